This design comes from an exercise in tuning for small area on the open sky130 flow, not from production work.
RTL that was checked went through simulation tests only; none was proved equivalent to the original.
Runs are listed by start time; runs that overlapped did not see each other's results, and the first one shown may already differ from the original design.
Not every run is shown, and edits may drop behaviour that the tests do not exercise.
No functional check of the RTL was part of runs 4 to 10 and 30.

### run.sh
#!/bin/bash
# synth_recipe.tcl (not shown) runs the flow's synth.tcl, then flattens the netlist and writes it again
# the make line also repeats each setting of config.mk as NAME=value (left out here)
make -C /OpenROAD-flow-scripts/flow DESIGN_CONFIG=/design/flow/config.mk WORK_HOME=/design/flow/orfs CLKGATE_MAP_FILE= SYNTH_SCRIPT=/design/flow/synth_recipe.tcl finish
### config.mk
export PLATFORM = sky130hd
export DESIGN_NAME = ballDisplay
export DESIGN_NICKNAME = ballDisplay
export VERILOG_FILES = /design/flow/design.v
export SDC_FILE = /design/flow/constraint.sdc
export NUM_CORES = 4
export LEC_CHECK = 0
export CAP_MARGIN = 20
export CORE_MARGIN = 2
export CORE_UTILIZATION = 40
export SLEW_MARGIN = 20
### constraint.sdc
create_clock -name core_clock -period 12.0 [get_ports {clk}]
set_input_delay 2.4000 -clock core_clock [delete_from_list [all_inputs] [get_ports {clk}]]
set_output_delay 2.4000 -clock core_clock [all_outputs]
set_load 0.01 [all_outputs]
### design.v
package displayPkg;
    localparam int coordW = 10;
    localparam int angleW = 6;
    typedef struct packed {
        logic [coordW-1:0] x;
        logic [coordW-1:0] y;
        logic              displayOn;
    } pixelT;
    typedef struct packed {
        logic [7:0] red;
        logic [7:0] green;
        logic [7:0] blue;
    } rgbT;
    typedef struct packed {
        logic [coordW-1:0] x;
        logic [coordW-1:0] y;
        logic              xNeg;
        logic              yNeg;
    } ballT;
    typedef struct packed {
        logic signed [7:0] sin;
        logic signed [7:0] cos;
    } trigT;
    localparam rgbT ball1Color = 24'hffbb00;
    localparam rgbT ball2Color = 24'hff0000;
    localparam rgbT backColor  = 24'h555555;
    localparam rgbT blankColor = 24'h000000;
endpackage
module ballDisplay
(
    input  logic        clk,
    input  logic        reset,
    input  logic        run,
    input  logic [9:0]  ballSize,
    output logic [23:0] rgb,
    output logic [9:0]  pixelX,
    output logic [9:0]  pixelY,
    output logic        displayOn,
    output logic        hSyncN,
    output logic        vSyncN
);
    logic       justReset;
    logic       xEnd;
    logic       yEnd;
    logic [9:0] xInc;
    logic [9:0] curX;
    logic [9:0] curY;
    logic       onNext;
    logic       hSyncNext;
    logic       vSyncNext;
    logic       frameTick;
    logic       step;
    always_comb
    begin
        xEnd = (pixelX == 10'd799);
        yEnd = (pixelY == 10'd524);
        xInc = pixelX + 1'b1;
        curX = xEnd ? 10'd0 : {xInc[9:1], xInc[0] & ~justReset};
        if (!xEnd)
            curY = pixelY;
        else if (yEnd)
            curY = 10'd0;
        else
            curY = pixelY + 1'b1;
        onNext    = (curX < 10'd640) && (curY < 10'd480);
        hSyncNext = !((curX >= 10'd656) && (curX < 10'd752));
        vSyncNext = !((curY >= 10'd490) && (curY < 10'd492));
        frameTick = (curX == 10'd0) && (curY == 10'd480);
        step      = frameTick && run;
    end
    logic [9:0] b1x;
    logic [9:0] b1y;
    logic       b1xNeg;
    logic       b1yNeg;
    logic [9:0] b2x;
    logic [9:0] b2y;
    logic       b2xNeg;
    logic       b2yNeg;
    logic [5:0] angle;
    function automatic logic [10:0] stepAxis(
        input logic [9:0]  pos,
        input logic        neg,
        input logic [9:0]  size,
        input logic [10:0] limit
    );
        logic [11:0] t;
        logic        newNeg;
        t = {2'b0, size} + ({2'b0, pos} ^ {12{neg}}) + (neg ? 12'd1 : 12'd4096 - {1'b0, limit});
        newNeg = neg ^ ~t[11];
        stepAxis = {newNeg, pos + {{9{newNeg}}, 1'b1}};
    endfunction
    always_ff @(posedge clk)
    begin
        if (reset)
        begin
            {b1xNeg, b1x} <= {1'b0, 10'd320};
            {b1yNeg, b1y} <= {1'b0, 10'd240};
            {b2xNeg, b2x} <= {1'b1, 10'd200};
            {b2yNeg, b2y} <= {1'b1, 10'd150};
            angle         <= 6'd0;
        end
        else if (step)
        begin
            {b1xNeg, b1x} <= stepAxis(b1x, b1xNeg, ballSize, 11'd639);
            {b1yNeg, b1y} <= stepAxis(b1y, b1yNeg, ballSize, 11'd479);
            {b2xNeg, b2x} <= stepAxis(b2x, b2xNeg, ballSize, 11'd639);
            {b2yNeg, b2y} <= stepAxis(b2y, b2yNeg, ballSize, 11'd479);
            angle         <= angle + 1'b1;
        end
    end
    function automatic logic [6:0] quarterSine(input logic [3:0] j);
        case (j)
            4'd0:  quarterSine = 7'd0;
            4'd1:  quarterSine = 7'd12;
            4'd2:  quarterSine = 7'd25;
            4'd3:  quarterSine = 7'd37;
            4'd4:  quarterSine = 7'd49;
            4'd5:  quarterSine = 7'd60;
            4'd6:  quarterSine = 7'd71;
            4'd7:  quarterSine = 7'd81;
            4'd8:  quarterSine = 7'd90;
            4'd9:  quarterSine = 7'd98;
            4'd10: quarterSine = 7'd106;
            4'd11: quarterSine = 7'd112;
            4'd12: quarterSine = 7'd117;
            4'd13: quarterSine = 7'd122;
            4'd14: quarterSine = 7'd125;
            default: quarterSine = 7'd126;
        endcase
    endfunction
    function automatic logic [6:0] quarterCosine(input logic [3:0] j);
        case (j)
            4'd0:  quarterCosine = 7'd127;
            4'd1:  quarterCosine = 7'd126;
            4'd2:  quarterCosine = 7'd125;
            4'd3:  quarterCosine = 7'd122;
            4'd4:  quarterCosine = 7'd117;
            4'd5:  quarterCosine = 7'd112;
            4'd6:  quarterCosine = 7'd106;
            4'd7:  quarterCosine = 7'd98;
            4'd8:  quarterCosine = 7'd90;
            4'd9:  quarterCosine = 7'd81;
            4'd10: quarterCosine = 7'd71;
            4'd11: quarterCosine = 7'd60;
            4'd12: quarterCosine = 7'd49;
            4'd13: quarterCosine = 7'd37;
            4'd14: quarterCosine = 7'd25;
            default: quarterCosine = 7'd12;
        endcase
    endfunction
    localparam logic [18:0] accA0 = 19'h79cc8;  
    localparam logic [18:0] accB0 = 19'h7b596;  
    logic [18:0] accA;
    logic [18:0] accB;
    logic        visLine;
    logic        accEn;
    logic        accX8;
    logic        accSwap;
    logic        accSubA;
    logic        accSubB;
    logic        accClr;
    logic        initCnt;
    logic [6:0]  sinQ;
    logic [6:0]  cosQ;
    logic        pickSin;
    logic [6:0]  magA;
    logic [6:0]  magB;
    logic        negA;
    logic        negB;
    logic [9:0]  addA;
    logic [9:0]  addB;
    logic [18:0] sumA;
    logic [18:0] sumB;
    always_comb
    begin
        visLine = (curY < 10'd480);
        accEn   = 1'b0;
        accX8   = 1'b0;
        accSwap = 1'b0;
        accSubA = 1'b0;
        accSubB = 1'b0;
        accClr  = 1'b0;
        case (curY[1:0])
            2'd0:    initCnt = curX[8:0] < b2x[8:0];
            2'd1:    initCnt = b2x[9];
            2'd2:    initCnt = curX[8:0] < b2y[8:0];
            default: initCnt = b2y[9];
        endcase
        if (visLine)
        begin
            if (curX < 10'd640)
            begin
                accEn   = 1'b1;
                accSubB = 1'b1;
            end
            else if (curX < 10'd720)
            begin
                accEn   = 1'b1;
                accX8   = 1'b1;
                accSubA = 1'b1;
            end
            else if (curX == 10'd799)
            begin
                accEn   = 1'b1;
                accSwap = 1'b1;
            end
        end
        else if (curY[9:2] == 8'd120)
        begin
            accClr = 1'b1;
        end
        else if (curY[9:2] == 8'd121)
        begin
            accEn   = !curX[9] && initCnt;
            accSwap = curY[1];
            accSubA = 1'b1;
            accSubB = curY[1];
        end
        sinQ    = quarterSine(angle[3:0]);
        cosQ    = quarterCosine(angle[3:0]);
        pickSin = angle[4] ^ accSwap;
        magA    = pickSin ? sinQ : cosQ;
        magB    = pickSin ? cosQ : sinQ;
        negA    = accEn && (angle[5] ^ (angle[4] && !accSwap) ^ accSubA);
        negB    = accEn && (angle[5] ^ (angle[4] && accSwap) ^ accSubB);
        addA    = !accEn ? 10'd0 : accX8 ? {magA, 3'd0} : {3'd0, magA};
        addB    = !accEn ? 10'd0 : accX8 ? {magB, 3'd0} : {3'd0, magB};
        sumA    = accA + ({19{negA}} ^ {9'd0, addA}) + {18'd0, negA};
        sumB    = accB + ({19{negB}} ^ {9'd0, addB}) + {18'd0, negB};
    end
    always_ff @(posedge clk)
    begin
        if (reset)
        begin
            accA <= accA0;
            accB <= accB0;
        end
        else if (accClr)
        begin
            accA <= 19'd0;
            accB <= 19'd0;
        end
        else
        begin
            accA <= sumA;
            accB <= sumB;
        end
    end
    function automatic logic within10(input logic [10:0] d, input logic [9:0] size);
        logic [9:0]  u;
        logic [10:0] t;
        u = d[9:0] ^ {10{d[10]}};
        t = {1'b0, size} + {1'b0, ~u} + {10'd0, ~d[10]};
        within10 = t[10];
    endfunction
    function automatic logic within12(input logic [11:0] d, input logic [9:0] size);
        logic [10:0] u;
        logic [11:0] t;
        u = d[10:0] ^ {11{d[11]}};
        t = {2'b0, size} + {1'b0, ~u} + {11'd0, ~d[11]};
        within12 = t[11];
    endfunction
    logic ball1On;
    logic ball2On;
    always_comb
    begin
        ball1On = within10({1'b0, curX} - {1'b0, b1x}, ballSize) &&
                  within10({1'b0, curY} - {1'b0, b1y}, ballSize);
        ball2On = within12(accA[18:7], ballSize) && within12(accB[18:7], ballSize);
    end
    logic rBall;
    logic rOrange;
    logic rGrey;
    logic rOrGrey;
    always_ff @(posedge clk)
    begin
        if (reset)
        begin
            pixelX    <= 10'd0;
            pixelY    <= 10'd0;
            justReset <= 1'b1;
            displayOn <= 1'b0;
            hSyncN    <= 1'b1;
            vSyncN    <= 1'b1;
            rBall     <= 1'b0;
            rOrange   <= 1'b0;
            rGrey     <= 1'b0;
            rOrGrey   <= 1'b0;
        end
        else
        begin
            pixelX    <= curX;
            pixelY    <= curY;
            justReset <= 1'b0;
            displayOn <= onNext;
            hSyncN    <= hSyncNext;
            vSyncN    <= vSyncNext;
            rBall     <= onNext && (ball1On || ball2On);
            rOrange   <= onNext && ball1On;
            rGrey     <= onNext && !ball1On && !ball2On;
            rOrGrey   <= onNext && (ball1On || !ball2On);
        end
    end
    assign rgb = {rBall, displayOn, rBall, displayOn, rBall, displayOn, rBall, displayOn,
                  rOrange, rGrey, rOrange, rOrGrey, rOrange, rGrey, rOrange, rOrGrey,
                  1'b0, rGrey, 1'b0, rGrey, 1'b0, rGrey, 1'b0, rGrey};
endmodule
==> metrics.log, run 1 <==
INFO  metric dp.final_hpwl = ~24 mm
INFO  metric ff_latch_area = ~2600 µm²
INFO  metric setup_repair_after_global_routing_missed_its_margin = false
INFO  metric synth_comb_area_leader = adder cells
INFO  metric placeableCoreArea = 31390 µm²
INFO  metric clock-skew-final = roughly 0.01 ns
INFO  metric vias_in_the_first_global_route = between 10000 and 15000
INFO  metric synth_compound_gate_area_share = between 10% and 20%
INFO  metric start_util = 40.41%
INFO  metric max_cap_violations = 0
INFO  metric setup-tns-final = 0 ns
INFO  metric setup.worst_path.class = flop to flop
INFO  metric cts_hold_buffers = 0
INFO  metric post_synthesis_sequential_area_ratio = approximately a fifth
INFO  metric cpMaxStageDelayCell = sky130_fd_sc_hd__a2111oi_2
INFO  metric clk_pin_slew_worst_paths = 0.06 ns
INFO  metric numPortBuffers = 55
INFO  metric drt-total-wl = around 33 mm
INFO  metric design.die.area = 33150 µm²
INFO  metric ys_async_sr_fraction = 0%
INFO  metric worst_hold_path_type = flop to flop
INFO  metric clk-insertion-delay-late = 0.43 ns
INFO  metric routed-via-count = between 10000 and 15000
INFO  metric setup-violations-final = 0
INFO  metric maximum_number_of_pins_on_one_net_before_global_route_repair = 60
INFO  metric timing.critical_path.mode_cell = sky130_fd_sc_hd__o21ai_0
INFO  metric layout_min_cycle_time = around 7.7 ns
INFO  metric postRouteAntennaNets = 0
INFO  metric fin_crit_sh = 64.04%
INFO  metric worst-endpoint-arrival = just under 8 ns
INFO  metric worst_slew_margin_rel = 32.70%
INFO  metric rows = 65
INFO  metric ys_dominant_reg_cell = sky130_fd_sc_hd__dfxtp_1
INFO  metric routed_via_density = about 5.4
INFO  metric insertedDiodeCount = 0
INFO  metric yosysWarnings = 2
INFO  metric flow.area_growth_from_synthesis = 10.64%
INFO  metric critPathBufInv = 2
INFO  metric synth_simple_gate_area_share = ~16%
INFO  metric cts.path.max_buffers = 2
INFO  metric die_height = 182.1 µm
INFO  metric timing_worst_slew_pin_value = about 1.0 ns
INFO  metric initial_antenna_violation_count = 0
INFO  metric clkSinkCount = 130
INFO  metric worstPathRequired = around 12 ns
INFO  metric syn_area = ~13000 µm²
INFO  metric hold_violations = 0
INFO  metric critical_path.endpoint_type = flop
INFO  metric grt_remaining_overflow = 0
INFO  metric netlist_instances = between 1500 and 2000
INFO  metric critical_path.max_stage_delay = ~0.6 ns
INFO  metric grt_util_all_layers = between 20 and 25%
INFO  metric count_of_instances_resized_after_the_clock_tree_is_built = 0
INFO  metric cts_inserted_buffers = 17
INFO  metric multi_input_comb_area = just over 9000 µm²
INFO  metric drive_above_1_share = 4.607%
INFO  metric die_width = around 180 µm
INFO  metric worstPathMaxFanout = 10
INFO  metric post_synth.cell_area_avg = around 8.3 µm²
INFO  metric synth_cell_types = 86
INFO  metric run_status = complete, no violations
INFO  metric drv_slew = 0
INFO  metric ys_seq_elements = 130
INFO  metric cts_root_buffer = sky130_fd_sc_hd__clkbuf_16
INFO  metric crit_path_start_kind = flop
INFO  metric detailedRoute.firstPassIterationCount = 5
INFO  metric cts.htree.levels = 4
INFO  metric synth_edf_count = 0
INFO  metric final_routed_drc_violation_total = 0
INFO  metric max_freq = 0.1301 GHz
INFO  metric critical-path-top-delay-family = compound AO/OA/AOI/OAI gates
INFO  metric synth_xor_area_share = between 10% and 20%
INFO  metric yosys-mux-area-fraction = about 2.2%
INFO  metric drt_iter0_drc = around 580
INFO  metric post_cts.repair.setup_buffers = 0
INFO  metric io-pin-count = 60
INFO  metric fin_nets = 1784
INFO  metric grt_pass1_wl = 53.43 mm
INFO  metric yosys.area_share.adder = about 22%
INFO  metric gp_congestion = 0.8329
INFO  metric filler_cell_count = between 3000 and 4000
INFO  metric wire_per_inst = approximately 17 µm
INFO  metric tritoncts = done
==> per-stage QoR <==
step / setup WS, ns / hold WS [ns] / util [%] / instances / area, µm²
floorplan: 5.144 / 0.4725 / - / 1538 / 12700
global placement: 3.985 / 0.4906 / 42.89 / 1934 / 13470
detailed placement: 3.960 / 0.4984 / 42.89 / 1934 / 13470
CTS: 4.187 / 0.5073 / 44.66 / 1964 / 14020
global route: 3.818 / 0.5272 / 44.71 / 1965 / 14040
finish: 4.316 / 0.5029 / 44.71 / 1965 / 14040
==> layout make-up <==
class	count	area share, %
Clock buffer	22	3.378
Clock inverter	8	0.5794
Inverter	108	2.888
Multi-Input combinational cell	1228	66.45
Sequential cell	130	18.54
Tap cell	402	3.584
Timing Repair Buffer	67	4.582
==> worst register-to-register path, delay by kind of cell, from the launching register on <==
family                     cells  cell delay [ns]
buffers and inverters          2             0.20
adders and majority gates      3             1.01
and+or+nand+nor                8             2.19
xor gates and xnor gates       2             0.38
DFF                            1             0.41
AOI/OAI and AO/OA             14             3.34
==> synth_stat cells, drive strengths merged (4+ instances only) <==
cell type	n	area, µm²
nor4	11	90.08
nor3b	5	37.54
o21bai	20	150.1
xnor2	113	989.7
and4	4	35.03
or2	11	68.82
o211a	4	40.04
or3	11	68.82
a31oi	12	81.33
a21oi	112	564.3
o21a	19	145.1
nand2b	22	137.6
a21boi	12	90.09
o211ai	15	117.6
clkbuf	37	138.9
inv	108	405.4
and3	19	118.9
nand3	16	80.08
nor3	32	182.7
nand3b	4	30.03
o22ai	10	62.56
ha	209	2615
dfxtp	130	2603
o311ai	5	43.80
a211o	4	35.03
a211oi	12	115.1
and2	11	68.82
o21ai	79	406.7
o31ai	10	75.07
mux2i	24	240.2
xor2	76	665.6
nand4	21	137.6
a21o	41	307.8
or4	4	30.03
fa	10	200.2
buf	35	235.2
o31a	4	35.03
nor2	106	397.9
nor2b	15	93.84
nand2	104	390.4
==> cells by family (layout without fill, tap and decap cells) <==
family          count (synthesis)  count (layout)
compound gates                387             387
xor+xnor                      189             189
fa+ha+maj                     219             219
buf+inv                       180             205
flops                         130             130
mux                            27              27
other cells                     1               4
simple gates                  402             402
==> flip-flops by register name (all words and copies together), names as in the netlist, 6 cells and up <==
register  flops
sinQ          7
b1x          10
angle         6
b2x          10
cosQ          7
b1y          10
pixelY       10
accA         19
pixelX       10
b2y          10
accB         19
==> cells in the final DEF (no fill, tap or decap), drive strengths merged, types with 16 or more instances in the layout <==
cell	Yosys	layout
nand2	104	104
o21ai	79	79
nand3	16	16
and3	19	19
xnor2	113	113
clkdlybuf4s50	0	54
nor3	32	32
xor2	76	76
o21a	19	19
a21o	41	41
ha	209	209
mux2i	24	24
clkbuf	37	22
o21bai	20	20
nor2	106	106
a21oi	112	112
nand2b	22	22
nand4	21	21
dfxtp	130	130
inv	108	108
==> routing by layer <==
metal / vias to the layer above / share of wire, % / track usage, %
met5: - / 0 / 0
met4: 0 / 1.7 / 4.581
met3: 35 / 4.8 / 3.033
met2: 207 / 45 / 33.68
met1: 5023 / 48 / 27.44
li1: 5440 / - / -
==> path summary, 6_finish.rpt <==
kind	cells after the start	start	endpoint	slack (ns)
setup / recovery	29	pixelX[0]	accB[18]	4.32
hold / removal	2	angle[1]	angle[1]	0.50
setup reg to reg	29	pixelX[0]	accB[18]	4.32
hold reg to reg	2	angle[1]	angle[1]	0.50
Power of run 1 is not shown: the default activity estimate is doubtful for this run.
==> inputs of run 2 (changes only) <==
==> design.v (replaced) <==
package displayPkg;
    localparam int coordW = 10;
    localparam int angleW = 6;
    typedef struct packed {
        logic [coordW-1:0] x;
        logic [coordW-1:0] y;
        logic              displayOn;
    } pixelT;
    typedef struct packed {
        logic [7:0] red;
        logic [7:0] green;
        logic [7:0] blue;
    } rgbT;
    typedef struct packed {
        logic [coordW-1:0] x;
        logic [coordW-1:0] y;
        logic              xNeg;
        logic              yNeg;
    } ballT;
    typedef struct packed {
        logic signed [7:0] sin;
        logic signed [7:0] cos;
    } trigT;
    localparam rgbT ball1Color = 24'hffbb00;
    localparam rgbT ball2Color = 24'hff0000;
    localparam rgbT backColor  = 24'h555555;
    localparam rgbT blankColor = 24'h000000;
endpackage
module rippleAdd
#(
    parameter int W = 8
)
(
    input  logic [W-1:0] a,
    input  logic [W-1:0] b,
    input  logic         ci,
    output logic [W-1:0] s,
    output logic         co
);
    logic [W:0] c;
    assign c[0] = ci;
    for (genvar i = 0; i < W; i++)
    begin : g_bit
        assign s[i]   = a[i] ^ b[i] ^ c[i];
        assign c[i+1] = (a[i] & b[i]) | (c[i] & (a[i] ^ b[i]));
    end
    assign co = c[W];
endmodule
module rippleCarry
#(
    parameter int W = 8
)
(
    input  logic [W-1:0] a,
    input  logic [W-1:0] b,
    input  logic         ci,
    output logic         co
);
    logic [W:0] c;
    assign c[0] = ci;
    for (genvar i = 0; i < W; i++)
    begin : g_bit
        assign c[i+1] = (a[i] & b[i]) | (a[i] & c[i]) | (b[i] & c[i]);
    end
    assign co = c[W];
endmodule
module ballDisplay
(
    input  logic        clk,
    input  logic        reset,
    input  logic        run,
    input  logic [9:0]  ballSize,
    output logic [23:0] rgb,
    output logic [9:0]  pixelX,
    output logic [9:0]  pixelY,
    output logic        displayOn,
    output logic        hSyncN,
    output logic        vSyncN
);
    logic       justReset;
    logic       xEnd;
    logic       yEnd;
    logic [9:0] xInc;
    logic [9:0] yInc;
    logic [9:0] curX;
    logic [9:0] curY;
    logic       xVis;
    logic       yVis;
    logic       onNext;
    logic       hSyncNext;
    logic       vSyncNext;
    logic       frameTick;
    rippleAdd #(.W(10)) i_xInc (.a(pixelX), .b(10'd0), .ci(1'b1), .s(xInc), .co());
    rippleAdd #(.W(10)) i_yInc (.a(pixelY), .b(10'd0), .ci(1'b1), .s(yInc), .co());
    always_comb
    begin
        xEnd = (pixelX == 10'd799);
        yEnd = (pixelY == 10'd524);
        curX = xEnd ? 10'd0 : {xInc[9:1], xInc[0] & ~justReset};
        if (!xEnd)
            curY = pixelY;
        else if (yEnd)
            curY = 10'd0;
        else
            curY = yInc;
        xVis      = !(curX[9] && (curX[8] || curX[7]));
        yVis      = !curY[9] && (curY[8:5] != 4'b1111);
        onNext    = xVis && yVis;
        hSyncNext = !((curX[9:7] == 3'b101) && (curX[6:4] != 3'b000) && (curX[6:4] != 3'b111));
        vSyncNext = !(curY[9:1] == 9'd245);
        frameTick = (curX == 10'd0) && (curY == 10'd480);
    end
    logic [9:0] b1x;
    logic [9:0] b1y;
    logic       b1xNeg;
    logic       b1yNeg;
    logic [9:0] b2x;
    logic [9:0] b2y;
    logic       b2xNeg;
    logic       b2yNeg;
    logic [5:0] angle;
    logic [5:0] angleInc;
    logic [9:0] sizeHeld;
    logic       runHeld;
    logic       initLines;
    logic       moveWin;
    logic [1:0] sel;
    logic [9:0] posSel;
    logic       negSel;
    logic       isY;
    logic [11:0] bounceQ;
    logic [11:0] bounceT;
    logic       newNeg;
    logic [9:0] newPos;
    always_comb
    begin
        initLines = (curY[9:2] == 8'd121);
        moveWin   = runHeld && (curY == 10'd480) && (curX[9:2] == 8'd1);
        sel = initLines ? {1'b1, curY[1]} : curX[1:0];
        case (sel)
            2'd0:    {negSel, posSel} = {b1xNeg, b1x};
            2'd1:    {negSel, posSel} = {b1yNeg, b1y};
            2'd2:    {negSel, posSel} = {b2xNeg, b2x};
            default: {negSel, posSel} = {b2yNeg, b2y};
        endcase
        isY = sel[0];
        bounceQ = {{2{negSel}}, posSel ^ {10{negSel}}};
    end
    logic [11:0] bounceK;
    assign bounceK = negSel ? 12'd0 : (isY ? 12'he20 : 12'hd80);
    logic [11:0] bounceQK;
    rippleAdd #(.W(12)) i_bounceK (.a(bounceQ), .b(bounceK), .ci(1'b0), .s(bounceQK), .co());
    rippleAdd #(.W(12)) i_bounceT (.a({2'b0, sizeHeld}), .b(bounceQK), .ci(1'b1), .s(bounceT), .co());
    assign newNeg = negSel ^ ~bounceT[11];
    rippleAdd #(.W(10)) i_step (.a(posSel), .b({{9{newNeg}}, 1'b1}), .ci(1'b0), .s(newPos), .co());
    rippleAdd #(.W(6)) i_angle (.a(angle), .b(6'd0), .ci(1'b1), .s(angleInc), .co());
    always_ff @(posedge clk)
    begin
        if (frameTick)
        begin
            sizeHeld <= ballSize;
            runHeld  <= run;
        end
    end
    always_ff @(posedge clk)
    begin
        if (reset)
        begin
            {b1xNeg, b1x} <= {1'b0, 10'd320};
            {b1yNeg, b1y} <= {1'b0, 10'd240};
            {b2xNeg, b2x} <= {1'b1, 10'd200};
            {b2yNeg, b2y} <= {1'b1, 10'd150};
            angle         <= 6'd0;
        end
        else if (moveWin)
        begin
            case (sel)
                2'd0:
                begin
                    {b1xNeg, b1x} <= {newNeg, newPos};
                    angle         <= angleInc;
                end
                2'd1:    {b1yNeg, b1y} <= {newNeg, newPos};
                2'd2:    {b2xNeg, b2x} <= {newNeg, newPos};
                default: {b2yNeg, b2y} <= {newNeg, newPos};
            endcase
        end
    end
    localparam logic [18:0] accA0 = 19'h79cc8;  
    localparam logic [18:0] accB0 = 19'h7b596;  
    localparam logic [111:0] sineTab = {
        7'd126, 7'd125, 7'd122, 7'd117, 7'd112, 7'd106, 7'd98, 7'd90,
        7'd81,  7'd71,  7'd60,  7'd49,  7'd37,  7'd25,  7'd12, 7'd0};
    localparam logic [111:0] cosineTab = {
        7'd12,  7'd25,  7'd37,  7'd49,  7'd60,  7'd71,  7'd81,  7'd90,
        7'd98,  7'd106, 7'd112, 7'd117, 7'd122, 7'd125, 7'd126, 7'd127};
    logic [18:0] accA;
    logic [18:0] accB;
    logic        accEn;
    logic        accX8;
    logic        accSwap;
    logic        accSubA;
    logic        accSubB;
    logic        accClr;
    logic        initGe;
    logic        initCnt;
    logic [6:0]  sinQ;
    logic [6:0]  cosQ;
    logic        pickSin;
    logic [6:0]  magA;
    logic [6:0]  magB;
    logic        negA;
    logic        negB;
    logic [9:0]  addA;
    logic [9:0]  addB;
    logic [18:0] sumA;
    logic [18:0] sumB;
    rippleCarry #(.W(9)) i_initCmp (.a(curX[8:0]), .b(~posSel[8:0]), .ci(1'b1), .co(initGe));
    always_comb
    begin
        accEn   = 1'b0;
        accX8   = 1'b0;
        accSwap = 1'b0;
        accSubA = 1'b0;
        accSubB = 1'b0;
        accClr  = 1'b0;
        initCnt = curY[0] ? posSel[9] : !initGe;
        if (yVis)
        begin
            if (xVis)
            begin
                accEn   = 1'b1;
                accSubB = 1'b1;
            end
            else if ((curX[9:7] == 3'b101) && (!curX[6] || (curX[5:4] == 2'b00)))
            begin
                accEn   = 1'b1;
                accX8   = 1'b1;
                accSubA = 1'b1;
            end
            else if (curX == 10'd799)
            begin
                accEn   = 1'b1;
                accSwap = 1'b1;
            end
        end
        else if (curY[9:2] == 8'd120)
        begin
            accClr = 1'b1;
        end
        else if (initLines)
        begin
            accEn   = !curX[9] && initCnt;
            accSwap = curY[1];
            accSubA = 1'b1;
            accSubB = curY[1];
        end
        sinQ    = sineTab[7 * angle[3:0] +: 7];
        cosQ    = cosineTab[7 * angle[3:0] +: 7];
        pickSin = angle[4] ^ accSwap;
        magA    = pickSin ? sinQ : cosQ;
        magB    = pickSin ? cosQ : sinQ;
        negA    = accEn && (angle[5] ^ (angle[4] && !accSwap) ^ accSubA);
        negB    = accEn && (angle[5] ^ (angle[4] && accSwap) ^ accSubB);
        addA    = !accEn ? 10'd0 : accX8 ? {magA, 3'd0} : {3'd0, magA};
        addB    = !accEn ? 10'd0 : accX8 ? {magB, 3'd0} : {3'd0, magB};
    end
    rippleAdd #(.W(19)) i_sumA (.a(accA), .b({{9{negA}}, addA ^ {10{negA}}}), .ci(negA), .s(sumA), .co());
    rippleAdd #(.W(19)) i_sumB (.a(accB), .b({{9{negB}}, addB ^ {10{negB}}}), .ci(negB), .s(sumB), .co());
    always_ff @(posedge clk)
    begin
        if (reset)
        begin
            accA <= accA0;
            accB <= accB0;
        end
        else if (accClr)
        begin
            accA <= 19'd0;
            accB <= 19'd0;
        end
        else
        begin
            accA <= sumA;
            accB <= sumB;
        end
    end
    logic [10:0] d1x;
    logic [10:0] d1y;
    logic        in1x;
    logic        in1y;
    logic        in2x;
    logic        in2y;
    rippleAdd #(.W(11)) i_d1x (.a({1'b0, curX}), .b(~{1'b0, b1x}), .ci(1'b1), .s(d1x), .co());
    rippleAdd #(.W(11)) i_d1y (.a({1'b0, curY}), .b(~{1'b0, b1y}), .ci(1'b1), .s(d1y), .co());
    rippleCarry #(.W(10)) i_in1x (.a(ballSize), .b(d1x[9:0] ^ {10{~d1x[10]}}), .ci(~d1x[10]), .co(in1x));
    rippleCarry #(.W(10)) i_in1y (.a(ballSize), .b(d1y[9:0] ^ {10{~d1y[10]}}), .ci(~d1y[10]), .co(in1y));
    rippleCarry #(.W(11)) i_in2x (.a({1'b0, ballSize}), .b(accA[17:7] ^ {11{~accA[18]}}), .ci(~accA[18]), .co(in2x));
    rippleCarry #(.W(11)) i_in2y (.a({1'b0, ballSize}), .b(accB[17:7] ^ {11{~accB[18]}}), .ci(~accB[18]), .co(in2y));
    logic ball1On;
    logic ball2On;
    assign ball1On = in1x && in1y;
    assign ball2On = in2x && in2y;
    logic rBall;
    logic rOrange;
    logic rGrey;
    logic rOrGrey;
    always_ff @(posedge clk)
    begin
        if (reset)
        begin
            pixelX    <= 10'd0;
            pixelY    <= 10'd0;
            justReset <= 1'b1;
            displayOn <= 1'b0;
            hSyncN    <= 1'b1;
            vSyncN    <= 1'b1;
            rBall     <= 1'b0;
            rOrange   <= 1'b0;
            rGrey     <= 1'b0;
            rOrGrey   <= 1'b0;
        end
        else
        begin
            pixelX    <= curX;
            pixelY    <= curY;
            justReset <= 1'b0;
            displayOn <= onNext;
            hSyncN    <= hSyncNext;
            vSyncN    <= vSyncNext;
            rBall     <= onNext && (ball1On || ball2On);
            rOrange   <= onNext && ball1On;
            rGrey     <= onNext && !ball1On && !ball2On;
            rOrGrey   <= onNext && (ball1On || !ball2On);
        end
    end
    assign rgb = {rBall, displayOn, rBall, displayOn, rBall, displayOn, rBall, displayOn,
                  rOrange, rGrey, rOrange, rOrGrey, rOrange, rGrey, rOrange, rOrGrey,
                  1'b0, rGrey, 1'b0, rGrey, 1'b0, rGrey, 1'b0, rGrey};
endmodule
--- a/config.mk
+++ b/config.mk
@@ -5,6 +5,7 @@
 export SDC_FILE = /design/flow/constraint.sdc
 export NUM_CORES = 4
 export LEC_CHECK = 0
+export ABC_AREA = 1
 export CAP_MARGIN = 20
 export CORE_MARGIN = 2
 export CORE_UTILIZATION = 40
==> run 2 against run 1 <==
Net effect:
- synthesized area decreased by 28%
- global-route usage rose by 1.1 points
- critical endpoint unchanged
- setup slack worse by 3.5 ns
==> metrics.log, run 2 <==
INFO  metric start_util = 40.68% (+0.27 points)
INFO  metric setup.worst_path.class = flop to flop
INFO  metric setup_repair_after_global_routing_missed_its_margin = false
INFO  metric final_routed_drc_violation_total = 0 (unchanged)
INFO  metric cts_hold_buffers = 0 (unchanged)
INFO  metric layout_commonest_cell = sky130_fd_sc_hd__nand2_1
INFO  metric placeableCoreArea = 22570 µm² (-28%)
INFO  metric drive_above_1_share = 6.988% (+2.4 points)
INFO  metric grt_pass1_wl = 39.94 mm (-25%)
INFO  metric detailedRoute.firstPassIterationCount = 6 (+1)
INFO  metric worstPathRequired = 12.30 ns (+0.03 ns)
INFO  metric cts_inserted_buffers = 17 (unchanged)
INFO  metric ys_async_sr_fraction = 0% (unchanged)
INFO  metric run_status = complete, no violations
INFO  metric setup-violations-final = 0 (unchanged)
INFO  metric post_cts.repair.setup_buffers = 0 (unchanged)
INFO  metric synth_largest_area_cell = sky130_fd_sc_hd__dfxtp_1
INFO  metric hold-path-endpoint = accB[0]
INFO  metric synth_edf_count = 11 (+11)
INFO  metric routed_via_density = 5.102 (-6.4%)
INFO  metric die_height = 155.5 µm (-15%)
INFO  metric critical_path.max_stage_delay = 0.42 ns (-0.18 ns)
INFO  metric yosys-top-cells-count = sky130_fd_sc_hd__nand2_1, sky130_fd_sc_hd__inv_1, sky130_fd_sc_hd__dfxtp_1
INFO  metric gp_congestion = 0.9101 (+9.3%)
INFO  metric holdPathStages = 2 (unchanged)
INFO  metric yosysMostFrequentCell = sky130_fd_sc_hd__nand2_1
INFO  metric setup-tns-final = 0 ns (unchanged)
INFO  metric io-pin-count = 60 (unchanged)
INFO  metric timing.critical_path.mode_cell = sky130_fd_sc_hd__fa_1
INFO  metric max_cap_violations = 0 (unchanged)
INFO  metric wire_per_inst = 16.35 µm (-2.3%)
INFO  metric largest_registers = accA (19), accB (19)
INFO  metric grt_util_all_layers = 21.29% (+1.1 points)
INFO  metric grt_remaining_overflow = 0 (unchanged)
INFO  metric ys_seq_elements = 127 (-2.3%)
INFO  metric fin_nets = 1306 (-27%)
INFO  metric clkSinkCount = 127 (-2.3%)
INFO  metric worst-endpoint-arrival = 11.46 ns (+3.50 ns)
INFO  metric regToRegStartpoint = pixelY[0]
INFO  metric placed_cell_area = 9842 µm² (-27%)
INFO  metric fin_worst_hold_slack = 0.4650 ns (-0.03791 ns)
INFO  metric most-common-layout-cells = sky130_fd_sc_hd__nand2_1, sky130_fd_sc_hd__inv_1, sky130_fd_sc_hd__dfxtp_1, sky130_fd_sc_hd__nor2_1, sky130_fd_sc_hd__o21ai_0
INFO  metric fin_crit_sh = 92.93% (+29 points)
INFO  metric numPortBuffers = 55 (unchanged)
INFO  metric ys_dominant_reg_cell = sky130_fd_sc_hd__dfxtp_1
INFO  metric synth_area_leaders = sky130_fd_sc_hd__dfxtp_1, sky130_fd_sc_hd__fa_1, sky130_fd_sc_hd__nand2_1, sky130_fd_sc_hd__inv_1, sky130_fd_sc_hd__ha_1
INFO  metric routed-via-count = 7586 (-29%)
INFO  metric drv_slew = 0 (unchanged)
INFO  metric flow.area_growth_from_synthesis = 13.50%
INFO  metric drt-total-wl = 24.32 mm (-26%)
INFO  metric cpMaxStageDelayCell = sky130_fd_sc_hd__fa_1
INFO  metric cts_root_buffer = sky130_fd_sc_hd__clkbuf_16
INFO  metric dp.final_hpwl = 18.51 mm (-24%)
INFO  metric netlist_instances = 1159 (-24%)
INFO  metric worst_slew_margin_rel = 31.81% (-0.89 points)
INFO  metric max_freq = 0.08967 GHz (-31%)
INFO  metric worst_hold_path_type = flop to flop
INFO  metric post_synth.cell_area_avg = 7.923 µm² (-4.1%)
INFO  metric cts.path.max_buffers = 2 (unchanged)
INFO  metric design.die.area = 24180 µm² (-27%)
INFO  metric initial_antenna_violation_count = 0 (unchanged)
INFO  metric design_area = 10420 µm² (-26%)
INFO  metric hold_violations = 0 (unchanged)
INFO  metric count_of_instances_resized_after_the_clock_tree_is_built = 0 (unchanged)
INFO  metric syn_area = 9183 µm² (-28%)
INFO  metric maximum_number_of_pins_on_one_net_before_global_route_repair = 37 (-38%)
INFO  metric r2r_slack = 0.85 ns (-3.47 ns)
INFO  metric synth_cell_types = 59 (-31%)
INFO  metric crit_path_start_kind = flop
INFO  metric critical_path.endpoint_type = flop
INFO  metric timing_worst_slew_pin_value = 1.017 ns (+0.01422 ns)
INFO  metric worst_hold_startpoint = accB[0]
INFO  metric clock-skew-final = 0.01025 ns (+0.0002219 ns)
INFO  metric clk-insertion-delay-late = 0.42 ns (about the same)
INFO  metric tritoncts = done
INFO  metric filler_cell_count = 2230 (-29%)
INFO  metric cts.htree.levels = 4 (unchanged)
INFO  metric layout_min_cycle_time = 11.15 ns (+3.468 ns)
INFO  metric rows = 55 (-15%)
INFO  metric postRouteAntennaNets = 0 (unchanged)
INFO  metric regToRegEndpoint = accB[18]
INFO  metric drt_iter0_drc = 522 (-10%)
INFO  metric reg2regPathDepth = 65 (+120%)
INFO  metric yosysWarnings = 1 (-1)
INFO  metric synth_top_area_share = 25.29% (+4.7 points)
INFO  metric clk_pin_slew_worst_paths = 0.06 ns (about the same)
INFO  metric worstPathMaxFanout = 16 (+6)
INFO  metric vias_in_the_first_global_route = 7286 (-29%)
INFO  metric die_width = 155.5 µm (-15%)
INFO  metric insertedDiodeCount = 0 (unchanged)
INFO  metric post_synthesis_sequential_area_ratio = 28.89% (+8.4 points)
[run 2: cell type report]
class | instances | area (µm²) | share of cell area, %
Sequential cell | 127 | 2653 | 25.45
Tap cell | 285 | 356.6 | 3.421
Inverter | 177 | 671.9 | 6.447
Multi-Input combinational cell | 801 | 5538 | 53.13
Timing Repair Buffer | 65 | 625.6 | 6.002
Clock inverter | 9 | 108.9 | 1.044
Clock buffer | 23 | 469.2 | 4.502
[run 2: per-layer routing]
layer	track usage, %	part of all wire, %	vias to the layer above
met5	0	0	-
met4	5.111	1.2	0
met3	3.510	6.5	24
met2	31.88	43	238
met1	31.96	49	3553
li1	-	-	3771
[run 2: worst max path at each step]
stage | start | end | slack [ns] | cells after the start
after floorplan | pixelY[0] | accB[18] | 2.02 | 64
after global placement | pixelY[0] | accB[18] | 1.10 | 66
after detailed placement | pixelY[0] | accB[18] | 0.92 | 67
after CTS | pixelY[0] | accB[18] | 0.85 | 67
after global routing | pixelY[0] | accB[18] | 0.15 | 65
final | pixelY[0] | accB[18] | 0.85 | 65
[run 2: logic make-up (layout without fill, tap and decap cells)]
logic type | count (synthesis) | after routing | synth area share (%)
flops | 127 | 127 | 28.89
compound gates | 202 | 202 | 13.26
buf+inv | 234 | 274 | 10.96
simple gates | 408 | 408 | 19.69
xor+xnor | 70 | 70 | 6.677
other cells | 1 | 4 | 0.04084
fa+ha+maj | 117 | 117 | 20.49
[run 2: worst max-delay path: cells and delay by family (launching register included)]
kind / cells / cell delay, ns
adders and majority gates: 25 / 6.31
AOI/OAI and AO/OA: 8 / 1.21
xor gates and xnor gates: 2 / 0.48
DFF: 1 / 0.32
and+or+nand+nor: 19 / 1.98
buffers and inverters: 11 / 0.68
[run 2: per-stage QoR]
step                worst slack, ns  cells  utilization, %
floorplan                     2.023   1162               -
global placement              1.095   1455           43.60
detailed placement           0.9196   1455           43.60
CTS                          0.8477   1487           46.16
global route                 0.1480   1487           46.18
finish                       0.8480   1487           46.18
Power of run 2 is not shown: the default activity estimate is doubtful for this run.
==> inputs of run 3 (changes only) <==
--- a/design.v
+++ b/design.v
@@ -110,82 +110,68 @@
         vSyncNext = !(curY[9:1] == 9'd245);
         frameTick = (curX == 10'd0) && (curY == 10'd480);
     end
-    logic [9:0] b1x;
-    logic [9:0] b1y;
-    logic       b1xNeg;
-    logic       b1yNeg;
-    logic [9:0] b2x;
-    logic [9:0] b2y;
-    logic       b2xNeg;
-    logic       b2yNeg;
-    logic [5:0] angle;
-    logic [5:0] angleInc;
-    logic [9:0] sizeHeld;
-    logic       runHeld;
-    logic       initLines;
-    logic       moveWin;
-    logic [1:0] sel;
-    logic [9:0] posSel;
-    logic       negSel;
-    logic       isY;
+    logic [10:0] slot0;
+    logic [10:0] slot1;
+    logic [10:0] slot2;
+    logic [10:0] slot3;
+    logic [5:0]  angle;
+    logic [5:0]  angleInc;
+    logic [18:0] accA;
+    logic [18:0] accB;
+    logic        turnLines;
+    logic        turn;
+    logic        step;
+    logic        initLines;
+    logic [9:0]  pos0;
+    logic        neg0;
+    logic [9:0]  sizeHeld;
+    logic        runHeld;
     logic [11:0] bounceQ;
+    logic [11:0] bounceK;
+    logic [11:0] bounceQK;
     logic [11:0] bounceT;
-    logic       newNeg;
-    logic [9:0] newPos;
+    logic        newNeg;
+    logic [9:0]  newPos;
     always_comb
     begin
-        initLines = (curY[9:2] == 8'd121);
-        moveWin   = runHeld && (curY == 10'd480) && (curX[9:2] == 8'd1);
-        sel = initLines ? {1'b1, curY[1]} : curX[1:0];
-        case (sel)
-            2'd0:    {negSel, posSel} = {b1xNeg, b1x};
-            2'd1:    {negSel, posSel} = {b1yNeg, b1y};
-            2'd2:    {negSel, posSel} = {b2xNeg, b2x};
-            default: {negSel, posSel} = {b2yNeg, b2y};
-        endcase
-        isY = sel[0];
-        bounceQ = {{2{negSel}}, posSel ^ {10{negSel}}};
+        {neg0, pos0} = slot0;
+        {runHeld, sizeHeld} = accA[10:0];
+        turnLines = (curY[9:3] == 7'd60);
+        turn      = turnLines && (curX == 10'd799);
+        step      = turn && !curY[2] && runHeld;
+        initLines = (curY[9:1] == 9'd242);
+        bounceQ = {{2{neg0}}, pos0 ^ {10{neg0}}};
+        bounceK = neg0 ? 12'd0 : (curY[0] ? 12'he20 : 12'hd80);
     end
-    logic [11:0] bounceK;
-    assign bounceK = negSel ? 12'd0 : (isY ? 12'he20 : 12'hd80);
-    logic [11:0] bounceQK;
     rippleAdd #(.W(12)) i_bounceK (.a(bounceQ), .b(bounceK), .ci(1'b0), .s(bounceQK), .co());
     rippleAdd #(.W(12)) i_bounceT (.a({2'b0, sizeHeld}), .b(bounceQK), .ci(1'b1), .s(bounceT), .co());
-    assign newNeg = negSel ^ ~bounceT[11];
-    rippleAdd #(.W(10)) i_step (.a(posSel), .b({{9{newNeg}}, 1'b1}), .ci(1'b0), .s(newPos), .co());
+    assign newNeg = neg0 ^ (step && !bounceT[11]);
+    rippleAdd #(.W(10)) i_step (.a(pos0), .b({{9{step && newNeg}}, step}), .ci(1'b0), .s(newPos), .co());
     rippleAdd #(.W(6)) i_angle (.a(angle), .b(6'd0), .ci(1'b1), .s(angleInc), .co());
     always_ff @(posedge clk)
     begin
-        if (frameTick)
-        begin
-            sizeHeld <= ballSize;
-            runHeld  <= run;
-        end
-    end
-    always_ff @(posedge clk)
-    begin
         if (reset)
         begin
-            {b1xNeg, b1x} <= {1'b0, 10'd320};
-            {b1yNeg, b1y} <= {1'b0, 10'd240};
-            {b2xNeg, b2x} <= {1'b1, 10'd200};
-            {b2yNeg, b2y} <= {1'b1, 10'd150};
-            angle         <= 6'd0;
-        end
-        else if (moveWin)
-        begin
-            case (sel)
-                2'd0:
-                begin
-                    {b1xNeg, b1x} <= {newNeg, newPos};
-                    angle         <= angleInc;
-                end
-                2'd1:    {b1yNeg, b1y} <= {newNeg, newPos};
-                2'd2:    {b2xNeg, b2x} <= {newNeg, newPos};
-                default: {b2yNeg, b2y} <= {newNeg, newPos};
-            endcase
+            slot0 <= {1'b1, 10'd200};
+            slot1 <= {1'b1, 10'd150};
+            slot2 <= {1'b0, 10'd320};
+            slot3 <= {1'b0, 10'd240};
+            angle <= 6'd0;
+        end
+        else if (turn)
+        begin
+            slot0 <= slot1;
+            slot1 <= slot2;
+            slot2 <= slot3;
+            slot3 <= {newNeg, newPos};
+            if (curY[2:0] == 3'd0 && runHeld)
+                angle <= angleInc;
         end
     end
+    logic [9:0] b1x;
+    logic [9:0] b1y;
+    assign b1x = slot2[9:0];
+    assign b1y = slot3[9:0];
     localparam logic [18:0] accA0 = 19'h79cc8;  
     localparam logic [18:0] accB0 = 19'h7b596;  
     localparam logic [111:0] sineTab = {
@@ -194,8 +180,6 @@
     localparam logic [111:0] cosineTab = {
         7'd12,  7'd25,  7'd37,  7'd49,  7'd60,  7'd71,  7'd81,  7'd90,
         7'd98,  7'd106, 7'd112, 7'd117, 7'd122, 7'd125, 7'd126, 7'd127};
-    logic [18:0] accA;
-    logic [18:0] accB;
     logic        accEn;
     logic        accX8;
     logic        accSwap;
@@ -203,7 +187,6 @@
     logic        accSubB;
     logic        accClr;
     logic        initGe;
-    logic        initCnt;
     logic [6:0]  sinQ;
     logic [6:0]  cosQ;
     logic        pickSin;
@@ -215,7 +198,7 @@
     logic [9:0]  addB;
     logic [18:0] sumA;
     logic [18:0] sumB;
-    rippleCarry #(.W(9)) i_initCmp (.a(curX[8:0]), .b(~posSel[8:0]), .ci(1'b1), .co(initGe));
+    rippleCarry #(.W(9)) i_initCmp (.a(curX[8:0]), .b(~pos0[8:0]), .ci(1'b1), .co(initGe));
     always_comb
     begin
         accEn   = 1'b0;
@@ -223,8 +206,7 @@
         accSwap = 1'b0;
         accSubA = 1'b0;
         accSubB = 1'b0;
-        accClr  = 1'b0;
-        initCnt = curY[0] ? posSel[9] : !initGe;
+        accClr  = turn && (curY[2:0] == 3'd3);
         if (yVis)
         begin
             if (xVis)
@@ -244,16 +226,20 @@
                 accSwap = 1'b1;
             end
         end
-        else if (curY[9:2] == 8'd120)
-        begin
-            accClr = 1'b1;
-        end
         else if (initLines)
         begin
-            accEn   = !curX[9] && initCnt;
-            accSwap = curY[1];
+            if (!curX[9])
+            begin
+                accEn = !initGe;
+            end
+            else if (curX[8:6] == 3'b000)
+            begin
+                accEn = pos0[9];
+                accX8 = 1'b1;
+            end
+            accSwap = curY[0];
             accSubA = 1'b1;
-            accSubB = curY[1];
+            accSubB = curY[0];
         end
         sinQ    = sineTab[7 * angle[3:0] +: 7];
         cosQ    = cosineTab[7 * angle[3:0] +: 7];
@@ -274,6 +260,11 @@
             accA <= accA0;
             accB <= accB0;
         end
+        else if (frameTick)
+        begin
+            accA <= {8'd0, run, ballSize};
+            accB <= 19'd0;
+        end
         else if (accClr)
         begin
             accA <= 19'd0;
==> run 3 against run 2 <==
Net effect:
- count of clock-buffer cells in the layout decreased by 5
- non-clock buffer count shrank 6
- synthesized area shrank 6.0%
- hold slack lost 0.012 ns
==> metrics.log, run 3 <==
INFO  metric run_status = complete, no violations
INFO  metric critical_path.endpoint_type = flop
INFO  metric cpMaxStageDelayCell = sky130_fd_sc_hd__ha_1
INFO  metric synth_largest_area_cell = sky130_fd_sc_hd__dfxtp_1
INFO  metric timing_worst_slew_pin_value = 0.8615 ns (-0.1550 ns)
INFO  metric drt-total-wl = 21.25 mm (-13%)
INFO  metric multi_input_comb_area = 5301 µm² (-4.3%)
INFO  metric initial_antenna_violation_count = 0 (unchanged)
INFO  metric ys_async_sr_fraction = 0% (unchanged)
INFO  metric yosysMostFrequentCell = sky130_fd_sc_hd__nand2_1
INFO  metric clk-insertion-delay-late = 0.43 ns (about the same)
INFO  metric clk_pin_slew_worst_paths = 0.06 ns (about the same)
INFO  metric setup-violations-final = 0 (unchanged)
INFO  metric worst_slew_margin_rel = 42.04% (+10 points)
INFO  metric max_cap_violations = 0 (unchanged)
INFO  metric grt_remaining_overflow = 0 (unchanged)
INFO  metric r2r_slack = 1.34 ns (+0.49 ns)
INFO  metric worstPathRequired = 12.29 ns (about the same)
INFO  metric tritoncts = done
INFO  metric crit_path_start_kind = flop
INFO  metric cts.path.max_buffers = 2 (unchanged)
INFO  metric start_util = 40.94% (+0.26 points)
INFO  metric max_freq = 0.09381 GHz (+4.6%)
INFO  metric flow.area_growth_from_synthesis = 13.42% (about the same)
INFO  metric rows = 53 (-3.6%)
INFO  metric largest_registers = accA (19), accB (19)
INFO  metric clock-skew-final = 0.008994 ns (-0.001254 ns)
INFO  metric wire_per_inst = 15.13 µm (-7.4%)
INFO  metric fin_crit_sh = 88.83% (-4.1 points)
INFO  metric most-common-layout-cells = sky130_fd_sc_hd__nand2_1, sky130_fd_sc_hd__inv_1, sky130_fd_sc_hd__dfxtp_1, sky130_fd_sc_hd__o21ai_0, sky130_fd_sc_hd__nor2_1
INFO  metric drive_above_1_share = 7.706% (+0.72 points)
INFO  metric synth_area_leaders = sky130_fd_sc_hd__dfxtp_1, sky130_fd_sc_hd__fa_1, sky130_fd_sc_hd__nand2_1, sky130_fd_sc_hd__inv_1, sky130_fd_sc_hd__ha_1
INFO  metric detailedRoute.firstPassIterationCount = 5 (-1)
INFO  metric worst_hold_path_type = flop to flop
INFO  metric critical-path-top-delay-family = adder cells
INFO  metric synth_cell_types = 59 (unchanged)
INFO  metric grt_util_all_layers = 19.77% (-1.5 points)
INFO  metric final_critical_path_setup_slack = 1.340 ns (+0.4922 ns)
INFO  metric cts_root_buffer = sky130_fd_sc_hd__clkbuf_16
INFO  metric netlist_instances = 1099 (-5.2%)
INFO  metric design_area = 9792 µm² (-6.1%)
INFO  metric setup.worst_path.class = flop to flop
INFO  metric timing.critical_path.mode_cell = sky130_fd_sc_hd__fa_1
INFO  metric maximum_number_of_pins_on_one_net_before_global_route_repair = 55 (+49%)
INFO  metric synth_top_area_share = 26.90% (+1.6 points)
INFO  metric cts_inserted_buffers = 17 (unchanged)
INFO  metric placeableCoreArea = 21090 µm² (-6.6%)
INFO  metric gp_congestion = 0.8842 (-2.8%)
INFO  metric ys_seq_elements = 116 (-8.7%)
INFO  metric cts_hold_buffers = 0 (unchanged)
INFO  metric design.die.area = 22770 µm² (-5.8%)
INFO  metric routed-via-count = 6962 (-8.2%)
INFO  metric worstPathMaxFanout = 16 (unchanged)
INFO  metric post_synthesis_sequential_area_ratio = 26.90% (-2.0 points)
INFO  metric setup-tns-final = 0 ns (unchanged)
INFO  metric grt_pass1_wl = 34.34 mm (-14%)
INFO  metric critical_path.max_stage_delay = 0.49 ns (+0.07 ns)
INFO  metric post_synth.cell_area_avg = 7.856 µm² (-0.85%)
INFO  metric syn_area = 8633 µm² (-6.0%)
INFO  metric dp.final_hpwl = 16.14 mm (-13%)
INFO  metric yosys-top-cells-count = sky130_fd_sc_hd__nand2_1, sky130_fd_sc_hd__inv_1, sky130_fd_sc_hd__dfxtp_1
INFO  metric critPathBufInv = 14 (+3)
INFO  metric routed_via_density = 4.959 (-2.8%)
INFO  metric hold_violations = 0 (unchanged)
INFO  metric placed_cell_area = 9188 µm² (-6.6%)
INFO  metric die_width = 150.9 µm (-3.0%)
INFO  metric fin_worst_hold_slack = 0.4528 ns (-0.01214 ns)
INFO  metric synth_edf_count = 0 (-11)
INFO  metric ys_dominant_reg_cell = sky130_fd_sc_hd__dfxtp_1
INFO  metric insertedDiodeCount = 0 (unchanged)
INFO  metric post_cts.repair.setup_buffers = 0 (unchanged)
INFO  metric layout_min_cycle_time = 10.66 ns (-0.4922 ns)
INFO  metric final_routed_drc_violation_total = 0 (unchanged)
INFO  metric count_of_instances_resized_after_the_clock_tree_is_built = 0 (unchanged)
INFO  metric fin_nets = 1234 (-5.5%)
INFO  metric filler_cell_count = 2074 (-7.0%)
INFO  metric drt_iter0_drc = 529 (+1.3%)
INFO  metric drv_slew = 0 (unchanged)
INFO  metric yosysWarnings = 1 (unchanged)
INFO  metric clkSinkCount = 116 (-8.7%)
INFO  metric postRouteAntennaNets = 0 (unchanged)
INFO  metric cts.htree.levels = 4 (unchanged)
INFO  metric numPortBuffers = 55 (unchanged)
INFO  metric worst-endpoint-arrival = 10.95 ns (-0.51 ns)
INFO  metric io-pin-count = 60 (unchanged)
INFO  metric setup_repair_after_global_routing_missed_its_margin = false
INFO  metric worst_setup_slack_before_clock_tree_synthesis = 1.402 ns (+0.4826 ns)
INFO  metric die_height = 150.9 µm (-3.0%)
INFO  metric layout_commonest_cell = sky130_fd_sc_hd__nand2_1
INFO  metric ff_latch_area = 2322 µm² (-12%)
INFO  metric vias_in_the_first_global_route = 6527 (-10%)
==> run 3: cell types whose count changed after synthesis, moves of 11 or more <==
cell                       previous run  this run
sky130_fd_sc_hd__nand2_1            219       202
sky130_fd_sc_hd__edfxtp_1            11         0
sky130_fd_sc_hd__maj3_1              13         1
sky130_fd_sc_hd__o211ai_1            29        15
sky130_fd_sc_hd__nor2_1              93        75
==> run 3: final cells by class <==
| cell class | instances | share of cell area (%) |
|---|---|---|
| Clock buffer | 18 | 4.485 |
| Clock inverter | 14 | 1.687 |
| Inverter | 169 | 6.530 |
| Multi-Input combinational cell | 753 | 54.14 |
| Sequential cell | 116 | 23.72 |
| Tap cell | 275 | 3.514 |
| Timing Repair Buffer | 59 | 5.929 |
==> run 3: cells by family after synthesis <==
group / share of synthesized area [%]
AOI/OAI and AO/OA: 14.03
other: 0.04344
xor gates and xnor gates: 8.522
and+or+nand+nor: 18.30
buffers and inverters: 11.83
adders and majority gates: 20.38
DFF: 26.90
==> run 3: per-layer routing <==
metal  vias to the layer above  share of wire, %  GRT usage, %  wire (µm)
met5                         -                 0             0          0
met4                         0               1.7         5.981        360
met3                        27               6.3         4.910       1330
met2                       196                44         30.75       9432
met1                      3219                48         27.16      10130
li1                       3520                 -             -          -
==> run 3: worst register-to-register path: cells and delay by family, from the launching register on <==
family,cells,cell delay [ns]
adders and majority gates,26,6.65
AOI/OAI and AO/OA,4,1.08
DFF,1,0.32
and+or+nand+nor,12,1.28
xor gates and xnor gates,1,0.12
buffers and inverters,14,1.04
==> run 3: stage by stage <==
stage | instances | util (%)
floorplan | 1102 | -
global placement | 1372 | 43.57
detailed placement | 1372 | 43.57
CTS | 1404 | 46.43
global route | 1404 | 46.43
finish | 1404 | 46.43
==> run 3: final timing paths <==
kind                                 from        to  cells past startpoint
worst min register to register   slot1[3]  slot1[3]                      2
worst max register to register  pixelY[0]  accB[18]                     57
worst min-delay path             slot1[3]  slot1[3]                      2
worst max-delay path            pixelY[0]  accB[18]                     57
Power of run 3 is not shown: the default activity estimate is doubtful for this run.
==> inputs of run 4 (changes only) <==
--- a/design.v
+++ b/design.v
@@ -116,13 +116,13 @@
     logic [10:0] slot3;
     logic [5:0]  angle;
     logic [5:0]  angleInc;
-    logic [18:0] accA;
-    logic [18:0] accB;
+    logic [17:0] accA;
+    logic [17:0] accB;
     logic        turnLines;
     logic        turn;
     logic        step;
     logic        initLines;
-    logic [9:0]  pos0;
+    logic [9:0]  pos0N;
     logic        neg0;
     logic [9:0]  sizeHeld;
     logic        runHeld;
@@ -134,28 +134,28 @@
     logic [9:0]  newPos;
     always_comb
     begin
-        {neg0, pos0} = slot0;
+        {neg0, pos0N} = slot0;
         {runHeld, sizeHeld} = accA[10:0];
         turnLines = (curY[9:3] == 7'd60);
         turn      = turnLines && (curX == 10'd799);
         step      = turn && !curY[2] && runHeld;
         initLines = (curY[9:1] == 9'd242);
-        bounceQ = {{2{neg0}}, pos0 ^ {10{neg0}}};
+        bounceQ = {{2{neg0}}, pos0N ^ {10{~neg0}}};
         bounceK = neg0 ? 12'd0 : (curY[0] ? 12'he20 : 12'hd80);
     end
     rippleAdd #(.W(12)) i_bounceK (.a(bounceQ), .b(bounceK), .ci(1'b0), .s(bounceQK), .co());
     rippleAdd #(.W(12)) i_bounceT (.a({2'b0, sizeHeld}), .b(bounceQK), .ci(1'b1), .s(bounceT), .co());
     assign newNeg = neg0 ^ (step && !bounceT[11]);
-    rippleAdd #(.W(10)) i_step (.a(pos0), .b({{9{step && newNeg}}, step}), .ci(1'b0), .s(newPos), .co());
+    rippleAdd #(.W(10)) i_step (.a(pos0N), .b({{9{step && !newNeg}}, step}), .ci(1'b0), .s(newPos), .co());
     rippleAdd #(.W(6)) i_angle (.a(angle), .b(6'd0), .ci(1'b1), .s(angleInc), .co());
     always_ff @(posedge clk)
     begin
         if (reset)
         begin
-            slot0 <= {1'b1, 10'd200};
-            slot1 <= {1'b1, 10'd150};
-            slot2 <= {1'b0, 10'd320};
-            slot3 <= {1'b0, 10'd240};
+            slot0 <= {1'b1, ~10'd200};
+            slot1 <= {1'b1, ~10'd150};
+            slot2 <= {1'b0, ~10'd320};
+            slot3 <= {1'b0, ~10'd240};
             angle <= 6'd0;
         end
         else if (turn)
@@ -168,12 +168,12 @@
                 angle <= angleInc;
         end
     end
-    logic [9:0] b1x;
-    logic [9:0] b1y;
-    assign b1x = slot2[9:0];
-    assign b1y = slot3[9:0];
-    localparam logic [18:0] accA0 = 19'h79cc8;  
-    localparam logic [18:0] accB0 = 19'h7b596;  
+    logic [9:0] b1xN;
+    logic [9:0] b1yN;
+    assign b1xN = slot2[9:0];
+    assign b1yN = slot3[9:0];
+    localparam logic [17:0] accA0 = 18'h39cc8;  
+    localparam logic [17:0] accB0 = 18'h3b596;  
     localparam logic [111:0] sineTab = {
         7'd126, 7'd125, 7'd122, 7'd117, 7'd112, 7'd106, 7'd98, 7'd90,
         7'd81,  7'd71,  7'd60,  7'd49,  7'd37,  7'd25,  7'd12, 7'd0};
@@ -196,9 +196,9 @@
     logic        negB;
     logic [9:0]  addA;
     logic [9:0]  addB;
-    logic [18:0] sumA;
-    logic [18:0] sumB;
-    rippleCarry #(.W(9)) i_initCmp (.a(curX[8:0]), .b(~pos0[8:0]), .ci(1'b1), .co(initGe));
+    logic [17:0] sumA;
+    logic [17:0] sumB;
+    rippleCarry #(.W(9)) i_initCmp (.a(curX[8:0]), .b(pos0N[8:0]), .ci(1'b1), .co(initGe));
     always_comb
     begin
         accEn   = 1'b0;
@@ -234,7 +234,7 @@
             end
             else if (curX[8:6] == 3'b000)
             begin
-                accEn = pos0[9];
+                accEn = !pos0N[9];
                 accX8 = 1'b1;
             end
             accSwap = curY[0];
@@ -251,8 +251,8 @@
         addA    = !accEn ? 10'd0 : accX8 ? {magA, 3'd0} : {3'd0, magA};
         addB    = !accEn ? 10'd0 : accX8 ? {magB, 3'd0} : {3'd0, magB};
     end
-    rippleAdd #(.W(19)) i_sumA (.a(accA), .b({{9{negA}}, addA ^ {10{negA}}}), .ci(negA), .s(sumA), .co());
-    rippleAdd #(.W(19)) i_sumB (.a(accB), .b({{9{negB}}, addB ^ {10{negB}}}), .ci(negB), .s(sumB), .co());
+    rippleAdd #(.W(18)) i_sumA (.a(accA), .b({{8{negA}}, addA ^ {10{negA}}}), .ci(negA), .s(sumA), .co());
+    rippleAdd #(.W(18)) i_sumB (.a(accB), .b({{8{negB}}, addB ^ {10{negB}}}), .ci(negB), .s(sumB), .co());
     always_ff @(posedge clk)
     begin
         if (reset)
@@ -262,13 +262,13 @@
         end
         else if (frameTick)
         begin
-            accA <= {8'd0, run, ballSize};
-            accB <= 19'd0;
+            accA <= {7'd0, run, ballSize};
+            accB <= 18'd0;
         end
         else if (accClr)
         begin
-            accA <= 19'd0;
-            accB <= 19'd0;
+            accA <= 18'd0;
+            accB <= 18'd0;
         end
         else
         begin
@@ -277,17 +277,19 @@
         end
     end
     logic [10:0] d1x;
-    logic [10:0] d1y;
+    logic [9:0]  d1y;
+    logic        in1yLow;
     logic        in1x;
     logic        in1y;
     logic        in2x;
     logic        in2y;
-    rippleAdd #(.W(11)) i_d1x (.a({1'b0, curX}), .b(~{1'b0, b1x}), .ci(1'b1), .s(d1x), .co());
-    rippleAdd #(.W(11)) i_d1y (.a({1'b0, curY}), .b(~{1'b0, b1y}), .ci(1'b1), .s(d1y), .co());
+    rippleAdd #(.W(11)) i_d1x (.a({1'b0, curX}), .b({1'b1, b1xN}), .ci(1'b1), .s(d1x), .co());
+    rippleAdd #(.W(10)) i_d1y (.a({1'b0, curY[8:0]}), .b({1'b1, b1yN[8:0]}), .ci(1'b1), .s(d1y), .co());
     rippleCarry #(.W(10)) i_in1x (.a(ballSize), .b(d1x[9:0] ^ {10{~d1x[10]}}), .ci(~d1x[10]), .co(in1x));
-    rippleCarry #(.W(10)) i_in1y (.a(ballSize), .b(d1y[9:0] ^ {10{~d1y[10]}}), .ci(~d1y[10]), .co(in1y));
-    rippleCarry #(.W(11)) i_in2x (.a({1'b0, ballSize}), .b(accA[17:7] ^ {11{~accA[18]}}), .ci(~accA[18]), .co(in2x));
-    rippleCarry #(.W(11)) i_in2y (.a({1'b0, ballSize}), .b(accB[17:7] ^ {11{~accB[18]}}), .ci(~accB[18]), .co(in2y));
+    rippleCarry #(.W(9)) i_in1y (.a(ballSize[8:0]), .b(d1y[8:0] ^ {9{~d1y[9]}}), .ci(~d1y[9]), .co(in1yLow));
+    assign in1y = ballSize[9] || in1yLow;
+    rippleCarry #(.W(10)) i_in2x (.a(ballSize), .b(accA[16:7] ^ {10{~accA[17]}}), .ci(~accA[17]), .co(in2x));
+    rippleCarry #(.W(10)) i_in2y (.a(ballSize), .b(accB[16:7] ^ {10{~accB[17]}}), .ci(~accB[17]), .co(in2y));
     logic ball1On;
     logic ball2On;
     assign ball1On = in1x && in1y;
--- a/config.mk
+++ b/config.mk
@@ -9,4 +9,6 @@
 export CAP_MARGIN = 20
 export CORE_MARGIN = 2
 export CORE_UTILIZATION = 40
+export CTS_BUF_LIST = sky130_fd_sc_hd__clkbuf_4
+export CTS_CLUSTER_SIZE = 30
 export SLEW_MARGIN = 20
==> run 4 against run 3 <==
Net effect:
- register-to-register slack worse by 0.62 ns
- synthesized area is 2.8% lower
- maximum frequency is 5.5% lower
- critical path depth is 10 lower
==> metrics.log, run 4 <==
INFO  metric run_status = complete, no violations
INFO  metric layout_min_cycle_time = 11.28 ns (+0.6239 ns)
INFO  metric synth_edf_count = 0 (unchanged)
INFO  metric numPortBuffers = 55 (unchanged)
INFO  metric worst_hold_path_type = flop to flop
INFO  metric r2r_slack = 0.72 ns (-0.62 ns)
INFO  metric routed_via_density = 4.977 (+0.37%)
INFO  metric ys_dominant_reg_cell = sky130_fd_sc_hd__dfxtp_1
INFO  metric fin_crit_sh = 94.03% (+5.2 points)
INFO  metric final_core_utilization = 45.05% (-1.4 points)
INFO  metric most-common-layout-cells = sky130_fd_sc_hd__nand2_1, sky130_fd_sc_hd__inv_1, sky130_fd_sc_hd__dfxtp_1, sky130_fd_sc_hd__nor2_1, sky130_fd_sc_hd__o21ai_0
INFO  metric cts.path.max_buffers = 2 (unchanged)
INFO  metric timing.critical_path.mode_cell = sky130_fd_sc_hd__fa_1
INFO  metric synth_top_area_share = 27.21% (+0.31 points)
INFO  metric regToRegStartpoint = pixelY[0]
INFO  metric reg2regPathDepth = 47 (-18%)
INFO  metric worstPathMaxFanout = 18 (+2)
INFO  metric design.die.area = 22140 µm² (-2.8%)
INFO  metric yosys-top-cells-count = sky130_fd_sc_hd__nand2_1, sky130_fd_sc_hd__inv_1, sky130_fd_sc_hd__dfxtp_1
INFO  metric drive_above_1_share = 8.280% (+0.57 points)
INFO  metric drt-total-wl = 20.20 mm (-5.0%)
INFO  metric crit_path_start_kind = flop
INFO  metric grt_pass1_wl = 33.23 mm (-3.2%)
INFO  metric yosysMostFrequentCell = sky130_fd_sc_hd__nand2_1
INFO  metric max_cap_violations = 0 (unchanged)
INFO  metric post_cts.repair.setup_buffers = 0 (unchanged)
INFO  metric layout_commonest_cell = sky130_fd_sc_hd__nand2_1
INFO  metric grt_remaining_overflow = 0 (unchanged)
INFO  metric post_synthesis_sequential_area_ratio = 27.21% (+0.31 points)
INFO  metric hold-path-endpoint = slot0[7]
INFO  metric cpMaxStageDelayCell = sky130_fd_sc_hd__fa_1
INFO  metric fin_nets = 1190 (-3.6%)
INFO  metric placeableCoreArea = 20430 µm² (-3.1%)
INFO  metric worst-endpoint-arrival = 11.71 ns (+0.76 ns)
INFO  metric placed_cell_area = 8936 µm² (-2.7%)
INFO  metric cts.htree.levels = 4 (unchanged)
INFO  metric critical_path.max_stage_delay = 0.42 ns (-0.07 ns)
INFO  metric worst_setup_slack_before_clock_tree_synthesis = 0.7566 ns (-0.6457 ns)
INFO  metric max_freq = 0.08862 GHz (-5.5%)
INFO  metric ys_async_sr_fraction = 0% (unchanged)
INFO  metric final_critical_path_setup_slack = 0.7163 ns (-0.6239 ns)
INFO  metric tritoncts = done
INFO  metric maximum_number_of_pins_on_one_net_before_global_route_repair = 55 (unchanged)
INFO  metric drt_iter0_drc = 478 (-9.6%)
INFO  metric clkSinkCount = 114 (-1.7%)
INFO  metric final_routed_drc_violation_total = 0 (unchanged)
INFO  metric drv_slew = 0 (unchanged)
INFO  metric initial_antenna_violation_count = 1 (+1)
INFO  metric routed-via-count = 6759 (-2.9%)
INFO  metric regToRegEndpoint = accA[17]
INFO  metric start_util = 41.06% (+0.12 points)
INFO  metric postRouteAntennaNets = 0 (unchanged)
INFO  metric rows = 52 (-1.9%)
INFO  metric design_area = 9203 µm² (-6.0%)
INFO  metric worst_hold_startpoint = slot1[7]
INFO  metric clk_pin_slew_worst_paths = 0.11 ns (+0.05 ns)
INFO  metric critical_path.endpoint_type = flop
INFO  metric setup-violations-final = 0 (unchanged)
INFO  metric grt_util_all_layers = 19.29% (-0.49 points)
INFO  metric flow.area_growth_from_synthesis = 9.711%
INFO  metric post_synth.cell_area_avg = 7.928 µm² (+0.92%)
INFO  metric ys_seq_elements = 114 (-1.7%)
INFO  metric setup-tns-final = 0 ns (unchanged)
INFO  metric die_width = 148.8 µm (-1.4%)
INFO  metric wire_per_inst = 14.87 µm (-1.7%)
INFO  metric largest_registers = accA (18), accB (18)
INFO  metric dp.final_hpwl = 15.34 mm (-4.9%)
INFO  metric cts_root_buffer = sky130_fd_sc_hd__clkbuf_4
INFO  metric cts_inserted_buffers = 17 (unchanged)
INFO  metric synth_area_leaders = sky130_fd_sc_hd__dfxtp_1, sky130_fd_sc_hd__fa_1, sky130_fd_sc_hd__nand2_1, sky130_fd_sc_hd__ha_1, sky130_fd_sc_hd__inv_1
INFO  metric vias_in_the_first_global_route = 6302 (-3.4%)
INFO  metric hold_violations = 0 (unchanged)
INFO  metric detailedRoute.firstPassIterationCount = 5 (unchanged)
INFO  metric worst_slew_margin_rel = 51.97% (+9.9 points)
INFO  metric worstPathRequired = 12.42 ns (+0.13 ns)
INFO  metric synth_largest_area_cell = sky130_fd_sc_hd__dfxtp_1
INFO  metric netlist_instances = 1058 (-3.7%)
INFO  metric clock-skew-final = 0.01678 ns (+0.007788 ns)
INFO  metric setup.worst_path.class = flop to flop
INFO  metric yosysWarnings = 1 (unchanged)
INFO  metric syn_area = 8388 µm² (-2.8%)
INFO  metric timing_worst_slew_pin_value = 0.7129 ns (-0.1486 ns)
INFO  metric setup_repair_after_global_routing_missed_its_margin = false
INFO  metric synth_cell_types = 59 (unchanged)
INFO  metric gp_congestion = 0.8772 (-0.79%)
INFO  metric holdPathStages = 2 (unchanged)
INFO  metric clk-insertion-delay-late = 0.55 ns (+0.12 ns)
INFO  metric die_height = 148.8 µm (-1.4%)
INFO  metric io-pin-count = 60 (unchanged)
[run 4: cell types whose count changed in the layout (fill, tap and decap cells not counted), sizes merged, moves of 10 or more]
cell / delta
nand2: +18
xor2: -24
inv: -42
or2: -10
a21oi: -12
xnor2: +20
nor2: +16
[run 4: cell type report]
cell class	count	area, µm²
Fill cell	2088	11230
Multi-Input combinational cell	746	5224
Sequential cell	114	2282
Timing Repair Buffer	58	568.0
Inverter	138	528.0
Tap cell	270	337.8
Clock buffer	19	142.6
Clock inverter	12	117.6
Antenna cell	1	2.502
[run 4: worst max-delay path: cells and delay by family (launching register included)]
family / cells / cell delay (ns)
xor gates and xnor gates: 2 / 0.35
and+or+nand+nor: 7 / 0.78
AOI/OAI and AO/OA: 7 / 1.20
adders and majority gates: 25 / 7.76
buffers and inverters: 6 / 0.71
DFF: 1 / 0.34
[run 4: routing by layer]
metal | wire length, µm | global-route usage (%) | up-vias
li1 | - | - | 3406
met1 | 10190 | 28.14 | 3189
met2 | 8875 | 29.40 | 144
met3 | 840 | 3.761 | 20
met4 | 286 | 4.857 | 0
met5 | 0 | 0 | -
[run 4: how the worst max path moves through the flow]
stage | startpoint | end | slack, ns
floorplan | pixelY[0] | accA[17] | 1.62
global placement | pixelY[0] | accA[17] | 0.96
detailed placement | pixelY[0] | accA[17] | 0.76
CTS | pixelY[0] | accA[17] | 0.64
global route | pixelY[0] | accA[17] | 0.09
finish | pixelY[0] | accA[17] | 0.72
[run 4: logic make-up (layout without fill, tap and decap cells)]
group	count (synthesis)	after routing	synth area share, %
buffers and inverters	201	227	10.65
other	1	5	0.04471
adder cells (fa/ha/maj)	103	103	20.44
XOR/XNOR	74	74	8.174
AND/OR/NAND/NOR	377	377	19.67
AO/OA/AOI/OAI	188	188	13.81
flip-flops	114	114	27.21
[run 4: stage by stage]
step,std cells,hold WS [ns]
floorplan,1061,0.4206
global placement,1326,0.4292
detailed placement,1326,0.4362
CTS,1357,0.4569
global route,1358,0.4742
finish,1358,0.4483
[run 4: repair_timing]
action,4_1_cts,5_1_grt
gates resized for setup,0,1
endpoints found under the hold margin,0,0
endpoints found under the setup margin,0,1
hold buffers,0,0
Power of run 4 is not shown: the default activity estimate is doubtful for this run.
==> inputs of run 5 (changes only) <==
--- a/config.mk
+++ b/config.mk
@@ -10,5 +10,6 @@
 export CORE_MARGIN = 2
 export CORE_UTILIZATION = 40
 export CTS_BUF_LIST = sky130_fd_sc_hd__clkbuf_4
-export CTS_CLUSTER_SIZE = 30
+export CTS_CLUSTER_DIAMETER = 200
+export CTS_CLUSTER_SIZE = 60
 export SLEW_MARGIN = 20
==> run 5 against run 4 <==
Net effect:
- still clean on timing, DRC and antenna
- synthesized cell count did not move
- cell area did not move
- cell count did not move
- non-clock buffer count did not move
- first-iteration DRC count did not move
- critical endpoint unchanged
==> metrics.log, run 5 <==
INFO  metric setup_repair_after_global_routing_missed_its_margin = false
INFO  metric drv_slew = 0 (unchanged)
INFO  metric reg2regPathDepth = 47 (unchanged)
INFO  metric rows = 52 (unchanged)
INFO  metric fin_nets = 1190 (unchanged)
INFO  metric start_util = 41.06% (unchanged)
INFO  metric setup-violations-final = 0 (unchanged)
INFO  metric count_of_instances_resized_after_the_clock_tree_is_built = 0 (unchanged)
INFO  metric setup.worst_path.class = flop to flop
INFO  metric cts.path.max_buffers = 2 (unchanged)
INFO  metric timing_worst_slew_pin_value = 0.7129 ns (unchanged)
INFO  metric filler_cell_count = 2088 (unchanged)
INFO  metric cpMaxStageDelayCell = sky130_fd_sc_hd__fa_1
INFO  metric clk_pin_slew_worst_paths = 0.11 ns (about the same)
INFO  metric placeableCoreArea = 20430 µm² (unchanged)
INFO  metric worst-endpoint-arrival = 11.71 ns (about the same)
INFO  metric synth_edf_count = 0 (unchanged)
INFO  metric synth_top_area_share = 27.21% (unchanged)
INFO  metric max_cap_violations = 0 (unchanged)
INFO  metric crit_path_start_kind = flop
INFO  metric max_freq = 0.08862 GHz (unchanged)
INFO  metric clk-insertion-delay-late = 0.55 ns (about the same)
INFO  metric cts_hold_buffers = 0 (unchanged)
INFO  metric cts_root_buffer = sky130_fd_sc_hd__clkbuf_4
INFO  metric synth_area_leaders = sky130_fd_sc_hd__dfxtp_1, sky130_fd_sc_hd__fa_1, sky130_fd_sc_hd__nand2_1, sky130_fd_sc_hd__ha_1, sky130_fd_sc_hd__inv_1
INFO  metric grt_remaining_overflow = 0 (unchanged)
INFO  metric die_width = 148.8 µm (unchanged)
INFO  metric worst_hold_path_type = flop to flop
INFO  metric netlist_instances = 1058 (unchanged)
INFO  metric hold_violations = 0 (unchanged)
INFO  metric yosysMostFrequentCell = sky130_fd_sc_hd__nand2_1
INFO  metric largest_registers = accA (18), accB (18)
INFO  metric clock-skew-final = 0.01678 ns (unchanged)
INFO  metric drive_above_1_share = 8.280% (unchanged)
INFO  metric worstPathRequired = 12.42 ns (about the same)
INFO  metric worstPathMaxFanout = 18 (unchanged)
INFO  metric yosysWarnings = 1 (unchanged)
INFO  metric numPortBuffers = 55 (unchanged)
INFO  metric run_status = complete, no violations
INFO  metric cts_inserted_buffers = 17 (unchanged)
INFO  metric final_routed_drc_violation_total = 0 (unchanged)
INFO  metric yosys-top-cells-count = sky130_fd_sc_hd__nand2_1, sky130_fd_sc_hd__inv_1, sky130_fd_sc_hd__dfxtp_1
INFO  metric postRouteAntennaNets = 0 (unchanged)
INFO  metric wire_per_inst = 14.87 µm (unchanged)
INFO  metric routed_via_density = 4.977 (unchanged)
INFO  metric worst_slew_margin_rel = 51.97% (unchanged)
INFO  metric synth_largest_area_cell = sky130_fd_sc_hd__dfxtp_1
INFO  metric post_synth.cell_area_avg = 7.928 µm² (unchanged)
INFO  metric cts.htree.levels = 4 (unchanged)
INFO  metric syn_area = 8388 µm² (unchanged)
INFO  metric gp_congestion = 0.8772 (unchanged)
INFO  metric maximum_number_of_pins_on_one_net_before_global_route_repair = 55 (unchanged)
INFO  metric grt_util_all_layers = 19.29% (unchanged)
INFO  metric most-common-layout-cells = sky130_fd_sc_hd__nand2_1, sky130_fd_sc_hd__inv_1, sky130_fd_sc_hd__dfxtp_1, sky130_fd_sc_hd__nor2_1, sky130_fd_sc_hd__o21ai_0
INFO  metric ys_async_sr_fraction = 0% (unchanged)
INFO  metric fin_crit_sh = 94.03% (unchanged)
INFO  metric post_cts.repair.setup_buffers = 0 (unchanged)
INFO  metric regToRegStartpoint = pixelY[0]
INFO  metric ys_seq_elements = 114 (unchanged)
INFO  metric layout_min_cycle_time = 11.28 ns (unchanged)
INFO  metric initial_antenna_violation_count = 1 (unchanged)
INFO  metric setup-tns-final = 0 ns (unchanged)
INFO  metric timing.critical_path.mode_cell = sky130_fd_sc_hd__fa_1
INFO  metric drt-total-wl = 20.20 mm (unchanged)
INFO  metric grt_pass1_wl = 33.23 mm (unchanged)
INFO  metric worst_hold_startpoint = slot1[7]
INFO  metric launch_point_of_the_worst_path = pixelY[0]
INFO  metric drt_iter0_drc = 478 (unchanged)
INFO  metric routed-via-count = 6759 (unchanged)
INFO  metric final_core_utilization = 45.05% (unchanged)
INFO  metric timing.critical_path.to = accA[17]
INFO  metric post_synthesis_sequential_area_ratio = 27.21% (unchanged)
INFO  metric clkSinkCount = 114 (unchanged)
INFO  metric die_height = 148.8 µm (unchanged)
INFO  metric regToRegEndpoint = accA[17]
INFO  metric synth_cell_types = 59 (unchanged)
INFO  metric ys_dominant_reg_cell = sky130_fd_sc_hd__dfxtp_1
INFO  metric flow.area_growth_from_synthesis = 9.711% (unchanged)
INFO  metric detailedRoute.firstPassIterationCount = 5 (unchanged)
INFO  metric io-pin-count = 60 (unchanged)
INFO  metric design.die.area = 22140 µm² (unchanged)
INFO  metric critical_path.endpoint_type = flop
INFO  metric r2r_slack = 0.72 ns (about the same)
INFO  metric tritoncts = done
INFO  metric dp.final_hpwl = 15.34 mm (unchanged)
INFO  metric vias_in_the_first_global_route = 6302 (unchanged)
INFO  metric critical_path.max_stage_delay = 0.42 ns (about the same)
INFO  metric layout_commonest_cell = sky130_fd_sc_hd__nand2_1
==> run 5: cell counts in the layout (fill, tap and decap cells not counted) <==
Identical to the previous run, type by type.
==> run 5: area by class of cell <==
cell class	instances	area [µm²]	area share (%)
Multi-Input combinational cell	746	5224	56.76
Sequential cell	114	2282	24.80
Timing Repair Buffer	58	568.0	6.173
Inverter	138	528.0	5.738
Tap cell	270	337.8	3.671
Clock buffer	19	142.6	1.550
Clock inverter	12	117.6	1.278
Antenna cell	1	2.502	0.02719
==> run 5: worst min path at each step <==
stage | cells after the start | end
2_1_floorplan | 2 | slot0[7]
3_3_place_gp | 2 | slot0[7]
3_5_place_dp | 2 | slot0[7]
4_1_cts | 2 | slot0[7]
5_1_grt | 2 | slot0[7]
6_report | 2 | slot0[7]
==> run 5: layer usage <==
metal	track usage (%)	part of all wire, %
met2	29.40	44
met3	3.761	4.2
met4	4.857	1.4
met1	28.14	50
met5	0	0
==> run 5: stage by stage <==
stage	area [µm²]	setup WS (ns)	hold WS (ns)	instances
CTS	9196	0.6408	0.4569	1357
finish	9203	0.7163	0.4483	1358
global route	9203	0.08544	0.4742	1358
global placement	8936	0.9604	0.4292	1326
detailed placement	8936	0.7566	0.4362	1326
floorplan	8399	1.616	0.4206	1061
==> run 5: critical path: cells and delay by family, from the launching register on <==
| family | cells | cell delay [ns] |
|---|---|---|
| buf+inv | 6 | 0.71 |
| xor+xnor | 2 | 0.35 |
| fa+ha+maj | 25 | 7.76 |
| compound gates | 7 | 1.20 |
| flops | 1 | 0.34 |
| simple gates | 7 | 0.78 |
==> run 5: logic make-up (layout without fill, tap and decap cells) <==
group / count (synthesis) / in the layout / share of synthesized area (%)
adder cells (fa/ha/maj): 103 / 103 / 20.44
other: 1 / 5 / 0.04471
buffers and inverters: 201 / 227 / 10.65
flip-flops: 114 / 114 / 27.21
AO/OA/AOI/OAI: 188 / 188 / 13.81
XOR/XNOR: 74 / 74 / 8.174
AND/OR/NAND/NOR: 377 / 377 / 19.67
Power of run 5 is not shown: the default activity estimate is doubtful for this run.
==> inputs of run 6 (changes only) <==
==> flow/run.sh (new file) <==
#!/bin/bash
# The standard layout (standard.sh: standard synthesis, floorplan, placement, CTS,
# routing, finish) with three ORFS settings changed:
# * the buffer that placement puts on every input and output port is the smallest buffer,
#   sky130_fd_sc_hd__buf_1, instead of the one buffer_ports picks itself (every port still gets
#   its own buffer);
# * clock tree synthesis builds the tree from clkbuf_4 and adds no dummy load cells;
# * the repair after global routing downsizes cells off the critical paths (RECOVER_POWER).
set -euo pipefail
export BUFFER_PORTS_ARGS="-buffer_cell sky130_fd_sc_hd__buf_1"
export CTS_ARGS="-sink_clustering_enable -repair_clock_nets -buf_list sky130_fd_sc_hd__clkbuf_4 -dont_use_dummy_load"
export RECOVER_POWER=100
bash standard.sh finish > standard_flow.log 2>&1
==> standard.sh (new file) <==
#!/bin/bash
# synth_recipe.tcl (not shown) runs the flow's synth.tcl, then flattens the netlist and writes it again
# the make line also repeats each setting of config.mk as NAME=value (left out here)
make -C /OpenROAD-flow-scripts/flow DESIGN_CONFIG=/design/flow/config.mk WORK_HOME=/design/flow/orfs CLKGATE_MAP_FILE= SYNTH_SCRIPT=/design/flow/synth_recipe.tcl "${@:-finish}"
--- a/config.mk
+++ b/config.mk
@@ -10,6 +10,5 @@
 export CORE_MARGIN = 2
 export CORE_UTILIZATION = 40
 export CTS_BUF_LIST = sky130_fd_sc_hd__clkbuf_4
-export CTS_CLUSTER_DIAMETER = 200
-export CTS_CLUSTER_SIZE = 60
+export CTS_CLUSTER_SIZE = 30
 export SLEW_MARGIN = 20
removed: run.sh
==> run 6 against run 5 <==
Net effect:
- the layout now fails its checks (max-capacitance violations, max-slew violations)
- setup slack improved by 0.044 ns
- via count decreased by 2.2%
- first-iteration DRC count fell by 9.8%
- die area unchanged
- maximum frequency up 0.39%
- core utilization fell by 2.5 points
- hold slack gained 0.0049 ns
==> metrics.log, run 6 <==
INFO  metric timing_worst_slew_pin_value = 2.450 ns (+1.737 ns)
INFO  metric dp.final_hpwl = 14.78 mm (-3.6%)
INFO  metric setup_repair_after_global_routing_missed_its_margin = false
INFO  metric design.die.area = 22140 µm² (unchanged)
INFO  metric clkSinkCount = 114 (unchanged)
INFO  metric worstPathMaxFanout = 18 (unchanged)
INFO  metric synth_top_area_share = 27.21% (unchanged)
INFO  metric layout_commonest_cell = sky130_fd_sc_hd__nand2_1
INFO  metric synth_largest_area_cell = sky130_fd_sc_hd__dfxtp_1
INFO  metric worst_slew_margin_rel = -63.32% (-120 points)
INFO  metric setup-tns-final = 0 ns (unchanged)
INFO  metric hold_violations = 0 (unchanged)
INFO  metric postRouteAntennaNets = 0 (unchanged)
INFO  metric yosys-top-cells-count = sky130_fd_sc_hd__nand2_1, sky130_fd_sc_hd__inv_1, sky130_fd_sc_hd__dfxtp_1
INFO  metric numPortBuffers = 55 (unchanged)
INFO  metric max_cap_violations = 2 (+2)
INFO  metric most-common-layout-cells = sky130_fd_sc_hd__nand2_1, sky130_fd_sc_hd__inv_1, sky130_fd_sc_hd__dfxtp_1, sky130_fd_sc_hd__nor2_1, sky130_fd_sc_hd__o21ai_0
INFO  metric yosysMostFrequentCell = sky130_fd_sc_hd__nand2_1
INFO  metric count_of_instances_resized_after_the_clock_tree_is_built = 0 (unchanged)
INFO  metric worst-endpoint-arrival = 11.67 ns (-0.04 ns)
INFO  metric grt_remaining_overflow = 0 (unchanged)
INFO  metric cts_root_buffer = sky130_fd_sc_hd__clkbuf_4
INFO  metric ys_dominant_reg_cell = sky130_fd_sc_hd__dfxtp_1
INFO  metric regToRegStartpoint = pixelY[0]
INFO  metric post_synthesis_sequential_area_ratio = 27.21% (unchanged)
INFO  metric run_status = failed layout checks
INFO  metric launch_point_of_the_worst_path = pixelY[0]
INFO  metric final_routed_drc_violation_total = 0 (unchanged)
INFO  metric r2r_slack = 0.76 ns (+0.04 ns)
INFO  metric clk_pin_slew_worst_paths = 0.11 ns (about the same)
INFO  metric worst_hold_path_type = flop to flop
INFO  metric detailedRoute.firstPassIterationCount = 5 (unchanged)
INFO  metric drt-total-wl = 19.32 mm (-4.3%)
INFO  metric final_core_utilization = 42.57% (-2.5 points)
INFO  metric critical_path.max_stage_delay = 0.41 ns (about the same)
INFO  metric rows = 52 (unchanged)
INFO  metric drv_slew = 106 (+106)
INFO  metric die_width = 148.8 µm (unchanged)
INFO  metric timing.critical_path.mode_cell = sky130_fd_sc_hd__fa_1
INFO  metric timing.critical_path.to = accA[17]
INFO  metric tritoncts = done
INFO  metric setup.worst_path.class = flop to flop
INFO  metric clk-insertion-delay-late = 0.56 ns (about the same)
INFO  metric cts.htree.levels = 4 (unchanged)
INFO  metric netlist_instances = 1058 (unchanged)
INFO  metric syn_area = 8388 µm² (unchanged)
INFO  metric grt_pass1_wl = 31.23 mm (-6.0%)
INFO  metric place.detailed.instances = 1326 (unchanged)
INFO  metric die_height = 148.8 µm (unchanged)
INFO  metric finalNonFillerCells = 1344 (-1.0%)
INFO  metric wire_per_inst = 14.38 µm (-3.3%)
INFO  metric routed-via-count = 6607 (-2.2%)
INFO  metric cts.path.max_buffers = 2 (unchanged)
INFO  metric largest_registers = accA (18), accB (18)
INFO  metric synth_edf_count = 0 (unchanged)
INFO  metric cts_inserted_buffers = 17 (unchanged)
INFO  metric routed_via_density = 4.916 (-1.2%)
INFO  metric initial_antenna_violation_count = 1 (unchanged)
INFO  metric ys_seq_elements = 114 (unchanged)
INFO  metric clock-skew-final = 0.06084 ns (+0.04406 ns)
INFO  metric fin_worst_hold_slack = 0.4532 ns (+0.004909 ns)
INFO  metric reg2regPathDepth = 47 (unchanged)
INFO  metric setup-violations-final = 0 (unchanged)
INFO  metric worstPathRequired = 12.43 ns (about the same)
INFO  metric synth_area_leaders = sky130_fd_sc_hd__dfxtp_1, sky130_fd_sc_hd__fa_1, sky130_fd_sc_hd__nand2_1, sky130_fd_sc_hd__ha_1, sky130_fd_sc_hd__inv_1
INFO  metric gp_congestion = 0.8700 (-0.82%)
INFO  metric fin_crit_sh = 93.67% (-0.36 points)
INFO  metric drive_above_1_share = 6.524% (-1.8 points)
INFO  metric cpMaxStageDelayCell = sky130_fd_sc_hd__fa_1
INFO  metric yosysWarnings = 1 (unchanged)
INFO  metric regToRegEndpoint = accA[17]
INFO  metric violatedChecks = max-capacitance violations, max-slew violations
INFO  metric max_freq = 0.08897 GHz (+0.39%)
INFO  metric vias_in_the_first_global_route = 5993 (-4.9%)
INFO  metric grt_util_all_layers = 18.11% (-1.2 points)
INFO  metric fin_nets = 1190 (unchanged)
INFO  metric ys_async_sr_fraction = 0% (unchanged)
INFO  metric start_util = 41.06% (unchanged)
INFO  metric flow.area_growth_from_synthesis = 3.684%
INFO  metric drt_iter0_drc = 431 (-9.8%)
INFO  metric layout_min_cycle_time = 11.24 ns (-0.04353 ns)
INFO  metric placeableCoreArea = 20430 µm² (unchanged)
INFO  metric io-pin-count = 60 (unchanged)
INFO  metric cts_hold_buffers = 0 (unchanged)
INFO  metric maximum_number_of_pins_on_one_net_before_global_route_repair = 55 (unchanged)
INFO  metric crit_path_start_kind = flop
INFO  metric post_cts.repair.setup_buffers = 0 (unchanged)
INFO  metric critical_path.endpoint_type = flop
INFO  metric post_synth.cell_area_avg = 7.928 µm² (unchanged)
INFO  metric synth_cell_types = 59 (unchanged)
[run 6: changes by cell type in the layout (fill, tap and decap cells not counted), sizes merged]
cell           change
buf               +51
bufinv             -2
clkinvlp           -2
inv                -1
clkinv             -7
clkbuf             +1
clkdlybuf4s50     -54
[run 6: how the worst min path moves through the flow]
| stage | end | slack [ns] | start | cells past startpoint |
|---|---|---|---|---|
| global route | slot0[7] | 0.48 | slot1[7] | 2 |
| floorplan | slot0[7] | 0.42 | slot1[7] | 2 |
| detailed placement | slot0[5] | 0.44 | slot1[5] | 2 |
| finish | slot0[7] | 0.45 | slot1[7] | 2 |
| CTS | slot0[5] | 0.46 | slot1[5] | 2 |
| global placement | slot0[7] | 0.43 | slot1[7] | 2 |
[run 6: cells by family after synthesis]
family | after synthesis | share of synthesized area [%]
adders and majority gates | 103 | 20.44
AOI/OAI and AO/OA | 188 | 13.81
other | 1 | 0.04471
and+or+nand+nor | 377 | 19.67
buffers and inverters | 201 | 10.65
xor gates and xnor gates | 74 | 8.174
DFF | 114 | 27.21
[run 6: layout make-up]
cell class | count | area, µm²
Clock buffer | 17 | 127.6
Antenna cell | 1 | 2.502
Fill cell | 2101 | 11730
Tap cell | 270 | 337.8
Inverter | 138 | 520.5
Multi-Input combinational cell | 746 | 5204
Sequential cell | 114 | 2282
Timing Repair Buffer | 58 | 222.7
[run 6: metrics by stage]
step,cell area (µm²),setup WS [ns]
after CTS,8726,0.7841
after floorplan,8399,1.616
after detailed placement,8598,0.8866
after global placement,8598,0.9881
after global routing,8697,0.03571
final,8697,0.7598
[run 6: per-layer routing]
layer / share of wire (%) / vias to the layer above / track usage [%]
li1: - / 3393 / -
met1: 51 / 3061 / 26.01
met2: 43 / 131 / 27.64
met3: 4.2 / 22 / 3.792
met4: 1.6 / 0 / 5.143
met5: 0 / - / 0
[run 6: critical path: cells and delay by family (launching register included)]
family	cells	cell delay, ns
simple gates	7	0.78
fa+ha+maj	25	7.64
xor+xnor	2	0.36
compound gates	7	1.21
buf+inv	6	0.75
flops	1	0.34
Power of run 6 is not shown: the default activity estimate is doubtful for this run.
==> inputs of run 7 (changes only) <==
==> flow/run.sh (replaced) <==
#!/bin/bash
# The standard layout (standard.sh: standard synthesis, floorplan, placement, CTS,
# routing, finish) with two ORFS settings changed:
# * the buffer that placement puts on every input and output port is the smallest buffer,
#   sky130_fd_sc_hd__buf_1, instead of the one buffer_ports picks itself (every port still gets
#   its own buffer);
# * clock tree synthesis builds the tree from clkbuf_4 below a clkbuf_8 root and adds no
#   dummy load cells.
set -euo pipefail
export BUFFER_PORTS_ARGS="-buffer_cell sky130_fd_sc_hd__buf_1"
export CTS_ARGS="-sink_clustering_enable -repair_clock_nets -root_buf sky130_fd_sc_hd__clkbuf_8 -buf_list sky130_fd_sc_hd__clkbuf_4 -dont_use_dummy_load"
bash standard.sh finish > standard_flow.log 2>&1
--- a/config.mk
+++ b/config.mk
@@ -9,6 +9,4 @@
 export CAP_MARGIN = 20
 export CORE_MARGIN = 2
 export CORE_UTILIZATION = 40
-export CTS_BUF_LIST = sky130_fd_sc_hd__clkbuf_4
-export CTS_CLUSTER_SIZE = 30
 export SLEW_MARGIN = 20
==> run 7 against run 6 <==
Net effect:
- now clean on timing, DRC and antenna
- clock skew is essentially flat
- synthesized area is the same
- sequential share of layout area shrank 0.11 points
- setup slack lost 0.039 ns
- flip-flop and latch count is the same
- via count shrank 0.38%
- cell count is essentially flat
- critical endpoint unchanged
==> metrics.log, run 7 <==
INFO  metric dp.final_hpwl = 14.78 mm (unchanged)
INFO  metric layout_commonest_cell = sky130_fd_sc_hd__nand2_1
INFO  metric fin_nets = 1190 (unchanged)
INFO  metric die_width = 148.8 µm (unchanged)
INFO  metric layout_min_cycle_time = 11.28 ns (+0.03915 ns)
INFO  metric max_cap_violations = 0 (-2)
INFO  metric ys_async_sr_fraction = 0% (unchanged)
INFO  metric insertedDiodeCount = 0 (-1)
INFO  metric worst_slew_margin_rel = 49.19% (+110 points)
INFO  metric start_util = 41.06% (unchanged)
INFO  metric synth_edf_count = 0 (unchanged)
INFO  metric ys_seq_elements = 114 (unchanged)
INFO  metric timing.critical_path.mode_cell = sky130_fd_sc_hd__fa_1
INFO  metric most-common-layout-cells = sky130_fd_sc_hd__nand2_1, sky130_fd_sc_hd__inv_1, sky130_fd_sc_hd__dfxtp_1, sky130_fd_sc_hd__nor2_1, sky130_fd_sc_hd__o21ai_0
INFO  metric gp_congestion = 0.8700 (unchanged)
INFO  metric drt_iter0_drc = 478 (+11%)
INFO  metric routed-via-count = 6582 (-0.38%)
INFO  metric final_critical_path_setup_slack = 0.7207 ns (-0.03915 ns)
INFO  metric final_routed_drc_violation_total = 0 (unchanged)
INFO  metric drt-total-wl = 19.33 mm (about the same)
INFO  metric grtUsageMet2 = 27.64% (unchanged)
INFO  metric drive_above_1_share = 7.363% (+0.84 points)
INFO  metric clkSinkCount = 114 (unchanged)
INFO  metric run_status = complete, no violations
INFO  metric design.die.area = 22140 µm² (unchanged)
INFO  metric synth_top_area_share = 27.21% (unchanged)
INFO  metric rows = 52 (unchanged)
INFO  metric io-pin-count = 60 (unchanged)
INFO  metric fin_crit_sh = 93.99% (+0.33 points)
INFO  metric placeableCoreArea = 20430 µm² (unchanged)
INFO  metric timing_worst_slew_pin_value = 0.7542 ns (-1.695 ns)
INFO  metric worstPathMaxFanout = 18 (unchanged)
INFO  metric fin_worst_hold_slack = 0.4531 ns (-0.0001050 ns)
INFO  metric initial_antenna_violation_count = 0 (-1)
INFO  metric post_synthesis_sequential_area_ratio = 27.21% (unchanged)
INFO  metric count_of_instances_resized_after_the_clock_tree_is_built = 0 (unchanged)
INFO  metric hold_violations = 0 (unchanged)
INFO  metric netlist_instances = 1058 (unchanged)
INFO  metric yosys-top-cells-count = sky130_fd_sc_hd__nand2_1, sky130_fd_sc_hd__inv_1, sky130_fd_sc_hd__dfxtp_1
INFO  metric cts_root_buffer = sky130_fd_sc_hd__clkbuf_8
INFO  metric routed_via_density = 4.901 (-0.30%)
INFO  metric clk_pin_slew_worst_paths = 0.11 ns (about the same)
INFO  metric worst_hold_path_type = flop to flop
INFO  metric post_cts.repair.setup_buffers = 0 (unchanged)
INFO  metric wire_per_inst = 14.39 µm (about the same)
INFO  metric cpMaxStageDelayCell = sky130_fd_sc_hd__fa_1
INFO  metric postRouteAntennaNets = 0 (unchanged)
INFO  metric grt_util_all_layers = 18.15% (+0.039 points)
INFO  metric critical_path.endpoint_type = flop
INFO  metric placed_cell_area = 8598 µm² (unchanged)
INFO  metric flow.area_growth_from_synthesis = 4.102%
INFO  metric setup-tns-final = 0 ns (unchanged)
INFO  metric clk-insertion-delay-late = 0.44 ns (-0.12 ns)
INFO  metric vias_in_the_first_global_route = 6000 (+0.12%)
INFO  metric max_freq = 0.08866 GHz (-0.35%)
INFO  metric yosysMostFrequentCell = sky130_fd_sc_hd__nand2_1
INFO  metric setup.worst_path.class = flop to flop
INFO  metric design_area = 8732 µm² (+0.40%)
INFO  metric setup_repair_after_global_routing_missed_its_margin = false
INFO  metric largest_registers = accA (18), accB (18)
INFO  metric drv_slew = 0 (-100%)
INFO  metric synth_largest_area_cell = sky130_fd_sc_hd__dfxtp_1
INFO  metric crit_path_start_kind = flop
INFO  metric synth_area_leaders = sky130_fd_sc_hd__dfxtp_1, sky130_fd_sc_hd__fa_1, sky130_fd_sc_hd__nand2_1, sky130_fd_sc_hd__ha_1, sky130_fd_sc_hd__inv_1
INFO  metric critical_path.max_stage_delay = 0.41 ns (about the same)
INFO  metric worst_setup_slack_before_clock_tree_synthesis = 0.8866 ns (unchanged)
INFO  metric grt_remaining_overflow = 0 (unchanged)
INFO  metric grt.busiest_layer = met2
INFO  metric cts_hold_buffers = 0 (unchanged)
INFO  metric maximum_number_of_pins_on_one_net_before_global_route_repair = 55 (unchanged)
INFO  metric clock-skew-final = 0.06089 ns (+0.00005010 ns)
INFO  metric post_synth.cell_area_avg = 7.928 µm² (unchanged)
INFO  metric grt_pass1_wl = 31.24 mm (about the same)
INFO  metric yosysWarnings = 1 (unchanged)
INFO  metric numPortBuffers = 55 (unchanged)
INFO  metric detailedRoute.firstPassIterationCount = 5 (unchanged)
INFO  metric synth_cell_types = 59 (unchanged)
INFO  metric die_height = 148.8 µm (unchanged)
INFO  metric ys_dominant_reg_cell = sky130_fd_sc_hd__dfxtp_1
INFO  metric worst-endpoint-arrival = 11.59 ns (-0.08 ns)
INFO  metric grt_use_met1 = 25.89% (-0.12 points)
INFO  metric cts_inserted_buffers = 17 (unchanged)
INFO  metric syn_area = 8388 µm² (unchanged)
INFO  metric cts.htree.levels = 4 (unchanged)
INFO  metric filler_cell_count = 2090 (-0.52%)
INFO  metric worstPathRequired = 12.31 ns (-0.12 ns)
INFO  metric tritoncts = done
INFO  metric met3_usage = 3.792% (unchanged)
INFO  metric cts.path.max_buffers = 2 (unchanged)
INFO  metric setup-violations-final = 0 (unchanged)
-- run 7: path summary, 6_finish.rpt --
kind | from | endpoint | slack (ns) | cells after the start
worst max-delay path | pixelY[0] | accA[17] | 0.72 | 47
worst min-delay path | slot1[7] | slot0[7] | 0.45 | 2
worst max register to register | pixelY[0] | accA[17] | 0.72 | 47
worst min register to register | slot1[7] | slot0[7] | 0.45 | 2
-- run 7: metal layers --
metal	part of all wire [%]	wire (µm)
met1	51	9874
met3	4.4	848
met2	43	8282
met4	1.7	320
met5	0	0
-- run 7: worst max-delay path, delay by kind of cell (launching register included) --
kind                     cells  cell delay, ns
AO/OA/AOI/OAI                7            1.22
adder cells (fa/ha/maj)     25            7.65
buffers and inverters        6            0.75
AND/OR/NAND/NOR              7            0.79
flip-flops                   1            0.34
XOR/XNOR                     2            0.36
-- run 7: through the flow --
stage | cells | utilization (%)
after detailed placement | 1326 | 42.09
after global placement | 1326 | 42.09
after CTS | 1343 | 42.74
final | 1343 | 42.74
after global routing | 1343 | 42.74
after floorplan | 1061 | -
-- run 7: layout make-up --
| cell class | instances | area (µm²) | area share (%) |
|---|---|---|---|
| multi-input cells | 746 | 5224 | 59.82 |
| flip-flops and latches | 114 | 2282 | 26.14 |
| inverters | 138 | 524.3 | 6.004 |
| well taps | 270 | 337.8 | 3.869 |
| repair buffers | 58 | 230.2 | 2.636 |
| clock buffers | 17 | 133.9 | 1.533 |
-- run 7: kinds of logic after synthesis --
kind of cell	share of synthesized area, %
xor gates and xnor gates	8.174
adders and majority gates	20.44
other	0.04471
buffers and inverters	10.65
AOI/OAI and AO/OA	13.81
and+or+nand+nor	19.67
DFF	27.21
Power of run 7 is not shown: the default activity estimate is doubtful for this run.
==> inputs of run 8 (changes only) <==
==> run.sh (new file) <==
#!/bin/bash
# synth_recipe.tcl (not shown) runs the flow's synth.tcl, then flattens the netlist and writes it again
# the make line also repeats each setting of config.mk as NAME=value (left out here)
make -C /OpenROAD-flow-scripts/flow DESIGN_CONFIG=/design/flow/config.mk WORK_HOME=/design/flow/orfs CLKGATE_MAP_FILE= SYNTH_SCRIPT=/design/flow/synth_recipe.tcl finish
--- a/config.mk
+++ b/config.mk
@@ -9,4 +9,5 @@
 export CAP_MARGIN = 20
 export CORE_MARGIN = 2
 export CORE_UTILIZATION = 40
+export CTS_BUF_LIST = sky130_fd_sc_hd__clkbuf_4 sky130_fd_sc_hd__clkbuf_8
 export SLEW_MARGIN = 20
removed: flow/run.sh
removed: standard.sh
==> run 8 against run 7 <==
Net effect:
- still clean
- hold slack worse by 0.0067 ns
- critical path depth did not move
- count of clock-buffer cells in the layout up 6
- cell area rose by 7.0%
- critical path type unchanged
- largest cell class unchanged
- highest routed layer unchanged
==> metrics.log, run 8 <==
INFO  metric run_status = complete, no violations
INFO  metric grt_remaining_overflow = 0 (unchanged)
INFO  metric postRouteAntennaNets = 0 (unchanged)
INFO  metric drv_slew = 0 (unchanged)
INFO  metric tritoncts = done
INFO  metric die_width = 148.8 µm (unchanged)
INFO  metric insertedDiodeCount = 0 (unchanged)
INFO  metric max_freq = 0.08812 GHz (-0.60%)
INFO  metric synth_top_area_share = 27.21% (unchanged)
INFO  metric ys_async_sr_fraction = 0% (unchanged)
INFO  metric grt.busiest_layer = met2
INFO  metric yosys-top-cells-count = sky130_fd_sc_hd__nand2_1, sky130_fd_sc_hd__inv_1, sky130_fd_sc_hd__dfxtp_1
INFO  metric yosysWarnings = 1 (unchanged)
INFO  metric worstPathRequired = 12.31 ns (about the same)
INFO  metric worst_hold_path_type = flop to flop
INFO  metric cpMaxStageDelayCell = sky130_fd_sc_hd__fa_1
INFO  metric grtUsageMet2 = 29.38% (+1.7 points)
INFO  metric filler_cell_count = 2065 (-1.2%)
INFO  metric netlist_instances = 1058 (unchanged)
INFO  metric setup-tns-final = 0 ns (unchanged)
INFO  metric clk_pin_slew_worst_paths = 0.07 ns (-0.04 ns)
INFO  metric synth_area_leaders = sky130_fd_sc_hd__dfxtp_1, sky130_fd_sc_hd__fa_1, sky130_fd_sc_hd__nand2_1, sky130_fd_sc_hd__ha_1, sky130_fd_sc_hd__inv_1
INFO  metric design.die.area = 22140 µm² (unchanged)
INFO  metric holdPathStages = 2 (unchanged)
INFO  metric routed-via-count = 6675 (+1.4%)
INFO  metric synth_largest_area_cell = sky130_fd_sc_hd__dfxtp_1
INFO  metric grt_util_all_layers = 19.26% (+1.1 points)
INFO  metric worst-endpoint-arrival = 11.66 ns (+0.07 ns)
INFO  metric grt_pass1_wl = 33.22 mm (+6.3%)
INFO  metric yosysMostFrequentCell = sky130_fd_sc_hd__nand2_1
INFO  metric max_cap_violations = 0 (unchanged)
INFO  metric setup-violations-final = 0 (unchanged)
INFO  metric setup_repair_after_global_routing_missed_its_margin = false
INFO  metric die_height = 148.8 µm (unchanged)
INFO  metric cts.path.max_buffers = 2 (unchanged)
INFO  metric worst_slew_margin_rel = 52.53% (+3.3 points)
INFO  metric maximum_number_of_pins_on_one_net_before_global_route_repair = 55 (unchanged)
INFO  metric post_synth.cell_area_avg = 7.928 µm² (unchanged)
INFO  metric critical_path.max_stage_delay = 0.42 ns (about the same)
INFO  metric timing.critical_path.mode_cell = sky130_fd_sc_hd__fa_1
INFO  metric crit_path_start_kind = flop
INFO  metric worst_hold_startpoint = slot1[7]
INFO  metric cts.htree.levels = 4 (unchanged)
INFO  metric layout_min_cycle_time = 11.35 ns (+0.06845 ns)
INFO  metric clkSinkCount = 114 (unchanged)
INFO  metric initial_antenna_violation_count = 0 (unchanged)
INFO  metric place.detailed.instances = 1326 (unchanged)
INFO  metric critical_path.endpoint_type = flop
INFO  metric post_synthesis_sequential_area_ratio = 27.21% (unchanged)
INFO  metric start_util = 41.06% (unchanged)
INFO  metric ys_seq_elements = 114 (unchanged)
INFO  metric grt_use_met1 = 27.84% (+1.9 points)
INFO  metric clock-skew-final = 0.01070 ns (-0.05019 ns)
INFO  metric routed_via_density = 4.919 (+0.37%)
INFO  metric cts_inserted_buffers = 17 (unchanged)
INFO  metric fin_crit_sh = 94.56% (+0.57 points)
INFO  metric drt-total-wl = 20.20 mm (+4.5%)
INFO  metric synth_cell_types = 59 (unchanged)
INFO  metric finalNonFillerCells = 1357 (+1.0%)
INFO  metric count_of_instances_resized_after_the_clock_tree_is_built = 0 (unchanged)
INFO  metric dp.final_hpwl = 15.34 mm (+3.8%)
INFO  metric cts_hold_buffers = 0 (unchanged)
INFO  metric largest_registers = accA (18), accB (18)
INFO  metric clk-insertion-delay-late = 0.45 ns (about the same)
INFO  metric setup.worst_path.class = flop to flop
INFO  metric syn_area = 8388 µm² (unchanged)
INFO  metric detailedRoute.firstPassIterationCount = 4 (-1)
INFO  metric placeableCoreArea = 20430 µm² (unchanged)
INFO  metric fin_nets = 1190 (unchanged)
INFO  metric numPortBuffers = 55 (unchanged)
INFO  metric ys_dominant_reg_cell = sky130_fd_sc_hd__dfxtp_1
INFO  metric flow.area_growth_from_synthesis = 11.38%
INFO  metric post_cts.repair.setup_buffers = 0 (unchanged)
INFO  metric wire_per_inst = 14.89 µm (+3.5%)
INFO  metric final_routed_drc_violation_total = 0 (unchanged)
INFO  metric cts_root_buffer = sky130_fd_sc_hd__clkbuf_8
INFO  metric io-pin-count = 60 (unchanged)
INFO  metric reg2regPathDepth = 47 (unchanged)
INFO  metric vias_in_the_first_global_route = 6311 (+5.2%)
INFO  metric gp_congestion = 0.8772 (+0.83%)
INFO  metric timing_worst_slew_pin_value = 0.7046 ns (-0.04959 ns)
INFO  metric r2r_slack = 0.65 ns (-0.07 ns)
INFO  metric synth_edf_count = 0 (unchanged)
INFO  metric layout_commonest_cell = sky130_fd_sc_hd__nand2_1
INFO  metric met3_usage = 3.578% (-0.21 points)
INFO  metric hold_violations = 0 (unchanged)
INFO  metric drt_iter0_drc = 459 (-4.0%)
INFO  metric hold-path-endpoint = slot0[7]
INFO  metric worstPathMaxFanout = 18 (unchanged)
INFO  metric rows = 52 (unchanged)
INFO  metric most-common-layout-cells = sky130_fd_sc_hd__nand2_1, sky130_fd_sc_hd__inv_1, sky130_fd_sc_hd__dfxtp_1, sky130_fd_sc_hd__nor2_1, sky130_fd_sc_hd__o21ai_0
INFO  metric regToRegEndpoint = accA[17]
INFO  metric regToRegStartpoint = pixelY[0]
INFO  metric drive_above_1_share = 8.556% (+1.2 points)
-- run 8: critical path, delay by kind of cell (launching register included) --
kind | cells | cell delay [ns]
AOI/OAI and AO/OA | 7 | 1.21
and+or+nand+nor | 7 | 0.82
xor gates and xnor gates | 2 | 0.35
adders and majority gates | 25 | 7.73
DFF | 1 | 0.33
buffers and inverters | 6 | 0.76
-- run 8: cell type report --
cell class	instances	area, µm²	share of cell area (%)
clock inverters	8	102.6	1.098
flip-flops and latches	114	2282	24.43
well taps	270	337.8	3.616
inverters	138	524.3	5.611
repair buffers	58	568.0	6.080
multi-input cells	746	5224	55.91
clock buffers	23	304.0	3.254
-- run 8: kinds of logic (layout without fill, tap and decap cells) --
| kind of cell | count (synthesis) | count (layout) | share of synthesized area, % |
|---|---|---|---|
| AO/OA/AOI/OAI | 188 | 188 | 13.81 |
| buffers and inverters | 201 | 227 | 10.65 |
| other | 1 | 4 | 0.04471 |
| adder cells (fa/ha/maj) | 103 | 103 | 20.44 |
| XOR/XNOR | 74 | 74 | 8.174 |
| AND/OR/NAND/NOR | 377 | 377 | 19.67 |
| flip-flops | 114 | 114 | 27.21 |
-- run 8: per-stage QoR --
stage	util (%)	area, µm²	setup slack [ns]	hold slack (ns)
final	45.73	9343	0.6522	0.4463
after global routing	45.73	9343	0.002510	0.4692
after CTS	45.73	9343	0.6501	0.4476
after detailed placement	43.74	8936	0.7566	0.4362
after global placement	43.74	8936	0.9604	0.4292
after floorplan	-	8399	1.616	0.4206
-- run 8: how the worst max path moves through the flow --
| stage | from | to | cells past startpoint |
|---|---|---|---|
| 5_1_grt | pixelY[0] | accA[17] | 47 |
| 4_1_cts | pixelY[0] | accA[17] | 47 |
| 3_3_place_gp | pixelY[0] | accA[17] | 47 |
| 3_5_place_dp | pixelY[0] | accA[17] | 47 |
| 2_1_floorplan | pixelY[0] | accA[17] | 47 |
| 6_report | pixelY[0] | accA[17] | 47 |
-- run 8: per-layer routing --
| layer | wire length (µm) | part of all wire [%] |
|---|---|---|
| met1 | 10320 | 51 |
| met2 | 8762 | 43 |
| met3 | 779 | 3.9 |
| met4 | 340 | 1.7 |
| met5 | 0 | 0 |
Power of run 8 is not shown: the default activity estimate is doubtful for this run.
==> inputs of run 9 (changes only) <==
==> flow/run.sh (new file) <==
#!/bin/bash
# The standard layout (standard.sh: standard synthesis, floorplan, placement, CTS,
# routing, finish) with two ORFS settings changed:
# * the buffer that placement puts on every input and output port is the smallest buffer,
#   sky130_fd_sc_hd__buf_1, instead of the one buffer_ports picks itself (every port still gets
#   its own buffer);
# * clock tree synthesis builds the tree from clkbuf_4 below a clkbuf_8 root and adds no
#   dummy load cells.
set -euo pipefail
export BUFFER_PORTS_ARGS="-buffer_cell sky130_fd_sc_hd__buf_1"
export CTS_ARGS="-sink_clustering_enable -repair_clock_nets -root_buf sky130_fd_sc_hd__clkbuf_16 -buf_list sky130_fd_sc_hd__clkbuf_4 -sink_clustering_size 10 -sink_clustering_max_diameter 60 -dont_use_dummy_load"
bash standard.sh finish > standard_flow.log 2>&1
==> standard.sh (new file) <==
#!/bin/bash
# synth_recipe.tcl (not shown) runs the flow's synth.tcl, then flattens the netlist and writes it again
# the make line also repeats each setting of config.mk as NAME=value (left out here)
make -C /OpenROAD-flow-scripts/flow DESIGN_CONFIG=/design/flow/config.mk WORK_HOME=/design/flow/orfs CLKGATE_MAP_FILE= SYNTH_SCRIPT=/design/flow/synth_recipe.tcl "${@:-finish}"
--- a/config.mk
+++ b/config.mk
@@ -9,5 +9,4 @@
 export CAP_MARGIN = 20
 export CORE_MARGIN = 2
 export CORE_UTILIZATION = 40
-export CTS_BUF_LIST = sky130_fd_sc_hd__clkbuf_4 sky130_fd_sc_hd__clkbuf_8
 export SLEW_MARGIN = 20
removed: run.sh
==> run 9 against run 8 <==
Net effect:
- clock skew up 0.051 ns
- wire length down 4.5%
- critical path type unchanged
- via count fell by 1.5%
- cell area is 6.4% lower
- largest cell class unchanged
- still clean
- synthesized cell count unchanged
- die area is the same
- register-to-register slack better by 0.07 ns
- hold slack better by 0.0068 ns
- global-route usage shrank 1.1 points
- core utilization shrank 2.9 points
==> metrics.log, run 9 <==
INFO  metric run_status = complete, no violations
INFO  metric clk_pin_slew_worst_paths = 0.11 ns (+0.04 ns)
INFO  metric insertedDiodeCount = 0 (unchanged)
INFO  metric netlist_instances = 1058 (unchanged)
INFO  metric drt-total-wl = 19.29 mm (-4.5%)
INFO  metric cpMaxStageDelayCell = sky130_fd_sc_hd__fa_1
INFO  metric multi_input_comb_area = 5224 µm² (unchanged)
INFO  metric timing.critical_path.mode_cell = sky130_fd_sc_hd__fa_1
INFO  metric rows = 52 (unchanged)
INFO  metric post_synth.cell_area_avg = 7.928 µm² (unchanged)
INFO  metric yosysWarnings = 1 (unchanged)
INFO  metric flow.area_growth_from_synthesis = 4.236%
INFO  metric layout_commonest_cell = sky130_fd_sc_hd__nand2_1
INFO  metric ys_dominant_reg_cell = sky130_fd_sc_hd__dfxtp_1
INFO  metric initial_antenna_violation_count = 0 (unchanged)
INFO  metric count_of_instances_resized_after_the_clock_tree_is_built = 0 (unchanged)
INFO  metric cts_inserted_buffers = 17 (unchanged)
INFO  metric final_core_utilization = 42.80% (-2.9 points)
INFO  metric wire_per_inst = 14.36 µm (-3.5%)
INFO  metric crit_path_start_kind = flop
INFO  metric worst_hold_path_type = flop to flop
INFO  metric worst_slew_margin_rel = 49.08% (-3.4 points)
INFO  metric synth_cell_types = 59 (unchanged)
INFO  metric ff_latch_area = 2282 µm² (unchanged)
INFO  metric cts.htree.levels = 4 (unchanged)
INFO  metric synth_top_area_share = 27.21% (unchanged)
INFO  metric max_cap_violations = 0 (unchanged)
INFO  metric grt_use_met1 = 25.89% (-1.9 points)
INFO  metric yosysMostFrequentCell = sky130_fd_sc_hd__nand2_1
INFO  metric hold_violations = 0 (unchanged)
INFO  metric setup-violations-final = 0 (unchanged)
INFO  metric synth_largest_area_cell = sky130_fd_sc_hd__dfxtp_1
INFO  metric grt_util_all_layers = 18.13% (-1.1 points)
INFO  metric tritoncts = done
INFO  metric grtUsageMet2 = 27.64% (-1.7 points)
INFO  metric setup_repair_after_global_routing_missed_its_margin = false
INFO  metric fin_crit_sh = 93.95% (-0.61 points)
INFO  metric worst-endpoint-arrival = 11.53 ns (-0.13 ns)
INFO  metric routed_via_density = 4.895 (-0.49%)
INFO  metric timing_worst_slew_pin_value = 0.7558 ns (+0.05116 ns)
INFO  metric drt_iter0_drc = 461 (+0.44%)
INFO  metric ys_seq_elements = 114 (unchanged)
INFO  metric critical_path.endpoint_type = flop
INFO  metric detailedRoute.firstPassIterationCount = 5 (+1)
INFO  metric cts_root_buffer = sky130_fd_sc_hd__clkbuf_16
INFO  metric die_width = 148.8 µm (unchanged)
INFO  metric post_cts.repair.setup_buffers = 0 (unchanged)
INFO  metric clock-skew-final = 0.06212 ns (+0.05142 ns)
INFO  metric io-pin-count = 60 (unchanged)
INFO  metric grt.busiest_layer = met2
INFO  metric maximum_number_of_pins_on_one_net_before_global_route_repair = 55 (unchanged)
INFO  metric layout_min_cycle_time = 11.27 ns (-0.07369 ns)
INFO  metric die_height = 148.8 µm (unchanged)
INFO  metric placeableCoreArea = 20430 µm² (unchanged)
INFO  metric most-common-layout-cells = sky130_fd_sc_hd__nand2_1, sky130_fd_sc_hd__inv_1, sky130_fd_sc_hd__dfxtp_1, sky130_fd_sc_hd__nor2_1, sky130_fd_sc_hd__o21ai_0
INFO  metric vias_in_the_first_global_route = 6000 (-4.9%)
INFO  metric worstPathMaxFanout = 18 (unchanged)
INFO  metric routed-via-count = 6574 (-1.5%)
INFO  metric grt_remaining_overflow = 0 (unchanged)
INFO  metric filler_cell_count = 2088 (+1.1%)
INFO  metric drive_above_1_share = 7.363% (-1.2 points)
INFO  metric cts.path.max_buffers = 2 (unchanged)
INFO  metric numPortBuffers = 55 (unchanged)
INFO  metric fin_nets = 1190 (unchanged)
INFO  metric post_synthesis_sequential_area_ratio = 27.21% (unchanged)
INFO  metric setup.worst_path.class = flop to flop
INFO  metric max_freq = 0.08870 GHz (+0.65%)
INFO  metric final_routed_drc_violation_total = 0 (unchanged)
INFO  metric postRouteAntennaNets = 0 (unchanged)
INFO  metric synth_area_leaders = sky130_fd_sc_hd__dfxtp_1, sky130_fd_sc_hd__fa_1, sky130_fd_sc_hd__nand2_1, sky130_fd_sc_hd__ha_1, sky130_fd_sc_hd__inv_1
INFO  metric drv_slew = 0 (unchanged)
INFO  metric worstPathRequired = 12.26 ns (-0.05 ns)
INFO  metric critical_path.max_stage_delay = 0.41 ns (about the same)
INFO  metric start_util = 41.06% (unchanged)
INFO  metric synth_edf_count = 0 (unchanged)
INFO  metric grt_pass1_wl = 31.23 mm (-6.0%)
INFO  metric gp_congestion = 0.8700 (-0.82%)
INFO  metric largest_registers = accA (18), accB (18)
INFO  metric clkSinkCount = 114 (unchanged)
INFO  metric ys_async_sr_fraction = 0% (unchanged)
INFO  metric yosys-top-cells-count = sky130_fd_sc_hd__nand2_1, sky130_fd_sc_hd__inv_1, sky130_fd_sc_hd__dfxtp_1
INFO  metric design.die.area = 22140 µm² (unchanged)
INFO  metric clk-insertion-delay-late = 0.38 ns (-0.07 ns)
INFO  metric cts_hold_buffers = 0 (unchanged)
INFO  metric met3_usage = 3.792% (+0.21 points)
INFO  metric setup-tns-final = 0 ns (unchanged)
INFO  metric syn_area = 8388 µm² (unchanged)
INFO  metric dp.final_hpwl = 14.78 mm (-3.6%)
==> run 9: changes by cell type in the layout (fill, tap and decap cells not counted), moves of 2 or more <==
cell,before,now
sky130_fd_sc_hd__clkdlybuf4s50_1,54,0
sky130_fd_sc_hd__clkbuf_8,21,0
sky130_fd_sc_hd__buf_1,0,54
sky130_fd_sc_hd__clkinv_4,3,1
sky130_fd_sc_hd__clkinvlp_4,2,0
sky130_fd_sc_hd__clkinv_2,3,1
sky130_fd_sc_hd__bufinv_16,2,0
sky130_fd_sc_hd__clkbuf_4,2,16
==> run 9: cell type report <==
type                       count  share of cell area, %
inverter                     138                  5.996
multi-input combinational    746                  59.75
sequential                   114                  26.10
tap                          270                  3.864
timing repair buffer          58                  2.633
clock buffer                  17                  1.660
==> run 9: per-layer routing <==
metal / vias to the layer above / routed length (µm)
met5: - / 0
met4: 0 / 307
met3: 23 / 805
met2: 147 / 8242
met1: 3011 / 9931
li1: 3393 / -
==> run 9: worst paths after layout <==
path / start / end / slack [ns] / cells past startpoint
setup reg to reg: pixelY[0] / accA[17] / 0.73 / 47
hold reg to reg: slot1[7] / slot0[7] / 0.45 / 2
setup / recovery: pixelY[0] / accA[17] / 0.73 / 47
hold / removal: slot1[7] / slot0[7] / 0.45 / 2
==> run 9: critical path, delay by kind of cell, from the launching register on <==
kind,cells,cell delay (ns)
simple gates,7,0.79
fa+ha+maj,25,7.64
compound gates,7,1.22
buf+inv,6,0.75
xor+xnor,2,0.36
flops,1,0.34
==> run 9: through the flow <==
| step | area (µm²) | setup WS [ns] | hold WS, ns | instances |
|---|---|---|---|---|
| final | 8743 | 0.7259 | 0.4531 | 1343 |
| after global routing | 8743 | 0.02478 | 0.4755 | 1343 |
| after CTS | 8743 | 0.7844 | 0.4565 | 1343 |
| after detailed placement | 8598 | 0.8866 | 0.4367 | 1326 |
| after global placement | 8598 | 0.9881 | 0.4329 | 1326 |
| after floorplan | 8399 | 1.616 | 0.4206 | 1061 |
==> run 9: cells by family after synthesis <==
| logic type | synth area share (%) |
|---|---|
| AO/OA/AOI/OAI | 13.81 |
| XOR/XNOR | 8.174 |
| adder cells (fa/ha/maj) | 20.44 |
| buffers and inverters | 10.65 |
| flip-flops | 27.21 |
| other | 0.04471 |
| AND/OR/NAND/NOR | 19.67 |
Power of run 9 is not shown: the default activity estimate is doubtful for this run.
==> inputs of run 10 (changes only) <==
--- a/flow/run.sh
+++ b/flow/run.sh
@@ -8,5 +8,5 @@
 #   dummy load cells.
 set -euo pipefail
 export BUFFER_PORTS_ARGS="-buffer_cell sky130_fd_sc_hd__buf_1"
-export CTS_ARGS="-sink_clustering_enable -repair_clock_nets -root_buf sky130_fd_sc_hd__clkbuf_16 -buf_list sky130_fd_sc_hd__clkbuf_4 -sink_clustering_size 10 -sink_clustering_max_diameter 60 -dont_use_dummy_load"
+export CTS_ARGS="-sink_clustering_enable -repair_clock_nets -buf_list \"sky130_fd_sc_hd__clkbuf_4 sky130_fd_sc_hd__clkbuf_8\" -dont_use_dummy_load"
 bash standard.sh finish > standard_flow.log 2>&1
==> run 10 against run 9 <==
Net effect:
- register-to-register slack hardly changed
- count of clock-buffer cells in the layout unchanged
- cell area rose by 1.0%
- largest cell class unchanged
==> metrics.log, run 10 <==
INFO  metric worst_slew_margin_rel = 48.32% (-0.76 points)
INFO  metric most-common-layout-cells = sky130_fd_sc_hd__nand2_1, sky130_fd_sc_hd__inv_1, sky130_fd_sc_hd__dfxtp_1, sky130_fd_sc_hd__nor2_1, sky130_fd_sc_hd__o21ai_0
INFO  metric vias_in_the_first_global_route = 6010 (+0.17%)
INFO  metric critical_path.endpoint_type = flop
INFO  metric routed_via_density = 4.891 (about the same)
INFO  metric start_util = 41.06% (unchanged)
INFO  metric layout_min_cycle_time = 11.26 ns (-0.01018 ns)
INFO  metric grt_remaining_overflow = 0 (unchanged)
INFO  metric drive_above_1_share = 7.363% (unchanged)
INFO  metric largest_registers = accA (18), accB (18)
INFO  metric synth_area_leaders = sky130_fd_sc_hd__dfxtp_1, sky130_fd_sc_hd__fa_1, sky130_fd_sc_hd__nand2_1, sky130_fd_sc_hd__ha_1, sky130_fd_sc_hd__inv_1
INFO  metric met2_wirelength = 8.305 mm (+0.76%)
INFO  metric post_synth.cell_area_avg = 7.928 µm² (unchanged)
INFO  metric fin_nets = 1190 (unchanged)
INFO  metric crit_path_start_kind = flop
INFO  metric design_area = 8832 µm² (+1.0%)
INFO  metric drt-total-wl = 19.37 mm (+0.40%)
INFO  metric gp_congestion = 0.8700 (unchanged)
INFO  metric ys_seq_elements = 114 (unchanged)
INFO  metric ys_async_sr_fraction = 0% (unchanged)
INFO  metric max_cap_violations = 0 (unchanged)
INFO  metric cpMaxStageDelayCell = sky130_fd_sc_hd__fa_1
INFO  metric die_height = 148.8 µm (unchanged)
INFO  metric synth_largest_area_cell = sky130_fd_sc_hd__dfxtp_1
INFO  metric setup-tns-final = 0 ns (unchanged)
INFO  metric timing.critical_path.mode_cell = sky130_fd_sc_hd__fa_1
INFO  metric ys_dominant_reg_cell = sky130_fd_sc_hd__dfxtp_1
INFO  metric cts_root_buffer = sky130_fd_sc_hd__clkbuf_8
INFO  metric yosysMostFrequentCell = sky130_fd_sc_hd__nand2_1
INFO  metric placed_cell_area = 8598 µm² (unchanged)
INFO  metric detailedRoute.firstPassIterationCount = 5 (unchanged)
INFO  metric die_width = 148.8 µm (unchanged)
INFO  metric hold_violations = 0 (unchanged)
INFO  metric initial_antenna_violation_count = 0 (unchanged)
INFO  metric wire_per_inst = 14.42 µm (+0.40%)
INFO  metric synth_edf_count = 0 (unchanged)
INFO  metric topRoutingLayerUsed = met4
INFO  metric placeableCoreArea = 20430 µm² (unchanged)
INFO  metric tritoncts = done
INFO  metric worst-endpoint-arrival = 11.58 ns (+0.05 ns)
INFO  metric drt_iter0_drc = 455 (-1.3%)
INFO  metric critical_path.max_stage_delay = 0.41 ns (about the same)
INFO  metric routedLengthMet1 = 9.924 mm (about the same)
INFO  metric setup-violations-final = 0 (unchanged)
INFO  metric fin_crit_sh = 93.87% (about the same)
INFO  metric post_synthesis_sequential_area_ratio = 27.21% (unchanged)
INFO  metric count_of_instances_resized_after_the_clock_tree_is_built = 0 (unchanged)
INFO  metric maximum_number_of_pins_on_one_net_before_global_route_repair = 55 (unchanged)
INFO  metric numPortBuffers = 55 (unchanged)
INFO  metric yosys-top-cells-count = sky130_fd_sc_hd__nand2_1, sky130_fd_sc_hd__inv_1, sky130_fd_sc_hd__dfxtp_1
INFO  metric synth_cell_types = 59 (unchanged)
INFO  metric io-pin-count = 60 (unchanged)
INFO  metric layout_commonest_cell = sky130_fd_sc_hd__nand2_1
INFO  metric reg2regPathDepth = 47 (unchanged)
INFO  metric wl_met3 = 853 µm (+6.0%)
INFO  metric timing_worst_slew_pin_value = 0.7671 ns (+0.01133 ns)
INFO  metric r2r_slack = 0.74 ns (about the same)
INFO  metric max_freq = 0.08878 GHz (about the same)
INFO  metric grt_util_all_layers = 18.17% (+0.039 points)
INFO  metric worstPathRequired = 12.32 ns (+0.06 ns)
INFO  metric run_status = complete, no violations
INFO  metric flow.area_growth_from_synthesis = 5.295%
INFO  metric rows = 52 (unchanged)
INFO  metric yosysWarnings = 1 (unchanged)
INFO  metric design.die.area = 22140 µm² (unchanged)
INFO  metric setup.worst_path.class = flop to flop
INFO  metric worst_hold_path_type = flop to flop
INFO  metric cts.path.max_buffers = 2 (unchanged)
INFO  metric netlist_instances = 1058 (unchanged)
INFO  metric clock-skew-final = 0.04048 ns (-0.02164 ns)
INFO  metric clkSinkCount = 114 (unchanged)
INFO  metric postRouteAntennaNets = 0 (unchanged)
INFO  metric setup_repair_after_global_routing_missed_its_margin = false
INFO  metric holdPathStages = 2 (unchanged)
INFO  metric drv_slew = 0 (unchanged)
INFO  metric syn_area = 8388 µm² (unchanged)
INFO  metric insertedDiodeCount = 0 (unchanged)
INFO  metric synth_top_area_share = 27.21% (unchanged)
INFO  metric cts.htree.levels = 4 (unchanged)
INFO  metric cts_inserted_buffers = 17 (unchanged)
INFO  metric cts_hold_buffers = 0 (unchanged)
INFO  metric final_routed_drc_violation_total = 0 (unchanged)
INFO  metric post_cts.repair.setup_buffers = 0 (unchanged)
INFO  metric worstPathMaxFanout = 18 (unchanged)
INFO  metric grt_pass1_wl = 31.29 mm (+0.20%)
INFO  metric clk-insertion-delay-late = 0.45 ns (+0.07 ns)
INFO  metric routed-via-count = 6569 (-0.076%)
INFO  metric dp.final_hpwl = 14.78 mm (unchanged)
INFO  metric clk_pin_slew_worst_paths = 0.07 ns (-0.04 ns)
-- run 10: cell families after synthesis --
group                    count (synthesis)  share of synthesized area (%)
buffers and inverters                  201                          10.65
AO/OA/AOI/OAI                          188                          13.81
flip-flops                             114                          27.21
XOR/XNOR                                74                          8.174
adder cells (fa/ha/maj)                103                          20.44
other                                    1                        0.04471
AND/OR/NAND/NOR                        377                          19.67
-- run 10: worst max-delay path: cells and delay by family (launching register included) --
kind,cells,cell delay [ns]
fa+ha+maj,25,7.65
flops,1,0.33
xor+xnor,2,0.35
buf+inv,6,0.75
simple gates,7,0.80
compound gates,7,1.22
-- run 10: final timing paths --
path              from        to
max          pixelY[0]  accA[17]
min           slot1[7]  slot0[7]
max reg2reg  pixelY[0]  accA[17]
min reg2reg   slot1[7]  slot0[7]
-- run 10: per-stage QoR --
stage	hold WS, ns	std cells	utilization (%)	setup WS [ns]
2_1_floorplan	0.4206	1061	-	1.616
3_3_place_gp	0.4329	1326	42.09	0.9881
3_5_place_dp	0.4367	1326	42.09	0.8866
4_1_cts	0.4514	1343	43.23	0.7948
5_1_grt	0.4696	1343	43.23	0.03126
6_report	0.4484	1343	43.23	0.7361
-- run 10: area by class of cell --
type | count | area [µm²]
sequential | 114 | 2282
inverter | 138 | 524.3
tap | 270 | 337.8
timing repair buffer | 58 | 230.2
multi-input combinational | 746 | 5224
clock buffer | 17 | 234.0
fill | 2070 | 11600
-- run 10: layer usage --
layer,GRT usage (%),vias to the layer above
met5,0,-
met4,5.429,0
li1,-,3390
met1,25.95,3027
met3,3.976,18
met2,27.64,134
Power of run 10 is not shown: the default activity estimate is doubtful for this run.
==> inputs of run 11 (changes only) <==
--- a/design.v
+++ b/design.v
@@ -118,35 +118,29 @@
     logic [5:0]  angleInc;
     logic [17:0] accA;
     logic [17:0] accB;
-    logic        turnLines;
     logic        turn;
+    logic        stepLines;
+    logic        stepSlot;
     logic        step;
+    logic        xBehind;
     logic        initLines;
-    logic [9:0]  pos0N;
-    logic        neg0;
+    logic        flip;
     logic [9:0]  sizeHeld;
     logic        runHeld;
-    logic [11:0] bounceQ;
-    logic [11:0] bounceK;
-    logic [11:0] bounceQK;
-    logic [11:0] bounceT;
     logic        newNeg;
     logic [9:0]  newPos;
     always_comb
     begin
-        {neg0, pos0N} = slot0;
         {runHeld, sizeHeld} = accA[10:0];
-        turnLines = (curY[9:3] == 7'd60);
-        turn      = turnLines && (curX == 10'd799);
-        step      = turn && !curY[2] && runHeld;
+        stepLines = (curY[9:2] == 8'd120);
+        turn      = (curX == 10'd799) && ((curY[9:3] == 7'd60) && (curY[2:1] != 2'b11))
+                  || (curX[9:1] == 9'd399) && (curY == 10'd479);
+        stepSlot  = (curX == 10'd799) && stepLines;
+        step      = stepSlot && runHeld;
         initLines = (curY[9:1] == 9'd242);
-        bounceQ = {{2{neg0}}, pos0N ^ {10{~neg0}}};
-        bounceK = neg0 ? 12'd0 : (curY[0] ? 12'he20 : 12'hd80);
     end
-    rippleAdd #(.W(12)) i_bounceK (.a(bounceQ), .b(bounceK), .ci(1'b0), .s(bounceQK), .co());
-    rippleAdd #(.W(12)) i_bounceT (.a({2'b0, sizeHeld}), .b(bounceQK), .ci(1'b1), .s(bounceT), .co());
-    assign newNeg = neg0 ^ (step && !bounceT[11]);
-    rippleAdd #(.W(10)) i_step (.a(pos0N), .b({{9{step && !newNeg}}, step}), .ci(1'b0), .s(newPos), .co());
+    assign newNeg = slot2[10] ^ (step && flip);
+    rippleAdd #(.W(10)) i_step (.a(slot2[9:0]), .b({{9{step && !newNeg}}, step}), .ci(1'b0), .s(newPos), .co());
     rippleAdd #(.W(6)) i_angle (.a(angle), .b(6'd0), .ci(1'b1), .s(angleInc), .co());
     always_ff @(posedge clk)
     begin
@@ -161,10 +155,10 @@
         else if (turn)
         begin
             slot0 <= slot1;
-            slot1 <= slot2;
+            slot1 <= {newNeg, newPos};
             slot2 <= slot3;
-            slot3 <= {newNeg, newPos};
-            if (curY[2:0] == 3'd0 && runHeld)
+            slot3 <= slot0;
+            if (step && curY[1:0] == 2'd0)
                 angle <= angleInc;
         end
     end
@@ -186,7 +180,6 @@
     logic        accSubA;
     logic        accSubB;
     logic        accClr;
-    logic        initGe;
     logic [6:0]  sinQ;
     logic [6:0]  cosQ;
     logic        pickSin;
@@ -198,7 +191,6 @@
     logic [9:0]  addB;
     logic [17:0] sumA;
     logic [17:0] sumB;
-    rippleCarry #(.W(9)) i_initCmp (.a(curX[8:0]), .b(pos0N[8:0]), .ci(1'b1), .co(initGe));
     always_comb
     begin
         accEn   = 1'b0;
@@ -206,7 +198,7 @@
         accSwap = 1'b0;
         accSubA = 1'b0;
         accSubB = 1'b0;
-        accClr  = turn && (curY[2:0] == 3'd3);
+        accClr  = stepSlot && (curY[1:0] == 2'd3);
         if (yVis)
         begin
             if (xVis)
@@ -228,15 +220,7 @@
         end
         else if (initLines)
         begin
-            if (!curX[9])
-            begin
-                accEn = !initGe;
-            end
-            else if (curX[8:6] == 3'b000)
-            begin
-                accEn = !pos0N[9];
-                accX8 = 1'b1;
-            end
+            accEn   = xBehind;
             accSwap = curY[0];
             accSubA = 1'b1;
             accSubB = curY[0];
@@ -265,17 +249,14 @@
             accA <= {7'd0, run, ballSize};
             accB <= 18'd0;
         end
-        else if (accClr)
-        begin
-            accA <= 18'd0;
-            accB <= 18'd0;
-        end
         else
         begin
-            accA <= sumA;
+            accA <= accClr ? 18'd0 : sumA;
             accB <= sumB;
         end
     end
+    logic [9:0]  xOp;
+    logic [9:0]  sizeOp;
     logic [10:0] d1x;
     logic [9:0]  d1y;
     logic        in1yLow;
@@ -283,9 +264,24 @@
     logic        in1y;
     logic        in2x;
     logic        in2y;
-    rippleAdd #(.W(11)) i_d1x (.a({1'b0, curX}), .b({1'b1, b1xN}), .ci(1'b1), .s(d1x), .co());
+    always_comb
+    begin
+        if (step)
+        begin
+            xOp    = slot2[10] ? 10'd0 : (curY[0] ? 10'd479 : 10'd639);
+            sizeOp = sizeHeld;
+        end
+        else
+        begin
+            xOp    = curX;
+            sizeOp = ballSize;
+        end
+    end
+    rippleAdd #(.W(11)) i_d1x (.a({1'b0, xOp}), .b({1'b1, b1xN}), .ci(1'b1), .s(d1x), .co());
     rippleAdd #(.W(10)) i_d1y (.a({1'b0, curY[8:0]}), .b({1'b1, b1yN[8:0]}), .ci(1'b1), .s(d1y), .co());
-    rippleCarry #(.W(10)) i_in1x (.a(ballSize), .b(d1x[9:0] ^ {10{~d1x[10]}}), .ci(~d1x[10]), .co(in1x));
+    rippleCarry #(.W(10)) i_in1x (.a(sizeOp), .b(d1x[9:0] ^ {10{~d1x[10]}}), .ci(~d1x[10]), .co(in1x));
+    assign flip    = in1x;
+    assign xBehind = d1x[10];
     rippleCarry #(.W(9)) i_in1y (.a(ballSize[8:0]), .b(d1y[8:0] ^ {9{~d1y[9]}}), .ci(~d1y[9]), .co(in1yLow));
     assign in1y = ballSize[9] || in1yLow;
     rippleCarry #(.W(10)) i_in2x (.a(ballSize), .b(accA[16:7] ^ {10{~accA[17]}}), .ci(~accA[17]), .co(in2x));
==> flow/run.sh (replaced) <==
#!/bin/bash
# The standard layout (standard.sh: standard synthesis, floorplan, placement, CTS,
# routing, finish) with two ORFS settings changed:
# * the buffer that placement puts on every input and output port is the smallest buffer,
#   sky130_fd_sc_hd__buf_1, instead of the one buffer_ports picks itself (every port still gets
#   its own buffer);
# * clock tree synthesis builds the tree from clkbuf_4 and clkbuf_8 only (not clkbuf_16) and
#   adds no dummy load cells.
set -euo pipefail
export BUFFER_PORTS_ARGS="-buffer_cell sky130_fd_sc_hd__buf_1"
export CTS_ARGS="-sink_clustering_enable -repair_clock_nets -root_buf sky130_fd_sc_hd__clkbuf_8 -buf_list sky130_fd_sc_hd__clkbuf_4 -sink_buffer_max_cap_derate 0.5 -dont_use_dummy_load"
bash standard.sh finish > standard_flow.log 2>&1
==> run 11 against run 10 <==
Net effect:
- non-clock buffer count is 40 higher
- maximum frequency is 4.4% lower
- hold slack better by 0.015 ns
- clock skew is 0.0062 ns higher
- critical path depth is 18 higher
- critical endpoint is now accB[17]
==> metrics.log, run 11 <==
INFO  metric run_status = complete, no violations
INFO  metric vias_in_the_first_global_route = 6308 (+5.0%)
INFO  metric layout_min_cycle_time = 11.78 ns (+0.5195 ns)
INFO  metric synth_cell_types = 49 (-17%)
INFO  metric post_synthesis_sequential_area_ratio = 28.09% (+0.88 points)
INFO  metric ys_dominant_reg_cell = sky130_fd_sc_hd__dfxtp_1
INFO  metric critical_path.endpoint_type = flop
INFO  metric routed_via_density = 4.871 (-0.42%)
INFO  metric synth_largest_area_cell = sky130_fd_sc_hd__dfxtp_1
INFO  metric multi_input_comb_area = 5300 µm² (+1.5%)
INFO  metric ys_seq_elements = 114 (unchanged)
INFO  metric synth_edf_count = 0 (unchanged)
INFO  metric worst_hold_path_type = flop to flop
INFO  metric grt_remaining_overflow = 0 (unchanged)
INFO  metric postRouteAntennaNets = 0 (unchanged)
INFO  metric die_width = 146.5 µm (-1.5%)
INFO  metric setup-violations-final = 0 (unchanged)
INFO  metric drt-total-wl = 19.99 mm (+3.2%)
INFO  metric worstPathMaxFanout = 2 (-16)
INFO  metric largest_registers = accA (18), accB (18)
INFO  metric crit_path_start_kind = flop
INFO  metric wire_per_inst = 14.41 µm (about the same)
INFO  metric cts_inserted_buffers = 17 (unchanged)
INFO  metric rows = 52 (unchanged)
INFO  metric ys_async_sr_fraction = 0% (unchanged)
INFO  metric setup-tns-final = 0 ns (unchanged)
INFO  metric setup.worst_path.class = flop to flop
INFO  metric netlist_instances = 1057 (-0.095%)
INFO  metric syn_area = 8125 µm² (-3.1%)
INFO  metric post_synth.cell_area_avg = 7.687 µm² (-3.0%)
INFO  metric yosysWarnings = 1 (unchanged)
INFO  metric final_routed_drc_violation_total = 0 (unchanged)
INFO  metric worst_hold_startpoint = slot0[6]
INFO  metric flow.area_growth_from_synthesis = 13.97%
INFO  metric ff_latch_area = 2287 µm² (+0.22%)
INFO  metric design.die.area = 21470 µm² (-3.0%)
INFO  metric cts.htree.levels = 4 (unchanged)
INFO  metric maximum_number_of_pins_on_one_net_before_global_route_repair = 70 (+27%)
INFO  metric placeableCoreArea = 20100 µm² (-1.6%)
INFO  metric tritoncts = done
INFO  metric numPortBuffers = 55 (unchanged)
INFO  metric clk-insertion-delay-late = 0.43 ns (-0.02 ns)
INFO  metric clock-skew-final = 0.04671 ns (+0.006232 ns)
INFO  metric worst-endpoint-arrival = 12.07 ns (+0.49 ns)
INFO  metric insertedDiodeCount = 0 (unchanged)
INFO  metric yosys-top-cells-count = sky130_fd_sc_hd__nand2_1, sky130_fd_sc_hd__inv_1, sky130_fd_sc_hd__dfxtp_1
INFO  metric die_height = 146.5 µm (-1.5%)
INFO  metric synth_top_area_share = 28.09% (+0.88 points)
INFO  metric yosysMostFrequentCell = sky130_fd_sc_hd__nand2_1
INFO  metric drt_iter0_drc = 509 (+12%)
INFO  metric drive_above_1_share = 18.44% (+11 points)
INFO  metric fin_crit_sh = 98.19% (+4.3 points)
INFO  metric synth_area_leaders = sky130_fd_sc_hd__dfxtp_1, sky130_fd_sc_hd__fa_1, sky130_fd_sc_hd__nand2_1, sky130_fd_sc_hd__inv_1, sky130_fd_sc_hd__nor2_1
INFO  metric max_cap_violations = 0 (unchanged)
INFO  metric worstPathRequired = 12.28 ns (-0.04 ns)
INFO  metric cts.path.max_buffers = 2 (unchanged)
INFO  metric clkSinkCount = 114 (unchanged)
INFO  metric initial_antenna_violation_count = 0 (unchanged)
INFO  metric detailedRoute.firstPassIterationCount = 5 (unchanged)
INFO  metric max_freq = 0.08487 GHz (-4.4%)
INFO  metric layout_commonest_cell = sky130_fd_sc_hd__nand2_1
INFO  metric dp.final_hpwl = 14.95 mm (+1.1%)
INFO  metric io-pin-count = 60 (unchanged)
INFO  metric timing_worst_slew_pin_value = 0.7541 ns (-0.01300 ns)
INFO  metric fin_worst_hold_slack = 0.4634 ns (+0.01495 ns)
INFO  metric grt_util_all_layers = 18.86% (+0.68 points)
INFO  metric grt_pass1_wl = 32.10 mm (+2.6%)
INFO  metric regToRegStartpoint = pixelX[0]
INFO  metric drv_slew = 0 (unchanged)
INFO  metric gp_congestion = 0.8773 (+0.84%)
INFO  metric worst_slew_margin_rel = 49.72% (+1.4 points)
INFO  metric cts_root_buffer = sky130_fd_sc_hd__clkbuf_8
INFO  metric routed-via-count = 6756 (+2.8%)
INFO  metric most-common-layout-cells = sky130_fd_sc_hd__nand2_1, sky130_fd_sc_hd__inv_1, sky130_fd_sc_hd__dfxtp_1, sky130_fd_sc_hd__nor2_1, sky130_fd_sc_hd__o21ai_0
INFO  metric setup_repair_after_global_routing_missed_its_margin = true
INFO  metric critical_path.max_stage_delay = 0.40 ns (about the same)
INFO  metric start_util = 40.42% (-0.64 points)
INFO  metric cpMaxStageDelayCell = sky130_fd_sc_hd__fa_2
INFO  metric fin_nets = 1220 (+2.5%)
INFO  metric launch_point_of_the_worst_path = pixelX[0]
INFO  metric hold_violations = 0 (unchanged)
INFO  metric clk_pin_slew_worst_paths = 0.12 ns (+0.05 ns)
INFO  metric filler_cell_count = 2008 (-3.0%)
INFO  metric timing.critical_path.mode_cell = sky130_fd_sc_hd__fa_2
run 11: cell type report:
type	instances	share of cell area [%]
clock buffer	17	1.446
inverter	168	6.864
multi-input combinational	720	57.24
sequential	114	24.70
tap	270	3.648
timing repair buffer	98	6.107
run 11: stage by stage:
| stage | instance area, µm² | setup slack (ns) | std cells | utilization, % |
|---|---|---|---|---|
| global route | 9260 | -0.2147 | 1387 | 46.06 |
| detailed placement | 8678 | -0.2404 | 1361 | 43.17 |
| CTS | 8936 | -0.03967 | 1385 | 44.45 |
| finish | 9260 | 0.2166 | 1387 | 46.06 |
| floorplan | 8213 | 0.03227 | 1060 | - |
| global placement | 8678 | -0.09607 | 1361 | 43.17 |
run 11: critical path, delay by kind of cell, from the launching register on:
kind,cells,cell delay (ns)
AO/OA/AOI/OAI,1,0.08
XOR/XNOR,3,0.31
adder cells (fa/ha/maj),34,8.92
buffers and inverters,16,1.04
flip-flops,1,0.36
AND/OR/NAND/NOR,11,0.91
run 11: path summary, 6_finish.rpt:
kind / cells after the start / slack (ns) / endpoint
worst min-delay path: 2 / 0.46 / slot0[6]
worst max-delay path: 65 / 0.22 / accB[17]
worst min register to register: 2 / 0.46 / slot0[6]
worst max register to register: 65 / 0.22 / accB[17]
run 11: routing by layer:
metal	vias up	part of all wire, %	global-route usage [%]
met5	-	0	0
met2	153	46	30.35
li1	3411	-	-
met4	0	1.9	5.437
met1	3168	48	25.91
met3	24	4.0	3.625
run 11: timing repair:
action	CTS	global route
pin swaps	8	21
gates cloned	0	0
setup buffers	7	2
hold buffers	0	0
resized for setup	25	79
setup endpoints to repair	5	6
run 11: cell families after synthesis:
| group | share of synthesized area, % |
|---|---|
| adders and majority gates | 20.13 |
| AOI/OAI and AO/OA | 11.33 |
| xor gates and xnor gates | 6.683 |
| buffers and inverters | 11.93 |
| DFF | 28.09 |
| and+or+nand+nor | 21.79 |
| other | 0.04615 |
Power of run 11 is not shown: the default activity estimate is doubtful for this run.
==> inputs of run 12 (changes only) <==
--- a/design.v
+++ b/design.v
@@ -120,9 +120,12 @@
     logic [17:0] accB;
     logic        turn;
     logic        stepLines;
+    logic        bounceSlot;
     logic        stepSlot;
     logic        step;
     logic        xBehind;
+    logic        behindHeld;
+    logic        flipHeld;
     logic        initLines;
     logic        flip;
     logic [9:0]  sizeHeld;
@@ -135,11 +138,12 @@
         stepLines = (curY[9:2] == 8'd120);
         turn      = (curX == 10'd799) && ((curY[9:3] == 7'd60) && (curY[2:1] != 2'b11))
                   || (curX[9:1] == 9'd399) && (curY == 10'd479);
+        bounceSlot = (curX == 10'd798) && stepLines;
         stepSlot  = (curX == 10'd799) && stepLines;
         step      = stepSlot && runHeld;
         initLines = (curY[9:1] == 9'd242);
     end
-    assign newNeg = slot2[10] ^ (step && flip);
+    assign newNeg = slot2[10] ^ (step && flipHeld);
     rippleAdd #(.W(10)) i_step (.a(slot2[9:0]), .b({{9{step && !newNeg}}, step}), .ci(1'b0), .s(newPos), .co());
     rippleAdd #(.W(6)) i_angle (.a(angle), .b(6'd0), .ci(1'b1), .s(angleInc), .co());
     always_ff @(posedge clk)
@@ -220,7 +224,7 @@
         end
         else if (initLines)
         begin
-            accEn   = xBehind;
+            accEn   = behindHeld;
             accSwap = curY[0];
             accSubA = 1'b1;
             accSubB = curY[0];
@@ -266,7 +270,7 @@
     logic        in2y;
     always_comb
     begin
-        if (step)
+        if (bounceSlot)
         begin
             xOp    = slot2[10] ? 10'd0 : (curY[0] ? 10'd479 : 10'd639);
             sizeOp = sizeHeld;
@@ -282,6 +286,11 @@
     rippleCarry #(.W(10)) i_in1x (.a(sizeOp), .b(d1x[9:0] ^ {10{~d1x[10]}}), .ci(~d1x[10]), .co(in1x));
     assign flip    = in1x;
     assign xBehind = d1x[10];
+    always_ff @(posedge clk)
+    begin
+        flipHeld   <= flip;
+        behindHeld <= initLines && xBehind;
+    end
     rippleCarry #(.W(9)) i_in1y (.a(ballSize[8:0]), .b(d1y[8:0] ^ {9{~d1y[9]}}), .ci(~d1y[9]), .co(in1yLow));
     assign in1y = ballSize[9] || in1yLow;
     rippleCarry #(.W(10)) i_in2x (.a(ballSize), .b(accA[16:7] ^ {10{~accA[17]}}), .ci(~accA[17]), .co(in2x));
--- a/flow/run.sh
+++ b/flow/run.sh
@@ -8,5 +8,5 @@
 #   adds no dummy load cells.
 set -euo pipefail
 export BUFFER_PORTS_ARGS="-buffer_cell sky130_fd_sc_hd__buf_1"
-export CTS_ARGS="-sink_clustering_enable -repair_clock_nets -root_buf sky130_fd_sc_hd__clkbuf_8 -buf_list sky130_fd_sc_hd__clkbuf_4 -sink_buffer_max_cap_derate 0.5 -dont_use_dummy_load"
+export CTS_ARGS="-sink_clustering_enable -repair_clock_nets -buf_list \"sky130_fd_sc_hd__clkbuf_4 sky130_fd_sc_hd__clkbuf_8\" -dont_use_dummy_load"
 bash standard.sh finish > standard_flow.log 2>&1
==> run 12 against run 11 <==
Net effect:
- global-route usage is 0.13 points lower
- cell area is 5.1% lower
- register-to-register slack better by 1.2 ns
- synthesized cell count is 1.3% higher
- highest routed layer unchanged
- via count is 1.1% lower
- flip-flop and latch count is 2 higher
- still clean
- critical path depth is 18 lower
- sequential share of layout area is 1.7 points higher
- wire length is 2.4% lower
==> metrics.log, run 12 <==
INFO  metric worst_hold_path_type = flop to flop
INFO  metric reg2regPathDepth = 47 (-28%)
INFO  metric worstPathRequired = 12.29 ns (about the same)
INFO  metric critical_path.endpoint_type = flop
INFO  metric count_of_instances_resized_after_the_clock_tree_is_built = 0 (-100%)
INFO  metric detailedRoute.firstPassIterationCount = 5 (unchanged)
INFO  metric numPortBuffers = 55 (unchanged)
INFO  metric yosysWarnings = 1 (unchanged)
INFO  metric cts_inserted_buffers = 17 (unchanged)
INFO  metric vias_in_the_first_global_route = 6246 (-0.98%)
INFO  metric setup-tns-final = 0 ns (unchanged)
INFO  metric final_routed_drc_violation_total = 0 (unchanged)
INFO  metric routed-via-count = 6681 (-1.1%)
INFO  metric critical_path.max_stage_delay = 0.50 ns (+0.10 ns)
INFO  metric max_freq = 0.09448 GHz (+11%)
INFO  metric max_cap_violations = 0 (unchanged)
INFO  metric worst_setup_slack_before_clock_tree_synthesis = 1.491 ns (+1.731 ns)
INFO  metric ys_dominant_reg_cell = sky130_fd_sc_hd__dfxtp_1
INFO  metric placeableCoreArea = 20300 µm² (+0.97%)
INFO  metric insertedDiodeCount = 0 (unchanged)
INFO  metric rows = 52 (unchanged)
INFO  metric timing_worst_slew_pin_value = 0.6925 ns (-0.06168 ns)
INFO  metric clk_pin_slew_worst_paths = 0.07 ns (-0.05 ns)
INFO  metric drv_slew = 0 (unchanged)
INFO  metric fin_nets = 1192 (-2.3%)
INFO  metric run_status = complete, no violations
INFO  metric place.detailed.instances = 1341 (-1.5%)
INFO  metric synth_top_area_share = 27.95% (-0.14 points)
INFO  metric maximum_number_of_pins_on_one_net_before_global_route_repair = 69 (-1.4%)
INFO  metric flow.area_growth_from_synthesis = 5.768%
INFO  metric layout_min_cycle_time = 10.58 ns (-1.199 ns)
INFO  metric ys_seq_elements = 116 (+1.8%)
INFO  metric cts_root_buffer = sky130_fd_sc_hd__clkbuf_8
INFO  metric setup-violations-final = 0 (unchanged)
INFO  metric r2r_slack = 1.42 ns (+1.20 ns)
INFO  metric hold_violations = 0 (unchanged)
INFO  metric wire_per_inst = 14.36 µm (-0.39%)
INFO  metric worstPathMaxFanout = 15 (+13)
INFO  metric grt_pass1_wl = 32.46 mm (+1.1%)
INFO  metric drive_above_1_share = 7.530% (-11 points)
INFO  metric crit_path_start_kind = flop
INFO  metric clk-insertion-delay-late = 0.44 ns (about the same)
INFO  metric worst-endpoint-arrival = 10.87 ns (-1.20 ns)
INFO  metric clock-skew-final = 0.02110 ns (-0.02562 ns)
INFO  metric drt_iter0_drc = 402 (-21%)
INFO  metric routed_via_density = 4.916 (+0.93%)
INFO  metric synth_largest_area_cell = sky130_fd_sc_hd__dfxtp_1
INFO  metric clkSinkCount = 116 (+1.8%)
INFO  metric holdPathStages = 2 (unchanged)
INFO  metric post_synth.cell_area_avg = 7.757 µm² (+0.91%)
INFO  metric postRouteAntennaNets = 0 (unchanged)
INFO  metric netlist_instances = 1071 (+1.3%)
INFO  metric grt_remaining_overflow = 0 (unchanged)
INFO  metric initial_antenna_violation_count = 0 (unchanged)
INFO  metric start_util = 40.93% (+0.51 points)
INFO  metric setup.worst_path.class = flop to flop
INFO  metric design.die.area = 21940 µm² (+2.2%)
INFO  metric post_cts.repair.setup_buffers = 0 (-7)
INFO  metric cts.htree.levels = 4 (unchanged)
INFO  metric finalNonFillerCells = 1359 (-2.0%)
INFO  metric worst_hold_startpoint = slot0[4]
INFO  metric final_core_utilization = 43.29% (-2.8 points)
INFO  metric io-pin-count = 60 (unchanged)
INFO  metric fin_crit_sh = 88.20% (-10 points)
INFO  metric largest_registers = accA (18), accB (18)
INFO  metric most-common-layout-cells = sky130_fd_sc_hd__nand2_1, sky130_fd_sc_hd__inv_1, sky130_fd_sc_hd__dfxtp_1, sky130_fd_sc_hd__nor2_1, sky130_fd_sc_hd__o21ai_0
INFO  metric die_width = 148.1 µm (+1.1%)
INFO  metric setup_repair_after_global_routing_missed_its_margin = false
INFO  metric die_height = 148.1 µm (+1.1%)
INFO  metric synth_cell_types = 55 (+12%)
INFO  metric regToRegStartpoint = pixelY[0]
INFO  metric tritoncts = done
INFO  metric ys_async_sr_fraction = 0% (unchanged)
INFO  metric cpMaxStageDelayCell = sky130_fd_sc_hd__ha_1
INFO  metric yosysMostFrequentCell = sky130_fd_sc_hd__nand2_1
INFO  metric drt-total-wl = 19.51 mm (-2.4%)
INFO  metric layout_commonest_cell = sky130_fd_sc_hd__nand2_1
INFO  metric gp_congestion = 0.9060 (+3.3%)
INFO  metric yosys-top-cells-count = sky130_fd_sc_hd__nand2_1, sky130_fd_sc_hd__inv_1, sky130_fd_sc_hd__dfxtp_1
INFO  metric worst_slew_margin_rel = 53.84% (+4.1 points)
INFO  metric hold-path-endpoint = slot0[4]
INFO  metric cts_hold_buffers = 0 (unchanged)
INFO  metric timing.critical_path.mode_cell = sky130_fd_sc_hd__fa_1
INFO  metric dp.final_hpwl = 14.97 mm (+0.16%)
INFO  metric final_critical_path_setup_slack = 1.416 ns (+1.199 ns)
INFO  metric post_synthesis_sequential_area_ratio = 27.95% (-0.14 points)
INFO  metric synth_area_leaders = sky130_fd_sc_hd__dfxtp_1, sky130_fd_sc_hd__fa_1, sky130_fd_sc_hd__nand2_1, sky130_fd_sc_hd__inv_1, sky130_fd_sc_hd__ha_1
INFO  metric grt_util_all_layers = 18.73% (-0.13 points)
INFO  metric filler_cell_count = 2068 (+3.0%)
INFO  metric syn_area = 8308 µm² (+2.2%)
INFO  metric synth_edf_count = 0 (unchanged)
INFO  metric cts.path.max_buffers = 2 (unchanged)
INFO  metric regToRegEndpoint = accA[17]
INFO  metric launch_point_of_the_worst_path = pixelY[0]
## run 12: how the worst max path moves through the flow
stage          endpoint  slack (ns)  cells after the start
2_1_floorplan  accA[17]        2.28                     45
3_3_place_gp   accA[17]        1.69                     47
3_5_place_dp   accA[17]        1.49                     47
4_1_cts        accA[17]        1.49                     47
5_1_grt        accA[17]        0.73                     47
6_report       accA[17]        1.42                     47
## run 12: cell families (layout without fill, tap and decap cells)
logic type	after synthesis	in the layout	share of synthesized area [%]
AND/OR/NAND/NOR	414	414	23.40
buffers and inverters	229	244	11.97
AO/OA/AOI/OAI	155	155	10.99
flip-flops	116	116	27.95
adder cells (fa/ha/maj)	92	92	18.89
XOR/XNOR	64	64	6.747
other	1	4	0.04514
## run 12: per-stage QoR
step | hold WS [ns] | cell area, µm²
detailed placement | 0.4372 | 8526
global route | 0.4809 | 8787
global placement | 0.4341 | 8526
CTS | 0.4575 | 8760
floorplan | 0.4236 | 8319
finish | 0.4550 | 8787
## run 12: final cells by class
type                       instances  area, µm²  area share [%]
multi-input combinational        729       5002           56.93
sequential                       116       2322           26.43
inverter                         168      634.4           7.219
tap                              270      337.8           3.845
timing repair buffer              59      256.5           2.919
clock buffer                      17      234.0           2.663
## run 12: routing by layer
| metal | GRT usage, % | part of all wire (%) | vias to the layer above |
|---|---|---|---|
| met5 | 0 | 0 | - |
| met4 | 5.190 | 1.6 | 0 |
| met3 | 3.558 | 5.4 | 27 |
| met2 | 28.94 | 45 | 167 |
| met1 | 26.87 | 49 | 3102 |
| li1 | - | - | 3385 |
## run 12: critical path, delay by kind of cell, from the launching register on
family,cells,cell delay [ns]
XOR/XNOR,2,0.31
AND/OR/NAND/NOR,6,0.84
buffers and inverters,9,0.81
AO/OA/AOI/OAI,5,0.65
flip-flops,1,0.34
adder cells (fa/ha/maj),25,7.47
Power of run 12 is not shown: the default activity estimate is doubtful for this run.
==> inputs of run 13 (changes only) <==
--- a/flow/run.sh
+++ b/flow/run.sh
@@ -8,5 +8,5 @@
 #   adds no dummy load cells.
 set -euo pipefail
 export BUFFER_PORTS_ARGS="-buffer_cell sky130_fd_sc_hd__buf_1"
-export CTS_ARGS="-sink_clustering_enable -repair_clock_nets -buf_list \"sky130_fd_sc_hd__clkbuf_4 sky130_fd_sc_hd__clkbuf_8\" -dont_use_dummy_load"
+export CTS_ARGS="-sink_clustering_enable -repair_clock_nets -root_buf sky130_fd_sc_hd__clkbuf_8 -buf_list sky130_fd_sc_hd__clkbuf_4 -sink_clustering_buffer sky130_fd_sc_hd__clkbuf_4 -sink_clustering_size 8 -sink_clustering_max_diameter 40 -dont_use_dummy_load"
 bash standard.sh finish > standard_flow.log 2>&1
==> run 13 against run 12 <==
Net effect:
- first-iteration DRC count increased by 3.0%
- clock skew increased by 0.013 ns
- register-to-register slack improved by 0.02 ns
- synthesized cell count did not move
- cell area is 1.1% lower
- synthesized area did not move
- global-route usage down 0.052 points
- flip-flop and latch count unchanged
- wire length down 0.33%
- critical endpoint unchanged
==> metrics.log, run 13 <==
INFO  metric run_status = complete, no violations
INFO  metric synth_edf_count = 0 (unchanged)
INFO  metric count_of_instances_resized_after_the_clock_tree_is_built = 0 (unchanged)
INFO  metric synth_cell_types = 55 (unchanged)
INFO  metric setup-violations-final = 0 (unchanged)
INFO  metric reg2regPathDepth = 47 (unchanged)
INFO  metric die_width = 148.1 µm (unchanged)
INFO  metric yosys-top-cells-count = sky130_fd_sc_hd__nand2_1, sky130_fd_sc_hd__inv_1, sky130_fd_sc_hd__dfxtp_1
INFO  metric routed_via_density = 4.870 (-0.93%)
INFO  metric regToRegStartpoint = pixelY[0]
INFO  metric numPortBuffers = 55 (unchanged)
INFO  metric insertedDiodeCount = 0 (unchanged)
INFO  metric cpMaxStageDelayCell = sky130_fd_sc_hd__ha_1
INFO  metric critPathBufInv = 9 (unchanged)
INFO  metric cts_hold_buffers = 0 (unchanged)
INFO  metric setup.worst_path.class = flop to flop
INFO  metric flow.area_growth_from_synthesis = 4.563%
INFO  metric most-common-layout-cells = sky130_fd_sc_hd__nand2_1, sky130_fd_sc_hd__inv_1, sky130_fd_sc_hd__dfxtp_1, sky130_fd_sc_hd__nor2_1, sky130_fd_sc_hd__o21ai_0
INFO  metric routed-via-count = 6619 (-0.93%)
INFO  metric layout_min_cycle_time = 10.57 ns (-0.01756 ns)
INFO  metric postRouteAntennaNets = 0 (unchanged)
INFO  metric drt-total-wl = 19.45 mm (-0.33%)
INFO  metric syn_area = 8308 µm² (unchanged)
INFO  metric drt_iter0_drc = 414 (+3.0%)
INFO  metric netlist_instances = 1071 (unchanged)
INFO  metric dp.final_hpwl = 14.97 mm (unchanged)
INFO  metric tritoncts = done
INFO  metric timing.critical_path.mode_cell = sky130_fd_sc_hd__fa_1
INFO  metric post_synthesis_sequential_area_ratio = 27.95% (unchanged)
INFO  metric max_freq = 0.09464 GHz (+0.17%)
INFO  metric setup_repair_after_global_routing_missed_its_margin = false
INFO  metric cts_inserted_buffers = 17 (unchanged)
INFO  metric max_cap_violations = 0 (unchanged)
INFO  metric launch_point_of_the_worst_path = pixelY[0]
INFO  metric crit_path_start_kind = flop
INFO  metric detailedRoute.firstPassIterationCount = 5 (unchanged)
INFO  metric timing.critical_path.to = accA[17]
INFO  metric final_routed_drc_violation_total = 0 (unchanged)
INFO  metric grt_remaining_overflow = 0 (unchanged)
INFO  metric fin_nets = 1192 (unchanged)
INFO  metric hold_violations = 0 (unchanged)
INFO  metric worstPathMaxFanout = 15 (unchanged)
INFO  metric timing_worst_slew_pin_value = 0.6797 ns (-0.01274 ns)
INFO  metric initial_antenna_violation_count = 0 (unchanged)
INFO  metric clock-skew-final = 0.03450 ns (+0.01340 ns)
INFO  metric placed_cell_area = 8526 µm² (unchanged)
INFO  metric die_height = 148.1 µm (unchanged)
INFO  metric synth_area_leaders = sky130_fd_sc_hd__dfxtp_1, sky130_fd_sc_hd__fa_1, sky130_fd_sc_hd__nand2_1, sky130_fd_sc_hd__inv_1, sky130_fd_sc_hd__ha_1
INFO  metric clkSinkCount = 116 (unchanged)
INFO  metric placeableCoreArea = 20300 µm² (unchanged)
INFO  metric gp_congestion = 0.9060 (unchanged)
INFO  metric drive_above_1_share = 7.530% (unchanged)
INFO  metric drv_slew = 0 (unchanged)
INFO  metric fin_crit_sh = 88.05% (-0.15 points)
INFO  metric grt_pass1_wl = 32.34 mm (-0.36%)
INFO  metric wire_per_inst = 14.31 µm (-0.33%)
INFO  metric cts.htree.levels = 4 (unchanged)
INFO  metric regToRegEndpoint = accA[17]
INFO  metric design_area = 8687 µm² (-1.1%)
INFO  metric layout_commonest_cell = sky130_fd_sc_hd__nand2_1
INFO  metric synth_top_area_share = 27.95% (unchanged)
INFO  metric io-pin-count = 60 (unchanged)
INFO  metric setup-tns-final = 0 ns (unchanged)
INFO  metric r2r_slack = 1.43 ns (+0.02 ns)
INFO  metric largest_registers = accA (18), accB (18)
INFO  metric maximum_number_of_pins_on_one_net_before_global_route_repair = 69 (unchanged)
INFO  metric cts_root_buffer = sky130_fd_sc_hd__clkbuf_8
INFO  metric critical_path.max_stage_delay = 0.50 ns (about the same)
INFO  metric vias_in_the_first_global_route = 6254 (+0.13%)
INFO  metric ys_async_sr_fraction = 0% (unchanged)
INFO  metric cp.depth = 47 (unchanged)
INFO  metric yosysMostFrequentCell = sky130_fd_sc_hd__nand2_1
INFO  metric synth_largest_area_cell = sky130_fd_sc_hd__dfxtp_1
INFO  metric grt_util_all_layers = 18.68% (-0.052 points)
INFO  metric clk-insertion-delay-late = 0.43 ns (about the same)
INFO  metric critical-path-top-delay-family = adder cells
INFO  metric post_synth.cell_area_avg = 7.757 µm² (unchanged)
INFO  metric yosysWarnings = 1 (unchanged)
INFO  metric design.die.area = 21940 µm² (unchanged)
INFO  metric rows = 52 (unchanged)
INFO  metric filler_cell_count = 2076 (+0.39%)
INFO  metric worst-endpoint-arrival = 10.84 ns (-0.03 ns)
INFO  metric worstPathRequired = 12.27 ns (-0.02 ns)
INFO  metric ys_dominant_reg_cell = sky130_fd_sc_hd__dfxtp_1
INFO  metric worst_slew_margin_rel = 54.69% (+0.85 points)
INFO  metric ys_seq_elements = 116 (unchanged)
INFO  metric post_cts.repair.setup_buffers = 0 (unchanged)
INFO  metric clk_pin_slew_worst_paths = 0.11 ns (+0.04 ns)
INFO  metric worst_hold_path_type = flop to flop
INFO  metric cts.path.max_buffers = 2 (unchanged)
INFO  metric start_util = 40.93% (unchanged)
INFO  metric critical_path.endpoint_type = flop
==> run 13: through the flow <==
step                      hold WS, ns  worst slack (ns)  util (%)  instances
after global placement         0.4341             1.694     42.00       1341
after global routing           0.4915            0.7365     42.79       1359
after floorplan                0.4236             2.279         -       1074
after detailed placement       0.4372             1.491     42.00       1341
after CTS                      0.4677             1.498     42.66       1358
final                          0.4639             1.434     42.79       1359
==> run 13: how the worst min path moves through the flow <==
stage / startpoint / end / slack (ns) / depth (start not counted)
3_5_place_dp: slot1[6] / slot1[6] / 0.44 / 2
6_report: slot0[6] / slot0[6] / 0.46 / 2
3_3_place_gp: slot1[6] / slot1[6] / 0.43 / 2
5_1_grt: slot1[6] / slot1[6] / 0.49 / 2
4_1_cts: slot1[6] / slot1[6] / 0.47 / 2
2_1_floorplan: slot0[4] / slot0[4] / 0.42 / 2
==> run 13: per-layer routing <==
layer	up-vias	GRT usage [%]	share of wire, %
li1	3393	-	-
met1	3046	26.69	49
met2	158	28.87	44
met3	22	3.558	4.9
met4	0	5.381	1.4
met5	-	0	0
==> run 13: final cells by class <==
class	count	area (µm²)	area share (%)
clock buffers	17	133.9	1.541
flip-flops and latches	116	2322	26.73
multi-input cells	729	5002	57.58
repair buffers	59	256.5	2.953
inverters	168	634.4	7.302
well taps	270	337.8	3.889
==> run 13: logic make-up (layout without fill, tap and decap cells) <==
family	Yosys count	count (layout)	share of synthesized area (%)
DFF	116	116	27.95
and+or+nand+nor	414	414	23.40
adders and majority gates	92	92	18.89
other	1	4	0.04514
AOI/OAI and AO/OA	155	155	10.99
xor gates and xnor gates	64	64	6.747
buffers and inverters	229	244	11.97
==> run 13: tightest hold or removal path, cell delays in order (launching register included) <==
cell	delay, ns
sky130_fd_sc_hd__dfxtp_1	0.31
sky130_fd_sc_hd__inv_1	0.06
sky130_fd_sc_hd__a21oi_1	0.06
Power of run 13 is not shown: the default activity estimate is doubtful for this run.
==> inputs of run 14 (changes only) <==
--- a/flow/run.sh
+++ b/flow/run.sh
@@ -8,5 +8,6 @@
 #   adds no dummy load cells.
 set -euo pipefail
 export BUFFER_PORTS_ARGS="-buffer_cell sky130_fd_sc_hd__buf_1"
-export CTS_ARGS="-sink_clustering_enable -repair_clock_nets -root_buf sky130_fd_sc_hd__clkbuf_8 -buf_list sky130_fd_sc_hd__clkbuf_4 -sink_clustering_buffer sky130_fd_sc_hd__clkbuf_4 -sink_clustering_size 8 -sink_clustering_max_diameter 40 -dont_use_dummy_load"
+export CTS_ARGS="-sink_clustering_enable -repair_clock_nets -buf_list \"sky130_fd_sc_hd__clkbuf_4 sky130_fd_sc_hd__clkbuf_8\" -dont_use_dummy_load"
+export POST_FLOORPLAN_TCL="$PWD/flow/downsize.tcl"
 bash standard.sh finish > standard_flow.log 2>&1
==> flow/downsize.tcl (new file) <==
# Run after floorplan (POST_FLOORPLAN_TCL): give every logic cell the smallest drive strength of its
# own cell family (same function, e.g. nand2_4 -> nand2_1), undoing the sizing synthesis did without
# placement. Placement's repair_design and the later timing repairs size cells up again where slew,
# capacitance or timing need it. Flip-flops, clock cells, adders, tie and tap cells are left alone.
set count 0
set saved 0.0
foreach inst [get_cells *] {
  set ref [get_property $inst ref_name]
  if {![regexp {^(sky130_fd_sc_hd__([a-z0-9]+))_([0-9]+)$} $ref -> base family size]} { continue }
  if {[regexp {^(df|dl|sdf|edf|sedf|clk|tap|conb|fill|decap|diode|ha|fa|lpflow|probe|bufbuf|bufinv|ebuf|einv)} $family]} { continue }
  set area [get_property [get_lib_cells $ref] area]
  set best ""
  set best_area $area
  foreach lc [get_lib_cells ${base}_*] {
    set name [get_property $lc name]
    if {![regexp "^${base}_\[0-9\]+\$" $name]} { continue }
    if {[get_property $lc dont_use]} { continue }
    set a [get_property $lc area]
    if {$a < $best_area} { set best $name; set best_area $a }
  }
  if {$best ne ""} {
    replace_cell $inst $best
    incr count
    set saved [expr {$saved + $area - $best_area}]
  }
}
puts "downsize: $count cells made smaller, [format %.1f $saved] um2 less"
==> run 14 against run 13 <==
Net effect:
- setup slack got worse by 0.25 ns
- cell count rose by 0.15%
- highest routed layer unchanged
- wire length fell by 1.6%
- critical endpoint unchanged
- synthesized area did not move
- critical path depth fell by 1
- maximum frequency fell by 2.3%
- core utilization fell by 0.77 points
- largest cell class unchanged
==> metrics.log, run 14 <==
INFO  metric cts_root_buffer = sky130_fd_sc_hd__clkbuf_8
INFO  metric final_critical_path_setup_slack = 1.184 ns (-0.2493 ns)
INFO  metric timing.critical_path.mode_cell = sky130_fd_sc_hd__fa_1
INFO  metric grt_remaining_overflow = 0 (unchanged)
INFO  metric io-pin-count = 60 (unchanged)
INFO  metric numPortBuffers = 55 (unchanged)
INFO  metric grt_pass1_wl = 31.61 mm (-2.3%)
INFO  metric tritoncts = done
INFO  metric die_height = 148.1 µm (unchanged)
INFO  metric synth_cell_types = 55 (unchanged)
INFO  metric most-common-layout-cells = sky130_fd_sc_hd__nand2_1, sky130_fd_sc_hd__inv_1, sky130_fd_sc_hd__dfxtp_1, sky130_fd_sc_hd__nor2_1, sky130_fd_sc_hd__o21ai_0
INFO  metric worstPathMaxFanout = 15 (unchanged)
INFO  metric setup-violations-final = 0 (unchanged)
INFO  metric ys_async_sr_fraction = 0% (unchanged)
INFO  metric synth_area_leaders = sky130_fd_sc_hd__dfxtp_1, sky130_fd_sc_hd__fa_1, sky130_fd_sc_hd__nand2_1, sky130_fd_sc_hd__inv_1, sky130_fd_sc_hd__ha_1
INFO  metric cts.path.max_buffers = 2 (unchanged)
INFO  metric count_of_instances_resized_after_the_clock_tree_is_built = 0 (unchanged)
INFO  metric worst_hold_startpoint = slot0[6]
INFO  metric cts_hold_buffers = 0 (unchanged)
INFO  metric netlist_instances = 1071 (unchanged)
INFO  metric synth_edf_count = 0 (unchanged)
INFO  metric worst_setup_slack_before_clock_tree_synthesis = 1.237 ns (-0.2538 ns)
INFO  metric holdPathStages = 2 (unchanged)
INFO  metric worst_slew_margin_rel = 45.21% (-9.5 points)
INFO  metric largest_registers = accA (18), accB (18)
INFO  metric regToRegStartpoint = pixelY[0]
INFO  metric initial_antenna_violation_count = 0 (unchanged)
INFO  metric start_util = 40.93% (unchanged)
INFO  metric setup-tns-final = 0 ns (unchanged)
INFO  metric placeableCoreArea = 20300 µm² (unchanged)
INFO  metric vias_in_the_first_global_route = 6204 (-0.80%)
INFO  metric yosys-top-cells-count = sky130_fd_sc_hd__nand2_1, sky130_fd_sc_hd__inv_1, sky130_fd_sc_hd__dfxtp_1
INFO  metric clk_pin_slew_worst_paths = 0.07 ns (-0.04 ns)
INFO  metric fin_crit_sh = 90.13% (+2.1 points)
INFO  metric design_area = 8531 µm² (-1.8%)
INFO  metric worst_hold_path_type = flop to flop
INFO  metric drv_slew = 0 (unchanged)
INFO  metric die_width = 148.1 µm (unchanged)
INFO  metric final_routed_drc_violation_total = 0 (unchanged)
INFO  metric worstPathRequired = 12.30 ns (+0.03 ns)
INFO  metric critical_path.endpoint_type = flop
INFO  metric run_status = complete, no violations
INFO  metric clkSinkCount = 116 (unchanged)
INFO  metric critical_path.max_stage_delay = 0.44 ns (-0.06 ns)
INFO  metric drt-total-wl = 19.14 mm (-1.6%)
INFO  metric layout_min_cycle_time = 10.82 ns (+0.2493 ns)
INFO  metric reg2regPathDepth = 46 (-2.1%)
INFO  metric detailedRoute.firstPassIterationCount = 5 (unchanged)
INFO  metric timing_worst_slew_pin_value = 0.8196 ns (+0.1399 ns)
INFO  metric postRouteAntennaNets = 0 (unchanged)
INFO  metric clk-insertion-delay-late = 0.45 ns (+0.02 ns)
INFO  metric hold_violations = 0 (unchanged)
INFO  metric setup_repair_after_global_routing_missed_its_margin = false
INFO  metric clock-skew-final = 0.02852 ns (-0.005972 ns)
INFO  metric rows = 52 (unchanged)
INFO  metric synth_largest_area_cell = sky130_fd_sc_hd__dfxtp_1
INFO  metric max_cap_violations = 0 (unchanged)
INFO  metric insertedDiodeCount = 0 (unchanged)
INFO  metric grt_util_all_layers = 18.32% (-0.36 points)
INFO  metric synth_top_area_share = 27.95% (unchanged)
INFO  metric maximum_number_of_pins_on_one_net_before_global_route_repair = 49 (-29%)
INFO  metric worst-endpoint-arrival = 11.12 ns (+0.28 ns)
INFO  metric cts_inserted_buffers = 17 (unchanged)
INFO  metric ys_seq_elements = 116 (unchanged)
INFO  metric wire_per_inst = 14.07 µm (-1.7%)
INFO  metric post_cts.repair.setup_buffers = 0 (unchanged)
INFO  metric drt_iter0_drc = 447 (+8.0%)
INFO  metric drive_above_1_share = 3.850% (-3.7 points)
INFO  metric design.die.area = 21940 µm² (unchanged)
INFO  metric setup.worst_path.class = flop to flop
INFO  metric routed_via_density = 4.868 (about the same)
INFO  metric layout_commonest_cell = sky130_fd_sc_hd__nand2_1
INFO  metric post_synth.cell_area_avg = 7.757 µm² (unchanged)
INFO  metric yosysMostFrequentCell = sky130_fd_sc_hd__nand2_1
INFO  metric gp_congestion = 0.9871 (+9.0%)
INFO  metric syn_area = 8308 µm² (unchanged)
INFO  metric crit_path_start_kind = flop
INFO  metric routed-via-count = 6626 (+0.11%)
INFO  metric ys_dominant_reg_cell = sky130_fd_sc_hd__dfxtp_1
INFO  metric max_freq = 0.09246 GHz (-2.3%)
INFO  metric cts.htree.levels = 4 (unchanged)
INFO  metric cpMaxStageDelayCell = sky130_fd_sc_hd__nor3_1
INFO  metric dp.final_hpwl = 14.77 mm (-1.4%)
INFO  metric yosysWarnings = 1 (unchanged)
INFO  metric fin_worst_hold_slack = 0.4546 ns (-0.009287 ns)
INFO  metric flow.area_growth_from_synthesis = 2.681%
INFO  metric launch_point_of_the_worst_path = pixelY[0]
INFO  metric placed_cell_area = 8297 µm² (-2.7%)
INFO  metric post_synthesis_sequential_area_ratio = 27.95% (unchanged)
INFO  metric fin_nets = 1194 (+0.17%)
## run 14: final timing paths
kind / endpoint / slack (ns)
hold reg to reg: slot0[6] / 0.45
setup / recovery: accA[17] / 1.18
setup reg to reg: accA[17] / 1.18
hold / removal: slot0[6] / 0.45
## run 14: critical path, delay by kind of cell (launching register included)
family	cells	cell delay, ns
AOI/OAI and AO/OA	5	0.81
xor gates and xnor gates	2	0.29
adders and majority gates	25	7.30
buffers and inverters	8	0.71
DFF	1	0.34
and+or+nand+nor	6	1.24
## run 14: per-layer routing
layer | vias to the layer above | wire, µm | global-route usage, %
li1 | 3383 | - | -
met1 | 3081 | 9131 | 24.91
met2 | 144 | 8693 | 29.24
met3 | 18 | 1052 | 3.865
met4 | 0 | 266 | 5.905
met5 | - | 0 | 0
## run 14: final cells by class
cell class	count	area, µm²
flip-flops and latches	116	2322
multi-input cells	729	4753
inverters	168	631.9
fillers	2161	11770
clock buffers	17	234.0
repair buffers	61	251.5
well taps	270	337.8
## run 14: cell families after synthesis
| group | count (synthesis) | share of synthesized area (%) |
|---|---|---|
| and+or+nand+nor | 414 | 23.40 |
| adders and majority gates | 92 | 18.89 |
| other | 1 | 0.04514 |
| AOI/OAI and AO/OA | 155 | 10.99 |
| DFF | 116 | 27.95 |
| xor gates and xnor gates | 64 | 6.747 |
| buffers and inverters | 229 | 11.97 |
## run 14: per-stage QoR
step	utilization [%]	instances
2_1_floorplan	-	1074
3_3_place_gp	40.87	1344
3_5_place_dp	40.87	1344
4_1_cts	42.02	1361
5_1_grt	42.02	1361
6_report	42.02	1361
Power of run 14 is not shown: the default activity estimate is doubtful for this run.
==> inputs of run 15 (changes only) <==
==> flow/run.sh (replaced) <==
#!/bin/bash
# The standard layout (standard.sh: standard synthesis, floorplan, placement, CTS,
# routing, finish) with three ORFS settings changed:
# * the buffer that placement puts on every input and output port is the smallest buffer,
#   sky130_fd_sc_hd__buf_1, instead of the one buffer_ports picks itself (every port still gets
#   its own buffer);
# * clock tree synthesis builds the tree from clkbuf_4 and clkbuf_8 only (not clkbuf_16) and
#   adds no dummy load cells;
# * after floorplan, flow/downsize.tcl (POST_FLOORPLAN_TCL) sets every logic cell to the
#   smallest drive strength of its cell family; the flow's later repairs size up where needed.
set -euo pipefail
export BUFFER_PORTS_ARGS="-buffer_cell sky130_fd_sc_hd__buf_1"
export CTS_ARGS="-sink_clustering_enable -repair_clock_nets -buf_list \"sky130_fd_sc_hd__clkbuf_4 sky130_fd_sc_hd__clkbuf_8\" -dont_use_dummy_load"
export POST_FLOORPLAN_TCL="$PWD/flow/downsize.tcl"
bash standard.sh finish > standard_flow.log 2>&1
==> run 15 against run 14 <==
Net effect:
- first-iteration DRC count is the same
- global-route usage unchanged
- die area unchanged
- flip-flop and latch count unchanged
- register-to-register slack hardly changed
- wire length unchanged
- non-clock buffer count is the same
- critical path type unchanged
- critical endpoint unchanged
- largest cell class unchanged
- highest routed layer unchanged
==> metrics.log, run 15 <==
INFO  metric worst-endpoint-arrival = 11.12 ns (about the same)
INFO  metric reg2regPathDepth = 46 (unchanged)
INFO  metric worstPathRequired = 12.30 ns (about the same)
INFO  metric max_freq = 0.09246 GHz (unchanged)
INFO  metric synth_compound_gate_area_share = 10.99% (unchanged)
INFO  metric hold_violations = 0 (unchanged)
INFO  metric flow.area_growth_from_synthesis = 2.681% (unchanged)
INFO  metric drv_slew = 0 (unchanged)
INFO  metric ff_latch_area = 2322 µm² (unchanged)
INFO  metric most-common-layout-cells = sky130_fd_sc_hd__nand2_1, sky130_fd_sc_hd__inv_1, sky130_fd_sc_hd__dfxtp_1, sky130_fd_sc_hd__nor2_1, sky130_fd_sc_hd__o21ai_0
INFO  metric routed-via-count = 6626 (unchanged)
INFO  metric critPathBufInv = 8 (unchanged)
INFO  metric post_synthesis_sequential_area_ratio = 27.95% (unchanged)
INFO  metric dp.final_hpwl = 14.77 mm (unchanged)
INFO  metric synth_top_area_share = 27.95% (unchanged)
INFO  metric layout_commonest_cell = sky130_fd_sc_hd__nand2_1
INFO  metric grt_util_all_layers = 18.32% (unchanged)
INFO  metric worst_hold_path_type = flop to flop
INFO  metric cp.depth = 46 (unchanged)
INFO  metric cpMaxStageDelayCell = sky130_fd_sc_hd__nor3_1
INFO  metric yosys-mux-area-fraction = 0% (unchanged)
INFO  metric drt-total-wl = 19.14 mm (unchanged)
INFO  metric detailedRoute.firstPassIterationCount = 5 (unchanged)
INFO  metric worst_hold_startpoint = slot0[6]
INFO  metric grt_pass1_wl = 31.61 mm (unchanged)
INFO  metric clock-skew-final = 0.02852 ns (unchanged)
INFO  metric start_util = 40.93% (unchanged)
INFO  metric setup-violations-final = 0 (unchanged)
INFO  metric ys_dominant_reg_cell = sky130_fd_sc_hd__dfxtp_1
INFO  metric post_cts.repair.setup_buffers = 0 (unchanged)
INFO  metric timing_worst_slew_pin_value = 0.8196 ns (unchanged)
INFO  metric timing.critical_path.mode_cell = sky130_fd_sc_hd__fa_1
INFO  metric regToRegStartpoint = pixelY[0]
INFO  metric drive_above_1_share = 3.850% (unchanged)
INFO  metric clk_pin_slew_worst_paths = 0.07 ns (about the same)
INFO  metric worst_slew_margin_rel = 45.21% (unchanged)
INFO  metric numPortBuffers = 55 (unchanged)
INFO  metric synth_largest_area_cell = sky130_fd_sc_hd__dfxtp_1
INFO  metric synth_comb_area_leader = simple AND/OR/NAND/NOR gates
INFO  metric initial_antenna_violation_count = 0 (unchanged)
INFO  metric design.die.area = 21940 µm² (unchanged)
INFO  metric synth_simple_gate_area_share = 23.40% (unchanged)
INFO  metric rows = 52 (unchanged)
INFO  metric insertedDiodeCount = 0 (unchanged)
INFO  metric synth_edf_count = 0 (unchanged)
INFO  metric vias_in_the_first_global_route = 6204 (unchanged)
INFO  metric synth_area_leaders = sky130_fd_sc_hd__dfxtp_1, sky130_fd_sc_hd__fa_1, sky130_fd_sc_hd__nand2_1, sky130_fd_sc_hd__inv_1, sky130_fd_sc_hd__ha_1
INFO  metric final_routed_drc_violation_total = 0 (unchanged)
INFO  metric worstPathMaxFanout = 15 (unchanged)
INFO  metric setup.worst_path.class = flop to flop
INFO  metric crit_path_start_kind = flop
INFO  metric clk-insertion-delay-late = 0.45 ns (about the same)
INFO  metric fin_worst_hold_slack = 0.4546 ns (unchanged)
INFO  metric filler_cell_count = 2161 (unchanged)
INFO  metric tritoncts = done
INFO  metric fin_nets = 1194 (unchanged)
INFO  metric largest_registers = accA (18), accB (18)
INFO  metric cts_root_buffer = sky130_fd_sc_hd__clkbuf_8
INFO  metric critical_path.endpoint_type = flop
INFO  metric clkSinkCount = 116 (unchanged)
INFO  metric yosysWarnings = 1 (unchanged)
INFO  metric synth_cell_types = 55 (unchanged)
INFO  metric cts.path.max_buffers = 2 (unchanged)
INFO  metric r2r_slack = 1.18 ns (about the same)
INFO  metric finalNonFillerCells = 1361 (unchanged)
INFO  metric critical_path.max_stage_delay = 0.44 ns (about the same)
INFO  metric routed_via_density = 4.868 (unchanged)
INFO  metric placeableCoreArea = 20300 µm² (unchanged)
INFO  metric multi_input_comb_area = 4753 µm² (unchanged)
INFO  metric launch_point_of_the_worst_path = pixelY[0]
INFO  metric cts_inserted_buffers = 17 (unchanged)
INFO  metric yosys.area_share.adder = 18.89% (unchanged)
INFO  metric io-pin-count = 60 (unchanged)
INFO  metric die_height = 148.1 µm (unchanged)
INFO  metric grt_remaining_overflow = 0 (unchanged)
INFO  metric cts_hold_buffers = 0 (unchanged)
INFO  metric count_of_instances_resized_after_the_clock_tree_is_built = 0 (unchanged)
INFO  metric max_cap_violations = 0 (unchanged)
INFO  metric gp_congestion = 0.9871 (unchanged)
INFO  metric setup_repair_after_global_routing_missed_its_margin = false
INFO  metric place.detailed.instances = 1344 (unchanged)
INFO  metric synth_xor_area_share = 6.747% (unchanged)
INFO  metric maximum_number_of_pins_on_one_net_before_global_route_repair = 49 (unchanged)
INFO  metric yosysMostFrequentCell = sky130_fd_sc_hd__nand2_1
INFO  metric ys_seq_elements = 116 (unchanged)
INFO  metric netlist_instances = 1071 (unchanged)
INFO  metric yosys-top-cells-count = sky130_fd_sc_hd__nand2_1, sky130_fd_sc_hd__inv_1, sky130_fd_sc_hd__dfxtp_1
INFO  metric run_status = complete, no violations
INFO  metric die_width = 148.1 µm (unchanged)
INFO  metric ys_async_sr_fraction = 0% (unchanged)
INFO  metric post_synth.cell_area_avg = 7.757 µm² (unchanged)
INFO  metric critical-path-top-delay-family = adder cells
INFO  metric wire_per_inst = 14.07 µm (unchanged)
INFO  metric cts.htree.levels = 4 (unchanged)
INFO  metric layout_min_cycle_time = 10.82 ns (unchanged)
INFO  metric timing.critical_path.to = accA[17]
INFO  metric drt_iter0_drc = 447 (unchanged)
INFO  metric fin_crit_sh = 90.13% (unchanged)
INFO  metric regToRegEndpoint = accA[17]
INFO  metric postRouteAntennaNets = 0 (unchanged)
INFO  metric setup-tns-final = 0 ns (unchanged)
INFO  metric syn_area = 8308 µm² (unchanged)
run 15: cell counts in the layout (fill, tap and decap cells not counted):
Identical to the previous run, type by type.
run 15: logic make-up (layout without fill, tap and decap cells):
logic type                 Yosys count  count (layout)
AOI/OAI and AO/OA                  155             155
xor gates and xnor gates            64              64
adders and majority gates           92              92
buffers and inverters              229             246
DFF                                116             116
other                                1               4
and+or+nand+nor                    414             414
run 15: how the worst min path moves through the flow:
stage                           to  slack [ns]  cells past startpoint
after CTS                 slot1[6]        0.46                      2
after global placement    slot0[4]        0.43                      2
after detailed placement  slot1[6]        0.44                      2
final                     slot0[6]        0.45                      2
after floorplan           slot0[4]        0.42                      2
after global routing       accB[0]        0.47                      2
run 15: area by class of cell:
cell class,instances,area share (%)
repair buffers,61,2.948
inverters,168,7.407
multi-input cells,729,55.72
flip-flops and latches,116,27.22
well taps,270,3.960
clock buffers,17,2.743
run 15: worst register-to-register path: cells and delay by family (launching register included):
family / cells / cell delay (ns)
buffers and inverters: 8 / 0.71
xor gates and xnor gates: 2 / 0.29
DFF: 1 / 0.34
AOI/OAI and AO/OA: 5 / 0.81
adders and majority gates: 25 / 7.30
and+or+nand+nor: 6 / 1.25
run 15: stage by stage:
step                area (µm²)  util (%)  worst slack (ns)
global placement          8297     40.87             1.433
detailed placement        8297     40.87             1.237
finish                    8531     42.02             1.184
floorplan                 8319         -             2.279
CTS                       8531     42.02             1.221
global route              8531     42.02            0.3350
run 15: per-layer routing:
metal,vias to the layer above,share of wire [%],GRT usage [%]
met5,-,0,0
met4,0,1.4,5.905
met3,18,5.5,3.865
met2,144,45,29.24
met1,3081,48,24.91
li1,3383,-,-
Power of run 15 is not shown: the default activity estimate is doubtful for this run.
==> inputs of run 16 (changes only) <==
--- a/flow/run.sh
+++ b/flow/run.sh
@@ -11,5 +11,5 @@
 set -euo pipefail
 export BUFFER_PORTS_ARGS="-buffer_cell sky130_fd_sc_hd__buf_1"
 export CTS_ARGS="-sink_clustering_enable -repair_clock_nets -buf_list \"sky130_fd_sc_hd__clkbuf_4 sky130_fd_sc_hd__clkbuf_8\" -dont_use_dummy_load"
-export POST_FLOORPLAN_TCL="$PWD/flow/downsize.tcl"
+export POST_FLOORPLAN_TCL="$PWD/flow/restructure.tcl"
 bash standard.sh finish > standard_flow.log 2>&1
==> flow/restructure.tcl (new file) <==
file mkdir $::env(PWD)/rmp_work
set before [rsz::design_area]
restructure -liberty_file $::env(LIB_FILES) -target area -tielo_port sky130_fd_sc_hd__conb_1/LO -tiehi_port sky130_fd_sc_hd__conb_1/HI -work_dir $::env(PWD)/rmp_work -abc_logfile $::env(PWD)/rmp_abc.log
puts "restructure: design area [format %.1f [expr {$before * 1e12}]] -> [format %.1f [expr {[rsz::design_area] * 1e12}]] um2"
source $::env(PWD)/flow/downsize.tcl
==> run 16 against run 15 <==
Net effect:
- the flow now stops in floorplan
- synthesized area stayed put
- synthesized cell count stayed put
==> metrics.log, run 16 <==
INFO  metric yosysMostFrequentCell = sky130_fd_sc_hd__nand2_1
INFO  metric synth_top_area_share = 27.95% (unchanged)
INFO  metric syn_area = 8308 µm² (unchanged)
INFO  metric post_synthesis_sequential_area_ratio = 27.95% (unchanged)
INFO  metric ys_async_sr_fraction = 0% (unchanged)
INFO  metric ys_seq_elements = 116 (unchanged)
INFO  metric run_status = aborted with a tool error
INFO  metric yosysWarnings = 1 (unchanged)
INFO  metric run.stop_error = Error: floorplan.tcl, 161 can't create directory "/OpenROAD-flow-scripts/flow/rmp_work": read-only file system
INFO  metric synth_area_leaders = sky130_fd_sc_hd__dfxtp_1, sky130_fd_sc_hd__fa_1, sky130_fd_sc_hd__nand2_1, sky130_fd_sc_hd__inv_1, sky130_fd_sc_hd__ha_1
INFO  metric lastStage = floorplan
INFO  metric synth_largest_area_cell = sky130_fd_sc_hd__dfxtp_1
INFO  metric netlist_instances = 1071 (unchanged)
INFO  metric ys_dominant_reg_cell = sky130_fd_sc_hd__dfxtp_1
INFO  metric rows = 52 (unchanged)
INFO  metric start_util = 40.93% (unchanged)
INFO  metric synth_edf_count = 0 (unchanged)
INFO  metric die_height = 148.1 µm (unchanged)
INFO  metric post_synth.cell_area_avg = 7.757 µm² (unchanged)
INFO  metric yosys-top-cells-count = sky130_fd_sc_hd__nand2_1, sky130_fd_sc_hd__inv_1, sky130_fd_sc_hd__dfxtp_1
INFO  metric die_width = 148.1 µm (unchanged)
INFO  metric synth_cell_types = 55 (unchanged)
[run 16: cell counts after synthesis]
No cell type changed its count.
[run 16: cells by family after synthesis]
kind of cell               share of synthesized area [%]
and+or+nand+nor                                    23.40
AOI/OAI and AO/OA                                  10.99
other                                            0.04514
adders and majority gates                          18.89
xor gates and xnor gates                           6.747
DFF                                                27.95
buffers and inverters                              11.97
==> inputs of run 17 (changes only) <==
==> flow/filter_lib.py (new file) <==
"""Copy a liberty file without the cells named on the command line (the platform's don't-use
cells), so that restructure's ABC mapping cannot pick them.
usage: filter_lib.py IN OUT CELL..."""
import re
import sys

src, dst, drop = sys.argv[1], sys.argv[2], set(sys.argv[3:])
text = open(src).read()
out = []
pos = 0
for m in re.finditer(r'\n[ \t]*cell\s*\(\s*"?([\w]+)"?\s*\)\s*\{', text):
    if m.start() < pos or m.group(1) not in drop:
        continue
    depth = 0
    i = m.end() - 1
    while True:
        c = text[i]
        if c == '{':
            depth += 1
        elif c == '}':
            depth -= 1
            if depth == 0:
                break
        i += 1
    out.append(text[pos:m.start()])
    pos = i + 1
out.append(text[pos:])
open(dst, 'w').write(''.join(out))
==> flow/restructure.tcl (replaced) <==
# Run after floorplan (POST_FLOORPLAN_TCL): re-map the logic for area with OpenROAD's restructure
# (ABC, registers untouched) on a copy of the library without the platform's don't-use cells, then
# give every logic cell the smallest drive strength of its family (downsize.tcl).
set here [file dirname [file normalize [info script]]]
set work [file dirname $here]
file mkdir $work/rmp_work
set lib $work/rmp_work/restructure.lib
exec python3 $here/filter_lib.py $::env(LIB_FILES) $lib {*}$::env(DONT_USE_CELLS)
set before [rsz::design_area]
restructure -liberty_file $lib -target area -tielo_port sky130_fd_sc_hd__conb_1/LO \
  -tiehi_port sky130_fd_sc_hd__conb_1/HI -work_dir $work/rmp_work -abc_logfile $work/rmp_abc.log
puts "restructure: design area [format %.1f [expr {$before * 1e12}]] -> [format %.1f [expr {[rsz::design_area] * 1e12}]] um2"
source $here/downsize.tcl
==> run 17 against run 16 <==
Net effect:
- the run again fails in floorplan
- synthesized cell count unchanged
- synthesized area stayed put
==> metrics.log, run 17 <==
INFO  metric run.stop_error = Error: floorplan.tcl, 161 Traceback (most recent call last):
INFO  metric ys_dominant_reg_cell = sky130_fd_sc_hd__dfxtp_1
INFO  metric die_width = 148.1 µm (unchanged)
INFO  metric rows = 52 (unchanged)
INFO  metric synth_largest_area_cell = sky130_fd_sc_hd__dfxtp_1
INFO  metric yosysMostFrequentCell = sky130_fd_sc_hd__nand2_1
INFO  metric run_status = aborted with a tool error
INFO  metric post_synthesis_sequential_area_ratio = 27.95% (unchanged)
INFO  metric synth_cell_types = 55 (unchanged)
INFO  metric yosysWarnings = 1 (unchanged)
INFO  metric syn_area = 8308 µm² (unchanged)
INFO  metric yosys-top-cells-count = sky130_fd_sc_hd__nand2_1, sky130_fd_sc_hd__inv_1, sky130_fd_sc_hd__dfxtp_1
INFO  metric start_util = 40.93% (unchanged)
INFO  metric post_synth.cell_area_avg = 7.757 µm² (unchanged)
INFO  metric synth_top_area_share = 27.95% (unchanged)
INFO  metric ys_seq_elements = 116 (unchanged)
INFO  metric synth_edf_count = 0 (unchanged)
INFO  metric ys_async_sr_fraction = 0% (unchanged)
INFO  metric synth_area_leaders = sky130_fd_sc_hd__dfxtp_1, sky130_fd_sc_hd__fa_1, sky130_fd_sc_hd__nand2_1, sky130_fd_sc_hd__inv_1, sky130_fd_sc_hd__ha_1
INFO  metric lastStage = floorplan
INFO  metric die_height = 148.1 µm (unchanged)
INFO  metric netlist_instances = 1071 (unchanged)
[run 17: cell counts after synthesis]
Identical to the previous run, type by type.
[run 17: kinds of logic after synthesis]
family,synth area share (%)
xor+xnor,6.747
flops,27.95
other cells,0.04514
compound gates,10.99
buf+inv,11.97
simple gates,23.40
fa+ha+maj,18.89
==> inputs of run 18 (changes only) <==
--- a/flow/restructure.tcl
+++ b/flow/restructure.tcl
@@ -5,7 +5,7 @@
 set work [file dirname $here]
 file mkdir $work/rmp_work
 set lib $work/rmp_work/restructure.lib
-exec python3 $here/filter_lib.py $::env(LIB_FILES) $lib {*}$::env(DONT_USE_CELLS)
+exec python3 $here/filter_lib.py [lindex $::env(LIB_FILES) 0] $lib {*}$::env(DONT_USE_CELLS)
 set before [rsz::design_area]
 restructure -liberty_file $lib -target area -tielo_port sky130_fd_sc_hd__conb_1/LO \
   -tiehi_port sky130_fd_sc_hd__conb_1/HI -work_dir $work/rmp_work -abc_logfile $work/rmp_abc.log
==> run 18 against run 17 <==
Net effect:
- now clean on timing, DRC and antenna
- synthesized area did not move
- synthesized cell count is the same
==> metrics.log, run 18 <==
INFO  metric max_freq = 0.09488 GHz
INFO  metric launch_point_of_the_worst_path = pixelX[0]
INFO  metric vias_in_the_first_global_route = around 6700
INFO  metric cts_hold_buffers = 0
INFO  metric r2r_slack = around 1.5 ns
INFO  metric drive_above_1_share = about 3.2%
INFO  metric wire_per_inst = around 15 µm
INFO  metric grt_pass1_wl = roughly 34 mm
INFO  metric layout_commonest_cell = sky130_fd_sc_hd__nor2_1
INFO  metric synth_edf_count = 0 (unchanged)
INFO  metric count_of_instances_resized_after_the_clock_tree_is_built = 0
INFO  metric gp_congestion = approximately 0.84
INFO  metric clk-insertion-delay-late = between 0.4 and 0.5 ns
INFO  metric maximum_number_of_pins_on_one_net_before_global_route_repair = about 50
INFO  metric fin_nets = 1131
INFO  metric flow.area_growth_from_synthesis = -2.410%
INFO  metric drv_slew = 0
INFO  metric reg2regPathDepth = ~60
INFO  metric post_cts.repair.setup_buffers = 0
INFO  metric timing.critical_path.mode_cell = sky130_fd_sc_hd__nor2_1
INFO  metric post_synthesis_sequential_area_ratio = 27.95% (unchanged)
INFO  metric postRouteAntennaNets = 0
INFO  metric synth_top_area_share = 27.95% (unchanged)
INFO  metric syn_area = 8308 µm² (unchanged)
INFO  metric grt_use_met1 = 26.47%
INFO  metric start_util = 40.93% (unchanged)
INFO  metric worstPathMaxFanout = 15
INFO  metric insertedDiodeCount = 0
INFO  metric hold_violations = 0
INFO  metric ys_dominant_reg_cell = sky130_fd_sc_hd__dfxtp_1
INFO  metric clk_pin_slew_worst_paths = ~0.07 ns
INFO  metric grt_util_all_layers = a little under a fifth
INFO  metric drt-total-wl = between 20 and 25 mm
INFO  metric synth_area_leaders = sky130_fd_sc_hd__dfxtp_1, sky130_fd_sc_hd__fa_1, sky130_fd_sc_hd__nand2_1, sky130_fd_sc_hd__inv_1, sky130_fd_sc_hd__ha_1
INFO  metric io-pin-count = 60
INFO  metric most-common-layout-cells = sky130_fd_sc_hd__nor2_1, sky130_fd_sc_hd__clkinv_1, sky130_fd_sc_hd__dfxtp_1, sky130_fd_sc_hd__o21ai_0, sky130_fd_sc_hd__a21oi_1
INFO  metric final_routed_drc_violation_total = 0
INFO  metric grtUsageMet2 = between 20% and 30%
INFO  metric cpMaxStageDelayCell = sky130_fd_sc_hd__or4_1
INFO  metric setup_repair_after_global_routing_missed_its_margin = false
INFO  metric regToRegStartpoint = pixelX[0]
INFO  metric yosysWarnings = 1 (unchanged)
INFO  metric synth_cell_types = 55 (unchanged)
INFO  metric worst_slew_margin_rel = 46.51%
INFO  metric grt.busiest_layer = met2
INFO  metric timing.critical_path.to = accB[17]
INFO  metric placeableCoreArea = just over 20000 µm²
INFO  metric layout_min_cycle_time = approximately 11 ns
INFO  metric fin_crit_sh = a little under 90%
INFO  metric design.die.area = roughly 22000 µm²
INFO  metric tritoncts = done
INFO  metric die_width = 148.1 µm (unchanged)
INFO  metric worstPathRequired = 12.29 ns
INFO  metric max_cap_violations = 0
INFO  metric grt_remaining_overflow = 0
INFO  metric rows = 52 (unchanged)
INFO  metric detailedRoute.firstPassIterationCount = 5
INFO  metric numPortBuffers = 55
INFO  metric clkSinkCount = 116
INFO  metric largest_registers = accA (18), accB (18)
INFO  metric routed_via_density = 5.471
INFO  metric synth_largest_area_cell = sky130_fd_sc_hd__dfxtp_1
INFO  metric critical_path.max_stage_delay = ~0.55 ns
INFO  metric worst-endpoint-arrival = approximately 11 ns
INFO  metric initial_antenna_violation_count = 0
INFO  metric setup.worst_path.class = flop to flop
INFO  metric yosys-top-cells-count = sky130_fd_sc_hd__nand2_1, sky130_fd_sc_hd__inv_1, sky130_fd_sc_hd__dfxtp_1
INFO  metric critical_path.endpoint_type = flop
INFO  metric setup-tns-final = 0 ns
INFO  metric cts.path.max_buffers = 2
INFO  metric cts_root_buffer = sky130_fd_sc_hd__clkbuf_8
INFO  metric regToRegEndpoint = accB[17]
INFO  metric worst_hold_path_type = flop to flop
INFO  metric ys_async_sr_fraction = 0% (unchanged)
INFO  metric crit_path_start_kind = flop
INFO  metric cts_inserted_buffers = 17
INFO  metric cts.htree.levels = 4
INFO  metric yosysMostFrequentCell = sky130_fd_sc_hd__nand2_1
INFO  metric setup-violations-final = 0
INFO  metric ys_seq_elements = 116 (unchanged)
INFO  metric met3_usage = between 4 and 5%
INFO  metric timing_worst_slew_pin_value = roughly 0.8 ns
INFO  metric clock-skew-final = approximately 0.030 ns
INFO  metric post_synth.cell_area_avg = 7.757 µm² (unchanged)
INFO  metric routed-via-count = ~7600
INFO  metric drt_iter0_drc = 596
INFO  metric holdPathStages = 2
INFO  metric netlist_instances = 1071 (unchanged)
INFO  metric die_height = 148.1 µm (unchanged)
INFO  metric dp.final_hpwl = 15.21 mm
INFO  metric run_status = complete, no violations
-- run 18: cell counts after synthesis --
No cell type changed its count.
-- run 18: logic make-up after synthesis --
kind of cell    Yosys count  share of synthesized area (%)
simple gates            414                          23.40
buf+inv                 229                          11.97
compound gates          155                          10.99
flops                   116                          27.95
fa+ha+maj                92                          18.89
xor+xnor                 64                          6.747
other cells               1                        0.04514
-- run 18: per-stage QoR --
| stage | utilization [%] | instances | area (µm²) | hold slack [ns] | worst slack, ns |
|---|---|---|---|---|---|
| final | 39.94 | 1386 | 8108 | 0.4531 | 1.460 |
| after global routing | 39.94 | 1386 | 8108 | 0.4765 | 0.05752 |
| after CTS | 39.87 | 1386 | 8093 | 0.4567 | 1.139 |
| after detailed placement | 38.71 | 1369 | 7859 | 0.4465 | 1.221 |
| after global placement | 38.71 | 1369 | 7859 | 0.4344 | 1.606 |
| after floorplan | - | 1074 | 8319 | 0.4236 | 2.279 |
-- run 18: cell type report --
type / instances / area [µm²]
clock buffer: 17 / 234.0
timing repair buffer: 66 / 290.3
tap: 270 / 337.8
inverter: 138 / 529.3
fill: 2188 / 12190
multi-input combinational: 779 / 4394
sequential: 116 / 2322
-- run 18: metal layers --
layer,part of all wire [%],vias up
met3,5.4,24
met2,43,191
met4,1.8,0
met1,50,3384
met5,0,-
li1,-,3984
-- run 18: worst min path at each step --
| stage | start | to | slack, ns |
|---|---|---|---|
| 2_1_floorplan | slot0[4] | slot0[4] | 0.42 |
| 3_3_place_gp | slot1[6] | slot0[6] | 0.43 |
| 3_5_place_dp | slot1[6] | slot0[6] | 0.45 |
| 4_1_cts | slot1[6] | slot0[6] | 0.46 |
| 5_1_grt | slot1[6] | slot0[6] | 0.48 |
| 6_report | slot1[6] | slot0[6] | 0.45 |
-- run 18: critical path, delay by kind of cell (launching register included) --
| family | cells | cell delay (ns) |
|---|---|---|
| compound gates | 22 | 4.17 |
| buf+inv | 7 | 1.10 |
| flops | 1 | 0.40 |
| simple gates | 32 | 4.72 |
Power of run 18 is not shown: the default activity estimate is doubtful for this run.
==> inputs of run 19 (changes only) <==
--- a/flow/run.sh
+++ b/flow/run.sh
@@ -6,8 +6,11 @@
 #   its own buffer);
 # * clock tree synthesis builds the tree from clkbuf_4 and clkbuf_8 only (not clkbuf_16) and
 #   adds no dummy load cells;
-# * after floorplan, flow/downsize.tcl (POST_FLOORPLAN_TCL) sets every logic cell to the
-#   smallest drive strength of its cell family; the flow's later repairs size up where needed.
+# * after floorplan, flow/restructure.tcl (POST_FLOORPLAN_TCL) re-maps the logic for area with
+#   OpenROAD's restructure (ABC; registers untouched), on a copy of the library without the
+#   platform's don't-use cells (flow/filter_lib.py), and then flow/downsize.tcl sets every logic
+#   cell to the smallest drive strength of its cell family; the flow's later repairs size up where
+#   needed.
 set -euo pipefail
 export BUFFER_PORTS_ARGS="-buffer_cell sky130_fd_sc_hd__buf_1"
 export CTS_ARGS="-sink_clustering_enable -repair_clock_nets -buf_list \"sky130_fd_sc_hd__clkbuf_4 sky130_fd_sc_hd__clkbuf_8\" -dont_use_dummy_load"
==> run 19 against run 18 <==
Net effect:
- still clean
- setup slack stayed put
- synthesized cell count stayed put
- via count stayed put
- die area stayed put
- maximum frequency stayed put
- hold slack stayed put
- critical path type unchanged
- highest routed layer unchanged
==> metrics.log, run 19 <==
INFO  metric crit_path_start_kind = flop
INFO  metric worstPathRequired = 12.29 ns (about the same)
INFO  metric max_freq = 0.09488 GHz (unchanged)
INFO  metric yosys-top-cells-count = sky130_fd_sc_hd__nand2_1, sky130_fd_sc_hd__inv_1, sky130_fd_sc_hd__dfxtp_1
INFO  metric setup_repair_after_global_routing_missed_its_margin = false
INFO  metric post_synth.cell_area_avg = 7.757 µm² (unchanged)
INFO  metric start_util = 40.93% (unchanged)
INFO  metric synth_compound_gate_area_share = 10.99% (unchanged)
INFO  metric largest_registers = accA (18), accB (18)
INFO  metric io-pin-count = 60 (unchanged)
INFO  metric drt-total-wl = 20.55 mm (unchanged)
INFO  metric cts_root_buffer = sky130_fd_sc_hd__clkbuf_8
INFO  metric setup-violations-final = 0 (unchanged)
INFO  metric syn_area = 8308 µm² (unchanged)
INFO  metric synth_comb_area_leader = simple AND/OR/NAND/NOR gates
INFO  metric drt_iter0_drc = 596 (unchanged)
INFO  metric r2r_slack = 1.46 ns (about the same)
INFO  metric synth_largest_area_cell = sky130_fd_sc_hd__dfxtp_1
INFO  metric numPortBuffers = 55 (unchanged)
INFO  metric grt_remaining_overflow = 0 (unchanged)
INFO  metric multi_input_comb_area = 4394 µm² (unchanged)
INFO  metric setup.worst_path.class = flop to flop
INFO  metric cts.path.max_buffers = 2 (unchanged)
INFO  metric worst_slew_margin_rel = 46.51% (unchanged)
INFO  metric die_height = 148.1 µm (unchanged)
INFO  metric dp.final_hpwl = 15.21 mm (unchanged)
INFO  metric detailedRoute.firstPassIterationCount = 5 (unchanged)
INFO  metric final_routed_drc_violation_total = 0 (unchanged)
INFO  metric post_synthesis_sequential_area_ratio = 27.95% (unchanged)
INFO  metric postRouteAntennaNets = 0 (unchanged)
INFO  metric worstPathMaxFanout = 15 (unchanged)
INFO  metric synth_cell_types = 55 (unchanged)
INFO  metric synth_simple_gate_area_share = 23.40% (unchanged)
INFO  metric worst-endpoint-arrival = 10.83 ns (about the same)
INFO  metric clkSinkCount = 116 (unchanged)
INFO  metric routed_via_density = 5.471 (unchanged)
INFO  metric cts_inserted_buffers = 17 (unchanged)
INFO  metric yosysWarnings = 1 (unchanged)
INFO  metric cts_hold_buffers = 0 (unchanged)
INFO  metric hold_violations = 0 (unchanged)
INFO  metric filler_cell_count = 2188 (unchanged)
INFO  metric run_status = complete, no violations
INFO  metric routed-via-count = 7583 (unchanged)
INFO  metric yosys-mux-area-fraction = 0% (unchanged)
INFO  metric critical_path.endpoint_type = flop
INFO  metric ff_latch_area = 2322 µm² (unchanged)
INFO  metric gp_congestion = 0.8421 (unchanged)
INFO  metric max_cap_violations = 0 (unchanged)
INFO  metric placeableCoreArea = 20300 µm² (unchanged)
INFO  metric worst_hold_path_type = flop to flop
INFO  metric setup-tns-final = 0 ns (unchanged)
INFO  metric synth_xor_area_share = 6.747% (unchanged)
INFO  metric yosysMostFrequentCell = sky130_fd_sc_hd__nand2_1
INFO  metric synth_area_leaders = sky130_fd_sc_hd__dfxtp_1, sky130_fd_sc_hd__fa_1, sky130_fd_sc_hd__nand2_1, sky130_fd_sc_hd__inv_1, sky130_fd_sc_hd__ha_1
INFO  metric netlist_instances = 1071 (unchanged)
INFO  metric fin_crit_sh = 87.83% (unchanged)
INFO  metric layout_commonest_cell = sky130_fd_sc_hd__nor2_1
INFO  metric maximum_number_of_pins_on_one_net_before_global_route_repair = 49 (unchanged)
INFO  metric drive_above_1_share = 3.226% (unchanged)
INFO  metric insertedDiodeCount = 0 (unchanged)
INFO  metric synth_edf_count = 0 (unchanged)
INFO  metric tritoncts = done
INFO  metric wire_per_inst = 14.83 µm (unchanged)
INFO  metric timing_worst_slew_pin_value = 0.7969 ns (unchanged)
INFO  metric design.die.area = 21940 µm² (unchanged)
INFO  metric clk_pin_slew_worst_paths = 0.07 ns (about the same)
INFO  metric ys_async_sr_fraction = 0% (unchanged)
INFO  metric grt_util_all_layers = 18.90% (unchanged)
INFO  metric flow.area_growth_from_synthesis = -2.410% (unchanged)
INFO  metric critical_path.max_stage_delay = 0.55 ns (about the same)
INFO  metric clk-insertion-delay-late = 0.45 ns (about the same)
INFO  metric drv_slew = 0 (unchanged)
INFO  metric synth_top_area_share = 27.95% (unchanged)
INFO  metric clock-skew-final = 0.02986 ns (unchanged)
INFO  metric fin_nets = 1131 (unchanged)
INFO  metric timing.critical_path.mode_cell = sky130_fd_sc_hd__nor2_1
INFO  metric yosys.area_share.adder = 18.89% (unchanged)
INFO  metric initial_antenna_violation_count = 0 (unchanged)
INFO  metric ys_dominant_reg_cell = sky130_fd_sc_hd__dfxtp_1
INFO  metric die_width = 148.1 µm (unchanged)
INFO  metric rows = 52 (unchanged)
INFO  metric cpMaxStageDelayCell = sky130_fd_sc_hd__or4_1
INFO  metric layout_min_cycle_time = 10.54 ns (unchanged)
INFO  metric vias_in_the_first_global_route = 6660 (unchanged)
INFO  metric ys_seq_elements = 116 (unchanged)
INFO  metric cts.htree.levels = 4 (unchanged)
INFO  metric most-common-layout-cells = sky130_fd_sc_hd__nor2_1, sky130_fd_sc_hd__clkinv_1, sky130_fd_sc_hd__dfxtp_1, sky130_fd_sc_hd__o21ai_0, sky130_fd_sc_hd__a21oi_1
INFO  metric grt_pass1_wl = 33.55 mm (unchanged)
-- run 19: final timing paths --
path	startpoint	to	cells after the start
worst max-delay path	pixelX[0]	accB[17]	61
worst min-delay path	slot1[6]	slot0[6]	2
worst min register to register	slot1[6]	slot0[6]	2
worst max register to register	pixelX[0]	accB[17]	61
-- run 19: what timing repair did --
action | CTS | global route
setup buffers | 0 | 0
resized for setup | 0 | 12
setup endpoints to repair | 0 | 9
-- run 19: logic make-up (layout without fill, tap and decap cells) --
| group | after synthesis | after routing |
|---|---|---|
| xor+xnor | 64 | 16 |
| compound gates | 155 | 436 |
| fa+ha+maj | 92 | 0 |
| buf+inv | 229 | 221 |
| flops | 116 | 116 |
| other cells | 1 | 8 |
| simple gates | 414 | 319 |
-- run 19: worst max-delay path: cells and delay by family (launching register included) --
kind / cells / cell delay (ns)
simple gates: 32 / 4.72
compound gates: 22 / 4.17
flops: 1 / 0.40
buf+inv: 7 / 1.10
-- run 19: metrics by stage --
step / hold slack (ns) / std cells / utilization [%] / cell area (µm²) / setup WS, ns
floorplan: 0.4236 / 1074 / - / 8319 / 2.279
global placement: 0.4344 / 1369 / 38.71 / 7859 / 1.606
detailed placement: 0.4465 / 1369 / 38.71 / 7859 / 1.221
CTS: 0.4567 / 1386 / 39.87 / 8093 / 1.139
global route: 0.4765 / 1386 / 39.94 / 8108 / 0.05752
finish: 0.4531 / 1386 / 39.94 / 8108 / 1.460
-- run 19: per-layer routing --
metal  GRT usage, %  up-vias  share of wire, %
met4          5.714        0               1.8
met1          26.47     3384                50
met3          4.141       24               5.4
li1               -     3984                 -
met2          29.14      191                43
met5              0        -                 0
-- run 19: area by class of cell --
cell class	instances	area share, %
Sequential cell	116	28.64
Timing Repair Buffer	66	3.580
Clock buffer	17	2.886
Inverter	138	6.528
Tap cell	270	4.167
Multi-Input combinational cell	779	54.20
Power of run 19 is not shown: the default activity estimate is doubtful for this run.
==> inputs of run 20 (changes only) <==
--- a/design.v
+++ b/design.v
@@ -120,12 +120,9 @@
     logic [17:0] accB;
     logic        turn;
     logic        stepLines;
-    logic        bounceSlot;
     logic        stepSlot;
     logic        step;
     logic        xBehind;
-    logic        behindHeld;
-    logic        flipHeld;
     logic        initLines;
     logic        flip;
     logic [9:0]  sizeHeld;
@@ -138,12 +135,11 @@
         stepLines = (curY[9:2] == 8'd120);
         turn      = (curX == 10'd799) && ((curY[9:3] == 7'd60) && (curY[2:1] != 2'b11))
                   || (curX[9:1] == 9'd399) && (curY == 10'd479);
-        bounceSlot = (curX == 10'd798) && stepLines;
         stepSlot  = (curX == 10'd799) && stepLines;
         step      = stepSlot && runHeld;
         initLines = (curY[9:1] == 9'd242);
     end
-    assign newNeg = slot2[10] ^ (step && flipHeld);
+    assign newNeg = slot2[10] ^ (step && flip);
     rippleAdd #(.W(10)) i_step (.a(slot2[9:0]), .b({{9{step && !newNeg}}, step}), .ci(1'b0), .s(newPos), .co());
     rippleAdd #(.W(6)) i_angle (.a(angle), .b(6'd0), .ci(1'b1), .s(angleInc), .co());
     always_ff @(posedge clk)
@@ -224,7 +220,7 @@
         end
         else if (initLines)
         begin
-            accEn   = behindHeld;
+            accEn   = xBehind;
             accSwap = curY[0];
             accSubA = 1'b1;
             accSubB = curY[0];
@@ -270,7 +266,7 @@
     logic        in2y;
     always_comb
     begin
-        if (bounceSlot)
+        if (step)
         begin
             xOp    = slot2[10] ? 10'd0 : (curY[0] ? 10'd479 : 10'd639);
             sizeOp = sizeHeld;
@@ -286,11 +282,6 @@
     rippleCarry #(.W(10)) i_in1x (.a(sizeOp), .b(d1x[9:0] ^ {10{~d1x[10]}}), .ci(~d1x[10]), .co(in1x));
     assign flip    = in1x;
     assign xBehind = d1x[10];
-    always_ff @(posedge clk)
-    begin
-        flipHeld   <= flip;
-        behindHeld <= initLines && xBehind;
-    end
     rippleCarry #(.W(9)) i_in1y (.a(ballSize[8:0]), .b(d1y[8:0] ^ {9{~d1y[9]}}), .ci(~d1y[9]), .co(in1yLow));
     assign in1y = ballSize[9] || in1yLow;
     rippleCarry #(.W(10)) i_in2x (.a(ballSize), .b(accA[16:7] ^ {10{~accA[17]}}), .ci(~accA[17]), .co(in2x));
==> run 20 against run 19 <==
Net effect:
- still clean
- clock skew decreased by 0.0035 ns
- cell area increased by 4.4%
- via count rose by 2.1%
- critical path depth grew 11
- flip-flop and latch count shrank 2
- hold slack worse by 0.0098 ns
- first-iteration DRC count increased by 3.0%
- maximum frequency down 4.3%
- synthesized area decreased by 2.2%
- register-to-register slack worse by 0.47 ns
- setup slack got worse by 0.47 ns
- critical path type unchanged
- largest cell class unchanged
==> metrics.log, run 20 <==
INFO  metric run_status = complete, no violations
INFO  metric tritoncts = done
INFO  metric timing_worst_slew_pin_value = 0.8323 ns (+0.03537 ns)
INFO  metric synth_xor_area_share = 6.683% (-0.064 points)
INFO  metric synth_edf_count = 0 (unchanged)
INFO  metric grt_util_all_layers = 19.49% (+0.59 points)
INFO  metric netlist_instances = 1057 (-1.3%)
INFO  metric syn_area = 8125 µm² (-2.2%)
INFO  metric postRouteAntennaNets = 0 (unchanged)
INFO  metric dp.final_hpwl = 15.37 mm (+1.1%)
INFO  metric initial_antenna_violation_count = 1 (+1)
INFO  metric synth_compound_gate_area_share = 11.33% (+0.34 points)
INFO  metric die_width = 146.5 µm (-1.1%)
INFO  metric die_height = 146.5 µm (-1.1%)
INFO  metric cts_root_buffer = sky130_fd_sc_hd__clkbuf_8
INFO  metric post_synthesis_sequential_area_ratio = 28.09% (+0.14 points)
INFO  metric post_synth.cell_area_avg = 7.687 µm² (-0.90%)
INFO  metric reg2regPathDepth = 72 (+18%)
INFO  metric detailedRoute.firstPassIterationCount = 5 (unchanged)
INFO  metric maximum_number_of_pins_on_one_net_before_global_route_repair = 50 (+2.0%)
INFO  metric worstPathRequired = 12.31 ns (+0.02 ns)
INFO  metric timing.critical_path.mode_cell = sky130_fd_sc_hd__nor2_1
INFO  metric ys_dominant_reg_cell = sky130_fd_sc_hd__dfxtp_1
INFO  metric start_util = 40.42% (-0.51 points)
INFO  metric filler_cell_count = 2110 (-3.6%)
INFO  metric ys_async_sr_fraction = 0% (unchanged)
INFO  metric clock-skew-final = 0.02635 ns (-0.003509 ns)
INFO  metric largest_registers = accA (18), accB (18)
INFO  metric critical-path-top-delay-family = simple AND/OR/NAND/NOR gates
INFO  metric design.die.area = 21470 µm² (-2.1%)
INFO  metric fin_nets = 1159 (+2.5%)
INFO  metric setup.worst_path.class = flop to flop
INFO  metric hold_violations = 0 (unchanged)
INFO  metric cts.path.max_buffers = 2 (unchanged)
INFO  metric worst_hold_path_type = flop to flop
INFO  metric cts.htree.levels = 4 (unchanged)
INFO  metric cts_inserted_buffers = 17 (unchanged)
INFO  metric drt-total-wl = 20.78 mm (+1.1%)
INFO  metric setup-tns-final = 0 ns (unchanged)
INFO  metric placeableCoreArea = 20100 µm² (-0.96%)
INFO  metric max_cap_violations = 0 (unchanged)
INFO  metric crit_path_start_kind = flop
INFO  metric drive_above_1_share = 9.091% (+5.9 points)
INFO  metric clk_pin_slew_worst_paths = 0.07 ns (about the same)
INFO  metric yosysWarnings = 1 (unchanged)
INFO  metric drv_slew = 0 (unchanged)
INFO  metric regToRegStartpoint = pixelX[2]
INFO  metric worst_slew_margin_rel = 43.79% (-2.7 points)
INFO  metric critical_path.endpoint_type = flop
INFO  metric critical_path.max_stage_delay = 0.59 ns (+0.04 ns)
INFO  metric io-pin-count = 60 (unchanged)
INFO  metric regToRegEndpoint = accB[17]
INFO  metric r2r_slack = 0.99 ns (-0.47 ns)
INFO  metric synth_largest_area_cell = sky130_fd_sc_hd__dfxtp_1
INFO  metric synth_area_leaders = sky130_fd_sc_hd__dfxtp_1, sky130_fd_sc_hd__fa_1, sky130_fd_sc_hd__nand2_1, sky130_fd_sc_hd__inv_1, sky130_fd_sc_hd__nor2_1
INFO  metric yosys.area_share.adder = 20.13% (+1.2 points)
INFO  metric insertedDiodeCount = 0 (unchanged)
INFO  metric yosys-top-cells-count = sky130_fd_sc_hd__nand2_1, sky130_fd_sc_hd__inv_1, sky130_fd_sc_hd__dfxtp_1
INFO  metric most-common-layout-cells = sky130_fd_sc_hd__nor2_1, sky130_fd_sc_hd__clkinv_1, sky130_fd_sc_hd__dfxtp_1, sky130_fd_sc_hd__o22ai_1, sky130_fd_sc_hd__o21ai_0
INFO  metric max_freq = 0.09081 GHz (-4.3%)
INFO  metric wire_per_inst = 14.69 µm (-0.88%)
INFO  metric layout_min_cycle_time = 11.01 ns (+0.4729 ns)
INFO  metric final_routed_drc_violation_total = 0 (unchanged)
INFO  metric routed_via_density = 5.476 (about the same)
INFO  metric routed-via-count = 7743 (+2.1%)
INFO  metric worst-endpoint-arrival = 11.33 ns (+0.50 ns)
INFO  metric cpMaxStageDelayCell = sky130_fd_sc_hd__or4_1
INFO  metric numPortBuffers = 55 (unchanged)
INFO  metric synth_comb_area_leader = simple AND/OR/NAND/NOR gates
INFO  metric grt_remaining_overflow = 0 (unchanged)
INFO  metric fin_crit_sh = 91.77% (+3.9 points)
INFO  metric worst_setup_slack_before_clock_tree_synthesis = -0.3400 ns (-1.561 ns)
INFO  metric grt_pass1_wl = 34.30 mm (+2.2%)
INFO  metric critPathBufInv = 9 (+2)
INFO  metric vias_in_the_first_global_route = 6860 (+3.0%)
INFO  metric fin_worst_hold_slack = 0.4434 ns (-0.009759 ns)
INFO  metric gp_congestion = 0.8891 (+5.6%)
INFO  metric flow.area_growth_from_synthesis = 4.219%
INFO  metric layout_commonest_cell = sky130_fd_sc_hd__nor2_1
INFO  metric synth_cell_types = 49 (-11%)
INFO  metric setup-violations-final = 0 (unchanged)
INFO  metric hold-path-endpoint = slot0[6]
INFO  metric ys_seq_elements = 114 (-1.7%)
INFO  metric yosys-mux-area-fraction = 0% (unchanged)
INFO  metric final_critical_path_setup_slack = 0.9874 ns (-0.4729 ns)
INFO  metric clk-insertion-delay-late = 0.44 ns (about the same)
INFO  metric synth_simple_gate_area_share = 21.79% (-1.6 points)
INFO  metric clkSinkCount = 114 (-1.7%)
INFO  metric worstPathMaxFanout = 5 (-10)
INFO  metric rows = 52 (unchanged)
INFO  metric worst_hold_startpoint = slot1[6]
INFO  metric holdPathStages = 2 (unchanged)
INFO  metric drt_iter0_drc = 614 (+3.0%)
INFO  metric synth_top_area_share = 28.09% (+0.14 points)
INFO  metric yosysMostFrequentCell = sky130_fd_sc_hd__nand2_1
-- run 20: changes by cell type in the layout (fill, tap and decap cells not counted), sizes merged, moves of 8 or more --
| cell | previous run | this run |
|---|---|---|
| a2bb2oi | 30 | 22 |
| o22ai | 78 | 98 |
| buf | 65 | 103 |
| nor2 | 162 | 177 |
| nand2 | 80 | 56 |
| o21ai | 124 | 113 |
-- run 20: kinds of logic (layout without fill, tap and decap cells) --
group                      after synthesis  in the layout
and+or+nand+nor                        401            309
buffers and inverters                  226            256
AOI/OAI and AO/OA                      155            442
DFF                                    114            114
adders and majority gates               98              0
xor gates and xnor gates                62             15
other                                    1              8
-- run 20: per-layer routing --
layer	GRT usage, %	share of wire [%]
met1	27.57	49
met2	30.31	44
met5	0	0.063
met3	3.719	5.6
met4	5.485	1.4
-- run 20: worst max-delay path by stage --
stage | depth (start not counted) | from | to
after CTS | 70 | pixelX[2] | accB[17]
final | 72 | pixelX[2] | accB[17]
after floorplan | 63 | pixelY[0] | accA[17]
after detailed placement | 64 | pixelY[2] | accB[17]
after global placement | 65 | pixelY[2] | accB[17]
after global routing | 72 | pixelX[2] | accB[17]
-- run 20: worst min-delay path, delay by kind of cell (launching register included) --
family / cells / cell delay (ns)
flip-flops: 1 / 0.30
buffers and inverters: 1 / 0.05
AO/OA/AOI/OAI: 1 / 0.05
-- run 20: per-stage QoR --
step	cells	cell area, µm²	utilization (%)
finish	1414	8468	42.12
global route	1414	8468	42.12
CTS	1412	8323	41.40
detailed placement	1395	8075	40.17
global placement	1395	8075	40.17
floorplan	1060	8213	-
-- run 20: what timing repair did --
action | CTS | global route
gates cloned | 0 | 1
pin swaps | 0 | 1
hold buffers | 0 | 0
setup endpoints to repair | 4 | 21
resized for setup | 9 | 45
setup buffers | 0 | 1
-- run 20: final cells by class --
cell class              instances  area (µm²)  share of cell area (%)
clock buffers                  17       234.0                   2.763
inverters                     135       510.5                   6.028
multi-input cells             774        4526                   53.44
flip-flops and latches        114        2285                   26.98
well taps                     270       337.8                   3.989
repair buffers                104       575.6                   6.797
Power of run 20 is not shown: the default activity estimate is doubtful for this run.
==> inputs of run 21 (changes only) <==
--- a/design.v
+++ b/design.v
@@ -120,9 +120,12 @@
     logic [17:0] accB;
     logic        turn;
     logic        stepLines;
+    logic        bounceSlot;
     logic        stepSlot;
     logic        step;
     logic        xBehind;
+    logic        behindHeld;
+    logic        flipHeld;
     logic        initLines;
     logic        flip;
     logic [9:0]  sizeHeld;
@@ -135,11 +138,12 @@
         stepLines = (curY[9:2] == 8'd120);
         turn      = (curX == 10'd799) && ((curY[9:3] == 7'd60) && (curY[2:1] != 2'b11))
                   || (curX[9:1] == 9'd399) && (curY == 10'd479);
+        bounceSlot = (curX == 10'd798) && stepLines;
         stepSlot  = (curX == 10'd799) && stepLines;
         step      = stepSlot && runHeld;
         initLines = (curY[9:1] == 9'd242);
     end
-    assign newNeg = slot2[10] ^ (step && flip);
+    assign newNeg = slot2[10] ^ (step && flipHeld);
     rippleAdd #(.W(10)) i_step (.a(slot2[9:0]), .b({{9{step && !newNeg}}, step}), .ci(1'b0), .s(newPos), .co());
     rippleAdd #(.W(6)) i_angle (.a(angle), .b(6'd0), .ci(1'b1), .s(angleInc), .co());
     always_ff @(posedge clk)
@@ -220,7 +224,7 @@
         end
         else if (initLines)
         begin
-            accEn   = xBehind;
+            accEn   = behindHeld;
             accSwap = curY[0];
             accSubA = 1'b1;
             accSubB = curY[0];
@@ -266,7 +270,7 @@
     logic        in2y;
     always_comb
     begin
-        if (step)
+        if (bounceSlot)
         begin
             xOp    = slot2[10] ? 10'd0 : (curY[0] ? 10'd479 : 10'd639);
             sizeOp = sizeHeld;
@@ -282,6 +286,11 @@
     rippleCarry #(.W(10)) i_in1x (.a(sizeOp), .b(d1x[9:0] ^ {10{~d1x[10]}}), .ci(~d1x[10]), .co(in1x));
     assign flip    = in1x;
     assign xBehind = d1x[10];
+    always_ff @(posedge clk)
+    begin
+        flipHeld   <= flip;
+        behindHeld <= initLines && xBehind;
+    end
     rippleCarry #(.W(9)) i_in1y (.a(ballSize[8:0]), .b(d1y[8:0] ^ {9{~d1y[9]}}), .ci(~d1y[9]), .co(in1yLow));
     assign in1y = ballSize[9] || in1yLow;
     rippleCarry #(.W(10)) i_in2x (.a(ballSize), .b(accA[16:7] ^ {10{~accA[17]}}), .ci(~accA[17]), .co(in2x));
--- a/flow/run.sh
+++ b/flow/run.sh
@@ -13,6 +13,6 @@
 #   needed.
 set -euo pipefail
 export BUFFER_PORTS_ARGS="-buffer_cell sky130_fd_sc_hd__buf_1"
-export CTS_ARGS="-sink_clustering_enable -repair_clock_nets -buf_list \"sky130_fd_sc_hd__clkbuf_4 sky130_fd_sc_hd__clkbuf_8\" -dont_use_dummy_load"
+export CTS_ARGS="-sink_clustering_enable -repair_clock_nets -root_buf sky130_fd_sc_hd__clkbuf_8 -buf_list sky130_fd_sc_hd__clkbuf_8 -sink_clustering_size 30 -sink_clustering_max_diameter 200 -dont_use_dummy_load"
 export POST_FLOORPLAN_TCL="$PWD/flow/restructure.tcl"
 bash standard.sh finish > standard_flow.log 2>&1
==> run 21 against run 20 <==
Net effect:
- register-to-register slack improved by 0.47 ns
- synthesized cell count up 1.3%
- first-iteration DRC count decreased by 2.9%
- cell count down 2.0%
- non-clock buffer count is 38 lower
- count of clock-buffer cells in the layout stayed put
==> metrics.log, run 21 <==
INFO  metric drt-total-wl = 20.55 mm (-1.1%)
INFO  metric synth_area_leaders = sky130_fd_sc_hd__dfxtp_1, sky130_fd_sc_hd__fa_1, sky130_fd_sc_hd__nand2_1, sky130_fd_sc_hd__inv_1, sky130_fd_sc_hd__ha_1
INFO  metric post_synthesis_sequential_area_ratio = 27.95% (-0.14 points)
INFO  metric cts_root_buffer = sky130_fd_sc_hd__clkbuf_8
INFO  metric syn_area = 8308 µm² (+2.2%)
INFO  metric cts_inserted_buffers = 17 (unchanged)
INFO  metric ys_dominant_reg_cell = sky130_fd_sc_hd__dfxtp_1
INFO  metric initial_antenna_violation_count = 0 (-1)
INFO  metric final_routed_drc_violation_total = 0 (unchanged)
INFO  metric max_freq = 0.09488 GHz (+4.5%)
INFO  metric tritoncts = done
INFO  metric synth_edf_count = 0 (unchanged)
INFO  metric postRouteAntennaNets = 0 (unchanged)
INFO  metric setup-violations-final = 0 (unchanged)
INFO  metric dp.final_hpwl = 15.21 mm (-1.1%)
INFO  metric post_cts.repair.setup_buffers = 0 (unchanged)
INFO  metric layout_min_cycle_time = 10.54 ns (-0.4729 ns)
INFO  metric routed-via-count = 7583 (-2.1%)
INFO  metric cts_hold_buffers = 0 (unchanged)
INFO  metric critical_path.endpoint_type = flop
INFO  metric drive_above_1_share = 3.226% (-5.9 points)
INFO  metric grt_util_all_layers = 18.90% (-0.59 points)
INFO  metric setup.worst_path.class = flop to flop
INFO  metric io-pin-count = 60 (unchanged)
INFO  metric routed_via_density = 5.471 (about the same)
INFO  metric ys_async_sr_fraction = 0% (unchanged)
INFO  metric flow.area_growth_from_synthesis = -2.410%
INFO  metric vias_in_the_first_global_route = 6660 (-2.9%)
INFO  metric synth_cell_types = 55 (+12%)
INFO  metric fin_nets = 1131 (-2.4%)
INFO  metric gp_congestion = 0.8421 (-5.3%)
INFO  metric worst_slew_margin_rel = 46.51% (+2.7 points)
INFO  metric clk-insertion-delay-late = 0.45 ns (about the same)
INFO  metric critical_path.max_stage_delay = 0.55 ns (-0.04 ns)
INFO  metric layout_commonest_cell = sky130_fd_sc_hd__nor2_1
INFO  metric rows = 52 (unchanged)
INFO  metric setup-tns-final = 0 ns (unchanged)
INFO  metric yosysMostFrequentCell = sky130_fd_sc_hd__nand2_1
INFO  metric maximum_number_of_pins_on_one_net_before_global_route_repair = 49 (-2.0%)
INFO  metric clock-skew-final = 0.02986 ns (+0.003509 ns)
INFO  metric clkSinkCount = 116 (+1.8%)
INFO  metric hold_violations = 0 (unchanged)
INFO  metric cts.htree.levels = 4 (unchanged)
INFO  metric netlist_instances = 1071 (+1.3%)
INFO  metric fin_crit_sh = 87.83% (-3.9 points)
INFO  metric wire_per_inst = 14.83 µm (+0.89%)
INFO  metric post_synth.cell_area_avg = 7.757 µm² (+0.91%)
INFO  metric cpMaxStageDelayCell = sky130_fd_sc_hd__or4_1
INFO  metric timing.critical_path.mode_cell = sky130_fd_sc_hd__nor2_1
INFO  metric yosys-top-cells-count = sky130_fd_sc_hd__nand2_1, sky130_fd_sc_hd__inv_1, sky130_fd_sc_hd__dfxtp_1
INFO  metric cts.path.max_buffers = 2 (unchanged)
INFO  metric worst-endpoint-arrival = 10.83 ns (-0.50 ns)
INFO  metric synth_top_area_share = 27.95% (-0.14 points)
INFO  metric largest_registers = accA (18), accB (18)
INFO  metric worstPathMaxFanout = 15 (+10)
INFO  metric insertedDiodeCount = 0 (unchanged)
INFO  metric worst_hold_path_type = flop to flop
INFO  metric most-common-layout-cells = sky130_fd_sc_hd__nor2_1, sky130_fd_sc_hd__clkinv_1, sky130_fd_sc_hd__dfxtp_1, sky130_fd_sc_hd__o21ai_0, sky130_fd_sc_hd__a21oi_1
INFO  metric grt_remaining_overflow = 0 (unchanged)
INFO  metric yosysWarnings = 1 (unchanged)
INFO  metric setup_repair_after_global_routing_missed_its_margin = false
INFO  metric synth_largest_area_cell = sky130_fd_sc_hd__dfxtp_1
INFO  metric timing_worst_slew_pin_value = 0.7969 ns (-0.03537 ns)
INFO  metric max_cap_violations = 0 (unchanged)
INFO  metric die_width = 148.1 µm (+1.1%)
INFO  metric drt_iter0_drc = 596 (-2.9%)
INFO  metric detailedRoute.firstPassIterationCount = 5 (unchanged)
INFO  metric clk_pin_slew_worst_paths = 0.07 ns (about the same)
INFO  metric grt_pass1_wl = 33.55 mm (-2.2%)
INFO  metric numPortBuffers = 55 (unchanged)
INFO  metric worstPathRequired = 12.29 ns (-0.02 ns)
INFO  metric placeableCoreArea = 20300 µm² (+0.97%)
INFO  metric drv_slew = 0 (unchanged)
INFO  metric crit_path_start_kind = flop
INFO  metric filler_cell_count = 2188 (+3.7%)
INFO  metric count_of_instances_resized_after_the_clock_tree_is_built = 0 (-9)
INFO  metric die_height = 148.1 µm (+1.1%)
INFO  metric run_status = complete, no violations
INFO  metric ys_seq_elements = 116 (+1.8%)
INFO  metric start_util = 40.93% (+0.51 points)
INFO  metric design.die.area = 21940 µm² (+2.2%)
-- run 21: cell count changes in the layout (fill, tap and decap cells not counted), moves of 5 or more --
cell | before | now
sky130_fd_sc_hd__a2bb2oi_1 | 22 | 30
sky130_fd_sc_hd__buf_4 | 49 | 11
sky130_fd_sc_hd__nand2_1 | 56 | 80
sky130_fd_sc_hd__nor2_1 | 174 | 162
sky130_fd_sc_hd__nor2b_1 | 9 | 18
sky130_fd_sc_hd__o21a_1 | 11 | 4
sky130_fd_sc_hd__o21ai_0 | 91 | 115
sky130_fd_sc_hd__o21ai_1 | 14 | 9
sky130_fd_sc_hd__o21ai_2 | 8 | 0
sky130_fd_sc_hd__o22ai_1 | 95 | 77
sky130_fd_sc_hd__or3_1 | 10 | 5
-- run 21: critical path, delay by kind of cell (launching register included) --
kind                   cells  cell delay (ns)
buffers and inverters      7             1.10
AOI/OAI and AO/OA         22             4.17
and+or+nand+nor           32             4.72
DFF                        1             0.40
-- run 21: per-layer routing --
layer,routed length (µm),track usage [%],vias to the layer above
met1,10310,26.47,3384
met4,371,5.714,0
met5,0,0,-
met3,1105,4.141,24
met2,8764,29.14,191
li1,-,-,3984
-- run 21: path summary, 6_finish.rpt --
check / startpoint / end / slack, ns / cells after the start
worst min-delay path: slot1[6] / slot0[6] / 0.45 / 2
worst min register to register: slot1[6] / slot0[6] / 0.45 / 2
worst max-delay path: pixelX[0] / accB[17] / 1.46 / 61
worst max register to register: pixelX[0] / accB[17] / 1.46 / 61
-- run 21: cells by family (layout without fill, tap and decap cells) --
group / count (synthesis) / after routing / synth area share (%)
AOI/OAI and AO/OA: 155 / 436 / 10.99
xor gates and xnor gates: 64 / 16 / 6.747
adders and majority gates: 92 / 0 / 18.89
buffers and inverters: 229 / 221 / 11.97
DFF: 116 / 116 / 27.95
other: 1 / 8 / 0.04514
and+or+nand+nor: 414 / 319 / 23.40
-- run 21: metrics by stage --
step	area [µm²]	util (%)	std cells	setup WS [ns]	hold slack, ns
after floorplan	8319	-	1074	2.279	0.4236
after global placement	7859	38.71	1369	1.606	0.4344
after detailed placement	7859	38.71	1369	1.221	0.4465
after CTS	8093	39.87	1386	1.139	0.4567
after global routing	8108	39.94	1386	0.05752	0.4765
final	8108	39.94	1386	1.460	0.4531
-- run 21: layout make-up --
class                      instances  area [µm²]  area share [%]
clock buffer                      17       234.0           2.886
tap                              270       337.8           4.167
timing repair buffer              66       290.3           3.580
sequential                       116        2322           28.64
inverter                         138       529.3           6.528
multi-input combinational        779        4394           54.20
Power of run 21 is not shown: the default activity estimate is doubtful for this run.
==> inputs of run 22 (changes only) <==
--- a/flow/run.sh
+++ b/flow/run.sh
@@ -13,6 +13,6 @@
 #   needed.
 set -euo pipefail
 export BUFFER_PORTS_ARGS="-buffer_cell sky130_fd_sc_hd__buf_1"
-export CTS_ARGS="-sink_clustering_enable -repair_clock_nets -root_buf sky130_fd_sc_hd__clkbuf_8 -buf_list sky130_fd_sc_hd__clkbuf_8 -sink_clustering_size 30 -sink_clustering_max_diameter 200 -dont_use_dummy_load"
+export CTS_ARGS="-sink_clustering_enable -repair_clock_nets -root_buf sky130_fd_sc_hd__clkbuf_8 -buf_list sky130_fd_sc_hd__clkbuf_8 -sink_clustering_size 30 -sink_clustering_max_diameter 200 -sink_clustering_levels 1 -dont_use_dummy_load"
 export POST_FLOORPLAN_TCL="$PWD/flow/restructure.tcl"
 bash standard.sh finish > standard_flow.log 2>&1
==> run 22 against run 21 <==
Net effect:
- still clean
- die area did not move
- synthesized cell count did not move
- via count did not move
- global-route usage did not move
- critical path depth did not move
- wire length did not move
- flip-flop and latch count did not move
- register-to-register slack barely moved
- count of clock-buffer cells in the layout did not move
- non-clock buffer count did not move
- maximum frequency did not move
- sequential share of layout area did not move
- largest cell class unchanged
- highest routed layer unchanged
==> metrics.log, run 22 <==
INFO  metric ys_dominant_reg_cell = sky130_fd_sc_hd__dfxtp_1
INFO  metric grt_remaining_overflow = 0 (unchanged)
INFO  metric vias_in_the_first_global_route = 6660 (unchanged)
INFO  metric design.die.area = 21940 µm² (unchanged)
INFO  metric wire_per_inst = 14.83 µm (unchanged)
INFO  metric ys_seq_elements = 116 (unchanged)
INFO  metric worst_hold_path_type = flop to flop
INFO  metric regToRegStartpoint = pixelX[0]
INFO  metric regToRegEndpoint = accB[17]
INFO  metric largest_registers = accA (18), accB (18)
INFO  metric critical_path.endpoint_type = flop
INFO  metric timing_worst_slew_pin_value = 0.7969 ns (unchanged)
INFO  metric cts_inserted_buffers = 17 (unchanged)
INFO  metric cpMaxStageDelayCell = sky130_fd_sc_hd__or4_1
INFO  metric ys_async_sr_fraction = 0% (unchanged)
INFO  metric gp_congestion = 0.8421 (unchanged)
INFO  metric holdPathStages = 2 (unchanged)
INFO  metric die_width = 148.1 µm (unchanged)
INFO  metric worstPathMaxFanout = 15 (unchanged)
INFO  metric r2r_slack = 1.46 ns (about the same)
INFO  metric yosys-top-cells-count = sky130_fd_sc_hd__nand2_1, sky130_fd_sc_hd__inv_1, sky130_fd_sc_hd__dfxtp_1
INFO  metric die_height = 148.1 µm (unchanged)
INFO  metric max_cap_violations = 0 (unchanged)
INFO  metric critical_path.max_stage_delay = 0.55 ns (about the same)
INFO  metric yosysWarnings = 1 (unchanged)
INFO  metric crit_path_start_kind = flop
INFO  metric routed_via_density = 5.471 (unchanged)
INFO  metric drt-total-wl = 20.55 mm (unchanged)
INFO  metric postRouteAntennaNets = 0 (unchanged)
INFO  metric cts.htree.levels = 4 (unchanged)
INFO  metric clkSinkCount = 116 (unchanged)
INFO  metric topRoutingLayerUsed = met4
INFO  metric grt_util_all_layers = 18.90% (unchanged)
INFO  metric grt_pass1_wl = 33.55 mm (unchanged)
INFO  metric setup-tns-final = 0 ns (unchanged)
INFO  metric max_freq = 0.09488 GHz (unchanged)
INFO  metric drt_iter0_drc = 596 (unchanged)
INFO  metric layout_min_cycle_time = 10.54 ns (unchanged)
INFO  metric numPortBuffers = 55 (unchanged)
INFO  metric cts_root_buffer = sky130_fd_sc_hd__clkbuf_8
INFO  metric synth_edf_count = 0 (unchanged)
INFO  metric tritoncts = done
INFO  metric synth_area_leaders = sky130_fd_sc_hd__dfxtp_1, sky130_fd_sc_hd__fa_1, sky130_fd_sc_hd__nand2_1, sky130_fd_sc_hd__inv_1, sky130_fd_sc_hd__ha_1
INFO  metric start_util = 40.93% (unchanged)
INFO  metric clk-insertion-delay-late = 0.45 ns (about the same)
INFO  metric cts.path.max_buffers = 2 (unchanged)
INFO  metric hold-path-endpoint = slot0[6]
INFO  metric synth_top_area_share = 27.95% (unchanged)
INFO  metric layout_commonest_cell = sky130_fd_sc_hd__nor2_1
INFO  metric insertedDiodeCount = 0 (unchanged)
INFO  metric drive_above_1_share = 3.226% (unchanged)
INFO  metric hold_violations = 0 (unchanged)
INFO  metric timing.critical_path.mode_cell = sky130_fd_sc_hd__nor2_1
INFO  metric reg2regPathDepth = 61 (unchanged)
INFO  metric netlist_instances = 1071 (unchanged)
INFO  metric met2_wirelength = 8.764 mm (unchanged)
INFO  metric detailedRoute.firstPassIterationCount = 5 (unchanged)
INFO  metric clk_pin_slew_worst_paths = 0.07 ns (about the same)
INFO  metric fin_crit_sh = 87.83% (unchanged)
INFO  metric worst_slew_margin_rel = 46.51% (unchanged)
INFO  metric flow.area_growth_from_synthesis = -2.410% (unchanged)
INFO  metric wl_met3 = 1.105 mm (unchanged)
INFO  metric initial_antenna_violation_count = 0 (unchanged)
INFO  metric worst-endpoint-arrival = 10.83 ns (about the same)
INFO  metric clock-skew-final = 0.02986 ns (unchanged)
INFO  metric setup.worst_path.class = flop to flop
INFO  metric syn_area = 8308 µm² (unchanged)
INFO  metric final_routed_drc_violation_total = 0 (unchanged)
INFO  metric rows = 52 (unchanged)
INFO  metric worstPathRequired = 12.29 ns (about the same)
INFO  metric yosysMostFrequentCell = sky130_fd_sc_hd__nand2_1
INFO  metric setup_repair_after_global_routing_missed_its_margin = false
INFO  metric placeableCoreArea = 20300 µm² (unchanged)
INFO  metric maximum_number_of_pins_on_one_net_before_global_route_repair = 49 (unchanged)
INFO  metric fin_worst_hold_slack = 0.4531 ns (unchanged)
INFO  metric routed-via-count = 7583 (unchanged)
INFO  metric setup-violations-final = 0 (unchanged)
INFO  metric worst_hold_startpoint = slot1[6]
INFO  metric run_status = complete, no violations
INFO  metric drv_slew = 0 (unchanged)
INFO  metric post_synthesis_sequential_area_ratio = 27.95% (unchanged)
INFO  metric synth_cell_types = 55 (unchanged)
INFO  metric dp.final_hpwl = 15.21 mm (unchanged)
INFO  metric most-common-layout-cells = sky130_fd_sc_hd__nor2_1, sky130_fd_sc_hd__clkinv_1, sky130_fd_sc_hd__dfxtp_1, sky130_fd_sc_hd__o21ai_0, sky130_fd_sc_hd__a21oi_1
INFO  metric final_core_utilization = 39.94% (unchanged)
INFO  metric routedLengthMet1 = 10.31 mm (unchanged)
INFO  metric io-pin-count = 60 (unchanged)
INFO  metric synth_largest_area_cell = sky130_fd_sc_hd__dfxtp_1
INFO  metric fin_nets = 1131 (unchanged)
INFO  metric cts_hold_buffers = 0 (unchanged)
INFO  metric post_synth.cell_area_avg = 7.757 µm² (unchanged)
[run 22: cell counts after synthesis]
No cell type changed its count.
[run 22: how the worst max path moves through the flow]
stage               from        to  slack, ns  cells past startpoint
2_1_floorplan  pixelY[0]  accA[17]       2.28                     45
3_3_place_gp   pixelX[0]  accB[17]       1.61                     61
3_5_place_dp   pixelX[0]  accB[17]       1.22                     61
4_1_cts        pixelX[0]  accB[17]       1.14                     61
5_1_grt        pixelX[0]  accB[17]       0.06                     61
6_report       pixelX[0]  accB[17]       1.46                     61
[run 22: repair_timing]
action,in CTS,in global routing
gates resized for setup,0,12
setup buffers,0,0
setup endpoints to repair,0,9
[run 22: area by class of cell]
class                      instances  area [µm²]
fill                            2188       12190
multi-input combinational        779        4394
sequential                       116        2322
inverter                         138       529.3
tap                              270       337.8
timing repair buffer              66       290.3
clock buffer                      17       234.0
[run 22: per-stage QoR]
stage	std cells	cell area, µm²	setup WS (ns)
5_1_grt	1386	8108	0.05752
3_3_place_gp	1369	7859	1.606
3_5_place_dp	1369	7859	1.221
6_report	1386	8108	1.460
2_1_floorplan	1074	8319	2.279
4_1_cts	1386	8093	1.139
[run 22: metal layers]
layer	GRT usage, %	up-vias
met1	26.47	3384
met2	29.14	191
met3	4.141	24
met4	5.714	0
li1	-	3984
met5	0	-
[run 22: cell families after synthesis]
logic type,after synthesis,synth area share [%]
compound gates,155,10.99
xor+xnor,64,6.747
fa+ha+maj,92,18.89
buf+inv,229,11.97
flops,116,27.95
other cells,1,0.04514
simple gates,414,23.40
[run 22: worst max-delay path: cells and delay by family, from the launching register on]
| family | cells | cell delay [ns] |
|---|---|---|
| buffers and inverters | 7 | 1.10 |
| flip-flops | 1 | 0.40 |
| AND/OR/NAND/NOR | 32 | 4.72 |
| AO/OA/AOI/OAI | 22 | 4.17 |
Power of run 22 is not shown: the default activity estimate is doubtful for this run.
==> inputs of run 23 (changes only) <==
--- a/flow/run.sh
+++ b/flow/run.sh
@@ -13,6 +13,6 @@
 #   needed.
 set -euo pipefail
 export BUFFER_PORTS_ARGS="-buffer_cell sky130_fd_sc_hd__buf_1"
-export CTS_ARGS="-sink_clustering_enable -repair_clock_nets -root_buf sky130_fd_sc_hd__clkbuf_8 -buf_list sky130_fd_sc_hd__clkbuf_8 -sink_clustering_size 30 -sink_clustering_max_diameter 200 -sink_clustering_levels 1 -dont_use_dummy_load"
+export CTS_ARGS="-sink_clustering_enable -repair_clock_nets -buf_list \"sky130_fd_sc_hd__clkbuf_4 sky130_fd_sc_hd__clkbuf_8\" -dont_use_dummy_load"
 export POST_FLOORPLAN_TCL="$PWD/flow/restructure.tcl"
 bash standard.sh finish > standard_flow.log 2>&1
--- a/config.mk
+++ b/config.mk
@@ -8,5 +8,5 @@
 export ABC_AREA = 1
 export CAP_MARGIN = 20
 export CORE_MARGIN = 2
-export CORE_UTILIZATION = 40
+export CORE_UTILIZATION = 70
 export SLEW_MARGIN = 20
==> run 23 against run 22 <==
Net effect:
- sequential share of layout area grew 0.60 points
- cell area decreased by 2.0%
- global-route usage up 11 points
- hold slack barely moved
- largest cell class unchanged
- critical path type unchanged
- flip-flop and latch count stayed put
- critical endpoint unchanged
- critical path depth unchanged
- setup slack better by 0.047 ns
- clock skew decreased by 0.0061 ns
==> metrics.log, run 23 <==
INFO  metric routed-via-count = 7689 (+1.4%)
INFO  metric r2r_slack = 1.51 ns (+0.05 ns)
INFO  metric drv_slew = 0 (unchanged)
INFO  metric clock-skew-final = 0.02378 ns (-0.006086 ns)
INFO  metric launch_point_of_the_worst_path = pixelX[0]
INFO  metric initial_antenna_violation_count = 0 (unchanged)
INFO  metric gp_congestion = 0.8862 (+5.2%)
INFO  metric post_synthesis_sequential_area_ratio = 27.95% (unchanged)
INFO  metric timing.critical_path.mode_cell = sky130_fd_sc_hd__nor2_1
INFO  metric detailedRoute.firstPassIterationCount = 16 (+11)
INFO  metric vias_in_the_first_global_route = 6586 (-1.1%)
INFO  metric setup.worst_path.class = flop to flop
INFO  metric ys_seq_elements = 116 (unchanged)
INFO  metric critical_path.max_stage_delay = 0.56 ns (about the same)
INFO  metric setup-violations-final = 0 (unchanged)
INFO  metric clk_pin_slew_worst_paths = 0.07 ns (about the same)
INFO  metric tritoncts = done
INFO  metric insertedDiodeCount = 0 (unchanged)
INFO  metric cts_hold_buffers = 0 (unchanged)
INFO  metric filler_cell_count = 1025 (-53%)
INFO  metric worst-endpoint-arrival = 10.79 ns (-0.04 ns)
INFO  metric crit_path_start_kind = flop
INFO  metric cpMaxStageDelayCell = sky130_fd_sc_hd__or4_1
INFO  metric io-pin-count = 60 (unchanged)
INFO  metric regToRegEndpoint = accB[17]
INFO  metric numPortBuffers = 55 (unchanged)
INFO  metric flow.area_growth_from_synthesis = -4.398%
INFO  metric cts.path.max_buffers = 2 (unchanged)
INFO  metric synth_largest_area_cell = sky130_fd_sc_hd__dfxtp_1
INFO  metric yosysMostFrequentCell = sky130_fd_sc_hd__nand2_1
INFO  metric ff_latch_area = 2322 µm² (unchanged)
INFO  metric regToRegStartpoint = pixelX[0]
INFO  metric placeableCoreArea = 11520 µm² (-43%)
INFO  metric final_routed_drc_violation_total = 0 (unchanged)
INFO  metric setup_repair_after_global_routing_missed_its_margin = false
INFO  metric die_width = 112.9 µm (-24%)
INFO  metric fin_crit_sh = 87.44% (-0.39 points)
INFO  metric multi_input_comb_area = 4388 µm² (-0.14%)
INFO  metric worst_slew_margin_rel = 26.24% (-20 points)
INFO  metric place.detailed.instances = 1242 (-9.3%)
INFO  metric max_freq = 0.09531 GHz (+0.45%)
INFO  metric maximum_number_of_pins_on_one_net_before_global_route_repair = 49 (unchanged)
INFO  metric ys_dominant_reg_cell = sky130_fd_sc_hd__dfxtp_1
INFO  metric synth_top_area_share = 27.95% (unchanged)
INFO  metric max_cap_violations = 0 (unchanged)
INFO  metric drt-total-wl = 18.87 mm (-8.2%)
INFO  metric rows = 39 (-25%)
INFO  metric grt_remaining_overflow = 0 (unchanged)
INFO  metric cts_inserted_buffers = 17 (unchanged)
INFO  metric clk-insertion-delay-late = 0.46 ns (about the same)
INFO  metric synth_cell_types = 55 (unchanged)
INFO  metric clkSinkCount = 116 (unchanged)
INFO  metric syn_area = 8308 µm² (unchanged)
INFO  metric design.die.area = 12760 µm² (-42%)
INFO  metric timing_worst_slew_pin_value = 1.095 ns (+0.2978 ns)
INFO  metric worst_hold_path_type = flop to flop
INFO  metric dp.final_hpwl = 13.84 mm (-9.0%)
INFO  metric postRouteAntennaNets = 0 (unchanged)
INFO  metric post_synth.cell_area_avg = 7.757 µm² (unchanged)
INFO  metric die_height = 112.9 µm (-24%)
INFO  metric placed_cell_area = 7694 µm² (-2.1%)
INFO  metric final_critical_path_setup_slack = 1.508 ns (+0.04735 ns)
INFO  metric critical_path.endpoint_type = flop
INFO  metric most-common-layout-cells = sky130_fd_sc_hd__nor2_1, sky130_fd_sc_hd__clkinv_1, sky130_fd_sc_hd__dfxtp_1, sky130_fd_sc_hd__o21ai_0, sky130_fd_sc_hd__a21oi_1
INFO  metric drt_iter0_drc = 843 (+41%)
INFO  metric start_util = 72.14% (+31 points)
INFO  metric layout_commonest_cell = sky130_fd_sc_hd__nor2_1
INFO  metric worst_setup_slack_before_clock_tree_synthesis = 1.311 ns (+0.08993 ns)
INFO  metric synth_area_leaders = sky130_fd_sc_hd__dfxtp_1, sky130_fd_sc_hd__fa_1, sky130_fd_sc_hd__nand2_1, sky130_fd_sc_hd__inv_1, sky130_fd_sc_hd__ha_1
INFO  metric setup-tns-final = 0 ns (unchanged)
INFO  metric layout_min_cycle_time = 10.49 ns (-0.04735 ns)
INFO  metric grt_pass1_wl = 31.20 mm (-7.0%)
INFO  metric reg2regPathDepth = 61 (unchanged)
INFO  metric run_status = complete, no violations
INFO  metric drive_above_1_share = 3.136% (-0.090 points)
INFO  metric wire_per_inst = 14.99 µm (+1.1%)
INFO  metric worstPathMaxFanout = 15 (unchanged)
INFO  metric routed_via_density = 6.107 (+12%)
INFO  metric largest_registers = accA (18), accB (18)
INFO  metric synth_edf_count = 0 (unchanged)
INFO  metric grt_util_all_layers = 30.23% (+11 points)
INFO  metric hold_violations = 0 (unchanged)
INFO  metric cts_root_buffer = sky130_fd_sc_hd__clkbuf_8
INFO  metric worstPathRequired = 12.30 ns (about the same)
INFO  metric netlist_instances = 1071 (unchanged)
INFO  metric finalNonFillerCells = 1259 (-9.2%)
INFO  metric fin_nets = 1131 (unchanged)
INFO  metric design_area = 7943 µm² (-2.0%)
INFO  metric cts.htree.levels = 4 (unchanged)
INFO  metric yosys-top-cells-count = sky130_fd_sc_hd__nand2_1, sky130_fd_sc_hd__inv_1, sky130_fd_sc_hd__dfxtp_1
INFO  metric ys_async_sr_fraction = 0% (unchanged)
INFO  metric timing.critical_path.to = accB[17]
INFO  metric yosysWarnings = 1 (unchanged)
[run 23: kinds of logic (layout without fill, tap and decap cells)]
group / after synthesis / count (layout) / share of synthesized area, %
AO/OA/AOI/OAI: 155 / 436 / 10.99
XOR/XNOR: 64 / 16 / 6.747
adder cells (fa/ha/maj): 92 / 0 / 18.89
buffers and inverters: 229 / 221 / 11.97
flip-flops: 116 / 116 / 27.95
other: 1 / 8 / 0.04514
AND/OR/NAND/NOR: 414 / 319 / 23.40
[run 23: metal layers]
layer | vias to the layer above | track usage [%] | routed length [µm]
met5 | - | 0 | 0
met4 | 0 | 9.512 | 319
met3 | 25 | 5.463 | 1409
met2 | 301 | 45.38 | 7975
met1 | 3397 | 44.21 | 9165
li1 | 3966 | - | -
[run 23: how the worst min path moves through the flow]
stage	start	endpoint	slack, ns	depth (start not counted)
global placement	slot1[6]	slot0[6]	0.43	2
global route	slot1[6]	slot0[6]	0.47	2
floorplan	slot0[4]	slot0[4]	0.42	2
detailed placement	slot1[6]	slot0[6]	0.44	2
CTS	slot1[6]	slot0[6]	0.45	2
finish	slot1[6]	slot0[6]	0.45	2
[run 23: cell type report]
class                   count  share of cell area, %
well taps                 143                  2.253
repair buffers             66                  3.655
flip-flops and latches    116                  29.24
clock buffers              17                  2.946
multi-input cells         779                  55.25
inverters                 138                  6.664
[run 23: per-stage QoR]
step	hold WS, ns	util, %
final	0.4529	68.97
after global routing	0.4714	68.97
after CTS	0.4539	68.84
after detailed placement	0.4436	66.81
after global placement	0.4318	66.81
after floorplan	0.4236	-
[run 23: what timing repair did]
action	in CTS	in global routing
resized for setup	0	12
endpoints found under the setup margin	0	8
setup buffers	0	0
[run 23: worst max-delay path: cells and delay by family (launching register included)]
| family | cells | cell delay (ns) |
|---|---|---|
| and+or+nand+nor | 32 | 4.71 |
| AOI/OAI and AO/OA | 22 | 4.19 |
| buffers and inverters | 7 | 1.07 |
| DFF | 1 | 0.39 |
Power of run 23 is not shown: the default activity estimate is doubtful for this run.
==> inputs of run 24 (changes only) <==
--- a/flow/run.sh
+++ b/flow/run.sh
@@ -13,6 +13,6 @@
 #   needed.
 set -euo pipefail
 export BUFFER_PORTS_ARGS="-buffer_cell sky130_fd_sc_hd__buf_1"
-export CTS_ARGS="-sink_clustering_enable -repair_clock_nets -buf_list \"sky130_fd_sc_hd__clkbuf_4 sky130_fd_sc_hd__clkbuf_8\" -dont_use_dummy_load"
+export CTS_ARGS="-sink_clustering_enable -repair_clock_nets -root_buf sky130_fd_sc_hd__clkbuf_8 -buf_list sky130_fd_sc_hd__clkbuf_4 -dont_use_dummy_load"
 export POST_FLOORPLAN_TCL="$PWD/flow/restructure.tcl"
 bash standard.sh finish > standard_flow.log 2>&1
==> run 24 against run 23 <==
Net effect:
- critical path depth unchanged
- clock skew increased by 0.010 ns
- first-iteration DRC count decreased by 0.83%
- wire length decreased by 1.4%
- non-clock buffer count unchanged
- flip-flop and latch count unchanged
- hold slack improved by 0.0054 ns
- setup slack got worse by 0.034 ns
- critical endpoint unchanged
- synthesized area unchanged
- die area unchanged
- via count decreased by 0.33%
- cell count unchanged
==> metrics.log, run 24 <==
INFO  metric run_status = complete, no violations
INFO  metric hold_violations = 0 (unchanged)
INFO  metric setup-violations-final = 0 (unchanged)
INFO  metric launch_point_of_the_worst_path = pixelX[0]
INFO  metric ys_dominant_reg_cell = sky130_fd_sc_hd__dfxtp_1
INFO  metric synth_cell_types = 55 (unchanged)
INFO  metric routed_via_density = 6.087 (-0.33%)
INFO  metric worstPathRequired = 12.27 ns (-0.03 ns)
INFO  metric regToRegStartpoint = pixelX[0]
INFO  metric cpMaxStageDelayCell = sky130_fd_sc_hd__or4_1
INFO  metric detailedRoute.firstPassIterationCount = 17 (+1)
INFO  metric worst_slew_margin_rel = 27.34% (+1.1 points)
INFO  metric filler_cell_count = 1046 (+2.0%)
INFO  metric netlist_instances = 1071 (unchanged)
INFO  metric cts_root_buffer = sky130_fd_sc_hd__clkbuf_8
INFO  metric synth_area_leaders = sky130_fd_sc_hd__dfxtp_1, sky130_fd_sc_hd__fa_1, sky130_fd_sc_hd__nand2_1, sky130_fd_sc_hd__inv_1, sky130_fd_sc_hd__ha_1
INFO  metric worst_hold_path_type = flop to flop
INFO  metric largest_registers = accA (18), accB (18)
INFO  metric worstPathMaxFanout = 15 (unchanged)
INFO  metric critical_path.max_stage_delay = 0.55 ns (about the same)
INFO  metric wire_per_inst = 14.77 µm (-1.4%)
INFO  metric worst_setup_slack_before_clock_tree_synthesis = 1.311 ns (unchanged)
INFO  metric clk-insertion-delay-late = 0.43 ns (-0.03 ns)
INFO  metric yosys-top-cells-count = sky130_fd_sc_hd__nand2_1, sky130_fd_sc_hd__inv_1, sky130_fd_sc_hd__dfxtp_1
INFO  metric cts.htree.levels = 4 (unchanged)
INFO  metric io-pin-count = 60 (unchanged)
INFO  metric start_util = 72.14% (unchanged)
INFO  metric post_synthesis_sequential_area_ratio = 27.95% (unchanged)
INFO  metric multi_input_comb_area = 4388 µm² (unchanged)
INFO  metric critPathBufInv = 7 (unchanged)
INFO  metric drive_above_1_share = 3.136% (unchanged)
INFO  metric most-common-layout-cells = sky130_fd_sc_hd__nor2_1, sky130_fd_sc_hd__clkinv_1, sky130_fd_sc_hd__dfxtp_1, sky130_fd_sc_hd__o21ai_0, sky130_fd_sc_hd__a21oi_1
INFO  metric drv_slew = 0 (unchanged)
INFO  metric clkSinkCount = 116 (unchanged)
INFO  metric critical-path-top-delay-family = simple AND/OR/NAND/NOR gates
INFO  metric max_freq = 0.09500 GHz (-0.33%)
INFO  metric ys_async_sr_fraction = 0% (unchanged)
INFO  metric setup_repair_after_global_routing_missed_its_margin = false
INFO  metric fin_crit_sh = 87.72% (+0.29 points)
INFO  metric rows = 39 (unchanged)
INFO  metric design.die.area = 12760 µm² (unchanged)
INFO  metric grt_util_all_layers = 30.00% (-0.23 points)
INFO  metric clk_pin_slew_worst_paths = 0.09 ns (+0.02 ns)
INFO  metric place.detailed.instances = 1242 (unchanged)
INFO  metric cts.path.max_buffers = 2 (unchanged)
INFO  metric insertedDiodeCount = 0 (unchanged)
INFO  metric holdPathStages = 2 (unchanged)
INFO  metric drt_iter0_drc = 836 (-0.83%)
INFO  metric fin_nets = 1131 (unchanged)
INFO  metric layout_commonest_cell = sky130_fd_sc_hd__nor2_1
INFO  metric cts_hold_buffers = 0 (unchanged)
INFO  metric reg2regPathDepth = 61 (unchanged)
INFO  metric cts_inserted_buffers = 17 (unchanged)
INFO  metric layout_min_cycle_time = 10.53 ns (+0.03428 ns)
INFO  metric critical_path.endpoint_type = flop
INFO  metric grt_remaining_overflow = 0 (unchanged)
INFO  metric ff_latch_area = 2322 µm² (unchanged)
INFO  metric tritoncts = done
INFO  metric numPortBuffers = 55 (unchanged)
INFO  metric clock-skew-final = 0.03396 ns (+0.01018 ns)
INFO  metric worst_hold_startpoint = slot1[6]
INFO  metric syn_area = 8308 µm² (unchanged)
INFO  metric r2r_slack = 1.47 ns (-0.03 ns)
INFO  metric post_synth.cell_area_avg = 7.757 µm² (unchanged)
INFO  metric hold-path-endpoint = slot0[6]
INFO  metric ys_seq_elements = 116 (unchanged)
INFO  metric timing.critical_path.mode_cell = sky130_fd_sc_hd__nor2_1
INFO  metric synth_edf_count = 0 (unchanged)
INFO  metric die_width = 112.9 µm (unchanged)
INFO  metric worst-endpoint-arrival = 10.79 ns (about the same)
INFO  metric yosysWarnings = 1 (unchanged)
INFO  metric max_cap_violations = 0 (unchanged)
INFO  metric finalNonFillerCells = 1259 (unchanged)
INFO  metric grt_pass1_wl = 31.12 mm (-0.26%)
INFO  metric setup-tns-final = 0 ns (unchanged)
INFO  metric regToRegEndpoint = accB[17]
INFO  metric maximum_number_of_pins_on_one_net_before_global_route_repair = 49 (unchanged)
INFO  metric crit_path_start_kind = flop
INFO  metric die_height = 112.9 µm (unchanged)
INFO  metric count_of_instances_resized_after_the_clock_tree_is_built = 0 (unchanged)
INFO  metric final_critical_path_setup_slack = 1.473 ns (-0.03428 ns)
INFO  metric synth_top_area_share = 27.95% (unchanged)
INFO  metric setup.worst_path.class = flop to flop
INFO  metric final_routed_drc_violation_total = 0 (unchanged)
INFO  metric routed-via-count = 7664 (-0.33%)
INFO  metric post_cts.repair.setup_buffers = 0 (unchanged)
INFO  metric postRouteAntennaNets = 0 (unchanged)
INFO  metric drt-total-wl = 18.60 mm (-1.4%)
INFO  metric initial_antenna_violation_count = 0 (unchanged)
INFO  metric synth_largest_area_cell = sky130_fd_sc_hd__dfxtp_1
INFO  metric placeableCoreArea = 11520 µm² (unchanged)
INFO  metric vias_in_the_first_global_route = 6551 (-0.53%)
INFO  metric dp.final_hpwl = 13.84 mm (unchanged)
INFO  metric yosysMostFrequentCell = sky130_fd_sc_hd__nand2_1
INFO  metric gp_congestion = 0.8862 (unchanged)
INFO  metric timing_worst_slew_pin_value = 1.079 ns (-0.01624 ns)
INFO  metric flow.area_growth_from_synthesis = -5.602%
run 24: cell counts after synthesis:
No cell type changed its count.
run 24: how the worst max path moves through the flow:
stage	cells after the start	to	slack, ns
global route	62	accA[17]	0.04
detailed placement	62	accA[17]	1.31
CTS	62	accA[17]	1.17
global placement	61	accB[17]	1.64
floorplan	45	accA[17]	2.28
finish	61	accB[17]	1.47
run 24: routing by layer:
layer / track usage (%) / wire length [µm] / share of wire [%] / vias up
li1: - / - / - / 3964
met1: 44.18 / 8874 / 48 / 3396
met2: 44.98 / 7880 / 42 / 277
met3: 5.838 / 1530 / 8.2 / 27
met4: 8.211 / 312 / 1.7 / 0
met5: 0 / 0 / 0 / -
run 24: cell families after synthesis:
logic type,after synthesis,synth area share [%]
buf+inv,229,11.97
fa+ha+maj,92,18.89
simple gates,414,23.40
flops,116,27.95
xor+xnor,64,6.747
compound gates,155,10.99
other cells,1,0.04514
run 24: worst reg2reg max path, delay by kind of cell (launching register included):
kind                   cells  cell delay, ns
DFF                        1            0.40
and+or+nand+nor           32            4.69
buffers and inverters      7            1.08
AOI/OAI and AO/OA         22            4.20
run 24: per-stage QoR:
| step | hold slack (ns) | cell area [µm²] | util [%] |
|---|---|---|---|
| after floorplan | 0.4236 | 8319 | - |
| after global placement | 0.4318 | 7694 | 66.81 |
| after detailed placement | 0.4436 | 7694 | 66.81 |
| after CTS | 0.4588 | 7828 | 67.97 |
| after global routing | 0.4769 | 7843 | 68.10 |
| final | 0.4583 | 7843 | 68.10 |
run 24: cell type report:
class                           count  area share [%]
Sequential cell                   116           29.61
Clock buffer                       17           1.707
Inverter                          138           6.749
Tap cell                          143           2.281
Timing Repair Buffer               66           3.701
Multi-Input combinational cell    779           55.95
Power of run 24 is not shown: the default activity estimate is doubtful for this run.
==> inputs of run 25 (changes only) <==
--- a/flow/run.sh
+++ b/flow/run.sh
@@ -13,6 +13,7 @@
 #   needed.
 set -euo pipefail
 export BUFFER_PORTS_ARGS="-buffer_cell sky130_fd_sc_hd__buf_1"
-export CTS_ARGS="-sink_clustering_enable -repair_clock_nets -root_buf sky130_fd_sc_hd__clkbuf_8 -buf_list sky130_fd_sc_hd__clkbuf_4 -dont_use_dummy_load"
-export POST_FLOORPLAN_TCL="$PWD/flow/restructure.tcl"
+export CTS_ARGS="-sink_clustering_enable -repair_clock_nets -buf_list \"sky130_fd_sc_hd__clkbuf_4 sky130_fd_sc_hd__clkbuf_8\" -dont_use_dummy_load"
+export PRE_FLOORPLAN_TCL="$PWD/flow/restructure.tcl"
+export POST_FLOORPLAN_TCL="$PWD/flow/downsize.tcl"
 bash standard.sh finish > standard_flow.log 2>&1
==> flow/restructure.tcl (replaced) <==
# Run before floorplan (PRE_FLOORPLAN_TCL, right after the synthesized netlist is loaded): re-map the
# logic for area with OpenROAD's restructure (ABC; registers untouched), twice, on a copy of the
# library without the platform's don't-use cells.
set here [file dirname [file normalize [info script]]]
set work [file dirname $here]
file mkdir $work/rmp_work
set lib $work/rmp_work/restructure.lib
exec python3 $here/filter_lib.py [lindex $::env(LIB_FILES) 0] $lib {*}$::env(DONT_USE_CELLS)
set before [rsz::design_area]
foreach pass {1 2} {
  restructure -liberty_file $lib -target area -tielo_port sky130_fd_sc_hd__conb_1/LO \
    -tiehi_port sky130_fd_sc_hd__conb_1/HI -work_dir $work/rmp_work -abc_logfile $work/rmp_abc$pass.log
  puts "restructure pass $pass: design area [format %.1f [expr {$before * 1e12}]] -> [format %.1f [expr {[rsz::design_area] * 1e12}]] um2"
}
==> run 25 against run 24 <==
Net effect:
- the flow now stops in floorplan
- synthesized cell count down 3.2%
- synthesized area down 13%
==> metrics.log, run 25 <==
INFO  metric rows = 37 (-5.1%)
INFO  metric die_width = 105.5 µm (-6.6%)
INFO  metric die_height = 105.5 µm (-6.6%)
INFO  metric run_status = aborted with a tool error
INFO  metric syn_area = 7213 µm² (-13%)
INFO  metric start_util = 70.82% (-1.3 points)
INFO  metric unconstrained_endpoints = 2
INFO  metric netlist_instances = 1037 (-3.2%)
INFO  metric run.stop_error = [ERROR EST-0104] inconsistent parasitics state
INFO  metric post_synth.cell_area_avg = 6.956 µm² (-10%)
INFO  metric yosysWarnings = 1 (unchanged)
INFO  metric lastStage = floorplan
==> inputs of run 26 (changes only) <==
==> flow/run.sh (replaced) <==
#!/bin/bash
# The standard layout (standard.sh: standard synthesis, floorplan, placement, CTS,
# routing, finish) with three ORFS settings changed:
# * the buffer that placement puts on every input and output port is the smallest buffer,
#   sky130_fd_sc_hd__buf_1, instead of the one buffer_ports picks itself (every port still gets
#   its own buffer);
# * clock tree synthesis builds the tree from clkbuf_4 below a clkbuf_8 root (not clkbuf_16)
#   and adds no dummy load cells;
# * after floorplan, flow/restructure.tcl (POST_FLOORPLAN_TCL) re-maps the logic for area with
#   OpenROAD's restructure (ABC; registers untouched), on a copy of the library without the
#   platform's don't-use cells (flow/filter_lib.py), and then flow/downsize.tcl sets every logic
#   cell to the smallest drive strength of its cell family; the flow's later repairs size up where
#   needed.
set -euo pipefail
export BUFFER_PORTS_ARGS="-buffer_cell sky130_fd_sc_hd__buf_1"
export CTS_ARGS="-sink_clustering_enable -repair_clock_nets -root_buf sky130_fd_sc_hd__clkbuf_8 -buf_list sky130_fd_sc_hd__clkbuf_4 -dont_use_dummy_load"
export POST_FLOORPLAN_TCL="$PWD/flow/restructure.tcl"
bash standard.sh finish > standard_flow.log 2>&1
==> flow/restructure.tcl (replaced) <==
# Run after floorplan (POST_FLOORPLAN_TCL): re-map the logic for area with OpenROAD's restructure
# (ABC, registers untouched) on a copy of the library without the platform's don't-use cells, then
# give every logic cell the smallest drive strength of its family (downsize.tcl).
set here [file dirname [file normalize [info script]]]
set work [file dirname $here]
file mkdir $work/rmp_work
set lib $work/rmp_work/restructure.lib
exec python3 $here/filter_lib.py [lindex $::env(LIB_FILES) 0] $lib {*}$::env(DONT_USE_CELLS)
set before [rsz::design_area]
restructure -liberty_file $lib -target area -tielo_port sky130_fd_sc_hd__conb_1/LO \
  -tiehi_port sky130_fd_sc_hd__conb_1/HI -work_dir $work/rmp_work -abc_logfile $work/rmp_abc.log
puts "restructure: design area [format %.1f [expr {$before * 1e12}]] -> [format %.1f [expr {[rsz::design_area] * 1e12}]] um2"
source $here/downsize.tcl
==> run 26 against run 25 <==
Net effect:
- now clean on timing, DRC and antenna
- synthesized cell count is 3.3% higher
- synthesized area is 15% higher
==> metrics.log, run 26 <==
INFO  metric run_status = complete, no violations
INFO  metric layout_commonest_cell = sky130_fd_sc_hd__nor2_1
INFO  metric finalNonFillerCells = ~1300
INFO  metric design.die.area = between 10000 and 15000 µm²
INFO  metric setup_repair_after_global_routing_missed_its_margin = false
INFO  metric ys_seq_elements = between 100 and 150
INFO  metric vias_in_the_first_global_route = roughly 6600
INFO  metric synth_comb_area_leader = simple AND/OR/NAND/NOR gates
INFO  metric reg2regPathDepth = a little over 60
INFO  metric cts.htree.levels = 4
INFO  metric netlist_instances = 1071 (+3.3%)
INFO  metric maximum_number_of_pins_on_one_net_before_global_route_repair = between 40 and 50
INFO  metric yosysMostFrequentCell = sky130_fd_sc_hd__nand2_1
INFO  metric tritoncts = done
INFO  metric hold_violations = 0
INFO  metric die_height = 112.9 µm (+7.0%)
INFO  metric drive_above_1_share = 3.136%
INFO  metric worst_hold_path_type = flop to flop
INFO  metric max_cap_violations = 0
INFO  metric dp.final_hpwl = 13.84 mm
INFO  metric routed-via-count = 7664
INFO  metric cts_inserted_buffers = 17
INFO  metric filler_cell_count = between 1000 and 1500
INFO  metric flow.area_growth_from_synthesis = -5.602%
INFO  metric most-common-layout-cells = sky130_fd_sc_hd__nor2_1, sky130_fd_sc_hd__clkinv_1, sky130_fd_sc_hd__dfxtp_1, sky130_fd_sc_hd__o21ai_0, sky130_fd_sc_hd__a21oi_1
INFO  metric timing.critical_path.mode_cell = sky130_fd_sc_hd__nor2_1
INFO  metric postRouteAntennaNets = 0
INFO  metric critical_path.max_stage_delay = around 0.55 ns
INFO  metric setup-tns-final = 0 ns
INFO  metric multi_input_comb_area = approximately 4400 µm²
INFO  metric post_synthesis_sequential_area_ratio = between 20% and 30%
INFO  metric drt_iter0_drc = 836
INFO  metric regToRegStartpoint = pixelX[0]
INFO  metric ff_latch_area = between 2000 and 2500 µm²
INFO  metric ys_async_sr_fraction = 0%
INFO  metric holdPathStages = 2
INFO  metric yosysWarnings = 1 (unchanged)
INFO  metric timing.critical_path.to = accB[17]
INFO  metric synth_compound_gate_area_share = a little over a tenth
INFO  metric grt_pass1_wl = ~31 mm
INFO  metric yosys-mux-area-fraction = 0%
INFO  metric initial_antenna_violation_count = 0
INFO  metric yosys-top-cells-count = sky130_fd_sc_hd__nand2_1, sky130_fd_sc_hd__inv_1, sky130_fd_sc_hd__dfxtp_1
INFO  metric drt-total-wl = approximately 19 mm
INFO  metric timing_worst_slew_pin_value = 1.079 ns
INFO  metric start_util = 72.14% (+1.3 points)
INFO  metric synth_cell_types = 55
INFO  metric rows = 39 (+5.4%)
INFO  metric placeableCoreArea = around 12000 µm²
INFO  metric ys_dominant_reg_cell = sky130_fd_sc_hd__dfxtp_1
INFO  metric regToRegEndpoint = accB[17]
INFO  metric worstPathMaxFanout = 15
INFO  metric grt_remaining_overflow = 0
INFO  metric clkSinkCount = between 100 and 150
INFO  metric cts_root_buffer = sky130_fd_sc_hd__clkbuf_8
INFO  metric synth_edf_count = 0
INFO  metric clk_pin_slew_worst_paths = around 0.090 ns
INFO  metric crit_path_start_kind = flop
INFO  metric fin_nets = 1131
INFO  metric layout_min_cycle_time = approximately 11 ns
INFO  metric synth_simple_gate_area_share = a little under a quarter
INFO  metric max_freq = 0.09500 GHz
INFO  metric fin_crit_sh = between 80 and 90%
INFO  metric worst-endpoint-arrival = ~11 ns
INFO  metric r2r_slack = 1.47 ns
INFO  metric synth_area_leaders = sky130_fd_sc_hd__dfxtp_1, sky130_fd_sc_hd__fa_1, sky130_fd_sc_hd__nand2_1, sky130_fd_sc_hd__inv_1, sky130_fd_sc_hd__ha_1
INFO  metric insertedDiodeCount = 0
INFO  metric worstPathRequired = roughly 12 ns
INFO  metric cts.path.max_buffers = 2
INFO  metric critical_path.endpoint_type = flop
INFO  metric die_width = 112.9 µm (+7.0%)
INFO  metric setup.worst_path.class = flop to flop
INFO  metric setup-violations-final = 0
INFO  metric gp_congestion = between 0.8 and 0.9
INFO  metric launch_point_of_the_worst_path = pixelX[0]
INFO  metric syn_area = 8308 µm² (+15%)
INFO  metric yosys.area_share.adder = 18.89%
INFO  metric numPortBuffers = 55
INFO  metric synth_top_area_share = ~28%
INFO  metric drv_slew = 0
INFO  metric wire_per_inst = 14.77 µm
INFO  metric final_routed_drc_violation_total = 0
INFO  metric io-pin-count = 60
INFO  metric largest_registers = accA (18), accB (18)
INFO  metric clk-insertion-delay-late = around 0.43 ns
INFO  metric detailedRoute.firstPassIterationCount = 17
INFO  metric synth_xor_area_share = under 10%
INFO  metric cpMaxStageDelayCell = sky130_fd_sc_hd__or4_1
INFO  metric grt_util_all_layers = 30.00%
INFO  metric worst_slew_margin_rel = a little over a quarter
INFO  metric clock-skew-final = 0.03396 ns
INFO  metric place.detailed.instances = about 1200
INFO  metric routed_via_density = ~6.1
INFO  metric post_synth.cell_area_avg = 7.757 µm² (+12%)
INFO  metric synth_largest_area_cell = sky130_fd_sc_hd__dfxtp_1
==> run 26: final cells by class <==
class / count / area share (%)
clock buffers: 17 / 1.707
well taps: 143 / 2.281
repair buffers: 66 / 3.701
inverters: 138 / 6.749
flip-flops and latches: 116 / 29.61
multi-input cells: 779 / 55.95
==> run 26: what timing repair did <==
action                                  4_1_cts  5_1_grt
gates resized for setup                       0       13
setup buffers                                 0        0
hold buffers                                  0        0
endpoints found under the setup margin        0        8
==> run 26: how the worst min path moves through the flow <==
stage                        start        to
after floorplan           slot0[4]  slot0[4]
after global placement    slot1[6]  slot0[6]
after detailed placement  slot1[6]  slot0[6]
after CTS                 slot1[6]  slot0[6]
after global routing      slot1[6]  slot0[6]
final                     slot1[6]  slot0[6]
==> run 26: kinds of logic after synthesis <==
family,Yosys count
AO/OA/AOI/OAI,155
XOR/XNOR,64
adder cells (fa/ha/maj),92
buffers and inverters,229
flip-flops,116
other,1
AND/OR/NAND/NOR,414
==> run 26: worst max-delay path, delay by kind of cell (launching register included) <==
kind	cells	cell delay [ns]
AOI/OAI and AO/OA	22	4.19
DFF	1	0.40
buffers and inverters	7	1.08
and+or+nand+nor	32	4.69
==> run 26: routing by layer <==
| metal | share of wire, % | wire, µm | global-route usage, % | vias up |
|---|---|---|---|---|
| met1 | 48 | 8874 | 44.18 | 3396 |
| met4 | 1.7 | 312 | 8.211 | 0 |
| met3 | 8.2 | 1530 | 5.838 | 27 |
| met5 | 0 | 0 | 0 | - |
| met2 | 42 | 7880 | 44.98 | 277 |
| li1 | - | - | - | 3964 |
==> run 26: stage by stage <==
step           cell area (µm²)  hold slack [ns]  utilization, %  worst slack (ns)
3_5_place_dp              7694           0.4436           66.81             1.311
4_1_cts                   7828           0.4588           67.97             1.165
3_3_place_gp              7694           0.4318           66.81             1.638
2_1_floorplan             8319           0.4236               -             2.279
6_report                  7843           0.4583           68.10             1.473
5_1_grt                   7843           0.4769           68.10           0.04223
Power of run 26 is not shown: the default activity estimate is doubtful for this run.
==> inputs of run 27 (changes only) <==
==> flow/restructure.tcl (replaced) <==
# Run after floorplan (POST_FLOORPLAN_TCL): re-map the logic for area with OpenROAD's restructure
# (ABC; registers untouched), twice, on a copy of the library without the platform's don't-use
# cells; re-tie any output port whose constant driver the re-mapping dropped; then give every logic
# cell the smallest drive strength of its family (downsize.tcl).
set here [file dirname [file normalize [info script]]]
set work [file dirname $here]
file mkdir $work/rmp_work
set lib $work/rmp_work/restructure.lib
exec python3 $here/filter_lib.py [lindex $::env(LIB_FILES) 0] $lib {*}$::env(DONT_USE_CELLS)

set block [ord::get_db_block]
# the constant each output port carries, if it is driven by a tie cell through buffers and
# inverters: 0 or 1
proc driver_iterm {net} {
  foreach it [$net getITerms] {
    if {[$it isOutputSignal]} { return $it }
  }
  return ""
}
proc constant_of {net depth} {
  if {$depth > 8} { return "" }
  set it [driver_iterm $net]
  if {$it eq ""} { return "" }
  set master [[[$it getInst] getMaster] getName]
  if {$master eq "sky130_fd_sc_hd__conb_1"} {
    return [expr {[[$it getMTerm] getName] eq "HI" ? 1 : 0}]
  }
  if {![regexp {^sky130_fd_sc_hd__(buf|clkbuf|inv|clkinv)_[0-9]+$} $master -> kind]} { return "" }
  set in [[$it getInst] findITerm A]
  if {$in eq "NULL" || [$in getNet] eq "NULL"} { return "" }
  set v [constant_of [$in getNet] [expr {$depth + 1}]]
  if {$v eq ""} { return "" }
  if {[string match *inv $kind]} { set v [expr {1 - $v}] }
  return $v
}
set tied {}
foreach bterm [$block getBTerms] {
  if {[$bterm getIoType] ne "OUTPUT" || [$bterm getNet] eq "NULL"} { continue }
  set v [constant_of [$bterm getNet] 0]
  if {$v ne ""} { dict set tied [$bterm getName] [expr {$v ? "HI" : "LO"}] }
}
puts "restructure: constant outputs [dict keys $tied]"

set before [rsz::design_area]
foreach pass {1 2} {
  restructure -liberty_file $lib -target area -tielo_port sky130_fd_sc_hd__conb_1/LO \
    -tiehi_port sky130_fd_sc_hd__conb_1/HI -work_dir $work/rmp_work -abc_logfile $work/rmp_abc$pass.log
  puts "restructure pass $pass: design area [format %.1f [expr {$before * 1e12}]] -> [format %.1f [expr {[rsz::design_area] * 1e12}]] um2"
}

set tie_master [[ord::get_db] findMaster sky130_fd_sc_hd__conb_1]
dict for {port pin} $tied {
  set net [[$block findBTerm $port] getNet]
  set driven 0
  foreach it [$net getITerms] {
    if {[$it isOutputSignal]} { set driven 1 }
  }
  if {!$driven} {
    set inst [odb::dbInst_create $block $tie_master "retie_[regsub -all {[^A-Za-z0-9_]} $port _]"]
    [$inst findITerm $pin] connect $net
    puts "restructure: output $port tied again ($pin)"
  }
}

source $here/downsize.tcl
==> run 27 against run 26 <==
Net effect:
- still clean on timing, DRC and antenna
- synthesized area is the same
- die area did not move
- count of clock-buffer cells in the layout is the same
- first-iteration DRC count shrank 34%
- global-route usage decreased by 0.70 points
- core utilization down 0.38 points
- critical path type unchanged
- highest routed layer unchanged
==> metrics.log, run 27 <==
INFO  metric run_status = complete, no violations
INFO  metric gp_congestion = 0.9618 (+8.5%)
INFO  metric synth_cell_types = 55 (unchanged)
INFO  metric yosys.area_share.adder = 18.89% (unchanged)
INFO  metric die_height = 112.9 µm (unchanged)
INFO  metric cp.depth = 61 (unchanged)
INFO  metric rows = 39 (unchanged)
INFO  metric hold_violations = 0 (unchanged)
INFO  metric drt_iter0_drc = 555 (-34%)
INFO  metric critical_path.endpoint_type = flop
INFO  metric synth_top_area_share = 27.95% (unchanged)
INFO  metric detailedRoute.firstPassIterationCount = 16 (-1)
INFO  metric ys_dominant_reg_cell = sky130_fd_sc_hd__dfxtp_1
INFO  metric clk-insertion-delay-late = 0.43 ns (about the same)
INFO  metric yosys-top-cells-count = sky130_fd_sc_hd__nand2_1, sky130_fd_sc_hd__inv_1, sky130_fd_sc_hd__dfxtp_1
INFO  metric cts.path.max_buffers = 2 (unchanged)
INFO  metric ys_async_sr_fraction = 0% (unchanged)
INFO  metric ys_seq_elements = 116 (unchanged)
INFO  metric layout_commonest_cell = sky130_fd_sc_hd__nor2_1
INFO  metric yosys-mux-area-fraction = 0% (unchanged)
INFO  metric worst_hold_path_type = flop to flop
INFO  metric synth_simple_gate_area_share = 23.40% (unchanged)
INFO  metric cts_inserted_buffers = 17 (unchanged)
INFO  metric critical-path-top-delay-family = simple AND/OR/NAND/NOR gates
INFO  metric cts.htree.levels = 4 (unchanged)
INFO  metric numPortBuffers = 55 (unchanged)
INFO  metric final_routed_drc_violation_total = 0 (unchanged)
INFO  metric grt_util_all_layers = 29.30% (-0.70 points)
INFO  metric fin_nets = 1122 (-0.80%)
INFO  metric io-pin-count = 60 (unchanged)
INFO  metric drive_above_1_share = 3.077% (-0.059 points)
INFO  metric synth_xor_area_share = 6.747% (unchanged)
INFO  metric maximum_number_of_pins_on_one_net_before_global_route_repair = 51 (+4.1%)
INFO  metric vias_in_the_first_global_route = 6510 (-0.63%)
INFO  metric clock-skew-final = 0.04508 ns (+0.01112 ns)
INFO  metric reg2regPathDepth = 61 (unchanged)
INFO  metric placeableCoreArea = 11520 µm² (unchanged)
INFO  metric synth_edf_count = 0 (unchanged)
INFO  metric setup-tns-final = 0 ns (unchanged)
INFO  metric post_synth.cell_area_avg = 7.757 µm² (unchanged)
INFO  metric postRouteAntennaNets = 0 (unchanged)
INFO  metric holdPathStages = 2 (unchanged)
INFO  metric crit_path_start_kind = flop
INFO  metric timing_worst_slew_pin_value = 0.7939 ns (-0.2847 ns)
INFO  metric fin_crit_sh = 89.36% (+1.6 points)
INFO  metric grt_remaining_overflow = 0 (unchanged)
INFO  metric flow.area_growth_from_synthesis = -6.130%
INFO  metric drv_slew = 0 (unchanged)
INFO  metric yosysMostFrequentCell = sky130_fd_sc_hd__nand2_1
INFO  metric synth_comb_area_leader = simple AND/OR/NAND/NOR gates
INFO  metric timing.critical_path.mode_cell = sky130_fd_sc_hd__o21ai_0
INFO  metric clk_pin_slew_worst_paths = 0.11 ns (+0.02 ns)
INFO  metric synth_compound_gate_area_share = 10.99% (unchanged)
INFO  metric largest_registers = accA (18), accB (18)
INFO  metric tritoncts = done
INFO  metric critPathBufInv = 7 (unchanged)
INFO  metric r2r_slack = 1.28 ns (-0.20 ns)
INFO  metric routed_via_density = 6.062 (-0.41%)
INFO  metric design.die.area = 12760 µm² (unchanged)
INFO  metric cpMaxStageDelayCell = sky130_fd_sc_hd__or4_1
INFO  metric cts_root_buffer = sky130_fd_sc_hd__clkbuf_8
INFO  metric worst-endpoint-arrival = 10.99 ns (+0.20 ns)
INFO  metric syn_area = 8308 µm² (unchanged)
INFO  metric post_synthesis_sequential_area_ratio = 27.95% (unchanged)
INFO  metric netlist_instances = 1071 (unchanged)
INFO  metric synth_area_leaders = sky130_fd_sc_hd__dfxtp_1, sky130_fd_sc_hd__fa_1, sky130_fd_sc_hd__nand2_1, sky130_fd_sc_hd__inv_1, sky130_fd_sc_hd__ha_1
INFO  metric die_width = 112.9 µm (unchanged)
INFO  metric max_freq = 0.09325 GHz (-1.8%)
INFO  metric setup.worst_path.class = flop to flop
INFO  metric drt-total-wl = 18.57 mm (-0.17%)
INFO  metric layout_min_cycle_time = 10.72 ns (+0.1969 ns)
INFO  metric critical_path.max_stage_delay = 0.55 ns (about the same)
INFO  metric synth_largest_area_cell = sky130_fd_sc_hd__dfxtp_1
INFO  metric routed-via-count = 7572 (-1.2%)
INFO  metric grt_pass1_wl = 30.25 mm (-2.8%)
INFO  metric worstPathRequired = 12.27 ns (about the same)
INFO  metric clkSinkCount = 116 (unchanged)
INFO  metric max_cap_violations = 0 (unchanged)
INFO  metric setup_repair_after_global_routing_missed_its_margin = false
INFO  metric start_util = 72.14% (unchanged)
INFO  metric setup-violations-final = 0 (unchanged)
INFO  metric wire_per_inst = 14.86 µm (+0.63%)
INFO  metric worst_slew_margin_rel = 46.75% (+19 points)
INFO  metric worstPathMaxFanout = 15 (unchanged)
INFO  metric initial_antenna_violation_count = 0 (unchanged)
INFO  metric most-common-layout-cells = sky130_fd_sc_hd__nor2_1, sky130_fd_sc_hd__clkinv_1, sky130_fd_sc_hd__o21ai_0, sky130_fd_sc_hd__dfxtp_1, sky130_fd_sc_hd__o22ai_1
INFO  metric dp.final_hpwl = 14.00 mm (+1.2%)
INFO  metric yosysWarnings = 1 (unchanged)
## run 27: changes by cell type in the layout (fill, tap and decap cells not counted), sizes merged, moves of 4 or more
cell	change
a21oi	-23
o32ai	-4
a22oi	-5
clkinv	-7
o22ai	+8
o2bb2ai	-4
nor2	+9
o21ai	+8
or2	+4
a211oi	+6
## run 27: final cells by class
type / instances / area [µm²]
Tap cell: 143 / 178.9
Timing Repair Buffer: 67 / 297.8
Antenna cell: 1 / 2.502
Inverter: 129 / 488.0
Fill cell: 1083 / 3717
Clock buffer: 17 / 133.9
Multi-Input combinational cell: 776 / 4375
Sequential cell: 116 / 2322
## run 27: cell families (layout without fill, tap and decap cells)
kind of cell / after synthesis / after routing
DFF: 116 / 116
AOI/OAI and AO/OA: 155 / 422
xor gates and xnor gates: 64 / 19
and+or+nand+nor: 414 / 329
other: 1 / 7
adders and majority gates: 92 / 0
buffers and inverters: 229 / 213
## run 27: timing repair
| action | in CTS | in global routing |
|---|---|---|
| endpoints found under the hold margin | 0 | 0 |
| endpoints found under the setup margin | 0 | 4 |
| hold buffers | 0 | 0 |
| gates resized for setup | 0 | 4 |
| setup buffers | 0 | 0 |
## run 27: worst min-delay path, cell delays in order, from the launching register on
cell	delay, ns
sky130_fd_sc_hd__dfxtp_1	0.31
sky130_fd_sc_hd__clkinv_1	0.05
sky130_fd_sc_hd__a21oi_1	0.05
## run 27: metrics by stage
stage	util (%)	area, µm²	setup WS (ns)	hold slack, ns	cells
after floorplan	-	8319	2.279	0.4236	1074
after global placement	66.50	7659	1.718	0.4312	1231
after detailed placement	66.50	7659	1.368	0.4341	1231
after CTS	67.67	7792	1.274	0.4507	1248
after global routing	67.70	7796	0.01451	0.4826	1248
final	67.72	7799	1.276	0.4460	1249
## run 27: path summary, 6_finish.rpt
path | end | startpoint
worst max-delay path | accB[17] | pixelX[0]
worst min-delay path | slot0[6] | slot1[6]
worst max register to register | accB[17] | pixelX[0]
worst min register to register | slot0[6] | slot1[6]
## run 27: layer usage
metal,up-vias,track usage [%],routed length (µm)
li1,3937,-,-
met1,3376,36.07,8370
met2,220,49.68,8738
met3,39,7.606,1010
met4,0,10.65,446
met5,-,0,0
Power of run 27 is not shown: the default activity estimate is doubtful for this run.
==> inputs of run 28 (changes only) <==
--- a/flow/run.sh
+++ b/flow/run.sh
@@ -7,10 +7,10 @@
 # * clock tree synthesis builds the tree from clkbuf_4 below a clkbuf_8 root (not clkbuf_16)
 #   and adds no dummy load cells;
 # * after floorplan, flow/restructure.tcl (POST_FLOORPLAN_TCL) re-maps the logic for area with
-#   OpenROAD's restructure (ABC; registers untouched), on a copy of the library without the
-#   platform's don't-use cells (flow/filter_lib.py), and then flow/downsize.tcl sets every logic
-#   cell to the smallest drive strength of its cell family; the flow's later repairs size up where
-#   needed.
+#   OpenROAD's restructure (ABC; registers untouched), twice, on a copy of the library without the
+#   platform's don't-use cells (flow/filter_lib.py), ties again any constant output whose tie cell
+#   the re-mapping dropped, and then flow/downsize.tcl sets every logic cell to the smallest drive
+#   strength of its cell family; the flow's later repairs size up where needed.
 set -euo pipefail
 export BUFFER_PORTS_ARGS="-buffer_cell sky130_fd_sc_hd__buf_1"
 export CTS_ARGS="-sink_clustering_enable -repair_clock_nets -root_buf sky130_fd_sc_hd__clkbuf_8 -buf_list sky130_fd_sc_hd__clkbuf_4 -dont_use_dummy_load"
==> run 28 against run 27 <==
Net effect:
- critical path type unchanged
- hold slack did not move
- via count stayed put
- setup slack did not move
- still clean on timing, DRC and antenna
==> metrics.log, run 28 <==
INFO  metric synth_cell_types = 55 (unchanged)
INFO  metric tritoncts = done
INFO  metric cts.path.max_buffers = 2 (unchanged)
INFO  metric routed-via-count = 7572 (unchanged)
INFO  metric die_width = 112.9 µm (unchanged)
INFO  metric drt-total-wl = 18.57 mm (unchanged)
INFO  metric r2r_slack = 1.28 ns (about the same)
INFO  metric place.detailed.instances = 1231 (unchanged)
INFO  metric grt_remaining_overflow = 0 (unchanged)
INFO  metric reg2regPathDepth = 61 (unchanged)
INFO  metric crit_path_start_kind = flop
INFO  metric routed_via_density = 6.062 (unchanged)
INFO  metric timing.critical_path.mode_cell = sky130_fd_sc_hd__o21ai_0
INFO  metric max_cap_violations = 0 (unchanged)
INFO  metric wire_per_inst = 14.86 µm (unchanged)
INFO  metric start_util = 72.14% (unchanged)
INFO  metric clk-insertion-delay-late = 0.43 ns (about the same)
INFO  metric numPortBuffers = 55 (unchanged)
INFO  metric layout_min_cycle_time = 10.72 ns (unchanged)
INFO  metric regToRegEndpoint = accB[17]
INFO  metric detailedRoute.firstPassIterationCount = 16 (unchanged)
INFO  metric post_synthesis_sequential_area_ratio = 27.95% (unchanged)
INFO  metric filler_cell_count = 1083 (unchanged)
INFO  metric max_freq = 0.09325 GHz (unchanged)
INFO  metric launch_point_of_the_worst_path = pixelX[0]
INFO  metric initial_antenna_violation_count = 0 (unchanged)
INFO  metric ys_async_sr_fraction = 0% (unchanged)
INFO  metric run_status = complete, no violations
INFO  metric yosys-top-cells-count = sky130_fd_sc_hd__nand2_1, sky130_fd_sc_hd__inv_1, sky130_fd_sc_hd__dfxtp_1
INFO  metric worst-endpoint-arrival = 10.99 ns (about the same)
INFO  metric drt_iter0_drc = 555 (unchanged)
INFO  metric ys_dominant_reg_cell = sky130_fd_sc_hd__dfxtp_1
INFO  metric syn_area = 8308 µm² (unchanged)
INFO  metric gp_congestion = 0.9618 (unchanged)
INFO  metric finalNonFillerCells = 1249 (unchanged)
INFO  metric hold_violations = 0 (unchanged)
INFO  metric critical-path-top-delay-family = simple AND/OR/NAND/NOR gates
INFO  metric design.die.area = 12760 µm² (unchanged)
INFO  metric synth_edf_count = 0 (unchanged)
INFO  metric yosysWarnings = 1 (unchanged)
INFO  metric setup_repair_after_global_routing_missed_its_margin = false
INFO  metric synth_area_leaders = sky130_fd_sc_hd__dfxtp_1, sky130_fd_sc_hd__fa_1, sky130_fd_sc_hd__nand2_1, sky130_fd_sc_hd__inv_1, sky130_fd_sc_hd__ha_1
INFO  metric worstPathRequired = 12.27 ns (about the same)
INFO  metric drive_above_1_share = 3.077% (unchanged)
INFO  metric fin_crit_sh = 89.36% (unchanged)
INFO  metric maximum_number_of_pins_on_one_net_before_global_route_repair = 51 (unchanged)
INFO  metric setup-violations-final = 0 (unchanged)
INFO  metric cts_root_buffer = sky130_fd_sc_hd__clkbuf_8
INFO  metric grt_util_all_layers = 29.30% (unchanged)
INFO  metric die_height = 112.9 µm (unchanged)
INFO  metric vias_in_the_first_global_route = 6510 (unchanged)
INFO  metric placeableCoreArea = 11520 µm² (unchanged)
INFO  metric critical_path.endpoint_type = flop
INFO  metric fin_nets = 1122 (unchanged)
INFO  metric cts.htree.levels = 4 (unchanged)
INFO  metric post_synth.cell_area_avg = 7.757 µm² (unchanged)
INFO  metric worstPathMaxFanout = 15 (unchanged)
INFO  metric clk_pin_slew_worst_paths = 0.11 ns (about the same)
INFO  metric netlist_instances = 1071 (unchanged)
INFO  metric rows = 39 (unchanged)
INFO  metric flow.area_growth_from_synthesis = -6.130% (unchanged)
INFO  metric cp.depth = 61 (unchanged)
INFO  metric synth_top_area_share = 27.95% (unchanged)
INFO  metric drv_slew = 0 (unchanged)
INFO  metric holdPathStages = 2 (unchanged)
INFO  metric post_cts.repair.setup_buffers = 0 (unchanged)
INFO  metric dp.final_hpwl = 14.00 mm (unchanged)
INFO  metric ys_seq_elements = 116 (unchanged)
INFO  metric most-common-layout-cells = sky130_fd_sc_hd__nor2_1, sky130_fd_sc_hd__clkinv_1, sky130_fd_sc_hd__o21ai_0, sky130_fd_sc_hd__dfxtp_1, sky130_fd_sc_hd__o22ai_1
INFO  metric layout_commonest_cell = sky130_fd_sc_hd__nor2_1
INFO  metric grt_pass1_wl = 30.25 mm (unchanged)
INFO  metric critPathBufInv = 7 (unchanged)
INFO  metric worst_slew_margin_rel = 46.75% (unchanged)
INFO  metric cpMaxStageDelayCell = sky130_fd_sc_hd__or4_1
INFO  metric worst_hold_path_type = flop to flop
INFO  metric timing_worst_slew_pin_value = 0.7939 ns (unchanged)
INFO  metric critical_path.max_stage_delay = 0.55 ns (about the same)
INFO  metric io-pin-count = 60 (unchanged)
INFO  metric largest_registers = accA (18), accB (18)
INFO  metric postRouteAntennaNets = 0 (unchanged)
INFO  metric clock-skew-final = 0.04508 ns (unchanged)
INFO  metric cts_inserted_buffers = 17 (unchanged)
INFO  metric yosysMostFrequentCell = sky130_fd_sc_hd__nand2_1
INFO  metric final_routed_drc_violation_total = 0 (unchanged)
INFO  metric timing.critical_path.to = accB[17]
INFO  metric setup-tns-final = 0 ns (unchanged)
INFO  metric clkSinkCount = 116 (unchanged)
INFO  metric regToRegStartpoint = pixelX[0]
INFO  metric setup.worst_path.class = flop to flop
INFO  metric synth_largest_area_cell = sky130_fd_sc_hd__dfxtp_1
==> run 28: cell type report <==
cell class | instances | area (µm²) | area share (%)
Inverter | 129 | 488.0 | 6.257
Multi-Input combinational cell | 776 | 4375 | 56.10
Clock buffer | 17 | 133.9 | 1.717
Antenna cell | 1 | 2.502 | 0.03209
Tap cell | 143 | 178.9 | 2.294
Sequential cell | 116 | 2322 | 29.78
Timing Repair Buffer | 67 | 297.8 | 3.818
==> run 28: metrics by stage <==
stage,setup WS [ns],hold WS (ns),area (µm²),utilization [%]
finish,1.276,0.4460,7799,67.72
global route,0.01451,0.4826,7796,67.70
CTS,1.274,0.4507,7792,67.67
detailed placement,1.368,0.4341,7659,66.50
global placement,1.718,0.4312,7659,66.50
floorplan,2.279,0.4236,8319,-
==> run 28: what timing repair did <==
action | 4_1_cts | 5_1_grt
hold buffers | 0 | 0
setup endpoints to repair | 0 | 4
gates resized for setup | 0 | 4
==> run 28: how the worst min path moves through the flow <==
stage	start	end	slack, ns
after global placement	slot1[6]	slot0[6]	0.43
after CTS	slot1[6]	slot0[6]	0.45
after detailed placement	slot1[6]	slot0[6]	0.43
after global routing	slot1[6]	slot0[6]	0.48
after floorplan	slot0[4]	slot0[4]	0.42
final	slot1[6]	slot0[6]	0.45
==> run 28: layer usage <==
metal  part of all wire [%]  wire length, µm  track usage [%]  vias up
met5                      0                0                0        -
met4                    2.4              446            10.65        0
met3                    5.4             1010            7.606       39
met2                     47             8738            49.68      220
met1                     45             8370            36.07     3376
li1                       -                -                -     3937
==> run 28: worst register-to-register path, delay by kind of cell, from the launching register on <==
family          cells  cell delay, ns
simple gates       32            4.76
compound gates     22            4.29
buf+inv             7            1.05
flops               1            0.42
==> run 28: cells by family after synthesis <==
logic type | share of synthesized area [%]
buffers and inverters | 11.97
DFF | 27.95
and+or+nand+nor | 23.40
xor gates and xnor gates | 6.747
adders and majority gates | 18.89
AOI/OAI and AO/OA | 10.99
other | 0.04514
Power of run 28 is not shown: the default activity estimate is doubtful for this run.
==> inputs of run 29 (changes only) <==
--- a/config.mk
+++ b/config.mk
@@ -8,5 +8,5 @@
 export ABC_AREA = 1
 export CAP_MARGIN = 20
 export CORE_MARGIN = 2
-export CORE_UTILIZATION = 70
+export CORE_UTILIZATION = 80
 export SLEW_MARGIN = 20
==> run 29 against run 28 <==
Net effect:
- still clean
- critical path depth did not move
- first-iteration DRC count rose by 33%
- global-route usage rose by 4.4 points
- synthesized area did not move
- register-to-register slack got worse by 0.16 ns
- flip-flop and latch count did not move
- via count rose by 2.3%
- cell area fell by 0.14%
- maximum frequency fell by 1.5%
- die area fell by 12%
- highest routed layer unchanged
==> metrics.log, run 29 <==
INFO  metric hold_violations = 0 (unchanged)
INFO  metric grt_remaining_overflow = 0 (unchanged)
INFO  metric fin_crit_sh = 90.71% (+1.3 points)
INFO  metric yosysMostFrequentCell = sky130_fd_sc_hd__nand2_1
INFO  metric drive_above_1_share = 3.170% (+0.093 points)
INFO  metric cts_root_buffer = sky130_fd_sc_hd__clkbuf_8
INFO  metric start_util = 81.57% (+9.4 points)
INFO  metric drt-total-wl = 18.80 mm (+1.2%)
INFO  metric setup-violations-final = 0 (unchanged)
INFO  metric regToRegEndpoint = accB[17]
INFO  metric syn_area = 8308 µm² (unchanged)
INFO  metric gp_congestion = 0.9971 (+3.7%)
INFO  metric cts_hold_buffers = 0 (unchanged)
INFO  metric postRouteAntennaNets = 0 (unchanged)
INFO  metric cts.htree.levels = 4 (unchanged)
INFO  metric max_freq = 0.09187 GHz (-1.5%)
INFO  metric critical_path.max_stage_delay = 0.56 ns (about the same)
INFO  metric fin_worst_hold_slack = 0.4371 ns (-0.008972 ns)
INFO  metric die_width = 105.9 µm (-6.2%)
INFO  metric ys_seq_elements = 116 (unchanged)
INFO  metric critical_path.endpoint_type = flop
INFO  metric final_routed_drc_violation_total = 0 (unchanged)
INFO  metric dp.final_hpwl = 13.79 mm (-1.5%)
INFO  metric fin_nets = 1121 (-0.089%)
INFO  metric cp.depth = 61 (unchanged)
INFO  metric clkSinkCount = 116 (unchanged)
INFO  metric die_height = 105.9 µm (-6.2%)
INFO  metric most-common-layout-cells = sky130_fd_sc_hd__nor2_1, sky130_fd_sc_hd__o21ai_0, sky130_fd_sc_hd__clkinv_1, sky130_fd_sc_hd__dfxtp_1, sky130_fd_sc_hd__o22ai_1
INFO  metric rows = 37 (-5.1%)
INFO  metric timing.critical_path.mode_cell = sky130_fd_sc_hd__o21ai_0
INFO  metric clk_pin_slew_worst_paths = 0.11 ns (about the same)
INFO  metric post_synth.cell_area_avg = 7.757 µm² (unchanged)
INFO  metric r2r_slack = 1.12 ns (-0.16 ns)
INFO  metric setup_repair_after_global_routing_missed_its_margin = false
INFO  metric netlist_instances = 1071 (unchanged)
INFO  metric vias_in_the_first_global_route = 6806 (+4.5%)
INFO  metric clk-insertion-delay-late = 0.42 ns (about the same)
INFO  metric critPathBufInv = 7 (unchanged)
INFO  metric worst-endpoint-arrival = 11.15 ns (+0.16 ns)
INFO  metric multi_input_comb_area = 4375 µm² (unchanged)
INFO  metric critical-path-top-delay-family = simple AND/OR/NAND/NOR gates
INFO  metric placed_cell_area = 7642 µm² (-0.21%)
INFO  metric final_core_utilization = 76.46% (+8.7 points)
INFO  metric post_synthesis_sequential_area_ratio = 27.95% (unchanged)
INFO  metric ys_dominant_reg_cell = sky130_fd_sc_hd__dfxtp_1
INFO  metric numPortBuffers = 55 (unchanged)
INFO  metric drv_slew = 0 (unchanged)
INFO  metric synth_area_leaders = sky130_fd_sc_hd__dfxtp_1, sky130_fd_sc_hd__fa_1, sky130_fd_sc_hd__nand2_1, sky130_fd_sc_hd__inv_1, sky130_fd_sc_hd__ha_1
INFO  metric run_status = complete, no violations
INFO  metric grt_util_all_layers = 33.73% (+4.4 points)
INFO  metric largest_registers = accA (18), accB (18)
INFO  metric synth_top_area_share = 27.95% (unchanged)
INFO  metric drt_iter0_drc = 740 (+33%)
INFO  metric routed_via_density = 6.246 (+3.0%)
INFO  metric grt_pass1_wl = 30.79 mm (+1.8%)
INFO  metric synth_cell_types = 55 (unchanged)
INFO  metric worst_hold_path_type = flop to flop
INFO  metric setup.worst_path.class = flop to flop
INFO  metric flow.area_growth_from_synthesis = -6.265%
INFO  metric cpMaxStageDelayCell = sky130_fd_sc_hd__or4_1
INFO  metric synth_edf_count = 0 (unchanged)
INFO  metric regToRegStartpoint = pixelX[0]
INFO  metric ff_latch_area = 2322 µm² (unchanged)
INFO  metric layout_min_cycle_time = 10.88 ns (+0.1614 ns)
INFO  metric design.die.area = 11220 µm² (-12%)
INFO  metric worst_slew_margin_rel = 47.43% (+0.68 points)
INFO  metric cts.path.max_buffers = 2 (unchanged)
INFO  metric initial_antenna_violation_count = 0 (unchanged)
INFO  metric reg2regPathDepth = 61 (unchanged)
INFO  metric insertedDiodeCount = 0 (-1)
INFO  metric tritoncts = done
INFO  metric ys_async_sr_fraction = 0% (unchanged)
INFO  metric layout_commonest_cell = sky130_fd_sc_hd__nor2_1
INFO  metric maximum_number_of_pins_on_one_net_before_global_route_repair = 51 (unchanged)
INFO  metric wire_per_inst = 15.16 µm (+2.0%)
INFO  metric yosysWarnings = 1 (unchanged)
INFO  metric synth_largest_area_cell = sky130_fd_sc_hd__dfxtp_1
INFO  metric launch_point_of_the_worst_path = pixelX[0]
INFO  metric yosys-top-cells-count = sky130_fd_sc_hd__nand2_1, sky130_fd_sc_hd__inv_1, sky130_fd_sc_hd__dfxtp_1
INFO  metric crit_path_start_kind = flop
INFO  metric clock-skew-final = 0.03925 ns (-0.005831 ns)
INFO  metric detailedRoute.firstPassIterationCount = 8 (-8)
INFO  metric timing_worst_slew_pin_value = 0.7803 ns (-0.01357 ns)
INFO  metric io-pin-count = 60 (unchanged)
INFO  metric timing.critical_path.to = accB[17]
INFO  metric setup-tns-final = 0 ns (unchanged)
INFO  metric worstPathMaxFanout = 15 (unchanged)
INFO  metric design_area = 7787 µm² (-0.14%)
INFO  metric worstPathRequired = 12.26 ns (about the same)
INFO  metric cts_inserted_buffers = 17 (unchanged)
INFO  metric placeableCoreArea = 10180 µm² (-12%)
INFO  metric filler_cell_count = 834 (-23%)
INFO  metric routed-via-count = 7745 (+2.3%)
INFO  metric max_cap_violations = 0 (unchanged)
-- run 29: final cells by class --
cell class / count / area share (%)
inverters: 129 / 6.362
clock buffers: 17 / 1.719
multi-input cells: 776 / 56.19
flip-flops and latches: 116 / 29.82
repair buffers: 66 / 3.728
well taps: 136 / 2.185
-- run 29: worst min-delay path by stage --
stage,slack [ns],start,cells after the start,endpoint
final,0.44,slot1[6],2,slot0[6]
after global routing,0.46,slot1[6],2,slot0[6]
after CTS,0.44,slot1[6],2,slot0[6]
after detailed placement,0.43,slot1[6],2,slot0[6]
after global placement,0.43,slot1[6],2,slot0[6]
after floorplan,0.42,slot0[4],2,slot0[4]
-- run 29: metal layers --
layer,wire [µm],track usage (%)
met1,8011,41.59
met2,8914,57.79
met3,1283,7.296
met4,586,12.78
met5,0,0
-- run 29: metrics by stage --
stage	instances	worst slack [ns]
finish	1240	1.115
global route	1240	0.003834
CTS	1240	1.238
detailed placement	1223	1.346
global placement	1223	1.771
floorplan	1074	2.279
-- run 29: tightest hold or removal path, stage by stage (launching register included) --
cell and delay, ns:
sky130_fd_sc_hd__dfxtp_1 0.31, sky130_fd_sc_hd__clkinv_1 0.05, sky130_fd_sc_hd__a21oi_1 0.05
-- run 29: cell families (layout without fill, tap and decap cells) --
kind of cell             count (synthesis)  in the layout  synth area share [%]
other                                    1              6               0.04514
flip-flops                             116            116                 27.95
adder cells (fa/ha/maj)                 92              0                 18.89
buffers and inverters                  229            212                 11.97
AO/OA/AOI/OAI                          155            422                 10.99
AND/OR/NAND/NOR                        414            329                 23.40
XOR/XNOR                                64             19                 6.747
-- run 29: timing repair --
item / CTS / global route
endpoints found under the setup margin: 0 / 6
setup buffers: 0 / 0
resized for setup: 0 / 6
Power of run 29 is not shown: the default activity estimate is doubtful for this run.
==> inputs of run 30 (changes only) <==
--- a/design.v
+++ b/design.v
@@ -37,14 +37,7 @@
     output logic [W-1:0] s,
     output logic         co
 );
-    logic [W:0] c;
-    assign c[0] = ci;
-    for (genvar i = 0; i < W; i++)
-    begin : g_bit
-        assign s[i]   = a[i] ^ b[i] ^ c[i];
-        assign c[i+1] = (a[i] & b[i]) | (c[i] & (a[i] ^ b[i]));
-    end
-    assign co = c[W];
+    assign {co, s} = {1'b0, a} + {1'b0, b} + {{W{1'b0}}, ci};
 endmodule
 module rippleCarry
 #(
@@ -56,13 +49,9 @@
     input  logic         ci,
     output logic         co
 );
-    logic [W:0] c;
-    assign c[0] = ci;
-    for (genvar i = 0; i < W; i++)
-    begin : g_bit
-        assign c[i+1] = (a[i] & b[i]) | (a[i] & c[i]) | (b[i] & c[i]);
-    end
-    assign co = c[W];
+    logic [W:0] t;
+    assign t  = {1'b0, a} + {1'b0, b} + {{W{1'b0}}, ci};
+    assign co = t[W];
 endmodule
 module ballDisplay
 (
--- a/config.mk
+++ b/config.mk
@@ -8,5 +8,5 @@
 export ABC_AREA = 1
 export CAP_MARGIN = 20
 export CORE_MARGIN = 2
-export CORE_UTILIZATION = 80
+export CORE_UTILIZATION = 40
 export SLEW_MARGIN = 20
==> run 30 against run 29 <==
Net effect:
- die area increased by 130%
- hold slack improved by 0.0072 ns
- sequential share of layout area decreased by 1.3 points
- flip-flop and latch count is the same
- critical path depth shrank 12
- register-to-register slack better by 0.45 ns
- synthesized area grew 19%
- maximum frequency is 4.3% higher
- via count down 0.49%
- count of clock-buffer cells in the layout unchanged
- critical path type unchanged
- largest cell class unchanged
- highest routed layer is now met5
==> metrics.log, run 30 <==
INFO  metric run_status = complete, no violations
INFO  metric drt-total-wl = 21.76 mm (+16%)
INFO  metric insertedDiodeCount = 0 (unchanged)
INFO  metric count_of_instances_resized_after_the_clock_tree_is_built = 0 (unchanged)
INFO  metric detailedRoute.firstPassIterationCount = 5 (-3)
INFO  metric dp.final_hpwl = 16.22 mm (+18%)
INFO  metric yosys-top-cells-count = sky130_fd_sc_hd__nand2_1, sky130_fd_sc_hd__inv_1, sky130_fd_sc_hd__nor2_1
INFO  metric layout_min_cycle_time = 10.44 ns (-0.4450 ns)
INFO  metric critical_path.max_stage_delay = 0.85 ns (+0.29 ns)
INFO  metric yosysMostFrequentCell = sky130_fd_sc_hd__nand2_1
INFO  metric clk_pin_slew_worst_paths = 0.11 ns (about the same)
INFO  metric final_routed_drc_violation_total = 0 (unchanged)
INFO  metric vias_in_the_first_global_route = 6633 (-2.5%)
INFO  metric syn_area = 9882 µm² (+19%)
INFO  metric postRouteAntennaNets = 0 (unchanged)
INFO  metric die_height = 161.2 µm (+52%)
INFO  metric regToRegStartpoint = pixelX[0]
INFO  metric synth_area_leaders = sky130_fd_sc_hd__dfxtp_1, sky130_fd_sc_hd__ha_1, sky130_fd_sc_hd__nand2_1, sky130_fd_sc_hd__inv_1, sky130_fd_sc_hd__xor2_1
INFO  metric clk-insertion-delay-late = 0.44 ns (+0.02 ns)
INFO  metric crit_path_start_kind = flop
INFO  metric synth_compound_gate_area_share = 15.41% (+4.4 points)
INFO  metric ys_seq_elements = 116 (unchanged)
INFO  metric largest_registers = accA (18), accB (18)
INFO  metric placeableCoreArea = 24320 µm² (+140%)
INFO  metric drive_above_1_share = 2.475% (-0.70 points)
INFO  metric drv_slew = 0 (unchanged)
INFO  metric grtUsageMet2 = 25.67% (-32 points)
INFO  metric design.die.area = 25980 µm² (+130%)
INFO  metric fin_nets = 1108 (-1.2%)
INFO  metric max_cap_violations = 0 (unchanged)
INFO  metric synth_comb_area_leader = simple AND/OR/NAND/NOR gates
INFO  metric routed-via-count = 7707 (-0.49%)
INFO  metric rows = 57 (+54%)
INFO  metric layout_commonest_cell = sky130_fd_sc_hd__clkinv_1
INFO  metric cpMaxStageDelayCell = sky130_fd_sc_hd__clkinv_1
INFO  metric worst-endpoint-arrival = 10.71 ns (-0.44 ns)
INFO  metric most-common-layout-cells = sky130_fd_sc_hd__clkinv_1, sky130_fd_sc_hd__nor2_1, sky130_fd_sc_hd__dfxtp_1, sky130_fd_sc_hd__o22ai_1, sky130_fd_sc_hd__o21ai_0
INFO  metric hold_violations = 0 (unchanged)
INFO  metric synth_simple_gate_area_share = 28.39% (+5.0 points)
INFO  metric setup-tns-final = 0 ns (unchanged)
INFO  metric yosys.area_share.adder = 14.43% (-4.5 points)
INFO  metric flow.area_growth_from_synthesis = -17.66%
INFO  metric holdPathStages = 2 (unchanged)
INFO  metric r2r_slack = 1.56 ns (+0.45 ns)
INFO  metric cts.path.max_buffers = 2 (unchanged)
INFO  metric post_synth.cell_area_avg = 6.949 µm² (-10%)
INFO  metric grt_util_all_layers = 16.59% (-17 points)
INFO  metric hold-path-endpoint = slot0[6]
INFO  metric io-pin-count = 60 (unchanged)
INFO  metric tritoncts = done
INFO  metric final_critical_path_setup_slack = 1.560 ns (+0.4450 ns)
INFO  metric setup.worst_path.class = flop to flop
INFO  metric setup-violations-final = 0 (unchanged)
INFO  metric numPortBuffers = 55 (unchanged)
INFO  metric worst_hold_path_type = flop to flop
INFO  metric critical-path-top-delay-family = simple AND/OR/NAND/NOR gates
INFO  metric worst_slew_margin_rel = 32.53% (-15 points)
INFO  metric timing.critical_path.mode_cell = sky130_fd_sc_hd__clkinv_1
INFO  metric synth_top_area_share = 23.50% (-4.5 points)
INFO  metric yosysWarnings = 1 (unchanged)
INFO  metric synth_xor_area_share = 7.888% (+1.1 points)
INFO  metric yosys-mux-area-fraction = 0.1013% (+0.10 points)
INFO  metric worst_hold_startpoint = slot1[6]
INFO  metric cts.htree.levels = 4 (unchanged)
INFO  metric wire_per_inst = 15.38 µm (+1.4%)
INFO  metric regToRegEndpoint = accA[17]
INFO  metric clock-skew-final = 0.05586 ns (+0.01661 ns)
INFO  metric worst_setup_slack_before_clock_tree_synthesis = 1.963 ns (+0.6167 ns)
INFO  metric synth_cell_types = 66 (+20%)
INFO  metric grt_use_met1 = 22.95% (-19 points)
INFO  metric grt_pass1_wl = 34.32 mm (+11%)
INFO  metric synth_edf_count = 0 (unchanged)
INFO  metric clkSinkCount = 116 (unchanged)
INFO  metric cts_root_buffer = sky130_fd_sc_hd__clkbuf_8
INFO  metric synth_largest_area_cell = sky130_fd_sc_hd__dfxtp_1
INFO  metric ys_dominant_reg_cell = sky130_fd_sc_hd__dfxtp_1
INFO  metric initial_antenna_violation_count = 1 (+1)
INFO  metric netlist_instances = 1422 (+33%)
INFO  metric maximum_number_of_pins_on_one_net_before_global_route_repair = 46 (-9.8%)
INFO  metric setup_repair_after_global_routing_missed_its_margin = false
INFO  metric cts_hold_buffers = 0 (unchanged)
INFO  metric timing_worst_slew_pin_value = 1.008 ns (+0.2281 ns)
INFO  metric grt_remaining_overflow = 0 (unchanged)
INFO  metric drt_iter0_drc = 753 (+1.8%)
INFO  metric reg2regPathDepth = 49 (-20%)
INFO  metric ys_async_sr_fraction = 0% (unchanged)
INFO  metric post_synthesis_sequential_area_ratio = 23.50% (-4.5 points)
INFO  metric gp_congestion = 0.9400 (-5.7%)
INFO  metric worstPathMaxFanout = 24 (+9)
INFO  metric routed_via_density = 5.447 (-13%)
INFO  metric met3_usage = 3.441% (-3.9 points)
INFO  metric critPathBufInv = 11 (+4)
INFO  metric critical_path.endpoint_type = flop
INFO  metric grt.busiest_layer = met2
INFO  metric cts_inserted_buffers = 17 (unchanged)
INFO  metric die_width = 161.2 µm (+52%)
INFO  metric filler_cell_count = 2551 (+210%)
INFO  metric max_freq = 0.09579 GHz (+4.3%)
INFO  metric worstPathRequired = 12.27 ns (about the same)
INFO  metric start_util = 40.63% (-41 points)
INFO  metric fin_crit_sh = 87.00% (-3.7 points)
INFO  metric post_cts.repair.setup_buffers = 0 (unchanged)
## run 30: changes by cell type in the layout (fill, tap and decap cells not counted), sizes merged, moves of 12 or more
cell,previous run,this run
nand2,80,48
o21ai,132,82
o211ai,0,16
nor2,171,155
clkinv,126,161
a22oi,4,16
## run 30: worst max path at each step
stage | start | to | slack (ns) | depth (start not counted)
finish | pixelX[0] | accA[17] | 1.56 | 49
global route | pixelX[0] | accA[17] | 0.20 | 49
CTS | pixelX[0] | accA[17] | 1.88 | 49
detailed placement | pixelX[0] | accA[17] | 1.96 | 49
global placement | pixelX[0] | accA[17] | 2.39 | 49
floorplan | pixelX[0] | rBall | 7.03 | 35
## run 30: worst min-delay path, stage by stage, from the launching register on
cell and delay (ns):
sky130_fd_sc_hd__dfxtp_1 0.31, sky130_fd_sc_hd__clkinv_1 0.05, sky130_fd_sc_hd__a21oi_1 0.05
## run 30: kinds of logic (layout without fill, tap and decap cells)
family / count (synthesis) / after routing
other: 1 / 6
XOR/XNOR: 89 / 20
flip-flops: 116 / 116
buffers and inverters: 237 / 241
adder cells (fa/ha/maj): 111 / 0
AND/OR/NAND/NOR: 602 / 285
AO/OA/AOI/OAI: 265 / 422
multiplexers: 1 / 1
## run 30: layout make-up
class                   count  area [µm²]  share of cell area (%)
clock buffers              17       133.9                   1.645
multi-input cells         734        4403                   54.11
well taps                 324       405.4                   4.982
repair buffers             63       267.8                   3.291
inverters                 161       604.3                   7.427
flip-flops and latches    116        2322                   28.54
## run 30: stage by stage
step / std cells / utilization (%) / hold slack, ns / instance area (µm²)
global placement: 1398 / 32.91 / 0.4248 / 8003
global route: 1415 / 33.46 / 0.4568 / 8137
floorplan: 1425 / - / 0.4236 / 9893
detailed placement: 1398 / 32.91 / 0.4291 / 8003
CTS: 1415 / 33.46 / 0.4583 / 8137
finish: 1415 / 33.46 / 0.4442 / 8137
## run 30: layer usage
| layer | share of wire [%] | vias to the layer above | routed length (µm) |
|---|---|---|---|
| met3 | 5.6 | 27 | 1226 |
| met2 | 44 | 233 | 9483 |
| met5 | 0.060 | - | 13 |
| met1 | 49 | 3507 | 10580 |
| met4 | 2.1 | 2 | 458 |
| li1 | - | 3938 | - |
Power of run 30 is not shown: the default activity estimate is doubtful for this run.

-- static timing again, ports no longer ideal --
In the flow no input, the clock included, has a driving cell. The finished layouts below were timed again as built, in two steps.
Step 1, drivers: a clkbuf_16 drives clk and a buf_2 each remaining input, both assumed.
Step 2 moves the port delays by t, midway between the first and last clock arrival at a register: inputs arrive t later, outputs are due t later. That takes back most of the time a late clock gives input paths.
a / b / c = ideal ports / drivers / drivers and shift; a / b = the first two.
run | t (ns) | setup slack, ns | worst hold slack (ns) | worst register clock-pin slew, ns
run 1 | 0.470 | 4.316 / 4.316 / 3.921 | 0.503 / 0.503 / 0.503 | 0.06 / 0.06
run 2 | 0.461 | 0.848 / 0.848 / 0.848 | 0.465 / 0.465 / 0.465 | 0.06 / 0.06
run 3 | 0.472 | 1.340 / 1.340 / 1.340 | 0.453 / 0.453 / 0.453 | 0.06 / 0.06
run 4 | 0.587 | 0.716 / 0.716 / 0.716 | 0.448 / 0.448 / 0.448 | 0.11 / 0.11
run 5 | 0.587 | 0.716 / 0.716 / 0.716 | 0.448 / 0.448 / 0.448 | 0.11 / 0.11
run 6 | 0.562 | 0.760 / 0.760 / 0.760 | 0.453 / 0.453 / 0.453 | 0.13 / 0.13
run 7 | 0.447 | 0.721 / 0.721 / 0.721 | 0.453 / 0.453 / 0.453 | 0.13 / 0.13
run 8 | 0.488 | 0.652 / 0.652 / 0.652 | 0.446 / 0.446 / 0.446 | 0.07 / 0.07
run 9 | 0.394 | 0.726 / 0.726 / 0.726 | 0.453 / 0.453 / 0.453 | 0.13 / 0.13
run 10 | 0.469 | 0.736 / 0.736 / 0.736 | 0.448 / 0.448 / 0.448 | 0.08 / 0.08
run 11 | 0.449 | 0.217 / 0.217 / 0.217 | 0.463 / 0.463 / 0.463 | 0.12 / 0.12
run 12 | 0.471 | 1.416 / 1.416 / 1.416 | 0.455 / 0.455 / 0.455 | 0.07 / 0.07
run 13 | 0.443 | 1.434 / 1.434 / 1.434 | 0.464 / 0.464 / 0.464 | 0.11 / 0.11
run 14 | 0.476 | 1.184 / 1.184 / 1.184 | 0.455 / 0.455 / 0.455 | 0.08 / 0.08
run 15 | 0.476 | 1.184 / 1.184 / 1.184 | 0.455 / 0.455 / 0.455 | 0.08 / 0.08
run 18 | 0.474 | 1.460 / 1.460 / 1.460 | 0.453 / 0.453 / 0.453 | 0.07 / 0.07
run 19 | 0.474 | 1.460 / 1.460 / 1.460 | 0.453 / 0.453 / 0.453 | 0.07 / 0.07
run 20 | 0.469 | 0.987 / 0.987 / 0.987 | 0.443 / 0.443 / 0.443 | 0.07 / 0.07
run 21 | 0.474 | 1.460 / 1.460 / 1.460 | 0.453 / 0.453 / 0.453 | 0.07 / 0.07
run 22 | 0.474 | 1.460 / 1.460 / 1.460 | 0.453 / 0.453 / 0.453 | 0.07 / 0.07
run 23 | 0.481 | 1.508 / 1.508 / 1.508 | 0.453 / 0.453 / 0.453 | 0.07 / 0.07
run 24 | 0.450 | 1.473 / 1.473 / 1.473 | 0.458 / 0.458 / 0.458 | 0.10 / 0.10
run 26 | 0.450 | 1.473 / 1.473 / 1.473 | 0.458 / 0.458 / 0.458 | 0.10 / 0.10
run 27 | 0.442 | 1.276 / 1.276 / 1.276 | 0.446 / 0.446 / 0.446 | 0.11 / 0.11
run 28 | 0.442 | 1.276 / 1.276 / 1.276 | 0.446 / 0.446 / 0.446 | 0.11 / 0.11
run 29 | 0.436 | 1.115 / 1.115 / 1.115 | 0.437 / 0.437 / 0.437 | 0.11 / 0.11
run 30 | 0.449 | 1.560 / 1.560 / 1.560 | 0.444 / 0.444 / 0.444 | 0.12 / 0.12
For run 1, which loses most, drivers alone change the setup slack by 0.000 ns; drivers and shift together by -0.395 ns.
